This is an optimization exercise on Yosys and OpenROAD, whose aim is small area and a short achievable clock period, not a production implementation. RTL that was checked went through simulation tests only; none was proved equivalent to the original. Runs are listed by start time; runs that overlapped did not see each other's results, and the first one shown may already differ from the original design. Some runs may be left out. An edit can pass the tests and still lose a function that they never use. Only the layout flow was run in runs 1 to 7, 10, 11, 16, 18, 19, 25 to 27, 29 and 32; the RTL was not checked for function there. Power and IR drop assume default switching activity.

$ cat flow/config.mk
export PLATFORM = sky130hd
export DESIGN_NAME = pipelined_div
export DESIGN_NICKNAME = pipelined_div
export VERILOG_FILES = /design/flow/design.v
export SDC_FILE = /design/flow/constraint.sdc
export NUM_CORES = 4
export LEC_CHECK = 0
export CAP_MARGIN = 20
export CORE_MARGIN = 2
export CORE_UTILIZATION = 40
export SLEW_MARGIN = 20
$ cat flow/constraint.sdc
create_clock -name core_clock -period 4.0 [get_ports {clk}]
set_input_delay 0.8000 -clock core_clock [delete_from_list [all_inputs] [get_ports {clk}]]
set_output_delay 0.8000 -clock core_clock [all_outputs]
set_load 0.01 [all_outputs]
$ cat flow/design.v
module pipelined_div #(
   parameter int unsigned N = 16,
   parameter int unsigned D = 16
) (
   input  logic         clk,
   input  logic         rst,
   input  logic         ce,
   input  logic         in_valid,
   input  logic [N-1:0] dividend,
   input  logic [D-1:0] divisor,
   output logic         out_valid,
   output logic [N-1:0] quotient,
   output logic [D-1:0] remainder
);
   logic [N:0] vld_q;
   always_ff @(posedge clk) begin
      if (!rst) vld_q <= '0;
      else if (ce) vld_q <= {vld_q[N-1:0], in_valid};
   end
   logic [N-1:0] dq_q0;
   logic [D-1:0] div_q0;
   always_ff @(posedge clk) begin
      if (ce) begin
         dq_q0  <= dividend;
         div_q0 <= divisor;
      end
   end
   genvar k;
   generate
      for (k = 0; k < int'(N); k++) begin : g_stage
         logic [N-1:0] dq_in;
         logic [D-1:0] div_in;
         logic [k:0]   trial;
         logic         hi_zero;
         logic [k+1:0] diff;
         logic         fits;
         logic [k:0]   rem_d;
         logic [N-1:0] dq_d;
         if (k == 0) begin : g_first
            assign dq_in  = dq_q0;
            assign div_in = div_q0;
            assign trial  = dq_in[N-1];
         end else begin : g_next
            assign dq_in  = g_stage[k-1].dq_q;
            assign div_in = g_stage[k-1].div_q;
            assign trial  = {g_stage[k-1].rem_q, dq_in[N-1]};
         end
         if (k + 1 < int'(D)) begin : g_hi
            assign hi_zero = ~|div_in[D-1:k+1];
         end else begin : g_nohi
            assign hi_zero = 1'b1;
         end
         assign diff  = {1'b0, trial} - {1'b0, div_in[k:0]};
         assign fits  = hi_zero & ~diff[k+1];
         assign rem_d = fits ? diff[k:0] : trial;
         assign dq_d  = {dq_in[N-2:0], fits};
         logic [k:0]   rem_q;
         logic [N-1:0] dq_q;
         logic [D-1:0] div_q;
         if (k + 1 < int'(N)) begin : g_mid
            always_ff @(posedge clk) begin
               if (ce) begin
                  rem_q <= rem_d;
                  dq_q  <= dq_d;
                  div_q <= div_in;
               end
            end
         end else begin : g_last
            always_ff @(posedge clk) begin
               if (!rst) begin
                  rem_q <= '0;
                  dq_q  <= '0;
               end else if (ce) begin
                  rem_q <= rem_d;
                  dq_q  <= dq_d;
               end
            end
            assign div_q = '0;
         end
      end
   endgenerate
   assign out_valid = vld_q[N];
   assign quotient  = g_stage[N-1].dq_q;
   assign remainder = g_stage[N-1].rem_q;
endmodule
$ cat flow/run.sh
#!/bin/bash
# synth_recipe.tcl (not shown) runs the flow's synth.tcl, then flattens the netlist and writes it again
# the make line also repeats each setting of config.mk as NAME=value (left out here)
make -C /OpenROAD-flow-scripts/flow DESIGN_CONFIG=/design/flow/config.mk WORK_HOME=/design/flow/orfs CLKGATE_MAP_FILE= SYNTH_SCRIPT=/design/flow/synth_recipe.tcl finish
==> results of run 1 <==
[sequential cells by signal, indices dropped and copies added (netlist names)]
register and count:
div_q0 16, g_stage.dq_q 256, g_stage.div_q 240, vld_q 17, g_stage.rem_q 136, dq_q0 16
[stage by stage]
step	worst slack (ps)	utilization (%)	std cells
final	728	46.5	3005
after global routing	488	46.5	3005
after CTS	690	46.5	3005
after detailed placement	700	43.3	2878
after global placement	793	43.3	2878
after floorplan	933	-	1868
[final timing paths]
kind                         from                     to  slack, ps  cells past startpoint
max          g_stage[13].div_q[1]  g_stage[14].rem_q[14]        730                     11
min           g_stage[3].dq_q[14]    g_stage[4].dq_q[15]        410                      0
max reg2reg  g_stage[13].div_q[1]  g_stage[14].rem_q[14]        730                     11
min reg2reg   g_stage[3].dq_q[14]    g_stage[4].dq_q[15]        410                      0
[cells in the final DEF, fill, tap and decap left out, types with 18 or more instances in the layout]
cell type        synthesis  layout
nor2_1                  77      77
edfxtp_1               632     632
o21ai_0                 98      98
mux2_2                  58      58
clkbuf_16                0      75
nor2b_1                 60      60
a21oi_1                 89      89
nand2_1                 67      67
dfxtp_1                 49      49
inv_1                  180     180
a21o_1                  27      27
ha_1                   135     135
mux2i_1                 51      51
o21a_1                  18      18
nand2b_1                23      23
buf_4                    0      19
nor4_1                  21      21
nor3_1                  20      20
clkdlybuf4s50_1          0      67
xor2_1                  30      30
clkbuf_1                18      25
xnor2_1                 53      53
[routing by layer]
metal	vias up	wire (µm)
met5	-	0
met4	0	1400
met3	116	1440
met2	241	23200
met1	7082	16300
li1	7228	-
[layout make-up]
class | instances | area share, %
flip-flops and latches | 681 | 61.2
multi-input cells | 982 | 23.3
clock buffers | 102 | 6.13
well taps | 940 | 3.61
repair buffers | 95 | 3.03
inverters | 180 | 2.07
clock inverters | 25 | 0.633
[cells by family (layout without fill, tap and decap cells)]
family,Yosys count,in the layout
xor gates and xnor gates,83,83
muxes,111,111
AOI/OAI and AO/OA,317,317
buffers and inverters,205,402
adders and majority gates,150,150
DFF,681,681
and+or+nand+nor,321,321
[power breakdown]
group          internal [W]  switching [W]  total (W)
Clock               0.00367        0.00256    0.00623
Sequential          0.00828       0.000183    0.00847
Combinational      0.000669       0.000816    0.00149
Total                0.0126        0.00356     0.0162
==> reports/qor.txt, run 1 <==
Final global-route overflow total = 0
Fmax = 306 MHz
Detailed Route WL = 42300 µm
Worst path slowest cell = a31oi_2
Synth area leader = edfxtp_1
# setup viols final = 0
Worst Tran Pin Value = 850 ps
Crit share post-route = 81.8%
Die H = 270 µm
Worst hold path type = flop to flop
Clock Pin Slew Worst Setup and Hold Paths = 60 ps
Vias/cell = 4.88
Area post-placement = 30400 µm²
Post-synthesis compound-gate area fraction = 7.16%
Peak supply drop = 0.403 mV
Reg area = 20000 µm²
Unrepaired setup endpoints after global routing = no
Initial Util = 40.4%
Dpl hpwl = 28700 µm
#FFs+latches synth = 681
Slew margin rel. = 43.1%
Clk buf depth = 3
Met1 global-route usage = 12.0%
Synth top area share = 66.9%
Hold buffer count at cts = 0
Adder-cell share of the synthesized area = 7.01%
Buf/Inv on CP = 2
CTS sink cnt = 681
Worst hold slack = 413 ps
Crit path capture type = flop
First-pass GRT wire length = 70600 µm
TritonCTS buffer count = 72
Multi-input logic area = 7610 µm²
Wire per inst = 14.1 µm
Synthesized area = 28400 µm²
CP peak stage delay = 610 ps
GP Congestion = 0.832
Sum Neg Setup Slack = 0 ps
Residual DRC = 0
Mux cell area share after synthesis = 4.18%
Top delay family on crit path = compound AO/OA/AOI/OAI gates
Status = timing/DRC/antenna clean
Avg Inst Size Synth = 15.2 µm²
Global Route Usage Sum = 11.6%
Drt first pass iters = 5
Post-synthesis sequential area ratio = 70.4%
Main flop type after synthesis = edfxtp_1
ANT nets after route = 0
Synth cell count leaders = edfxtp_1 (632), inv_1 (180), ha_1 (135)
Area delta synth->final = 15.0%
Yosys warning total = 1
Final Power = 0.0162 W
Largest family of logic cells by synthesized area = compound AO/OA/AOI/OAI gates
Initial antenna violation count = 0
DR iter-0 viols = 706
Insertion delay to the later sink of the worst-skew pair = 590 ps
Worst path arrival time = 3690 ps
Post-cts resize count = 0
Leak = 12.3 nW
Post-synthesis cell type count = 75
Largest net degree at the start of global routing = 114
Post-synthesis xor/xnor area fraction = 2.56%
Final instance area = 32600 µm²
Top-level I/O count = 69
Critical Path RT = 4410 ps
Row cnt = 97
Ys async rst share = 0%
Final nets = 2198
# port buffers = 68
CP Launch Type = flop
DIE AREA = 73100 µm²
Simple-gate area share of the yosys netlist = 5.90%
Max cap viols = 0
Fillers = 6128
Largest cells by area after synthesis = edfxtp_1 (67%), ha_1 (6.0%), dfxtp_1 (3.5%)
Crit Path Category = flop to flop
Max-slew violation count = 0
Most frequent cell after synthesis = edfxtp_1
Core area = 70100 µm²
Vias in the first global route = 15200
H-tree levels = 3
Tmin final = 3270 ps
CTS tree = built
Met2 Use GR = 22.6%
Setup Skew = 19.5 ps
Final hold violation count = 0
Syn nets = 2054
Vias = 14700
Met3 usage = 2.51%
P per Cell Area = 496 nW/µm²
Cells after synthesis = 1868
CP Max Fanout = 18
Post-CTS setup repair buffer count = 0
ANT cells = 0
Die X = 270 µm
Number of enable flip-flop cells after synthesis = 632
GRT Max-Usage Layer = met2
Critical-path cell list = inv_1 -> ha_1 -> nor2b_1 -> o31a_1 -> nor3_1 -> o21ai_1 -> a221o_1 -> a31oi_2 -> buf_4 -> nor2_1 -> a32oi_1
Share of layout cells above drive strength 1 = 9.64%
Clock root cell = clkbuf_16
==> run 2, diff against run 1 <==
--- a/flow/config.mk
+++ b/flow/config.mk
@@ -8,4 +8,5 @@
 export CAP_MARGIN = 20
 export CORE_MARGIN = 2
 export CORE_UTILIZATION = 40
+export SETUP_SLACK_MARGIN = 2.2
 export SLEW_MARGIN = 20
==> run 2 against run 1 <==
  * Design area is 8.8% higher
  * Critical path depth did not move
  * Via count rose by 4.8%
  * Hold slack better by 1.2 ps
  * Still clean on timing, DRC and antenna
  * Largest cell class unchanged
  * Synthesized area did not move
==> reports/qor.txt, run 2 <==
Vias/cell = 4.85 (was 4.88)
Avg Inst Size Synth = 15.2 µm² (unchanged)
Critical Path RT = 4340 ps (was 4410 ps)
ANT nets after route = 0 (unchanged)
Fmax = 341 MHz (was 306 MHz)
Top-level I/O count = 69 (unchanged)
DIE AREA = 73100 µm² (unchanged)
Syn nets = 2054 (unchanged)
Setup Skew = 16.4 ps (was 19.5 ps)
Clock Pin Slew Worst Setup and Hold Paths = 60 ps (about the same)
Final Power = 0.0169 W (was 0.0162 W)
TritonCTS buffer count = 73 (was 72)
Multi-input logic area = 8740 µm² (was 7610 µm²)
Synth top area share = 66.9% (unchanged)
Final nets = 2358 (was 2198)
Die H = 270 µm (unchanged)
Insertion delay to the later sink of the worst-skew pair = 610 ps (was 590 ps)
Reg area = 20000 µm² (about the same)
Final Util = 50.6% (was 46.5%)
# port buffers = 68 (unchanged)
#FFs+latches synth = 681 (unchanged)
Number of enable flip-flop cells after synthesis = 632 (unchanged)
Vias = 15400 (was 14700)
CTS tree = built (unchanged)
Residual DRC = 0 (unchanged)
Commonest non-fill, non-tap cell in the layout = edfxtp_1 (unchanged)
Drt first pass iters = 5 (unchanged)
Peak supply drop = 0.366 mV (was 0.403 mV)
Ys async rst share = 0% (unchanged)
Synthesized area = 28400 µm² (unchanged)
CTS sink cnt = 681 (unchanged)
Yosys warning total = 1 (unchanged)
Dpl hpwl = 28900 µm (was 28700 µm)
Min-Delay Path Depth = 0 (unchanged)
Most frequent cell after synthesis = edfxtp_1 (unchanged)
Max cap viols = 0 (unchanged)
CP Launch Type = flop (unchanged)
Detailed Route WL = 46500 µm (was 42300 µm)
Slew margin rel. = 46.8% (was 43.1%)
Post-synthesis cell type count = 75 (unchanged)
Post-synthesis sequential area ratio = 70.4% (unchanged)
# setup viols final = 0 (unchanged)
Synth cell count leaders = edfxtp_1 (632), inv_1 (180), ha_1 (135) (unchanged)
H-tree levels = 3 (unchanged)
Initial Util = 40.4% (unchanged)
Area delta synth->final = 25.1% (was 15.0%)
First-pass GRT wire length = 76300 µm (was 70600 µm)
Crit share post-route = 73.4% (was 81.8%)
P per Cell Area = 476 nW/µm² (was 496 nW/µm²)
Largest net degree at the start of global routing = 126 (was 114)
R2r worst-path depth = 11 (unchanged)
Final hold violation count = 0 (unchanged)
Share of layout cells above drive strength 1 = 27.9% (was 9.64%)
Leak = 13.6 nW (was 12.3 nW)
Final worst slack = 1070 ps (was 728 ps)
Pre-CTS WS = 902 ps (was 700 ps)
Crit Path Category = flop to flop (unchanged)
Worst hold slack = 414 ps (was 413 ps)
Largest regs = g_stage.dq_q x256, g_stage.div_q x240, g_stage.rem_q x136 (unchanged)
Global Route Usage Sum = 12.7% (was 11.6%)
ANT cells = 0 (unchanged)
DR iter-0 viols = 618 (was 706)
Most flops, register = g_stage.dq_q (unchanged)
Largest register FFs = 256 (unchanged)
GP Congestion = 0.795 (was 0.832)
Core area = 70100 µm² (unchanged)
Main flop type after synthesis = edfxtp_1 (unchanged)
Clk buf depth = 3 (unchanged)
Sum Neg Setup Slack = 0 ps (unchanged)
Final global-route overflow total = 0 (unchanged)
Cells after synthesis = 1868 (unchanged)
Worst path arrival time = 3280 ps (was 3690 ps)
Max-slew violation count = 0 (unchanged)
Tmin final = 2930 ps (was 3270 ps)
Clock root cell = clkbuf_16 (unchanged)
Worst Tran Pin Value = 794 ps (was 850 ps)
Vias in the first global route = 16100 (was 15200)
Worst hold path type = flop to flop (unchanged)
CP Max Fanout = 7 (was 18)
Initial antenna violation count = 0 (unchanged)
Commonest non-fill, non-tap cells in the layout = edfxtp_1 (632), inv_1 (165), ha_1 (116) (was edfxtp_1 (632), inv_1 (180), ha_1 (135))
Die X = 270 µm (unchanged)
Fillers = 5831 (was 6128)
Wire per inst = 14.7 µm (was 14.1 µm)
Hold buffer count at cts = 0 (unchanged)
Synth area leader = edfxtp_1 (unchanged)
Largest cells by area after synthesis = edfxtp_1 (67%), ha_1 (6.0%), dfxtp_1 (3.5%) (unchanged)
Crit path capture type = flop (unchanged)
Status = timing/DRC/antenna clean (unchanged)
Row cnt = 97 (unchanged)
Unrepaired setup endpoints after global routing = yes (was no)
## run 2: power breakdown
group	internal [W]	switching, W	total, W
logic	0.00100	0.00102	0.00203
registers	0.00829	0.000200	0.00849
clock network	0.00374	0.00265	0.00638
total	0.0130	0.00387	0.0169
## run 2: final timing paths
path                                            from              endpoint  slack, ps
worst min-delay path            g_stage[12].dq_q[10]  g_stage[13].dq_q[11]        410
worst min register to register  g_stage[12].dq_q[10]  g_stage[13].dq_q[11]        410
worst max-delay path            g_stage[12].div_q[0]  g_stage[13].rem_q[6]       1070
worst max register to register  g_stage[12].div_q[0]  g_stage[13].rem_q[6]       1070
## run 2: cell type report
type	instances	share of cell area, %
clock buffers	90	5.59
clock inverters	41	0.903
inverters	180	1.93
multi-input cells	985	24.6
flip-flops and latches	681	56.4
well taps	940	3.31
repair buffers	251	7.26
## run 2: worst max-delay path, stage by stage (launching register included)
cell and delay [ps]:
edfxtp_1 390, ha_2 200, fa_2 350, nor2b_2 130
o21ai_2 80, o21ai_2 210, a31oi_4 120, nand4b_4 190
a2111oi_4 370, buf_4 180, buf_8 120, mux2_2 330
## run 2: cell families (layout without fill, tap and decap cells)
kind of cell | after synthesis | in the layout | share of synthesized area (%)
XOR/XNOR | 83 | 83 | 2.56
AND/OR/NAND/NOR | 321 | 321 | 5.90
flip-flops | 681 | 681 | 70.4
adder cells (fa/ha/maj) | 150 | 150 | 7.01
AO/OA/AOI/OAI | 317 | 320 | 7.16
buffers and inverters | 205 | 562 | 2.83
multiplexers | 111 | 111 | 4.18
## run 2: layer usage
metal | routed length [µm] | track usage, % | up-vias
met3 | 1550 | 2.69 | 130
met4 | 1670 | 5.52 | 0
met1 | 17200 | 13.0 | 7430
met2 | 26100 | 24.6 | 241
li1 | - | - | 7567
met5 | 0 | 0 | -
## run 2: timing repair
action / 4_1_cts / 5_1_grt
endpoints found under the setup margin: 182 / 182
setup buffers: 113 / 37
pin swaps: 69 / 51
gates resized for setup: 353 / 100
gates cloned: 10 / 0
## run 2: stage by stage
step	area [µm²]	cells
floorplan	28800	1868
global placement	30700	2877
detailed placement	30700	2877
CTS	34800	3131
global route	35500	3168
finish	35500	3168
==> run 3, diff against run 2 <==
--- a/flow/config.mk
+++ b/flow/config.mk
@@ -8,5 +8,5 @@
 export CAP_MARGIN = 20
 export CORE_MARGIN = 2
 export CORE_UTILIZATION = 40
-export SETUP_SLACK_MARGIN = 2.2
+export SETUP_SLACK_MARGIN = 1.5
 export SLEW_MARGIN = 20
==> run 3 against run 2 <==
  * Largest cell class unchanged
  * Wire length shrank 2.0%
  * Synthesized area is the same
  * Final cell count shrank 1.8%
  * Core utilization shrank 1.1 points
  * Largest power group unchanged
  * Hold slack lost 0.92 ps
  * Clock power grew 4.7%
  * Flip-flop and latch count is the same
  * Synthesized cell count is the same
  * Highest routed layer unchanged
  * Non-clock buffer count shrank 56
  * First-iteration DRC count grew 19%
  * Via count shrank 0.66%
==> reports/qor.txt, run 3 <==
Switching power = 0.00384 W (was 0.00387 W)
Clock share of power = 39.1% (was 37.8%)
Fmax = 342 MHz (was 341 MHz)
Pre-CTS WS = 907 ps (was 902 ps)
Core area = 70100 µm² (unchanged)
DIE AREA = 73100 µm² (unchanged)
Largest cells by area after synthesis = edfxtp_1 (67%), ha_1 (6.0%), dfxtp_1 (3.5%) (unchanged)
Worst hold path type = flop to flop (unchanged)
Cells after synthesis = 1868 (unchanged)
Tmin final = 2920 ps (was 2930 ps)
ANT cells = 0 (unchanged)
Residual DRC = 0 (unchanged)
Max-slew violation count = 0 (unchanged)
Top-level I/O count = 69 (unchanged)
Status = timing/DRC/antenna clean (unchanged)
Placed insts = 2872 (was 2877)
First-pass GRT wire length = 74800 µm (was 76300 µm)
Fillers = 5891 (was 5831)
Critical Path RT = 4340 ps (about the same)
P per Cell Area = 492 nW/µm² (was 476 nW/µm²)
#FFs+latches synth = 681 (unchanged)
Post-synthesis sequential area ratio = 70.4% (unchanged)
Vias/cell = 4.91 (was 4.85)
H-tree levels = 3 (unchanged)
Final hold violation count = 0 (unchanged)
Synth top area share = 66.9% (unchanged)
Die X = 270 µm (unchanged)
Largest regs = g_stage.dq_q x256, g_stage.div_q x240, g_stage.rem_q x136 (unchanged)
Leak = 13.1 nW (was 13.6 nW)
Vias in the first global route = 15900 (was 16100)
DR iter-0 viols = 733 (was 618)
Sum Neg Setup Slack = 0 ps (unchanged)
Yosys warning total = 1 (unchanged)
Syn nets = 2054 (unchanged)
Ys async rst share = 0% (unchanged)
Synth cell count leaders = edfxtp_1 (632), inv_1 (180), ha_1 (135) (unchanged)
Global Route Usage Sum = 12.5% (was 12.7%)
Most flops, register = g_stage.dq_q (unchanged)
Combinational share of power = 11.2% (was 12.0%)
Setup Skew = 14.4 ps (was 16.4 ps)
Clock root cell = clkbuf_16 (unchanged)
Max cap viols = 0 (unchanged)
Switching Share = 22.5% (was 22.9%)
Initial antenna violation count = 0 (unchanged)
Number of enable flip-flop cells after synthesis = 632 (unchanged)
# setup viols final = 0 (unchanged)
Initial Util = 40.4% (unchanged)
Commonest non-fill, non-tap cells in the layout = edfxtp_1 (632), inv_1 (171), ha_1 (120) (was edfxtp_1 (632), inv_1 (165), ha_1 (116))
Synth area leader = edfxtp_1 (unchanged)
CP Max Fanout = 13 (was 7)
CP Launch Type = flop (unchanged)
Int Pwr = 0.0132 W (was 0.0130 W)
Final nets = 2301 (was 2358)
Slew margin rel. = 46.4% (was 46.8%)
Insertion delay to the later sink of the worst-skew pair = 600 ps (was 610 ps)
Area delta synth->final = 22.3% (was 25.1%)
Synthesized area = 28400 µm² (unchanged)
# port buffers = 68 (unchanged)
Crit path capture type = flop (unchanged)
Avg Inst Size Synth = 15.2 µm² (unchanged)
Worst Tran Pin Value = 804 ps (was 794 ps)
CTS sink cnt = 681 (unchanged)
Clk buf depth = 3 (unchanged)
Detailed Route WL = 45600 µm (was 46500 µm)
Hold buffer count at cts = 0 (unchanged)
Share of layout cells above drive strength 1 = 21.6% (was 27.9%)
TritonCTS buffer count = 72 (was 73)
Final global-route overflow total = 0 (unchanged)
Crit share post-route = 73.0% (was 73.4%)
Die H = 270 µm (unchanged)
Clock Pin Slew Worst Setup and Hold Paths = 60 ps (about the same)
Post-synthesis cell type count = 75 (unchanged)
Most frequent cell after synthesis = edfxtp_1 (unchanged)
Peak supply drop = 0.277 mV (was 0.366 mV)
Worst path arrival time = 3260 ps (was 3280 ps)
Final worst slack = 1080 ps (was 1070 ps)
Unrepaired setup endpoints after global routing = yes (unchanged)
ANT nets after route = 0 (unchanged)
Crit Path Category = flop to flop (unchanged)
Flop pwr share = 49.6% (was 50.2%)
Row cnt = 97 (unchanged)
Vias = 15300 (was 15400)
Final Non-Filler Cells = 3111 (was 3168)
Main flop type after synthesis = edfxtp_1 (unchanged)
Largest net degree at the start of global routing = 128 (was 126)
Wire per inst = 14.6 µm (was 14.7 µm)
CTS tree = built (unchanged)
Dpl hpwl = 28400 µm (was 28900 µm)
Commonest non-fill, non-tap cell in the layout = edfxtp_1 (unchanged)
Largest register FFs = 256 (unchanged)
Drt first pass iters = 5 (unchanged)
GP Congestion = 0.816 (was 0.795)
run 3: cell count changes in the layout (fill, tap and decap cells not counted), moves of 6 or more:
| cell | before | now |
|---|---|---|
| clkinv_2 | 18 | 10 |
| bufinv_16 | 3 | 9 |
| clkdlybuf4s50_1 | 34 | 67 |
| inv_1 | 165 | 171 |
| dfxtp_2 | 33 | 0 |
| dfxtp_1 | 16 | 49 |
| o21ai_0 | 54 | 63 |
| buf_6 | 78 | 32 |
| mux2_2 | 25 | 44 |
| buf_4 | 115 | 78 |
| ha_4 | 14 | 8 |
| mux2_4 | 35 | 14 |
| buf_12 | 17 | 10 |
run 3: power by group through the flow:
stage / clock network (W) / registers [W] / logic [W]
2_1_floorplan: 0 / 0.00856 / 0.00105
3_3_place_gp: 0 / 0.00861 / 0.00144
3_5_place_dp: 0 / 0.00862 / 0.00150
4_1_cts: 0.00690 / 0.00848 / 0.00180
5_1_grt: 0.00719 / 0.00852 / 0.00211
6_report: 0.00668 / 0.00847 / 0.00192
run 3: cells by family after synthesis:
kind of cell	synth area share, %
xor+xnor	2.56
buf+inv	2.83
compound gates	7.16
fa+ha+maj	7.01
flops	70.4
mux	4.18
simple gates	5.90
run 3: final cells by class:
class | count | area [µm²] | share of cell area, %
timing repair buffer | 195 | 1970 | 5.69
clock buffer | 93 | 1940 | 5.59
inverter | 180 | 681 | 1.96
clock inverter | 37 | 453 | 1.31
sequential | 681 | 20000 | 57.5
multi-input combinational | 985 | 8520 | 24.5
tap | 940 | 1180 | 3.39
run 3: critical path, stage by stage (launching register included):
cell and delay [ps]:
edfxtp_1 360, inv_1 50, ha_2 190, fa_2 350
nor2b_1 120, o21ai_1 100, o21ai_2 210, a31oi_2 170
nand4b_4 220, a2111oi_4 320, buf_6 220, mux2_2 350
run 3: per-layer routing:
layer / GRT usage [%] / wire (µm) / up-vias
met3: 2.66 / 1550 / 153
met2: 24.5 / 25600 / 264
li1: - / - / 7442
met4: 5.61 / 1940 / 0
met1: 12.3 / 16500 / 7407
met5: 0 / 0 / -
run 3: stage by stage:
step | util, % | area (µm²) | power, W | hold WS (ps)
after floorplan | - | 28500 | 0.00961 | 400
after global placement | 43.4 | 30400 | 0.0100 | 400
after detailed placement | 43.4 | 30400 | 0.0101 | 405
after CTS | 48.7 | 34200 | 0.0172 | 414
after global routing | 49.5 | 34700 | 0.0178 | 418
final | 49.5 | 34700 | 0.0171 | 413
run 3: final timing paths:
check             cells past startpoint                    to                  from  slack [ps]
hold reg to reg                       0    g_stage[1].dq_q[5]    g_stage[0].dq_q[4]         410
hold / removal                        0    g_stage[1].dq_q[5]    g_stage[0].dq_q[4]         410
setup / recovery                     11  g_stage[13].rem_q[6]  g_stage[12].dq_q[15]        1080
setup reg to reg                     11  g_stage[13].rem_q[6]  g_stage[12].dq_q[15]        1080
run 3: repair_timing:
item                       in CTS  in global routing
pin swaps                      67                 55
gates cloned                    9                  0
setup buffers                  78                 22
resized for setup             171                 95
setup endpoints to repair     128                126
==> run 4, diff against run 3 <==
--- a/flow/design.v
+++ b/flow/design.v
@@ -32,7 +32,6 @@
          logic [D-1:0] div_in;
          logic [k:0]   trial;
          logic         hi_zero;
-         logic [k+1:0] diff;
          logic         fits;
          logic [k:0]   rem_d;
          logic [N-1:0] dq_d;
@@ -50,9 +49,13 @@
          end else begin : g_nohi
             assign hi_zero = 1'b1;
          end
-         assign diff  = {1'b0, trial} - {1'b0, div_in[k:0]};
-         assign fits  = hi_zero & ~diff[k+1];
-         assign rem_d = fits ? diff[k:0] : trial;
+         div_step #(.W(k + 1)) u_step (
+            .t    (trial),
+            .d    (div_in[k:0]),
+            .hz   (hi_zero),
+            .fits (fits),
+            .rem  (rem_d)
+         );
          assign dq_d  = {dq_in[N-2:0], fits};
          logic [k:0]   rem_q;
          logic [N-1:0] dq_q;
@@ -83,3 +86,35 @@
    assign quotient  = g_stage[N-1].dq_q;
    assign remainder = g_stage[N-1].rem_q;
 endmodule
+module div_step #(
+   parameter int W = 16
+) (
+   input  logic [W-1:0] t,
+   input  logic [W-1:0] d,
+   input  logic         hz,
+   output logic         fits,
+   output logic [W-1:0] rem
+);
+   localparam int L = (W > 1) ? $clog2(W) : 1;
+   logic [W-1:0] g [L+1];
+   logic [W-1:0] p [L+1];
+   logic [W:0]   b;
+   always_comb begin
+      g[0] = ~t & d;
+      p[0] = ~(t ^ d);
+      for (int l = 0; l < L; l++) begin
+         for (int i = 0; i < W; i++) begin
+            if (i >= (1 << l)) begin
+               g[l+1][i] = g[l][i] | (p[l][i] & g[l][i-(1<<l)]);
+               p[l+1][i] = p[l][i] & p[l][i-(1<<l)];
+            end else begin
+               g[l+1][i] = g[l][i];
+               p[l+1][i] = p[l][i];
+            end
+         end
+      end
+      b = {g[L], 1'b0};
+      fits = hz & ~b[W];
+      rem = t ^ ({W{fits}} & (d ^ b[W-1:0]));
+   end
+endmodule
--- a/flow/config.mk
+++ b/flow/config.mk
@@ -8,5 +8,5 @@
 export CAP_MARGIN = 20
 export CORE_MARGIN = 2
 export CORE_UTILIZATION = 40
-export SETUP_SLACK_MARGIN = 1.5
+export SETUP_SLACK_MARGIN = 1.8
 export SLEW_MARGIN = 20
==> run 4 against run 3 <==
  * Still clean on timing, DRC and antenna
  * Fmax grew 9.4%
  * Register-to-register slack gained 250 ps
  * Sequential power grew 0.6%
  * Wire length shrank 2.8%
  * Worst setup slack gained 250 ps
  * Die area shrank 1.9%
  * Critical path depth shrank 1
  * Via count shrank 3.2%
  * Critical path type unchanged
  * Critical endpoint is now g_stage[15].rem_q[6]
==> reports/qor.txt, run 4 <==
Detailed Route WL = 44300 µm (was 45600 µm)
Wire per inst = 14.4 µm (was 14.6 µm)
First-pass GRT wire length = 72200 µm (was 74800 µm)
Drt first pass iters = 5 (unchanged)
Clock Pin Slew Worst Setup and Hold Paths = 60 ps (about the same)
Main flop type after synthesis = edfxtp_1 (unchanged)
Die H = 268 µm (was 270 µm)
Insertion delay to the later sink of the worst-skew pair = 620 ps (was 600 ps)
Ys async rst share = 0% (unchanged)
Max cap viols = 0 (unchanged)
CTS sink cnt = 681 (unchanged)
Vias in the first global route = 15200 (was 15900)
Synth top area share = 68.2% (was 66.9%)
Residual DRC = 0 (unchanged)
P per Cell Area = 491 nW/µm² (was 492 nW/µm²)
Synth cell count leaders = edfxtp_1 (632), xnor2_1 (173), nand2_1 (151) (was edfxtp_1 (632), inv_1 (180), ha_1 (135))
Number of enable flip-flop cells after synthesis = 632 (unchanged)
Initial antenna violation count = 0 (unchanged)
Die X = 268 µm (was 270 µm)
Final Non-Filler Cells = 3082 (was 3111)
Post-synthesis cell type count = 72 (was 75)
Most flops, register = g_stage.dq_q (unchanged)
Leak = 13.3 nW (was 13.1 nW)
Area delta synth->final = 24.5% (was 22.3%)
Min-Delay Path Depth = 0 (unchanged)
Largest cells by area after synthesis = edfxtp_1 (68%), xnor2_1 (5.4%), ha_1 (5.4%) (was edfxtp_1 (67%), ha_1 (6.0%), dfxtp_1 (3.5%))
Crit share post-route = 66.7% (was 73.0%)
Tmin final = 2670 ps (was 2920 ps)
DIE AREA = 71700 µm² (was 73100 µm²)
Reg-to-reg endpoint = g_stage[15].rem_q[6] (was g_stage[13].rem_q[6])
Buf/Inv on CP = 1 (was 2)
Critical-path cell list = ha_4 -> nand4b_1 -> a2111o_1 -> o211ai_1 -> nand3_2 -> o2bb2ai_4 -> buf_4 -> nand2_2 -> xnor2_1 -> a211oi_2 (was inv_1 -> ha_2 -> fa_2 -> nor2b_1 -> o21ai_1 -> o21ai_2 -> a31oi_2 -> nand4b_4 -> a2111oi_4 -> buf_6 -> mux2_2)
ANT nets after route = 0 (unchanged)
Unrepaired setup endpoints after global routing = yes (unchanged)
Top delay family on crit path = compound AO/OA/AOI/OAI gates (unchanged)
Row cnt = 96 (was 97)
Clk buf depth = 3 (unchanged)
Largest register FFs = 256 (unchanged)
CP Max Fanout = 5 (was 13)
Final global-route overflow total = 0 (unchanged)
CP Launch Type = flop (unchanged)
Met2 Use GR = 24.1% (was 24.5%)
ANT cells = 0 (unchanged)
Synth area leader = edfxtp_1 (unchanged)
#FFs+latches synth = 681 (unchanged)
Critical Path RT = 4470 ps (was 4340 ps)
Dpl hpwl = 26900 µm (was 28400 µm)
# port buffers = 68 (unchanged)
Status = timing/DRC/antenna clean (unchanged)
Vias/cell = 4.79 (was 4.91)
Vias = 14800 (was 15300)
# setup viols final = 0 (unchanged)
Crit path capture type = flop (unchanged)
CTS tree = built (unchanged)
Crit Path Category = flop to flop (unchanged)
GRT Max-Usage Layer = met2 (unchanged)
Top-level I/O count = 69 (unchanged)
GP Congestion = 0.892 (was 0.816)
Met1 global-route usage = 12.6% (was 12.3%)
Slew margin rel. = 48.8% (was 46.4%)
Placed insts = 2834 (was 2872)
Sum Neg Setup Slack = 0 ps (unchanged)
Most frequent cell after synthesis = edfxtp_1 (unchanged)
Largest regs = g_stage.dq_q x256, g_stage.div_q x240, g_stage.rem_q x136 (unchanged)
R2r worst-path depth = 10 (was 11)
Commonest non-fill, non-tap cells in the layout = edfxtp_1 (632), xnor2_1 (151), inv_1 (135) (was edfxtp_1 (632), inv_1 (171), ha_1 (120))
Syn nets = 1989 (was 2054)
Fillers = 5789 (was 5891)
Setup slack, reg-to-reg = 1330 ps (was 1080 ps)
HP Start = g_stage[5].dq_q[14] (was g_stage[0].dq_q[4])
Worst path arrival time = 3140 ps (was 3260 ps)
Met3 usage = 2.62% (was 2.66%)
Initial Util = 40.5% (was 40.4%)
Clock root cell = clkbuf_16 (unchanged)
Commonest non-fill, non-tap cell in the layout = edfxtp_1 (unchanged)
TritonCTS buffer count = 74 (was 72)
H-tree levels = 3 (unchanged)
Max-slew violation count = 0 (unchanged)
Worst hold path type = flop to flop (unchanged)
Post-synthesis sequential area ratio = 71.7% (was 70.4%)
Setup Skew = 24.4 ps (was 14.4 ps)
Final hold violation count = 0 (unchanged)
Yosys warning total = 49 (was 1)
Fmax = 375 MHz (was 342 MHz)
Hold buffer count at cts = 0 (unchanged)
Launch point of the worst reg-to-reg path = g_stage[14].div_q[2] (was g_stage[12].dq_q[15])
Worst path slowest cell = a2111o_1 (was edfxtp_1)
Worst Tran Pin Value = 768 ps (was 804 ps)
WHS Endpoint = g_stage[6].dq_q[15] (was g_stage[1].dq_q[5])
CP peak stage delay = 510 ps (was 360 ps)
Largest net degree at the start of global routing = 91 (was 128)
Avg Inst Size Synth = 15.2 µm² (about the same)
Peak supply drop = 0.381 mV (was 0.277 mV)
Synthesized area = 27800 µm² (was 28400 µm²)
Share of layout cells above drive strength 1 = 21.6% (about the same)
Final nets = 2248 (was 2301)
DR iter-0 viols = 793 (was 733)
Cells after synthesis = 1833 (was 1868)
Core area = 68700 µm² (was 70100 µm²)
Global Route Usage Sum = 12.4% (was 12.5%)
-- run 4: cell types whose count changed after synthesis, sizes merged, moves of 22 or more --
cell and delta:
nor2b -47, nand2 +84, a21o +22, mux2 -60, o21ai -68, xnor2 +120, inv -39, xor2 +29
-- run 4: repair_timing --
| item | in CTS | in global routing |
|---|---|---|
| resized for setup | 141 | 125 |
| pin swaps | 53 | 104 |
| cloned | 5 | 1 |
| endpoints found under the setup margin | 175 | 137 |
| setup buffers | 72 | 35 |
-- run 4: final cells by class --
cell class | count | area [µm²] | share of cell area, %
Inverter | 141 | 529 | 1.53
Sequential cell | 681 | 20000 | 57.6
Clock buffer | 90 | 1910 | 5.52
Clock inverter | 45 | 473 | 1.37
Tap cell | 931 | 1160 | 3.36
Timing Repair Buffer | 195 | 1790 | 5.17
Multi-Input combinational cell | 999 | 8800 | 25.4
-- run 4: where the power goes --
group	internal (W)	total, W	switching, W	leakage [nW]
sequential	0.00830	0.00852	0.000222	6.61
combinational	0.000855	0.00184	0.000989	5.58
clock	0.00389	0.00662	0.00272	1.16
-- run 4: metal layers --
metal  up-vias  part of all wire, %
li1       7279                    -
met1      7160                   36
met2       217                   57
met3       120                  3.3
met4         0                  3.8
met5         -                    0
-- run 4: worst max-delay path by stage --
stage / to / start / cells past startpoint / slack, ps
3_5_place_dp: g_stage[11].rem_q[9] / g_stage[10].div_q[2] / 9 / 950
5_1_grt: g_stage[13].rem_q[12] / g_stage[12].rem_q[1] / 10 / 1260
4_1_cts: g_stage[13].rem_q[12] / g_stage[12].rem_q[1] / 10 / 1370
6_report: g_stage[15].rem_q[6] / g_stage[14].div_q[2] / 10 / 1330
2_1_floorplan: g_stage[13].rem_q[12] / g_stage[12].div_q[1] / 9 / 1530
3_3_place_gp: g_stage[11].rem_q[9] / g_stage[10].div_q[2] / 9 / 1090
-- run 4: logic make-up (layout without fill, tap and decap cells) --
logic type	after synthesis	after routing	synth area share, %
adders and majority gates	120	120	5.40
xor gates and xnor gates	232	232	7.30
muxes	39	39	1.40
buffers and inverters	159	471	2.19
DFF	681	681	71.7
AOI/OAI and AO/OA	243	249	5.91
and+or+nand+nor	359	359	6.04
-- run 4: stage by stage --
step	hold WS, ps	setup WS (ps)	power (W)	cell area, µm²	utilization, %
CTS	414	1370	0.0170	33700	49.0
detailed placement	405	954	0.0101	30200	43.9
floorplan	400	1530	0.00964	28200	-
global placement	401	1090	0.0101	30200	43.9
global route	421	1260	0.0177	34600	50.4
finish	410	1330	0.0170	34600	50.4
==> run 5, diff against run 4 <==
--- a/flow/config.mk
+++ b/flow/config.mk
@@ -8,5 +8,5 @@
 export CAP_MARGIN = 20
 export CORE_MARGIN = 2
 export CORE_UTILIZATION = 40
-export SETUP_SLACK_MARGIN = 1.8
+export SETUP_SLACK_MARGIN = 2.2
 export SLEW_MARGIN = 20
==> run 5 against run 4 <==
  * Wire length decreased by 0.22%
  * Sequential share of layout area shrank 0.76 points
  * Critical path depth is 1 lower
  * Via count grew 0.64%
  * Critical endpoint is now g_stage[13].rem_q[12]
==> reports/qor.txt, run 5 <==
Commonest non-fill, non-tap cells in the layout = edfxtp_1 (632), xnor2_1 (149), inv_1 (135) (was edfxtp_1 (632), xnor2_1 (151), inv_1 (135))
TritonCTS buffer count = 77 (was 74)
Core area = 68700 µm² (unchanged)
Number of enable flip-flop cells after synthesis = 632 (unchanged)
Setup Skew = 27.1 ps (was 24.4 ps)
Fmax = 374 MHz (was 375 MHz)
Yosys warning total = 49 (unchanged)
GP Congestion = 0.898 (was 0.892)
Status = timing/DRC/antenna clean (unchanged)
H-tree levels = 3 (unchanged)
Die H = 268 µm (unchanged)
CP peak stage delay = 420 ps (was 510 ps)
Commonest non-fill, non-tap cell in the layout = edfxtp_1 (unchanged)
Largest register FFs = 256 (unchanged)
Crit share post-route = 66.8% (was 66.7%)
Tmin final = 2670 ps (about the same)
Largest regs = g_stage.dq_q x256, g_stage.div_q x240, g_stage.rem_q x136 (unchanged)
Insertion delay to the later sink of the worst-skew pair = 620 ps (about the same)
# setup viols final = 0 (unchanged)
Clock root cell = clkbuf_16 (unchanged)
Ys async rst share = 0% (unchanged)
Max cap viols = 0 (unchanged)
Leak = 13.5 nW (was 13.3 nW)
Pre-CTS WS = 979 ps (was 954 ps)
Syn nets = 1989 (unchanged)
Row cnt = 96 (unchanged)
Vias in the first global route = 15400 (was 15200)
Wire per inst = 14.2 µm (was 14.4 µm)
Worst Tran Pin Value = 731 ps (was 768 ps)
Fillers = 5682 (was 5789)
# port buffers = 68 (unchanged)
Avg Inst Size Synth = 15.2 µm² (unchanged)
CP Max Fanout = 3 (was 5)
Worst path arrival time = 3030 ps (was 3140 ps)
First-pass GRT wire length = 72500 µm (was 72200 µm)
Critical Path RT = 4360 ps (was 4470 ps)
Synthesized area = 27800 µm² (unchanged)
Cells after synthesis = 1833 (unchanged)
Die X = 268 µm (unchanged)
Max-slew violation count = 0 (unchanged)
Drt first pass iters = 4 (was 5)
#FFs+latches synth = 681 (unchanged)
CTS tree = built (unchanged)
P per Cell Area = 488 nW/µm² (was 491 nW/µm²)
ANT nets after route = 0 (unchanged)
CP Launch Type = flop (unchanged)
Largest net degree at the start of global routing = 108 (was 91)
Final global-route overflow total = 0 (unchanged)
Synth cell count leaders = edfxtp_1 (632), xnor2_1 (173), nand2_1 (151) (unchanged)
Crit Path Category = flop to flop (unchanged)
DIE AREA = 71700 µm² (unchanged)
Residual DRC = 0 (unchanged)
Most flops, register = g_stage.dq_q (unchanged)
Clk buf depth = 3 (unchanged)
Final worst slack = 1330 ps (about the same)
Critical-path cell list = ha_1 -> and4b_1 -> o2111a_2 -> or4_4 -> a31o_4 -> a41oi_2 -> xnor2_1 -> nand2_1 -> xnor2_1 (was ha_4 -> nand4b_1 -> a2111o_1 -> o211ai_1 -> nand3_2 -> o2bb2ai_4 -> buf_4 -> nand2_2 -> xnor2_1 -> a211oi_2)
ANT cells = 0 (unchanged)
Clock Pin Slew Worst Setup and Hold Paths = 60 ps (about the same)
Slew margin rel. = 50.9% (was 48.8%)
Detailed Route WL = 44200 µm (was 44300 µm)
Most frequent cell after synthesis = edfxtp_1 (unchanged)
Worst path slowest cell = or4_4 (was a2111o_1)
Buf/Inv on CP = 0 (was 1)
DR iter-0 viols = 717 (was 793)
Top delay family on crit path = compound AO/OA/AOI/OAI gates (unchanged)
Share of layout cells above drive strength 1 = 26.4% (was 21.6%)
Worst hold path type = flop to flop (unchanged)
Post-synthesis cell type count = 72 (unchanged)
Vias = 14900 (was 14800)
Largest cells by area after synthesis = edfxtp_1 (68%), xnor2_1 (5.4%), ha_1 (5.4%) (unchanged)
Vias/cell = 4.76 (was 4.79)
Final nets = 2288 (was 2248)
Top-level I/O count = 69 (unchanged)
Global Route Usage Sum = 12.4% (about the same)
Main flop type after synthesis = edfxtp_1 (unchanged)
Initial Util = 40.5% (unchanged)
CTS sink cnt = 681 (unchanged)
Dpl hpwl = 26300 µm (was 26900 µm)
Area delta synth->final = 26.4% (was 24.5%)
Crit path capture type = flop (unchanged)
Initial antenna violation count = 0 (unchanged)
Synth area leader = edfxtp_1 (unchanged)
Synth top area share = 68.2% (unchanged)
Peak supply drop = 0.293 mV (was 0.381 mV)
Post-synthesis sequential area ratio = 71.7% (unchanged)
Sum Neg Setup Slack = 0 ps (unchanged)
Unrepaired setup endpoints after global routing = yes (unchanged)
Crit-path most repeated cell = xnor2_1
Final hold violation count = 0 (unchanged)
run 5: worst paths after layout:
check             cells past startpoint               endpoint  slack, ps                  from
hold / removal                        0    g_stage[14].dq_q[9]        410   g_stage[13].dq_q[8]
setup / recovery                      9  g_stage[13].rem_q[12]       1330  g_stage[12].div_q[1]
setup reg to reg                      9  g_stage[13].rem_q[12]       1330  g_stage[12].div_q[1]
hold reg to reg                       0    g_stage[14].dq_q[9]        410   g_stage[13].dq_q[8]
run 5: cell type report:
class / instances / area (µm²) / share of cell area, %
tap: 931 / 1160 / 3.31
clock buffer: 105 / 2090 / 5.95
clock inverter: 32 / 329 / 0.936
multi-input combinational: 996 / 8800 / 25.0
timing repair buffer: 235 / 2250 / 6.39
inverter: 141 / 529 / 1.51
sequential: 681 / 20000 / 56.9
run 5: timing repair:
item                                   CTS  global route
setup buffers                          111            38
setup endpoints to repair              216           209
endpoints found under the hold margin    0             0
pin swaps                               85            91
gates resized for setup                324           100
cloned                                   4             0
hold buffers                             0             0
run 5: where the power goes:
group / leakage (nW) / internal (W) / switching [W]
registers: 6.62 / 0.00831 / 0.000229
logic: 5.75 / 0.000921 / 0.00100
clock network: 1.17 / 0.00395 / 0.00274
total: 13.5 / 0.0132 / 0.00397
run 5: kinds of logic after synthesis:
| kind of cell | Yosys count | synth area share [%] |
|---|---|---|
| compound gates | 243 | 5.91 |
| xor+xnor | 232 | 7.30 |
| fa+ha+maj | 120 | 5.40 |
| buf+inv | 159 | 2.19 |
| flops | 681 | 71.7 |
| mux | 39 | 1.40 |
| simple gates | 359 | 6.04 |
run 5: through the flow:
stage	cells	area, µm²	power, W	utilization (%)	hold slack [ps]
6_report	3121	35200	0.0172	51.2	412
5_1_grt	3121	35200	0.0179	51.2	417
4_1_cts	3083	34300	0.0172	49.9	412
3_5_place_dp	2831	30300	0.0102	44.1	405
3_3_place_gp	2831	30300	0.0101	44.1	400
2_1_floorplan	1833	28400	0.00967	-	400
run 5: metal layers:
metal / routed length, µm / vias to the layer above / global-route usage [%]
li1: - / 7339 / -
met1: 16300 / 7225 / 12.4
met2: 25200 / 205 / 24.4
met3: 1420 / 101 / 2.69
met4: 1300 / 0 / 5.22
met5: 0 / - / 0
==> run 6, diff against run 5 <==
--- a/flow/config.mk
+++ b/flow/config.mk
@@ -5,6 +5,7 @@
 export SDC_FILE = /design/flow/constraint.sdc
 export NUM_CORES = 4
 export LEC_CHECK = 0
+export ABC_AREA = 1
 export CAP_MARGIN = 20
 export CORE_MARGIN = 2
 export CORE_UTILIZATION = 40
==> run 6 against run 5 <==
  * Highest routed layer unchanged
  * Fmax grew 21%
  * Core utilization is 3.7 points higher
  * Design area increased by 14%
  * Die area is 6.7% higher
  * Flip-flop and latch count did not move
  * Clock power grew 0.6%
  * Still clean on timing, DRC and antenna
  * Largest cell class unchanged
  * Synthesized cell count grew 35%
  * Power increased by 5.3%
  * Hold slack better by 3.0 ps
==> reports/qor.txt, run 6 <==
Largest regs = g_stage.dq_q x256, g_stage.div_q x240, g_stage.rem_q x136 (unchanged)
Status = timing/DRC/antenna clean (unchanged)
# setup viols final = 0 (unchanged)
Largest register FFs = 256 (unchanged)
Largest cells by area after synthesis = edfxtp_1 (64%), nand2_1 (6.1%), ha_1 (5.1%) (was edfxtp_1 (68%), xnor2_1 (5.4%), ha_1 (5.4%))
Sum Neg Setup Slack = 0 ps (unchanged)
DIE AREA = 76400 µm² (was 71700 µm²)
Min-Delay Path Depth = 0 (unchanged)
Max cap viols = 0 (unchanged)
HP Start = g_stage[6].dq_q[1] (was g_stage[13].dq_q[8])
Global Route Usage Sum = 17.1% (was 12.4%)
Slew margin rel. = 44.6% (was 50.9%)
Commonest non-fill, non-tap cell in the layout = edfxtp_1 (unchanged)
WHS Endpoint = g_stage[7].dq_q[2] (was g_stage[14].dq_q[9])
Drt first pass iters = 7 (was 4)
# port buffers = 68 (unchanged)
Peak supply drop = 0.357 mV (was 0.293 mV)
Post-synthesis cell type count = 55 (was 72)
TritonCTS buffer count = 74 (was 77)
Max-slew violation count = 0 (unchanged)
Crit-path most repeated cell = nand2_1 (was xnor2_1)
ANT nets after route = 0 (unchanged)
Commonest non-fill, non-tap cells in the layout = edfxtp_1 (632), nand2_1 (356), buf_4 (246) (was edfxtp_1 (632), xnor2_1 (149), inv_1 (135))
Synthesized area = 29700 µm² (was 27800 µm²)
Syn nets = 2629 (was 1989)
Vias in the first global route = 19700 (was 15400)
Wire per inst = 17.2 µm (was 14.2 µm)
Cells after synthesis = 2473 (was 1833)
Top-level I/O count = 69 (unchanged)
Worst path slowest cell = edfxtp_1 (was or4_4)
Post-synthesis sequential area ratio = 67.2% (was 71.7%)
Most flops, register = g_stage.dq_q (unchanged)
#FFs+latches synth = 681 (unchanged)
CP peak stage delay = 530 ps (was 420 ps)
GP Congestion = 0.902 (was 0.898)
Final hold violation count = 0 (unchanged)
ANT cells = 0 (unchanged)
Yosys warning total = 49 (unchanged)
CP Launch Type = flop (unchanged)
Final Util = 54.8% (was 51.2%)
Launch point of the worst reg-to-reg path = g_stage[13].div_q[12] (was g_stage[12].div_q[1])
Buf/Inv on CP = 2 (was 0)
CTS tree = built (unchanged)
Ys async rst share = 0% (unchanged)
Number of enable flip-flop cells after synthesis = 632 (unchanged)
Die X = 276 µm (was 268 µm)
CTS sink cnt = 681 (unchanged)
Final Non-Filler Cells = 3913 (was 3121)
Setup Skew = 32.3 ps (was 27.1 ps)
Share of layout cells above drive strength 1 = 38.1% (was 26.4%)
DR iter-0 viols = 1082 (was 717)
Synth area leader = edfxtp_1 (unchanged)
Dpl hpwl = 43000 µm (was 26300 µm)
Critical-path cell list = ha_4 -> inv_2 -> o21bai_2 -> nand3_2 -> nand2_1 -> a21oi_4 -> buf_12 -> nand3_4 -> nor2_1 -> nand2_1 -> nand2_1 (was ha_1 -> and4b_1 -> o2111a_2 -> or4_4 -> a31o_4 -> a41oi_2 -> xnor2_1 -> nand2_1 -> xnor2_1)
R2r worst-path depth = 11 (was 9)
Clock root cell = clkbuf_16 (unchanged)
Clk buf depth = 3 (unchanged)
Reg-to-reg endpoint = g_stage[14].rem_q[5] (was g_stage[13].rem_q[12])
Insertion delay to the later sink of the worst-skew pair = 630 ps (was 620 ps)
Leak = 15.7 nW (was 13.5 nW)
Core area = 73200 µm² (was 68700 µm²)
P per Cell Area = 450 nW/µm² (was 488 nW/µm²)
First-pass GRT wire length = 104000 µm (was 72500 µm)
Final worst slack = 1790 ps (was 1330 ps)
Largest net degree at the start of global routing = 86 (was 108)
Detailed Route WL = 67300 µm (was 44200 µm)
Vias/cell = 4.92 (was 4.76)
Final global-route overflow total = 0 (unchanged)
Worst hold path type = flop to flop (unchanged)
Critical Path RT = 4340 ps (was 4360 ps)
Crit share post-route = 55.3% (was 66.8%)
Avg Inst Size Synth = 12.0 µm² (was 15.2 µm²)
Crit path capture type = flop (unchanged)
Final nets = 3054 (was 2288)
Synth cell count leaders = edfxtp_1 (632), nand2_1 (486), inv_1 (272) (was edfxtp_1 (632), xnor2_1 (173), nand2_1 (151))
Worst Tran Pin Value = 832 ps (was 731 ps)
Main flop type after synthesis = edfxtp_1 (unchanged)
Fillers = 5925 (was 5682)
Placed insts = 3496 (was 2831)
Crit Path Category = flop to flop (unchanged)
H-tree levels = 3 (unchanged)
Setup slack, reg-to-reg = 1790 ps (was 1330 ps)
Worst path arrival time = 2550 ps (was 3030 ps)
Initial Util = 40.6% (was 40.5%)
Tmin final = 2210 ps (was 2670 ps)
Synth top area share = 63.9% (was 68.2%)
Top delay family on crit path = simple AND/OR/NAND/NOR gates (was compound AO/OA/AOI/OAI gates)
Hold buffer count at cts = 0 (unchanged)
Initial antenna violation count = 0 (unchanged)
Row cnt = 99 (was 96)
Pre-CTS WS = 1420 ps (was 979 ps)
Vias = 19200 (was 14900)
Clock Pin Slew Worst Setup and Hold Paths = 60 ps (about the same)
CP Max Fanout = 7 (was 3)
Area delta synth->final = 35.2% (was 26.4%)
Most frequent cell after synthesis = edfxtp_1 (unchanged)
Unrepaired setup endpoints after global routing = yes (unchanged)
Die H = 276 µm (was 268 µm)
Fmax = 452 MHz (was 374 MHz)
Residual DRC = 0 (unchanged)
[run 6: cell types whose count changed after synthesis, moves of 31 or more]
cell / change
nand2_1: +335
nor2_1: +145
inv_1: +131
xnor2_1: -123
nand3_1: +80
mux2i_1: -39
xor2_1: +39
a21o_1: -31
o21ai_1: +31
[run 6: layout make-up]
type,count,area (µm²),area share (%)
sequential,681,20000,49.8
multi-input combinational,1480,12100,30.2
timing repair buffer,363,3230,8.03
clock buffer,93,1950,4.87
tap,959,1200,2.99
inverter,297,1180,2.95
clock inverter,39,472,1.17
timing repair inverter,1,5.00,0.0125
[run 6: what timing repair did]
action,CTS,global route
pin swaps,155,246
setup buffers,170,106
setup endpoints to repair,178,177
resized for setup,561,342
cloned,7,2
endpoints found under the hold margin,0,0
[run 6: power breakdown]
| group | total, W | switching, W | internal, W | leakage [nW] |
|---|---|---|---|---|
| combinational | 0.00276 | 0.00155 | 0.00120 | 7.91 |
| sequential | 0.00857 | 0.000269 | 0.00830 | 6.62 |
| clock | 0.00673 | 0.00283 | 0.00391 | 1.16 |
| total | 0.0181 | 0.00465 | 0.0134 | 15.7 |
[run 6: kinds of logic (layout without fill, tap and decap cells)]
| logic type | Yosys count | count (layout) | synth area share (%) |
|---|---|---|---|
| adders and majority gates | 120 | 120 | 5.06 |
| and+or+nand+nor | 954 | 960 | 14.0 |
| buffers and inverters | 319 | 793 | 4.19 |
| AOI/OAI and AO/OA | 251 | 252 | 5.21 |
| xor gates and xnor gates | 148 | 148 | 4.36 |
| DFF | 681 | 681 | 67.2 |
[run 6: per-stage QoR]
stage	hold WS [ps]	instance area, µm²	power (W)
final	415	40100	0.0181
after global routing	423	40100	0.0188
after CTS	417	37800	0.0178
after detailed placement	405	32300	0.0105
after global placement	401	32300	0.0104
after floorplan	400	30300	0.00980
[run 6: worst max path at each step]
stage          slack [ps]                   from                    end  cells after the start
6_report             1790  g_stage[13].div_q[12]   g_stage[14].rem_q[5]                     11
5_1_grt              1730  g_stage[12].div_q[13]   g_stage[13].rem_q[9]                     10
4_1_cts              1870   g_stage[13].rem_q[5]  g_stage[14].rem_q[10]                     10
3_5_place_dp         1420   g_stage[12].div_q[1]   g_stage[13].rem_q[1]                     10
3_3_place_gp         1440   g_stage[12].div_q[1]   g_stage[13].rem_q[1]                     10
2_1_floorplan        2100   g_stage[13].div_q[6]  g_stage[14].rem_q[10]                     10
[run 6: layer usage]
metal  part of all wire (%)  wire length [µm]  vias to the layer above  global-route usage (%)
met5                      0                 0                        -                       0
met4                    4.1              2750                        0                    7.02
met3                    3.0              2000                      145                    2.64
met2                     55             37400                      355                    33.3
met1                     37             25200                     9360                    18.0
li1                       -                 -                     9374                       -
[run 6: worst register-to-register path, cell delays in order, from the launching register on]
cell and delay, ps:
edfxtp_1 530, ha_4 350, inv_2 40, o21bai_2 160, nand3_2 130, nand2_1 130, a21oi_4 60, buf_12 130
nand3_4 150, nor2_1 70, nand2_1 90, nand2_1 90
==> run 7, diff against run 6 <==
--- a/flow/config.mk
+++ b/flow/config.mk
@@ -9,5 +9,5 @@
 export CAP_MARGIN = 20
 export CORE_MARGIN = 2
 export CORE_UTILIZATION = 40
-export SETUP_SLACK_MARGIN = 2.2
+export SETUP_SLACK_MARGIN = 1.8
 export SLEW_MARGIN = 20
==> run 7 against run 6 <==
  * Non-clock buffer count is 159 lower
  * Register-to-register slack hardly changed
  * Critical path depth is 1 higher
  * Sequential power hardly changed
  * Final cell count is 3.8% lower
  * Largest power group unchanged
  * Highest routed layer unchanged
  * Count of clock-buffer cells in the layout stayed put
==> reports/qor.txt, run 7 <==
Worst path arrival time = 2740 ps (was 2550 ps)
# port buffers = 68 (unchanged)
Residual DRC = 0 (unchanged)
Most frequent cell after synthesis = edfxtp_1 (unchanged)
Number of enable flip-flop cells after synthesis = 632 (unchanged)
Final Power = 0.0177 W (was 0.0181 W)
Setup Skew = 24.4 ps (was 32.3 ps)
Die X = 276 µm (unchanged)
Final hold violation count = 0 (unchanged)
Initial antenna violation count = 0 (unchanged)
Clk buf depth = 3 (unchanged)
Critical Path RT = 4520 ps (was 4340 ps)
Row cnt = 99 (unchanged)
Most flops, register = g_stage.dq_q (unchanged)
Final instance area = 36500 µm² (was 40100 µm²)
Worst hold path type = flop to flop (unchanged)
Leak = 14.6 nW (was 15.7 nW)
Detailed Route WL = 59500 µm (was 67300 µm)
Dpl hpwl = 39600 µm (was 43000 µm)
H-tree levels = 3 (unchanged)
#FFs+latches synth = 681 (unchanged)
Wire per inst = 15.8 µm (was 17.2 µm)
Setup slack, reg-to-reg = 1780 ps (was 1790 ps)
Fmax = 451 MHz (was 452 MHz)
CTS sink cnt = 681 (unchanged)
Peak supply drop = 0.370 mV (was 0.357 mV)
Clock Pin Slew Worst Setup and Hold Paths = 60 ps (about the same)
Largest regs = g_stage.dq_q x256, g_stage.div_q x240, g_stage.rem_q x136 (unchanged)
Slew margin rel. = 47.0% (was 44.6%)
Max-slew violation count = 0 (unchanged)
CP Max Fanout = 6 (was 7)
P per Cell Area = 485 nW/µm² (was 450 nW/µm²)
Sum Neg Setup Slack = 0 ps (unchanged)
Largest cells by area after synthesis = edfxtp_1 (64%), nand2_1 (6.1%), ha_1 (5.1%) (unchanged)
Synth top area share = 63.9% (unchanged)
Unrepaired setup endpoints after global routing = yes (unchanged)
# setup viols final = 0 (unchanged)
Synth cell count leaders = edfxtp_1 (632), nand2_1 (486), inv_1 (272) (unchanged)
Post-synthesis sequential area ratio = 67.2% (unchanged)
Crit share post-route = 55.4% (was 55.3%)
Core area = 73200 µm² (unchanged)
Commonest non-fill, non-tap cells in the layout = edfxtp_1 (632), nand2_1 (453), inv_1 (247) (was edfxtp_1 (632), nand2_1 (356), buf_4 (246))
Syn nets = 2629 (unchanged)
DR iter-0 viols = 1073 (was 1082)
Die H = 276 µm (unchanged)
Synth area leader = edfxtp_1 (unchanged)
Global Route Usage Sum = 15.1% (was 17.1%)
Area post-placement = 31700 µm² (was 32300 µm²)
Crit Path Category = flop to flop (unchanged)
Multi-input logic area = 9740 µm² (was 12100 µm²)
DIE AREA = 76400 µm² (unchanged)
Final global-route overflow total = 0 (unchanged)
CTS tree = built (unchanged)
Post-synthesis cell type count = 55 (unchanged)
TritonCTS buffer count = 76 (was 74)
Final worst slack = 1780 ps (was 1790 ps)
Status = timing/DRC/antenna clean (unchanged)
First-pass GRT wire length = 93300 µm (was 104000 µm)
Worst Tran Pin Value = 788 ps (was 832 ps)
ANT nets after route = 0 (unchanged)
Top-level I/O count = 69 (unchanged)
Vias = 18400 (was 19200)
Commonest non-fill, non-tap cell in the layout = edfxtp_1 (unchanged)
Reg area = 20000 µm² (about the same)
Largest net degree at the start of global routing = 83 (was 86)
ANT cells = 0 (unchanged)
Vias in the first global route = 18300 (was 19700)
Yosys warning total = 49 (unchanged)
Drt first pass iters = 6 (was 7)
GP Congestion = 0.874 (was 0.902)
Synthesized area = 29700 µm² (unchanged)
CP Launch Type = flop (unchanged)
Tmin final = 2220 ps (was 2210 ps)
Main flop type after synthesis = edfxtp_1 (unchanged)
Final nets = 2896 (was 3054)
Pre-CTS WS = 1260 ps (was 1420 ps)
Crit path capture type = flop (unchanged)
Hold buffer count at cts = 0 (unchanged)
Max cap viols = 0 (unchanged)
Ys async rst share = 0% (unchanged)
Initial Util = 40.6% (unchanged)
Cells after synthesis = 2473 (unchanged)
Fillers = 6317 (was 5925)
Avg Inst Size Synth = 12.0 µm² (unchanged)
Clock root cell = clkbuf_16 (unchanged)
Largest register FFs = 256 (unchanged)
Insertion delay to the later sink of the worst-skew pair = 620 ps (was 630 ps)
Area delta synth->final = 22.8% (was 35.2%)
Share of layout cells above drive strength 1 = 18.7% (was 38.1%)
Final Util = 49.8% (was 54.8%)
Vias/cell = 4.90 (was 4.92)
[run 7: cell counts after synthesis]
No cell type changed its count.
[run 7: kinds of logic after synthesis]
kind of cell,count (synthesis),synth area share [%]
and+or+nand+nor,954,14.0
adders and majority gates,120,5.06
buffers and inverters,319,4.19
DFF,681,67.2
AOI/OAI and AO/OA,251,5.21
xor gates and xnor gates,148,4.36
[run 7: final timing paths]
path                    startpoint              endpoint  depth (start not counted)
min             g_stage[6].dq_q[6]    g_stage[7].dq_q[7]                          0
min reg2reg     g_stage[6].dq_q[6]    g_stage[7].dq_q[7]                          0
max          g_stage[14].rem_q[13]  g_stage[15].rem_q[3]                         12
max reg2reg  g_stage[14].rem_q[13]  g_stage[15].rem_q[3]                         12
[run 7: cell type report]
| class | instances | share of cell area (%) |
|---|---|---|
| Sequential cell | 681 | 54.7 |
| Multi-Input combinational cell | 1480 | 26.7 |
| Clock buffer | 93 | 5.45 |
| Timing Repair Buffer | 204 | 5.01 |
| Tap cell | 959 | 3.29 |
| Inverter | 297 | 3.11 |
| Clock inverter | 49 | 1.70 |
[run 7: stage by stage]
step                hold slack [ps]  instances
finish                          406       3763
detailed placement              405       3501
CTS                             405       3685
floorplan                       400       2473
global placement                400       3501
global route                    409       3763
[run 7: worst max-delay path, stage by stage (launching register included)]
cell	delay, ps
edfxtp_1	410
inv_1	100
ha_1	340
nand2_2	120
o21ai_1	120
nor3b_4	300
buf_6	160
nand2_8	90
buf_6	140
o21ai_4	120
nand3_2	100
nand2_1	90
inv_1	30
[run 7: report_power, final]
group          switching, W  internal (W)
Clock               0.00285       0.00425
Sequential         0.000241       0.00830
Combinational       0.00123      0.000827
[run 7: per-layer routing]
layer / global-route usage [%] / vias up / routed length, µm
met5: 0 / - / 0
met4: 5.03 / 0 / 1310
met3: 2.59 / 105 / 2100
met2: 27.4 / 328 / 31100
met1: 18.0 / 8917 / 24900
li1: - / 9099 / -
[run 7: what timing repair did]
action | in CTS | in global routing
pin swaps | 22 | 71
endpoints found under the setup margin | 126 | 114
setup buffers | 38 | 75
gates resized for setup | 93 | 180
cloned | 4 | 3
==> run 8, diff against run 7 <==
--- a/flow/design.v
+++ b/flow/design.v
@@ -95,7 +95,7 @@
    output logic         fits,
    output logic [W-1:0] rem
 );
-   localparam int L = (W > 1) ? $clog2(W) : 1;
+   localparam int L = (W > 8) ? 4 : (W > 4) ? 3 : (W > 2) ? 2 : 1;
    logic [W-1:0] g [L+1];
    logic [W-1:0] p [L+1];
    logic [W:0]   b;
==> run 8 against run 7 <==
  * Still clean on timing, DRC and antenna
  * Die area did not move
  * Sequential share of layout area did not move
  * Register-to-register slack barely moved
  * Global-route usage did not move
  * Worst setup slack did not move
  * Critical path depth did not move
  * Largest cell class unchanged
==> reports/qor.txt, run 8 <==
Status = timing/DRC/antenna clean (unchanged)
GP Congestion = 0.874 (unchanged)
Final global-route overflow total = 0 (unchanged)
CTS tree = built (unchanged)
Max-slew violation count = 0 (unchanged)
Most flops, register = g_stage.dq_q (unchanged)
Post-synthesis cell type count = 55 (unchanged)
Clock root cell = clkbuf_16 (unchanged)
HP Start = g_stage[6].dq_q[6] (unchanged)
Vias/cell = 4.90 (unchanged)
Largest register FFs = 256 (unchanged)
Synth area leader = edfxtp_1 (unchanged)
Main flop type after synthesis = edfxtp_1 (unchanged)
Synth top area share = 63.9% (unchanged)
Vias = 18400 (unchanged)
Cells after synthesis = 2473 (unchanged)
Largest cells by area after synthesis = edfxtp_1 (64%), nand2_1 (6.1%), ha_1 (5.1%) (unchanged)
H-tree levels = 3 (unchanged)
Crit share post-route = 55.4% (unchanged)
ANT nets after route = 0 (unchanged)
TritonCTS buffer count = 76 (unchanged)
Share of layout cells above drive strength 1 = 18.7% (unchanged)
R2r worst-path depth = 12 (unchanged)
Fillers = 6317 (unchanged)
Drt first pass iters = 6 (unchanged)
Clk buf depth = 3 (unchanged)
Commonest non-fill, non-tap cell in the layout = edfxtp_1 (unchanged)
Row cnt = 99 (unchanged)
DIE AREA = 76400 µm² (unchanged)
Commonest non-fill, non-tap cells in the layout = edfxtp_1 (632), nand2_1 (453), inv_1 (247) (unchanged)
Final Util = 49.8% (unchanged)
Final nets = 2896 (unchanged)
CP Max Fanout = 6 (unchanged)
Wire per inst = 15.8 µm (unchanged)
Launch point of the worst reg-to-reg path = g_stage[14].rem_q[13] (unchanged)
Avg Inst Size Synth = 12.0 µm² (unchanged)
Placed insts = 3501 (unchanged)
Tmin final = 2220 ps (unchanged)
Setup Skew = 24.4 ps (unchanged)
Clock Pin Slew Worst Setup and Hold Paths = 60 ps (about the same)
Largest net degree at the start of global routing = 83 (unchanged)
Residual DRC = 0 (unchanged)
Max cap viols = 0 (unchanged)
Critical Path RT = 4520 ps (about the same)
Die X = 276 µm (unchanged)
Final hold violation count = 0 (unchanged)
Insertion delay to the later sink of the worst-skew pair = 620 ps (about the same)
Vias in the first global route = 18300 (unchanged)
Slew margin rel. = 47.0% (unchanged)
# port buffers = 68 (unchanged)
Initial Util = 40.6% (unchanged)
Detailed Route WL = 59500 µm (unchanged)
Final Non-Filler Cells = 3763 (unchanged)
Initial antenna violation count = 0 (unchanged)
CP Launch Type = flop (unchanged)
Worst path arrival time = 2740 ps (about the same)
P per Cell Area = 485 nW/µm² (unchanged)
Worst hold path type = flop to flop (unchanged)
Final instance area = 36500 µm² (unchanged)
Ys async rst share = 0% (unchanged)
Worst Tran Pin Value = 788 ps (unchanged)
WHS Endpoint = g_stage[7].dq_q[7] (unchanged)
Peak supply drop = 0.370 mV (unchanged)
Syn nets = 2629 (unchanged)
First-pass GRT wire length = 93300 µm (unchanged)
Dpl hpwl = 39600 µm (unchanged)
Synth cell count leaders = edfxtp_1 (632), nand2_1 (486), inv_1 (272) (unchanged)
Leak = 14.6 nW (unchanged)
Fmax = 451 MHz (unchanged)
Core area = 73200 µm² (unchanged)
CTS sink cnt = 681 (unchanged)
Sum Neg Setup Slack = 0 ps (unchanged)
DR iter-0 viols = 1073 (unchanged)
Min-Delay Path Depth = 0 (unchanged)
#FFs+latches synth = 681 (unchanged)
Crit Path Category = flop to flop (unchanged)
Largest regs = g_stage.dq_q x256, g_stage.div_q x240, g_stage.rem_q x136 (unchanged)
Die H = 276 µm (unchanged)
Global Route Usage Sum = 15.1% (unchanged)
Synthesized area = 29700 µm² (unchanged)
Yosys warning total = 49 (unchanged)
Number of enable flip-flop cells after synthesis = 632 (unchanged)
Top-level I/O count = 69 (unchanged)
Crit path capture type = flop (unchanged)
# setup viols final = 0 (unchanged)
Area post-placement = 31700 µm² (unchanged)
Setup slack, reg-to-reg = 1780 ps (about the same)
Reg-to-reg endpoint = g_stage[15].rem_q[3] (unchanged)
ANT cells = 0 (unchanged)
Post-synthesis sequential area ratio = 67.2% (unchanged)
Unrepaired setup endpoints after global routing = yes (unchanged)
Area delta synth->final = 22.8% (unchanged)
Most frequent cell after synthesis = edfxtp_1 (unchanged)
[run 8: worst max-delay path, cell delays in order (launching register included)]
cell      delay [ps]
edfxtp_1         410
inv_1            100
ha_1             340
nand2_2          120
o21ai_1          120
nor3b_4          300
buf_6            160
nand2_8           90
buf_6            140
o21ai_4          120
nand3_2          100
nand2_1           90
inv_1             30
[run 8: worst max path at each step]
stage,startpoint,endpoint,slack (ps),depth (start not counted)
after floorplan,g_stage[13].div_q[2],g_stage[14].rem_q[10],2020,9
after global placement,g_stage[11].rem_q[7],g_stage[12].rem_q[9],1290,9
after detailed placement,rst,g_stage[15].rem_q[14],1260,5
after CTS,g_stage[14].rem_q[9],g_stage[15].rem_q[3],1770,14
after global routing,g_stage[14].div_q[9],g_stage[15].rem_q[3],1680,14
final,g_stage[14].rem_q[13],g_stage[15].rem_q[3],1780,12
[run 8: per-stage QoR]
stage                     power, W  hold WS [ps]  worst slack (ps)
final                       0.0177           406              1780
after global routing        0.0185           409              1680
after CTS                   0.0176           405              1770
after detailed placement    0.0103           405              1260
after global placement      0.0103           400              1290
after floorplan            0.00970           400              2020
[run 8: what timing repair did]
item / in CTS / in global routing
gates cloned: 4 / 3
gates resized for setup: 93 / 180
pin swaps: 22 / 71
setup endpoints to repair: 126 / 114
hold buffers: 0 / 0
setup buffers: 38 / 75
[run 8: power by group]
part	leakage [nW]	internal [W]	switching (W)
clock	1.25	0.00425	0.00285
combinational	6.78	0.000827	0.00123
sequential	6.61	0.00830	0.000241
[run 8: area by class of cell]
class	count	area, µm²	area share [%]
clock buffer	93	1990	5.45
clock inverter	49	618	1.70
inverter	297	1130	3.11
multi-input combinational	1480	9740	26.7
sequential	681	20000	54.7
tap	959	1200	3.29
timing repair buffer	204	1830	5.01
[run 8: logic make-up (layout without fill, tap and decap cells)]
logic type                 Yosys count  count (layout)  synth area share (%)
DFF                                681             681                  67.2
adders and majority gates          120             120                  5.06
AOI/OAI and AO/OA                  251             252                  5.21
and+or+nand+nor                    954             960                  14.0
buffers and inverters              319             643                  4.19
xor gates and xnor gates           148             148                  4.36
[run 8: per-layer routing]
metal | GRT usage (%) | vias to the layer above | share of wire, %
li1 | - | 9099 | -
met1 | 18.0 | 8917 | 42
met2 | 27.4 | 328 | 52
met3 | 2.59 | 105 | 3.5
met4 | 5.03 | 0 | 2.2
met5 | 0 | - | 0
==> run 9, diff against run 8 <==
--- a/flow/config.mk
+++ b/flow/config.mk
@@ -9,5 +9,7 @@
 export CAP_MARGIN = 20
 export CORE_MARGIN = 2
 export CORE_UTILIZATION = 40
+export CTS_BUF_LIST = sky130_fd_sc_hd__clkbuf_4 sky130_fd_sc_hd__clkbuf_8
+export CTS_CLUSTER_SIZE = 30
 export SETUP_SLACK_MARGIN = 1.8
 export SLEW_MARGIN = 20
==> run 9 against run 8 <==
  * Still clean
  * Design area shrank 0.74%
  * Synthesized cell count is the same
  * Combinational power is essentially flat
  * Synthesized area is the same
  * Non-clock buffer count grew 14
  * Worst setup slack gained 35 ps
  * Clock skew grew 38 ps
==> reports/qor.txt, run 9 <==
Status = timing/DRC/antenna clean (unchanged)
Met3 usage = 2.95% (was 2.59%)
GP Congestion = 0.874 (unchanged)
Most frequent cell after synthesis = edfxtp_1 (unchanged)
Vias/cell = 4.83 (was 4.90)
Worst Setup SP = g_stage[12].div_q[2] (was g_stage[14].rem_q[13])
Tmin final = 2180 ps (was 2220 ps)
Largest register FFs = 256 (unchanged)
Peak supply drop = 0.306 mV (was 0.370 mV)
Avg Inst Size Synth = 12.0 µm² (unchanged)
Largest cells by area after synthesis = edfxtp_1 (64%), nand2_1 (6.1%), ha_1 (5.1%) (unchanged)
Syn nets = 2629 (unchanged)
Detailed Route WL = 59400 µm (was 59500 µm)
Die X = 276 µm (unchanged)
Clock root cell = clkbuf_8 (was clkbuf_16)
Yosys warning total = 49 (unchanged)
Post-synthesis sequential area ratio = 67.2% (unchanged)
Synth cell count leaders = edfxtp_1 (632), nand2_1 (486), inv_1 (272) (unchanged)
Final Util = 49.4% (was 49.8%)
Largest net degree at the start of global routing = 83 (unchanged)
Leak = 14.6 nW (about the same)
Vias in the first global route = 18700 (was 18300)
CTS tree = built (unchanged)
Top-level I/O count = 69 (unchanged)
Launch point of the worst reg-to-reg path = g_stage[12].div_q[2] (was g_stage[14].rem_q[13])
DIE AREA = 76400 µm² (unchanged)
Crit Path Category = flop to flop (unchanged)
Clk buf depth = 3 (unchanged)
Clock share of power = 36.7% (was 40.1%)
Crit share post-route = 54.6% (was 55.4%)
Fmax = 458 MHz (was 451 MHz)
ANT nets after route = 0 (unchanged)
GRT Max-Usage Layer = met2 (unchanged)
TritonCTS buffer count = 113 (was 76)
Synthesized area = 29700 µm² (unchanged)
Wire per inst = 15.5 µm (was 15.8 µm)
Placed insts = 3501 (unchanged)
P per Cell Area = 462 nW/µm² (was 485 nW/µm²)
DR iter-0 viols = 973 (was 1073)
Met1 global-route usage = 17.6% (was 18.0%)
Main flop type after synthesis = edfxtp_1 (unchanged)
Met2 Use GR = 27.4% (about the same)
Clock Pin Slew Worst Setup and Hold Paths = 60 ps (about the same)
Share of layout cells above drive strength 1 = 20.8% (was 18.7%)
Switching Share = 25.0% (was 24.4%)
Min-Delay Path Depth = 0 (unchanged)
#FFs+latches synth = 681 (unchanged)
Setup slack, reg-to-reg = 1820 ps (was 1780 ps)
Max cap viols = 0 (unchanged)
Commonest non-fill, non-tap cells in the layout = edfxtp_1 (632), nand2_1 (457), inv_1 (249) (was edfxtp_1 (632), nand2_1 (453), inv_1 (247))
Most flops, register = g_stage.dq_q (unchanged)
Final worst slack = 1820 ps (was 1780 ps)
Multi-input logic area = 9650 µm² (was 9740 µm²)
Global Route Usage Sum = 15.1% (about the same)
Combinational share of power = 12.2% (was 11.6%)
Pre-CTS WS = 1260 ps (unchanged)
Critical Path RT = 4440 ps (was 4520 ps)
Dpl hpwl = 39600 µm (unchanged)
Setup Skew = 62.2 ps (was 24.4 ps)
Row cnt = 99 (unchanged)
Final hold violation count = 0 (unchanged)
Commonest non-fill, non-tap cell in the layout = edfxtp_1 (unchanged)
Residual DRC = 0 (unchanged)
Cells after synthesis = 2473 (unchanged)
Final Power = 0.0167 W (was 0.0177 W)
Reg area = 20000 µm² (about the same)
Final Non-Filler Cells = 3842 (was 3763)
Initial Util = 40.6% (unchanged)
Die H = 276 µm (unchanged)
Post-synthesis cell type count = 55 (unchanged)
Area delta synth->final = 21.9% (was 22.8%)
HP Start = g_stage[1].dq_q[3] (was g_stage[6].dq_q[6])
Number of enable flip-flop cells after synthesis = 632 (unchanged)
Vias = 18500 (was 18400)
Core area = 73200 µm² (unchanged)
Insertion delay to the later sink of the worst-skew pair = 730 ps (was 620 ps)
CP Max Fanout = 5 (was 6)
Final nets = 2945 (was 2896)
Fillers = 6394 (was 6317)
Initial antenna violation count = 1 (was 0)
Ys async rst share = 0% (unchanged)
Synth top area share = 63.9% (unchanged)
Synth area leader = edfxtp_1 (unchanged)
Flop pwr share = 51.1% (was 48.3%)
Slew margin rel. = 47.1% (was 47.0%)
# port buffers = 68 (unchanged)
CP Launch Type = flop (unchanged)
First-pass GRT wire length = 93700 µm (was 93300 µm)
# setup viols final = 0 (unchanged)
R2r worst-path depth = 10 (was 12)
Worst hold path type = flop to flop (unchanged)
Sum Neg Setup Slack = 0 ps (unchanged)
Final global-route overflow total = 0 (unchanged)
Worst Tran Pin Value = 791 ps (was 788 ps)
Drt first pass iters = 9 (was 6)
Largest regs = g_stage.dq_q x256, g_stage.div_q x240, g_stage.rem_q x136 (unchanged)
H-tree levels = 3 (unchanged)
Int Pwr = 0.0125 W (was 0.0134 W)
Max-slew violation count = 0 (unchanged)
Worst path arrival time = 2620 ps (was 2740 ps)
Crit path capture type = flop (unchanged)
Switching power = 0.00418 W (was 0.00432 W)
Unrepaired setup endpoints after global routing = yes (unchanged)
CTS sink cnt = 681 (unchanged)
run 9: metrics by stage:
stage / hold slack [ps] / area, µm²
3_3_place_gp: 400 / 31700
3_5_place_dp: 405 / 31700
2_1_floorplan: 400 / 29700
5_1_grt: 420 / 36200
4_1_cts: 407 / 34700
6_report: 410 / 36200
run 9: critical path, stage by stage, from the launching register on:
cell and delay, ps:
edfxtp_1 430, ha_4 330, nand2_1 50, nor2_1 140
nand2_2 80, nand2_4 90, nand2_4 70, o211ai_4 360
buf_6 160, nor2_2 30, xor2_1 160
run 9: cell families (layout without fill, tap and decap cells):
kind of cell             count (synthesis)  count (layout)  share of synthesized area, %
AND/OR/NAND/NOR                        954             958                          14.0
flip-flops                             681             681                          67.2
buffers and inverters                  319             723                          4.19
AO/OA/AOI/OAI                          251             252                          5.21
XOR/XNOR                               148             148                          4.36
adder cells (fa/ha/maj)                120             120                          5.06
other                                    0               1                             0
run 9: final timing paths:
kind	to
min	g_stage[2].dq_q[4]
max reg2reg	g_stage[13].rem_q[10]
min reg2reg	g_stage[2].dq_q[4]
max	g_stage[13].rem_q[10]
run 9: cell type report:
| class | instances | area share [%] |
|---|---|---|
| clock buffer | 162 | 5.35 |
| timing repair buffer | 218 | 5.38 |
| inverter | 297 | 3.13 |
| multi-input combinational | 1478 | 26.7 |
| clock inverter | 46 | 1.00 |
| sequential | 681 | 55.1 |
| antenna | 1 | 0.00691 |
| tap | 959 | 3.32 |
run 9: per-layer routing:
| metal | up-vias | routed length [µm] | part of all wire (%) |
|---|---|---|---|
| met1 | 8896 | 24700 | 42 |
| met2 | 325 | 30900 | 52 |
| li1 | 9196 | - | - |
| met4 | 0 | 1650 | 2.8 |
| met3 | 124 | 2160 | 3.6 |
| met5 | - | 0 | 0 |
run 9: power by group through the flow:
stage | sequential, W | clock (W) | combinational (W)
after detailed placement | 0.00869 | 0 | 0.00165
final | 0.00854 | 0.00613 | 0.00205
after floorplan | 0.00860 | 0 | 0.00110
after global placement | 0.00867 | 0 | 0.00162
after CTS | 0.00854 | 0.00637 | 0.00176
after global routing | 0.00858 | 0.00670 | 0.00229
run 9: repair_timing:
action | in CTS | in global routing
hold buffers | 0 | 0
endpoints found under the setup margin | 126 | 119
cloned | 2 | 3
gates resized for setup | 102 | 170
setup buffers | 39 | 88
endpoints found under the hold margin | 0 | 0
pin swaps | 20 | 59
==> run 10, diff against run 9 <==
--- a/flow/design.v
+++ b/flow/design.v
@@ -101,7 +101,7 @@
    logic [W:0]   b;
    always_comb begin
       g[0] = ~t & d;
-      p[0] = ~(t ^ d);
+      p[0] = ~t | d;
       for (int l = 0; l < L; l++) begin
          for (int i = 0; i < W; i++) begin
             if (i >= (1 << l)) begin
--- a/flow/config.mk
+++ b/flow/config.mk
@@ -9,7 +9,8 @@
 export CAP_MARGIN = 20
 export CORE_MARGIN = 2
 export CORE_UTILIZATION = 40
-export CTS_BUF_LIST = sky130_fd_sc_hd__clkbuf_4 sky130_fd_sc_hd__clkbuf_8
-export CTS_CLUSTER_SIZE = 30
+export CTS_BUF_LIST = sky130_fd_sc_hd__clkbuf_16
+export CTS_CLUSTER_DIAMETER = 100
+export CTS_CLUSTER_SIZE = 25
 export SETUP_SLACK_MARGIN = 1.8
 export SLEW_MARGIN = 20
==> run 10 against run 9 <==
  * Non-clock buffer count decreased by 112
  * Combinational power decreased by 32%
  * Wire length decreased by 15%
  * Flip-flop and latch count unchanged
  * Critical endpoint is now g_stage[14].rem_q[1]
  * Largest power group unchanged
  * First-iteration DRC count grew 14%
  * Sequential power hardly changed
==> reports/qor.txt, run 10 <==
Max cap viols = 0 (unchanged)
Share of layout cells above drive strength 1 = 7.45% (was 20.8%)
Insertion delay to the later sink of the worst-skew pair = 590 ps (was 730 ps)
Initial Util = 40.2% (was 40.6%)
Fillers = 6473 (was 6394)
Clk buf depth = 3 (unchanged)
Largest cells by area after synthesis = edfxtp_1 (66%), nand2_1 (7.2%), nor2_1 (4.0%) (was edfxtp_1 (64%), nand2_1 (6.1%), ha_1 (5.1%))
Cells after synthesis = 2492 (was 2473)
Main flop type after synthesis = edfxtp_1 (unchanged)
Synth top area share = 66.4% (was 63.9%)
R2r worst-path depth = 10 (unchanged)
Min-Delay Path Depth = 0 (unchanged)
Drt first pass iters = 5 (was 9)
TritonCTS buffer count = 35 (was 113)
Synth area leader = edfxtp_1 (unchanged)
Clock Pin Slew Worst Setup and Hold Paths = 90 ps (was 60 ps)
ANT nets after route = 0 (unchanged)
Top delay family on crit path = compound AO/OA/AOI/OAI gates (was simple AND/OR/NAND/NOR gates)
Die H = 271 µm (was 276 µm)
Synth cell count leaders = edfxtp_1 (632), nand2_1 (552), nor2_1 (306) (was edfxtp_1 (632), nand2_1 (486), inv_1 (272))
Setup crit end = g_stage[14].rem_q[1] (was g_stage[13].rem_q[10])
H-tree levels = 2 (was 3)
Commonest non-fill, non-tap cell in the layout = edfxtp_1 (unchanged)
Commonest non-fill, non-tap cells in the layout = edfxtp_1 (632), nand2_1 (547), nor2_1 (300) (was edfxtp_1 (632), nand2_1 (457), inv_1 (249))
Ys async rst share = 0% (unchanged)
Detailed Route WL = 50600 µm (was 59400 µm)
# setup viols final = 0 (unchanged)
P per Cell Area = 432 nW/µm² (was 462 nW/µm²)
Syn nets = 2528 (was 2629)
Number of enable flip-flop cells after synthesis = 632 (unchanged)
DIE AREA = 73600 µm² (was 76400 µm²)
Die X = 271 µm (was 276 µm)
DR iter-0 viols = 1113 (was 973)
Largest net degree at the start of global routing = 135 (was 83)
Post-synthesis sequential area ratio = 69.8% (was 67.2%)
Synthesized area = 28600 µm² (was 29700 µm²)
Sum Neg Setup Slack = 0 ps (unchanged)
Largest regs = g_stage.dq_q x256, g_stage.div_q x240, g_stage.rem_q x136 (unchanged)
Critical Path RT = 4330 ps (was 4440 ps)
Area delta synth->final = 11.6% (was 21.9%)
Crit path capture type = flop (unchanged)
# port buffers = 68 (unchanged)
Avg Inst Size Synth = 11.5 µm² (was 12.0 µm²)
Most flops, register = g_stage.dq_q (unchanged)
Global Route Usage Sum = 13.5% (was 15.1%)
CP Max Fanout = 9 (was 5)
Crit share post-route = 53.6% (was 54.6%)
Multi-input logic area = 7510 µm² (was 9650 µm²)
Worst path arrival time = 2470 ps (was 2620 ps)
Largest register FFs = 256 (unchanged)
First-pass GRT wire length = 81900 µm (was 93700 µm)
Clock root cell = clkbuf_16 (was clkbuf_8)
CP peak stage delay = 440 ps (was 430 ps)
Vias = 17100 (was 18500)
Final hold violation count = 0 (unchanged)
Slew margin rel. = 48.6% (was 47.1%)
Yosys warning total = 49 (unchanged)
Dpl hpwl = 34800 µm (was 39600 µm)
Final nets = 2654 (was 2945)
ANT cells = 0 (was 1)
Worst Tran Pin Value = 771 ps (was 791 ps)
Vias in the first global route = 16900 (was 18700)
CTS sink cnt = 681 (unchanged)
Fmax = 466 MHz (was 458 MHz)
Launch point of the worst reg-to-reg path = g_stage[13].div_q[4] (was g_stage[12].div_q[2])
CTS tree = built (unchanged)
Setup slack, reg-to-reg = 1850 ps (was 1820 ps)
Core area = 71100 µm² (was 73200 µm²)
Reg-to-reg endpoint = g_stage[14].rem_q[1] (was g_stage[13].rem_q[10])
Initial antenna violation count = 1 (unchanged)
Vias/cell = 4.79 (was 4.83)
Reg area = 20000 µm² (unchanged)
Post-synthesis cell type count = 59 (was 55)
Row cnt = 98 (was 99)
#FFs+latches synth = 681 (unchanged)
Unrepaired setup endpoints after global routing = yes (unchanged)
Top-level I/O count = 69 (unchanged)
Setup Skew = 15.5 ps (was 62.2 ps)
Worst hold path type = flop to flop (unchanged)
Most frequent cell after synthesis = edfxtp_1 (unchanged)
Peak supply drop = 0.241 mV (was 0.306 mV)
Final global-route overflow total = 0 (unchanged)
Status = timing/DRC/antenna clean (unchanged)
Tmin final = 2150 ps (was 2180 ps)
Wire per inst = 14.1 µm (was 15.5 µm)
CP Launch Type = flop (unchanged)
Critical-path cell list = inv_1 -> nand2_1 -> nand2_1 -> o21ai_0 -> a31oi_1 -> nand2_2 -> a21oi_4 -> buf_12 -> o21ai_0 -> xor2_1 (was ha_4 -> nand2_1 -> nor2_1 -> nand2_2 -> nand2_4 -> nand2_4 -> o211ai_4 -> buf_6 -> nor2_2 -> xor2_1)
Hold buffer count at cts = 0 (unchanged)
Buf/Inv on CP = 2 (was 1)
GP Congestion = 0.923 (was 0.874)
Leak = 12.9 nW (was 14.6 nW)
Residual DRC = 0 (unchanged)
Max-slew violation count = 0 (unchanged)
Worst path slowest cell = edfxtp_1 (unchanged)
Worst path depth = 10 (unchanged)
Final Non-Filler Cells = 3581 (was 3842)
Placed insts = 3497 (was 3501)
Worst Setup SP = g_stage[13].div_q[4] (was g_stage[12].div_q[2])
Crit Path Category = flop to flop (unchanged)
==> run 10: layer usage <==
layer	share of wire (%)	track usage (%)	up-vias
met5	0	0	-
met2	56	26.6	240
li1	-	-	8650
met1	40	14.8	8165
met3	2.3	1.69	83
met4	2.5	4.32	0
==> run 10: worst min-delay path by stage <==
stage,startpoint,to,slack [ps]
floorplan,dq_q0[9],g_stage[0].dq_q[10],400
global placement,g_stage[5].dq_q[11],g_stage[6].dq_q[12],400
detailed placement,dq_q0[2],g_stage[0].dq_q[3],400
CTS,g_stage[10].dq_q[7],g_stage[11].dq_q[8],420
global route,dq_q0[4],g_stage[0].dq_q[5],430
finish,dq_q0[4],g_stage[0].dq_q[5],420
==> run 10: stage by stage <==
stage | instance area, µm² | power [W] | utilization (%) | hold slack [ps] | setup WS (ps)
final | 31900 | 0.0138 | 44.9 | 420 | 1850
after global routing | 31900 | 0.0144 | 44.9 | 426 | 1670
after CTS | 31600 | 0.0139 | 44.4 | 421 | 1820
after detailed placement | 30500 | 0.0100 | 42.8 | 405 | 1220
after global placement | 30500 | 0.00998 | 42.8 | 401 | 1280
after floorplan | 28600 | 0.00949 | - | 400 | 2220
==> run 10: cell families (layout without fill, tap and decap cells) <==
logic type	Yosys count	in the layout	synth area share [%]
AO/OA/AOI/OAI	220	224	4.41
XOR/XNOR	147	147	4.58
buffers and inverters	331	466	4.55
AND/OR/NAND/NOR	1113	1113	16.6
flip-flops	681	681	69.8
==> run 10: area by class of cell <==
type,instances,share of cell area [%]
Sequential cell,681,62.5
Multi-Input combinational cell,1484,23.5
Tap cell,950,3.72
Inverter,309,3.68
Timing Repair Buffer,106,3.27
Clock buffer,35,2.74
Clock inverter,15,0.482
Timing Repair inverter,1,0.0274
==> run 10: power breakdown <==
group / internal, W / switching, W / total (W)
Combinational: 0.000492 / 0.000913 / 0.00140
Sequential: 0.00828 / 0.000239 / 0.00851
Clock: 0.00166 / 0.00222 / 0.00388
==> run 10: timing repair <==
item,in CTS,in global routing
gates resized for setup,40,43
pin swaps,3,7
setup buffers,7,22
gates cloned,2,3
setup endpoints to repair,91,77
==> run 11, diff against run 10 <==
--- a/flow/config.mk
+++ b/flow/config.mk
@@ -9,8 +9,7 @@
 export CAP_MARGIN = 20
 export CORE_MARGIN = 2
 export CORE_UTILIZATION = 40
-export CTS_BUF_LIST = sky130_fd_sc_hd__clkbuf_16
-export CTS_CLUSTER_DIAMETER = 100
-export CTS_CLUSTER_SIZE = 25
+export CTS_BUF_LIST = sky130_fd_sc_hd__clkbuf_4 sky130_fd_sc_hd__clkbuf_8
+export CTS_CLUSTER_SIZE = 30
 export SETUP_SLACK_MARGIN = 1.8
 export SLEW_MARGIN = 20
==> run 11 against run 10 <==
  * Die area is the same
  * Power grew 14%
  * Hold slack lost 11 ps
  * Sequential share of layout area shrank 2.1 points
  * Largest cell class unchanged
  * Largest power group unchanged
  * Highest routed layer unchanged
==> reports/qor.txt, run 11 <==
Vias/cell = 4.72 (was 4.79)
CTS tree = built (unchanged)
Dpl hpwl = 34800 µm (unchanged)
Most flops, register = g_stage.dq_q (unchanged)
Synth area leader = edfxtp_1 (unchanged)
Top-level I/O count = 69 (unchanged)
# setup viols final = 0 (unchanged)
Core area = 71100 µm² (unchanged)
Row cnt = 98 (unchanged)
Drt first pass iters = 5 (unchanged)
CTS sink cnt = 681 (unchanged)
DIE AREA = 73600 µm² (unchanged)
Final global-route overflow total = 0 (unchanged)
Clk buf depth = 3 (unchanged)
Cells after synthesis = 2492 (unchanged)
First-pass GRT wire length = 84100 µm (was 81900 µm)
Main flop type after synthesis = edfxtp_1 (unchanged)
Tmin final = 2140 ps (was 2150 ps)
Ys async rst share = 0% (unchanged)
Unrepaired setup endpoints after global routing = yes (unchanged)
Avg Inst Size Synth = 11.5 µm² (unchanged)
Number of enable flip-flop cells after synthesis = 632 (unchanged)
Largest regs = g_stage.dq_q x256, g_stage.div_q x240, g_stage.rem_q x136 (unchanged)
Global Route Usage Sum = 14.0% (was 13.5%)
GP Congestion = 0.923 (unchanged)
Yosys warning total = 49 (unchanged)
Initial Util = 40.2% (unchanged)
Max cap viols = 0 (unchanged)
Area delta synth->final = 15.5% (was 11.6%)
#FFs+latches synth = 681 (unchanged)
Status = timing/DRC/antenna clean (unchanged)
CP Max Fanout = 9 (unchanged)
DR iter-0 viols = 990 (was 1113)
Sum Neg Setup Slack = 0 ps (unchanged)
Hold buffer count at cts = 0 (unchanged)
Synth cell count leaders = edfxtp_1 (632), nand2_1 (552), nor2_1 (306) (unchanged)
Final Non-Filler Cells = 3734 (was 3581)
P per Cell Area = 475 nW/µm² (was 432 nW/µm²)
Die X = 271 µm (unchanged)
Final nets = 2728 (was 2654)
Synthesized area = 28600 µm² (unchanged)
Largest cells by area after synthesis = edfxtp_1 (66%), nand2_1 (7.2%), nor2_1 (4.0%) (unchanged)
Critical Path RT = 4450 ps (was 4330 ps)
Leak = 13.5 nW (was 12.9 nW)
Final hold violation count = 0 (unchanged)
Commonest non-fill, non-tap cells in the layout = edfxtp_1 (632), nand2_1 (547), nor2_1 (305) (was edfxtp_1 (632), nand2_1 (547), nor2_1 (300))
Max-slew violation count = 0 (unchanged)
Crit share post-route = 53.4% (was 53.6%)
H-tree levels = 3 (was 2)
Post-synthesis cell type count = 59 (unchanged)
Peak supply drop = 0.287 mV (was 0.241 mV)
Crit Path Category = flop to flop (unchanged)
Clock Pin Slew Worst Setup and Hold Paths = 60 ps (was 90 ps)
Die H = 271 µm (unchanged)
Largest register FFs = 256 (unchanged)
Detailed Route WL = 52000 µm (was 50600 µm)
Vias = 17600 (was 17100)
Largest net degree at the start of global routing = 135 (unchanged)
ANT nets after route = 0 (unchanged)
Residual DRC = 0 (unchanged)
Setup Skew = 39.5 ps (was 15.5 ps)
Worst Tran Pin Value = 793 ps (was 771 ps)
Commonest non-fill, non-tap cell in the layout = edfxtp_1 (unchanged)
Worst path arrival time = 2580 ps (was 2470 ps)
Share of layout cells above drive strength 1 = 12.0% (was 7.45%)
# port buffers = 68 (unchanged)
Worst hold path type = flop to flop (unchanged)
Placed insts = 3497 (unchanged)
Wire per inst = 13.9 µm (was 14.1 µm)
Slew margin rel. = 47.1% (was 48.6%)
CP Launch Type = flop (unchanged)
Insertion delay to the later sink of the worst-skew pair = 720 ps (was 590 ps)
Clock root cell = clkbuf_8 (was clkbuf_16)
Initial antenna violation count = 1 (unchanged)
Crit path capture type = flop (unchanged)
Syn nets = 2528 (unchanged)
Vias in the first global route = 17500 (was 16900)
Post-synthesis sequential area ratio = 69.8% (unchanged)
Fmax = 468 MHz (was 466 MHz)
Synth top area share = 66.4% (unchanged)
TritonCTS buffer count = 110 (was 35)
Most frequent cell after synthesis = edfxtp_1 (unchanged)
[run 11: routing by layer]
metal  wire, µm  vias up  global-route usage (%)
li1           -     8870                       -
met1      20200     8274                    14.9
met2      28100      335                    26.5
met3       1950      146                    3.05
met4       1780        0                    5.77
met5          0        -                       0
[run 11: layout make-up]
type,count,area (µm²)
Antenna cell,1,2.50
Timing Repair inverter,1,8.76
Timing Repair Buffer,104,1030
Clock buffer,152,1840
Inverter,309,1170
Sequential cell,681,20000
Tap cell,950,1190
Fill cell,6445,38100
Multi-Input combinational cell,1485,7490
Clock inverter,51,313
[run 11: metrics by stage]
stage | instance area [µm²] | utilization (%) | hold WS (ps) | total power (W) | setup slack (ps)
4_1_cts | 32700 | 46.0 | 408 | 0.0159 | 1800
3_5_place_dp | 30500 | 42.8 | 405 | 0.0100 | 1220
3_3_place_gp | 30500 | 42.8 | 401 | 0.00998 | 1280
2_1_floorplan | 28600 | - | 400 | 0.00949 | 2220
6_report | 33000 | 46.4 | 408 | 0.0157 | 1860
5_1_grt | 33000 | 46.4 | 416 | 0.0165 | 1690
[run 11: cells by family after synthesis]
group	Yosys count	share of synthesized area [%]
AOI/OAI and AO/OA	220	4.41
xor gates and xnor gates	147	4.58
buffers and inverters	331	4.55
DFF	681	69.8
and+or+nand+nor	1113	16.6
[run 11: final timing paths]
path | slack [ps] | startpoint | cells past startpoint | endpoint
hold reg to reg | 410 | g_stage[8].dq_q[5] | 0 | g_stage[9].dq_q[6]
setup / recovery | 1860 | g_stage[13].div_q[4] | 10 | g_stage[14].rem_q[1]
hold / removal | 410 | g_stage[8].dq_q[5] | 0 | g_stage[9].dq_q[6]
setup reg to reg | 1860 | g_stage[13].div_q[4] | 10 | g_stage[14].rem_q[1]
[run 11: worst max-delay path, stage by stage (launching register included)]
cell,delay (ps)
edfxtp_1,420
inv_1,100
nand2_1,90
nand2_1,80
o21ai_0,120
a31oi_1,280
nand2_2,200
a21oi_4,200
buf_12,140
o21ai_0,90
xor2_1,150
[run 11: what timing repair did]
action / in CTS / in global routing
gates resized for setup: 64 / 42
pin swaps: 3 / 10
cloned: 2 / 4
setup buffers: 6 / 21
endpoints found under the setup margin: 91 / 82
[run 11: power by group]
part	switching [W]	total [W]	internal [W]	leakage, nW
Clock	0.00269	0.00576	0.00306	1.14
Sequential	0.000241	0.00854	0.00829	6.61
Combinational	0.000913	0.00140	0.000491	5.71
Total	0.00385	0.0157	0.0118	13.5
==> run 12, diff against run 11 <==
--- a/flow/design.v
+++ b/flow/design.v
@@ -38,11 +38,11 @@
          if (k == 0) begin : g_first
             assign dq_in  = dq_q0;
             assign div_in = div_q0;
-            assign trial  = dq_in[N-1];
+            assign trial  = ~dq_in[N-1];
          end else begin : g_next
             assign dq_in  = g_stage[k-1].dq_q;
             assign div_in = g_stage[k-1].div_q;
-            assign trial  = {g_stage[k-1].rem_q, dq_in[N-1]};
+            assign trial  = {g_stage[k-1].rem_q, ~dq_in[N-1]};
          end
          if (k + 1 < int'(D)) begin : g_hi
             assign hi_zero = ~|div_in[D-1:k+1];
@@ -63,7 +63,7 @@
          if (k + 1 < int'(N)) begin : g_mid
             always_ff @(posedge clk) begin
                if (ce) begin
-                  rem_q <= rem_d;
+                  rem_q <= rem_d;   
                   dq_q  <= dq_d;
                   div_q <= div_in;
                end
@@ -74,7 +74,7 @@
                   rem_q <= '0;
                   dq_q  <= '0;
                end else if (ce) begin
-                  rem_q <= rem_d;
+                  rem_q <= ~rem_d;
                   dq_q  <= dq_d;
                end
             end
@@ -100,8 +100,8 @@
    logic [W-1:0] p [L+1];
    logic [W:0]   b;
    always_comb begin
-      g[0] = ~t & d;
-      p[0] = ~t | d;
+      g[0] = t & d;
+      p[0] = t | d;
       for (int l = 0; l < L; l++) begin
          for (int i = 0; i < W; i++) begin
             if (i >= (1 << l)) begin
==> flow/flow/run.sh (new file) <==
#!/bin/bash
# The standard layout, with plain buffers (not delay cells) on the ports.
set -euo pipefail
export BUFFER_PORTS_ARGS="-buffer_cell sky130_fd_sc_hd__buf_2"
bash standard.sh > standard.log 2>&1
==> flow/standard.sh (new file) <==
#!/bin/bash
# synth_recipe.tcl (not shown) runs the flow's synth.tcl, then flattens the netlist and writes it again
# the make line also repeats each setting of config.mk as NAME=value (left out here)
make -C /OpenROAD-flow-scripts/flow DESIGN_CONFIG=/design/flow/config.mk WORK_HOME=/design/flow/orfs CLKGATE_MAP_FILE= SYNTH_SCRIPT=/design/flow/synth_recipe.tcl "${@:-finish}"
--- a/flow/config.mk
+++ b/flow/config.mk
@@ -9,7 +9,8 @@
 export CAP_MARGIN = 20
 export CORE_MARGIN = 2
 export CORE_UTILIZATION = 40
-export CTS_BUF_LIST = sky130_fd_sc_hd__clkbuf_4 sky130_fd_sc_hd__clkbuf_8
-export CTS_CLUSTER_SIZE = 30
+export CTS_BUF_LIST = sky130_fd_sc_hd__clkbuf_16
+export CTS_CLUSTER_DIAMETER = 100
+export CTS_CLUSTER_SIZE = 25
 export SETUP_SLACK_MARGIN = 1.8
 export SLEW_MARGIN = 20
removed: flow/run.sh
==> run 12 against run 11 <==
  * Still clean
  * Flip-flop and latch count is the same
  * First-iteration DRC count up 20%
  * Die area shrank 0.72%
  * Final cell count shrank 4.5%
  * Sequential power about the same
  * Sequential share of layout area is 2.7 points higher
  * Clock power shrank 31%
==> reports/qor.txt, run 12 <==
Crit-path most repeated cell = nand2_4
# port buffers = 68 (unchanged)
Syn nets = 2497 (was 2528)
CTS sink cnt = 681 (unchanged)
Die H = 270 µm (was 271 µm)
Insertion delay to the later sink of the worst-skew pair = 590 ps (was 720 ps)
Synthesized area = 28400 µm² (was 28600 µm²)
Commonest non-fill, non-tap cell in the layout = edfxtp_1 (unchanged)
Synth top area share = 66.9% (was 66.4%)
Max cap viols = 0 (unchanged)
Worst Setup SP = g_stage[11].div_q[1] (was g_stage[13].div_q[4])
Min-Delay Path Depth = 1 (was 0)
Setup Skew = 34.1 ps (was 39.5 ps)
Residual DRC = 0 (unchanged)
Top-level I/O count = 69 (unchanged)
Area post-placement = 30000 µm² (was 30500 µm²)
Clock Pin Slew Worst Setup and Hold Paths = 100 ps (was 60 ps)
Core area = 70100 µm² (was 71100 µm²)
Number of enable flip-flop cells after synthesis = 632 (unchanged)
Detailed Route WL = 52800 µm (was 52000 µm)
Slew margin rel. = 52.1% (was 47.1%)
ANT cells = 0 (was 1)
Vias = 17200 (was 17600)
TritonCTS buffer count = 35 (was 110)
Row cnt = 97 (was 98)
Largest net degree at the start of global routing = 113 (was 135)
H-tree levels = 2 (was 3)
Placed insts = 3464 (was 3497)
Fmax = 478 MHz (was 468 MHz)
Worst Tran Pin Value = 718 ps (was 793 ps)
Wire per inst = 14.8 µm (was 13.9 µm)
Hold buffer count at cts = 0 (unchanged)
Worst path depth = 9 (was 10)
Final global-route overflow total = 0 (unchanged)
Largest regs = g_stage.dq_q x256, g_stage.div_q x240, g_stage.rem_q x136 (unchanged)
Vias/cell = 4.83 (was 4.72)
Area delta synth->final = 11.3% (was 15.5%)
Share of layout cells above drive strength 1 = 10.2% (was 12.0%)
Unrepaired setup endpoints after global routing = yes (unchanged)
Sum Neg Setup Slack = 0 ps (unchanged)
CP Launch Type = flop (unchanged)
Status = timing/DRC/antenna clean (unchanged)
Cells after synthesis = 2461 (was 2492)
HP Start = dividend[13] (was g_stage[8].dq_q[5])
Initial Util = 40.5% (was 40.2%)
R2r worst-path depth = 9 (was 10)
Largest register FFs = 256 (unchanged)
Final nets = 2642 (was 2728)
Main flop type after synthesis = edfxtp_1 (unchanged)
Ys async rst share = 0% (unchanged)
Top delay family on crit path = simple AND/OR/NAND/NOR gates (was compound AO/OA/AOI/OAI gates)
Max-slew violation count = 0 (unchanged)
Final Util = 45.0% (was 46.4%)
CTS tree = built (unchanged)
Worst hold path type = input pin to flop (was flop to flop)
GP Congestion = 0.866 (was 0.923)
Avg Inst Size Synth = 11.5 µm² (about the same)
ANT nets after route = 0 (unchanged)
Drt first pass iters = 5 (unchanged)
Critical-path cell list = nand2_1 -> o21ai_1 -> or2_4 -> nand2_4 -> o21ai_2 -> nand2_2 -> nand2_4 -> nor2_1 -> xor2_1 (was inv_1 -> nand2_1 -> nand2_1 -> o21ai_0 -> a31oi_1 -> nand2_2 -> a21oi_4 -> buf_12 -> o21ai_0 -> xor2_1)
Clock root cell = clkbuf_16 (was clkbuf_8)
Die X = 270 µm (was 271 µm)
Synth cell count leaders = edfxtp_1 (632), nand2_1 (544), nor2_1 (349) (was edfxtp_1 (632), nand2_1 (552), nor2_1 (306))
Final Non-Filler Cells = 3567 (was 3734)
Worst path slowest cell = edfxtp_1 (unchanged)
Synth area leader = edfxtp_1 (unchanged)
CP peak stage delay = 460 ps (was 420 ps)
Vias in the first global route = 16700 (was 17500)
Crit Path Category = flop to flop (unchanged)
Launch point of the worst reg-to-reg path = g_stage[11].div_q[1] (was g_stage[13].div_q[4])
DR iter-0 viols = 1187 (was 990)
Initial antenna violation count = 0 (was 1)
P per Cell Area = 440 nW/µm² (was 475 nW/µm²)
Tmin final = 2090 ps (was 2140 ps)
Leak = 12.3 nW (was 13.5 nW)
Commonest non-fill, non-tap cells in the layout = edfxtp_1 (632), nand2_1 (543), nor2_1 (331) (was edfxtp_1 (632), nand2_1 (547), nor2_1 (305))
Global Route Usage Sum = 14.1% (was 14.0%)
Worst path arrival time = 2470 ps (was 2580 ps)
CP Max Fanout = 6 (was 9)
Clk buf depth = 3 (unchanged)
DIE AREA = 73100 µm² (was 73600 µm²)
Most flops, register = g_stage.dq_q (unchanged)
Post-synthesis cell type count = 50 (was 59)
Dpl hpwl = 37200 µm (was 34800 µm)
Peak supply drop = 0.329 mV (was 0.287 mV)
Crit path capture type = flop (unchanged)
Final hold violation count = 0 (unchanged)
Final instance area = 31600 µm² (was 33000 µm²)
Yosys warning total = 49 (unchanged)
Most frequent cell after synthesis = edfxtp_1 (unchanged)
Crit share post-route = 52.3% (was 53.4%)
Critical Path RT = 4370 ps (was 4450 ps)
# setup viols final = 0 (unchanged)
#FFs+latches synth = 681 (unchanged)
Post-synthesis sequential area ratio = 70.3% (was 69.8%)
Buf/Inv on CP = 0 (was 2)
First-pass GRT wire length = 84700 µm (was 84100 µm)
Largest cells by area after synthesis = edfxtp_1 (67%), nand2_1 (7.2%), nor2_1 (4.6%) (was edfxtp_1 (66%), nand2_1 (7.2%), nor2_1 (4.0%))
run 12: cell count changes after synthesis, sizes merged, moves of 6 or more:
cell,change
a21oi,+21
o21ai,+11
o21bai,+11
nand3,-19
xnor2,+34
a31oi,-6
o21a,+9
nand2,-25
inv,-82
nor3,+14
nor2,+40
or2,+10
xor2,-50
nand3b,+7
run 12: final timing paths:
path | end | slack, ps
worst max-delay path | g_stage[12].rem_q[4] | 1910
worst min-delay path | dq_q0[13] | 370
worst max register to register | g_stage[12].rem_q[4] | 1910
worst min register to register | g_stage[9].dq_q[15] | 410
run 12: cell type report:
type	instances	area, µm²
clock buffer	35	876
clock inverter	23	203
fill	6534	38600
inverter	228	871
multi-input combinational	1527	7590
sequential	681	20000
tap	940	1180
timing repair buffer	133	902
run 12: power by group:
group | internal [W] | switching [W] | leakage (nW) | total [W]
combinational | 0.000479 | 0.000886 | 5.16 | 0.00137
sequential | 0.00827 | 0.000264 | 6.61 | 0.00854
clock | 0.00173 | 0.00225 | 0.570 | 0.00398
run 12: stage by stage:
stage	total power (W)	setup WS [ps]	hold WS [ps]
final	0.0139	1910	369
after global routing	0.0145	1760	338
after CTS	0.0140	1800	323
after detailed placement	0.00999	1500	405
after global placement	0.00996	1570	401
after floorplan	0.00948	2240	400
run 12: cell families after synthesis:
logic type,after synthesis,synth area share (%)
and+or+nand+nor,1140,17.0
buffers and inverters,253,3.54
xor gates and xnor gates,131,4.04
AOI/OAI and AO/OA,256,5.11
DFF,681,70.3
run 12: timing repair:
item	in CTS	in global routing
cloned	0	1
setup buffers	12	32
resized for setup	7	53
setup endpoints to repair	40	77
pin swaps	3	5
run 12: per-layer routing:
layer	GRT usage (%)	vias up	wire (µm)
li1	-	8693	-
met1	17.4	8207	22700
met2	25.4	242	27000
met3	1.96	69	1520
met4	4.89	0	1570
met5	0	-	0
==> run 13, diff against run 12 <==
==> flow/run.sh (new file) <==
#!/bin/bash
# synth_recipe.tcl (not shown) runs the flow's synth.tcl, then flattens the netlist and writes it again
# the make line also repeats each setting of config.mk as NAME=value (left out here)
make -C /OpenROAD-flow-scripts/flow DESIGN_CONFIG=/design/flow/config.mk WORK_HOME=/design/flow/orfs CLKGATE_MAP_FILE= SYNTH_SCRIPT=/design/flow/synth_recipe.tcl finish
removed: flow/flow/run.sh
removed: flow/standard.sh
==> run 13 against run 12 <==
  * Flip-flop and latch count unchanged
  * Die area unchanged
  * First-iteration DRC count down 7.9%
  * Final cell count is 0.53% lower
  * Sequential share of layout area shrank 0.38 points
  * Worst setup slack improved by 11 ps
  * Critical path type unchanged
  * Critical endpoint is now g_stage[14].rem_q[0]
==> reports/qor.txt, run 13 <==
Initial antenna violation count = 0 (unchanged)
Post-synthesis xor/xnor area fraction = 4.04% (unchanged)
ANT nets after route = 0 (unchanged)
Tmin final = 2080 ps (was 2090 ps)
Adder-cell share of the synthesized area = 0% (unchanged)
Placed insts = 3456 (was 3464)
Met2 Use GR = 25.7% (was 25.4%)
Pre-CTS WS = 1470 ps (was 1500 ps)
Insertion delay to the later sink of the worst-skew pair = 580 ps (was 590 ps)
Number of enable flip-flop cells after synthesis = 632 (unchanged)
Die X = 270 µm (unchanged)
Largest net degree at the start of global routing = 136 (was 113)
CP peak stage delay = 490 ps (was 460 ps)
Crit-path most repeated cell = nand2_1 (was nand2_4)
#FFs+latches synth = 681 (unchanged)
Critical-path cell list = inv_2 -> a21oi_1 -> a21oi_2 -> o21ai_4 -> nand2_1 -> nand2_1 -> a21oi_4 -> buf_4 -> nand2_1 -> xor2_1 (was nand2_1 -> o21ai_1 -> or2_4 -> nand2_4 -> o21ai_2 -> nand2_2 -> nand2_4 -> nor2_1 -> xor2_1)
Worst path slowest cell = edfxtp_1 (unchanged)
Clock root cell = clkbuf_16 (unchanged)
Vias = 17300 (was 17200)
Final worst slack = 1920 ps (was 1910 ps)
Ys async rst share = 0% (unchanged)
Most flops, register = g_stage.dq_q (unchanged)
Synth cell count leaders = edfxtp_1 (632), nand2_1 (544), nor2_1 (349) (unchanged)
CP Max Fanout = 6 (unchanged)
H-tree levels = 2 (unchanged)
Most frequent cell after synthesis = edfxtp_1 (unchanged)
First-pass GRT wire length = 82800 µm (was 84700 µm)
Global Route Usage Sum = 13.7% (was 14.1%)
Area delta synth->final = 11.9% (was 11.3%)
Wire per inst = 14.2 µm (was 14.8 µm)
Leak = 12.3 nW (about the same)
Dpl hpwl = 35700 µm (was 37200 µm)
CP Launch Type = flop (unchanged)
Cells after synthesis = 2461 (unchanged)
Max-slew violation count = 0 (unchanged)
Synth area leader = edfxtp_1 (unchanged)
Post-synthesis compound-gate area fraction = 5.11% (unchanged)
Mux cell area share after synthesis = 0% (unchanged)
Setup Skew = 21.7 ps (was 34.1 ps)
Clk buf depth = 3 (unchanged)
Largest family of logic cells by synthesized area = simple AND/OR/NAND/NOR gates (unchanged)
Share of layout cells above drive strength 1 = 7.29% (was 10.2%)
Worst Tran Pin Value = 744 ps (was 718 ps)
P per Cell Area = 438 nW/µm² (was 440 nW/µm²)
Residual DRC = 0 (unchanged)
Yosys warning total = 49 (unchanged)
Largest register FFs = 256 (unchanged)
Slew margin rel. = 50.2% (was 52.1%)
Row cnt = 97 (unchanged)
Final nets = 2628 (was 2642)
Final Non-Filler Cells = 3548 (was 3567)
Met1 global-route usage = 16.1% (was 17.4%)
GP Congestion = 0.868 (was 0.866)
Met3 usage = 1.97% (was 1.96%)
Core area = 70100 µm² (unchanged)
Final hold violation count = 0 (unchanged)
Syn nets = 2497 (unchanged)
GRT Max-Usage Layer = met2 (unchanged)
Synthesized area = 28400 µm² (unchanged)
Simple-gate area share of the yosys netlist = 17.0% (unchanged)
Crit share post-route = 52.1% (was 52.3%)
Status = timing/DRC/antenna clean (unchanged)
Worst hold path type = flop to flop (was input pin to flop)
CTS sink cnt = 681 (unchanged)
Die H = 270 µm (unchanged)
Vias in the first global route = 16900 (was 16700)
Synth top area share = 66.9% (unchanged)
Peak supply drop = 0.324 mV (was 0.329 mV)
Post-synthesis cell type count = 50 (unchanged)
Detailed Route WL = 50300 µm (was 52800 µm)
CTS tree = built (unchanged)
# port buffers = 68 (unchanged)
Critical Path RT = 4340 ps (was 4370 ps)
Fmax = 480 MHz (was 478 MHz)
Post-synthesis sequential area ratio = 70.3% (unchanged)
Worst path arrival time = 2430 ps (was 2470 ps)
Final global-route overflow total = 0 (unchanged)
Commonest non-fill, non-tap cell in the layout = edfxtp_1 (unchanged)
ANT cells = 0 (unchanged)
Main flop type after synthesis = edfxtp_1 (unchanged)
# setup viols final = 0 (unchanged)
Crit path capture type = flop (unchanged)
Largest regs = g_stage.dq_q x256, g_stage.div_q x240, g_stage.rem_q x136 (unchanged)
Clock Pin Slew Worst Setup and Hold Paths = 100 ps (about the same)
Top-level I/O count = 69 (unchanged)
Final Util = 45.3% (was 45.0%)
Vias/cell = 4.87 (was 4.83)
Drt first pass iters = 8 (was 5)
Final Power = 0.0139 W (about the same)
Commonest non-fill, non-tap cells in the layout = edfxtp_1 (632), nand2_1 (543), nor2_1 (330) (was edfxtp_1 (632), nand2_1 (543), nor2_1 (331))
DR iter-0 viols = 1093 (was 1187)
DIE AREA = 73100 µm² (unchanged)
Crit Path Category = flop to flop (unchanged)
Largest cells by area after synthesis = edfxtp_1 (67%), nand2_1 (7.2%), nor2_1 (4.6%) (unchanged)
Avg Inst Size Synth = 11.5 µm² (unchanged)
Initial Util = 40.5% (unchanged)
Unrepaired setup endpoints after global routing = yes (unchanged)
Max cap viols = 0 (unchanged)
Sum Neg Setup Slack = 0 ps (unchanged)
TritonCTS buffer count = 35 (unchanged)
==> run 13: logic make-up (layout without fill, tap and decap cells) <==
group | after synthesis | in the layout
AO/OA/AOI/OAI | 256 | 256
AND/OR/NAND/NOR | 1140 | 1140
XOR/XNOR | 131 | 131
buffers and inverters | 253 | 400
flip-flops | 681 | 681
==> run 13: stage by stage <==
step | instance area, µm² | hold WS, ps
after floorplan | 28400 | 400
after global placement | 30200 | 400
after detailed placement | 30200 | 405
after CTS | 31400 | 411
after global routing | 31800 | 414
final | 31800 | 407
==> run 13: critical path: cells and delay by family, from the launching register on <==
family | cells | cell delay, ps
flip-flops | 1 | 490
XOR/XNOR | 1 | 140
AO/OA/AOI/OAI | 4 | 680
AND/OR/NAND/NOR | 3 | 240
buffers and inverters | 2 | 290
==> run 13: layer usage <==
metal / share of wire, % / vias to the layer above / routed length (µm)
met5: 0 / - / 0
met4: 3.0 / 0 / 1510
met1: 42 / 8226 / 21000
met3: 2.9 / 87 / 1460
li1: - / 8681 / -
met2: 52 / 275 / 26300
==> run 13: cell type report <==
class                           count  area [µm²]
Sequential cell                   681       20000
Tap cell                          940        1180
Inverter                          228         868
Clock buffer                       37         926
Fill cell                        6434       38400
Clock inverter                     16         176
Multi-Input combinational cell   1527        7580
Timing Repair Buffer              119        1080
==> run 13: power by group <==
group | switching (W) | internal (W) | leakage, nW | total, W
logic | 0.000860 | 0.000492 | 5.17 | 0.00135
clock network | 0.00218 | 0.00185 | 0.558 | 0.00403
registers | 0.000265 | 0.00827 | 6.61 | 0.00854
==> run 13: path summary, 6_finish.rpt <==
| check | start | to | slack [ps] | cells after the start |
|---|---|---|---|---|
| worst max-delay path | g_stage[13].div_q[4] | g_stage[14].rem_q[0] | 1920 | 10 |
| worst min-delay path | g_stage[8].dq_q[3] | g_stage[9].dq_q[4] | 410 | 0 |
| worst max register to register | g_stage[13].div_q[4] | g_stage[14].rem_q[0] | 1920 | 10 |
| worst min register to register | g_stage[8].dq_q[3] | g_stage[9].dq_q[4] | 410 | 0 |
==> run 13: timing repair <==
item | in CTS | in global routing
pin swaps | 1 | 10
hold endpoints to repair | 0 | 0
cloned | 0 | 1
resized for setup | 39 | 50
hold buffers | 0 | 0
endpoints found under the setup margin | 58 | 67
setup buffers | 7 | 31
==> run 14, diff against run 13 <==
==> flow/flow/run.sh (new file) <==
#!/bin/bash
# The standard layout, with plain buffers (not delay cells) on the ports.
set -euo pipefail
export BUFFER_PORTS_ARGS="-buffer_cell sky130_fd_sc_hd__buf_2"
bash standard.sh > standard.log 2>&1
==> flow/standard.sh (new file) <==
#!/bin/bash
# synth_recipe.tcl (not shown) runs the flow's synth.tcl, then flattens the netlist and writes it again
# the make line also repeats each setting of config.mk as NAME=value (left out here)
make -C /OpenROAD-flow-scripts/flow DESIGN_CONFIG=/design/flow/config.mk WORK_HOME=/design/flow/orfs CLKGATE_MAP_FILE= SYNTH_SCRIPT=/design/flow/synth_recipe.tcl "${@:-finish}"
--- a/flow/config.mk
+++ b/flow/config.mk
@@ -12,5 +12,5 @@
 export CTS_BUF_LIST = sky130_fd_sc_hd__clkbuf_16
 export CTS_CLUSTER_DIAMETER = 100
 export CTS_CLUSTER_SIZE = 25
-export SETUP_SLACK_MARGIN = 1.8
+export SETUP_SLACK_MARGIN = 2.2
 export SLEW_MARGIN = 20
removed: flow/run.sh
==> run 14 against run 13 <==
  * Via count increased by 10%
  * Sequential share of layout area fell by 8.1 points
  * Critical path depth rose by 1
  * Clock power down 1%
  * Die area did not move
  * Core utilization up 6.8 points
  * Design area up 15%
  * Global-route usage rose by 1.7 points
  * Synthesized area did not move
  * Largest power group unchanged
==> reports/qor.txt, run 14 <==
Initial Util = 40.5% (unchanged)
ANT cells = 0 (unchanged)
TritonCTS buffer count = 35 (unchanged)
CP Launch Type = flop (unchanged)
Die X = 270 µm (unchanged)
Unrepaired setup endpoints after global routing = yes (unchanged)
Tmin final = 2000 ps (was 2080 ps)
Vias = 19000 (was 17300)
Commonest non-fill, non-tap cells in the layout = edfxtp_1 (632), nand2_1 (394), buf_4 (346) (was edfxtp_1 (632), nand2_1 (543), nor2_1 (330))
Global Route Usage Sum = 15.4% (was 13.7%)
Top-level I/O count = 69 (unchanged)
Drt first pass iters = 5 (was 8)
Die H = 270 µm (unchanged)
Slew margin rel. = 50.8% (was 50.2%)
DIE AREA = 73100 µm² (unchanged)
Main flop type after synthesis = edfxtp_1 (unchanged)
Vias in the first global route = 18300 (was 16900)
Initial antenna violation count = 0 (unchanged)
Max cap viols = 0 (unchanged)
Ys async rst share = 0% (unchanged)
Final global-route overflow total = 0 (unchanged)
Combinational share of power = 14.4% (was 9.7%)
Setup Skew = 38.2 ps (was 21.7 ps)
Synth area leader = edfxtp_1 (unchanged)
P per Cell Area = 402 nW/µm² (was 438 nW/µm²)
Status = timing/DRC/antenna clean (unchanged)
# port buffers = 68 (unchanged)
Core area = 70100 µm² (unchanged)
Largest net degree at the start of global routing = 113 (was 136)
Final hold violation count = 0 (unchanged)
Crit share post-route = 49.9% (was 52.1%)
DR iter-0 viols = 1205 (was 1093)
First-pass GRT wire length = 92400 µm (was 82800 µm)
# setup viols final = 0 (unchanged)
Worst hold path type = input pin to flop (was flop to flop)
Peak supply drop = 0.332 mV (was 0.324 mV)
Share of layout cells above drive strength 1 = 36.0% (was 7.29%)
Residual DRC = 0 (unchanged)
Avg Inst Size Synth = 11.5 µm² (unchanged)
Leak = 14.5 nW (was 12.3 nW)
Post-synthesis cell type count = 50 (unchanged)
Number of enable flip-flop cells after synthesis = 632 (unchanged)
Sum Neg Setup Slack = 0 ps (unchanged)
ANT nets after route = 0 (unchanged)
Yosys warning total = 49 (unchanged)
Largest cells by area after synthesis = edfxtp_1 (67%), nand2_1 (7.2%), nor2_1 (4.6%) (unchanged)
Area delta synth->final = 28.7% (was 11.9%)
Final nets = 2976 (was 2628)
Most frequent cell after synthesis = edfxtp_1 (unchanged)
Most flops, register = g_stage.dq_q (unchanged)
Critical Path RT = 4350 ps (was 4340 ps)
CTS tree = built (unchanged)
Detailed Route WL = 60700 µm (was 50300 µm)
Insertion delay to the later sink of the worst-skew pair = 600 ps (was 580 ps)
Synth cell count leaders = edfxtp_1 (632), nand2_1 (544), nor2_1 (349) (unchanged)
Fmax = 501 MHz (was 480 MHz)
Max-slew violation count = 0 (unchanged)
Post-synthesis sequential area ratio = 70.3% (unchanged)
Largest regs = g_stage.dq_q x256, g_stage.div_q x240, g_stage.rem_q x136 (unchanged)
Wire per inst = 15.6 µm (was 14.2 µm)
Flop pwr share = 58.4% (was 61.3%)
Syn nets = 2497 (unchanged)
H-tree levels = 2 (unchanged)
Clk buf depth = 3 (unchanged)
Worst Tran Pin Value = 737 ps (was 744 ps)
Synthesized area = 28400 µm² (unchanged)
Switching power = 0.00375 W (was 0.00331 W)
Clock Pin Slew Worst Setup and Hold Paths = 100 ps (about the same)
Worst path arrival time = 2350 ps (was 2430 ps)
#FFs+latches synth = 681 (unchanged)
Clock root cell = clkbuf_16 (unchanged)
Dpl hpwl = 37200 µm (was 35700 µm)
CP Max Fanout = 7 (was 6)
Cells after synthesis = 2461 (unchanged)
Final Util = 52.1% (was 45.3%)
Crit Path Category = flop to flop (unchanged)
Crit path capture type = flop (unchanged)
Row cnt = 97 (unchanged)
Synth top area share = 66.9% (unchanged)
Vias/cell = 4.88 (was 4.87)
GP Congestion = 0.866 (was 0.868)
Commonest non-fill, non-tap cell in the layout = edfxtp_1 (unchanged)
Switching Share = 25.6% (was 23.8%)
Largest register FFs = 256 (unchanged)
CTS sink cnt = 681 (unchanged)
Int Pwr = 0.0109 W (was 0.0106 W)
Clock share of power = 27.2% (was 29.0%)
-- run 14: critical path, stage by stage (launching register included) --
cell and delay, ps:
edfxtp_1 410, nand2_2 90, inv_2 80, nand2_2 60
nand2_2 70, nand2_2 60, nand2_2 90, a21oi_4 50
o21ai_4 300, clkinvlp_4 290, nand4_1 160, nand2_2 80
-- run 14: timing repair --
action                                  in CTS  in global routing
setup buffers                              225                147
gates cloned                                 7                  0
pin swaps                                  115                188
endpoints found under the setup margin     197                177
hold buffers                                 0                  0
gates resized for setup                    399                367
-- run 14: layout make-up --
| type | count | area [µm²] |
|---|---|---|
| Sequential cell | 681 | 20000 |
| Clock buffer | 35 | 876 |
| Timing Repair Buffer | 463 | 3770 |
| Inverter | 228 | 911 |
| Tap cell | 940 | 1180 |
| Clock inverter | 23 | 203 |
| Fill cell | 6046 | 33600 |
| Timing Repair inverter | 3 | 30.0 |
| Multi-Input combinational cell | 1528 | 9560 |
-- run 14: logic make-up after synthesis --
kind of cell    after synthesis  synth area share, %
compound gates              256                 5.11
xor+xnor                    131                 4.04
buf+inv                     253                 3.54
flops                       681                 70.3
simple gates               1140                 17.0
-- run 14: final timing paths --
check | startpoint | endpoint | slack (ps) | cells past startpoint
worst max-delay path | g_stage[12].div_q[2] | g_stage[13].rem_q[11] | 2000 | 11
worst min-delay path | dividend[13] | dq_q0[13] | 370 | 1
worst max register to register | g_stage[12].div_q[2] | g_stage[13].rem_q[11] | 2000 | 11
worst min register to register | g_stage[8].dq_q[14] | g_stage[9].dq_q[15] | 410 | 0
-- run 14: routing by layer --
layer | GRT usage (%) | share of wire, % | wire [µm] | vias to the layer above
met5 | 0 | 0 | 0 | -
met3 | 1.93 | 2.8 | 1670 | 93
li1 | - | - | - | 9362
met4 | 4.70 | 2.6 | 1570 | 0
met1 | 18.5 | 41 | 24800 | 9288
met2 | 28.8 | 54 | 32700 | 300
-- run 14: through the flow --
| stage | hold slack (ps) | worst slack (ps) | std cells | total power, W | cell area, µm² |
|---|---|---|---|---|---|
| after floorplan | 400 | 2240 | 2461 | 0.00948 | 28400 |
| after global placement | 401 | 1570 | 3464 | 0.00996 | 30000 |
| after detailed placement | 405 | 1500 | 3464 | 0.00999 | 30000 |
| after CTS | 323 | 2010 | 3754 | 0.0144 | 34100 |
| after global routing | 336 | 1890 | 3901 | 0.0153 | 36500 |
| final | 369 | 2000 | 3901 | 0.0147 | 36500 |
-- run 14: power groups by stage --
stage	Combinational, W	Clock [W]	Sequential [W]
5_1_grt	0.00230	0.00438	0.00861
3_5_place_dp	0.00128	0	0.00871
6_report	0.00211	0.00399	0.00856
4_1_cts	0.00172	0.00416	0.00855
2_1_floorplan	0.000858	0	0.00862
3_3_place_gp	0.00126	0	0.00870
==> run 15, diff against run 14 <==
--- a/flow/config.mk
+++ b/flow/config.mk
@@ -8,9 +8,10 @@
 export ABC_AREA = 1
 export CAP_MARGIN = 20
 export CORE_MARGIN = 2
-export CORE_UTILIZATION = 40
+export CORE_UTILIZATION = 55
 export CTS_BUF_LIST = sky130_fd_sc_hd__clkbuf_16
 export CTS_CLUSTER_DIAMETER = 100
 export CTS_CLUSTER_SIZE = 25
-export SETUP_SLACK_MARGIN = 2.2
+export PLACE_DENSITY = 0.7
+export SETUP_SLACK_MARGIN = 2.0
 export SLEW_MARGIN = 20
==> run 15 against run 14 <==
  * Design area is 12% lower
  * Via count is 6.2% lower
  * Synthesized cell count stayed put
  * Largest cell class unchanged
  * Count of clock-buffer cells in the layout is 4 lower
  * Critical endpoint is now g_stage[14].rem_q[13]
  * Critical path type unchanged
  * Power is 7.5% lower
  * Global-route usage is 3.1 points higher
==> reports/qor.txt, run 15 <==
CP peak stage delay = 480 ps (was 410 ps)
Syn nets = 2497 (unchanged)
Fmax = 498 MHz (was 501 MHz)
Worst Tran Pin Value = 887 ps (was 737 ps)
Die X = 231 µm (was 270 µm)
Main flop type after synthesis = edfxtp_1 (unchanged)
Final Power = 0.0136 W (was 0.0147 W)
DIE AREA = 53400 µm² (was 73100 µm²)
Crit-path most repeated cell = nand2_1 (was nand2_2)
Area delta synth->final = 13.4% (was 28.7%)
Final nets = 2713 (was 2976)
Vias in the first global route = 16800 (was 18300)
Final global-route overflow total = 0 (unchanged)
P per Cell Area = 421 nW/µm² (was 402 nW/µm²)
TritonCTS buffer count = 31 (was 35)
Initial Util = 55.4% (was 40.5%)
Worst path slowest cell = edfxtp_1 (unchanged)
Most frequent cell after synthesis = edfxtp_1 (unchanged)
Row cnt = 83 (was 97)
ANT nets after route = 0 (unchanged)
Worst hold path type = input pin to flop (unchanged)
Most flops, register = g_stage.dq_q (unchanged)
Met2 Use GR = 33.7% (was 28.8%)
First-pass GRT wire length = 80800 µm (was 92400 µm)
Detailed Route WL = 51900 µm (was 60700 µm)
Commonest non-fill, non-tap cell in the layout = edfxtp_1 (unchanged)
Slew margin rel. = 40.8% (was 50.8%)
# port buffers = 68 (unchanged)
Final instance area = 32200 µm² (was 36500 µm²)
Cells after synthesis = 2461 (unchanged)
Share of layout cells above drive strength 1 = 17.2% (was 36.0%)
Clock root cell = clkbuf_16 (unchanged)
Final hold violation count = 0 (unchanged)
Area post-placement = 29500 µm² (was 30000 µm²)
Min-Delay Path Depth = 1 (unchanged)
ANT cells = 0 (unchanged)
Number of enable flip-flop cells after synthesis = 632 (unchanged)
Largest regs = g_stage.dq_q x256, g_stage.div_q x240, g_stage.rem_q x136 (unchanged)
Clock Pin Slew Worst Setup and Hold Paths = 100 ps (about the same)
CP Max Fanout = 6 (was 7)
Met3 usage = 2.04% (was 1.93%)
Tmin final = 2010 ps (was 2000 ps)
Synth top area share = 66.9% (unchanged)
Worst path arrival time = 2390 ps (was 2350 ps)
Insertion delay to the later sink of the worst-skew pair = 620 ps (was 600 ps)
Synth area leader = edfxtp_1 (unchanged)
Worst path depth = 11 (unchanged)
Final Util = 62.8% (was 52.1%)
Core area = 51200 µm² (was 70100 µm²)
Crit path capture type = flop (unchanged)
Commonest non-fill, non-tap cells in the layout = edfxtp_1 (632), nand2_1 (502), nor2_1 (294) (was edfxtp_1 (632), nand2_1 (394), buf_4 (346))
Max cap viols = 0 (unchanged)
Residual DRC = 0 (unchanged)
Crit Path Category = flop to flop (unchanged)
Dpl hpwl = 34500 µm (was 37200 µm)
Met1 global-route usage = 23.3% (was 18.5%)
Critical Path RT = 4380 ps (was 4350 ps)
GRT Max-Usage Layer = met2 (unchanged)
CP Launch Type = flop (unchanged)
Vias/cell = 5.28 (was 4.88)
Peak supply drop = 0.492 mV (was 0.332 mV)
Vias = 17900 (was 19000)
Largest cells by area after synthesis = edfxtp_1 (67%), nand2_1 (7.2%), nor2_1 (4.6%) (unchanged)
Yosys warning total = 49 (unchanged)
Clk buf depth = 3 (unchanged)
Hold buffer count at cts = 0 (unchanged)
#FFs+latches synth = 681 (unchanged)
Largest net degree at the start of global routing = 170 (was 113)
Drt first pass iters = 7 (was 5)
Top-level I/O count = 69 (unchanged)
Synthesized area = 28400 µm² (unchanged)
Synth cell count leaders = edfxtp_1 (632), nand2_1 (544), nor2_1 (349) (unchanged)
Largest register FFs = 256 (unchanged)
Max-slew violation count = 0 (unchanged)
Critical-path cell list = nand2_1 -> a21oi_1 -> a21oi_2 -> o21ai_4 -> nand2_1 -> nand2_2 -> a21oi_4 -> buf_6 -> nand3_2 -> nand2_1 -> nand2_1 (was nand2_2 -> inv_2 -> nand2_2 -> nand2_2 -> nand2_2 -> nand2_2 -> a21oi_4 -> o21ai_4 -> clkinvlp_4 -> nand4_1 -> nand2_2)
# setup viols final = 0 (unchanged)
Top delay family on crit path = compound AO/OA/AOI/OAI gates (was simple AND/OR/NAND/NOR gates)
Post-synthesis cell type count = 50 (unchanged)
Die H = 231 µm (was 270 µm)
Buf/Inv on CP = 1 (was 2)
H-tree levels = 1 (was 2)
Sum Neg Setup Slack = 0 ps (unchanged)
R2r worst-path depth = 11 (unchanged)
CTS tree = built (unchanged)
Ys async rst share = 0% (unchanged)
Leak = 12.8 nW (was 14.5 nW)
Post-synthesis sequential area ratio = 70.3% (unchanged)
Crit share post-route = 50.2% (was 49.9%)
Global Route Usage Sum = 18.6% (was 15.4%)
Unrepaired setup endpoints after global routing = yes (unchanged)
Avg Inst Size Synth = 11.5 µm² (unchanged)
Setup Skew = 18.7 ps (was 38.2 ps)
Initial antenna violation count = 0 (unchanged)
DR iter-0 viols = 1179 (was 1205)
Status = timing/DRC/antenna clean (unchanged)
GP Congestion = 0.897 (was 0.866)
CTS sink cnt = 681 (unchanged)
Wire per inst = 15.3 µm (was 15.6 µm)
[run 15: cell counts after synthesis]
No cell type changed its count.
[run 15: final timing paths]
path                              from  slack [ps]               endpoint
setup reg to reg  g_stage[13].rem_q[2]        1990  g_stage[14].rem_q[13]
setup / recovery  g_stage[13].rem_q[2]        1990  g_stage[14].rem_q[13]
hold reg to reg    g_stage[10].dq_q[4]         420    g_stage[11].dq_q[5]
hold / removal            dividend[15]         350              dq_q0[15]
[run 15: cell type report]
class	count	area, µm²
clock inverters	27	118
clock buffers	31	776
well taps	680	851
repair inverters	2	17.5
inverters	228	883
multi-input cells	1527	8120
flip-flops and latches	681	20000
repair buffers	206	1460
fillers	3919	19000
[run 15: per-stage QoR]
stage                     worst slack [ps]  hold slack [ps]  instances
after detailed placement              1620              405       3193
after CTS                             1960              304       3289
after floorplan                       2240              400       2461
final                                 1990              350       3382
after global placement                1680              401       3193
after global routing                  1870              301       3382
[run 15: worst reg2reg max path, cell delays in order (launching register included)]
cell	delay [ps]
edfxtp_1	480
nand2_1	130
a21oi_1	60
a21oi_2	190
o21ai_4	110
nand2_1	80
nand2_2	80
a21oi_4	290
buf_6	190
nand3_2	60
nand2_1	60
nand2_1	50
[run 15: power by group]
part           switching (W)  internal (W)
logic               0.000951      0.000571
registers           0.000273       0.00828
clock network        0.00206       0.00143
[run 15: what timing repair did]
action / CTS / global route
setup buffers: 38 / 89
pin swaps: 9 / 63
resized for setup: 39 / 206
cloned: 0 / 4
setup endpoints to repair: 89 / 121
[run 15: cells by family (layout without fill, tap and decap cells)]
logic type | after synthesis | in the layout | share of synthesized area (%)
xor gates and xnor gates | 131 | 131 | 4.04
AOI/OAI and AO/OA | 256 | 256 | 5.11
and+or+nand+nor | 1140 | 1140 | 17.0
buffers and inverters | 253 | 494 | 3.54
DFF | 681 | 681 | 70.3
[run 15: metal layers]
| layer | share of wire [%] | routed length (µm) |
|---|---|---|
| met4 | 2.7 | 1400 |
| met5 | 0 | 0 |
| met2 | 52 | 27100 |
| met1 | 41 | 21500 |
| met3 | 3.7 | 1940 |
==> run 16, diff against run 15 <==
--- a/flow/design.v
+++ b/flow/design.v
@@ -12,6 +12,7 @@
    output logic [N-1:0] quotient,
    output logic [D-1:0] remainder
 );
+   localparam int RK = 12;   
    logic [N:0] vld_q;
    always_ff @(posedge clk) begin
       if (!rst) vld_q <= '0;
@@ -63,9 +64,18 @@
          if (k + 1 < int'(N)) begin : g_mid
             always_ff @(posedge clk) begin
                if (ce) begin
-                  rem_q <= rem_d;   
                   dq_q  <= dq_d;
                   div_q <= div_in;
+               end
+            end
+            if (k >= RK) begin : g_rrst
+               always_ff @(posedge clk) begin
+                  if (!rst) rem_q <= '0;
+                  else if (ce) rem_q <= rem_d;
+               end
+            end else begin : g_rnorst
+               always_ff @(posedge clk) begin
+                  if (ce) rem_q <= rem_d;
                end
             end
          end else begin : g_last
--- a/flow/config.mk
+++ b/flow/config.mk
@@ -8,10 +8,9 @@
 export ABC_AREA = 1
 export CAP_MARGIN = 20
 export CORE_MARGIN = 2
-export CORE_UTILIZATION = 55
+export CORE_UTILIZATION = 40
 export CTS_BUF_LIST = sky130_fd_sc_hd__clkbuf_16
 export CTS_CLUSTER_DIAMETER = 100
 export CTS_CLUSTER_SIZE = 25
-export PLACE_DENSITY = 0.7
-export SETUP_SLACK_MARGIN = 2.0
+export SETUP_SLACK_MARGIN = 1.8
 export SLEW_MARGIN = 20
==> run 16 against run 15 <==
  * Still clean
  * Flip-flop and latch count unchanged
  * Sequential power decreased by 1%
  * Global-route usage decreased by 3.3 points
  * Critical path type unchanged
==> reports/qor.txt, run 16 <==
Avg Inst Size Synth = 10.6 µm² (was 11.5 µm²)
Most frequent cell after synthesis = nand2_1 (was edfxtp_1)
Reg-to-reg endpoint = g_stage[12].rem_q[2] (was g_stage[14].rem_q[13])
Synth cell count leaders = nand2_1 (646), edfxtp_1 (590), nor2_1 (346) (was edfxtp_1 (632), nand2_1 (544), nor2_1 (349))
CP Max Fanout = 10 (was 6)
# port buffers = 68 (unchanged)
Placed insts = 3720 (was 3193)
Crit share post-route = 52.2% (was 50.2%)
Post-synthesis sequential area ratio = 67.3% (was 70.3%)
Status = timing/DRC/antenna clean (unchanged)
Vias in the first global route = 18200 (was 16800)
Number of enable flip-flop cells after synthesis = 590 (was 632)
Final hold violation count = 0 (unchanged)
Clk buf depth = 3 (unchanged)
Clock root cell = clkbuf_16 (unchanged)
P per Cell Area = 431 nW/µm² (was 421 nW/µm²)
Wire per inst = 15.0 µm (was 15.3 µm)
Cells after synthesis = 2734 (was 2461)
Final Non-Filler Cells = 3822 (was 3382)
Main flop type after synthesis = edfxtp_1 (unchanged)
Dpl hpwl = 39300 µm (was 34500 µm)
First-pass GRT wire length = 91700 µm (was 80800 µm)
Vias/cell = 4.92 (was 5.28)
Detailed Route WL = 57400 µm (was 51900 µm)
Crit Path Category = flop to flop (unchanged)
Largest regs = g_stage.dq_q x256, g_stage.div_q x240, g_stage.rem_q x136 (unchanged)
Launch point of the worst reg-to-reg path = g_stage[11].div_q[10] (was g_stage[13].rem_q[2])
Core area = 71700 µm² (was 51200 µm²)
TritonCTS buffer count = 36 (was 31)
Final Util = 44.8% (was 62.8%)
Area delta synth->final = 10.7% (was 13.4%)
Worst hold path type = input pin to flop (unchanged)
Global Route Usage Sum = 15.3% (was 18.6%)
Synth top area share = 61.0% (was 66.9%)
ANT nets after route = 0 (unchanged)
Residual DRC = 0 (unchanged)
Initial antenna violation count = 0 (unchanged)
Synthesized area = 29000 µm² (was 28400 µm²)
#FFs+latches synth = 681 (unchanged)
CTS sink cnt = 681 (unchanged)
Commonest non-fill, non-tap cell in the layout = nand2_1 (was edfxtp_1)
CP Launch Type = flop (unchanged)
DR iter-0 viols = 1390 (was 1179)
H-tree levels = 2 (was 1)
Most flops, register = g_stage.dq_q (unchanged)
Max-slew violation count = 0 (unchanged)
Syn nets = 2770 (was 2497)
Largest cells by area after synthesis = edfxtp_1 (61%), nand2_1 (8.4%), dfxtp_1 (6.3%) (was edfxtp_1 (67%), nand2_1 (7.2%), nor2_1 (4.6%))
# setup viols final = 0 (unchanged)
Die H = 273 µm (was 231 µm)
Crit path capture type = flop (unchanged)
Leak = 13.0 nW (was 12.8 nW)
Fmax = 479 MHz (was 498 MHz)
Max cap viols = 0 (unchanged)
Sum Neg Setup Slack = 0 ps (unchanged)
Post-synthesis cell type count = 51 (was 50)
Critical Path RT = 4480 ps (was 4380 ps)
Top-level I/O count = 69 (unchanged)
Largest net degree at the start of global routing = 185 (was 170)
Final instance area = 32100 µm² (was 32200 µm²)
Peak supply drop = 0.377 mV (was 0.492 mV)
Area post-placement = 30500 µm² (was 29500 µm²)
Insertion delay to the later sink of the worst-skew pair = 590 ps (was 620 ps)
Setup slack, reg-to-reg = 1910 ps (was 1990 ps)
Fillers = 6637 (was 3919)
DIE AREA = 74800 µm² (was 53400 µm²)
Final global-route overflow total = 0 (unchanged)
Unrepaired setup endpoints after global routing = no (was yes)
Worst path arrival time = 2570 ps (was 2390 ps)
Yosys warning total = 49 (unchanged)
Drt first pass iters = 6 (was 7)
R2r worst-path depth = 11 (unchanged)
GP Congestion = 0.888 (was 0.897)
Clock Pin Slew Worst Setup and Hold Paths = 90 ps (was 100 ps)
Synth area leader = edfxtp_1 (unchanged)
Share of layout cells above drive strength 1 = 10.5% (was 17.2%)
Tmin final = 2090 ps (was 2010 ps)
Commonest non-fill, non-tap cells in the layout = nand2_1 (637), edfxtp_1 (590), nor2_1 (338) (was edfxtp_1 (632), nand2_1 (502), nor2_1 (294))
Min-Delay Path Depth = 1 (unchanged)
CTS tree = built (unchanged)
Setup Skew = 18.2 ps (was 18.7 ps)
Initial Util = 40.5% (was 55.4%)
Largest register FFs = 256 (unchanged)
Final nets = 2889 (was 2713)
HP Start = dividend[14] (was dividend[15])
ANT cells = 0 (unchanged)
Die X = 273 µm (was 231 µm)
Hold buffer count at cts = 0 (unchanged)
Worst Tran Pin Value = 1060 ps (was 887 ps)
Vias = 18800 (was 17900)
Slew margin rel. = 29.5% (was 40.8%)
Ys async rst share = 0% (unchanged)
WHS Endpoint = dq_q0[14] (was dq_q0[15])
Row cnt = 98 (was 83)
run 16: cell types whose count changed after synthesis, moves of 15 or more:
| cell | previous run | this run |
|---|---|---|
| nand2_1 | 544 | 646 |
| inv_1 | 220 | 264 |
| dfxtp_1 | 49 | 91 |
| edfxtp_1 | 632 | 590 |
| nand3_1 | 102 | 141 |
| a21oi_1 | 71 | 103 |
| inv_2 | 6 | 35 |
| o21ai_1 | 14 | 39 |
| xnor2_1 | 60 | 43 |
| nor2_2 | 4 | 20 |
| nand2_2 | 5 | 20 |
run 16: kinds of logic (layout without fill, tap and decap cells):
| family | after synthesis | count (layout) | share of synthesized area (%) |
|---|---|---|---|
| xor+xnor | 102 | 102 | 3.08 |
| buf+inv | 341 | 476 | 4.66 |
| simple gates | 1307 | 1309 | 19.2 |
| compound gates | 302 | 303 | 5.72 |
| flops | 681 | 681 | 67.3 |
| fa+ha+maj | 1 | 1 | 0.0345 |
run 16: timing repair:
item | 4_1_cts | 5_1_grt
cloned | 2 | 1
pin swaps | 5 | 7
setup buffers | 16 | 26
endpoints found under the setup margin | 90 | 65
resized for setup | 7 | 35
run 16: layer usage:
layer / part of all wire (%) / up-vias / GRT usage, %
li1: - / 9451 / -
met1: 46 / 8936 / 20.1
met2: 48 / 346 / 26.4
met3: 3.8 / 73 / 1.84
met4: 2.5 / 0 / 4.79
met5: 0 / - / 0
run 16: worst max-delay path, stage by stage, from the launching register on:
cell	delay (ps)
edfxtp_1	490
nor2_2	220
nor2_1	110
and2_4	170
nand2_1	60
nand3_1	190
nor2_4	340
nand2_2	80
a21oi_1	130
o21ai_1	100
nand2_1	60
inv_1	30
run 16: final cells by class:
cell class,instances,area [µm²],share of cell area [%]
Sequential cell,681,19500,60.8
Multi-Input combinational cell,1715,8310,25.9
Tap cell,950,1190,3.70
Inverter,299,1130,3.51
Clock buffer,37,926,2.88
Timing Repair Buffer,120,853,2.66
Clock inverter,20,179,0.557
run 16: power breakdown:
part           total (W)  internal [W]  switching, W
sequential       0.00846       0.00819      0.000265
clock            0.00402       0.00175       0.00227
combinational    0.00135      0.000457      0.000894
run 16: through the flow:
step,hold slack [ps],power (W),setup WS [ps]
global placement,401,0.00985,1420
floorplan,400,0.00941,2100
global route,336,0.0145,1780
detailed placement,405,0.00990,1460
finish,379,0.0138,1910
CTS,327,0.0140,1800
run 16: how the worst max path moves through the flow:
stage	slack (ps)	endpoint	startpoint
after global routing	1780	g_stage[13].rem_q[11]	g_stage[12].div_q[5]
after detailed placement	1460	g_stage[14].rem_q[6]	g_stage[13].div_q[9]
after CTS	1800	g_stage[1].rem_q[0]	g_stage[0].div_q[9]
after global placement	1420	g_stage[14].rem_q[6]	g_stage[13].div_q[9]
final	1910	g_stage[12].rem_q[2]	g_stage[11].div_q[10]
after floorplan	2100	g_stage[14].rem_q[10]	ce
==> run 17, diff against run 16 <==
--- a/flow/design.v
+++ b/flow/design.v
@@ -12,7 +12,6 @@
    output logic [N-1:0] quotient,
    output logic [D-1:0] remainder
 );
-   localparam int RK = 12;   
    logic [N:0] vld_q;
    always_ff @(posedge clk) begin
       if (!rst) vld_q <= '0;
@@ -64,18 +63,9 @@
          if (k + 1 < int'(N)) begin : g_mid
             always_ff @(posedge clk) begin
                if (ce) begin
+                  rem_q <= rem_d;   
                   dq_q  <= dq_d;
                   div_q <= div_in;
-               end
-            end
-            if (k >= RK) begin : g_rrst
-               always_ff @(posedge clk) begin
-                  if (!rst) rem_q <= '0;
-                  else if (ce) rem_q <= rem_d;
-               end
-            end else begin : g_rnorst
-               always_ff @(posedge clk) begin
-                  if (ce) rem_q <= rem_d;
                end
             end
          end else begin : g_last
--- a/flow/config.mk
+++ b/flow/config.mk
@@ -8,9 +8,10 @@
 export ABC_AREA = 1
 export CAP_MARGIN = 20
 export CORE_MARGIN = 2
-export CORE_UTILIZATION = 40
+export CORE_UTILIZATION = 60
 export CTS_BUF_LIST = sky130_fd_sc_hd__clkbuf_16
 export CTS_CLUSTER_DIAMETER = 100
 export CTS_CLUSTER_SIZE = 25
-export SETUP_SLACK_MARGIN = 1.8
+export PLACE_DENSITY = 0.75
+export SETUP_SLACK_MARGIN = 1.9
 export SLEW_MARGIN = 20
==> run 17 against run 16 <==
  * Still clean on timing, DRC and antenna
  * Die area decreased by 34%
  * Flip-flop and latch count is the same
  * Power down 2.3%
  * Sequential share of layout area is 2.8 points higher
==> reports/qor.txt, run 17 <==
# port buffers = 68 (unchanged)
Initial Util = 60.8% (was 40.5%)
H-tree levels = 1 (was 2)
Final hold violation count = 0 (unchanged)
Crit path capture type = flop (unchanged)
CP Max Fanout = 8 (was 10)
CTS tree = built (unchanged)
Worst Tran Pin Value = 707 ps (was 1060 ps)
Share of layout cells above drive strength 1 = 12.2% (was 10.5%)
Drt first pass iters = 19 (was 6)
Top-level I/O count = 69 (unchanged)
DR iter-0 viols = 1209 (was 1390)
CTS sink cnt = 681 (unchanged)
Launch point of the worst reg-to-reg path = g_stage[13].rem_q[11] (was g_stage[11].div_q[10])
Vias = 17600 (was 18800)
Clk buf depth = 3 (unchanged)
Synthesized area = 28400 µm² (was 29000 µm²)
Buf/Inv on CP = 3 (was 1)
Setup slack, reg-to-reg = 1940 ps (was 1910 ps)
Top delay family on crit path = compound AO/OA/AOI/OAI gates (was simple AND/OR/NAND/NOR gates)
Leak = 12.5 nW (was 13.0 nW)
Final Non-Filler Cells = 3252 (was 3822)
Crit Path Category = flop to flop (unchanged)
Detailed Route WL = 51400 µm (was 57400 µm)
Max-slew violation count = 0 (unchanged)
Initial antenna violation count = 0 (unchanged)
Avg Inst Size Synth = 11.5 µm² (was 10.6 µm²)
Largest register FFs = 256 (unchanged)
First-pass GRT wire length = 81800 µm (was 91700 µm)
Core area = 46700 µm² (was 71700 µm²)
Cells after synthesis = 2461 (was 2734)
Die H = 221 µm (was 273 µm)
#FFs+latches synth = 681 (unchanged)
Fmax = 485 MHz (was 479 MHz)
ANT nets after route = 0 (unchanged)
Most flops, register = g_stage.dq_q (unchanged)
Largest net degree at the start of global routing = 122 (was 185)
Worst hold slack = 359 ps (was 379 ps)
Tmin final = 2060 ps (was 2090 ps)
Peak supply drop = 0.431 mV (was 0.377 mV)
CP Launch Type = flop (unchanged)
Commonest non-fill, non-tap cells in the layout = edfxtp_1 (632), nand2_1 (530), nor2_1 (317) (was nand2_1 (637), edfxtp_1 (590), nor2_1 (338))
Wire per inst = 15.8 µm (was 15.0 µm)
Row cnt = 79 (was 98)
Synth area leader = edfxtp_1 (unchanged)
Slew margin rel. = 52.8% (was 29.5%)
TritonCTS buffer count = 31 (was 36)
Placed insts = 3123 (was 3720)
Residual DRC = 0 (unchanged)
Dpl hpwl = 35400 µm (was 39300 µm)
Sum Neg Setup Slack = 0 ps (unchanged)
Syn nets = 2497 (was 2770)
Crit-path most repeated cell = nand2_1 (unchanged)
Crit share post-route = 51.6% (was 52.2%)
ANT cells = 0 (unchanged)
Largest regs = g_stage.dq_q x256, g_stage.div_q x240, g_stage.rem_q x136 (unchanged)
P per Cell Area = 431 nW/µm² (about the same)
Vias in the first global route = 16600 (was 18200)
Max cap viols = 0 (unchanged)
Vias/cell = 5.41 (was 4.92)
Final nets = 2657 (was 2889)
Status = timing/DRC/antenna clean (unchanged)
Setup Skew = 21.1 ps (was 18.2 ps)
Clock Pin Slew Worst Setup and Hold Paths = 100 ps (was 90 ps)
Commonest non-fill, non-tap cell in the layout = edfxtp_1 (was nand2_1)
Final Power = 0.0135 W (was 0.0138 W)
CP peak stage delay = 480 ps (was 490 ps)
Clock root cell = clkbuf_16 (unchanged)
Area delta synth->final = 10.5% (was 10.7%)
# setup viols final = 0 (unchanged)
Worst Setup SP = g_stage[13].rem_q[11] (was g_stage[11].div_q[10])
Synth cell count leaders = edfxtp_1 (632), nand2_1 (544), nor2_1 (349) (was nand2_1 (646), edfxtp_1 (590), nor2_1 (346))
Yosys warning total = 49 (unchanged)
Worst path depth = 11 (unchanged)
Critical-path cell list = nor2_4 -> inv_1 -> nand2_1 -> inv_1 -> a21oi_1 -> o211ai_1 -> a21oi_4 -> buf_6 -> nand3_1 -> nand2_1 -> nand2_1 (was nor2_2 -> nor2_1 -> and2_4 -> nand2_1 -> nand3_1 -> nor2_4 -> nand2_2 -> a21oi_1 -> o21ai_1 -> nand2_1 -> inv_1)
Ys async rst share = 0% (unchanged)
Setup crit end = g_stage[14].rem_q[10] (was g_stage[12].rem_q[2])
Reg-to-reg endpoint = g_stage[14].rem_q[10] (was g_stage[12].rem_q[2])
Most frequent cell after synthesis = edfxtp_1 (was nand2_1)
Worst hold path type = input pin to flop (unchanged)
Critical Path RT = 4380 ps (was 4480 ps)
Post-synthesis sequential area ratio = 70.3% (was 67.3%)
DIE AREA = 49100 µm² (was 74800 µm²)
Die X = 221 µm (was 273 µm)
Number of enable flip-flop cells after synthesis = 632 (was 590)
Largest cells by area after synthesis = edfxtp_1 (67%), nand2_1 (7.2%), nor2_1 (4.6%) (was edfxtp_1 (61%), nand2_1 (8.4%), dfxtp_1 (6.3%))
Synth top area share = 66.9% (was 61.0%)
Post-synthesis cell type count = 50 (was 51)
Global Route Usage Sum = 20.4% (was 15.3%)
Insertion delay to the later sink of the worst-skew pair = 620 ps (was 590 ps)
Unrepaired setup endpoints after global routing = yes (was no)
R2r worst-path depth = 11 (unchanged)
Worst path slowest cell = edfxtp_1 (unchanged)
Worst path arrival time = 2440 ps (was 2570 ps)
Fillers = 3366 (was 6637)
Final global-route overflow total = 0 (unchanged)
Main flop type after synthesis = edfxtp_1 (unchanged)
GP Congestion = 0.901 (was 0.888)
==> run 17: power breakdown <==
part           switching, W  internal, W
clock network       0.00203      0.00148
logic              0.000916     0.000528
registers          0.000275      0.00828
==> run 17: area by class of cell <==
type / count / area (µm²) / area share (%)
clock inverter: 26 / 134 / 0.427
sequential: 681 / 20000 / 63.6
timing repair buffer: 152 / 1090 / 3.49
clock buffer: 31 / 776 / 2.47
inverter: 228 / 881 / 2.81
tap: 607 / 759 / 2.42
multi-input combinational: 1527 / 7760 / 24.8
==> run 17: logic make-up (layout without fill, tap and decap cells) <==
family	count (synthesis)	in the layout	share of synthesized area, %
compound gates	256	256	5.11
xor+xnor	131	131	4.04
buf+inv	253	437	3.54
simple gates	1140	1140	17.0
flops	681	681	70.3
==> run 17: how the worst min path moves through the flow <==
| stage | startpoint | end | slack (ps) | cells past startpoint |
|---|---|---|---|---|
| 2_1_floorplan | dq_q0[9] | g_stage[0].dq_q[10] | 400 | 0 |
| 3_3_place_gp | g_stage[13].dq_q[5] | g_stage[14].dq_q[6] | 400 | 0 |
| 3_5_place_dp | dq_q0[1] | g_stage[0].dq_q[2] | 400 | 0 |
| 4_1_cts | dividend[6] | dq_q0[6] | 310 | 1 |
| 5_1_grt | dividend[6] | dq_q0[6] | 320 | 1 |
| 6_report | dividend[6] | dq_q0[6] | 360 | 1 |
==> run 17: what timing repair did <==
item	4_1_cts	5_1_grt
setup buffers	14	56
endpoints found under the setup margin	51	90
gates resized for setup	14	108
hold endpoints to repair	0	0
cloned	0	2
hold buffers	0	0
pin swaps	4	27
==> run 17: layer usage <==
metal  vias to the layer above  wire length, µm  part of all wire (%)  track usage (%)
met2                       356            26400                    51             36.9
met1                      8440            22000                    43             26.2
met3                        86             1860                   3.6             2.26
met5                         -                0                     0                0
li1                       8723                -                     -                -
met4                         0             1190                   2.3             5.84
==> run 17: metrics by stage <==
stage / instance area [µm²] / utilization (%) / worst slack, ps
finish: 31400 / 67.2 / 1940
global route: 31400 / 67.2 / 1760
CTS: 30600 / 65.5 / 1900
detailed placement: 29500 / 63.2 / 1460
global placement: 29500 / 63.2 / 1600
floorplan: 28400 / - / 2240
==> run 18, diff against run 17 <==
--- a/flow/design.v
+++ b/flow/design.v
@@ -104,9 +104,9 @@
       p[0] = t | d;
       for (int l = 0; l < L; l++) begin
          for (int i = 0; i < W; i++) begin
-            if (i >= (1 << l)) begin
-               g[l+1][i] = g[l][i] | (p[l][i] & g[l][i-(1<<l)]);
-               p[l+1][i] = p[l][i] & p[l][i-(1<<l)];
+            if (i[l]) begin
+               g[l+1][i] = g[l][i] | (p[l][i] & g[l][((i >> l) << l) - 1]);
+               p[l+1][i] = p[l][i] & p[l][((i >> l) << l) - 1];
             end else begin
                g[l+1][i] = g[l][i];
                p[l+1][i] = p[l][i];
--- a/flow/config.mk
+++ b/flow/config.mk
@@ -8,10 +8,10 @@
 export ABC_AREA = 1
 export CAP_MARGIN = 20
 export CORE_MARGIN = 2
-export CORE_UTILIZATION = 60
+export CORE_UTILIZATION = 55
 export CTS_BUF_LIST = sky130_fd_sc_hd__clkbuf_16
 export CTS_CLUSTER_DIAMETER = 100
 export CTS_CLUSTER_SIZE = 25
-export PLACE_DENSITY = 0.75
-export SETUP_SLACK_MARGIN = 1.9
+export PLACE_DENSITY = 0.7
+export SETUP_SLACK_MARGIN = 1.8
 export SLEW_MARGIN = 20
==> run 18 against run 17 <==
  * Still clean on timing, DRC and antenna
  * Combinational power decreased by 16%
  * Fmax shrank 4.7%
  * Sequential share of layout area up 2.2 points
  * Flip-flop and latch count did not move
  * Power fell by 2.4%
  * Synthesized area shrank 2.8%
  * Via count decreased by 7.7%
  * Core utilization decreased by 6.5 points
  * Final cell count decreased by 4.5%
  * First-iteration DRC count shrank 9.9%
  * Non-clock buffer count fell by 31
  * Global-route usage shrank 4.3 points
  * Largest power group unchanged
==> reports/qor.txt, run 18 <==
Setup Skew = 15.7 ps (was 21.1 ps)
Insertion delay to the later sink of the worst-skew pair = 630 ps (was 620 ps)
ANT nets after route = 0 (unchanged)
Die H = 228 µm (was 221 µm)
Core area = 49900 µm² (was 46700 µm²)
Min-Delay Path Depth = 1 (unchanged)
Flop pwr share = 64.6% (was 63.3%)
CP Launch Type = flop (unchanged)
Max-slew violation count = 0 (unchanged)
# port buffers = 68 (unchanged)
Tmin final = 2160 ps (was 2060 ps)
Vias in the first global route = 15600 (was 16600)
Die X = 228 µm (was 221 µm)
Final nets = 2459 (was 2657)
Residual DRC = 0 (unchanged)
Row cnt = 82 (was 79)
Wire per inst = 13.9 µm (was 15.8 µm)
Clock share of power = 26.2% (was 26.0%)
TritonCTS buffer count = 31 (unchanged)
Commonest non-fill, non-tap cell in the layout = edfxtp_1 (unchanged)
CP Max Fanout = 7 (was 8)
GRT Max-Usage Layer = met2 (unchanged)
Drt first pass iters = 7 (was 19)
Area delta synth->final = 9.83% (was 10.5%)
H-tree levels = 1 (unchanged)
Largest regs = g_stage.dq_q x256, g_stage.div_q x240, g_stage.rem_q x136 (unchanged)
Top-level I/O count = 69 (unchanged)
Largest cells by area after synthesis = edfxtp_1 (69%), nand2_1 (6.8%), nor2_1 (3.8%) (was edfxtp_1 (67%), nand2_1 (7.2%), nor2_1 (4.6%))
Setup slack, reg-to-reg = 1840 ps (was 1940 ps)
Worst hold path type = input pin to flop (unchanged)
Int Pwr = 0.0101 W (was 0.0103 W)
Global Route Usage Sum = 16.1% (was 20.4%)
Detailed Route WL = 43200 µm (was 51400 µm)
Yosys warning total = 49 (unchanged)
DIE AREA = 52000 µm² (was 49100 µm²)
Commonest non-fill, non-tap cells in the layout = edfxtp_1 (632), nand2_1 (485), nor2_1 (266) (was edfxtp_1 (632), nand2_1 (530), nor2_1 (317))
Main flop type after synthesis = edfxtp_1 (unchanged)
Reg-to-reg endpoint = g_stage[12].rem_q[2] (was g_stage[14].rem_q[10])
Share of layout cells above drive strength 1 = 10.6% (was 12.2%)
Switching Share = 23.1% (was 23.8%)
WHS Endpoint = div_q0[8] (was dq_q0[6])
First-pass GRT wire length = 69900 µm (was 81800 µm)
Initial Util = 55.3% (was 60.8%)
Cells after synthesis = 2285 (was 2461)
Largest register FFs = 256 (unchanged)
Max cap viols = 0 (unchanged)
P per Cell Area = 435 nW/µm² (was 431 nW/µm²)
Crit share post-route = 54.1% (was 51.6%)
Clock root cell = clkbuf_16 (unchanged)
DR iter-0 viols = 1089 (was 1209)
Ys async rst share = 0% (unchanged)
ANT cells = 0 (unchanged)
Synth cell count leaders = edfxtp_1 (632), nand2_1 (498), nor2_1 (276) (was edfxtp_1 (632), nand2_1 (544), nor2_1 (349))
Final hold violation count = 0 (unchanged)
Unrepaired setup endpoints after global routing = yes (unchanged)
Met3 usage = 2.04% (was 2.26%)
Sum Neg Setup Slack = 0 ps (unchanged)
Fmax = 462 MHz (was 485 MHz)
CTS tree = built (unchanged)
Clock Pin Slew Worst Setup and Hold Paths = 100 ps (about the same)
Initial antenna violation count = 0 (unchanged)
Vias/cell = 5.23 (was 5.41)
GP Congestion = 0.865 (was 0.901)
Switching power = 0.00305 W (was 0.00322 W)
Vias = 16200 (was 17600)
Leak = 11.9 nW (was 12.5 nW)
Most frequent cell after synthesis = edfxtp_1 (unchanged)
Launch point of the worst reg-to-reg path = g_stage[11].rem_q[2] (was g_stage[13].rem_q[11])
Synth top area share = 68.8% (was 66.9%)
Worst Tran Pin Value = 1000 ps (was 707 ps)
Dpl hpwl = 28200 µm (was 35400 µm)
Slew margin rel. = 33.3% (was 52.8%)
Syn nets = 2321 (was 2497)
Pre-CTS WS = 1390 ps (was 1460 ps)
Critical Path RT = 4380 ps (about the same)
Avg Inst Size Synth = 12.1 µm² (was 11.5 µm²)
Met2 Use GR = 32.2% (was 36.9%)
Crit path capture type = flop (unchanged)
#FFs+latches synth = 681 (unchanged)
CTS sink cnt = 681 (unchanged)
R2r worst-path depth = 12 (was 11)
Number of enable flip-flop cells after synthesis = 632 (unchanged)
Largest net degree at the start of global routing = 191 (was 122)
Final global-route overflow total = 0 (unchanged)
Status = timing/DRC/antenna clean (unchanged)
Most flops, register = g_stage.dq_q (unchanged)
Post-synthesis sequential area ratio = 72.3% (was 70.3%)
# setup viols final = 0 (unchanged)
Met1 global-route usage = 17.0% (was 26.2%)
Peak supply drop = 0.429 mV (was 0.431 mV)
Worst path arrival time = 2550 ps (was 2440 ps)
HP Start = divisor[8] (was dividend[6])
Crit Path Category = flop to flop (unchanged)
Combinational share of power = 9.2% (was 10.7%)
Post-synthesis cell type count = 50 (unchanged)
Synth area leader = edfxtp_1 (unchanged)
Clk buf depth = 3 (unchanged)
Synthesized area = 27600 µm² (was 28400 µm²)
Final worst slack = 1840 ps (was 1940 ps)
[run 18: worst max path at each step]
stage	from	end	slack, ps	cells past startpoint
detailed placement	ce	g_stage[15].dq_q[5]	1390	5
floorplan	g_stage[13].div_q[3]	g_stage[14].rem_q[0]	2150	12
finish	g_stage[11].rem_q[2]	g_stage[12].rem_q[2]	1840	12
global placement	ce	g_stage[15].dq_q[9]	1480	5
global route	g_stage[11].div_q[3]	g_stage[12].rem_q[11]	1720	13
CTS	g_stage[13].div_q[0]	g_stage[14].rem_q[0]	1790	13
[run 18: worst max-delay path, cell delays in order, from the launching register on]
cell and delay [ps]:
edfxtp_1 440, nor2_1 140, nor2_1 50, a21oi_1 250, nand2_2 150, nand2_4 110, nand2_4 70, nand2_2 90
nand3_4 170, inv_8 100, buf_4 150, nand2_1 70, xnor2_1 120
[run 18: kinds of logic after synthesis]
kind of cell	count (synthesis)	share of synthesized area [%]
xor+xnor	112	3.55
flops	681	72.3
buf+inv	234	3.38
simple gates	1030	16.1
compound gates	228	4.62
[run 18: per-stage QoR]
step	hold WS [ps]	area, µm²	power, W	cells	utilization (%)
after floorplan	400	27600	0.00937	2285	-
after global placement	400	28800	0.00969	3009	57.7
after detailed placement	405	28800	0.00977	3009	57.7
after CTS	295	29700	0.0132	3063	59.6
after global routing	302	30300	0.0138	3107	60.8
final	341	30300	0.0132	3107	60.8
[run 18: metal layers]
layer	vias to the layer above	part of all wire (%)	wire, µm
met5	-	0	0
met4	0	3.5	1520
met3	91	2.9	1260
met2	285	56	24400
met1	7738	37	16100
li1	8127	-	-
[run 18: layout make-up]
cell class | instances | area [µm²]
Inverter | 211 | 820
Timing Repair inverter | 2 | 16.3
Clock buffer | 31 | 776
Timing Repair Buffer | 121 | 823
Tap cell | 672 | 841
Sequential cell | 681 | 20000
Fill cell | 3838 | 19600
Clock inverter | 14 | 85.1
Multi-Input combinational cell | 1375 | 6990
[run 18: power groups by stage]
stage / combinational [W] / sequential (W) / clock [W]
floorplan: 0.000760 / 0.00861 / 0
global placement: 0.00103 / 0.00866 / 0
detailed placement: 0.00109 / 0.00868 / 0
CTS: 0.00111 / 0.00852 / 0.00359
global route: 0.00137 / 0.00857 / 0.00382
finish: 0.00121 / 0.00851 / 0.00345
[run 18: what timing repair did]
| item | CTS | global route |
|---|---|---|
| cloned | 3 | 4 |
| resized for setup | 15 | 64 |
| hold buffers | 0 | 0 |
| setup buffers | 6 | 40 |
| setup endpoints to repair | 57 | 101 |
| pin swaps | 4 | 14 |
==> run 19, diff against run 18 <==
--- a/flow/design.v
+++ b/flow/design.v
@@ -99,20 +99,27 @@
    logic [W-1:0] g [L+1];
    logic [W-1:0] p [L+1];
    logic [W:0]   b;
+   logic [W-1:0] gg, pp;
    always_comb begin
-      g[0] = t & d;
-      p[0] = t | d;
+      gg = t & d;
+      pp = t | d;
       for (int l = 0; l < L; l++) begin
          for (int i = 0; i < W; i++) begin
-            if (i[l]) begin
-               g[l+1][i] = g[l][i] | (p[l][i] & g[l][((i >> l) << l) - 1]);
-               p[l+1][i] = p[l][i] & p[l][((i >> l) << l) - 1];
-            end else begin
-               g[l+1][i] = g[l][i];
-               p[l+1][i] = p[l][i];
+            if ((i + 1) % (2 << l) == 0) begin
+               gg[i] = gg[i] | (pp[i] & gg[i-(1<<l)]);
+               pp[i] = pp[i] & pp[i-(1<<l)];
             end
          end
       end
+      for (int l = L - 2; l >= 0; l--) begin
+         for (int i = 0; i < W; i++) begin
+            if ((i + 1) % (2 << l) == (1 << l) && i >= (2 << l)) begin
+               gg[i] = gg[i] | (pp[i] & gg[i-(1<<l)]);
+               pp[i] = pp[i] & pp[i-(1<<l)];
+            end
+         end
+      end
+      g[L] = gg;
       b = {g[L], 1'b0};
       fits = hz & ~b[W];
       rem = t ^ ({W{fits}} & (d ^ b[W-1:0]));
==> run 19 against run 18 <==
  * Still clean
  * Flip-flop and latch count unchanged
  * Count of clock-buffer cells in the layout unchanged
  * Core utilization increased by 1.8 points
  * Synthesized area is 2.2% lower
  * Via count shrank 2.0%
  * Global-route usage rose by 0.97 points
  * Wire length is 4.7% higher
  * Final cell count down 3.0%
  * Critical endpoint is now g_stage[14].rem_q[5]
  * Highest routed layer unchanged
==> reports/qor.txt, run 19 <==
Post-synthesis cell type count = 43 (was 50)
TritonCTS buffer count = 31 (unchanged)
Vias in the first global route = 15600 (about the same)
CP Launch Type = flop (unchanged)
Clock root cell = clkbuf_16 (unchanged)
Tmin final = 2270 ps (was 2160 ps)
Initial antenna violation count = 0 (unchanged)
Most frequent cell after synthesis = edfxtp_1 (unchanged)
Unrepaired setup endpoints after global routing = yes (unchanged)
Peak supply drop = 0.421 mV (was 0.429 mV)
Largest regs = g_stage.dq_q x256, g_stage.div_q x240, g_stage.rem_q x136 (unchanged)
Mux cell area share after synthesis = 0% (unchanged)
Min-Delay Path Depth = 1 (unchanged)
Clock Pin Slew Worst Setup and Hold Paths = 100 ps (about the same)
Setup slack, reg-to-reg = 1730 ps (was 1840 ps)
Synth top area share = 70.3% (was 68.8%)
Crit path capture type = flop (unchanged)
Yosys warning total = 33 (was 49)
Reg area = 20000 µm² (unchanged)
Multi-input logic area = 6790 µm² (was 6990 µm²)
Insertion delay to the later sink of the worst-skew pair = 630 ps (about the same)
Worst path arrival time = 2650 ps (was 2550 ps)
Main flop type after synthesis = edfxtp_1 (unchanged)
Worst hold path type = input pin to flop (unchanged)
Worst Tran Pin Value = 878 ps (was 1000 ps)
Avg Inst Size Synth = 12.6 µm² (was 12.1 µm²)
Max cap viols = 0 (unchanged)
Worst hold slack = 339 ps (was 341 ps)
Cells after synthesis = 2143 (was 2285)
Dpl hpwl = 28600 µm (was 28200 µm)
Commonest non-fill, non-tap cells in the layout = edfxtp_1 (632), nand2_1 (386), nor2_1 (271) (was edfxtp_1 (632), nand2_1 (485), nor2_1 (266))
Initial Util = 55.4% (was 55.3%)
Crit share post-route = 56.7% (was 54.1%)
Clk buf depth = 3 (unchanged)
Number of enable flip-flop cells after synthesis = 632 (unchanged)
GP Congestion = 0.865 (about the same)
Slew margin rel. = 41.5% (was 33.3%)
P per Cell Area = 435 nW/µm² (about the same)
Residual DRC = 0 (unchanged)
Synthesized area = 27000 µm² (was 27600 µm²)
Routed wl met3 = 1380 µm (was 1260 µm)
Crit Path Category = flop to flop (unchanged)
CTS tree = built (unchanged)
H-tree levels = 1 (unchanged)
Simple-gate area share of the yosys netlist = 13.8% (was 16.1%)
Status = timing/DRC/antenna clean (unchanged)
Largest register FFs = 256 (unchanged)
Final nets = 2375 (was 2459)
Vias = 15900 (was 16200)
Largest family of logic cells by synthesized area = simple AND/OR/NAND/NOR gates (unchanged)
Share of layout cells above drive strength 1 = 15.7% (was 10.6%)
Row cnt = 81 (was 82)
Critical Path RT = 4380 ps (about the same)
Vias/cell = 5.28 (was 5.23)
Leak = 11.9 nW (about the same)
Global Route Usage Sum = 17.1% (was 16.1%)
# setup viols final = 0 (unchanged)
CP Max Fanout = 4 (was 7)
Post-synthesis xor/xnor area fraction = 4.28% (was 3.55%)
WL met1 = 16100 µm (about the same)
Syn nets = 2179 (was 2321)
CTS sink cnt = 681 (unchanged)
Synth cell count leaders = edfxtp_1 (632), nand2_1 (426), nor2_1 (279) (was edfxtp_1 (632), nand2_1 (498), nor2_1 (276))
Post-synthesis sequential area ratio = 73.9% (was 72.3%)
Largest cells by area after synthesis = edfxtp_1 (70%), nand2_1 (5.9%), nor2_1 (3.9%) (was edfxtp_1 (69%), nand2_1 (6.8%), nor2_1 (3.8%))
Largest net degree at the start of global routing = 95 (was 191)
Final Util = 62.6% (was 60.8%)
Commonest non-fill, non-tap cell in the layout = edfxtp_1 (unchanged)
Wire per inst = 15.0 µm (was 13.9 µm)
Most flops, register = g_stage.dq_q (unchanged)
# port buffers = 68 (unchanged)
Die H = 226 µm (was 228 µm)
Top-level I/O count = 69 (unchanged)
Drt first pass iters = 7 (unchanged)
First-pass GRT wire length = 70400 µm (was 69900 µm)
Core area = 48700 µm² (was 49900 µm²)
Fillers = 3523 (was 3838)
Fmax = 441 MHz (was 462 MHz)
ANT nets after route = 0 (unchanged)
DIE AREA = 50900 µm² (was 52000 µm²)
Detailed Route WL = 45300 µm (was 43200 µm)
Sum Neg Setup Slack = 0 ps (unchanged)
Die X = 226 µm (was 228 µm)
DR top layer = met4 (unchanged)
Ys async rst share = 0% (unchanged)
DR iter-0 viols = 1086 (was 1089)
#FFs+latches synth = 681 (unchanged)
Setup Skew = 13.4 ps (was 15.7 ps)
Final global-route overflow total = 0 (unchanged)
Final hold violation count = 0 (unchanged)
Met2 Routed Length = 25500 µm (was 24400 µm)
Synth area leader = edfxtp_1 (unchanged)
Post-synthesis compound-gate area fraction = 4.99% (was 4.62%)
R2r worst-path depth = 15 (was 12)
Adder-cell share of the synthesized area = 0% (unchanged)
ANT cells = 0 (unchanged)
Max-slew violation count = 0 (unchanged)
Area delta synth->final = 13.0% (was 9.83%)
run 19: cell count changes after synthesis, sizes merged, moves of 4 or more:
cell / delta
nand3: -28
xor2: +17
inv: -22
or2: +11
nand4: -23
nor3: -13
o21ai: +4
nand2: -77
a31o: +4
nand3b: -17
a31oi: +6
run 19: critical path: stages (launching register included):
cell      delay [ps]
edfxtp_1         440
or2_4            270
o21a_1           130
nand2_2          100
nand2_4           70
nand2_4           80
nand2_4           80
nand2_4           80
nand2_4           50
nand2_4           70
nand2_4           70
nand2_8          110
buf_12           130
nand2_4           80
o21ai_2          180
nand2_1           80
run 19: repair_timing:
item,CTS,global route
resized for setup,44,125
pin swaps,7,34
hold buffers,0,0
setup buffers,24,53
cloned,4,8
setup endpoints to repair,90,121
run 19: metrics by stage:
step	power [W]	std cells	cell area, µm²	setup slack, ps
floorplan	0.00929	2143	27000	1980
global placement	0.00964	2881	28400	1590
detailed placement	0.00972	2881	28400	1500
CTS	0.0132	2953	29700	1700
global route	0.0138	3014	30500	1660
finish	0.0133	3014	30500	1730
run 19: cell type report:
class                   count  area share [%]
repair buffers            174            4.23
inverters                 188            2.44
repair inverters            3          0.0738
flip-flops and latches    681            65.4
clock inverters            13           0.263
clock buffers              31            2.54
well taps                 664            2.72
multi-input cells        1260            22.3
run 19: layer usage:
metal,vias to the layer above,track usage (%)
met4,0,7.71
li1,7772,-
met5,-,0
met2,364,34.7
met1,7634,16.9
met3,151,2.19
run 19: power by group:
group | switching, W | internal [W] | leakage, nW
clock network | 0.00205 | 0.00142 | 0.457
registers | 0.000243 | 0.00827 | 6.61
logic | 0.000790 | 0.000486 | 4.85
total | 0.00308 | 0.0102 | 11.9
run 19: final timing paths:
check,from,end
max,g_stage[13].div_q[3],g_stage[14].rem_q[5]
min,divisor[0],div_q0[0]
max reg2reg,g_stage[13].div_q[3],g_stage[14].rem_q[5]
min reg2reg,g_stage[5].dq_q[8],g_stage[6].dq_q[9]
run 19: kinds of logic (layout without fill, tap and decap cells):
logic type                Yosys count  after routing
DFF                               681            681
buffers and inverters             209            409
xor gates and xnor gates          132            132
AOI/OAI and AO/OA                 238            238
and+or+nand+nor                   883            890
==> run 20, diff against run 19 <==
--- a/flow/design.v
+++ b/flow/design.v
@@ -99,27 +99,20 @@
    logic [W-1:0] g [L+1];
    logic [W-1:0] p [L+1];
    logic [W:0]   b;
-   logic [W-1:0] gg, pp;
    always_comb begin
-      gg = t & d;
-      pp = t | d;
+      g[0] = t & d;
+      p[0] = t | d;
       for (int l = 0; l < L; l++) begin
          for (int i = 0; i < W; i++) begin
-            if ((i + 1) % (2 << l) == 0) begin
-               gg[i] = gg[i] | (pp[i] & gg[i-(1<<l)]);
-               pp[i] = pp[i] & pp[i-(1<<l)];
+            if (i >= (1 << l)) begin
+               g[l+1][i] = g[l][i] | (p[l][i] & g[l][i-(1<<l)]);
+               p[l+1][i] = p[l][i] & p[l][i-(1<<l)];
+            end else begin
+               g[l+1][i] = g[l][i];
+               p[l+1][i] = p[l][i];
             end
          end
       end
-      for (int l = L - 2; l >= 0; l--) begin
-         for (int i = 0; i < W; i++) begin
-            if ((i + 1) % (2 << l) == (1 << l) && i >= (2 << l)) begin
-               gg[i] = gg[i] | (pp[i] & gg[i-(1<<l)]);
-               pp[i] = pp[i] & pp[i-(1<<l)];
-            end
-         end
-      end
-      g[L] = gg;
       b = {g[L], 1'b0};
       fits = hz & ~b[W];
       rem = t ^ ({W{fits}} & (d ^ b[W-1:0]));
--- a/flow/config.mk
+++ b/flow/config.mk
@@ -13,5 +13,5 @@
 export CTS_CLUSTER_DIAMETER = 100
 export CTS_CLUSTER_SIZE = 25
 export PLACE_DENSITY = 0.7
-export SETUP_SLACK_MARGIN = 1.8
+export SETUP_SLACK_MARGIN = 1.6
 export SLEW_MARGIN = 20
==> run 20 against run 19 <==
  * Still clean on timing, DRC and antenna
  * Via count up 7.4%
  * Non-clock buffer count fell by 91
  * Synthesized cell count up 15%
  * Critical path type unchanged
  * Largest cell class unchanged
  * Largest power group unchanged
  * Highest routed layer unchanged
==> reports/qor.txt, run 20 <==
Status = timing/DRC/antenna clean (unchanged)
Commonest non-fill, non-tap cells in the layout = edfxtp_1 (632), nand2_1 (544), nor2_1 (347) (was edfxtp_1 (632), nand2_1 (386), nor2_1 (271))
CTS sink cnt = 681 (unchanged)
TritonCTS buffer count = 31 (unchanged)
Post-synthesis sequential area ratio = 70.3% (was 73.9%)
Critical-path cell list = nor4_1 -> nand2_1 -> nor3_1 -> nand3_1 -> inv_2 -> nand2_1 -> xor2_1 (was or2_4 -> o21a_1 -> nand2_2 -> nand2_4 -> nand2_4 -> nand2_4 -> nand2_4 -> nand2_4 -> nand2_4 -> nand2_4 -> nand2_8 -> buf_12 -> nand2_4 -> o21ai_2 -> nand2_1)
CP Max Fanout = 6 (was 4)
Critical Path RT = 4370 ps (was 4380 ps)
Largest cells by area after synthesis = edfxtp_1 (67%), nand2_1 (7.2%), nor2_1 (4.6%) (was edfxtp_1 (70%), nand2_1 (5.9%), nor2_1 (3.9%))
Core area = 51200 µm² (was 48700 µm²)
Initial antenna violation count = 0 (unchanged)
Crit path capture type = flop (unchanged)
Largest regs = g_stage.dq_q x256, g_stage.div_q x240, g_stage.rem_q x136 (unchanged)
Insertion delay to the later sink of the worst-skew pair = 620 ps (was 630 ps)
Peak supply drop = 0.492 mV (was 0.421 mV)
Residual DRC = 0 (unchanged)
Tmin final = 2210 ps (was 2270 ps)
# port buffers = 68 (unchanged)
Clock root cell = clkbuf_16 (unchanged)
Initial Util = 55.4% (about the same)
Fmax = 452 MHz (was 441 MHz)
Multi-input logic area = 7430 µm² (was 6790 µm²)
Area post-placement = 29500 µm² (was 28400 µm²)
Avg Inst Size Synth = 11.5 µm² (was 12.6 µm²)
Dpl hpwl = 34500 µm (was 28600 µm)
DR iter-0 viols = 1083 (was 1086)
Max-slew violation count = 0 (unchanged)
H-tree levels = 1 (unchanged)
Post-synthesis cell type count = 50 (was 43)
Synth cell count leaders = edfxtp_1 (632), nand2_1 (544), nor2_1 (349) (was edfxtp_1 (632), nand2_1 (426), nor2_1 (279))
Unrepaired setup endpoints after global routing = no (was yes)
Clock Pin Slew Worst Setup and Hold Paths = 90 ps (was 100 ps)
Most frequent cell after synthesis = edfxtp_1 (unchanged)
Cells after synthesis = 2461 (was 2143)
Fillers = 4052 (was 3523)
Worst hold path type = input pin to flop (unchanged)
Vias in the first global route = 16500 (was 15600)
Synthesized area = 28400 µm² (was 27000 µm²)
Reg area = 20000 µm² (unchanged)
Row cnt = 83 (was 81)
Worst path depth = 7 (was 15)
Final nets = 2588 (was 2375)
Crit Path Category = flop to flop (unchanged)
Sum Neg Setup Slack = 0 ps (unchanged)
Max cap viols = 0 (unchanged)
Crit-path most repeated cell = nand2_1 (was nand2_4)
Crit share post-route = 55.3% (was 56.7%)
Buf/Inv on CP = 1 (unchanged)
Final instance area = 30500 µm² (about the same)
Setup Skew = 19.4 ps (was 13.4 ps)
R2r worst-path depth = 7 (was 15)
Main flop type after synthesis = edfxtp_1 (unchanged)
CP Launch Type = flop (unchanged)
Detailed Route WL = 48700 µm (was 45300 µm)
ANT nets after route = 0 (unchanged)
Largest register FFs = 256 (unchanged)
Worst Tran Pin Value = 861 ps (was 878 ps)
First-pass GRT wire length = 79600 µm (was 70400 µm)
Drt first pass iters = 5 (was 7)
#FFs+latches synth = 681 (unchanged)
Final global-route overflow total = 0 (unchanged)
Number of enable flip-flop cells after synthesis = 632 (unchanged)
Yosys warning total = 49 (was 33)
CTS tree = built (unchanged)
Commonest non-fill, non-tap cell in the layout = edfxtp_1 (unchanged)
Share of layout cells above drive strength 1 = 6.83% (was 15.7%)
P per Cell Area = 435 nW/µm² (about the same)
Slew margin rel. = 42.6% (was 41.5%)
CP peak stage delay = 430 ps (was 440 ps)
# setup viols final = 0 (unchanged)
Ys async rst share = 0% (unchanged)
DIE AREA = 53400 µm² (was 50900 µm²)
Clk buf depth = 3 (unchanged)
Hold buffer count at cts = 0 (unchanged)
Area delta synth->final = 7.55% (was 13.0%)
Die H = 231 µm (was 226 µm)
Wire per inst = 14.9 µm (was 15.0 µm)
Synth area leader = edfxtp_1 (unchanged)
Largest net degree at the start of global routing = 170 (was 95)
Final Util = 59.6% (was 62.6%)
Vias = 17100 (was 15900)
Synth top area share = 66.9% (was 70.3%)
ANT cells = 0 (unchanged)
Global Route Usage Sum = 18.3% (was 17.1%)
Vias/cell = 5.25 (was 5.28)
Die X = 231 µm (was 226 µm)
Final hold violation count = 0 (unchanged)
Worst path arrival time = 2580 ps (was 2650 ps)
Top-level I/O count = 69 (unchanged)
Worst path slowest cell = edfxtp_1 (unchanged)
Leak = 12.1 nW (was 11.9 nW)
Most flops, register = g_stage.dq_q (unchanged)
Min-Delay Path Depth = 1 (unchanged)
Top delay family on crit path = simple AND/OR/NAND/NOR gates (unchanged)
Syn nets = 2497 (was 2179)
GP Congestion = 0.897 (was 0.865)
run 20: cell count changes after synthesis, sizes merged, moves of 9 or more:
| cell | change |
|---|---|
| nand2 | +111 |
| nor2 | +74 |
| inv | +39 |
| nand4 | +25 |
| nand3 | +24 |
| nor3 | +19 |
| xor2 | -17 |
| xnor2 | +16 |
| a21oi | +13 |
| o21a | +9 |
run 20: layout make-up:
| class | instances | share of cell area [%] |
|---|---|---|
| sequential | 681 | 65.4 |
| multi-input combinational | 1527 | 24.3 |
| clock buffer | 31 | 2.54 |
| tap | 680 | 2.79 |
| inverter | 228 | 2.82 |
| clock inverter | 27 | 0.385 |
| timing repair buffer | 83 | 1.72 |
run 20: timing repair:
action,4_1_cts,5_1_grt
setup buffers,0,6
gates resized for setup,0,6
hold endpoints to repair,0,0
endpoints found under the setup margin,0,25
run 20: per-stage QoR:
stage               total power [W]  cells  hold slack, ps  worst slack [ps]
finish                       0.0133   3257             349              1790
global route                 0.0139   3257             301              1590
CTS                          0.0134   3251             304              1620
detailed placement          0.00995   3193             405              1620
global placement            0.00990   3193             401              1680
floorplan                   0.00948   2461             400              2240
run 20: final timing paths:
check / from / end / slack (ps)
worst max register to register: g_stage[5].div_q[7] / g_stage[6].rem_q[0] / 1790
worst max-delay path: g_stage[5].div_q[7] / g_stage[6].rem_q[0] / 1790
worst min-delay path: dividend[15] / dq_q0[15] / 350
worst min register to register: g_stage[10].dq_q[4] / g_stage[11].dq_q[5] / 420
run 20: worst register-to-register path: stages (launching register included):
cell	delay (ps)
edfxtp_1	430
nor4_1	350
nand2_1	100
nor3_1	350
nand3_1	290
inv_2	220
nand2_1	90
xor2_1	140
run 20: per-layer routing:
metal	vias to the layer above	GRT usage (%)	wire (µm)
met1	8088	23.2	20600
met3	76	1.99	1730
met5	-	0	0
li1	8609	-	-
met4	0	5.06	1160
met2	330	33.4	25100
run 20: cells by family after synthesis:
logic type	share of synthesized area, %
flip-flops	70.3
buffers and inverters	3.54
XOR/XNOR	4.04
AO/OA/AOI/OAI	5.11
AND/OR/NAND/NOR	17.0
run 20: report_power, final:
part	switching, W	internal (W)
Clock	0.00205	0.00143
Combinational	0.000835	0.000434
Sequential	0.000266	0.00828
==> run 21, diff against run 20 <==
--- a/flow/config.mk
+++ b/flow/config.mk
@@ -13,5 +13,5 @@
 export CTS_CLUSTER_DIAMETER = 100
 export CTS_CLUSTER_SIZE = 25
 export PLACE_DENSITY = 0.7
-export SETUP_SLACK_MARGIN = 1.6
+export SETUP_SLACK_MARGIN = 1.8
 export SLEW_MARGIN = 20
==> run 21 against run 20 <==
  * Still clean
  * Combinational power is essentially flat
  * Synthesized area is the same
  * Design area grew 0.74%
  * Synthesized cell count is the same
  * Flip-flop and latch count is the same
  * Via count grew 0.52%
==> reports/qor.txt, run 21 <==
Unrepaired setup endpoints after global routing = yes (was no)
P per Cell Area = 433 nW/µm² (was 435 nW/µm²)
Avg Inst Size Synth = 11.5 µm² (unchanged)
Clock Pin Slew Worst Setup and Hold Paths = 100 ps (was 90 ps)
Commonest non-fill, non-tap cells in the layout = edfxtp_1 (632), nand2_1 (544), nor2_1 (336) (was edfxtp_1 (632), nand2_1 (544), nor2_1 (347))
CP Launch Type = flop (unchanged)
Reg area = 20000 µm² (unchanged)
Sum Neg Setup Slack = 0 ps (unchanged)
Syn nets = 2497 (unchanged)
# setup viols final = 0 (unchanged)
Critical Path RT = 4540 ps (was 4370 ps)
Synth top area share = 66.9% (unchanged)
Top-level I/O count = 69 (unchanged)
Status = timing/DRC/antenna clean (unchanged)
CTS tree = built (unchanged)
Post-synthesis sequential area ratio = 70.3% (unchanged)
DIE AREA = 53400 µm² (unchanged)
Max cap viols = 0 (unchanged)
CP Max Fanout = 4 (was 6)
Initial antenna violation count = 0 (unchanged)
Drt first pass iters = 7 (was 5)
#FFs+latches synth = 681 (unchanged)
Clk buf depth = 3 (unchanged)
Multi-input logic area = 7530 µm² (was 7430 µm²)
Worst Tran Pin Value = 898 ps (was 861 ps)
Insertion delay to the later sink of the worst-skew pair = 620 ps (about the same)
Die X = 231 µm (unchanged)
H-tree levels = 1 (unchanged)
Main flop type after synthesis = edfxtp_1 (unchanged)
Initial Util = 55.4% (unchanged)
Placed insts = 3193 (unchanged)
ANT cells = 0 (unchanged)
Final Non-Filler Cells = 3274 (was 3257)
Largest net degree at the start of global routing = 170 (unchanged)
Global Route Usage Sum = 18.3% (about the same)
Yosys warning total = 49 (unchanged)
Crit share post-route = 51.9% (was 55.3%)
Core area = 51200 µm² (unchanged)
Largest regs = g_stage.dq_q x256, g_stage.div_q x240, g_stage.rem_q x136 (unchanged)
Most flops, register = g_stage.dq_q (unchanged)
Synth cell count leaders = edfxtp_1 (632), nand2_1 (544), nor2_1 (349) (unchanged)
Row cnt = 83 (unchanged)
Fmax = 482 MHz (was 452 MHz)
Die H = 231 µm (unchanged)
Crit Path Category = flop to flop (unchanged)
Vias in the first global route = 16500 (about the same)
Setup Skew = 19.4 ps (about the same)
Leak = 12.1 nW (about the same)
ANT nets after route = 0 (unchanged)
Commonest non-fill, non-tap cell in the layout = edfxtp_1 (unchanged)
Share of layout cells above drive strength 1 = 8.33% (was 6.83%)
Setup slack, reg-to-reg = 1920 ps (was 1790 ps)
Max-slew violation count = 0 (unchanged)
Number of enable flip-flop cells after synthesis = 632 (unchanged)
Tmin final = 2080 ps (was 2210 ps)
GP Congestion = 0.897 (unchanged)
First-pass GRT wire length = 79700 µm (was 79600 µm)
Cells after synthesis = 2461 (unchanged)
Final nets = 2605 (was 2588)
CTS sink cnt = 681 (unchanged)
Clock root cell = clkbuf_16 (unchanged)
Synth area leader = edfxtp_1 (unchanged)
Largest register FFs = 256 (unchanged)
Crit path capture type = flop (unchanged)
Vias/cell = 5.25 (about the same)
Vias = 17200 (was 17100)
Wire per inst = 15.0 µm (was 14.9 µm)
Residual DRC = 0 (unchanged)
Peak supply drop = 0.497 mV (was 0.492 mV)
TritonCTS buffer count = 31 (unchanged)
Fillers = 4038 (was 4052)
Post-synthesis cell type count = 50 (unchanged)
Largest cells by area after synthesis = edfxtp_1 (67%), nand2_1 (7.2%), nor2_1 (4.6%) (unchanged)
Ys async rst share = 0% (unchanged)
Synthesized area = 28400 µm² (unchanged)
# port buffers = 68 (unchanged)
Most frequent cell after synthesis = edfxtp_1 (unchanged)
Slew margin rel. = 40.1% (was 42.6%)
Final hold violation count = 0 (unchanged)
DR iter-0 viols = 1159 (was 1083)
Worst hold path type = input pin to flop (unchanged)
Worst path arrival time = 2610 ps (was 2580 ps)
Detailed Route WL = 49100 µm (was 48700 µm)
Final global-route overflow total = 0 (unchanged)
Area delta synth->final = 8.35% (was 7.55%)
Dpl hpwl = 34500 µm (unchanged)
==> run 21: cell counts after synthesis <==
No cell type changed its count.
==> run 21: per-layer routing <==
| metal | part of all wire, % | wire length [µm] | vias up | global-route usage [%] |
|---|---|---|---|---|
| li1 | - | - | 8635 | - |
| met2 | 51 | 25200 | 338 | 33.5 |
| met4 | 2.6 | 1270 | 0 | 5.14 |
| met3 | 3.9 | 1910 | 88 | 2.01 |
| met1 | 42 | 20700 | 8131 | 23.1 |
| met5 | 0 | 0 | - | 0 |
==> run 21: area by class of cell <==
type | count | share of cell area, %
clock inverters | 27 | 0.383
inverters | 228 | 2.82
multi-input cells | 1527 | 24.5
well taps | 680 | 2.77
repair buffers | 100 | 2.10
flip-flops and latches | 681 | 64.9
clock buffers | 31 | 2.52
==> run 21: worst paths after layout <==
path / from / to / cells past startpoint
max: g_stage[14].dq_q[15] / g_stage[15].rem_q[3] / 14
min: divisor[4] / div_q0[4] / 1
max reg2reg: g_stage[14].dq_q[15] / g_stage[15].rem_q[3] / 14
min reg2reg: g_stage[10].dq_q[4] / g_stage[11].dq_q[5] / 0
==> run 21: stage by stage <==
step / utilization, % / worst slack (ps) / instance area, µm² / total power (W) / hold WS (ps)
2_1_floorplan: - / 2240 / 28400 / 0.00948 / 400
3_3_place_gp: 57.7 / 1680 / 29500 / 0.00990 / 401
3_5_place_dp: 57.7 / 1620 / 29500 / 0.00995 / 405
4_1_cts: 59.6 / 1810 / 30500 / 0.0135 / 304
5_1_grt: 60.1 / 1760 / 30700 / 0.0139 / 301
6_report: 60.1 / 1920 / 30700 / 0.0133 / 349
==> run 21: kinds of logic after synthesis <==
group           count (synthesis)  share of synthesized area, %
simple gates                 1140                          17.0
compound gates                256                          5.11
xor+xnor                      131                          4.04
buf+inv                       253                          3.54
flops                         681                          70.3
==> run 21: timing repair <==
action | in CTS | in global routing
endpoints found under the setup margin | 27 | 63
setup buffers | 9 | 14
cloned | 0 | 0
resized for setup | 4 | 37
endpoints found under the hold margin | 0 | 0
hold buffers | 0 | 0
pin swaps | 3 | 1
==> run 21: power breakdown <==
| group | internal, W | switching (W) | total, W | leakage, nW |
|---|---|---|---|---|
| sequential | 0.00828 | 0.000268 | 0.00854 | 6.61 |
| clock | 0.00143 | 0.00205 | 0.00348 | 0.523 |
| combinational | 0.000452 | 0.000849 | 0.00130 | 5.01 |
==> run 21: critical path, stage by stage (launching register included) <==
cell and delay, ps:
edfxtp_1 430, nor2_1 270, nand2_1 180, nand2_2 150, nand2_2 80, nand2_4 90
nand2_4 60, nand2_4 80, a21oi_4 60, buf_4 160, buf_4 140, nand4_1 60
nand3_1 100, nand2_1 90, inv_1 40
==> run 22, diff against run 21 <==
--- a/flow/config.mk
+++ b/flow/config.mk
@@ -13,5 +13,5 @@
 export CTS_CLUSTER_DIAMETER = 100
 export CTS_CLUSTER_SIZE = 25
 export PLACE_DENSITY = 0.7
-export SETUP_SLACK_MARGIN = 1.8
+export SETUP_SLACK_MARGIN = 1.9
 export SLEW_MARGIN = 20
==> run 22 against run 21 <==
  * Still clean on timing, DRC and antenna
  * Power up 0.78%
  * Global-route usage up 0.099 points
  * Worst setup slack better by 2.9 ps
  * Core utilization up 1.2 points
  * Register-to-register slack about the same
  * Hold slack better by 1.6 ps
  * Fmax up 0.14%
  * Die area unchanged
  * Synthesized cell count unchanged
  * Largest power group unchanged
  * Wire length up 2.6%
==> reports/qor.txt, run 22 <==
Wire per inst = 15.2 µm (was 15.0 µm)
Detailed Route WL = 50300 µm (was 49100 µm)
Syn nets = 2497 (unchanged)
Share of layout cells above drive strength 1 = 11.9% (was 8.33%)
Top delay family on crit path = compound AO/OA/AOI/OAI gates (was simple AND/OR/NAND/NOR gates)
Largest cells by area after synthesis = edfxtp_1 (67%), nand2_1 (7.2%), nor2_1 (4.6%) (unchanged)
Most frequent cell after synthesis = edfxtp_1 (unchanged)
Status = timing/DRC/antenna clean (unchanged)
Core area = 51200 µm² (unchanged)
Synth area leader = edfxtp_1 (unchanged)
Main flop type after synthesis = edfxtp_1 (unchanged)
Worst hold path type = input pin to flop (unchanged)
# setup viols final = 0 (unchanged)
Commonest non-fill, non-tap cells in the layout = edfxtp_1 (632), nand2_1 (537), nor2_1 (318) (was edfxtp_1 (632), nand2_1 (544), nor2_1 (336))
Buf/Inv on CP = 2 (was 3)
Worst path arrival time = 2440 ps (was 2610 ps)
Row cnt = 83 (unchanged)
Die X = 231 µm (unchanged)
# port buffers = 68 (unchanged)
Switching power = 0.00322 W (was 0.00317 W)
Fmax = 482 MHz (about the same)
Hold buffer count at cts = 0 (unchanged)
Area delta synth->final = 10.4% (was 8.35%)
Setup slack, reg-to-reg = 1930 ps (was 1920 ps)
Crit Path Category = flop to flop (unchanged)
Clk buf depth = 3 (unchanged)
Synth top area share = 66.9% (unchanged)
P per Cell Area = 428 nW/µm² (was 433 nW/µm²)
CP peak stage delay = 470 ps (was 430 ps)
R2r worst-path depth = 10 (was 14)
CP Max Fanout = 6 (was 4)
Avg Inst Size Synth = 11.5 µm² (unchanged)
Top-level I/O count = 69 (unchanged)
Final nets = 2649 (was 2605)
Cells after synthesis = 2461 (unchanged)
H-tree levels = 1 (unchanged)
Synthesized area = 28400 µm² (unchanged)
TritonCTS buffer count = 31 (unchanged)
Sum Neg Setup Slack = 0 ps (unchanged)
Dpl hpwl = 34500 µm (unchanged)
Crit path capture type = flop (unchanged)
First-pass GRT wire length = 80100 µm (was 79700 µm)
Final global-route overflow total = 0 (unchanged)
Peak supply drop = 0.494 mV (was 0.497 mV)
Worst Tran Pin Value = 867 ps (was 898 ps)
Vias/cell = 5.25 (about the same)
Critical Path RT = 4370 ps (was 4540 ps)
Slew margin rel. = 42.2% (was 40.1%)
Clock Pin Slew Worst Setup and Hold Paths = 90 ps (was 100 ps)
Critical-path cell list = inv_2 -> a21oi_1 -> a21oi_2 -> o21ai_4 -> nand2_1 -> nand2_2 -> a21oi_4 -> inv_2 -> o21ai_0 -> nand2_1 (was nor2_1 -> nand2_1 -> nand2_2 -> nand2_2 -> nand2_4 -> nand2_4 -> nand2_4 -> a21oi_4 -> buf_4 -> buf_4 -> nand4_1 -> nand3_1 -> nand2_1 -> inv_1)
Min-Delay Path Depth = 1 (unchanged)
Most flops, register = g_stage.dq_q (unchanged)
Unrepaired setup endpoints after global routing = yes (unchanged)
Number of enable flip-flop cells after synthesis = 632 (unchanged)
Largest net degree at the start of global routing = 170 (unchanged)
CP Launch Type = flop (unchanged)
Setup Skew = 18.2 ps (was 19.4 ps)
Global Route Usage Sum = 18.4% (was 18.3%)
Commonest non-fill, non-tap cell in the layout = edfxtp_1 (unchanged)
Residual DRC = 0 (unchanged)
CTS tree = built (unchanged)
Clock root cell = clkbuf_16 (unchanged)
Int Pwr = 0.0102 W (about the same)
Drt first pass iters = 6 (was 7)
DIE AREA = 53400 µm² (unchanged)
GP Congestion = 0.897 (unchanged)
Synth cell count leaders = edfxtp_1 (632), nand2_1 (544), nor2_1 (349) (unchanged)
Yosys warning total = 49 (unchanged)
Flop pwr share = 63.7% (was 64.1%)
Post-synthesis sequential area ratio = 70.3% (unchanged)
ANT nets after route = 0 (unchanged)
Post-synthesis cell type count = 50 (unchanged)
Largest register FFs = 256 (unchanged)
Initial antenna violation count = 0 (unchanged)
Max-slew violation count = 0 (unchanged)
CTS sink cnt = 681 (unchanged)
Worst path depth = 10 (was 14)
Crit share post-route = 51.8% (was 51.9%)
Worst hold slack = 351 ps (was 349 ps)
Combinational share of power = 10.4% (was 9.8%)
Die H = 231 µm (unchanged)
Ys async rst share = 0% (unchanged)
Worst path slowest cell = edfxtp_1 (unchanged)
Clock share of power = 25.9% (was 26.1%)
Vias = 17400 (was 17200)
DR iter-0 viols = 1170 (was 1159)
Largest regs = g_stage.dq_q x256, g_stage.div_q x240, g_stage.rem_q x136 (unchanged)
Initial Util = 55.4% (unchanged)
Vias in the first global route = 16600 (was 16500)
Switching Share = 24.0% (was 23.8%)
Max cap viols = 0 (unchanged)
Tmin final = 2070 ps (was 2080 ps)
ANT cells = 0 (unchanged)
Insertion delay to the later sink of the worst-skew pair = 620 ps (about the same)
Final hold violation count = 0 (unchanged)
Leak = 12.4 nW (was 12.1 nW)
#FFs+latches synth = 681 (unchanged)
[run 22: cell counts after synthesis]
No cell type changed its count.
[run 22: cell type report]
type / instances / area (µm²)
clock buffers: 31 / 776
clock inverters: 27 / 118
fillers: 3999 / 19900
inverters: 228 / 873
multi-input cells: 1527 / 7790
flip-flops and latches: 681 / 20000
well taps: 680 / 851
repair buffers: 143 / 973
repair inverters: 1 / 6.26
[run 22: worst paths after layout]
check,to,start
max reg2reg,g_stage[14].rem_q[4],g_stage[13].rem_q[3]
max,g_stage[14].rem_q[4],g_stage[13].rem_q[3]
min reg2reg,g_stage[11].dq_q[5],g_stage[10].dq_q[4]
min,dq_q0[15],dividend[15]
[run 22: per-layer routing]
layer / part of all wire, % / vias to the layer above / GRT usage (%)
met4: 2.5 / 0 / 5.56
met1: 42 / 8269 / 23.2
met2: 52 / 353 / 33.6
met3: 3.7 / 83 / 2.01
met5: 0 / - / 0
li1: - / 8730 / -
[run 22: cells by family (layout without fill, tap and decap cells)]
kind of cell / count (synthesis) / count (layout) / synth area share (%)
AOI/OAI and AO/OA: 256 / 256 / 5.11
and+or+nand+nor: 1140 / 1140 / 17.0
xor gates and xnor gates: 131 / 131 / 4.04
DFF: 681 / 681 / 70.3
buffers and inverters: 253 / 430 / 3.54
[run 22: through the flow]
step,std cells,utilization [%],setup slack [ps],power [W],area (µm²)
2_1_floorplan,2461,-,2240,0.00948,28400
3_3_place_gp,3193,57.7,1680,0.00990,29500
3_5_place_dp,3193,57.7,1620,0.00995,29500
4_1_cts,3266,59.8,1910,0.0135,30600
5_1_grt,3318,61.2,1800,0.0140,31300
6_report,3318,61.2,1930,0.0134,31300
[run 22: power groups by stage]
stage                     logic (W)  clock network [W]  registers, W
final                       0.00140            0.00348       0.00855
after global placement      0.00121                  0       0.00870
after detailed placement    0.00124                  0       0.00871
after global routing        0.00158            0.00385       0.00860
after floorplan            0.000858                  0       0.00862
after CTS                   0.00128            0.00363       0.00855
[run 22: timing repair]
action,in CTS,in global routing
endpoints found under the setup margin,55,101
resized for setup,15,107
gates cloned,0,3
setup buffers,15,49
pin swaps,4,19
==> run 23, diff against run 22 <==
--- a/flow/config.mk
+++ b/flow/config.mk
@@ -8,10 +8,10 @@
 export ABC_AREA = 1
 export CAP_MARGIN = 20
 export CORE_MARGIN = 2
-export CORE_UTILIZATION = 55
+export CORE_UTILIZATION = 50
 export CTS_BUF_LIST = sky130_fd_sc_hd__clkbuf_16
 export CTS_CLUSTER_DIAMETER = 100
 export CTS_CLUSTER_SIZE = 25
-export PLACE_DENSITY = 0.7
-export SETUP_SLACK_MARGIN = 1.9
+export PLACE_DENSITY = 0.65
+export SETUP_SLACK_MARGIN = 1.8
 export SLEW_MARGIN = 20
==> run 23 against run 22 <==
  * Largest power group unchanged
  * Sequential power about the same
  * Fmax up 0.16%
  * Critical path type unchanged
  * Count of clock-buffer cells in the layout up 3
  * Still clean on timing, DRC and antenna
  * Global-route usage down 1.3 points
  * Design area down 1.2%
  * Final cell count up 0.87%
  * Via count down 1.2%
  * Flip-flop and latch count unchanged
  * Hold slack better by 41 ps
  * Worst setup slack better by 3.4 ps
==> reports/qor.txt, run 23 <==
CP Launch Type = flop (unchanged)
Die H = 242 µm (was 231 µm)
Detailed Route WL = 50400 µm (was 50300 µm)
Synth cell count leaders = edfxtp_1 (632), nand2_1 (544), nor2_1 (349) (unchanged)
Setup slack, reg-to-reg = 1930 ps (about the same)
Most frequent cell after synthesis = edfxtp_1 (unchanged)
#FFs+latches synth = 681 (unchanged)
Clock root cell = clkbuf_16 (unchanged)
Vias = 17200 (was 17400)
CP Max Fanout = 12 (was 6)
Launch point of the worst reg-to-reg path = g_stage[11].div_q[9] (was g_stage[13].rem_q[3])
First-pass GRT wire length = 82000 µm (was 80100 µm)
Critical Path RT = 4320 ps (was 4370 ps)
Dpl hpwl = 35200 µm (was 34500 µm)
Crit path capture type = flop (unchanged)
Cells after synthesis = 2461 (unchanged)
Largest cells by area after synthesis = edfxtp_1 (67%), nand2_1 (7.2%), nor2_1 (4.6%) (unchanged)
Final nets = 2612 (was 2649)
Area delta synth->final = 9.17% (was 10.4%)
Main flop type after synthesis = edfxtp_1 (unchanged)
Peak supply drop = 0.411 mV (was 0.494 mV)
CTS tree = built (unchanged)
# port buffers = 68 (unchanged)
Slew margin rel. = 30.4% (was 42.2%)
Final instance area = 31000 µm² (was 31300 µm²)
Worst path arrival time = 2390 ps (was 2440 ps)
Max-slew violation count = 0 (unchanged)
Final worst slack = 1930 ps (about the same)
Max cap viols = 0 (unchanged)
H-tree levels = 2 (was 1)
Sum Neg Setup Slack = 0 ps (unchanged)
Synth area leader = edfxtp_1 (unchanged)
# setup viols final = 0 (unchanged)
P per Cell Area = 441 nW/µm² (was 428 nW/µm²)
Ys async rst share = 0% (unchanged)
DIE AREA = 58700 µm² (was 53400 µm²)
Share of layout cells above drive strength 1 = 8.72% (was 11.9%)
Post-synthesis cell type count = 50 (unchanged)
Row cnt = 87 (was 83)
Final global-route overflow total = 0 (unchanged)
Wire per inst = 15.1 µm (was 15.2 µm)
Worst Setup SP = g_stage[11].div_q[9] (was g_stage[13].rem_q[3])
Worst hold slack = 392 ps (was 351 ps)
Clock Pin Slew Worst Setup and Hold Paths = 90 ps (about the same)
DR iter-0 viols = 1240 (was 1170)
Worst Tran Pin Value = 1040 ps (was 867 ps)
Largest net degree at the start of global routing = 192 (was 170)
Vias in the first global route = 16600 (about the same)
Most flops, register = g_stage.dq_q (unchanged)
ANT cells = 0 (unchanged)
Crit Path Category = flop to flop (unchanged)
Setup crit end = g_stage[12].rem_q[5] (was g_stage[14].rem_q[4])
Residual DRC = 0 (unchanged)
Tmin final = 2070 ps (about the same)
Status = timing/DRC/antenna clean (unchanged)
Area post-placement = 29600 µm² (was 29500 µm²)
Synthesized area = 28400 µm² (unchanged)
Final Util = 55.0% (was 61.2%)
Avg Inst Size Synth = 11.5 µm² (unchanged)
TritonCTS buffer count = 34 (was 31)
Initial Util = 50.4% (was 55.4%)
ANT nets after route = 0 (unchanged)
CTS sink cnt = 681 (unchanged)
Core area = 56300 µm² (was 51200 µm²)
Syn nets = 2497 (unchanged)
Insertion delay to the later sink of the worst-skew pair = 580 ps (was 620 ps)
Vias/cell = 5.15 (was 5.25)
Number of enable flip-flop cells after synthesis = 632 (unchanged)
Global Route Usage Sum = 17.1% (was 18.4%)
Hold buffer count at cts = 0 (unchanged)
Commonest non-fill, non-tap cell in the layout = edfxtp_1 (unchanged)
Reg-to-reg endpoint = g_stage[12].rem_q[5] (was g_stage[14].rem_q[4])
Fmax = 483 MHz (was 482 MHz)
Drt first pass iters = 5 (was 6)
Leak = 12.2 nW (was 12.4 nW)
R2r worst-path depth = 11 (was 10)
GP Congestion = 0.888 (was 0.897)
Crit share post-route = 51.7% (was 51.8%)
Yosys warning total = 49 (unchanged)
Top-level I/O count = 69 (unchanged)
Setup Skew = 23.3 ps (was 18.2 ps)
Final hold violation count = 0 (unchanged)
Commonest non-fill, non-tap cells in the layout = edfxtp_1 (632), nand2_1 (544), nor2_1 (334) (was edfxtp_1 (632), nand2_1 (537), nor2_1 (318))
Pre-CTS WS = 1460 ps (was 1620 ps)
Post-synthesis sequential area ratio = 70.3% (unchanged)
Unrepaired setup endpoints after global routing = yes (unchanged)
Worst hold path type = input pin to flop (unchanged)
Synth top area share = 66.9% (unchanged)
Clk buf depth = 3 (unchanged)
Die X = 242 µm (was 231 µm)
Largest regs = g_stage.dq_q x256, g_stage.div_q x240, g_stage.rem_q x136 (unchanged)
Initial antenna violation count = 0 (unchanged)
Largest register FFs = 256 (unchanged)
-- run 23: cell counts after synthesis --
Identical to the previous run, type by type.
-- run 23: worst min path at each step --
| stage | start | to | slack (ps) | depth (start not counted) |
|---|---|---|---|---|
| detailed placement | g_stage[11].dq_q[6] | g_stage[12].dq_q[7] | 400 | 0 |
| CTS | dividend[13] | dq_q0[13] | 350 | 1 |
| floorplan | dq_q0[9] | g_stage[0].dq_q[10] | 400 | 0 |
| finish | dividend[12] | dq_q0[12] | 390 | 1 |
| global route | dividend[13] | dq_q0[13] | 350 | 1 |
| global placement | g_stage[5].dq_q[1] | g_stage[6].dq_q[2] | 400 | 0 |
-- run 23: through the flow --
| step | std cells | total power, W |
|---|---|---|
| after floorplan | 2461 | 0.00948 |
| after global placement | 3268 | 0.00992 |
| after detailed placement | 3268 | 0.00997 |
| after CTS | 3326 | 0.0138 |
| after global routing | 3347 | 0.0143 |
| final | 3347 | 0.0137 |
-- run 23: logic make-up after synthesis --
| group | synth area share [%] |
|---|---|
| flip-flops | 70.3 |
| buffers and inverters | 3.54 |
| AND/OR/NAND/NOR | 17.0 |
| XOR/XNOR | 4.04 |
| AO/OA/AOI/OAI | 5.11 |
-- run 23: critical path: stages, from the launching register on --
cell and delay, ps:
edfxtp_1 480, nor2_2 190, nor2_1 70, inv_1 80, or2_1 140, nor2_1 60
nor3_2 300, nand2_4 140, inv_6 140, nand2_1 60, nand2_1 60, nand2_1 90
-- run 23: where the power goes --
| group | internal [W] | switching [W] | leakage [nW] | total (W) |
|---|---|---|---|---|
| sequential | 0.00828 | 0.000272 | 6.61 | 0.00855 |
| clock | 0.00165 | 0.00214 | 0.509 | 0.00380 |
| combinational | 0.000456 | 0.000851 | 5.03 | 0.00131 |
| total | 0.0104 | 0.00327 | 12.2 | 0.0137 |
-- run 23: layout make-up --
class / instances / area [µm²]
Clock buffer: 34 / 851
Clock inverter: 17 / 143
Fill cell: 4710 / 25300
Inverter: 228 / 868
Multi-Input combinational cell: 1527 / 7520
Sequential cell: 681 / 20000
Tap cell: 756 / 946
Timing Repair Buffer: 104 / 691
-- run 23: routing by layer --
metal  vias up  GRT usage, %  part of all wire [%]
li1       8630             -                     -
met1      8263          21.4                    44
met2       249          30.9                    51
met3        86          2.24                   2.7
met4         0          5.57                   2.9
met5         -             0                     0
-- run 23: what timing repair did --
| item | CTS | global route |
|---|---|---|
| endpoints found under the setup margin | 30 | 59 |
| setup buffers | 7 | 21 |
| pin swaps | 2 | 4 |
| cloned | 0 | 0 |
| resized for setup | 3 | 40 |
==> run 24, diff against run 23 <==
==> flow/flow/run.sh (replaced) <==
#!/bin/bash
# The standard layout, with plain buffers (not delay cells) on the ports and no dummy clock loads.
set -euo pipefail
export BUFFER_PORTS_ARGS="-buffer_cell sky130_fd_sc_hd__buf_2"
export CTS_ARGS="-sink_clustering_enable -repair_clock_nets -sink_clustering_size 25 -sink_clustering_max_diameter 100 -buf_list sky130_fd_sc_hd__clkbuf_16 -dont_use_dummy_load"
bash standard.sh > standard.log 2>&1
--- a/flow/config.mk
+++ b/flow/config.mk
@@ -8,10 +8,10 @@
 export ABC_AREA = 1
 export CAP_MARGIN = 20
 export CORE_MARGIN = 2
-export CORE_UTILIZATION = 50
+export CORE_UTILIZATION = 55
 export CTS_BUF_LIST = sky130_fd_sc_hd__clkbuf_16
 export CTS_CLUSTER_DIAMETER = 100
 export CTS_CLUSTER_SIZE = 25
-export PLACE_DENSITY = 0.65
+export PLACE_DENSITY = 0.7
 export SETUP_SLACK_MARGIN = 1.8
 export SLEW_MARGIN = 20
==> run 24 against run 23 <==
  * Final cell count is 3.0% lower
  * Largest power group unchanged
  * Register-to-register slack hardly changed
  * Count of clock-buffer cells in the layout is 3 lower
  * Worst setup slack worse by 13 ps
  * Global-route usage is 1.2 points higher
  * Hold slack worse by 47 ps
  * Power is 3.4% lower
  * Fmax is 0.62% lower
==> reports/qor.txt, run 24 <==
Crit Path Category = flop to flop (unchanged)
Fillers = 4041 (was 4710)
P per Cell Area = 431 nW/µm² (was 441 nW/µm²)
Largest cells by area after synthesis = edfxtp_1 (67%), nand2_1 (7.2%), nor2_1 (4.6%) (unchanged)
Synthesized area = 28400 µm² (unchanged)
Flop pwr share = 64.8% (was 62.6%)
Launch point of the worst reg-to-reg path = g_stage[14].dq_q[15] (was g_stage[11].div_q[9])
Clock share of power = 25.4% (was 27.8%)
Number of enable flip-flop cells after synthesis = 632 (unchanged)
Unrepaired setup endpoints after global routing = yes (unchanged)
Final worst slack = 1920 ps (was 1930 ps)
Cells after synthesis = 2461 (unchanged)
DIE AREA = 53400 µm² (was 58700 µm²)
Insertion delay to the later sink of the worst-skew pair = 620 ps (was 580 ps)
Top-level I/O count = 69 (unchanged)
Vias in the first global route = 16500 (was 16600)
Fmax = 480 MHz (was 483 MHz)
Row cnt = 83 (was 87)
Clock Pin Slew Worst Setup and Hold Paths = 110 ps (was 90 ps)
Dpl hpwl = 34500 µm (was 35200 µm)
Switching power = 0.00308 W (was 0.00327 W)
Status = timing/DRC/antenna clean (unchanged)
CP Max Fanout = 4 (was 12)
Ys async rst share = 0% (unchanged)
Core area = 51200 µm² (was 56300 µm²)
CP Launch Type = flop (unchanged)
H-tree levels = 1 (was 2)
Pre-CTS WS = 1620 ps (was 1460 ps)
DR iter-0 viols = 1145 (was 1240)
Tmin final = 2080 ps (was 2070 ps)
Most frequent cell after synthesis = edfxtp_1 (unchanged)
Synth area leader = edfxtp_1 (unchanged)
GP Congestion = 0.897 (was 0.888)
Worst hold path type = input pin to flop (unchanged)
Post-synthesis cell type count = 50 (unchanged)
Syn nets = 2497 (unchanged)
Area post-placement = 29500 µm² (was 29600 µm²)
Int Pwr = 0.0101 W (was 0.0104 W)
Worst Tran Pin Value = 902 ps (was 1040 ps)
Area delta synth->final = 7.91% (was 9.17%)
Leak = 12.0 nW (was 12.2 nW)
CTS sink cnt = 681 (unchanged)
Initial Util = 55.4% (was 50.4%)
R2r worst-path depth = 14 (was 11)
Setup slack, reg-to-reg = 1920 ps (was 1930 ps)
Vias = 17100 (was 17200)
Main flop type after synthesis = edfxtp_1 (unchanged)
Min-Delay Path Depth = 1 (unchanged)
Reg-to-reg endpoint = g_stage[15].rem_q[3] (was g_stage[12].rem_q[5])
# port buffers = 68 (unchanged)
Commonest non-fill, non-tap cell in the layout = edfxtp_1 (unchanged)
Drt first pass iters = 5 (unchanged)
Switching Share = 23.4% (was 23.9%)
Post-synthesis sequential area ratio = 70.3% (unchanged)
# setup viols final = 0 (unchanged)
Hold buffer count at cts = 0 (unchanged)
Clk buf depth = 3 (unchanged)
Peak supply drop = 0.553 mV (was 0.411 mV)
Combinational share of power = 9.8% (was 9.6%)
Slew margin rel. = 39.9% (was 30.4%)
Max cap viols = 0 (unchanged)
Detailed Route WL = 48900 µm (was 50400 µm)
Clock root cell = clkbuf_16 (unchanged)
Yosys warning total = 49 (unchanged)
Share of layout cells above drive strength 1 = 8.30% (was 8.72%)
Residual DRC = 0 (unchanged)
First-pass GRT wire length = 79600 µm (was 82000 µm)
Largest regs = g_stage.dq_q x256, g_stage.div_q x240, g_stage.rem_q x136 (unchanged)
Synth cell count leaders = edfxtp_1 (632), nand2_1 (544), nor2_1 (349) (unchanged)
Largest register FFs = 256 (unchanged)
Crit path capture type = flop (unchanged)
Largest net degree at the start of global routing = 170 (was 192)
TritonCTS buffer count = 31 (was 34)
Die H = 231 µm (was 242 µm)
Sum Neg Setup Slack = 0 ps (unchanged)
Avg Inst Size Synth = 11.5 µm² (unchanged)
#FFs+latches synth = 681 (unchanged)
ANT cells = 0 (unchanged)
Final hold violation count = 0 (unchanged)
Global Route Usage Sum = 18.3% (was 17.1%)
Multi-input logic area = 7540 µm² (was 7520 µm²)
Reg area = 20000 µm² (unchanged)
Die X = 231 µm (was 242 µm)
Setup Skew = 48.4 ps (was 23.3 ps)
Commonest non-fill, non-tap cells in the layout = edfxtp_1 (632), nand2_1 (544), nor2_1 (336) (was edfxtp_1 (632), nand2_1 (544), nor2_1 (334))
Vias/cell = 5.28 (was 5.15)
Critical Path RT = 4550 ps (was 4320 ps)
CTS tree = built (unchanged)
HP Start = divisor[4] (was dividend[12])
Worst path arrival time = 2630 ps (was 2390 ps)
WHS Endpoint = div_q0[4] (was dq_q0[12])
Synth top area share = 66.9% (unchanged)
Worst hold slack = 345 ps (was 392 ps)
Initial antenna violation count = 0 (unchanged)
ANT nets after route = 0 (unchanged)
Wire per inst = 15.1 µm (about the same)
Max-slew violation count = 0 (unchanged)
Final nets = 2603 (was 2612)
Final global-route overflow total = 0 (unchanged)
Crit share post-route = 52.1% (was 51.7%)
Most flops, register = g_stage.dq_q (unchanged)
Final instance area = 30600 µm² (was 31000 µm²)
-- run 24: logic make-up after synthesis --
kind of cell / Yosys count / synth area share (%)
compound gates: 256 / 5.11
xor+xnor: 131 / 4.04
buf+inv: 253 / 3.54
flops: 681 / 70.3
simple gates: 1140 / 17.0
-- run 24: worst max path at each step --
stage	startpoint	endpoint	slack [ps]	depth (start not counted)
floorplan	g_stage[11].div_q[2]	g_stage[12].rem_q[10]	2240	14
global placement	ce	g_stage[15].rem_q[6]	1680	5
detailed placement	g_stage[13].div_q[4]	g_stage[14].rem_q[3]	1620	10
CTS	g_stage[12].div_q[12]	g_stage[13].rem_q[12]	1810	9
global route	g_stage[12].div_q[11]	g_stage[13].rem_q[12]	1770	11
finish	g_stage[14].dq_q[15]	g_stage[15].rem_q[3]	1920	14
-- run 24: cell type report --
type                       count  area share, %
sequential                   681           65.2
multi-input combinational   1527           24.6
inverter                     228           2.83
tap                          680           2.78
clock buffer                  31           2.53
timing repair buffer          98           2.06
-- run 24: metal layers --
layer  track usage [%]  vias up  wire length [µm]
met1              23.1     8112             20600
met3              1.93       95              1700
met2              33.5      329             25200
met4              5.30        0              1350
met5                 0        -                 0
li1                  -     8608                 -
-- run 24: through the flow --
step / util (%) / total power, W / cells
detailed placement: 57.7 / 0.00995 / 3193
floorplan: - / 0.00948 / 2461
CTS: 59.4 / 0.0133 / 3233
global route: 59.8 / 0.0138 / 3245
finish: 59.8 / 0.0132 / 3245
global placement: 57.7 / 0.00990 / 3193
-- run 24: power by group through the flow --
stage	combinational [W]	clock [W]	sequential, W
6_report	0.00130	0.00334	0.00854
5_1_grt	0.00148	0.00369	0.00860
4_1_cts	0.00127	0.00350	0.00855
3_5_place_dp	0.00124	0	0.00871
3_3_place_gp	0.00121	0	0.00870
2_1_floorplan	0.000858	0	0.00862
-- run 24: critical path: stages (launching register included) --
cell and delay [ps]:
edfxtp_1 430, nor2_1 270, nand2_1 170, nand2_2 140, nand2_2 80, nand2_4 100
nand2_4 60, nand2_4 70, a21oi_4 60, buf_4 160, buf_4 140, nand4_1 60
nand3_1 110, nand2_1 100, inv_1 40
-- run 24: repair_timing --
| action | CTS | global route |
|---|---|---|
| pin swaps | 3 | 1 |
| endpoints found under the hold margin | 0 | 0 |
| resized for setup | 5 | 39 |
| setup endpoints to repair | 28 | 63 |
| gates cloned | 0 | 0 |
| setup buffers | 9 | 12 |
==> run 25, diff against run 24 <==
--- a/flow/design.v
+++ b/flow/design.v
@@ -99,22 +99,41 @@
    logic [W-1:0] g [L+1];
    logic [W-1:0] p [L+1];
    logic [W:0]   b;
+   logic [W-1:0] gg, pp, gt, pt;
    always_comb begin
-      g[0] = t & d;
-      p[0] = t | d;
+      gg = t & d;
+      pp = t | d;
       for (int l = 0; l < L; l++) begin
          for (int i = 0; i < W; i++) begin
-            if (i >= (1 << l)) begin
-               g[l+1][i] = g[l][i] | (p[l][i] & g[l][i-(1<<l)]);
-               p[l+1][i] = p[l][i] & p[l][i-(1<<l)];
-            end else begin
-               g[l+1][i] = g[l][i];
-               p[l+1][i] = p[l][i];
+            if ((i + 1) % (2 << l) == 0) begin
+               gg[i] = gg[i] | (pp[i] & gg[i-(1<<l)]);
+               pp[i] = pp[i] & pp[i-(1<<l)];
+            end
+         end
+      end
+      for (int l = L - 2; l >= 0; l--) begin
+         for (int i = 0; i < W; i++) begin
+            if ((i + 1) % (2 << l) == (1 << l) && i >= (2 << l)) begin
+               gg[i] = gg[i] | (pp[i] & gg[i-(1<<l)]);
+               pp[i] = pp[i] & pp[i-(1<<l)];
+            end
+         end
+      end
+      g[L] = gg;
+      gt = t & d;
+      pt = t | d;
+      for (int l = 0; l < L; l++) begin
+         for (int i = 0; i < W; i += (2 << l)) begin
+            if (i + (1 << l) < W) begin
+               gt[i + (1 << l)] = gt[i + (1 << l)] | (pt[i + (1 << l)] & gt[i]);
+               pt[i + (1 << l)] = pt[i + (1 << l)] & pt[i];
+               gt[i] = gt[i + (1 << l)];
+               pt[i] = pt[i + (1 << l)];
             end
          end
       end
       b = {g[L], 1'b0};
-      fits = hz & ~b[W];
+      fits = hz & ~gt[0];
       rem = t ^ ({W{fits}} & (d ^ b[W-1:0]));
    end
 endmodule
==> flow/flow/run.sh (replaced) <==
#!/bin/bash
# The standard layout, with plain buffers (not delay cells) on the ports.
set -euo pipefail
export BUFFER_PORTS_ARGS="-buffer_cell sky130_fd_sc_hd__buf_2"
bash standard.sh > standard.log 2>&1
==> run 25 against run 24 <==
  * Clock power grew 2%
  * Count of clock-buffer cells in the layout is the same
  * Combinational power shrank 13%
  * Wire length shrank 20%
  * Sequential share of layout area grew 2.1 points
  * Die area shrank 4.8%
  * Fmax shrank 0.95%
  * Power shrank 1.2%
  * Via count shrank 12%
==> reports/qor.txt, run 25 <==
Worst path arrival time = 2470 ps (was 2630 ps)
Clock Pin Slew Worst Setup and Hold Paths = 90 ps (was 110 ps)
Die H = 226 µm (was 231 µm)
Peak supply drop = 0.411 mV (was 0.553 mV)
Largest regs = g_stage.dq_q x256, g_stage.div_q x240, g_stage.rem_q x136 (unchanged)
Vias in the first global route = 14800 (was 16500)
Ys async rst share = 0% (unchanged)
Die X = 226 µm (was 231 µm)
Avg Inst Size Synth = 12.7 µm² (was 11.5 µm²)
TritonCTS buffer count = 31 (unchanged)
Global Route Usage Sum = 14.6% (was 18.3%)
Max cap viols = 0 (unchanged)
Initial antenna violation count = 0 (unchanged)
Syn nets = 2154 (was 2497)
Crit Path Category = flop to flop (unchanged)
Worst hold path type = input pin to flop (unchanged)
P per Cell Area = 439 nW/µm² (was 431 nW/µm²)
Sum Neg Setup Slack = 0 ps (unchanged)
Max-slew violation count = 0 (unchanged)
Synthesized area = 27000 µm² (was 28400 µm²)
GP Congestion = 0.825 (was 0.897)
Launch point of the worst reg-to-reg path = g_stage[13].div_q[10] (was g_stage[14].dq_q[15])
Cells after synthesis = 2118 (was 2461)
Final nets = 2294 (was 2603)
Vias = 15000 (was 17100)
Final instance area = 29700 µm² (was 30600 µm²)
CTS tree = built (unchanged)
Number of enable flip-flop cells after synthesis = 632 (unchanged)
Final worst slack = 1900 ps (was 1920 ps)
Setup Skew = 22.5 ps (was 48.4 ps)
Core area = 48600 µm² (was 51200 µm²)
Crit share post-route = 52.6% (was 52.1%)
Slew margin rel. = 44.3% (was 39.9%)
Worst Tran Pin Value = 835 ps (was 902 ps)
First-pass GRT wire length = 61700 µm (was 79600 µm)
Reg-to-reg endpoint = g_stage[14].rem_q[11] (was g_stage[15].rem_q[3])
R2r worst-path depth = 13 (was 14)
Dpl hpwl = 24700 µm (was 34500 µm)
Largest register FFs = 256 (unchanged)
Share of layout cells above drive strength 1 = 13.1% (was 8.30%)
# port buffers = 68 (unchanged)
Unrepaired setup endpoints after global routing = yes (unchanged)
Setup slack, reg-to-reg = 1900 ps (was 1920 ps)
# setup viols final = 0 (unchanged)
Most flops, register = g_stage.dq_q (unchanged)
Setup crit end = g_stage[14].rem_q[11] (was g_stage[15].rem_q[3])
Largest net degree at the start of global routing = 164 (was 170)
Area post-placement = 28100 µm² (was 29500 µm²)
DIE AREA = 50900 µm² (was 53400 µm²)
Row cnt = 81 (was 83)
Post-synthesis cell type count = 46 (was 50)
Clk buf depth = 3 (unchanged)
Crit path capture type = flop (unchanged)
ANT cells = 0 (unchanged)
CP Max Fanout = 7 (was 4)
Area delta synth->final = 9.95% (was 7.91%)
Largest cells by area after synthesis = edfxtp_1 (70%), nand2_1 (5.2%), nor2_1 (3.9%) (was edfxtp_1 (67%), nand2_1 (7.2%), nor2_1 (4.6%))
Top-level I/O count = 69 (unchanged)
Critical Path RT = 4370 ps (was 4550 ps)
Residual DRC = 0 (unchanged)
Wire per inst = 13.5 µm (was 15.1 µm)
Final hold violation count = 0 (unchanged)
Final global-route overflow total = 0 (unchanged)
Post-synthesis sequential area ratio = 73.9% (was 70.3%)
Most frequent cell after synthesis = edfxtp_1 (unchanged)
ANT nets after route = 0 (unchanged)
#FFs+latches synth = 681 (unchanged)
Tmin final = 2100 ps (was 2080 ps)
Pre-CTS WS = 1260 ps (was 1620 ps)
Commonest non-fill, non-tap cell in the layout = edfxtp_1 (unchanged)
Status = timing/DRC/antenna clean (unchanged)
Insertion delay to the later sink of the worst-skew pair = 610 ps (was 620 ps)
Synth top area share = 70.3% (was 66.9%)
DR iter-0 viols = 782 (was 1145)
Fmax = 476 MHz (was 480 MHz)
Synth cell count leaders = edfxtp_1 (632), nand2_1 (377), nor2_1 (278) (was edfxtp_1 (632), nand2_1 (544), nor2_1 (349))
Initial Util = 55.5% (was 55.4%)
Commonest non-fill, non-tap cells in the layout = edfxtp_1 (632), nand2_1 (358), nor2_1 (271) (was edfxtp_1 (632), nand2_1 (544), nor2_1 (336))
Synth area leader = edfxtp_1 (unchanged)
Detailed Route WL = 38900 µm (was 48900 µm)
H-tree levels = 1 (unchanged)
Yosys warning total = 33 (was 49)
Leak = 11.5 nW (was 12.0 nW)
Final Power = 0.0130 W (was 0.0132 W)
Main flop type after synthesis = edfxtp_1 (unchanged)
Vias/cell = 5.20 (was 5.28)
Clock root cell = clkbuf_16 (unchanged)
CTS sink cnt = 681 (unchanged)
CP Launch Type = flop (unchanged)
Drt first pass iters = 5 (unchanged)
Worst Setup SP = g_stage[13].div_q[10] (was g_stage[14].dq_q[15])
run 25: cell types whose count changed in the layout (fill, tap and decap cells not counted), sizes merged, moves of 8 or more:
cell    change
a21oi      -13
buf        +23
inv        -28
nand2     -145
nand3b     -14
nand4      -22
nor2       -72
nor3       -15
o21a       -10
o21ai      -27
xnor2       -8
xor2       +15
run 25: what timing repair did:
action	CTS	global route
endpoints found under the setup margin	62	105
hold endpoints to repair	0	0
setup buffers	5	37
resized for setup	8	87
hold buffers	0	0
cloned	1	5
pin swaps	3	23
run 25: layout make-up:
class / count / area (µm²)
Multi-Input combinational cell: 1233 / 6520
Sequential cell: 681 / 20000
Clock buffer: 31 / 776
Clock inverter: 14 / 66.3
Tap cell: 622 / 778
Fill cell: 3567 / 19000
Timing Repair Buffer: 122 / 840
Inverter: 188 / 731
Timing Repair inverter: 1 / 6.26
run 25: worst min path at each step:
stage | slack, ps | start | endpoint | cells after the start
6_report | 380 | divisor[1] | div_q0[1] | 1
3_5_place_dp | 400 | dq_q0[9] | g_stage[0].dq_q[10] | 0
3_3_place_gp | 400 | dq_q0[7] | g_stage[0].dq_q[8] | 0
5_1_grt | 340 | dividend[12] | dq_q0[12] | 1
4_1_cts | 340 | dividend[12] | dq_q0[12] | 1
2_1_floorplan | 400 | dq_q0[9] | g_stage[0].dq_q[10] | 0
run 25: metrics by stage:
| step | hold slack [ps] | instances | utilization [%] |
|---|---|---|---|
| after floorplan | 400 | 2118 | - |
| after global placement | 401 | 2799 | 57.8 |
| after detailed placement | 405 | 2799 | 57.8 |
| after CTS | 342 | 2850 | 59.7 |
| after global routing | 345 | 2892 | 61.0 |
| final | 377 | 2892 | 61.0 |
run 25: critical path, cell delays in order (launching register included):
cell and delay [ps]:
edfxtp_1 450, inv_1 80, nand2_1 100, nand2_2 100, nor2_1 50, nor2_2 130, inv_1 80, a21oi_2 190
nand2_4 70, nor2_4 190, clkbuf_16 200, nand3_1 90, nand2_1 80, nand2_1 50
run 25: metal layers:
metal,track usage (%),vias up,share of wire (%)
met3,2.01,97,2.6
met2,30.9,216,57
met5,0,-,0
met4,5.53,0,3.4
li1,-,7578,-
met1,13.7,7150,37
run 25: report_power, final:
group,total (W),switching (W),internal [W]
Sequential,0.00850,0.000226,0.00827
Combinational,0.00113,0.000713,0.000417
Clock,0.00340,0.00199,0.00141
Total,0.0130,0.00293,0.0101
run 25: kinds of logic (layout without fill, tap and decap cells):
kind of cell           count (synthesis)  count (layout)  synth area share (%)
AO/OA/AOI/OAI                        215             217                  4.51
XOR/XNOR                             138             138                  4.48
buffers and inverters                208             356                  3.03
flip-flops                           681             681                  73.9
AND/OR/NAND/NOR                      876             878                  14.0
==> run 26, diff against run 25 <==
--- a/flow/config.mk
+++ b/flow/config.mk
@@ -13,5 +13,5 @@
 export CTS_CLUSTER_DIAMETER = 100
 export CTS_CLUSTER_SIZE = 25
 export PLACE_DENSITY = 0.7
-export SETUP_SLACK_MARGIN = 1.8
+export SETUP_SLACK_MARGIN = 2.0
 export SLEW_MARGIN = 20
==> run 26 against run 25 <==
  * Power is 3.0% higher
  * Critical endpoint is now g_stage[15].rem_q[1]
  * Global-route usage increased by 0.83 points
  * Sequential share of layout area fell by 4.6 points
  * First-iteration DRC count is 35% higher
  * Critical path depth decreased by 1
  * Final cell count is 5.2% higher
  * Still clean
  * Sequential power hardly changed
  * Clock power barely moved
  * Non-clock buffer count rose by 148
==> reports/qor.txt, run 26 <==
Crit path capture type = flop (unchanged)
Met2 Use GR = 31.9% (was 30.9%)
Met3 usage = 1.99% (was 2.01%)
Syn nets = 2154 (unchanged)
#FFs+latches synth = 681 (unchanged)
Final nets = 2444 (was 2294)
Setup Skew = 26.2 ps (was 22.5 ps)
Largest regs = g_stage.dq_q x256, g_stage.div_q x240, g_stage.rem_q x136 (unchanged)
Initial antenna violation count = 0 (unchanged)
H-tree levels = 1 (unchanged)
Status = timing/DRC/antenna clean (unchanged)
Main flop type after synthesis = edfxtp_1 (unchanged)
Clk buf depth = 3 (unchanged)
CP Launch Type = flop (unchanged)
Vias in the first global route = 15100 (was 14800)
Dpl hpwl = 24700 µm (unchanged)
Critical Path RT = 4510 ps (was 4370 ps)
Worst hold path type = input pin to flop (unchanged)
Max cap viols = 0 (unchanged)
Setup slack, reg-to-reg = 1910 ps (was 1900 ps)
Sum Neg Setup Slack = 0 ps (unchanged)
Global Route Usage Sum = 15.4% (was 14.6%)
GP Congestion = 0.825 (unchanged)
Crit-path most repeated cell = inv_1 (was nand2_1)
TritonCTS buffer count = 31 (unchanged)
CP Max Fanout = 5 (was 7)
Die H = 226 µm (unchanged)
Area delta synth->final = 17.9% (was 9.95%)
R2r worst-path depth = 12 (was 13)
Synth area leader = edfxtp_1 (unchanged)
GRT Max-Usage Layer = met2 (unchanged)
Peak supply drop = 0.409 mV (was 0.411 mV)
Die X = 226 µm (unchanged)
Worst path depth = 12 (was 13)
Cells after synthesis = 2118 (unchanged)
Largest cells by area after synthesis = edfxtp_1 (70%), nand2_1 (5.2%), nor2_1 (3.9%) (unchanged)
Commonest non-fill, non-tap cells in the layout = edfxtp_1 (632), nand2_1 (277), nor2_1 (243) (was edfxtp_1 (632), nand2_1 (358), nor2_1 (271))
Clock root cell = clkbuf_16 (unchanged)
Max-slew violation count = 0 (unchanged)
Detailed Route WL = 44200 µm (was 38900 µm)
Insertion delay to the later sink of the worst-skew pair = 610 ps (about the same)
ANT cells = 0 (unchanged)
CP peak stage delay = 430 ps (was 450 ps)
Area post-placement = 28100 µm² (unchanged)
Drt first pass iters = 7 (was 5)
Final global-route overflow total = 0 (unchanged)
Vias = 15900 (was 15000)
Commonest non-fill, non-tap cell in the layout = edfxtp_1 (unchanged)
Post-synthesis sequential area ratio = 73.9% (unchanged)
Most flops, register = g_stage.dq_q (unchanged)
Launch point of the worst reg-to-reg path = g_stage[14].div_q[11] (was g_stage[13].div_q[10])
Worst Tran Pin Value = 794 ps (was 835 ps)
Setup crit end = g_stage[15].rem_q[1] (was g_stage[14].rem_q[11])
P per Cell Area = 421 nW/µm² (was 439 nW/µm²)
Buf/Inv on CP = 3 (unchanged)
Core area = 48600 µm² (unchanged)
# setup viols final = 0 (unchanged)
Worst Setup SP = g_stage[14].div_q[11] (was g_stage[13].div_q[10])
CTS sink cnt = 681 (unchanged)
Worst path slowest cell = edfxtp_1 (unchanged)
Synthesized area = 27000 µm² (unchanged)
Share of layout cells above drive strength 1 = 26.6% (was 13.1%)
DIE AREA = 50900 µm² (unchanged)
Crit Path Category = flop to flop (unchanged)
Most frequent cell after synthesis = edfxtp_1 (unchanged)
# port buffers = 68 (unchanged)
Top delay family on crit path = compound AO/OA/AOI/OAI gates (was simple AND/OR/NAND/NOR gates)
Post-synthesis cell type count = 46 (unchanged)
Top-level I/O count = 69 (unchanged)
Residual DRC = 0 (unchanged)
Tmin final = 2090 ps (was 2100 ps)
Critical-path cell list = inv_1 -> nand2_1 -> a21oi_1 -> o21ai_1 -> nand3_1 -> nand2_2 -> a21oi_4 -> buf_4 -> o21ai_2 -> xor2_1 -> o21ai_0 -> inv_1 (was inv_1 -> nand2_1 -> nand2_2 -> nor2_1 -> nor2_2 -> inv_1 -> a21oi_2 -> nand2_4 -> nor2_4 -> clkbuf_16 -> nand3_1 -> nand2_1 -> nand2_1)
Leak = 12.4 nW (was 11.5 nW)
Hold buffer count at cts = 0 (unchanged)
Synth top area share = 70.3% (unchanged)
Yosys warning total = 33 (unchanged)
Reg-to-reg endpoint = g_stage[15].rem_q[1] (was g_stage[14].rem_q[11])
Wire per inst = 14.5 µm (was 13.5 µm)
CTS tree = built (unchanged)
Initial Util = 55.5% (unchanged)
Final hold violation count = 0 (unchanged)
DR iter-0 viols = 1058 (was 782)
Met1 global-route usage = 15.0% (was 13.7%)
Worst hold slack = 378 ps (was 377 ps)
Clock Pin Slew Worst Setup and Hold Paths = 100 ps (was 90 ps)
Vias/cell = 5.22 (was 5.20)
ANT nets after route = 0 (unchanged)
Ys async rst share = 0% (unchanged)
Row cnt = 81 (unchanged)
Worst path arrival time = 2600 ps (was 2470 ps)
Synth cell count leaders = edfxtp_1 (632), nand2_1 (377), nor2_1 (278) (unchanged)
First-pass GRT wire length = 64900 µm (was 61700 µm)
Fmax = 479 MHz (was 476 MHz)
Min-Delay Path Depth = 1 (unchanged)
Unrepaired setup endpoints after global routing = yes (unchanged)
Crit share post-route = 52.2% (was 52.6%)
Slew margin rel. = 47.1% (was 44.3%)
Largest register FFs = 256 (unchanged)
Final instance area = 31800 µm² (was 29700 µm²)
Avg Inst Size Synth = 12.7 µm² (unchanged)
Largest net degree at the start of global routing = 164 (unchanged)
Number of enable flip-flop cells after synthesis = 632 (unchanged)
==> run 26: how the worst min path moves through the flow <==
stage,startpoint,slack [ps],end
floorplan,dq_q0[9],400,g_stage[0].dq_q[10]
global placement,dq_q0[7],400,g_stage[0].dq_q[8]
detailed placement,dq_q0[9],400,g_stage[0].dq_q[10]
CTS,dividend[12],340,dq_q0[12]
global route,dividend[12],350,dq_q0[12]
finish,divisor[9],380,div_q0[9]
==> run 26: stage by stage <==
step,total power [W],worst slack [ps],utilization [%],instances
after floorplan,0.00930,2110,-,2118
after global placement,0.00958,1400,57.8,2799
after detailed placement,0.00966,1260,57.8,2799
after CTS,0.0132,1960,61.4,2916
after global routing,0.0140,1780,65.4,3042
final,0.0134,1910,65.4,3042
==> run 26: kinds of logic after synthesis <==
kind of cell              share of synthesized area (%)
buffers and inverters                              3.03
and+or+nand+nor                                    14.0
xor gates and xnor gates                           4.48
AOI/OAI and AO/OA                                  4.51
DFF                                                73.9
==> run 26: layout make-up <==
cell class / instances / area, µm²
clock buffers: 31 / 776
clock inverters: 14 / 66.3
fillers: 3301 / 16800
inverters: 188 / 744
multi-input cells: 1233 / 7430
flip-flops and latches: 681 / 20000
well taps: 622 / 778
repair buffers: 270 / 2060
repair inverters: 3 / 23.8
==> run 26: timing repair <==
action                     in CTS  in global routing
gates resized for setup        94                281
pin swaps                      26                122
setup endpoints to repair     120                170
setup buffers                  67                121
cloned                          5                  5
==> run 26: power breakdown <==
part	total [W]	internal [W]	switching [W]	leakage, nW
Combinational	0.00150	0.000616	0.000882	5.33
Clock	0.00341	0.00141	0.00201	0.455
Sequential	0.00851	0.00827	0.000233	6.61
==> run 26: layer usage <==
metal  share of wire [%]  vias up
met5                   0        -
met4                 3.6        0
met3                 2.8      122
met2                  57      307
met1                  36     7578
li1                    -     7869
==> run 27, diff against run 26 <==
--- a/flow/config.mk
+++ b/flow/config.mk
@@ -13,5 +13,5 @@
 export CTS_CLUSTER_DIAMETER = 100
 export CTS_CLUSTER_SIZE = 25
 export PLACE_DENSITY = 0.7
-export SETUP_SLACK_MARGIN = 2.0
+export SETUP_SLACK_MARGIN = 1.9
 export SLEW_MARGIN = 20
==> run 27 against run 26 <==
  * Still clean
  * Clock power barely moved
  * Synthesized cell count did not move
  * Critical path depth rose by 2
  * Sequential power barely moved
  * Sequential share of layout area rose by 2.7 points
  * Die area did not move
  * Critical endpoint is now g_stage[14].rem_q[12]
  * Largest cell class unchanged
  * Highest routed layer unchanged
==> reports/qor.txt, run 27 <==
Synth cell count leaders = edfxtp_1 (632), nand2_1 (377), nor2_1 (278) (unchanged)
DIE AREA = 50900 µm² (unchanged)
Multi-input logic area = 6930 µm² (was 7430 µm²)
Flop pwr share = 64.6% (was 63.4%)
Setup slack, reg-to-reg = 1920 ps (was 1910 ps)
Switching Share = 22.8% (was 23.3%)
Crit path capture type = flop (unchanged)
Main flop type after synthesis = edfxtp_1 (unchanged)
Fmax = 480 MHz (was 479 MHz)
Largest cells by area after synthesis = edfxtp_1 (70%), nand2_1 (5.2%), nor2_1 (3.9%) (unchanged)
Worst path arrival time = 2450 ps (was 2600 ps)
Fillers = 3470 (was 3301)
# setup viols final = 0 (unchanged)
Peak supply drop = 0.411 mV (was 0.409 mV)
Avg Inst Size Synth = 12.7 µm² (unchanged)
GP Congestion = 0.825 (unchanged)
Setup Skew = 23.2 ps (was 26.2 ps)
Clock Pin Slew Worst Setup and Hold Paths = 100 ps (about the same)
TritonCTS buffer count = 31 (unchanged)
ANT nets after route = 0 (unchanged)
#FFs+latches synth = 681 (unchanged)
Status = timing/DRC/antenna clean (unchanged)
Final nets = 2347 (was 2444)
Sum Neg Setup Slack = 0 ps (unchanged)
# port buffers = 68 (unchanged)
Drt first pass iters = 6 (was 7)
Most flops, register = g_stage.dq_q (unchanged)
Crit Path Category = flop to flop (unchanged)
Vias/cell = 5.21 (was 5.22)
Insertion delay to the later sink of the worst-skew pair = 610 ps (about the same)
Leak = 11.8 nW (was 12.4 nW)
Worst Setup SP = g_stage[13].div_q[1] (was g_stage[14].div_q[11])
Largest regs = g_stage.dq_q x256, g_stage.div_q x240, g_stage.rem_q x136 (unchanged)
Initial antenna violation count = 0 (unchanged)
First-pass GRT wire length = 62700 µm (was 64900 µm)
CTS sink cnt = 681 (unchanged)
Detailed Route WL = 40700 µm (was 44200 µm)
Switching power = 0.00300 W (was 0.00312 W)
Ys async rst share = 0% (unchanged)
Residual DRC = 0 (unchanged)
Number of enable flip-flop cells after synthesis = 632 (unchanged)
Tmin final = 2080 ps (was 2090 ps)
Vias in the first global route = 14900 (was 15100)
Global Route Usage Sum = 14.9% (was 15.4%)
Clk buf depth = 3 (unchanged)
Wire per inst = 13.8 µm (was 14.5 µm)
Synth top area share = 70.3% (unchanged)
Unrepaired setup endpoints after global routing = yes (unchanged)
Yosys warning total = 33 (unchanged)
Clock share of power = 25.8% (was 25.4%)
Largest net degree at the start of global routing = 164 (unchanged)
Final hold violation count = 0 (unchanged)
CP Launch Type = flop (unchanged)
Slew margin rel. = 44.1% (was 47.1%)
Max-slew violation count = 0 (unchanged)
Reg area = 20000 µm² (unchanged)
Die X = 226 µm (unchanged)
ANT cells = 0 (unchanged)
Post-synthesis sequential area ratio = 73.9% (unchanged)
Max cap viols = 0 (unchanged)
Share of layout cells above drive strength 1 = 18.9% (was 26.6%)
Most frequent cell after synthesis = edfxtp_1 (unchanged)
Die H = 226 µm (unchanged)
CTS tree = built (unchanged)
Setup crit end = g_stage[14].rem_q[12] (was g_stage[15].rem_q[1])
Syn nets = 2154 (unchanged)
Critical Path RT = 4360 ps (was 4510 ps)
Area delta synth->final = 13.1% (was 17.9%)
Clock root cell = clkbuf_16 (unchanged)
Largest register FFs = 256 (unchanged)
Final global-route overflow total = 0 (unchanged)
Commonest non-fill, non-tap cell in the layout = edfxtp_1 (unchanged)
Final Power = 0.0132 W (was 0.0134 W)
DR iter-0 viols = 841 (was 1058)
Worst hold path type = input pin to flop (unchanged)
Commonest non-fill, non-tap cells in the layout = edfxtp_1 (632), nand2_1 (323), nor2_1 (256) (was edfxtp_1 (632), nand2_1 (277), nor2_1 (243))
Hold buffer count at cts = 0 (unchanged)
Crit share post-route = 52.1% (was 52.2%)
H-tree levels = 1 (unchanged)
Cells after synthesis = 2118 (unchanged)
Vias = 15300 (was 15900)
Initial Util = 55.5% (unchanged)
Row cnt = 81 (unchanged)
Int Pwr = 0.0102 W (was 0.0103 W)
CP Max Fanout = 8 (was 5)
Synthesized area = 27000 µm² (unchanged)
P per Cell Area = 431 nW/µm² (was 421 nW/µm²)
Dpl hpwl = 24700 µm (unchanged)
R2r worst-path depth = 14 (was 12)
Launch point of the worst reg-to-reg path = g_stage[13].div_q[1] (was g_stage[14].div_q[11])
Synth area leader = edfxtp_1 (unchanged)
Worst Tran Pin Value = 838 ps (was 794 ps)
Core area = 48600 µm² (unchanged)
Reg-to-reg endpoint = g_stage[14].rem_q[12] (was g_stage[15].rem_q[1])
Top-level I/O count = 69 (unchanged)
Post-synthesis cell type count = 46 (unchanged)
Combinational share of power = 9.6% (was 11.2%)
## run 27: changes by cell type in the layout (fill, tap and decap cells not counted), sizes merged
cell      change
a21oi         -1
buf          -94
clkbuf        -1
clkinvlp      -2
inv           +1
## run 27: power groups by stage
stage	clock network (W)	logic (W)	registers (W)
finish	0.00340	0.00126	0.00850
global route	0.00375	0.00141	0.00856
CTS	0.00352	0.00105	0.00850
detailed placement	0	0.00100	0.00866
global placement	0	0.000946	0.00864
floorplan	0	0.000686	0.00861
## run 27: stage by stage
stage          util (%)  worst slack (ps)  instances  instance area, µm²  hold slack [ps]
2_1_floorplan         -              2110       2118               27000              400
3_3_place_gp       57.8              1400       2799               28100              401
3_5_place_dp       57.8              1260       2799               28100              405
4_1_cts            60.2              1890       2869               29300              342
5_1_grt            62.8              1780       2945               30500              345
6_report           62.8              1920       2945               30500              377
## run 27: worst min path at each step
| stage | startpoint | to | slack (ps) | depth (start not counted) |
|---|---|---|---|---|
| 2_1_floorplan | dq_q0[9] | g_stage[0].dq_q[10] | 400 | 0 |
| 3_3_place_gp | dq_q0[7] | g_stage[0].dq_q[8] | 400 | 0 |
| 3_5_place_dp | dq_q0[9] | g_stage[0].dq_q[10] | 400 | 0 |
| 4_1_cts | dividend[12] | dq_q0[12] | 340 | 1 |
| 5_1_grt | dividend[12] | dq_q0[12] | 350 | 1 |
| 6_report | divisor[9] | div_q0[9] | 380 | 1 |
## run 27: cell families after synthesis
| family | share of synthesized area [%] |
|---|---|
| AOI/OAI and AO/OA | 4.51 |
| xor gates and xnor gates | 4.48 |
| buffers and inverters | 3.03 |
| DFF | 73.9 |
| and+or+nand+nor | 14.0 |
## run 27: area by class of cell
cell class / count / share of cell area (%)
sequential: 681 / 65.4
clock buffer: 31 / 2.54
multi-input combinational: 1232 / 22.7
timing repair buffer: 175 / 4.16
tap: 622 / 2.55
timing repair inverter: 2 / 0.0533
clock inverter: 14 / 0.217
inverter: 188 / 2.41
## run 27: worst max-delay path, cell delays in order (launching register included)
cell      delay (ps)
edfxtp_1         410
inv_1            120
nand2_2           80
nand2_2           80
nand2_2           70
nand2_2           80
nand2_4           70
nand3_4           70
nand2_4           90
nand3_4           80
nand2_4           60
nor2_4           190
buf_12           170
nand3_1          110
xnor2_1          150
## run 27: metal layers
layer,vias up,share of wire (%),track usage (%)
li1,7673,-,-
met3,104,2.8,1.97
met2,258,58,31.3
met4,0,3.4,5.70
met1,7294,36,14.1
met5,-,0,0
## run 27: what timing repair did
action                     4_1_cts  5_1_grt
setup buffers                   21       73
setup endpoints to repair       91      127
gates resized for setup         30      192
pin swaps                        4       64
cloned                           4        3
==> run 28, diff against run 27 <==
--- a/flow/design.v
+++ b/flow/design.v
@@ -96,10 +96,8 @@
    output logic [W-1:0] rem
 );
    localparam int L = (W > 8) ? 4 : (W > 4) ? 3 : (W > 2) ? 2 : 1;
-   logic [W-1:0] g [L+1];
-   logic [W-1:0] p [L+1];
+   logic [W-1:0] gg, pp, gt, pt;
    logic [W:0]   b;
-   logic [W-1:0] gg, pp, gt, pt;
    always_comb begin
       gg = t & d;
       pp = t | d;
@@ -119,7 +117,6 @@
             end
          end
       end
-      g[L] = gg;
       gt = t & d;
       pt = t | d;
       for (int l = 0; l < L; l++) begin
@@ -132,7 +129,7 @@
             end
          end
       end
-      b = {g[L], 1'b0};
+      b = {gg, 1'b0};
       fits = hz & ~gt[0];
       rem = t ^ ({W{fits}} & (d ^ b[W-1:0]));
    end
--- a/flow/config.mk
+++ b/flow/config.mk
@@ -13,5 +13,5 @@
 export CTS_CLUSTER_DIAMETER = 100
 export CTS_CLUSTER_SIZE = 25
 export PLACE_DENSITY = 0.7
-export SETUP_SLACK_MARGIN = 1.9
+export SETUP_SLACK_MARGIN = 1.8
 export SLEW_MARGIN = 20
==> run 28 against run 27 <==
  * Highest routed layer unchanged
  * Worst setup slack got worse by 19 ps
  * Core utilization decreased by 1.8 points
  * Register-to-register slack got worse by 20 ps
  * Synthesized cell count unchanged
  * Sequential power about the same
  * Still clean
==> reports/qor.txt, run 28 <==
Status = timing/DRC/antenna clean (unchanged)
#FFs+latches synth = 681 (unchanged)
Drt first pass iters = 5 (was 6)
Residual DRC = 0 (unchanged)
Die H = 226 µm (unchanged)
Routed wl met3 = 1020 µm (was 1120 µm)
DIE AREA = 50900 µm² (unchanged)
Wire per inst = 13.5 µm (was 13.8 µm)
Post-synthesis cell type count = 46 (unchanged)
Vias = 15000 (was 15300)
Largest register FFs = 256 (unchanged)
Synthesized area = 27000 µm² (unchanged)
Crit share post-route = 52.6% (was 52.1%)
Initial antenna violation count = 0 (unchanged)
ANT nets after route = 0 (unchanged)
R2r worst-path depth = 13 (was 14)
WL met1 = 14300 µm (was 14700 µm)
Worst Tran Pin Value = 835 ps (was 838 ps)
Vias/cell = 5.20 (was 5.21)
Largest cells by area after synthesis = edfxtp_1 (70%), nand2_1 (5.2%), nor2_1 (3.9%) (unchanged)
Crit Path Category = flop to flop (unchanged)
Top-level I/O count = 69 (unchanged)
Final instance area = 29700 µm² (was 30500 µm²)
First-pass GRT wire length = 61700 µm (was 62700 µm)
Cells after synthesis = 2118 (unchanged)
Worst path arrival time = 2470 ps (was 2450 ps)
TritonCTS buffer count = 31 (unchanged)
Clk buf depth = 3 (unchanged)
Slew margin rel. = 44.3% (was 44.1%)
Synth top area share = 70.3% (unchanged)
Largest net degree at the start of global routing = 164 (unchanged)
Synth area leader = edfxtp_1 (unchanged)
Max cap viols = 0 (unchanged)
DR iter-0 viols = 782 (was 841)
Share of layout cells above drive strength 1 = 13.1% (was 18.9%)
Detailed Route WL = 38900 µm (was 40700 µm)
DR top layer = met4 (unchanged)
Main flop type after synthesis = edfxtp_1 (unchanged)
Hold buffer count at cts = 0 (unchanged)
Min-Delay Path Depth = 1 (unchanged)
Avg Inst Size Synth = 12.7 µm² (unchanged)
Core area = 48600 µm² (unchanged)
Largest regs = g_stage.dq_q x256, g_stage.div_q x240, g_stage.rem_q x136 (unchanged)
Number of enable flip-flop cells after synthesis = 632 (unchanged)
# port buffers = 68 (unchanged)
Most frequent cell after synthesis = edfxtp_1 (unchanged)
Yosys warning total = 17 (was 33)
Worst hold path type = input pin to flop (unchanged)
CP Launch Type = flop (unchanged)
Clock Pin Slew Worst Setup and Hold Paths = 90 ps (was 100 ps)
Global Route Usage Sum = 14.6% (was 14.9%)
Final nets = 2294 (was 2347)
GP Congestion = 0.825 (unchanged)
Most flops, register = g_stage.dq_q (unchanged)
Tmin final = 2100 ps (was 2080 ps)
Unrepaired setup endpoints after global routing = yes (unchanged)
Max-slew violation count = 0 (unchanged)
Crit path capture type = flop (unchanged)
Final hold violation count = 0 (unchanged)
CTS sink cnt = 681 (unchanged)
Fillers = 3567 (was 3470)
Post-synthesis sequential area ratio = 73.9% (unchanged)
Die X = 226 µm (unchanged)
Clock root cell = clkbuf_16 (unchanged)
ANT cells = 0 (unchanged)
Peak supply drop = 0.411 mV (about the same)
Fmax = 476 MHz (was 480 MHz)
Area delta synth->final = 9.95% (was 13.1%)
Final global-route overflow total = 0 (unchanged)
Critical Path RT = 4370 ps (was 4360 ps)
Initial Util = 55.5% (unchanged)
Commonest non-fill, non-tap cell in the layout = edfxtp_1 (unchanged)
Synth cell count leaders = edfxtp_1 (632), nand2_1 (377), nor2_1 (278) (unchanged)
# setup viols final = 0 (unchanged)
H-tree levels = 1 (unchanged)
Commonest non-fill, non-tap cells in the layout = edfxtp_1 (632), nand2_1 (358), nor2_1 (271) (was edfxtp_1 (632), nand2_1 (323), nor2_1 (256))
Leak = 11.5 nW (was 11.8 nW)
Area post-placement = 28100 µm² (unchanged)
Syn nets = 2154 (unchanged)
Sum Neg Setup Slack = 0 ps (unchanged)
Row cnt = 81 (unchanged)
CP Max Fanout = 7 (was 8)
Met2 Routed Length = 22300 µm (was 23400 µm)
Ys async rst share = 0% (unchanged)
Setup Skew = 22.5 ps (was 23.2 ps)
P per Cell Area = 439 nW/µm² (was 431 nW/µm²)
Vias in the first global route = 14800 (was 14900)
CTS tree = built (unchanged)
Dpl hpwl = 24700 µm (unchanged)
Insertion delay to the later sink of the worst-skew pair = 610 ps (about the same)
-- run 28: cell counts after synthesis --
No cell type changed its count.
-- run 28: cell families (layout without fill, tap and decap cells) --
kind of cell | Yosys count | in the layout | share of synthesized area, %
and+or+nand+nor | 876 | 878 | 14.0
xor gates and xnor gates | 138 | 138 | 4.48
buffers and inverters | 208 | 356 | 3.03
DFF | 681 | 681 | 73.9
AOI/OAI and AO/OA | 215 | 217 | 4.51
-- run 28: cell type report --
cell class	instances	area [µm²]	area share [%]
clock buffers	31	776	2.61
inverters	188	731	2.46
multi-input cells	1233	6520	22.0
flip-flops and latches	681	20000	67.3
clock inverters	14	66.3	0.223
repair buffers	122	840	2.83
well taps	622	778	2.62
repair inverters	1	6.26	0.0211
-- run 28: per-layer routing --
metal  global-route usage (%)  vias to the layer above
li1                         -                     7578
met1                     13.7                     7150
met2                     30.9                      216
met3                     2.01                       97
met4                     5.53                        0
met5                        0                        -
-- run 28: report_power, final --
| group | switching, W | total, W | internal, W |
|---|---|---|---|
| sequential | 0.000226 | 0.00850 | 0.00827 |
| combinational | 0.000713 | 0.00113 | 0.000417 |
| clock | 0.00199 | 0.00340 | 0.00141 |
| total | 0.00293 | 0.0130 | 0.0101 |
-- run 28: path summary, 6_finish.rpt --
kind / startpoint / to / slack, ps
max: g_stage[13].div_q[10] / g_stage[14].rem_q[11] / 1900
min: divisor[1] / div_q0[1] / 380
max reg2reg: g_stage[13].div_q[10] / g_stage[14].rem_q[11] / 1900
min reg2reg: g_stage[5].dq_q[6] / g_stage[6].dq_q[7] / 410
-- run 28: per-stage QoR --
stage / utilization (%) / power, W / instances / setup slack [ps] / hold WS (ps)
2_1_floorplan: - / 0.00930 / 2118 / 2110 / 400
3_3_place_gp: 57.8 / 0.00958 / 2799 / 1400 / 401
3_5_place_dp: 57.8 / 0.00966 / 2799 / 1260 / 405
4_1_cts: 59.7 / 0.0130 / 2850 / 1750 / 342
5_1_grt: 61.0 / 0.0136 / 2892 / 1760 / 345
6_report: 61.0 / 0.0130 / 2892 / 1900 / 377
-- run 28: timing repair --
item / 4_1_cts / 5_1_grt
cloned: 1 / 5
pin swaps: 3 / 23
setup endpoints to repair: 62 / 105
resized for setup: 8 / 87
setup buffers: 5 / 37
-- run 28: worst max-delay path, stage by stage, from the launching register on --
cell and delay (ps):
edfxtp_1 450, inv_1 80, nand2_1 100, nand2_2 100
nor2_1 50, nor2_2 130, inv_1 80, a21oi_2 190
nand2_4 70, nor2_4 190, clkbuf_16 200, nand3_1 90
nand2_1 80, nand2_1 50
==> run 29, diff against run 28 <==
--- a/flow/design.v
+++ b/flow/design.v
@@ -96,8 +96,10 @@
    output logic [W-1:0] rem
 );
    localparam int L = (W > 8) ? 4 : (W > 4) ? 3 : (W > 2) ? 2 : 1;
+   logic [W-1:0] g [L+1];
+   logic [W-1:0] p [L+1];
+   logic [W:0]   b;
    logic [W-1:0] gg, pp, gt, pt;
-   logic [W:0]   b;
    always_comb begin
       gg = t & d;
       pp = t | d;
@@ -117,6 +119,7 @@
             end
          end
       end
+      g[L] = gg;
       gt = t & d;
       pt = t | d;
       for (int l = 0; l < L; l++) begin
@@ -129,7 +132,7 @@
             end
          end
       end
-      b = {gg, 1'b0};
+      b = {g[L], 1'b0};
       fits = hz & ~gt[0];
       rem = t ^ ({W{fits}} & (d ^ b[W-1:0]));
    end
--- a/flow/config.mk
+++ b/flow/config.mk
@@ -13,5 +13,5 @@
 export CTS_CLUSTER_DIAMETER = 100
 export CTS_CLUSTER_SIZE = 25
 export PLACE_DENSITY = 0.7
-export SETUP_SLACK_MARGIN = 1.8
+export SETUP_SLACK_MARGIN = 1.7
 export SLEW_MARGIN = 20
==> run 29 against run 28 <==
  * Via count is 1.0% lower
  * Combinational power is 7% lower
  * Power down 0.68%
  * First-iteration DRC count decreased by 3.1%
  * Count of clock-buffer cells in the layout did not move
==> reports/qor.txt, run 29 <==
Global Route Usage Sum = 14.6% (about the same)
Ys async rst share = 0% (unchanged)
Cells after synthesis = 2118 (unchanged)
Largest net degree at the start of global routing = 164 (unchanged)
Hold buffer count at cts = 0 (unchanged)
Commonest non-fill, non-tap cell in the layout = edfxtp_1 (unchanged)
Final Util = 60.0% (was 61.0%)
Initial Util = 55.5% (unchanged)
Reg-to-reg endpoint = g_stage[15].rem_q[2] (was g_stage[14].rem_q[11])
Most flops, register = g_stage.dq_q (unchanged)
Worst path arrival time = 2770 ps (was 2470 ps)
Unrepaired setup endpoints after global routing = yes (unchanged)
Syn nets = 2154 (unchanged)
Row cnt = 81 (unchanged)
Drt first pass iters = 5 (unchanged)
ANT nets after route = 0 (unchanged)
Crit path capture type = flop (unchanged)
CP Max Fanout = 9 (was 7)
Largest regs = g_stage.dq_q x256, g_stage.div_q x240, g_stage.rem_q x136 (unchanged)
Largest family of logic cells by synthesized area = simple AND/OR/NAND/NOR gates (unchanged)
Status = timing/DRC/antenna clean (unchanged)
Clk buf depth = 3 (unchanged)
Detailed Route WL = 37800 µm (was 38900 µm)
CTS sink cnt = 681 (unchanged)
Yosys warning total = 33 (was 17)
Synth cell count leaders = edfxtp_1 (632), nand2_1 (377), nor2_1 (278) (unchanged)
Mux cell area share after synthesis = 0% (unchanged)
Largest cells by area after synthesis = edfxtp_1 (70%), nand2_1 (5.2%), nor2_1 (3.9%) (unchanged)
Residual DRC = 0 (unchanged)
HP Start = dividend[15] (was divisor[1])
Simple-gate area share of the yosys netlist = 14.0% (unchanged)
Final global-route overflow total = 0 (unchanged)
Die X = 226 µm (unchanged)
Post-synthesis sequential area ratio = 73.9% (unchanged)
Final nets = 2266 (was 2294)
First-pass GRT wire length = 61700 µm (about the same)
ANT cells = 0 (unchanged)
DR top layer = met4 (unchanged)
Max cap viols = 0 (unchanged)
DR iter-0 viols = 758 (was 782)
CP Launch Type = flop (unchanged)
Clock Pin Slew Worst Setup and Hold Paths = 100 ps (was 90 ps)
Commonest non-fill, non-tap cells in the layout = edfxtp_1 (632), nand2_1 (375), nor2_1 (278) (was edfxtp_1 (632), nand2_1 (358), nor2_1 (271))
Tmin final = 2210 ps (was 2100 ps)
Worst Tran Pin Value = 828 ps (was 835 ps)
Initial antenna violation count = 0 (unchanged)
Setup Skew = 21.4 ps (was 22.5 ps)
WHS Endpoint = dq_q0[15] (was div_q0[1])
Die H = 226 µm (unchanged)
Leak = 11.3 nW (was 11.5 nW)
Slew margin rel. = 44.8% (was 44.3%)
#FFs+latches synth = 681 (unchanged)
R2r worst-path depth = 10 (was 13)
P per Cell Area = 443 nW/µm² (was 439 nW/µm²)
Fmax = 452 MHz (was 476 MHz)
GP Congestion = 0.825 (unchanged)
H-tree levels = 1 (unchanged)
TritonCTS buffer count = 31 (unchanged)
Dpl hpwl = 24700 µm (unchanged)
Critical Path RT = 4550 ps (was 4370 ps)
Synthesized area = 27000 µm² (unchanged)
Max-slew violation count = 0 (unchanged)
Worst hold path type = input pin to flop (unchanged)
Crit Path Category = flop to flop (unchanged)
Most frequent cell after synthesis = edfxtp_1 (unchanged)
Vias in the first global route = 14800 (about the same)
Post-synthesis compound-gate area fraction = 4.51% (unchanged)
CTS tree = built (unchanged)
Clock root cell = clkbuf_16 (unchanged)
Core area = 48600 µm² (unchanged)
Worst path slowest cell = nor3_1 (was edfxtp_1)
WL met1 = 13900 µm (was 14300 µm)
Wire per inst = 13.2 µm (was 13.5 µm)
# setup viols final = 0 (unchanged)
Largest register FFs = 256 (unchanged)
Sum Neg Setup Slack = 0 ps (unchanged)
Post-synthesis cell type count = 46 (unchanged)
# port buffers = 68 (unchanged)
Adder-cell share of the synthesized area = 0% (unchanged)
Final instance area = 29200 µm² (was 29700 µm²)
Met2 Routed Length = 21500 µm (was 22300 µm)
Main flop type after synthesis = edfxtp_1 (unchanged)
Launch point of the worst reg-to-reg path = g_stage[14].div_q[14] (was g_stage[13].div_q[10])
Critical-path cell list = nor2_1 -> nor2_1 -> nand2_1 -> nor3_1 -> a21oi_4 -> buf_4 -> nand2_1 -> xor2_1 -> o21ai_1 -> inv_1 (was inv_1 -> nand2_1 -> nand2_2 -> nor2_1 -> nor2_2 -> inv_1 -> a21oi_2 -> nand2_4 -> nor2_4 -> clkbuf_16 -> nand3_1 -> nand2_1 -> nand2_1)
CP peak stage delay = 560 ps (was 450 ps)
Insertion delay to the later sink of the worst-skew pair = 610 ps (about the same)
Avg Inst Size Synth = 12.7 µm² (unchanged)
Area delta synth->final = 8.20% (was 9.95%)
Vias = 14900 (was 15000)
Peak supply drop = 0.411 mV (about the same)
Post-synthesis xor/xnor area fraction = 4.48% (unchanged)
Share of layout cells above drive strength 1 = 10.2% (was 13.1%)
Number of enable flip-flop cells after synthesis = 632 (unchanged)
Crit share post-route = 55.3% (was 52.6%)
Final hold violation count = 0 (unchanged)
Min-Delay Path Depth = 1 (unchanged)
Synth top area share = 70.3% (unchanged)
DIE AREA = 50900 µm² (unchanged)
Area post-placement = 28100 µm² (unchanged)
Vias/cell = 5.20 (about the same)
Routed wl met3 = 1090 µm (was 1020 µm)
Synth area leader = edfxtp_1 (unchanged)
Setup slack, reg-to-reg = 1790 ps (was 1900 ps)
Top-level I/O count = 69 (unchanged)
run 29: changes by cell type in the layout (fill, tap and decap cells not counted), sizes merged:
cell	previous run	this run
buf	121	96
a21oi	63	62
clkbuf	32	31
clkinv	4	5
inv	199	198
nand3	104	103
run 29: metrics by stage:
step	total power, W	std cells	setup WS (ps)	hold WS, ps
2_1_floorplan	0.00930	2118	2110	400
3_3_place_gp	0.00958	2799	1400	401
3_5_place_dp	0.00966	2799	1260	405
4_1_cts	0.0130	2848	1710	342
5_1_grt	0.0135	2864	1660	345
6_report	0.0129	2864	1790	377
run 29: what timing repair did:
item                                    CTS  global route
setup buffers                             3            14
endpoints found under the setup margin   24            66
gates cloned                              1             2
resized for setup                         1            26
pin swaps                                 2             6
run 29: power breakdown:
group | switching (W) | internal [W] | total (W)
clock | 0.00198 | 0.00141 | 0.00339
sequential | 0.000223 | 0.00827 | 0.00850
combinational | 0.000672 | 0.000378 | 0.00105
run 29: final cells by class:
type,count,area (µm²)
Clock inverter,14,66.3
Sequential cell,681,20000
Timing Repair inverter,1,5.00
Clock buffer,31,776
Multi-Input combinational cell,1231,6290
Fill cell,3633,19400
Tap cell,622,778
Timing Repair Buffer,96,598
Inverter,188,728
run 29: cells by family (layout without fill, tap and decap cells):
logic type,Yosys count,after routing
xor+xnor,138,138
simple gates,876,877
flops,681,681
buf+inv,208,330
compound gates,215,216
run 29: how the worst max path moves through the flow:
| stage | startpoint | endpoint | cells after the start |
|---|---|---|---|
| 2_1_floorplan | g_stage[13].div_q[3] | g_stage[14].rem_q[0] | 12 |
| 3_3_place_gp | g_stage[14].div_q[1] | g_stage[15].rem_q[1] | 10 |
| 3_5_place_dp | g_stage[14].div_q[1] | g_stage[15].rem_q[1] | 10 |
| 4_1_cts | g_stage[11].div_q[3] | g_stage[12].rem_q[1] | 11 |
| 5_1_grt | g_stage[4].div_q[0] | g_stage[5].rem_q[2] | 16 |
| 6_report | g_stage[14].div_q[14] | g_stage[15].rem_q[2] | 10 |
run 29: routing by layer:
layer | track usage (%) | vias to the layer above
met3 | 2.03 | 91
met4 | 5.53 | 0
met1 | 13.6 | 7048
met2 | 30.9 | 238
met5 | 0 | -
li1 | - | 7508
run 29: critical path: cells and delay by family (launching register included):
kind	cells	cell delay, ps
buffers and inverters	2	260
XOR/XNOR	1	160
AO/OA/AOI/OAI	2	280
flip-flops	1	400
AND/OR/NAND/NOR	5	1070
==> run 30, diff against run 29 <==
--- a/flow/design.v
+++ b/flow/design.v
@@ -96,10 +96,8 @@
    output logic [W-1:0] rem
 );
    localparam int L = (W > 8) ? 4 : (W > 4) ? 3 : (W > 2) ? 2 : 1;
-   logic [W-1:0] g [L+1];
-   logic [W-1:0] p [L+1];
+   logic [W-1:0] gg, pp, gt, pt;
    logic [W:0]   b;
-   logic [W-1:0] gg, pp, gt, pt;
    always_comb begin
       gg = t & d;
       pp = t | d;
@@ -119,7 +117,6 @@
             end
          end
       end
-      g[L] = gg;
       gt = t & d;
       pt = t | d;
       for (int l = 0; l < L; l++) begin
@@ -132,7 +129,7 @@
             end
          end
       end
-      b = {g[L], 1'b0};
+      b = {gg, 1'b0};
       fits = hz & ~gt[0];
       rem = t ^ ({W{fits}} & (d ^ b[W-1:0]));
    end
--- a/flow/config.mk
+++ b/flow/config.mk
@@ -11,7 +11,7 @@
 export CORE_UTILIZATION = 55
 export CTS_BUF_LIST = sky130_fd_sc_hd__clkbuf_16
 export CTS_CLUSTER_DIAMETER = 100
-export CTS_CLUSTER_SIZE = 25
+export CTS_CLUSTER_SIZE = 30
 export PLACE_DENSITY = 0.7
-export SETUP_SLACK_MARGIN = 1.7
+export SETUP_SLACK_MARGIN = 1.8
 export SLEW_MARGIN = 20
==> run 30 against run 29 <==
  * Still clean on timing, DRC and antenna
  * First-iteration DRC count is 19% higher
  * Sequential share of layout area shrank 1.2 points
  * Global-route usage grew 0.059 points
  * Clock skew fell by 5.6 ps
  * Largest cell class unchanged
  * Highest routed layer unchanged
==> reports/qor.txt, run 30 <==
Insertion delay to the later sink of the worst-skew pair = 590 ps (was 610 ps)
WHS Endpoint = div_q0[5] (was dq_q0[15])
Commonest non-fill, non-tap cell in the layout = edfxtp_1 (unchanged)
Clock Pin Slew Worst Setup and Hold Paths = 100 ps (about the same)
Multi-input logic area = 6580 µm² (was 6290 µm²)
Status = timing/DRC/antenna clean (unchanged)
CP Max Fanout = 7 (was 9)
Cells after synthesis = 2118 (unchanged)
Share of layout cells above drive strength 1 = 13.6% (was 10.2%)
Die H = 226 µm (unchanged)
Crit share post-route = 52.6% (was 55.3%)
TritonCTS buffer count = 27 (was 31)
HP Start = divisor[5] (was dividend[15])
Final hold violation count = 0 (unchanged)
H-tree levels = 1 (unchanged)
Synth top area share = 70.3% (unchanged)
Post-synthesis sequential area ratio = 73.9% (unchanged)
ANT nets after route = 0 (unchanged)
CTS tree = built (unchanged)
Global Route Usage Sum = 14.6% (about the same)
Post-synthesis cell type count = 46 (unchanged)
Slew margin rel. = 41.3% (was 44.8%)
Clock root cell = clkbuf_16 (unchanged)
Commonest non-fill, non-tap cells in the layout = edfxtp_1 (632), nand2_1 (353), nor2_1 (270) (was edfxtp_1 (632), nand2_1 (375), nor2_1 (278))
Drt first pass iters = 5 (unchanged)
Dpl hpwl = 24700 µm (unchanged)
Yosys warning total = 17 (was 33)
ANT cells = 0 (unchanged)
Detailed Route WL = 39100 µm (was 37800 µm)
DIE AREA = 50900 µm² (unchanged)
Main flop type after synthesis = edfxtp_1 (unchanged)
Initial Util = 55.5% (unchanged)
Vias in the first global route = 14900 (was 14800)
Largest net degree at the start of global routing = 164 (unchanged)
Crit path capture type = flop (unchanged)
Min-Delay Path Depth = 1 (unchanged)
Setup Skew = 15.8 ps (was 21.4 ps)
GRT Max-Usage Layer = met2 (unchanged)
Reg area = 20000 µm² (unchanged)
Die X = 226 µm (unchanged)
Met1 global-route usage = 13.7% (was 13.6%)
First-pass GRT wire length = 61900 µm (was 61700 µm)
Reg-to-reg endpoint = g_stage[12].rem_q[2] (was g_stage[15].rem_q[2])
Switching power = 0.00292 W (was 0.00288 W)
Int Pwr = 0.0100 W (was 0.0101 W)
Launch point of the worst reg-to-reg path = g_stage[11].div_q[11] (was g_stage[14].div_q[14])
Combinational share of power = 8.9% (was 8.1%)
Worst Tran Pin Value = 880 ps (was 828 ps)
Most frequent cell after synthesis = edfxtp_1 (unchanged)
Wire per inst = 13.5 µm (was 13.2 µm)
Synth cell count leaders = edfxtp_1 (632), nand2_1 (377), nor2_1 (278) (unchanged)
Ys async rst share = 0% (unchanged)
GP Congestion = 0.825 (unchanged)
DR iter-0 viols = 905 (was 758)
Clock share of power = 25.5% (was 26.2%)
Vias/cell = 5.22 (was 5.20)
Crit Path Category = flop to flop (unchanged)
Syn nets = 2154 (unchanged)
# setup viols final = 0 (unchanged)
Unrepaired setup endpoints after global routing = yes (unchanged)
Worst hold path type = input pin to flop (unchanged)
Max-slew violation count = 0 (unchanged)
Top-level I/O count = 69 (unchanged)
# port buffers = 68 (unchanged)
Largest regs = g_stage.dq_q x256, g_stage.div_q x240, g_stage.rem_q x136 (unchanged)
Clk buf depth = 3 (unchanged)
Met3 usage = 1.80% (was 2.03%)
Final nets = 2294 (was 2266)
Final global-route overflow total = 0 (unchanged)
Largest cells by area after synthesis = edfxtp_1 (70%), nand2_1 (5.2%), nor2_1 (3.9%) (unchanged)
Met2 Use GR = 31.1% (was 30.9%)
Critical Path RT = 4340 ps (was 4550 ps)
Number of enable flip-flop cells after synthesis = 632 (unchanged)
Tmin final = 2100 ps (was 2210 ps)
CP Launch Type = flop (unchanged)
CTS sink cnt = 681 (unchanged)
Vias = 15100 (was 14900)
R2r worst-path depth = 10 (unchanged)
Fmax = 475 MHz (was 452 MHz)
Synth area leader = edfxtp_1 (unchanged)
Avg Inst Size Synth = 12.7 µm² (unchanged)
Initial antenna violation count = 0 (unchanged)
Flop pwr share = 65.7% (about the same)
#FFs+latches synth = 681 (unchanged)
Leak = 11.4 nW (was 11.3 nW)
Worst hold slack = 378 ps (was 377 ps)
Residual DRC = 0 (unchanged)
Setup slack, reg-to-reg = 1900 ps (was 1790 ps)
Largest register FFs = 256 (unchanged)
Core area = 48600 µm² (unchanged)
Switching Share = 22.6% (was 22.2%)
Hold buffer count at cts = 0 (unchanged)
Most flops, register = g_stage.dq_q (unchanged)
Area delta synth->final = 10.1% (was 8.20%)
P per Cell Area = 435 nW/µm² (was 443 nW/µm²)
Peak supply drop = 0.362 mV (was 0.411 mV)
Fillers = 3579 (was 3633)
Row cnt = 81 (unchanged)
Max cap viols = 0 (unchanged)
Worst path arrival time = 2440 ps (was 2770 ps)
Sum Neg Setup Slack = 0 ps (unchanged)
Synthesized area = 27000 µm² (unchanged)
[run 30: metal layers]
metal	up-vias	wire length [µm]
met1	7190	14200
met5	-	0
met2	230	22600
met4	0	1390
met3	88	910
li1	7565	-
[run 30: cells by family (layout without fill, tap and decap cells)]
family,after synthesis,count (layout),synth area share (%)
flops,681,681,73.9
buf+inv,208,354,3.03
simple gates,876,878,14.0
xor+xnor,138,138,4.48
compound gates,215,217,4.51
[run 30: final cells by class]
class / instances / share of cell area, %
clock buffers: 27 / 2.27
clock inverters: 12 / 0.349
inverters: 188 / 2.46
multi-input cells: 1233 / 22.1
flip-flops and latches: 681 / 67.2
well taps: 622 / 2.62
repair buffers: 127 / 3.00
[run 30: worst max-delay path, cell delays in order, from the launching register on]
cell,delay (ps)
edfxtp_1,460
nor2_1,160
inv_1,50
nand2_1,70
o221ai_1,140
a21boi_0,300
nand2_2,130
nor2_4,180
clkbuf_16,180
nand2_2,50
xnor2_1,120
[run 30: repair_timing]
| item | CTS | global route |
|---|---|---|
| cloned | 1 | 5 |
| setup endpoints to repair | 63 | 105 |
| resized for setup | 8 | 95 |
| setup buffers | 5 | 41 |
| pin swaps | 3 | 28 |
[run 30: metrics by stage]
stage	util [%]	power [W]	std cells	setup slack (ps)	area [µm²]
finish	61.1	0.0129	2890	1900	29700
floorplan	-	0.00930	2118	2110	27000
global route	61.1	0.0135	2890	1750	29700
CTS	59.6	0.0129	2844	1740	29000
detailed placement	57.8	0.00966	2799	1260	28100
global placement	57.8	0.00958	2799	1400	28100
[run 30: worst max path at each step]
stage                                from                   end  cells after the start
global placement     g_stage[14].div_q[1]  g_stage[15].rem_q[1]                     10
floorplan            g_stage[13].div_q[3]  g_stage[14].rem_q[0]                     12
CTS                  g_stage[14].div_q[1]  g_stage[15].rem_q[1]                     10
global route          g_stage[3].div_q[1]   g_stage[4].rem_q[2]                     13
detailed placement   g_stage[14].div_q[1]  g_stage[15].rem_q[1]                     10
finish              g_stage[11].div_q[11]  g_stage[12].rem_q[2]                     10
[run 30: power groups by stage]
stage,logic [W],clock network [W],registers (W)
finish,0.00115,0.00329,0.00850
global route,0.00129,0.00362,0.00856
CTS,0.00103,0.00342,0.00850
detailed placement,0.00100,0,0.00866
global placement,0.000946,0,0.00864
floorplan,0.000686,0,0.00861
==> run 31, diff against run 30 <==
--- a/flow/config.mk
+++ b/flow/config.mk
@@ -8,10 +8,10 @@
 export ABC_AREA = 1
 export CAP_MARGIN = 20
 export CORE_MARGIN = 2
-export CORE_UTILIZATION = 55
+export CORE_UTILIZATION = 60
 export CTS_BUF_LIST = sky130_fd_sc_hd__clkbuf_16
 export CTS_CLUSTER_DIAMETER = 100
-export CTS_CLUSTER_SIZE = 30
-export PLACE_DENSITY = 0.7
+export CTS_CLUSTER_SIZE = 25
+export PLACE_DENSITY = 0.72
 export SETUP_SLACK_MARGIN = 1.8
 export SLEW_MARGIN = 20
==> run 31 against run 30 <==
  * Still clean
  * Clock power increased by 4%
  * Critical path depth is 6 higher
  * Wire length increased by 0.92%
  * Synthesized area stayed put
  * Combinational power is 4% lower
  * Largest cell class unchanged
  * Largest power group unchanged
  * Highest routed layer unchanged
==> reports/qor.txt, run 31 <==
Initial Util = 60.9% (was 55.5%)
Largest cells by area after synthesis = edfxtp_1 (70%), nand2_1 (5.2%), nor2_1 (3.9%) (unchanged)
Post-synthesis cell type count = 46 (unchanged)
Min-Delay Path Depth = 1 (unchanged)
Placed insts = 2777 (was 2799)
Most flops, register = g_stage.dq_q (unchanged)
Post-synthesis xor/xnor area fraction = 4.48% (unchanged)
Main flop type after synthesis = edfxtp_1 (unchanged)
Flop pwr share = 65.3% (was 65.7%)
Area delta synth->final = 9.53% (was 10.1%)
Max cap viols = 0 (unchanged)
CP Launch Type = flop (unchanged)
GRT Max-Usage Layer = met2 (unchanged)
Status = timing/DRC/antenna clean (unchanged)
Max-slew violation count = 0 (unchanged)
Ys async rst share = 0% (unchanged)
Synth cell count leaders = edfxtp_1 (632), nand2_1 (377), nor2_1 (278) (unchanged)
P per Cell Area = 440 nW/µm² (was 435 nW/µm²)
Share of layout cells above drive strength 1 = 12.4% (was 13.6%)
Hold buffer count at cts = 0 (unchanged)
Crit path capture type = flop (unchanged)
Launch point of the worst reg-to-reg path = g_stage[9].div_q[0] (was g_stage[11].div_q[11])
Wire per inst = 13.8 µm (was 13.5 µm)
Row cnt = 77 (was 81)
Die H = 216 µm (was 226 µm)
Insertion delay to the later sink of the worst-skew pair = 610 ps (was 590 ps)
CP Max Fanout = 8 (was 7)
Final Util = 66.7% (was 61.1%)
Drt first pass iters = 5 (unchanged)
First-pass GRT wire length = 64900 µm (was 61900 µm)
Synth area leader = edfxtp_1 (unchanged)
Fmax = 475 MHz (about the same)
Worst path arrival time = 2480 ps (was 2440 ps)
Combinational share of power = 8.4% (was 8.9%)
Met1 global-route usage = 16.7% (was 13.7%)
Int Pwr = 0.0101 W (was 0.0100 W)
Commonest non-fill, non-tap cell in the layout = edfxtp_1 (unchanged)
DR iter-0 viols = 810 (was 905)
Largest family of logic cells by synthesized area = simple AND/OR/NAND/NOR gates (unchanged)
Core area = 44300 µm² (was 48600 µm²)
CTS tree = built (unchanged)
Worst hold path type = input pin to flop (unchanged)
Final Power = 0.0130 W (was 0.0129 W)
Peak supply drop = 0.487 mV (was 0.362 mV)
Final nets = 2291 (was 2294)
Synth top area share = 70.3% (unchanged)
# setup viols final = 0 (unchanged)
Largest register FFs = 256 (unchanged)
Commonest non-fill, non-tap cells in the layout = edfxtp_1 (632), nand2_1 (364), nor2_1 (273) (was edfxtp_1 (632), nand2_1 (353), nor2_1 (270))
CTS sink cnt = 681 (unchanged)
Sum Neg Setup Slack = 0 ps (unchanged)
Reg-to-reg endpoint = g_stage[10].rem_q[9] (was g_stage[12].rem_q[2])
Final Non-Filler Cells = 2859 (was 2890)
Most frequent cell after synthesis = edfxtp_1 (unchanged)
Post-synthesis sequential area ratio = 73.9% (unchanged)
Clock Pin Slew Worst Setup and Hold Paths = 100 ps (about the same)
Largest net degree at the start of global routing = 105 (was 164)
Top delay family on crit path = simple AND/OR/NAND/NOR gates (unchanged)
DIE AREA = 46700 µm² (was 50900 µm²)
Final worst slack = 1890 ps (was 1900 ps)
Top-level I/O count = 69 (unchanged)
Met2 Use GR = 34.7% (was 31.1%)
Clock root cell = clkbuf_16 (unchanged)
Pre-CTS WS = 1500 ps (was 1260 ps)
Setup slack, reg-to-reg = 1890 ps (was 1900 ps)
Clock share of power = 26.2% (was 25.5%)
Switching Share = 22.5% (was 22.6%)
Tmin final = 2110 ps (was 2100 ps)
Cells after synthesis = 2118 (unchanged)
WHS Endpoint = div_q0[11] (was div_q0[5])
Vias = 15100 (about the same)
Vias in the first global route = 15100 (was 14900)
Mux cell area share after synthesis = 0% (unchanged)
H-tree levels = 1 (unchanged)
Avg Inst Size Synth = 12.7 µm² (unchanged)
Yosys warning total = 17 (unchanged)
Global Route Usage Sum = 16.7% (was 14.6%)
Post-synthesis compound-gate area fraction = 4.51% (unchanged)
Slew margin rel. = 47.1% (was 41.3%)
Detailed Route WL = 39400 µm (was 39100 µm)
#FFs+latches synth = 681 (unchanged)
Residual DRC = 0 (unchanged)
Final hold violation count = 0 (unchanged)
Critical-path cell list = nand2_2 -> nand2_1 -> nand2_1 -> nand2_2 -> nand2_1 -> nand2_2 -> inv_2 -> o21ai_4 -> nand2_2 -> nand2_4 -> nand2_4 -> nand3_4 -> inv_6 -> nand3_1 -> nand2_1 -> nand2_1 (was nor2_1 -> inv_1 -> nand2_1 -> o221ai_1 -> a21boi_0 -> nand2_2 -> nor2_4 -> clkbuf_16 -> nand2_2 -> xnor2_1)
Worst Tran Pin Value = 793 ps (was 880 ps)
Number of enable flip-flop cells after synthesis = 632 (unchanged)
Critical Path RT = 4380 ps (was 4340 ps)
Synthesized area = 27000 µm² (unchanged)
R2r worst-path depth = 16 (was 10)
Die X = 216 µm (was 226 µm)
Largest regs = g_stage.dq_q x256, g_stage.div_q x240, g_stage.rem_q x136 (unchanged)
Setup Skew = 17.0 ps (was 15.8 ps)
HP Start = divisor[11] (was divisor[5])
TritonCTS buffer count = 31 (was 27)
Simple-gate area share of the yosys netlist = 14.0% (unchanged)
Vias/cell = 5.28 (was 5.22)
ANT cells = 0 (unchanged)
# port buffers = 68 (unchanged)
Syn nets = 2154 (unchanged)
Leak = 11.4 nW (about the same)
Initial antenna violation count = 0 (unchanged)
Buf/Inv on CP = 2 (unchanged)
Crit Path Category = flop to flop (unchanged)
Worst path slowest cell = edfxtp_1 (unchanged)
GP Congestion = 0.797 (was 0.825)
Crit-path most repeated cell = nand2_1 (was nand2_2)
Adder-cell share of the synthesized area = 0% (unchanged)
Met3 usage = 2.16% (was 1.80%)
Unrepaired setup endpoints after global routing = yes (unchanged)
Clk buf depth = 3 (unchanged)
CP peak stage delay = 440 ps (was 460 ps)
Switching power = 0.00293 W (was 0.00292 W)
Dpl hpwl = 26100 µm (was 24700 µm)
Crit share post-route = 52.7% (was 52.6%)
Final global-route overflow total = 0 (unchanged)
ANT nets after route = 0 (unchanged)
-- run 31: per-stage QoR --
stage / area (µm²) / hold slack [ps]
finish: 29600 / 361
global route: 29600 / 334
CTS: 29100 / 329
detailed placement: 28200 / 405
global placement: 28200 / 400
floorplan: 27000 / 400
-- run 31: area by class of cell --
type,count,area [µm²]
clock buffer,31,776
clock inverter,14,73.8
fill,3153,14800
inverter,188,736
multi-input combinational,1231,6450
sequential,681,20000
tap,592,741
timing repair buffer,121,825
timing repair inverter,1,6.26
-- run 31: logic make-up after synthesis --
logic type / after synthesis
xor gates and xnor gates: 138
and+or+nand+nor: 876
AOI/OAI and AO/OA: 215
buffers and inverters: 208
DFF: 681
-- run 31: what timing repair did --
item                                   4_1_cts  5_1_grt
resized for setup                           10       65
pin swaps                                    3       15
endpoints found under the hold margin        0        0
setup endpoints to repair                   54      104
setup buffers                                8       25
cloned                                       0        4
-- run 31: worst max path at each step --
| stage | start | end | slack [ps] | depth (start not counted) |
|---|---|---|---|---|
| 2_1_floorplan | g_stage[13].div_q[3] | g_stage[14].rem_q[0] | 2110 | 12 |
| 3_3_place_gp | g_stage[14].div_q[1] | g_stage[15].rem_q[6] | 1560 | 12 |
| 3_5_place_dp | g_stage[14].div_q[1] | g_stage[15].rem_q[6] | 1500 | 12 |
| 4_1_cts | g_stage[9].div_q[0] | g_stage[10].rem_q[9] | 1800 | 16 |
| 5_1_grt | g_stage[6].div_q[5] | g_stage[7].rem_q[6] | 1740 | 7 |
| 6_report | g_stage[9].div_q[0] | g_stage[10].rem_q[9] | 1890 | 16 |
-- run 31: layer usage --
metal	share of wire (%)	vias up
met1	36	7200
li1	-	7566
met3	2.8	93
met5	0	-
met2	58	234
met4	3.0	0
-- run 31: power groups by stage --
stage | clock (W) | sequential (W) | combinational [W]
after global placement | 0 | 0.00864 | 0.000960
after detailed placement | 0 | 0.00867 | 0.00101
after global routing | 0.00376 | 0.00856 | 0.00125
after CTS | 0.00354 | 0.00850 | 0.00104
final | 0.00342 | 0.00850 | 0.00110
after floorplan | 0 | 0.00861 | 0.000686
==> run 32, diff against run 31 <==
--- a/flow/design.v
+++ b/flow/design.v
@@ -96,25 +96,21 @@
    output logic [W-1:0] rem
 );
    localparam int L = (W > 8) ? 4 : (W > 4) ? 3 : (W > 2) ? 2 : 1;
-   logic [W-1:0] gg, pp, gt, pt;
+   logic [W-1:0] gg, pp, gt, pt, g0, p0;
+   logic         bg, bp;
    logic [W:0]   b;
    always_comb begin
-      gg = t & d;
-      pp = t | d;
-      for (int l = 0; l < L; l++) begin
-         for (int i = 0; i < W; i++) begin
-            if ((i + 1) % (2 << l) == 0) begin
-               gg[i] = gg[i] | (pp[i] & gg[i-(1<<l)]);
-               pp[i] = pp[i] & pp[i-(1<<l)];
-            end
-         end
-      end
-      for (int l = L - 2; l >= 0; l--) begin
-         for (int i = 0; i < W; i++) begin
-            if ((i + 1) % (2 << l) == (1 << l) && i >= (2 << l)) begin
-               gg[i] = gg[i] | (pp[i] & gg[i-(1<<l)]);
-               pp[i] = pp[i] & pp[i-(1<<l)];
-            end
+      g0 = t & d;
+      p0 = t | d;
+      gg[0] = g0[0];
+      for (int i = 1; i < W; i++) begin
+         if (i % 4 == 0) begin
+            bg = g0[i-1] | (p0[i-1] & g0[i-2]) | (p0[i-1] & p0[i-2] & g0[i-3])
+                 | (p0[i-1] & p0[i-2] & p0[i-3] & g0[i-4]);
+            bp = p0[i-1] & p0[i-2] & p0[i-3] & p0[i-4];
+            gg[i] = g0[i] | (p0[i] & (bg | (bp & ((i >= 8) ? gg[i-5] : 1'b0))));
+         end else begin
+            gg[i] = g0[i] | (p0[i] & gg[i-1]);
          end
       end
       gt = t & d;
--- a/flow/config.mk
+++ b/flow/config.mk
@@ -8,10 +8,10 @@
 export ABC_AREA = 1
 export CAP_MARGIN = 20
 export CORE_MARGIN = 2
-export CORE_UTILIZATION = 60
+export CORE_UTILIZATION = 55
 export CTS_BUF_LIST = sky130_fd_sc_hd__clkbuf_16
 export CTS_CLUSTER_DIAMETER = 100
 export CTS_CLUSTER_SIZE = 25
-export PLACE_DENSITY = 0.72
+export PLACE_DENSITY = 0.7
 export SETUP_SLACK_MARGIN = 1.8
 export SLEW_MARGIN = 20
==> run 32 against run 31 <==
  * Via count grew 1.2%
  * Critical endpoint is now g_stage[11].rem_q[10]
  * Worst setup slack lost 29 ps
  * Critical path depth shrank 2
  * Wire length grew 4.8%
  * Synthesized cell count grew 0.80%
  * Largest power group unchanged
  * Design area grew 1.7%
  * Count of clock-buffer cells in the layout is the same
  * Global-route usage shrank 0.93 points
  * Hold slack gained 2.4 ps
==> reports/qor.txt, run 32 <==
Launch point of the worst reg-to-reg path = g_stage[10].rem_q[2] (was g_stage[9].div_q[0])
CTS sink cnt = 681 (unchanged)
Vias/cell = 5.17 (was 5.28)
DIE AREA = 51400 µm² (was 46700 µm²)
Fillers = 3665 (was 3153)
First-pass GRT wire length = 65800 µm (was 64900 µm)
Insertion delay to the later sink of the worst-skew pair = 610 ps (about the same)
Unrepaired setup endpoints after global routing = yes (unchanged)
Tmin final = 2140 ps (was 2110 ps)
H-tree levels = 1 (unchanged)
Final instance area = 30100 µm² (was 29600 µm²)
Fmax = 468 MHz (was 475 MHz)
Final global-route overflow total = 0 (unchanged)
# setup viols final = 0 (unchanged)
Status = timing/DRC/antenna clean (unchanged)
TritonCTS buffer count = 31 (unchanged)
Largest net degree at the start of global routing = 92 (was 105)
DR iter-0 viols = 852 (was 810)
Met2 Use GR = 32.7% (was 34.7%)
Synth cell count leaders = edfxtp_1 (632), nand2_1 (372), nor2_1 (247) (was edfxtp_1 (632), nand2_1 (377), nor2_1 (278))
Worst Tran Pin Value = 796 ps (was 793 ps)
Clk buf depth = 3 (unchanged)
Crit share post-route = 53.4% (was 52.7%)
Residual DRC = 0 (unchanged)
Critical Path RT = 4370 ps (was 4380 ps)
Vias in the first global route = 14900 (was 15100)
Sum Neg Setup Slack = 0 ps (unchanged)
GRT Max-Usage Layer = met2 (unchanged)
Row cnt = 81 (was 77)
Crit path capture type = flop (unchanged)
Commonest non-fill, non-tap cells in the layout = edfxtp_1 (632), nand2_1 (362), nor2_1 (241) (was edfxtp_1 (632), nand2_1 (364), nor2_1 (273))
CTS tree = built (unchanged)
Die H = 227 µm (was 216 µm)
Largest regs = g_stage.dq_q x256, g_stage.div_q x240, g_stage.rem_q x136 (unchanged)
Die X = 227 µm (was 216 µm)
Yosys warning total = 17 (unchanged)
Hold buffer count at cts = 0 (unchanged)
Syn nets = 2171 (was 2154)
Slew margin rel. = 46.9% (was 47.1%)
R2r worst-path depth = 14 (was 16)
Drt first pass iters = 8 (was 5)
Met3 usage = 2.06% (was 2.16%)
Final hold violation count = 0 (unchanged)
Pre-CTS WS = 1590 ps (was 1500 ps)
Clock Pin Slew Worst Setup and Hold Paths = 100 ps (about the same)
Cells after synthesis = 2135 (was 2118)
Synthesized area = 27300 µm² (was 27000 µm²)
Crit Path Category = flop to flop (unchanged)
Reg-to-reg endpoint = g_stage[11].rem_q[10] (was g_stage[10].rem_q[9])
HP Start = divisor[11] (unchanged)
Final Power = 0.0131 W (was 0.0130 W)
Post-synthesis cell type count = 55 (was 46)
Leak = 11.5 nW (was 11.4 nW)
#FFs+latches synth = 681 (unchanged)
Final worst slack = 1860 ps (was 1890 ps)
ANT nets after route = 0 (unchanged)
Synth area leader = edfxtp_1 (unchanged)
Post-synthesis sequential area ratio = 73.1% (was 73.9%)
Setup slack, reg-to-reg = 1860 ps (was 1890 ps)
Min-Delay Path Depth = 1 (unchanged)
Core area = 49000 µm² (was 44300 µm²)
Max-slew violation count = 0 (unchanged)
ANT cells = 0 (unchanged)
Largest cells by area after synthesis = edfxtp_1 (70%), nand2_1 (5.1%), dfxtp_1 (3.6%) (was edfxtp_1 (70%), nand2_1 (5.2%), nor2_1 (3.9%))
WHS Endpoint = div_q0[11] (unchanged)
Synth top area share = 69.5% (was 70.3%)
Met1 global-route usage = 15.6% (was 16.7%)
# port buffers = 68 (unchanged)
Final Util = 61.4% (was 66.7%)
Max cap viols = 0 (unchanged)
P per Cell Area = 434 nW/µm² (was 440 nW/µm²)
Top-level I/O count = 69 (unchanged)
GP Congestion = 0.840 (was 0.797)
Dpl hpwl = 27600 µm (was 26100 µm)
Peak supply drop = 0.362 mV (was 0.487 mV)
Clock root cell = clkbuf_16 (unchanged)
Share of layout cells above drive strength 1 = 14.2% (was 12.4%)
Wire per inst = 14.0 µm (was 13.8 µm)
Final nets = 2312 (was 2291)
Ys async rst share = 0% (unchanged)
Initial antenna violation count = 0 (unchanged)
Initial Util = 55.7% (was 60.9%)
Global Route Usage Sum = 15.7% (was 16.7%)
Commonest non-fill, non-tap cell in the layout = edfxtp_1 (unchanged)
Worst path arrival time = 2500 ps (was 2480 ps)
Detailed Route WL = 41300 µm (was 39400 µm)
Most frequent cell after synthesis = edfxtp_1 (unchanged)
Area delta synth->final = 10.2% (was 9.53%)
CP Launch Type = flop (unchanged)
Avg Inst Size Synth = 12.8 µm² (was 12.7 µm²)
Largest register FFs = 256 (unchanged)
Area post-placement = 28600 µm² (was 28200 µm²)
Main flop type after synthesis = edfxtp_1 (unchanged)
Number of enable flip-flop cells after synthesis = 632 (unchanged)
Most flops, register = g_stage.dq_q (unchanged)
Vias = 15300 (was 15100)
Setup Skew = 11.7 ps (was 17.0 ps)
CP Max Fanout = 5 (was 8)
Worst hold path type = input pin to flop (unchanged)
-- run 32: report_power, final --
part           internal (W)  switching, W  leakage, nW
combinational      0.000420      0.000711         4.48
sequential          0.00827      0.000234         6.61
clock               0.00141       0.00200        0.455
-- run 32: cell families after synthesis --
logic type,count (synthesis),share of synthesized area (%)
simple gates,904,15.2
flops,681,73.1
buf+inv,220,3.17
compound gates,200,4.33
xor+xnor,130,4.17
-- run 32: stage by stage --
step	hold WS (ps)	instances
final	364	2952
after global routing	329	2952
after global placement	401	2866
after floorplan	400	2135
after CTS	328	2912
after detailed placement	405	2866
-- run 32: worst max-delay path by stage --
stage | from | depth (start not counted) | slack, ps | end
after floorplan | g_stage[13].div_q[6] | 9 | 2150 | g_stage[14].rem_q[1]
after detailed placement | ce | 6 | 1590 | g_stage[15].rem_q[4]
after CTS | g_stage[13].dq_q[15] | 13 | 1810 | g_stage[14].rem_q[12]
final | g_stage[10].rem_q[2] | 14 | 1860 | g_stage[11].rem_q[10]
after global placement | ce | 6 | 1600 | g_stage[15].rem_q[2]
after global routing | g_stage[12].rem_q[0] | 12 | 1720 | g_stage[13].rem_q[1]
-- run 32: what timing repair did --
| item | 4_1_cts | 5_1_grt |
|---|---|---|
| resized for setup | 4 | 80 |
| pin swaps | 0 | 22 |
| gates cloned | 0 | 4 |
| setup buffers | 1 | 36 |
| setup endpoints to repair | 9 | 83 |
-- run 32: final cells by class --
| class | instances | area, µm² | share of cell area, % |
|---|---|---|---|
| flip-flops and latches | 681 | 20000 | 66.4 |
| multi-input cells | 1236 | 6740 | 22.4 |
| well taps | 664 | 831 | 2.76 |
| clock buffers | 31 | 776 | 2.58 |
| repair inverters | 2 | 12.5 | 0.0416 |
| inverters | 202 | 791 | 2.63 |
| repair buffers | 122 | 881 | 2.93 |
| clock inverters | 14 | 70.1 | 0.233 |
-- run 32: metal layers --
metal | wire length, µm | up-vias
li1 | - | 7679
met1 | 14900 | 7273
met2 | 23900 | 228
met3 | 1080 | 87
met4 | 1440 | 0
met5 | 0 | -
-- run 32: critical path, cell delays in order, from the launching register on --
cell and delay (ps):
edfxtp_1 440, inv_1 80, nand2_1 90, a31oi_2 230
nand2_2 100, o21ai_2 90, nand2_2 100, nand2_2 90
nand2_4 70, nand3_4 90, nand3_4 140, clkinv_4 140
nand3_2 90, nand2_1 80, nand2_1 50

## separate check: timing with driven ports
In the flow no input, the clock included, has a driving cell. The finished layouts below were timed again as built, in two steps. Step 1 assumes that a clkbuf_16 drives the clock port and a buf_2 every other input. Step 2 also shifts input and output timing later by t, the mid clock arrival at the registers, as if the neighbouring blocks saw the same clock. Slacks: no drivers / after step 1 / after step 2; pairs: no drivers / after step 1.
| run | shift t [ns] | setup slack, ns | worst slew at a driven data input, ns |
|---|---|---|---|
| run 1 | 0.637 | 0.728 / 0.728 / 0.728 | 0.05 |
| run 2 | 0.651 | 1.066 / 1.066 / 1.066 | 0.06 |
| run 3 | 0.649 | 1.080 / 1.080 / 1.080 | 0.05 |
| run 4 | 0.657 | 1.331 / 1.331 / 1.331 | 0.05 |
| run 5 | 0.669 | 1.329 / 1.329 / 1.329 | 0.05 |
| run 6 | 0.673 | 1.789 / 1.789 / 1.642 | 0.05 |
| run 7 | 0.671 | 1.783 / 1.783 / 1.646 | 0.05 |
| run 8 | 0.671 | 1.783 / 1.783 / 1.646 | 0.05 |
| run 9 | 0.752 | 1.818 / 1.818 / 1.311 | 0.05 |
| run 10 | 0.640 | 1.855 / 1.852 / 1.630 | 0.08 |
| run 11 | 0.756 | 1.864 / 1.841 / 1.606 | 0.08 |
| run 12 | 0.634 | 1.906 / 1.906 / 1.524 | 0.05 |
| run 13 | 0.624 | 1.917 / 1.909 / 1.466 | 0.07 |
| run 14 | 0.636 | 2.003 / 2.003 / 1.640 | 0.06 |
| run 15 | 0.674 | 1.990 / 1.990 / 1.550 | 0.05 |
| run 16 | 0.639 | 1.912 / 1.912 / 1.395 | 0.05 |
| run 17 | 0.663 | 1.937 / 1.937 / 1.575 | 0.05 |
| run 18 | 0.675 | 1.836 / 1.836 / 1.421 | 0.06 |
| run 19 | 0.677 | 1.733 / 1.733 / 1.661 | 0.05 |
| run 20 | 0.673 | 1.787 / 1.787 / 1.570 | 0.05 |
| run 21 | 0.673 | 1.924 / 1.924 / 1.550 | 0.05 |
| run 22 | 0.671 | 1.927 / 1.927 / 1.566 | 0.05 |
| run 23 | 0.623 | 1.931 / 1.931 / 1.543 | 0.05 |
| run 24 | 0.665 | 1.918 / 1.918 / 1.542 | 0.05 |
| run 25 | 0.645 | 1.898 / 1.898 / 1.373 | 0.05 |
| run 26 | 0.647 | 1.911 / 1.911 / 1.454 | 0.05 |
| run 27 | 0.645 | 1.917 / 1.917 / 1.373 | 0.05 |
| run 28 | 0.645 | 1.898 / 1.898 / 1.373 | 0.05 |
| run 29 | 0.645 | 1.787 / 1.787 / 1.395 | 0.05 |
| run 30 | 0.635 | 1.895 / 1.895 / 1.376 | 0.05 |
| run 31 | 0.659 | 1.894 / 1.894 / 1.611 | 0.05 |
| run 32 | 0.655 | 1.865 / 1.865 / 1.591 | 0.05 |
After both steps every run listed still meets setup and hold. For run 27, which loses most, drivers alone change the setup slack by 0.000 ns; drivers and shift together by -0.544 ns.
